What follows belongs to an exercise in optimizing a design on an open flow for small area, a short achievable clock period and few clock cycles per item; a production flow would make more cautious choices. At most, simulation tests tie the RTL to the original design; equivalence was not proved. The runs stand in the order in which they began. Some may have run side by side, so a run need not build on the results above it, and the first need not be the original design. Some runs may be left out. An edit can pass the tests and still lose a function that they never use. No functional check of the RTL was part of runs 5 to 7, 9 and 17.

==> flow/design.v <==
package mm_pe_stream_pkg;
  localparam int PE_W         = 16;
  localparam int PE_MAX_WORDS = 256;
  localparam int PE_CNT_W     = 9;
  localparam int PE_CARRY_W = PE_W + 2;
  localparam int PE_PROD_W  = 2 * PE_W + 2;
  typedef enum logic [2:0] {
    ST_IDLE   = 3'd0,
    ST_Q      = 3'd1,
    ST_ACC0   = 3'd2,
    ST_STREAM = 3'd3,
    ST_FLUSH  = 3'd4,
    ST_DONE   = 3'd5
  } pe_state_t;
endpackage
module mm_pe_mac
#(
  parameter int W = mm_pe_stream_pkg::PE_W
) (
  input  logic [W-1:0]   i_a,
  input  logic [W-1:0]   i_b,
  input  logic [W-1:0]   i_c,
  input  logic [W-1:0]   i_d,
  input  logic [W-1:0]   i_e,
  input  logic [W+1:0]   i_f,
  output logic [2*W+1:0] o_sum
);
  localparam int PW = 2 * W + 2;
  assign o_sum = PW'(i_a) + PW'(i_b) * PW'(i_c) + PW'(i_d) * PW'(i_e) + PW'(i_f);
endmodule
module mm_pe_stream
#(
  parameter int W         = mm_pe_stream_pkg::PE_W,
  parameter int MAX_WORDS = mm_pe_stream_pkg::PE_MAX_WORDS,
  parameter int CNT_W     = mm_pe_stream_pkg::PE_CNT_W
) (
  input  logic             clk,
  input  logic             rstn,
  input  logic             start,
  input  logic [CNT_W-1:0] n_words,
  input  logic [W-1:0]     x_j,
  input  logic [W-1:0]     m_prime,
  input  logic [W-1:0]     s_hi,
  input  logic             in_valid,
  output logic             in_ready,
  input  logic [W-1:0]     y_i,
  input  logic [W-1:0]     m_i,
  input  logic [W-1:0]     s_i,
  output logic             out_valid,
  input  logic             out_ready,
  output logic [W-1:0]     out_word,
  output logic [W-1:0]     out_top,
  output logic             busy,
  output logic             done,
  output logic             err
);
  localparam int CW = W + 2;
  localparam int PW = 2 * W + 2;
  mm_pe_stream_pkg::pe_state_t        r_state;
  logic [CNT_W-1:0] r_n;
  logic [CNT_W-1:0] r_idx;
  logic [W-1:0]     r_x;
  logic [W-1:0]     r_mp;
  logic [W-1:0]     r_shi;
  logic [W-1:0]     r_q;
  logic [W-1:0]     r_y0;
  logic [W-1:0]     r_m0;
  logic [W-1:0]     r_s0;
  logic [CW-1:0]    r_carry;
  logic             r_out_valid;
  logic [W-1:0]     r_out_word;
  logic [W-1:0]     r_out_top;
  logic             r_busy;
  logic             r_done;
  logic             r_err;
  logic             w_n_legal;
  logic             w_out_free;
  logic             w_last;
  logic             w_acc0;
  logic [W-1:0]     w_q_lin;
  logic [W-1:0]     w_q;
  logic [W-1:0]     w_mac_a;
  logic [W-1:0]     w_mac_c;
  logic [W-1:0]     w_mac_e;
  logic [CW-1:0]    w_mac_f;
  logic [PW-1:0]    w_t;
  logic [W+2:0]     w_u;
  assign w_n_legal  = (n_words != '0) && (n_words <= CNT_W'(MAX_WORDS));
  assign w_out_free = !r_out_valid || out_ready;
  assign w_last     = (r_idx == (r_n - CNT_W'(1)));
  assign w_acc0     = (r_state == mm_pe_stream_pkg::ST_ACC0);
  assign w_q_lin = s_i + r_x * y_i;
  assign w_q     = w_q_lin * r_mp;
  assign w_mac_a = w_acc0 ? r_s0 : s_i;
  assign w_mac_c = w_acc0 ? r_y0 : y_i;
  assign w_mac_e = w_acc0 ? r_m0 : m_i;
  assign w_mac_f = w_acc0 ? '0   : r_carry;
  mm_pe_mac #(
    .W(W)
  ) u_mac (
    .i_a   (w_mac_a),
    .i_b   (r_x),
    .i_c   (w_mac_c),
    .i_d   (r_q),
    .i_e   (w_mac_e),
    .i_f   (w_mac_f),
    .o_sum (w_t)
  );
  assign w_u = (W+3)'(r_carry) + (W+3)'(r_shi);
  assign in_ready = (r_state == mm_pe_stream_pkg::ST_Q) || ((r_state == mm_pe_stream_pkg::ST_STREAM) && w_out_free);
  assign out_valid = r_out_valid;
  assign out_word  = r_out_word;
  assign out_top   = r_out_top;
  assign busy      = r_busy;
  assign done      = r_done;
  assign err       = r_err;
  always_ff @(posedge clk or negedge rstn) begin
    if (!rstn) begin
      r_state     <= mm_pe_stream_pkg::ST_IDLE;
      r_n         <= '0;
      r_idx       <= '0;
      r_x         <= '0;
      r_mp        <= '0;
      r_shi       <= '0;
      r_q         <= '0;
      r_y0        <= '0;
      r_m0        <= '0;
      r_s0        <= '0;
      r_carry     <= '0;
      r_out_valid <= 1'b0;
      r_out_word  <= '0;
      r_out_top   <= '0;
      r_busy      <= 1'b0;
      r_done      <= 1'b0;
      r_err       <= 1'b0;
    end else begin
      r_done <= 1'b0;
      r_err  <= 1'b0;
      if (r_out_valid && out_ready) begin
        r_out_valid <= 1'b0;
      end
      case (r_state)
        mm_pe_stream_pkg::ST_IDLE: begin
          if (start) begin
            if (!w_n_legal) begin
              r_err <= 1'b1;
            end else begin
              r_n       <= n_words;
              r_x       <= x_j;
              r_mp      <= m_prime;
              r_shi     <= s_hi;
              r_carry   <= '0;
              r_out_top <= '0;
              r_busy    <= 1'b1;
              r_state   <= mm_pe_stream_pkg::ST_Q;
            end
          end
        end
        mm_pe_stream_pkg::ST_Q: begin
          if (in_valid) begin
            r_q     <= w_q;
            r_y0    <= y_i;
            r_m0    <= m_i;
            r_s0    <= s_i;
            r_state <= mm_pe_stream_pkg::ST_ACC0;
          end
        end
        mm_pe_stream_pkg::ST_ACC0: begin
          r_carry <= w_t[PW-1:W];
          r_idx   <= CNT_W'(1);
          r_state <= (r_n > CNT_W'(1)) ? mm_pe_stream_pkg::ST_STREAM : mm_pe_stream_pkg::ST_FLUSH;
        end
        mm_pe_stream_pkg::ST_STREAM: begin
          if (in_valid && w_out_free) begin
            r_out_word  <= w_t[W-1:0];
            r_out_valid <= 1'b1;
            r_carry     <= w_t[PW-1:W];
            if (w_last) begin
              r_state <= mm_pe_stream_pkg::ST_FLUSH;
            end else begin
              r_idx <= r_idx + CNT_W'(1);
            end
          end
        end
        mm_pe_stream_pkg::ST_FLUSH: begin
          if (w_out_free) begin
            r_out_word  <= w_u[W-1:0];
            r_out_valid <= 1'b1;
            r_out_top   <= W'(w_u[W+2:W]);
            r_state     <= mm_pe_stream_pkg::ST_DONE;
          end
        end
        mm_pe_stream_pkg::ST_DONE: begin
          if (r_out_valid && out_ready) begin
            r_done  <= 1'b1;
            r_busy  <= 1'b0;
            r_state <= mm_pe_stream_pkg::ST_IDLE;
          end
        end
        default: begin
          r_state <= mm_pe_stream_pkg::ST_IDLE;
        end
      endcase
    end
  end
endmodule
==> flow/run.sh <==
#!/bin/bash
# synth_recipe.tcl (not shown) runs the flow's synth.tcl, then flattens the netlist and writes it again
# the make line also repeats each setting of config.mk as NAME=value (left out here)
make -C /OpenROAD-flow-scripts/flow DESIGN_CONFIG=/design/flow/config.mk WORK_HOME=/design/flow/orfs CLKGATE_MAP_FILE= SYNTH_SCRIPT=/design/flow/synth_recipe.tcl finish
==> flow/config.mk <==
export PLATFORM = sky130hd
export DESIGN_NAME = mm_pe_stream
export DESIGN_NICKNAME = mm_pe_stream
export VERILOG_FILES = /design/flow/design.v
export SDC_FILE = /design/flow/constraint.sdc
export NUM_CORES = 4
export LEC_CHECK = 0
export CAP_MARGIN = 20
export CORE_MARGIN = 2
export CORE_UTILIZATION = 40
export SLEW_MARGIN = 20
==> flow/constraint.sdc <==
create_clock -name core_clock -period 12.5 [get_ports {clk}]
set_input_delay 2.5000 -clock core_clock [delete_from_list [all_inputs] [get_ports {clk}]]
set_output_delay 2.5000 -clock core_clock [all_outputs]
set_load 0.01 [all_outputs]
==> run_results.csv, run 1 <==
group,metric,value,unit
clocking,htree_levels,4,
floorplanning,die_h,305,um
synthesis,synth_edf_count,0,
global_routing,track_usage,20.9,%
synthesis,synth_ff_type,"dfrtp_1",
global_routing,antenna_found_initial,2,
clocking,cts_tree,"done",
floorplanning,initial_core_util,40.3,%
detailed_routing,totalWireLength,92.8,mm
timing,skew,0.0196,ns
clocking,cts_sinks,174,
synthesis,synth_seq_cells,174,
synthesis,synth_area_per_cell,8.92,sq um
synthesis,yosys_warnings,1,
flow_run,drv_cap,0,
critical_path,slowest_stage,"fa_1",
synthesis,synth_async_sr_flop_share,100,%
timing,fin_crit,12.02,ns
critical_path,crit_required,12.86,ns
detailed_routing,drt-initial-drc-count,1211,
timing,max_slew_margin,32.6,%
clocking,insertion_delay,0.52,ns
critical_path,cp-start-kind,"primary input",
critical_path,crit_top_cell,"fa_1",
synthesis,synth_area,0.0361,sq mm
clocking,cts_buffers,17,
clocking,path_clk_slew,0.08,ns
floorplanning,die_w,305,um
synthesis,synth_cell_types,73,
global_routing,grt_overflow,0,
finish,fin_nets,5255,
detailed_routing,firstDrtPassIters,5,
detailed_routing,drc,0,
timing,slew_viol_final,0,
timing,max_slew.worst_pin.slew,1.01,ns
detailed_routing,via_per_inst,4.98,
floorplanning,core_area,0.0897,sq mm
finish,mostFrequentLayoutCells,"796 x inv_1, 605 x nand2_1, 597 x fa_1",
finish,diodes,0,
finish,final_common_cell,"inv_1",
global_routing,grt_pass1_vias,28100,
finish,register_area,0.00435,sq mm
clocking,cts_root_buffer,"clkbuf_16",
placed_design,placement.io_buffers,133,
finish,multi_input_area,0.0282,sq mm
timing,setup-violations-final,0,
floorplanning,fp-row-count,110,
timing,min_period_over_period,96.1,%
critical_path,cp_num_buf_inv,8,
clocking,cts_hold_buf,0,
finish,drive_gt1_share,5.92,%
floorplanning,io_pins,147,
detailed_routing,wl_per_cell,17.4,um
status,status,"timing/DRC/antenna clean",
synthesis,yosysSeqAreaShare,12.0,%
finish,nFillCells,8867,
critical_path,cpPeakStageDelay,0.56,ns
timing,finalHoldViolCount,0,
clocking,clk_path_buf_depth,2,
timing,fin_hold_ws,0.475,ns
critical_path,worstPathMaxFanout,9,
critical_path,worstSetupEndpointType,"flop",
floorplanning,dieArea,0.0928,sq mm
finish,syn_to_final_growth,10.0,%
placed_design,routabilityCongestion,0.859,
critical_path,crit_type,"in2reg",
global_routing,grt_first_pass_wirelength,153,mm
timing,maxClockFrequency,0.0832,GHz
global_routing,grt_max_degree,89,
detailed_routing,antenna_left,0,
critical_path,crit_family,"adder cells",
placed_design,hpwl,74.7,mm
worst_hold_path,worstHoldPathType,"reg2reg",
timing,finalSetupTns,0,ns
detailed_routing,vias,26600,
critical_path,arrival,12.38,ns
synthesis,syn_inst,4052,
## metal layers
layer | track usage, % | wire (um) | vias up
met4 | 7.52 | 3140 | 2
met1 | 27.1 | 40100 | 13500
li1 | - | - | 12500
met3 | 2.80 | 3310 | 115
met2 | 35.9 | 46200 | 449
met5 | 0 | 14 | -
## flip-flops by register name, indices dropped and copies added (netlist names)
signal,flops
r_done,1
r_out_word,16
r_mp,16
r_s0,16
r_shi,16
r_n,9
r_carry,18
r_out_top,3
r_q,16
r_idx,9
r_out_valid,1
r_x,16
r_busy,1
r_state,3
r_err,1
r_m0,16
r_y0,16
## kinds of logic (layout without fill, tap and decap cells)
group           count (synthesis)  in the layout  synth area share (%)
simple gates                 1260           1260                  16.9
flops                         174            174                  12.0
xor+xnor                      185            185                  4.60
fa+ha+maj                     989            989                  46.7
mux                           100            100                  3.07
other cells                     1             13                0.0104
buf+inv                       959           1064                  10.1
compound gates                384            384                  6.62
## worst register-to-register path: cells and delay by family (launching register included)
family | cells | cell delay, ns
AO/OA/AOI/OAI | 10 | 1.90
XOR/XNOR | 2 | 0.37
buffers and inverters | 9 | 0.73
AND/OR/NAND/NOR | 7 | 1.84
multiplexers | 1 | 0.63
flip-flops | 1 | 0.68
adder cells (fa/ha/maj) | 10 | 4.63
## synth_stat cells (all sizes together), types with 88 or more instances
library cell  instances  share of area [%]
nor2b               120                2.1
a21oi               103                1.4
o21ai               122                1.7
inv                 797                8.3
nor2                 88               0.91
nand2               605                6.3
fa                  598                 33
and2                309                5.3
xnor2               133                3.3
ha                  391                 14
clkbuf              143                1.5
dfrtp               174                 12
## stage by stage
stage	util (%)	setup WS [ns]	std cells	instance area [sq um]
2_1_floorplan	-	0.519	4064	36200
3_3_place_gp	43.6	-0.225	5312	39100
3_5_place_dp	43.6	-0.342	5312	39100
4_1_cts	44.3	0.178	5344	39800
5_1_grt	44.3	-0.0326	5345	39800
6_report	44.3	0.483	5345	39800
## layout make-up
type                    count  area share, %
inverters                 797           7.52
repair buffers            235           5.31
clock inverters            15          0.500
clock buffers              17           1.07
flip-flops and latches    174           10.9
well taps                1176           3.70
multi-input cells        2931           71.0
## what timing repair did
item | in CTS | in global routing
setup buffers | 0 | 1
setup endpoints to repair | 0 | 1
gates resized for setup | 0 | 6
## worst paths after layout
| kind | slack, ns | endpoint | start | cells after the start |
|---|---|---|---|---|
| min in group asynchronous | 1.93 | r_m0[5] | rstn | 1 |
| worst min register to register | 0.48 | r_y0[1] | r_y0[1] | 2 |
| worst max-delay path | 0.48 | r_q[15] | y_i[1] | 39 |
| worst min-delay path | 0.48 | r_y0[1] | r_y0[1] | 2 |
| worst max register to register | 1.55 | r_carry[13] | r_state[1] | 39 |
| max in group asynchronous | 9.25 | r_x[11] | rstn | 2 |
Testbench counts, summed over its fixed seeds: cycles 13,435, words 13,043.
Power of run 1 is not shown: default switching activity piles up to over one toggle a cycle in this logic, so the estimate is an artifact.
==> run 2: changes to the inputs <==
==> flow/design.v (replaced) <==
package mm_pe_stream_pkg;
  localparam int PE_W         = 16;
  localparam int PE_MAX_WORDS = 256;
  localparam int PE_CNT_W     = 9;
  localparam int PE_SUM_W   = 2 * PE_W + 2;
  localparam int PE_CARRY_W = PE_W + 2;
  localparam logic [2:0] PH_IDLE = 3'd0;   
  localparam logic [2:0] PH_P1   = 3'd1;   
  localparam logic [2:0] PH_PQ   = 3'd2;   
  localparam logic [2:0] PH_RUN  = 3'd3;   
  localparam logic [2:0] PH_FL   = 3'd4;   
  localparam logic [2:0] PH_END  = 3'd5;   
  localparam logic [2:0] K_T  = 3'd0;   
  localparam logic [2:0] K_Q  = 3'd1;   
  localparam logic [2:0] K_W0 = 3'd2;   
  localparam logic [2:0] K_W  = 3'd3;   
  localparam logic [2:0] K_F  = 3'd4;   
endpackage
module mm_pe_mac (
  input  logic [24:0] i_xd,
  input  logic [24:0] i_qd,
  input  logic [15:0] i_y,
  input  logic [15:0] i_m,
  input  logic [15:0] i_s,
  output logic [67:0] o_rows
);
  logic n1, n2, n3, n4, n5, n6, n7, n8, n9, n10, n11, n12, n13, n14, n15, n16, n17, n18, n19, n20, n21, n22, n23, n24, n25, n26, n27, n28, n29, n30, n31, n32, n33, n34, n35, n36, n37, n38, n39, n40, n41, n42, n43, n44, n45, n46, n47, n48, n49, n50, n51, n52, n53, n54, n55, n56, n57, n58, n59, n60, n61, n62, n63, n64, n65, n66, n67, n68, n69, n70, n71, n72, n73, n74, n75, n76, n77, n78, n79, n80, n81, n82, n83, n84, n85, n86, n87, n88, n89, n90, n91, n92, n93, n94, n95, n96, n97, n98, n99, n100, n101, n102, n103, n104, n105, n106, n107, n108, n109, n110, n111, n112, n113, n114, n115, n116, n117, n118, n119, n120, n121, n122, n123, n124, n125, n126, n127, n128, n129, n130, n131, n132, n133, n134, n135, n136, n137, n138, n139, n140, n141, n142, n143, n144, n145, n146, n147, n148, n149, n150, n151, n152, n153, n154, n155, n156, n157, n158, n159, n160, n161, n162, n163, n164, n165, n166, n167, n168, n169, n170, n171, n172, n173, n174, n175, n176, n177, n178, n179, n180, n181, n182, n183, n184, n185, n186, n187, n188, n189, n190, n191, n192, n193, n194, n195, n196, n197, n198, n199, n200, n201, n202, n203, n204, n205, n206, n207, n208, n209, n210, n211, n212, n213, n214, n215, n216, n217, n218, n219, n220, n221, n222, n223, n224, n225, n226, n227, n228, n229, n230, n231, n232, n233, n234, n235, n236, n237, n238, n239, n240, n241, n242, n243, n244, n245, n246, n247, n248, n249, n250, n251, n252, n253, n254, n255, n256, n257, n258, n259, n260, n261, n262, n263, n264, n265, n266, n267, n268, n269, n270, n271, n272, n273, n274, n275, n276, n277, n278, n279, n280, n281, n282, n283, n284, n285, n286, n287, n288, n289, n290, n291, n292, n293, n294, n295, n296, n297, n298, n299, n300, n301, n302, n303, n304, n305, n306, n307, n308, n309, n310, n311, n312, n313, n314, n315, n316, n317, n318, n319, n320, n321, n322, n323, n324, n325, n326, n327, n328, n329, n330, n331, n332, n333, n334, n335, n336, n337, n338, n339, n340, n341, n342, n343, n344, n345, n346, n347, n348, n349, n350, n351, n352, n353, n354, n355, n356, n357, n358, n359, n360, n361, n362, n363, n364, n365, n366, n367, n368, n369, n370, n371, n372, n373, n374, n375, n376, n377, n378, n379, n380, n381, n382, n383, n384, n385, n386, n387, n388, n389, n390, n391, n392, n393, n394, n395, n396, n397, n398, n399, n400, n401, n402, n403, n404, n405, n406, n407, n408, n409, n410, n411, n412, n413, n414, n415, n416, n417, n418, n419, n420, n421, n422, n423, n424, n425, n426, n427, n428, n429, n430, n431, n432, n433, n434, n435, n436, n437, n438, n439, n440, n441, n442, n443, n444, n445, n446, n447, n448, n449, n450, n451, n452, n453, n454, n455, n456, n457, n458, n459, n460, n461, n462, n463, n464, n465, n466, n467, n468, n469, n470, n471, n472, n473, n474, n475, n476, n477, n478, n479, n480, n481, n482, n483, n484, n485, n486, n487, n488, n489, n490, n491, n492, n493, n494, n495, n496, n497, n498, n499, n500, n501, n502, n503, n504, n505, n506, n507, n508, n509, n510, n511, n512, n513, n514, n515, n516, n517, n518, n519, n520, n521, n522, n523, n524, n525, n526, n527, n528, n529, n530, n531, n532, n533, n534, n535, n536, n537, n538, n539, n540, n541, n542, n543, n544, n545, n546, n547, n548, n549, n550, n551, n552, n553, n554, n555, n556, n557, n558, n559, n560, n561, n562, n563, n564, n565, n566, n567, n568, n569, n570, n571, n572, n573, n574, n575, n576, n577, n578, n579, n580, n581, n582, n583, n584, n585, n586, n587, n588, n589, n590, n591, n592, n593, n594, n595, n596, n597, n598, n599, n600, n601, n602, n603, n604, n605, n606, n607, n608, n609, n610, n611, n612, n613, n614, n615, n616, n617, n618, n619, n620, n621, n622, n623, n624, n625, n626, n627, n628, n629, n630, n631, n632, n633, n634, n635, n636, n637, n638, n639, n640, n641, n642, n643, n644, n645, n646, n647, n648, n649, n650, n651, n652, n653, n654, n655, n656, n657, n658, n659, n660, n661, n662, n663, n664, n665, n666, n667, n668, n669, n670, n671, n672, n673, n674, n675, n676, n677, n678, n679, n680, n681, n682, n683, n684, n685, n686, n687, n688, n689, n690, n691, n692, n693, n694, n695, n696, n697, n698, n699, n700, n701, n702, n703, n704, n705, n706, n707, n708, n709, n710, n711, n712, n713, n714, n715, n716, n717, n718, n719, n720, n721, n722, n723, n724, n725, n726, n727, n728, n729, n730, n731, n732, n733, n734, n735, n736, n737, n738, n739, n740, n741, n742, n743, n744, n745, n746, n747, n748, n749, n750, n751, n752, n753, n754, n755, n756, n757, n758, n759, n760, n761, n762, n763, n764, n765, n766, n767, n768, n769, n770, n771, n772, n773, n774, n775, n776, n777, n778, n779, n780, n781, n782, n783, n784, n785, n786, n787, n788, n789, n790, n791, n792, n793, n794, n795, n796, n797, n798, n799, n800, n801, n802, n803, n804, n805, n806, n807, n808, n809, n810, n811, n812, n813, n814, n815, n816, n817, n818, n819, n820, n821, n822, n823, n824, n825, n826, n827, n828, n829, n830, n831, n832, n833, n834, n835, n836, n837, n838, n839, n840, n841, n842, n843, n844, n845, n846, n847, n848, n849, n850, n851, n852, n853, n854, n855, n856, n857, n858, n859, n860, n861, n862, n863, n864, n865, n866, n867, n868, n869, n870, n871, n872, n873, n874, n875, n876, n877, n878, n879, n880, n881, n882, n883, n884, n885, n886, n887, n888, n889, n890, n891, n892, n893, n894, n895, n896, n897, n898, n899, n900, n901, n902, n903, n904, n905, n906, n907, n908, n909, n910, n911, n912, n913, n914, n915, n916, n917, n918, n919, n920, n921, n922, n923, n924, n925, n926, n927, n928, n929, n930, n931, n932, n933, n934, n935, n936, n937, n938, n939, n940;
  assign n1 = (((i_xd[0] & i_y[0])) ^ i_xd[16]);
  assign n2 = (((i_qd[0] & i_m[0])) ^ i_qd[16]);
  assign n3 = (((i_xd[0] & i_y[1]) | (i_xd[8] & i_y[0])) ^ i_xd[16]);
  assign n4 = (((i_qd[0] & i_m[1]) | (i_qd[8] & i_m[0])) ^ i_qd[16]);
  assign n5 = (((i_xd[0] & i_y[2]) | (i_xd[8] & i_y[1])) ^ i_xd[16]);
  assign n6 = (((i_xd[1] & i_y[0])) ^ i_xd[17]);
  assign n7 = (((i_qd[0] & i_m[2]) | (i_qd[8] & i_m[1])) ^ i_qd[16]);
  assign n8 = (((i_qd[1] & i_m[0])) ^ i_qd[17]);
  assign n9 = (((i_xd[0] & i_y[3]) | (i_xd[8] & i_y[2])) ^ i_xd[16]);
  assign n10 = (((i_xd[1] & i_y[1]) | (i_xd[9] & i_y[0])) ^ i_xd[17]);
  assign n11 = (((i_qd[0] & i_m[3]) | (i_qd[8] & i_m[2])) ^ i_qd[16]);
  assign n12 = (((i_qd[1] & i_m[1]) | (i_qd[9] & i_m[0])) ^ i_qd[17]);
  assign n13 = (((i_xd[0] & i_y[4]) | (i_xd[8] & i_y[3])) ^ i_xd[16]);
  assign n14 = (((i_xd[1] & i_y[2]) | (i_xd[9] & i_y[1])) ^ i_xd[17]);
  assign n15 = (((i_xd[2] & i_y[0])) ^ i_xd[18]);
  assign n16 = (((i_qd[0] & i_m[4]) | (i_qd[8] & i_m[3])) ^ i_qd[16]);
  assign n17 = (((i_qd[1] & i_m[2]) | (i_qd[9] & i_m[1])) ^ i_qd[17]);
  assign n18 = (((i_qd[2] & i_m[0])) ^ i_qd[18]);
  assign n19 = (((i_xd[0] & i_y[5]) | (i_xd[8] & i_y[4])) ^ i_xd[16]);
  assign n20 = (((i_xd[1] & i_y[3]) | (i_xd[9] & i_y[2])) ^ i_xd[17]);
  assign n21 = (((i_xd[2] & i_y[1]) | (i_xd[10] & i_y[0])) ^ i_xd[18]);
  assign n22 = (((i_qd[0] & i_m[5]) | (i_qd[8] & i_m[4])) ^ i_qd[16]);
  assign n23 = (((i_qd[1] & i_m[3]) | (i_qd[9] & i_m[2])) ^ i_qd[17]);
  assign n24 = (((i_qd[2] & i_m[1]) | (i_qd[10] & i_m[0])) ^ i_qd[18]);
  assign n25 = (((i_xd[0] & i_y[6]) | (i_xd[8] & i_y[5])) ^ i_xd[16]);
  assign n26 = (((i_xd[1] & i_y[4]) | (i_xd[9] & i_y[3])) ^ i_xd[17]);
  assign n27 = (((i_xd[2] & i_y[2]) | (i_xd[10] & i_y[1])) ^ i_xd[18]);
  assign n28 = (((i_xd[3] & i_y[0])) ^ i_xd[19]);
  assign n29 = (((i_qd[0] & i_m[6]) | (i_qd[8] & i_m[5])) ^ i_qd[16]);
  assign n30 = (((i_qd[1] & i_m[4]) | (i_qd[9] & i_m[3])) ^ i_qd[17]);
  assign n31 = (((i_qd[2] & i_m[2]) | (i_qd[10] & i_m[1])) ^ i_qd[18]);
  assign n32 = (((i_qd[3] & i_m[0])) ^ i_qd[19]);
  assign n33 = (((i_xd[0] & i_y[7]) | (i_xd[8] & i_y[6])) ^ i_xd[16]);
  assign n34 = (((i_xd[1] & i_y[5]) | (i_xd[9] & i_y[4])) ^ i_xd[17]);
  assign n35 = (((i_xd[2] & i_y[3]) | (i_xd[10] & i_y[2])) ^ i_xd[18]);
  assign n36 = (((i_xd[3] & i_y[1]) | (i_xd[11] & i_y[0])) ^ i_xd[19]);
  assign n37 = (((i_qd[0] & i_m[7]) | (i_qd[8] & i_m[6])) ^ i_qd[16]);
  assign n38 = (((i_qd[1] & i_m[5]) | (i_qd[9] & i_m[4])) ^ i_qd[17]);
  assign n39 = (((i_qd[2] & i_m[3]) | (i_qd[10] & i_m[2])) ^ i_qd[18]);
  assign n40 = (((i_qd[3] & i_m[1]) | (i_qd[11] & i_m[0])) ^ i_qd[19]);
  assign n41 = (((i_xd[0] & i_y[8]) | (i_xd[8] & i_y[7])) ^ i_xd[16]);
  assign n42 = (((i_xd[1] & i_y[6]) | (i_xd[9] & i_y[5])) ^ i_xd[17]);
  assign n43 = (((i_xd[2] & i_y[4]) | (i_xd[10] & i_y[3])) ^ i_xd[18]);
  assign n44 = (((i_xd[3] & i_y[2]) | (i_xd[11] & i_y[1])) ^ i_xd[19]);
  assign n45 = (((i_xd[4] & i_y[0])) ^ i_xd[20]);
  assign n46 = (((i_qd[0] & i_m[8]) | (i_qd[8] & i_m[7])) ^ i_qd[16]);
  assign n47 = (((i_qd[1] & i_m[6]) | (i_qd[9] & i_m[5])) ^ i_qd[17]);
  assign n48 = (((i_qd[2] & i_m[4]) | (i_qd[10] & i_m[3])) ^ i_qd[18]);
  assign n49 = (((i_qd[3] & i_m[2]) | (i_qd[11] & i_m[1])) ^ i_qd[19]);
  assign n50 = (((i_qd[4] & i_m[0])) ^ i_qd[20]);
  assign n51 = (((i_xd[0] & i_y[9]) | (i_xd[8] & i_y[8])) ^ i_xd[16]);
  assign n52 = (((i_xd[1] & i_y[7]) | (i_xd[9] & i_y[6])) ^ i_xd[17]);
  assign n53 = (((i_xd[2] & i_y[5]) | (i_xd[10] & i_y[4])) ^ i_xd[18]);
  assign n54 = (((i_xd[3] & i_y[3]) | (i_xd[11] & i_y[2])) ^ i_xd[19]);
  assign n55 = (((i_xd[4] & i_y[1]) | (i_xd[12] & i_y[0])) ^ i_xd[20]);
  assign n56 = (((i_qd[0] & i_m[9]) | (i_qd[8] & i_m[8])) ^ i_qd[16]);
  assign n57 = (((i_qd[1] & i_m[7]) | (i_qd[9] & i_m[6])) ^ i_qd[17]);
  assign n58 = (((i_qd[2] & i_m[5]) | (i_qd[10] & i_m[4])) ^ i_qd[18]);
  assign n59 = (((i_qd[3] & i_m[3]) | (i_qd[11] & i_m[2])) ^ i_qd[19]);
  assign n60 = (((i_qd[4] & i_m[1]) | (i_qd[12] & i_m[0])) ^ i_qd[20]);
  assign n61 = (((i_xd[0] & i_y[10]) | (i_xd[8] & i_y[9])) ^ i_xd[16]);
  assign n62 = (((i_xd[1] & i_y[8]) | (i_xd[9] & i_y[7])) ^ i_xd[17]);
  assign n63 = (((i_xd[2] & i_y[6]) | (i_xd[10] & i_y[5])) ^ i_xd[18]);
  assign n64 = (((i_xd[3] & i_y[4]) | (i_xd[11] & i_y[3])) ^ i_xd[19]);
  assign n65 = (((i_xd[4] & i_y[2]) | (i_xd[12] & i_y[1])) ^ i_xd[20]);
  assign n66 = (((i_xd[5] & i_y[0])) ^ i_xd[21]);
  assign n67 = (((i_qd[0] & i_m[10]) | (i_qd[8] & i_m[9])) ^ i_qd[16]);
  assign n68 = (((i_qd[1] & i_m[8]) | (i_qd[9] & i_m[7])) ^ i_qd[17]);
  assign n69 = (((i_qd[2] & i_m[6]) | (i_qd[10] & i_m[5])) ^ i_qd[18]);
  assign n70 = (((i_qd[3] & i_m[4]) | (i_qd[11] & i_m[3])) ^ i_qd[19]);
  assign n71 = (((i_qd[4] & i_m[2]) | (i_qd[12] & i_m[1])) ^ i_qd[20]);
  assign n72 = (((i_qd[5] & i_m[0])) ^ i_qd[21]);
  assign n73 = (((i_xd[0] & i_y[11]) | (i_xd[8] & i_y[10])) ^ i_xd[16]);
  assign n74 = (((i_xd[1] & i_y[9]) | (i_xd[9] & i_y[8])) ^ i_xd[17]);
  assign n75 = (((i_xd[2] & i_y[7]) | (i_xd[10] & i_y[6])) ^ i_xd[18]);
  assign n76 = (((i_xd[3] & i_y[5]) | (i_xd[11] & i_y[4])) ^ i_xd[19]);
  assign n77 = (((i_xd[4] & i_y[3]) | (i_xd[12] & i_y[2])) ^ i_xd[20]);
  assign n78 = (((i_xd[5] & i_y[1]) | (i_xd[13] & i_y[0])) ^ i_xd[21]);
  assign n79 = (((i_qd[0] & i_m[11]) | (i_qd[8] & i_m[10])) ^ i_qd[16]);
  assign n80 = (((i_qd[1] & i_m[9]) | (i_qd[9] & i_m[8])) ^ i_qd[17]);
  assign n81 = (((i_qd[2] & i_m[7]) | (i_qd[10] & i_m[6])) ^ i_qd[18]);
  assign n82 = (((i_qd[3] & i_m[5]) | (i_qd[11] & i_m[4])) ^ i_qd[19]);
  assign n83 = (((i_qd[4] & i_m[3]) | (i_qd[12] & i_m[2])) ^ i_qd[20]);
  assign n84 = (((i_qd[5] & i_m[1]) | (i_qd[13] & i_m[0])) ^ i_qd[21]);
  assign n85 = (((i_xd[0] & i_y[12]) | (i_xd[8] & i_y[11])) ^ i_xd[16]);
  assign n86 = (((i_xd[1] & i_y[10]) | (i_xd[9] & i_y[9])) ^ i_xd[17]);
  assign n87 = (((i_xd[2] & i_y[8]) | (i_xd[10] & i_y[7])) ^ i_xd[18]);
  assign n88 = (((i_xd[3] & i_y[6]) | (i_xd[11] & i_y[5])) ^ i_xd[19]);
  assign n89 = (((i_xd[4] & i_y[4]) | (i_xd[12] & i_y[3])) ^ i_xd[20]);
  assign n90 = (((i_xd[5] & i_y[2]) | (i_xd[13] & i_y[1])) ^ i_xd[21]);
  assign n91 = (((i_xd[6] & i_y[0])) ^ i_xd[22]);
  assign n92 = (((i_qd[0] & i_m[12]) | (i_qd[8] & i_m[11])) ^ i_qd[16]);
  assign n93 = (((i_qd[1] & i_m[10]) | (i_qd[9] & i_m[9])) ^ i_qd[17]);
  assign n94 = (((i_qd[2] & i_m[8]) | (i_qd[10] & i_m[7])) ^ i_qd[18]);
  assign n95 = (((i_qd[3] & i_m[6]) | (i_qd[11] & i_m[5])) ^ i_qd[19]);
  assign n96 = (((i_qd[4] & i_m[4]) | (i_qd[12] & i_m[3])) ^ i_qd[20]);
  assign n97 = (((i_qd[5] & i_m[2]) | (i_qd[13] & i_m[1])) ^ i_qd[21]);
  assign n98 = (((i_qd[6] & i_m[0])) ^ i_qd[22]);
  assign n99 = (((i_xd[0] & i_y[13]) | (i_xd[8] & i_y[12])) ^ i_xd[16]);
  assign n100 = (((i_xd[1] & i_y[11]) | (i_xd[9] & i_y[10])) ^ i_xd[17]);
  assign n101 = (((i_xd[2] & i_y[9]) | (i_xd[10] & i_y[8])) ^ i_xd[18]);
  assign n102 = (((i_xd[3] & i_y[7]) | (i_xd[11] & i_y[6])) ^ i_xd[19]);
  assign n103 = (((i_xd[4] & i_y[5]) | (i_xd[12] & i_y[4])) ^ i_xd[20]);
  assign n104 = (((i_xd[5] & i_y[3]) | (i_xd[13] & i_y[2])) ^ i_xd[21]);
  assign n105 = (((i_xd[6] & i_y[1]) | (i_xd[14] & i_y[0])) ^ i_xd[22]);
  assign n106 = (((i_qd[0] & i_m[13]) | (i_qd[8] & i_m[12])) ^ i_qd[16]);
  assign n107 = (((i_qd[1] & i_m[11]) | (i_qd[9] & i_m[10])) ^ i_qd[17]);
  assign n108 = (((i_qd[2] & i_m[9]) | (i_qd[10] & i_m[8])) ^ i_qd[18]);
  assign n109 = (((i_qd[3] & i_m[7]) | (i_qd[11] & i_m[6])) ^ i_qd[19]);
  assign n110 = (((i_qd[4] & i_m[5]) | (i_qd[12] & i_m[4])) ^ i_qd[20]);
  assign n111 = (((i_qd[5] & i_m[3]) | (i_qd[13] & i_m[2])) ^ i_qd[21]);
  assign n112 = (((i_qd[6] & i_m[1]) | (i_qd[14] & i_m[0])) ^ i_qd[22]);
  assign n113 = (((i_xd[0] & i_y[14]) | (i_xd[8] & i_y[13])) ^ i_xd[16]);
  assign n114 = (((i_xd[1] & i_y[12]) | (i_xd[9] & i_y[11])) ^ i_xd[17]);
  assign n115 = (((i_xd[2] & i_y[10]) | (i_xd[10] & i_y[9])) ^ i_xd[18]);
  assign n116 = (((i_xd[3] & i_y[8]) | (i_xd[11] & i_y[7])) ^ i_xd[19]);
  assign n117 = (((i_xd[4] & i_y[6]) | (i_xd[12] & i_y[5])) ^ i_xd[20]);
  assign n118 = (((i_xd[5] & i_y[4]) | (i_xd[13] & i_y[3])) ^ i_xd[21]);
  assign n119 = (((i_xd[6] & i_y[2]) | (i_xd[14] & i_y[1])) ^ i_xd[22]);
  assign n120 = (((i_xd[7] & i_y[0])) ^ i_xd[23]);
  assign n121 = (((i_qd[0] & i_m[14]) | (i_qd[8] & i_m[13])) ^ i_qd[16]);
  assign n122 = (((i_qd[1] & i_m[12]) | (i_qd[9] & i_m[11])) ^ i_qd[17]);
  assign n123 = (((i_qd[2] & i_m[10]) | (i_qd[10] & i_m[9])) ^ i_qd[18]);
  assign n124 = (((i_qd[3] & i_m[8]) | (i_qd[11] & i_m[7])) ^ i_qd[19]);
  assign n125 = (((i_qd[4] & i_m[6]) | (i_qd[12] & i_m[5])) ^ i_qd[20]);
  assign n126 = (((i_qd[5] & i_m[4]) | (i_qd[13] & i_m[3])) ^ i_qd[21]);
  assign n127 = (((i_qd[6] & i_m[2]) | (i_qd[14] & i_m[1])) ^ i_qd[22]);
  assign n128 = (((i_qd[7] & i_m[0])) ^ i_qd[23]);
  assign n129 = (((i_xd[0] & i_y[15]) | (i_xd[8] & i_y[14])) ^ i_xd[16]);
  assign n130 = (((i_xd[1] & i_y[13]) | (i_xd[9] & i_y[12])) ^ i_xd[17]);
  assign n131 = (((i_xd[2] & i_y[11]) | (i_xd[10] & i_y[10])) ^ i_xd[18]);
  assign n132 = (((i_xd[3] & i_y[9]) | (i_xd[11] & i_y[8])) ^ i_xd[19]);
  assign n133 = (((i_xd[4] & i_y[7]) | (i_xd[12] & i_y[6])) ^ i_xd[20]);
  assign n134 = (((i_xd[5] & i_y[5]) | (i_xd[13] & i_y[4])) ^ i_xd[21]);
  assign n135 = (((i_xd[6] & i_y[3]) | (i_xd[14] & i_y[2])) ^ i_xd[22]);
  assign n136 = (((i_xd[7] & i_y[1]) | (i_xd[15] & i_y[0])) ^ i_xd[23]);
  assign n137 = (((i_qd[0] & i_m[15]) | (i_qd[8] & i_m[14])) ^ i_qd[16]);
  assign n138 = (((i_qd[1] & i_m[13]) | (i_qd[9] & i_m[12])) ^ i_qd[17]);
  assign n139 = (((i_qd[2] & i_m[11]) | (i_qd[10] & i_m[10])) ^ i_qd[18]);
  assign n140 = (((i_qd[3] & i_m[9]) | (i_qd[11] & i_m[8])) ^ i_qd[19]);
  assign n141 = (((i_qd[4] & i_m[7]) | (i_qd[12] & i_m[6])) ^ i_qd[20]);
  assign n142 = (((i_qd[5] & i_m[5]) | (i_qd[13] & i_m[4])) ^ i_qd[21]);
  assign n143 = (((i_qd[6] & i_m[3]) | (i_qd[14] & i_m[2])) ^ i_qd[22]);
  assign n144 = (((i_qd[7] & i_m[1]) | (i_qd[15] & i_m[0])) ^ i_qd[23]);
  assign n145 = (((i_xd[8] & i_y[15])) ^ i_xd[16]);
  assign n146 = (((i_xd[1] & i_y[14]) | (i_xd[9] & i_y[13])) ^ i_xd[17]);
  assign n147 = (((i_xd[2] & i_y[12]) | (i_xd[10] & i_y[11])) ^ i_xd[18]);
  assign n148 = (((i_xd[3] & i_y[10]) | (i_xd[11] & i_y[9])) ^ i_xd[19]);
  assign n149 = (((i_xd[4] & i_y[8]) | (i_xd[12] & i_y[7])) ^ i_xd[20]);
  assign n150 = (((i_xd[5] & i_y[6]) | (i_xd[13] & i_y[5])) ^ i_xd[21]);
  assign n151 = (((i_xd[6] & i_y[4]) | (i_xd[14] & i_y[3])) ^ i_xd[22]);
  assign n152 = (((i_xd[7] & i_y[2]) | (i_xd[15] & i_y[1])) ^ i_xd[23]);
  assign n153 = (i_xd[24] & i_y[0]);
  assign n154 = (((i_qd[8] & i_m[15])) ^ i_qd[16]);
  assign n155 = (((i_qd[1] & i_m[14]) | (i_qd[9] & i_m[13])) ^ i_qd[17]);
  assign n156 = (((i_qd[2] & i_m[12]) | (i_qd[10] & i_m[11])) ^ i_qd[18]);
  assign n157 = (((i_qd[3] & i_m[10]) | (i_qd[11] & i_m[9])) ^ i_qd[19]);
  assign n158 = (((i_qd[4] & i_m[8]) | (i_qd[12] & i_m[7])) ^ i_qd[20]);
  assign n159 = (((i_qd[5] & i_m[6]) | (i_qd[13] & i_m[5])) ^ i_qd[21]);
  assign n160 = (((i_qd[6] & i_m[4]) | (i_qd[14] & i_m[3])) ^ i_qd[22]);
  assign n161 = (((i_qd[7] & i_m[2]) | (i_qd[15] & i_m[1])) ^ i_qd[23]);
  assign n162 = (i_qd[24] & i_m[0]);
  assign n163 = (((i_xd[1] & i_y[15]) | (i_xd[9] & i_y[14])) ^ i_xd[17]);
  assign n164 = (((i_xd[2] & i_y[13]) | (i_xd[10] & i_y[12])) ^ i_xd[18]);
  assign n165 = (((i_xd[3] & i_y[11]) | (i_xd[11] & i_y[10])) ^ i_xd[19]);
  assign n166 = (((i_xd[4] & i_y[9]) | (i_xd[12] & i_y[8])) ^ i_xd[20]);
  assign n167 = (((i_xd[5] & i_y[7]) | (i_xd[13] & i_y[6])) ^ i_xd[21]);
  assign n168 = (((i_xd[6] & i_y[5]) | (i_xd[14] & i_y[4])) ^ i_xd[22]);
  assign n169 = (((i_xd[7] & i_y[3]) | (i_xd[15] & i_y[2])) ^ i_xd[23]);
  assign n170 = (i_xd[24] & i_y[1]);
  assign n171 = (((i_qd[1] & i_m[15]) | (i_qd[9] & i_m[14])) ^ i_qd[17]);
  assign n172 = (((i_qd[2] & i_m[13]) | (i_qd[10] & i_m[12])) ^ i_qd[18]);
  assign n173 = (((i_qd[3] & i_m[11]) | (i_qd[11] & i_m[10])) ^ i_qd[19]);
  assign n174 = (((i_qd[4] & i_m[9]) | (i_qd[12] & i_m[8])) ^ i_qd[20]);
  assign n175 = (((i_qd[5] & i_m[7]) | (i_qd[13] & i_m[6])) ^ i_qd[21]);
  assign n176 = (((i_qd[6] & i_m[5]) | (i_qd[14] & i_m[4])) ^ i_qd[22]);
  assign n177 = (((i_qd[7] & i_m[3]) | (i_qd[15] & i_m[2])) ^ i_qd[23]);
  assign n178 = (i_qd[24] & i_m[1]);
  assign n179 = (((i_xd[9] & i_y[15])) ^ i_xd[17]);
  assign n180 = (((i_xd[2] & i_y[14]) | (i_xd[10] & i_y[13])) ^ i_xd[18]);
  assign n181 = (((i_xd[3] & i_y[12]) | (i_xd[11] & i_y[11])) ^ i_xd[19]);
  assign n182 = (((i_xd[4] & i_y[10]) | (i_xd[12] & i_y[9])) ^ i_xd[20]);
  assign n183 = (((i_xd[5] & i_y[8]) | (i_xd[13] & i_y[7])) ^ i_xd[21]);
  assign n184 = (((i_xd[6] & i_y[6]) | (i_xd[14] & i_y[5])) ^ i_xd[22]);
  assign n185 = (((i_xd[7] & i_y[4]) | (i_xd[15] & i_y[3])) ^ i_xd[23]);
  assign n186 = (i_xd[24] & i_y[2]);
  assign n187 = (((i_qd[9] & i_m[15])) ^ i_qd[17]);
  assign n188 = (((i_qd[2] & i_m[14]) | (i_qd[10] & i_m[13])) ^ i_qd[18]);
  assign n189 = (((i_qd[3] & i_m[12]) | (i_qd[11] & i_m[11])) ^ i_qd[19]);
  assign n190 = (((i_qd[4] & i_m[10]) | (i_qd[12] & i_m[9])) ^ i_qd[20]);
  assign n191 = (((i_qd[5] & i_m[8]) | (i_qd[13] & i_m[7])) ^ i_qd[21]);
  assign n192 = (((i_qd[6] & i_m[6]) | (i_qd[14] & i_m[5])) ^ i_qd[22]);
  assign n193 = (((i_qd[7] & i_m[4]) | (i_qd[15] & i_m[3])) ^ i_qd[23]);
  assign n194 = (i_qd[24] & i_m[2]);
  assign n195 = (((i_xd[2] & i_y[15]) | (i_xd[10] & i_y[14])) ^ i_xd[18]);
  assign n196 = (((i_xd[3] & i_y[13]) | (i_xd[11] & i_y[12])) ^ i_xd[19]);
  assign n197 = (((i_xd[4] & i_y[11]) | (i_xd[12] & i_y[10])) ^ i_xd[20]);
  assign n198 = (((i_xd[5] & i_y[9]) | (i_xd[13] & i_y[8])) ^ i_xd[21]);
  assign n199 = (((i_xd[6] & i_y[7]) | (i_xd[14] & i_y[6])) ^ i_xd[22]);
  assign n200 = (((i_xd[7] & i_y[5]) | (i_xd[15] & i_y[4])) ^ i_xd[23]);
  assign n201 = (i_xd[24] & i_y[3]);
  assign n202 = (((i_qd[2] & i_m[15]) | (i_qd[10] & i_m[14])) ^ i_qd[18]);
  assign n203 = (((i_qd[3] & i_m[13]) | (i_qd[11] & i_m[12])) ^ i_qd[19]);
  assign n204 = (((i_qd[4] & i_m[11]) | (i_qd[12] & i_m[10])) ^ i_qd[20]);
  assign n205 = (((i_qd[5] & i_m[9]) | (i_qd[13] & i_m[8])) ^ i_qd[21]);
  assign n206 = (((i_qd[6] & i_m[7]) | (i_qd[14] & i_m[6])) ^ i_qd[22]);
  assign n207 = (((i_qd[7] & i_m[5]) | (i_qd[15] & i_m[4])) ^ i_qd[23]);
  assign n208 = (i_qd[24] & i_m[3]);
  assign n209 = (((i_xd[10] & i_y[15])) ^ i_xd[18]);
  assign n210 = (((i_xd[3] & i_y[14]) | (i_xd[11] & i_y[13])) ^ i_xd[19]);
  assign n211 = (((i_xd[4] & i_y[12]) | (i_xd[12] & i_y[11])) ^ i_xd[20]);
  assign n212 = (((i_xd[5] & i_y[10]) | (i_xd[13] & i_y[9])) ^ i_xd[21]);
  assign n213 = (((i_xd[6] & i_y[8]) | (i_xd[14] & i_y[7])) ^ i_xd[22]);
  assign n214 = (((i_xd[7] & i_y[6]) | (i_xd[15] & i_y[5])) ^ i_xd[23]);
  assign n215 = (i_xd[24] & i_y[4]);
  assign n216 = (((i_qd[10] & i_m[15])) ^ i_qd[18]);
  assign n217 = (((i_qd[3] & i_m[14]) | (i_qd[11] & i_m[13])) ^ i_qd[19]);
  assign n218 = (((i_qd[4] & i_m[12]) | (i_qd[12] & i_m[11])) ^ i_qd[20]);
  assign n219 = (((i_qd[5] & i_m[10]) | (i_qd[13] & i_m[9])) ^ i_qd[21]);
  assign n220 = (((i_qd[6] & i_m[8]) | (i_qd[14] & i_m[7])) ^ i_qd[22]);
  assign n221 = (((i_qd[7] & i_m[6]) | (i_qd[15] & i_m[5])) ^ i_qd[23]);
  assign n222 = (i_qd[24] & i_m[4]);
  assign n223 = (((i_xd[3] & i_y[15]) | (i_xd[11] & i_y[14])) ^ i_xd[19]);
  assign n224 = (((i_xd[4] & i_y[13]) | (i_xd[12] & i_y[12])) ^ i_xd[20]);
  assign n225 = (((i_xd[5] & i_y[11]) | (i_xd[13] & i_y[10])) ^ i_xd[21]);
  assign n226 = (((i_xd[6] & i_y[9]) | (i_xd[14] & i_y[8])) ^ i_xd[22]);
  assign n227 = (((i_xd[7] & i_y[7]) | (i_xd[15] & i_y[6])) ^ i_xd[23]);
  assign n228 = (i_xd[24] & i_y[5]);
  assign n229 = (((i_qd[3] & i_m[15]) | (i_qd[11] & i_m[14])) ^ i_qd[19]);
  assign n230 = (((i_qd[4] & i_m[13]) | (i_qd[12] & i_m[12])) ^ i_qd[20]);
  assign n231 = (((i_qd[5] & i_m[11]) | (i_qd[13] & i_m[10])) ^ i_qd[21]);
  assign n232 = (((i_qd[6] & i_m[9]) | (i_qd[14] & i_m[8])) ^ i_qd[22]);
  assign n233 = (((i_qd[7] & i_m[7]) | (i_qd[15] & i_m[6])) ^ i_qd[23]);
  assign n234 = (i_qd[24] & i_m[5]);
  assign n235 = (((i_xd[11] & i_y[15])) ^ i_xd[19]);
  assign n236 = (((i_xd[4] & i_y[14]) | (i_xd[12] & i_y[13])) ^ i_xd[20]);
  assign n237 = (((i_xd[5] & i_y[12]) | (i_xd[13] & i_y[11])) ^ i_xd[21]);
  assign n238 = (((i_xd[6] & i_y[10]) | (i_xd[14] & i_y[9])) ^ i_xd[22]);
  assign n239 = (((i_xd[7] & i_y[8]) | (i_xd[15] & i_y[7])) ^ i_xd[23]);
  assign n240 = (i_xd[24] & i_y[6]);
  assign n241 = (((i_qd[11] & i_m[15])) ^ i_qd[19]);
  assign n242 = (((i_qd[4] & i_m[14]) | (i_qd[12] & i_m[13])) ^ i_qd[20]);
  assign n243 = (((i_qd[5] & i_m[12]) | (i_qd[13] & i_m[11])) ^ i_qd[21]);
  assign n244 = (((i_qd[6] & i_m[10]) | (i_qd[14] & i_m[9])) ^ i_qd[22]);
  assign n245 = (((i_qd[7] & i_m[8]) | (i_qd[15] & i_m[7])) ^ i_qd[23]);
  assign n246 = (i_qd[24] & i_m[6]);
  assign n247 = (((i_xd[4] & i_y[15]) | (i_xd[12] & i_y[14])) ^ i_xd[20]);
  assign n248 = (((i_xd[5] & i_y[13]) | (i_xd[13] & i_y[12])) ^ i_xd[21]);
  assign n249 = (((i_xd[6] & i_y[11]) | (i_xd[14] & i_y[10])) ^ i_xd[22]);
  assign n250 = (((i_xd[7] & i_y[9]) | (i_xd[15] & i_y[8])) ^ i_xd[23]);
  assign n251 = (i_xd[24] & i_y[7]);
  assign n252 = (((i_qd[4] & i_m[15]) | (i_qd[12] & i_m[14])) ^ i_qd[20]);
  assign n253 = (((i_qd[5] & i_m[13]) | (i_qd[13] & i_m[12])) ^ i_qd[21]);
  assign n254 = (((i_qd[6] & i_m[11]) | (i_qd[14] & i_m[10])) ^ i_qd[22]);
  assign n255 = (((i_qd[7] & i_m[9]) | (i_qd[15] & i_m[8])) ^ i_qd[23]);
  assign n256 = (i_qd[24] & i_m[7]);
  assign n257 = (((i_xd[12] & i_y[15])) ^ i_xd[20]);
  assign n258 = (((i_xd[5] & i_y[14]) | (i_xd[13] & i_y[13])) ^ i_xd[21]);
  assign n259 = (((i_xd[6] & i_y[12]) | (i_xd[14] & i_y[11])) ^ i_xd[22]);
  assign n260 = (((i_xd[7] & i_y[10]) | (i_xd[15] & i_y[9])) ^ i_xd[23]);
  assign n261 = (i_xd[24] & i_y[8]);
  assign n262 = (((i_qd[12] & i_m[15])) ^ i_qd[20]);
  assign n263 = (((i_qd[5] & i_m[14]) | (i_qd[13] & i_m[13])) ^ i_qd[21]);
  assign n264 = (((i_qd[6] & i_m[12]) | (i_qd[14] & i_m[11])) ^ i_qd[22]);
  assign n265 = (((i_qd[7] & i_m[10]) | (i_qd[15] & i_m[9])) ^ i_qd[23]);
  assign n266 = (i_qd[24] & i_m[8]);
  assign n267 = (((i_xd[5] & i_y[15]) | (i_xd[13] & i_y[14])) ^ i_xd[21]);
  assign n268 = (((i_xd[6] & i_y[13]) | (i_xd[14] & i_y[12])) ^ i_xd[22]);
  assign n269 = (((i_xd[7] & i_y[11]) | (i_xd[15] & i_y[10])) ^ i_xd[23]);
  assign n270 = (i_xd[24] & i_y[9]);
  assign n271 = (((i_qd[5] & i_m[15]) | (i_qd[13] & i_m[14])) ^ i_qd[21]);
  assign n272 = (((i_qd[6] & i_m[13]) | (i_qd[14] & i_m[12])) ^ i_qd[22]);
  assign n273 = (((i_qd[7] & i_m[11]) | (i_qd[15] & i_m[10])) ^ i_qd[23]);
  assign n274 = (i_qd[24] & i_m[9]);
  assign n275 = (((i_xd[13] & i_y[15])) ^ i_xd[21]);
  assign n276 = (((i_xd[6] & i_y[14]) | (i_xd[14] & i_y[13])) ^ i_xd[22]);
  assign n277 = (((i_xd[7] & i_y[12]) | (i_xd[15] & i_y[11])) ^ i_xd[23]);
  assign n278 = (i_xd[24] & i_y[10]);
  assign n279 = (((i_qd[13] & i_m[15])) ^ i_qd[21]);
  assign n280 = (((i_qd[6] & i_m[14]) | (i_qd[14] & i_m[13])) ^ i_qd[22]);
  assign n281 = (((i_qd[7] & i_m[12]) | (i_qd[15] & i_m[11])) ^ i_qd[23]);
  assign n282 = (i_qd[24] & i_m[10]);
  assign n283 = (((i_xd[6] & i_y[15]) | (i_xd[14] & i_y[14])) ^ i_xd[22]);
  assign n284 = (((i_xd[7] & i_y[13]) | (i_xd[15] & i_y[12])) ^ i_xd[23]);
  assign n285 = (i_xd[24] & i_y[11]);
  assign n286 = (((i_qd[6] & i_m[15]) | (i_qd[14] & i_m[14])) ^ i_qd[22]);
  assign n287 = (((i_qd[7] & i_m[13]) | (i_qd[15] & i_m[12])) ^ i_qd[23]);
  assign n288 = (i_qd[24] & i_m[11]);
  assign n289 = (((i_xd[14] & i_y[15])) ^ i_xd[22]);
  assign n290 = (((i_xd[7] & i_y[14]) | (i_xd[15] & i_y[13])) ^ i_xd[23]);
  assign n291 = (i_xd[24] & i_y[12]);
  assign n292 = (((i_qd[14] & i_m[15])) ^ i_qd[22]);
  assign n293 = (((i_qd[7] & i_m[14]) | (i_qd[15] & i_m[13])) ^ i_qd[23]);
  assign n294 = (i_qd[24] & i_m[12]);
  assign n295 = (((i_xd[7] & i_y[15]) | (i_xd[15] & i_y[14])) ^ i_xd[23]);
  assign n296 = (i_xd[24] & i_y[13]);
  assign n297 = (((i_qd[7] & i_m[15]) | (i_qd[15] & i_m[14])) ^ i_qd[23]);
  assign n298 = (i_qd[24] & i_m[13]);
  assign n299 = (((i_xd[15] & i_y[15])) ^ i_xd[23]);
  assign n300 = (i_xd[24] & i_y[14]);
  assign n301 = (((i_qd[15] & i_m[15])) ^ i_qd[23]);
  assign n302 = (i_qd[24] & i_m[14]);
  assign n303 = (i_xd[24] & i_y[15]);
  assign n304 = (i_qd[24] & i_m[15]);
  assign n305 = i_s[10] ^ i_xd[21] ^ i_qd[21];
  assign n306 = (i_s[10] & i_xd[21]) | (i_s[10] & i_qd[21]) | (i_xd[21] & i_qd[21]);
  assign n307 = i_s[11] ^ n73;
  assign n308 = i_s[11] & n73;
  assign n309 = i_s[12] ^ i_xd[22] ^ i_qd[22];
  assign n310 = (i_s[12] & i_xd[22]) | (i_s[12] & i_qd[22]) | (i_xd[22] & i_qd[22]);
  assign n311 = n85 ^ n86 ^ n87;
  assign n312 = (n85 & n86) | (n85 & n87) | (n86 & n87);
  assign n313 = n88 ^ n89;
  assign n314 = n88 & n89;
  assign n315 = i_s[13] ^ n99 ^ n100;
  assign n316 = (i_s[13] & n99) | (i_s[13] & n100) | (n99 & n100);
  assign n317 = n101 ^ n102 ^ n103;
  assign n318 = (n101 & n102) | (n101 & n103) | (n102 & n103);
  assign n319 = n104 ^ n105;
  assign n320 = n104 & n105;
  assign n321 = i_s[14] ^ i_xd[23] ^ i_qd[23];
  assign n322 = (i_s[14] & i_xd[23]) | (i_s[14] & i_qd[23]) | (i_xd[23] & i_qd[23]);
  assign n323 = n113 ^ n114 ^ n115;
  assign n324 = (n113 & n114) | (n113 & n115) | (n114 & n115);
  assign n325 = n116 ^ n117 ^ n118;
  assign n326 = (n116 & n117) | (n116 & n118) | (n117 & n118);
  assign n327 = n119 ^ n120 ^ n121;
  assign n328 = (n119 & n120) | (n119 & n121) | (n120 & n121);
  assign n329 = n122 ^ n123;
  assign n330 = n122 & n123;
  assign n331 = i_s[15] ^ n129 ^ n130;
  assign n332 = (i_s[15] & n129) | (i_s[15] & n130) | (n129 & n130);
  assign n333 = n131 ^ n132 ^ n133;
  assign n334 = (n131 & n132) | (n131 & n133) | (n132 & n133);
  assign n335 = n134 ^ n135 ^ n136;
  assign n336 = (n134 & n135) | (n134 & n136) | (n135 & n136);
  assign n337 = n137 ^ n138 ^ n139;
  assign n338 = (n137 & n138) | (n137 & n139) | (n138 & n139);
  assign n339 = n140 ^ n141;
  assign n340 = n140 & n141;
  assign n341 = n153 ^ n162 ^ n145;
  assign n342 = (n153 & n162) | (n153 & n145) | (n162 & n145);
  assign n343 = n146 ^ n147 ^ n148;
  assign n344 = (n146 & n147) | (n146 & n148) | (n147 & n148);
  assign n345 = n149 ^ n150 ^ n151;
  assign n346 = (n149 & n150) | (n149 & n151) | (n150 & n151);
  assign n347 = n152 ^ n154 ^ n155;
  assign n348 = (n152 & n154) | (n152 & n155) | (n154 & n155);
  assign n349 = n156 ^ n157 ^ n158;
  assign n350 = (n156 & n157) | (n156 & n158) | (n157 & n158);
  assign n351 = ~i_xd[16] ^ ~i_qd[16] ^ n170;
  assign n352 = (~i_xd[16] & ~i_qd[16]) | (~i_xd[16] & n170) | (~i_qd[16] & n170);
  assign n353 = n178 ^ n163 ^ n164;
  assign n354 = (n178 & n163) | (n178 & n164) | (n163 & n164);
  assign n355 = n165 ^ n166 ^ n167;
  assign n356 = (n165 & n166) | (n165 & n167) | (n166 & n167);
  assign n357 = n168 ^ n169 ^ n171;
  assign n358 = (n168 & n169) | (n168 & n171) | (n169 & n171);
  assign n359 = n172 ^ n173 ^ n174;
  assign n360 = (n172 & n173) | (n172 & n174) | (n173 & n174);
  assign n361 = ~(n186 ^ n194);
  assign n362 = n186 | n194;
  assign n363 = n179 ^ n180 ^ n181;
  assign n364 = (n179 & n180) | (n179 & n181) | (n180 & n181);
  assign n365 = n182 ^ n183 ^ n184;
  assign n366 = (n182 & n183) | (n182 & n184) | (n183 & n184);
  assign n367 = n185 ^ n187 ^ n188;
  assign n368 = (n185 & n187) | (n185 & n188) | (n187 & n188);
  assign n369 = n189 ^ n190;
  assign n370 = n189 & n190;
  assign n371 = ~(~i_xd[17] ^ ~i_qd[17]);
  assign n372 = ~i_xd[17] | ~i_qd[17];
  assign n373 = n201 ^ n208 ^ n195;
  assign n374 = (n201 & n208) | (n201 & n195) | (n208 & n195);
  assign n375 = n196 ^ n197 ^ n198;
  assign n376 = (n196 & n197) | (n196 & n198) | (n197 & n198);
  assign n377 = n199 ^ n200 ^ n202;
  assign n378 = (n199 & n200) | (n199 & n202) | (n200 & n202);
  assign n379 = n203 ^ n204;
  assign n380 = n203 & n204;
  assign n381 = n215 ^ n222 ^ n209;
  assign n382 = (n215 & n222) | (n215 & n209) | (n222 & n209);
  assign n383 = n210 ^ n211 ^ n212;
  assign n384 = (n210 & n211) | (n210 & n212) | (n211 & n212);
  assign n385 = n213 ^ n214 ^ n216;
  assign n386 = (n213 & n214) | (n213 & n216) | (n214 & n216);
  assign n387 = ~(~i_xd[18] ^ ~i_qd[18]);
  assign n388 = ~i_xd[18] | ~i_qd[18];
  assign n389 = n228 ^ n234 ^ n223;
  assign n390 = (n228 & n234) | (n228 & n223) | (n234 & n223);
  assign n391 = n224 ^ n225;
  assign n392 = n224 & n225;
  assign n393 = n240 ^ n246 ^ n235;
  assign n394 = (n240 & n246) | (n240 & n235) | (n246 & n235);
  assign n395 = ~(~i_xd[19]);
  assign n396 = ~i_xd[19];
  assign n397 = i_s[6] ^ i_xd[19] ^ i_qd[19];
  assign n398 = (i_s[6] & i_xd[19]) | (i_s[6] & i_qd[19]) | (i_xd[19] & i_qd[19]);
  assign n399 = i_s[7] ^ n33;
  assign n400 = i_s[7] & n33;
  assign n401 = i_s[8] ^ i_xd[20] ^ i_qd[20];
  assign n402 = (i_s[8] & i_xd[20]) | (i_s[8] & i_qd[20]) | (i_xd[20] & i_qd[20]);
  assign n403 = n41 ^ n42 ^ n43;
  assign n404 = (n41 & n42) | (n41 & n43) | (n42 & n43);
  assign n405 = n44 ^ n45;
  assign n406 = n44 & n45;
  assign n407 = i_s[9] ^ n51 ^ n52;
  assign n408 = (i_s[9] & n51) | (i_s[9] & n52) | (n51 & n52);
  assign n409 = n53 ^ n54 ^ n55;
  assign n410 = (n53 & n54) | (n53 & n55) | (n54 & n55);
  assign n411 = n56 ^ n57;
  assign n412 = n56 & n57;
  assign n413 = n61 ^ n62 ^ n63;
  assign n414 = (n61 & n62) | (n61 & n63) | (n62 & n63);
  assign n415 = n64 ^ n65 ^ n66;
  assign n416 = (n64 & n65) | (n64 & n66) | (n65 & n66);
  assign n417 = n67 ^ n68 ^ n69;
  assign n418 = (n67 & n68) | (n67 & n69) | (n68 & n69);
  assign n419 = n70 ^ n71;
  assign n420 = n70 & n71;
  assign n421 = n74 ^ n75 ^ n76;
  assign n422 = (n74 & n75) | (n74 & n76) | (n75 & n76);
  assign n423 = n77 ^ n78 ^ n79;
  assign n424 = (n77 & n78) | (n77 & n79) | (n78 & n79);
  assign n425 = n80 ^ n81 ^ n82;
  assign n426 = (n80 & n81) | (n80 & n82) | (n81 & n82);
  assign n427 = n83 ^ n84 ^ n306;
  assign n428 = (n83 & n84) | (n83 & n306) | (n84 & n306);
  assign n429 = n90 ^ n91 ^ n92;
  assign n430 = (n90 & n91) | (n90 & n92) | (n91 & n92);
  assign n431 = n93 ^ n94 ^ n95;
  assign n432 = (n93 & n94) | (n93 & n95) | (n94 & n95);
  assign n433 = n96 ^ n97 ^ n98;
  assign n434 = (n96 & n97) | (n96 & n98) | (n97 & n98);
  assign n435 = n309 ^ n308 ^ n313;
  assign n436 = (n309 & n308) | (n309 & n313) | (n308 & n313);
  assign n437 = n106 ^ n107 ^ n108;
  assign n438 = (n106 & n107) | (n106 & n108) | (n107 & n108);
  assign n439 = n109 ^ n110 ^ n111;
  assign n440 = (n109 & n110) | (n109 & n111) | (n110 & n111);
  assign n441 = n112 ^ n310 ^ n314;
  assign n442 = (n112 & n310) | (n112 & n314) | (n310 & n314);
  assign n443 = n319 ^ n312 ^ n315;
  assign n444 = (n319 & n312) | (n319 & n315) | (n312 & n315);
  assign n445 = n124 ^ n125 ^ n126;
  assign n446 = (n124 & n125) | (n124 & n126) | (n125 & n126);
  assign n447 = n127 ^ n128 ^ n321;
  assign n448 = (n127 & n128) | (n127 & n321) | (n128 & n321);
  assign n449 = n320 ^ n329 ^ n316;
  assign n450 = (n320 & n329) | (n320 & n316) | (n329 & n316);
  assign n451 = n318 ^ n323 ^ n325;
  assign n452 = (n318 & n323) | (n318 & n325) | (n323 & n325);
  assign n453 = n142 ^ n143 ^ n144;
  assign n454 = (n142 & n143) | (n142 & n144) | (n143 & n144);
  assign n455 = n322 ^ n330 ^ n339;
  assign n456 = (n322 & n330) | (n322 & n339) | (n330 & n339);
  assign n457 = n324 ^ n326 ^ n328;
  assign n458 = (n324 & n326) | (n324 & n328) | (n326 & n328);
  assign n459 = n331 ^ n333 ^ n335;
  assign n460 = (n331 & n333) | (n331 & n335) | (n333 & n335);
  assign n461 = n159 ^ n160 ^ n161;
  assign n462 = (n159 & n160) | (n159 & n161) | (n160 & n161);
  assign n463 = n340 ^ n332 ^ n334;
  assign n464 = (n340 & n332) | (n340 & n334) | (n332 & n334);
  assign n465 = n336 ^ n338 ^ n341;
  assign n466 = (n336 & n338) | (n336 & n341) | (n338 & n341);
  assign n467 = n343 ^ n345 ^ n347;
  assign n468 = (n343 & n345) | (n343 & n347) | (n345 & n347);
  assign n469 = n175 ^ n176 ^ n177;
  assign n470 = (n175 & n176) | (n175 & n177) | (n176 & n177);
  assign n471 = n351 ^ n342 ^ n344;
  assign n472 = (n351 & n342) | (n351 & n344) | (n342 & n344);
  assign n473 = n346 ^ n348 ^ n350;
  assign n474 = (n346 & n348) | (n346 & n350) | (n348 & n350);
  assign n475 = n353 ^ n355 ^ n357;
  assign n476 = (n353 & n355) | (n353 & n357) | (n355 & n357);
  assign n477 = n191 ^ n192 ^ n193;
  assign n478 = (n191 & n192) | (n191 & n193) | (n192 & n193);
  assign n479 = n352 ^ n361 ^ n369;
  assign n480 = (n352 & n361) | (n352 & n369) | (n361 & n369);
  assign n481 = n354 ^ n356 ^ n358;
  assign n482 = (n354 & n356) | (n354 & n358) | (n356 & n358);
  assign n483 = n360 ^ n363 ^ n365;
  assign n484 = (n360 & n363) | (n360 & n365) | (n363 & n365);
  assign n485 = n205 ^ n206 ^ n207;
  assign n486 = (n205 & n206) | (n205 & n207) | (n206 & n207);
  assign n487 = n362 ^ n371 ^ n370;
  assign n488 = (n362 & n371) | (n362 & n370) | (n371 & n370);
  assign n489 = n379 ^ n364 ^ n366;
  assign n490 = (n379 & n364) | (n379 & n366) | (n364 & n366);
  assign n491 = n368 ^ n373 ^ n375;
  assign n492 = (n368 & n373) | (n368 & n375) | (n373 & n375);
  assign n493 = n217 ^ n218 ^ n219;
  assign n494 = (n217 & n218) | (n217 & n219) | (n218 & n219);
  assign n495 = n220 ^ n221 ^ n372;
  assign n496 = (n220 & n221) | (n220 & n372) | (n221 & n372);
  assign n497 = n380 ^ n374 ^ n376;
  assign n498 = (n380 & n374) | (n380 & n376) | (n374 & n376);
  assign n499 = n378 ^ n381 ^ n383;
  assign n500 = (n378 & n381) | (n378 & n383) | (n381 & n383);
  assign n501 = n226 ^ n227 ^ n229;
  assign n502 = (n226 & n227) | (n226 & n229) | (n227 & n229);
  assign n503 = n230 ^ n231 ^ n232;
  assign n504 = (n230 & n231) | (n230 & n232) | (n231 & n232);
  assign n505 = n233 ^ n387 ^ n391;
  assign n506 = (n233 & n387) | (n233 & n391) | (n387 & n391);
  assign n507 = n382 ^ n384 ^ n386;
  assign n508 = (n382 & n384) | (n382 & n386) | (n384 & n386);
  assign n509 = n236 ^ n237 ^ n238;
  assign n510 = (n236 & n237) | (n236 & n238) | (n237 & n238);
  assign n511 = n239 ^ n241 ^ n242;
  assign n512 = (n239 & n241) | (n239 & n242) | (n241 & n242);
  assign n513 = n243 ^ n244 ^ n245;
  assign n514 = (n243 & n244) | (n243 & n245) | (n244 & n245);
  assign n515 = n388 ^ n392 ^ n390;
  assign n516 = (n388 & n392) | (n388 & n390) | (n392 & n390);
  assign n517 = ~i_qd[19] ^ n395 ^ n251;
  assign n518 = (~i_qd[19] & n395) | (~i_qd[19] & n251) | (n395 & n251);
  assign n519 = n256 ^ n247 ^ n248;
  assign n520 = (n256 & n247) | (n256 & n248) | (n247 & n248);
  assign n521 = n249 ^ n250 ^ n252;
  assign n522 = (n249 & n250) | (n249 & n252) | (n250 & n252);
  assign n523 = n253 ^ n254 ^ n255;
  assign n524 = (n253 & n254) | (n253 & n255) | (n254 & n255);
  assign n525 = n396 ^ n261 ^ n266;
  assign n526 = (n396 & n261) | (n396 & n266) | (n261 & n266);
  assign n527 = n257 ^ n258 ^ n259;
  assign n528 = (n257 & n258) | (n257 & n259) | (n258 & n259);
  assign n529 = n260 ^ n262 ^ n263;
  assign n530 = (n260 & n262) | (n260 & n263) | (n262 & n263);
  assign n531 = ~(~i_xd[20] ^ ~i_qd[20]);
  assign n532 = ~i_xd[20] | ~i_qd[20];
  assign n533 = n270 ^ n274 ^ n267;
  assign n534 = (n270 & n274) | (n270 & n267) | (n274 & n267);
  assign n535 = n268 ^ n269;
  assign n536 = n268 & n269;
  assign n537 = n278 ^ n282 ^ n275;
  assign n538 = (n278 & n282) | (n278 & n275) | (n282 & n275);
  assign n539 = ~(~i_xd[21]);
  assign n540 = ~i_xd[21];
  assign n541 = i_s[2] ^ i_xd[17];
  assign n542 = i_s[2] & i_xd[17];
  assign n543 = i_s[4] ^ i_xd[18] ^ i_qd[18];
  assign n544 = (i_s[4] & i_xd[18]) | (i_s[4] & i_qd[18]) | (i_xd[18] & i_qd[18]);
  assign n545 = n13 ^ n14;
  assign n546 = n13 & n14;
  assign n547 = i_s[5] ^ n19 ^ n20;
  assign n548 = (i_s[5] & n19) | (i_s[5] & n20) | (n19 & n20);
  assign n549 = n21 ^ n22;
  assign n550 = n21 & n22;
  assign n551 = n25 ^ n26 ^ n27;
  assign n552 = (n25 & n26) | (n25 & n27) | (n26 & n27);
  assign n553 = n28 ^ n29 ^ n30;
  assign n554 = (n28 & n29) | (n28 & n30) | (n29 & n30);
  assign n555 = n31 ^ n32;
  assign n556 = n31 & n32;
  assign n557 = n34 ^ n35 ^ n36;
  assign n558 = (n34 & n35) | (n34 & n36) | (n35 & n36);
  assign n559 = n37 ^ n38 ^ n39;
  assign n560 = (n37 & n38) | (n37 & n39) | (n38 & n39);
  assign n561 = n40 ^ n398 ^ n399;
  assign n562 = (n40 & n398) | (n40 & n399) | (n398 & n399);
  assign n563 = n46 ^ n47 ^ n48;
  assign n564 = (n46 & n47) | (n46 & n48) | (n47 & n48);
  assign n565 = n49 ^ n50 ^ n401;
  assign n566 = (n49 & n50) | (n49 & n401) | (n50 & n401);
  assign n567 = n400 ^ n405 ^ n403;
  assign n568 = (n400 & n405) | (n400 & n403) | (n405 & n403);
  assign n569 = n58 ^ n59 ^ n60;
  assign n570 = (n58 & n59) | (n58 & n60) | (n59 & n60);
  assign n571 = n402 ^ n406 ^ n411;
  assign n572 = (n402 & n406) | (n402 & n411) | (n406 & n411);
  assign n573 = n404 ^ n407 ^ n409;
  assign n574 = (n404 & n407) | (n404 & n409) | (n407 & n409);
  assign n575 = n72 ^ n305 ^ n412;
  assign n576 = (n72 & n305) | (n72 & n412) | (n305 & n412);
  assign n577 = n419 ^ n408 ^ n410;
  assign n578 = (n419 & n408) | (n419 & n410) | (n408 & n410);
  assign n579 = n413 ^ n415 ^ n417;
  assign n580 = (n413 & n415) | (n413 & n417) | (n415 & n417);
  assign n581 = n420 ^ n307 ^ n414;
  assign n582 = (n420 & n307) | (n420 & n414) | (n307 & n414);
  assign n583 = n416 ^ n418 ^ n421;
  assign n584 = (n416 & n418) | (n416 & n421) | (n418 & n421);
  assign n585 = n423 ^ n425 ^ n427;
  assign n586 = (n423 & n425) | (n423 & n427) | (n425 & n427);
  assign n587 = n422 ^ n424 ^ n426;
  assign n588 = (n422 & n424) | (n422 & n426) | (n424 & n426);
  assign n589 = n428 ^ n429 ^ n431;
  assign n590 = (n428 & n429) | (n428 & n431) | (n429 & n431);
  assign n591 = n433 ^ n311 ^ n435;
  assign n592 = (n433 & n311) | (n433 & n435) | (n311 & n435);
  assign n593 = n430 ^ n432 ^ n434;
  assign n594 = (n430 & n432) | (n430 & n434) | (n432 & n434);
  assign n595 = n437 ^ n439 ^ n317;
  assign n596 = (n437 & n439) | (n437 & n317) | (n439 & n317);
  assign n597 = n436 ^ n441 ^ n443;
  assign n598 = (n436 & n441) | (n436 & n443) | (n441 & n443);
  assign n599 = n438 ^ n440 ^ n445;
  assign n600 = (n438 & n440) | (n438 & n445) | (n440 & n445);
  assign n601 = n327 ^ n442 ^ n447;
  assign n602 = (n327 & n442) | (n327 & n447) | (n442 & n447);
  assign n603 = n449 ^ n444 ^ n451;
  assign n604 = (n449 & n444) | (n449 & n451) | (n444 & n451);
  assign n605 = n446 ^ n453 ^ n337;
  assign n606 = (n446 & n453) | (n446 & n337) | (n453 & n337);
  assign n607 = n448 ^ n450 ^ n455;
  assign n608 = (n448 & n450) | (n448 & n455) | (n450 & n455);
  assign n609 = n457 ^ n452 ^ n459;
  assign n610 = (n457 & n452) | (n457 & n459) | (n452 & n459);
  assign n611 = n454 ^ n461 ^ n349;
  assign n612 = (n454 & n461) | (n454 & n349) | (n461 & n349);
  assign n613 = n456 ^ n458 ^ n463;
  assign n614 = (n456 & n458) | (n456 & n463) | (n458 & n463);
  assign n615 = n460 ^ n465 ^ n467;
  assign n616 = (n460 & n465) | (n460 & n467) | (n465 & n467);
  assign n617 = n462 ^ n469 ^ n359;
  assign n618 = (n462 & n469) | (n462 & n359) | (n469 & n359);
  assign n619 = n464 ^ n471 ^ n473;
  assign n620 = (n464 & n471) | (n464 & n473) | (n471 & n473);
  assign n621 = n466 ^ n468 ^ n475;
  assign n622 = (n466 & n468) | (n466 & n475) | (n468 & n475);
  assign n623 = n470 ^ n477 ^ n367;
  assign n624 = (n470 & n477) | (n470 & n367) | (n477 & n367);
  assign n625 = n472 ^ n474 ^ n479;
  assign n626 = (n472 & n474) | (n472 & n479) | (n474 & n479);
  assign n627 = n481 ^ n476 ^ n483;
  assign n628 = (n481 & n476) | (n481 & n483) | (n476 & n483);
  assign n629 = n478 ^ n485 ^ n377;
  assign n630 = (n478 & n485) | (n478 & n377) | (n485 & n377);
  assign n631 = n480 ^ n487 ^ n482;
  assign n632 = (n480 & n487) | (n480 & n482) | (n487 & n482);
  assign n633 = n489 ^ n484 ^ n491;
  assign n634 = (n489 & n484) | (n489 & n491) | (n484 & n491);
  assign n635 = n486 ^ n493 ^ n385;
  assign n636 = (n486 & n493) | (n486 & n385) | (n493 & n385);
  assign n637 = n495 ^ n488 ^ n490;
  assign n638 = (n495 & n488) | (n495 & n490) | (n488 & n490);
  assign n639 = n497 ^ n492 ^ n499;
  assign n640 = (n497 & n492) | (n497 & n499) | (n492 & n499);
  assign n641 = n494 ^ n496 ^ n501;
  assign n642 = (n494 & n496) | (n494 & n501) | (n496 & n501);
  assign n643 = n503 ^ n389 ^ n498;
  assign n644 = (n503 & n389) | (n503 & n498) | (n389 & n498);
  assign n645 = n505 ^ n507 ^ n500;
  assign n646 = (n505 & n507) | (n505 & n500) | (n507 & n500);
  assign n647 = n502 ^ n504 ^ n509;
  assign n648 = (n502 & n504) | (n502 & n509) | (n504 & n509);
  assign n649 = n511 ^ n513 ^ n393;
  assign n650 = (n511 & n513) | (n511 & n393) | (n513 & n393);
  assign n651 = n506 ^ n508 ^ n515;
  assign n652 = (n506 & n508) | (n506 & n515) | (n508 & n515);
  assign n653 = n517 ^ n510 ^ n512;
  assign n654 = (n517 & n510) | (n517 & n512) | (n510 & n512);
  assign n655 = n514 ^ n394 ^ n519;
  assign n656 = (n514 & n394) | (n514 & n519) | (n394 & n519);
  assign n657 = n521 ^ n523 ^ n516;
  assign n658 = (n521 & n523) | (n521 & n516) | (n523 & n516);
  assign n659 = n264 ^ n265 ^ n518;
  assign n660 = (n264 & n265) | (n264 & n518) | (n265 & n518);
  assign n661 = n525 ^ n520 ^ n522;
  assign n662 = (n525 & n520) | (n525 & n522) | (n520 & n522);
  assign n663 = n524 ^ n527 ^ n529;
  assign n664 = (n524 & n527) | (n524 & n529) | (n527 & n529);
  assign n665 = n271 ^ n272 ^ n273;
  assign n666 = (n271 & n272) | (n271 & n273) | (n272 & n273);
  assign n667 = n526 ^ n531 ^ n535;
  assign n668 = (n526 & n531) | (n526 & n535) | (n531 & n535);
  assign n669 = n528 ^ n530 ^ n533;
  assign n670 = (n528 & n530) | (n528 & n533) | (n530 & n533);
  assign n671 = n276 ^ n277 ^ n279;
  assign n672 = (n276 & n277) | (n276 & n279) | (n277 & n279);
  assign n673 = n280 ^ n281 ^ n532;
  assign n674 = (n280 & n281) | (n280 & n532) | (n281 & n532);
  assign n675 = n536 ^ n534 ^ n537;
  assign n676 = (n536 & n534) | (n536 & n537) | (n534 & n537);
  assign n677 = ~i_qd[21] ^ n539 ^ n285;
  assign n678 = (~i_qd[21] & n539) | (~i_qd[21] & n285) | (n539 & n285);
  assign n679 = n288 ^ n283 ^ n284;
  assign n680 = (n288 & n283) | (n288 & n284) | (n283 & n284);
  assign n681 = n286 ^ n287 ^ n538;
  assign n682 = (n286 & n287) | (n286 & n538) | (n287 & n538);
  assign n683 = n540 ^ n291 ^ n294;
  assign n684 = (n540 & n291) | (n540 & n294) | (n291 & n294);
  assign n685 = n289 ^ n290 ^ n292;
  assign n686 = (n289 & n290) | (n289 & n292) | (n290 & n292);
  assign n687 = ~(~i_xd[22] ^ ~i_qd[22]);
  assign n688 = ~i_xd[22] | ~i_qd[22];
  assign n689 = n296 ^ n298;
  assign n690 = n296 & n298;
  assign n691 = i_s[0] ^ i_xd[16];
  assign n692 = i_s[0] & i_xd[16];
  assign n693 = i_qd[17] ^ n541 ^ n5;
  assign n694 = (i_qd[17] & n541) | (i_qd[17] & n5) | (n541 & n5);
  assign n695 = i_s[3] ^ n542 ^ n9;
  assign n696 = (i_s[3] & n542) | (i_s[3] & n9) | (n542 & n9);
  assign n697 = n10 ^ n11;
  assign n698 = n10 & n11;
  assign n699 = n15 ^ n16 ^ n17;
  assign n700 = (n15 & n16) | (n15 & n17) | (n16 & n17);
  assign n701 = n18 ^ n543 ^ n545;
  assign n702 = (n18 & n543) | (n18 & n545) | (n543 & n545);
  assign n703 = n23 ^ n24 ^ n544;
  assign n704 = (n23 & n24) | (n23 & n544) | (n24 & n544);
  assign n705 = n546 ^ n549 ^ n547;
  assign n706 = (n546 & n549) | (n546 & n547) | (n549 & n547);
  assign n707 = n397 ^ n550 ^ n555;
  assign n708 = (n397 & n550) | (n397 & n555) | (n550 & n555);
  assign n709 = n548 ^ n551 ^ n553;
  assign n710 = (n548 & n551) | (n548 & n553) | (n551 & n553);
  assign n711 = n556 ^ n552 ^ n554;
  assign n712 = (n556 & n552) | (n556 & n554) | (n552 & n554);
  assign n713 = n557 ^ n559 ^ n561;
  assign n714 = (n557 & n559) | (n557 & n561) | (n559 & n561);
  assign n715 = n558 ^ n560 ^ n563;
  assign n716 = (n558 & n560) | (n558 & n563) | (n560 & n563);
  assign n717 = n565 ^ n562 ^ n567;
  assign n718 = (n565 & n562) | (n565 & n567) | (n562 & n567);
  assign n719 = n564 ^ n569 ^ n566;
  assign n720 = (n564 & n569) | (n564 & n566) | (n569 & n566);
  assign n721 = n571 ^ n568 ^ n573;
  assign n722 = (n571 & n568) | (n571 & n573) | (n568 & n573);
  assign n723 = n570 ^ n572 ^ n575;
  assign n724 = (n570 & n572) | (n570 & n575) | (n572 & n575);
  assign n725 = n577 ^ n574 ^ n579;
  assign n726 = (n577 & n574) | (n577 & n579) | (n574 & n579);
  assign n727 = n576 ^ n578 ^ n581;
  assign n728 = (n576 & n578) | (n576 & n581) | (n578 & n581);
  assign n729 = n580 ^ n583 ^ n585;
  assign n730 = (n580 & n583) | (n580 & n585) | (n583 & n585);
  assign n731 = n582 ^ n587 ^ n584;
  assign n732 = (n582 & n587) | (n582 & n584) | (n587 & n584);
  assign n733 = n586 ^ n589 ^ n591;
  assign n734 = (n586 & n589) | (n586 & n591) | (n589 & n591);
  assign n735 = n588 ^ n593 ^ n590;
  assign n736 = (n588 & n593) | (n588 & n590) | (n593 & n590);
  assign n737 = n595 ^ n592 ^ n597;
  assign n738 = (n595 & n592) | (n595 & n597) | (n592 & n597);
  assign n739 = n594 ^ n596 ^ n599;
  assign n740 = (n594 & n596) | (n594 & n599) | (n596 & n599);
  assign n741 = n601 ^ n598 ^ n603;
  assign n742 = (n601 & n598) | (n601 & n603) | (n598 & n603);
  assign n743 = n600 ^ n605 ^ n602;
  assign n744 = (n600 & n605) | (n600 & n602) | (n605 & n602);
  assign n745 = n607 ^ n604 ^ n609;
  assign n746 = (n607 & n604) | (n607 & n609) | (n604 & n609);
  assign n747 = n606 ^ n611 ^ n608;
  assign n748 = (n606 & n611) | (n606 & n608) | (n611 & n608);
  assign n749 = n610 ^ n613 ^ n615;
  assign n750 = (n610 & n613) | (n610 & n615) | (n613 & n615);
  assign n751 = n612 ^ n617 ^ n614;
  assign n752 = (n612 & n617) | (n612 & n614) | (n617 & n614);
  assign n753 = n616 ^ n619 ^ n621;
  assign n754 = (n616 & n619) | (n616 & n621) | (n619 & n621);
  assign n755 = n618 ^ n623 ^ n620;
  assign n756 = (n618 & n623) | (n618 & n620) | (n623 & n620);
  assign n757 = n625 ^ n622 ^ n627;
  assign n758 = (n625 & n622) | (n625 & n627) | (n622 & n627);
  assign n759 = n624 ^ n629 ^ n626;
  assign n760 = (n624 & n629) | (n624 & n626) | (n629 & n626);
  assign n761 = n631 ^ n628 ^ n633;
  assign n762 = (n631 & n628) | (n631 & n633) | (n628 & n633);
  assign n763 = n630 ^ n635 ^ n632;
  assign n764 = (n630 & n635) | (n630 & n632) | (n635 & n632);
  assign n765 = n637 ^ n634 ^ n639;
  assign n766 = (n637 & n634) | (n637 & n639) | (n634 & n639);
  assign n767 = n636 ^ n641 ^ n638;
  assign n768 = (n636 & n641) | (n636 & n638) | (n641 & n638);
  assign n769 = n643 ^ n640 ^ n645;
  assign n770 = (n643 & n640) | (n643 & n645) | (n640 & n645);
  assign n771 = n642 ^ n647 ^ n649;
  assign n772 = (n642 & n647) | (n642 & n649) | (n647 & n649);
  assign n773 = n644 ^ n646 ^ n651;
  assign n774 = (n644 & n646) | (n644 & n651) | (n646 & n651);
  assign n775 = n653 ^ n648 ^ n650;
  assign n776 = (n653 & n648) | (n653 & n650) | (n648 & n650);
  assign n777 = n655 ^ n652 ^ n657;
  assign n778 = (n655 & n652) | (n655 & n657) | (n652 & n657);
  assign n779 = n659 ^ n654 ^ n661;
  assign n780 = (n659 & n654) | (n659 & n661) | (n654 & n661);
  assign n781 = n656 ^ n663 ^ n658;
  assign n782 = (n656 & n663) | (n656 & n658) | (n663 & n658);
  assign n783 = n665 ^ n660 ^ n662;
  assign n784 = (n665 & n660) | (n665 & n662) | (n660 & n662);
  assign n785 = n667 ^ n664 ^ n669;
  assign n786 = (n667 & n664) | (n667 & n669) | (n664 & n669);
  assign n787 = n666 ^ n671 ^ n673;
  assign n788 = (n666 & n671) | (n666 & n673) | (n671 & n673);
  assign n789 = n668 ^ n670 ^ n675;
  assign n790 = (n668 & n670) | (n668 & n675) | (n670 & n675);
  assign n791 = n677 ^ n672 ^ n674;
  assign n792 = (n677 & n672) | (n677 & n674) | (n672 & n674);
  assign n793 = n679 ^ n681 ^ n676;
  assign n794 = (n679 & n681) | (n679 & n676) | (n681 & n676);
  assign n795 = n293 ^ n678 ^ n683;
  assign n796 = (n293 & n678) | (n293 & n683) | (n678 & n683);
  assign n797 = n680 ^ n685 ^ n682;
  assign n798 = (n680 & n685) | (n680 & n682) | (n685 & n682);
  assign n799 = n295 ^ n297 ^ n689;
  assign n800 = (n295 & n297) | (n295 & n689) | (n297 & n689);
  assign n801 = n684 ^ n687 ^ n686;
  assign n802 = (n684 & n687) | (n684 & n686) | (n687 & n686);
  assign n803 = n300 ^ n302 ^ n690;
  assign n804 = (n300 & n302) | (n300 & n690) | (n302 & n690);
  assign n805 = n299 ^ n301 ^ n688;
  assign n806 = (n299 & n301) | (n299 & n688) | (n301 & n688);
  assign n807 = ~(~i_xd[23] ^ ~i_qd[23]);
  assign n808 = ~i_xd[23] | ~i_qd[23];
  assign n809 = n303 ^ n304;
  assign n810 = n303 & n304;
  assign n811 = i_qd[16] ^ n691;
  assign n812 = i_qd[16] & n691;
  assign n813 = i_s[1] ^ n692 ^ n3;
  assign n814 = (i_s[1] & n692) | (i_s[1] & n3) | (n692 & n3);
  assign n815 = n6 ^ n7 ^ n8;
  assign n816 = (n6 & n7) | (n6 & n8) | (n7 & n8);
  assign n817 = n12 ^ n697 ^ n694;
  assign n818 = (n12 & n697) | (n12 & n694) | (n697 & n694);
  assign n819 = n698 ^ n696 ^ n699;
  assign n820 = (n698 & n696) | (n698 & n699) | (n696 & n699);
  assign n821 = n700 ^ n703 ^ n702;
  assign n822 = (n700 & n703) | (n700 & n702) | (n703 & n702);
  assign n823 = n704 ^ n707 ^ n706;
  assign n824 = (n704 & n707) | (n704 & n706) | (n707 & n706);
  assign n825 = n708 ^ n711 ^ n710;
  assign n826 = (n708 & n711) | (n708 & n710) | (n711 & n710);
  assign n827 = n712 ^ n715 ^ n714;
  assign n828 = (n712 & n715) | (n712 & n714) | (n715 & n714);
  assign n829 = n716 ^ n719 ^ n718;
  assign n830 = (n716 & n719) | (n716 & n718) | (n719 & n718);
  assign n831 = n720 ^ n723 ^ n722;
  assign n832 = (n720 & n723) | (n720 & n722) | (n723 & n722);
  assign n833 = n724 ^ n726 ^ n727;
  assign n834 = (n724 & n726) | (n724 & n727) | (n726 & n727);
  assign n835 = n728 ^ n731 ^ n730;
  assign n836 = (n728 & n731) | (n728 & n730) | (n731 & n730);
  assign n837 = n732 ^ n735 ^ n734;
  assign n838 = (n732 & n735) | (n732 & n734) | (n735 & n734);
  assign n839 = n736 ^ n739 ^ n738;
  assign n840 = (n736 & n739) | (n736 & n738) | (n739 & n738);
  assign n841 = n740 ^ n743 ^ n742;
  assign n842 = (n740 & n743) | (n740 & n742) | (n743 & n742);
  assign n843 = n744 ^ n747 ^ n746;
  assign n844 = (n744 & n747) | (n744 & n746) | (n747 & n746);
  assign n845 = n748 ^ n751 ^ n750;
  assign n846 = (n748 & n751) | (n748 & n750) | (n751 & n750);
  assign n847 = n752 ^ n755 ^ n754;
  assign n848 = (n752 & n755) | (n752 & n754) | (n755 & n754);
  assign n849 = n756 ^ n759 ^ n758;
  assign n850 = (n756 & n759) | (n756 & n758) | (n759 & n758);
  assign n851 = n760 ^ n763 ^ n762;
  assign n852 = (n760 & n763) | (n760 & n762) | (n763 & n762);
  assign n853 = n764 ^ n767 ^ n766;
  assign n854 = (n764 & n767) | (n764 & n766) | (n767 & n766);
  assign n855 = n771 ^ n768 ^ n770;
  assign n856 = (n771 & n768) | (n771 & n770) | (n768 & n770);
  assign n857 = n772 ^ n775 ^ n774;
  assign n858 = (n772 & n775) | (n772 & n774) | (n775 & n774);
  assign n859 = n776 ^ n779 ^ n778;
  assign n860 = (n776 & n779) | (n776 & n778) | (n779 & n778);
  assign n861 = n780 ^ n783 ^ n785;
  assign n862 = (n780 & n783) | (n780 & n785) | (n783 & n785);
  assign n863 = n787 ^ n784 ^ n786;
  assign n864 = (n787 & n784) | (n787 & n786) | (n784 & n786);
  assign n865 = n791 ^ n788 ^ n790;
  assign n866 = (n791 & n788) | (n791 & n790) | (n788 & n790);
  assign n867 = n795 ^ n792 ^ n794;
  assign n868 = (n795 & n792) | (n795 & n794) | (n792 & n794);
  assign n869 = n799 ^ n796 ^ n801;
  assign n870 = (n799 & n796) | (n799 & n801) | (n796 & n801);
  assign n871 = n803 ^ n800 ^ n805;
  assign n872 = (n803 & n800) | (n803 & n805) | (n800 & n805);
  assign n873 = n809 ^ n807 ^ n804;
  assign n874 = (n809 & n807) | (n809 & n804) | (n807 & n804);
  assign n875 = n1 ^ n2;
  assign n876 = n1 & n2;
  assign n877 = n4 ^ n812 ^ n813;
  assign n878 = (n4 & n812) | (n4 & n813) | (n812 & n813);
  assign n879 = n814 ^ n815 ^ n693;
  assign n880 = (n814 & n815) | (n814 & n693) | (n815 & n693);
  assign n881 = n816 ^ n695 ^ n817;
  assign n882 = (n816 & n695) | (n816 & n817) | (n695 & n817);
  assign n883 = n818 ^ n701 ^ n819;
  assign n884 = (n818 & n701) | (n818 & n819) | (n701 & n819);
  assign n885 = n820 ^ n705 ^ n821;
  assign n886 = (n820 & n705) | (n820 & n821) | (n705 & n821);
  assign n887 = n709 ^ n822 ^ n823;
  assign n888 = (n709 & n822) | (n709 & n823) | (n822 & n823);
  assign n889 = n824 ^ n713 ^ n825;
  assign n890 = (n824 & n713) | (n824 & n825) | (n713 & n825);
  assign n891 = n826 ^ n717 ^ n827;
  assign n892 = (n826 & n717) | (n826 & n827) | (n717 & n827);
  assign n893 = n721 ^ n828 ^ n829;
  assign n894 = (n721 & n828) | (n721 & n829) | (n828 & n829);
  assign n895 = n725 ^ n830 ^ n831;
  assign n896 = (n725 & n830) | (n725 & n831) | (n830 & n831);
  assign n897 = n729 ^ n832 ^ n833;
  assign n898 = (n729 & n832) | (n729 & n833) | (n832 & n833);
  assign n899 = n834 ^ n733 ^ n835;
  assign n900 = (n834 & n733) | (n834 & n835) | (n733 & n835);
  assign n901 = n836 ^ n737 ^ n837;
  assign n902 = (n836 & n737) | (n836 & n837) | (n737 & n837);
  assign n903 = n741 ^ n838 ^ n839;
  assign n904 = (n741 & n838) | (n741 & n839) | (n838 & n839);
  assign n905 = n745 ^ n840 ^ n841;
  assign n906 = (n745 & n840) | (n745 & n841) | (n840 & n841);
  assign n907 = n749 ^ n842 ^ n843;
  assign n908 = (n749 & n842) | (n749 & n843) | (n842 & n843);
  assign n909 = n753 ^ n844 ^ n845;
  assign n910 = (n753 & n844) | (n753 & n845) | (n844 & n845);
  assign n911 = n757 ^ n846 ^ n847;
  assign n912 = (n757 & n846) | (n757 & n847) | (n846 & n847);
  assign n913 = n761 ^ n848 ^ n849;
  assign n914 = (n761 & n848) | (n761 & n849) | (n848 & n849);
  assign n915 = n765 ^ n850 ^ n851;
  assign n916 = (n765 & n850) | (n765 & n851) | (n850 & n851);
  assign n917 = n769 ^ n852 ^ n853;
  assign n918 = (n769 & n852) | (n769 & n853) | (n852 & n853);
  assign n919 = n773 ^ n854 ^ n855;
  assign n920 = (n773 & n854) | (n773 & n855) | (n854 & n855);
  assign n921 = n777 ^ n856 ^ n857;
  assign n922 = (n777 & n856) | (n777 & n857) | (n856 & n857);
  assign n923 = n781 ^ n858 ^ n859;
  assign n924 = (n781 & n858) | (n781 & n859) | (n858 & n859);
  assign n925 = n782 ^ n861 ^ n860;
  assign n926 = (n782 & n861) | (n782 & n860) | (n861 & n860);
  assign n927 = n789 ^ n862 ^ n863;
  assign n928 = (n789 & n862) | (n789 & n863) | (n862 & n863);
  assign n929 = n793 ^ n864 ^ n865;
  assign n930 = (n793 & n864) | (n793 & n865) | (n864 & n865);
  assign n931 = n797 ^ n866 ^ n867;
  assign n932 = (n797 & n866) | (n797 & n867) | (n866 & n867);
  assign n933 = n798 ^ n869 ^ n868;
  assign n934 = (n798 & n869) | (n798 & n868) | (n869 & n868);
  assign n935 = n802 ^ n871 ^ n870;
  assign n936 = (n802 & n871) | (n802 & n870) | (n871 & n870);
  assign n937 = n806 ^ n873 ^ n872;
  assign n938 = (n806 & n873) | (n806 & n872) | (n873 & n872);
  assign n939 = n810 ^ n808 ^ n874;
  assign n940 = (n810 & n808) | (n810 & n874) | (n808 & n874);
  assign o_rows[0] = n875;
  assign o_rows[1] = n876;
  assign o_rows[2] = n878;
  assign o_rows[3] = n880;
  assign o_rows[4] = n882;
  assign o_rows[5] = n884;
  assign o_rows[6] = n886;
  assign o_rows[7] = n888;
  assign o_rows[8] = n890;
  assign o_rows[9] = n892;
  assign o_rows[10] = n894;
  assign o_rows[11] = n896;
  assign o_rows[12] = n898;
  assign o_rows[13] = n900;
  assign o_rows[14] = n902;
  assign o_rows[15] = n904;
  assign o_rows[16] = n906;
  assign o_rows[17] = n908;
  assign o_rows[18] = n910;
  assign o_rows[19] = n912;
  assign o_rows[20] = n914;
  assign o_rows[21] = n916;
  assign o_rows[22] = n918;
  assign o_rows[23] = n920;
  assign o_rows[24] = n922;
  assign o_rows[25] = n924;
  assign o_rows[26] = n926;
  assign o_rows[27] = n928;
  assign o_rows[28] = n930;
  assign o_rows[29] = n932;
  assign o_rows[30] = n934;
  assign o_rows[31] = n936;
  assign o_rows[32] = n938;
  assign o_rows[33] = n940;
  assign o_rows[34] = n811;
  assign o_rows[35] = n877;
  assign o_rows[36] = n879;
  assign o_rows[37] = n881;
  assign o_rows[38] = n883;
  assign o_rows[39] = n885;
  assign o_rows[40] = n887;
  assign o_rows[41] = n889;
  assign o_rows[42] = n891;
  assign o_rows[43] = n893;
  assign o_rows[44] = n895;
  assign o_rows[45] = n897;
  assign o_rows[46] = n899;
  assign o_rows[47] = n901;
  assign o_rows[48] = n903;
  assign o_rows[49] = n905;
  assign o_rows[50] = n907;
  assign o_rows[51] = n909;
  assign o_rows[52] = n911;
  assign o_rows[53] = n913;
  assign o_rows[54] = n915;
  assign o_rows[55] = n917;
  assign o_rows[56] = n919;
  assign o_rows[57] = n921;
  assign o_rows[58] = n923;
  assign o_rows[59] = n925;
  assign o_rows[60] = n927;
  assign o_rows[61] = n929;
  assign o_rows[62] = n931;
  assign o_rows[63] = n933;
  assign o_rows[64] = n935;
  assign o_rows[65] = n937;
  assign o_rows[66] = n939;
  assign o_rows[67] = 1'b1;
endmodule
module mm_pe_booth_rec (
  input  logic [15:0] i_v,
  output logic [24:0] o_d
);
  logic [16:0] e;
  assign e = {i_v, 1'b0};
  for (genvar j = 0; j < 8; j++) begin : g_dig
    logic b0, b1, b2;
    assign b0 = e[2*j];
    assign b1 = e[2*j+1];
    assign b2 = e[2*j+2];
    assign o_d[j]    = b1 ^ b0;
    assign o_d[8+j]  = (b2 & ~b1 & ~b0) | (~b2 & b1 & b0);
    assign o_d[16+j] = b2 & ~(b1 & b0);
  end
  assign o_d[24] = i_v[15];
endmodule
module mm_pe_stream
#(
  parameter int W         = mm_pe_stream_pkg::PE_W,
  parameter int MAX_WORDS = mm_pe_stream_pkg::PE_MAX_WORDS,
  parameter int CNT_W     = mm_pe_stream_pkg::PE_CNT_W
) (
  input  logic             clk,
  input  logic             rstn,
  input  logic             start,
  input  logic [CNT_W-1:0] n_words,
  input  logic [W-1:0]     x_j,
  input  logic [W-1:0]     m_prime,
  input  logic [W-1:0]     s_hi,
  input  logic             in_valid,
  output logic             in_ready,
  input  logic [W-1:0]     y_i,
  input  logic [W-1:0]     m_i,
  input  logic [W-1:0]     s_i,
  output logic             out_valid,
  input  logic             out_ready,
  output logic [W-1:0]     out_word,
  output logic [W-1:0]     out_top,
  output logic             busy,
  output logic             done,
  output logic             err
);
  localparam int SW = mm_pe_stream_pkg::PE_SUM_W;
  localparam int CW = mm_pe_stream_pkg::PE_CARRY_W;
  logic [2:0]       r_ph;
  logic             r_busy, r_done, r_err;
  logic             r_irdy;         
  logic             r_room;         
  logic [2:0]       r_cr;           
  logic             r_first;        
  logic [CNT_W-1:0] r_cnt;          
  logic [24:0]      r_xd;           
  logic [24:0]      r_qd;           
  logic [W-1:0]     r_top;          
  logic             r_ir_v, r_cs_v;
  logic [2:0]       r_ir_k, r_cs_k;
  logic [W-1:0]     r_y, r_m, r_s;
  logic [2*SW-1:0]  r_rows;
  logic [CW-1:0]    r_c;
  logic             r_ov;
  logic [W-1:0]     r_out;
  logic [W-1:0]     r_qb [3];
  logic [1:0]       r_qn, r_wp, r_rp;
  logic [2*SW-1:0]  w_rows;
  logic [SW-1:0]    w_t;
  logic [24:0]      w_rec;
  mm_pe_mac u_mac (
    .i_xd   (r_xd),
    .i_qd   (r_qd),
    .i_y    (r_y),
    .i_m    (r_m),
    .i_s    (r_s),
    .o_rows (w_rows)
  );
  assign w_t = r_rows[SW-1:0] + r_rows[2*SW-1:SW] + SW'(r_c);
  mm_pe_booth_rec u_rec (
    .i_v (r_ph == mm_pe_stream_pkg::PH_IDLE ? m_prime : w_t[W-1:0]),
    .o_d (w_rec)
  );
  logic [24:0] w_xrec;
  mm_pe_booth_rec u_xrec (
    .i_v (x_j),
    .o_d (w_xrec)
  );
  logic w_start, w_legal, w_take, w_pop, w_push, w_ins_f, w_cap_t, w_sel_t;
  logic w_cs_q, w_cs_w0, w_cs_f;
  logic [2:0] w_cr_n;
  logic [CNT_W-1:0] w_cnt_n;
  assign w_legal = (n_words != '0) && (n_words <= CNT_W'(MAX_WORDS));
  assign w_start = start && (r_ph == mm_pe_stream_pkg::PH_IDLE);
  assign w_take  = in_valid && r_irdy;
  assign w_pop   = r_ov && out_ready;
  assign w_cap_t = (r_ph == mm_pe_stream_pkg::PH_P1) && in_valid;
  assign w_ins_f = (r_ph == mm_pe_stream_pkg::PH_FL) && r_room;
  assign w_sel_t = r_cs_v && (r_cs_k == mm_pe_stream_pkg::K_T);
  assign w_cs_q  = r_cs_v && (r_cs_k == mm_pe_stream_pkg::K_Q);
  assign w_cs_w0 = r_cs_v && (r_cs_k == mm_pe_stream_pkg::K_W0);
  assign w_cs_f  = r_cs_v && (r_cs_k == mm_pe_stream_pkg::K_F);
  assign w_push  = r_cs_v && ((r_cs_k == mm_pe_stream_pkg::K_W) || (r_cs_k == mm_pe_stream_pkg::K_F));
  assign w_cr_n  = r_cr + 3'((w_take && !r_first) || w_ins_f) - 3'(w_pop);
  assign w_cnt_n = r_cnt - CNT_W'(w_take);
  assign in_ready  = r_irdy;
  assign out_valid = r_ov;
  assign out_word  = r_out;
  assign out_top   = r_top;
  assign busy      = r_busy;
  assign done      = r_done;
  assign err       = r_err;
  always_ff @(posedge clk or negedge rstn) begin
    if (!rstn) begin
      r_ph    <= mm_pe_stream_pkg::PH_IDLE;
      r_busy  <= 1'b0;
      r_done  <= 1'b0;
      r_err   <= 1'b0;
      r_irdy  <= 1'b0;
      r_room  <= 1'b0;
      r_cr    <= '0;
      r_first <= 1'b0;
      r_ir_v  <= 1'b0;
      r_cs_v  <= 1'b0;
      r_ir_k  <= mm_pe_stream_pkg::K_T;
      r_cs_k  <= mm_pe_stream_pkg::K_T;
    end else begin
      r_done <= 1'b0;
      r_err  <= 1'b0;
      r_irdy <= 1'b0;
      r_cr   <= w_cr_n;
      r_room <= (w_cr_n != 3'd4);
      r_cs_v <= r_ir_v;
      r_cs_k <= r_ir_k;
      r_ir_v <= 1'b0;
      if (w_take) r_first <= 1'b0;
      if (w_sel_t) begin
        r_ir_v <= 1'b1;
        r_ir_k <= mm_pe_stream_pkg::K_Q;
      end else if (w_cap_t) begin
        r_ir_v <= 1'b1;
        r_ir_k <= mm_pe_stream_pkg::K_T;
      end else if (w_ins_f) begin
        r_ir_v <= 1'b1;
        r_ir_k <= mm_pe_stream_pkg::K_F;
      end else if (w_take) begin
        r_ir_v <= 1'b1;
        r_ir_k <= r_first ? mm_pe_stream_pkg::K_W0 : mm_pe_stream_pkg::K_W;
      end
      case (r_ph)
        mm_pe_stream_pkg::PH_IDLE: begin
          if (start) begin
            if (w_legal) begin
              r_busy  <= 1'b1;
              r_first <= 1'b1;
              r_ph    <= mm_pe_stream_pkg::PH_P1;
            end else begin
              r_err <= 1'b1;
            end
          end
        end
        mm_pe_stream_pkg::PH_P1: begin
          if (in_valid) r_ph <= mm_pe_stream_pkg::PH_PQ;
        end
        mm_pe_stream_pkg::PH_PQ: begin
          if (r_ir_v && (r_ir_k == mm_pe_stream_pkg::K_Q)) begin
            r_irdy <= 1'b1;
            r_ph   <= mm_pe_stream_pkg::PH_RUN;
          end
        end
        mm_pe_stream_pkg::PH_RUN: begin
          if (w_cnt_n == '0) begin
            r_ph <= mm_pe_stream_pkg::PH_FL;
          end else begin
            r_irdy <= (w_cr_n != 3'd4);
          end
        end
        mm_pe_stream_pkg::PH_FL: begin
          if (r_room) r_ph <= mm_pe_stream_pkg::PH_END;
        end
        mm_pe_stream_pkg::PH_END: begin
          if (w_cr_n == 3'd0) begin
            r_done <= 1'b1;
            r_busy <= 1'b0;
            r_ph   <= mm_pe_stream_pkg::PH_IDLE;
          end
        end
        default: r_ph <= mm_pe_stream_pkg::PH_IDLE;
      endcase
    end
  end
  always_ff @(posedge clk) begin
    if (w_start && w_legal) begin
      r_xd  <= w_xrec;
      r_top <= s_hi;
      r_c   <= '0;
    end
    if (w_start && w_legal) r_cnt <= n_words;
    else                    r_cnt <= w_cnt_n;
    if ((w_start && w_legal) || w_cs_q) r_qd <= w_rec;
    r_y <= (w_sel_t || w_ins_f) ? '0 : y_i;
    r_m <= w_sel_t ? w_t[W-1:0] : ((r_ph == mm_pe_stream_pkg::PH_P1 || w_ins_f) ? '0 : m_i);
    r_s <= w_ins_f ? r_top : (w_sel_t ? '0 : s_i);
    r_rows <= w_rows;
    if (w_cs_w0 || w_push) r_c <= w_t[SW-1:W];
    if (w_cs_f) r_top <= w_t[2*W-1:W];
  end
  logic w_free, w_buf_in;
  assign w_free   = !r_ov || w_pop;
  assign w_buf_in = w_push && (!w_free || (r_qn != 2'd0));
  always_ff @(posedge clk or negedge rstn) begin
    if (!rstn) begin
      r_ov <= 1'b0;
      r_qn <= '0;
      r_wp <= '0;
      r_rp <= '0;
    end else begin
      if (w_free) begin
        r_ov <= (r_qn != 2'd0) || w_push;
        if (r_qn != 2'd0) r_rp <= (r_rp == 2'd2) ? 2'd0 : r_rp + 2'd1;
      end
      if (w_buf_in) r_wp <= (r_wp == 2'd2) ? 2'd0 : r_wp + 2'd1;
      r_qn <= r_qn + 2'(w_buf_in) - 2'(w_free && (r_qn != 2'd0));
    end
  end
  always_ff @(posedge clk) begin
    if (w_free) begin
      if (r_qn != 2'd0) r_out <= r_qb[r_rp];
      else if (w_push)  r_out <= w_t[W-1:0];
    end
    if (w_buf_in) r_qb[r_wp] <= w_t[W-1:0];
  end
endmodule
==> run 2 against run 1 <==
  * Worst setup slack better by 6.8 ns
  * Non-clock buffer count is 54 lower
  * Synthesized area is 31% lower
==> run_results.csv, run 2 <==
group,metric,value,unit
detailed_routing,drc,0,
timing,fin_crit,5.21,ns
synthesis,ys_top_cells_by_area,"fa_1 24%, edfxtp_1 18%, dfxtp_1 9.9%",
floorplanning,dieArea,0.0648,sq mm
clocking,cts_tree,"done",
synthesis,muxShareOfSynthArea,1.40,%
floorplanning,fp-row-count,91,
floorplanning,die_h,254,um
finish,top_register,"r_rows",
global_routing,grt_first_pass_wirelength,118,mm
clocking,cts_buffers,36,
finish,post-route-util,46.0,%
timing,min_period_over_period,41.7,%
critical_path,arrival,5.64,ns
synthesis,synth_commonest_cells,"345 x inv_1, 307 x fa_1, 240 x a22oi_1",
synthesis,synth_xor_area_share,10.8,%
global_routing,grt_max_degree,36,
clocking,post_cts_resized,0,
clocking,cts_hold_buf,0,
synthesis,syn_inst,2408,
timing,slew_viol_final,0,
clocking,htree_levels,2,
synthesis,synth_cell_types,77,
floorplanning,io_pins,147,
timing,fin_hold_ws,0.380,ns
synthesis,synth_compound_area_share,13.1,%
clocking,cts_root_buffer,"clkbuf_16",
critical_path,crit_type,"reg2reg",
placed_design,routabilityCongestion,0.905,
placed_design,hpwl,58.5,mm
floorplanning,die_w,254,um
detailed_routing,via_per_inst,5.57,
timing,fin_ws,7.29,ns
clocking,cts_sinks,299,
clocking,post_cts_buffers,0,
critical_path,crit_required,12.93,ns
synthesis,synth_area_per_cell,10.4,sq um
synthesis,yosysSeqAreaShare,30.3,%
finish,fin_nets,2948,
critical_path,worstSetupEndpointType,"flop",
timing,max_slew_margin,20.7,%
synthesis,yosys_warnings,1,
detailed_routing,firstDrtPassIters,7,
floorplanning,initial_core_util,40.6,%
synthesis,synth_edf_count,148,
timing,skew,0.0278,ns
finish,largest_reg_flops,67,
detailed_routing,antenna_left,0,
placed_design,placement.io_buffers,146,
synthesis,yosys.area_share.simple,6.82,%
critical_path,cp-start-kind,"flop",
synthesis,synth_area,0.0251,sq mm
detailed_routing,vias,18400,
synthesis,synth_seq_cells,299,
floorplanning,core_area,0.0618,sq mm
clocking,clk_path_buf_depth,3,
timing,finalHoldViolCount,0,
detailed_routing,totalWireLength,78.5,mm
placed_design,dp_slack,6.69,ns
clocking,insertion_delay,0.58,ns
finish,mostFrequentLayoutCells,"345 x inv_1, 307 x fa_1, 240 x a22oi_1",
finish,nFillCells,5713,
synthesis,synth_comb_area_leader,"adder cells",
global_routing,grt_pass1_vias,19100,
timing,setup-violations-final,0,
timing,finalSetupTns,0,ns
synthesis,yosys.area.top_type,"fa_1",
synthesis,synth_most_common_cell,"inv_1",
finish,final_common_cell,"inv_1",
flow_run,drv_cap,0,
timing,rsz0062_at_grt,"no",
finish,syn_to_final_growth,13.4,%
status,status,"timing/DRC/antenna clean",
finish,reg.largest.list,"r_rows (67), r_qb (48)",
synthesis,synth_async_sr_flop_share,9.03,%
detailed_routing,wl_per_cell,23.8,um
synthesis,yosys.area_share.adder,29.3,%
detailed_routing,drt-initial-drc-count,1884,
global_routing,track_usage,24.7,%
critical_path,worstPathMaxFanout,13,
global_routing,grt_overflow,0,
global_routing,antenna_found_initial,5,
synthesis,synth_top_area_share,24.5,%
timing,max_slew.worst_pin.slew,1.19,ns
timing,maxClockFrequency,0.192,GHz
finish,drive_gt1_share,5.68,%
worst_hold_path,worstHoldPathType,"reg2reg",
synthesis,synth_ff_type,"edfxtp_1",
clocking,path_clk_slew,0.06,ns
==> run 2: layer usage <==
layer	global-route usage, %	wire (um)	up-vias
li1	-	-	7951
met1	30.7	29600	9436
met2	41.7	39200	823
met3	5.03	6330	182
met4	10.6	3470	0
met5	0	0	-
==> run 2: path summary, 6_finish.rpt <==
kind | start | slack, ns | cells past startpoint | end
worst max-delay path | r_xd[22] | 7.29 | 11 | r_rows[51]
worst min-delay path | r_ir_v | 0.38 | 0 | r_cs_v
worst max register to register | r_xd[22] | 7.29 | 11 | r_rows[51]
worst min register to register | r_ir_v | 0.38 | 0 | r_cs_v
max in group asynchronous | rstn | 9.92 | 2 | r_cs_k[1]
min in group asynchronous | rstn | 2.31 | 2 | r_rp[1]
==> run 2: stage by stage <==
stage                     cells  instance area [sq um]
after global placement     3234                  27100
final                      3303                  28500
after detailed placement   3234                  27200
after CTS                  3300                  28500
after floorplan            2408                  25100
after global routing       3303                  28500
==> run 2: layout make-up <==
cell class,instances,area (sq um),area share [%]
Antenna cell,3,7.51,0.0264
Clock buffer,51,1040,3.65
Clock inverter,15,265,0.932
Inverter,354,1330,4.67
Multi-Input combinational cell,1563,15500,54.3
Sequential cell,299,7600,26.7
Tap cell,837,1050,3.68
Timing Repair Buffer,181,1720,6.06
==> run 2: cell families (layout without fill, tap and decap cells) <==
kind of cell | Yosys count | after routing
adder cells (fa/ha/maj) | 403 | 403
AND/OR/NAND/NOR | 352 | 352
XOR/XNOR | 310 | 310
AO/OA/AOI/OAI | 464 | 464
multiplexers | 34 | 34
flip-flops | 299 | 299
other | 0 | 3
buffers and inverters | 546 | 601
==> run 2: worst max-delay path, cell delays in order, from the launching register on <==
cell	delay, ns
edfxtp_1	0.75
clkinv_1	0.91
xnor2_1	0.50
fa_1	0.50
fa_1	0.51
inv_1	0.05
fa_1	0.46
fa_1	0.39
inv_1	0.08
fa_1	0.42
inv_1	0.09
fa_1	0.40
Testbench counts for the RTL of run 2, summed over its fixed seeds: cycles 13,915, words 13,043.
Power of run 2 is left out for the same reason.
==> run 3: changes to the inputs <==
--- a/flow/config.mk
+++ b/flow/config.mk
@@ -8,4 +8,4 @@
 export CAP_MARGIN = 20
 export CORE_MARGIN = 2
-export CORE_UTILIZATION = 40
-export SLEW_MARGIN = 20
+export CORE_UTILIZATION = 60
+export SLEW_MARGIN = 60
==> run 3 against run 2 <==
  * Still clean on timing, DRC and antenna
  * Synthesized area did not move
  * Non-clock buffer count rose by 60
  * Routed wire length fell by 5.9%
  * Sequential cell count did not move
  * Largest cell class unchanged
==> run_results.csv, run 3 <==
group,metric,value,unit
detailed_routing,vias,18600,
finish,post-route-util,69.6,%
critical_path,rrSetupSlack,7.88,ns
synthesis,muxShareOfSynthArea,1.40,%
critical_path,worstPathMaxFanout,6,
finish,drive_gt1_share,9.56,%
synthesis,yosys_warnings,1,
finish,reg.largest.list,"r_rows (67), r_qb (48)",
global_routing,track_usage,34.7,%
placed_design,placement.io_buffers,146,
synthesis,yosys.area_share.adder,29.3,%
synthesis,synth_compound_area_share,13.1,%
placed_design,routabilityCongestion,0.951,
detailed_routing,drc,0,
timing,max_slew.worst_pin.slew,0.613,ns
synthesis,synth_xor_area_share,10.8,%
synthesis,synth_top_area_share,24.5,%
finish,mostFrequentLayoutCells,"344 x inv_1, 307 x fa_1, 240 x a22oi_1",
clocking,post_cts_resized,0,
floorplanning,dieArea,0.0435,sq mm
clocking,path_clk_slew,0.06,ns
timing,slew_viol_final,0,
worst_hold_path,hp-start,"r_ir_v",
clocking,cts_root_buffer,"clkbuf_16",
floorplanning,fp-row-count,74,
timing,fin_crit,4.75,ns
worst_hold_path,hold_end,"r_cs_v",
critical_path,r2r_cells,11,
placed_design,hpwl,56.5,mm
synthesis,yosys.area_share.simple,6.82,%
clocking,htree_levels,2,
global_routing,grt_first_pass_wirelength,113,mm
critical_path,r2r-start,"r_xd[23]",
synthesis,syn_inst,2408,
timing,max_slew_margin,58.9,%
synthesis,synth_edf_count,148,
synthesis,synth_comb_area_leader,"adder cells",
timing,min_period_over_period,38.0,%
synthesis,synth_commonest_cells,"345 x inv_1, 307 x fa_1, 240 x a22oi_1",
finish,fin_nets,3007,
timing,rsz0062_at_grt,"no",
timing,finalSetupTns,0,ns
synthesis,ys_top_cells_by_area,"fa_1 24%, edfxtp_1 18%, dfxtp_1 9.9%",
floorplanning,io_pins,147,
clocking,cts_hold_buf,0,
finish,top_register,"r_rows",
global_routing,antenna_found_initial,3,
clocking,post_cts_buffers,0,
critical_path,rr_endpoint,"r_rows[54]",
synthesis,yosys.area.top_type,"fa_1",
detailed_routing,wl_per_cell,24.2,um
critical_path,cp-start-kind,"primary input",
timing,skew,0.0229,ns
worst_hold_path,worstHoldPathType,"reg2reg",
finish,largest_reg_flops,67,
clocking,clk_path_buf_depth,3,
global_routing,grt_overflow,0,
synthesis,synth_async_sr_flop_share,9.03,%
detailed_routing,antenna_left,0,
synthesis,synth_cell_types,77,
worst_hold_path,whs_path_depth,0,
floorplanning,die_w,209,um
timing,setup-violations-final,0,
timing,finalHoldViolCount,0,
detailed_routing,via_per_inst,6.10,
clocking,cts_buffers,35,
synthesis,synth_ff_type,"edfxtp_1",
synthesis,synth_most_common_cell,"inv_1",
detailed_routing,totalWireLength,73.9,mm
synthesis,synth_area,0.0251,sq mm
critical_path,crit_required,12.94,ns
clocking,insertion_delay,0.56,ns
synthesis,yosysSeqAreaShare,30.3,%
critical_path,arrival,5.19,ns
global_routing,grt_pass1_vias,19100,
clocking,cts_tree,"done",
floorplanning,initial_core_util,61.2,%
detailed_routing,drt-initial-drc-count,1850,
synthesis,synth_seq_cells,299,
floorplanning,die_h,209,um
flow_run,drv_cap,0,
detailed_routing,firstDrtPassIters,5,
clocking,cts_sinks,299,
finish,final_common_cell,"inv_1",
critical_path,crit_type,"in2reg",
global_routing,grt_max_degree,36,
status,status,"timing/DRC/antenna clean",
critical_path,worstSetupEndpointType,"flop",
finish,syn_to_final_growth,13.8,%
synthesis,synth_area_per_cell,10.4,sq um
floorplanning,core_area,0.0410,sq mm
timing,maxClockFrequency,0.211,GHz
run 3: cell counts after synthesis:
No cell type changed its count.
run 3: worst max path at each step:
stage                     from         end  slack [ns]  depth (start not counted)
finish                in_valid     r_ph[0]        7.75                         11
global route          in_valid     r_ph[0]        7.50                         11
CTS                   in_valid     r_ph[0]        7.79                         11
detailed placement    in_valid     r_ph[0]        7.21                         11
global placement    n_words[0]    r_xd[24]        6.80                          7
floorplan            out_ready  r_qb[1][0]        7.68                          5
run 3: through the flow:
stage	hold slack [ns]	area, sq um	setup slack (ns)	instances
global placement	0.373	26800	6.80	2936
floorplan	0.354	25100	7.68	2408
detailed placement	0.379	27300	7.21	2986
global route	0.407	28600	7.50	3053
CTS	0.393	28500	7.79	3050
finish	0.390	28600	7.75	3054
run 3: cells by family (layout without fill, tap and decap cells):
family,Yosys count,after routing
AOI/OAI and AO/OA,464,464
xor gates and xnor gates,310,310
adders and majority gates,403,403
buffers and inverters,546,659
DFF,299,299
muxes,34,34
other,0,1
and+or+nand+nor,352,352
run 3: metal layers:
metal | GRT usage, % | vias up | wire length (um)
met2 | 56.5 | 942 | 35600
li1 | - | 8070 | -
met5 | 0 | - | 0
met1 | 46.1 | 9413 | 28700
met4 | 15.3 | 0 | 3370
met3 | 5.68 | 190 | 6200
run 3: cell type report:
class,instances,area [sq um]
multi-input cells,1563,15500
well taps,532,666
repair buffers,241,2200
inverters,354,1340
clock buffers,45,976
fillers,3174,12500
clock inverters,19,195
diodes,1,2.50
flip-flops and latches,299,7650
run 3: worst max-delay path, stage by stage:
cell             delay, ns
clkdlybuf4s50_1       0.56
nand2_1               0.17
inv_1                 0.14
ha_1                  0.22
nand2b_1              0.13
o41ai_1               0.36
nand2_1               0.12
a2111oi_2             0.45
nand2b_1              0.16
a21oi_1               0.07
o32a_1                0.29
Power of run 3 is left out for the same reason.
==> run 4: changes to the inputs <==
--- a/flow/config.mk
+++ b/flow/config.mk
@@ -8,4 +8,4 @@
 export CAP_MARGIN = 20
 export CORE_MARGIN = 2
-export CORE_UTILIZATION = 60
-export SLEW_MARGIN = 60
+export CORE_UTILIZATION = 40
+export SLEW_MARGIN = 80
==> run 4 against run 3 <==
  * Sequential cell count did not move
  * Cell count up 15%
  * Synthesized cell count stayed put
  * Non-clock buffer count grew 138
  * Critical endpoint unchanged
  * Largest cell class unchanged
==> run_results.csv, run 4 <==
group,metric,value,unit
placed_design,placement.io_buffers,146,
global_routing,track_usage,25.3,%
timing,max_slew_margin,78.3,%
floorplanning,fp-row-count,91,
finish,drive_gt1_share,16.9,%
timing,max_slew.worst_pin.slew,0.326,ns
critical_path,worstPathMaxFanout,6,
critical_path,rrSetupSlack,7.89,ns
finish,fin_nets,3146,
timing,min_period_over_period,38.4,%
critical_path,r2r-start,"r_xd[7]",
worst_hold_path,hp-start,"r_ir_v",
timing,slew_viol_final,0,
finish,reg.largest.list,"r_rows (67), r_qb (48)",
status,status,"timing/DRC/antenna clean",
timing,maxClockFrequency,0.208,GHz
clocking,path_clk_slew,0.06,ns
clocking,cts_sinks,299,
synthesis,synth_top_area_share,24.5,%
critical_path,arrival,5.26,ns
synthesis,synth_cell_types,77,
critical_path,worstSetupEndpointType,"flop",
worst_hold_path,worstHoldPathType,"reg2reg",
clocking,cts_buffers,36,
critical_path,cp-start-kind,"primary input",
floorplanning,dieArea,0.0648,sq mm
finish,final_common_cell,"inv_1",
detailed_routing,vias,19100,
clocking,insertion_delay,0.58,ns
synthesis,synth_commonest_cells,"345 x inv_1, 307 x fa_1, 240 x a22oi_1",
floorplanning,die_w,254,um
clocking,cts_hold_buf,0,
synthesis,yosysSeqAreaShare,30.3,%
critical_path,crit_required,12.96,ns
detailed_routing,firstDrtPassIters,5,
synthesis,synth_edf_count,148,
timing,fin_crit,4.80,ns
critical_path,rr_endpoint,"r_rows[54]",
clocking,post_cts_resized,0,
worst_hold_path,whs_path_depth,0,
clocking,htree_levels,2,
global_routing,grt_overflow,0,
clocking,post_cts_buffers,0,
timing,skew,0.0185,ns
clocking,cts_root_buffer,"clkbuf_16",
detailed_routing,via_per_inst,5.46,
synthesis,synth_most_common_cell,"inv_1",
critical_path,crit_type,"in2reg",
timing,finalSetupTns,0,ns
detailed_routing,totalWireLength,80.4,mm
floorplanning,core_area,0.0618,sq mm
synthesis,syn_inst,2408,
finish,top_register,"r_rows",
finish,mostFrequentLayoutCells,"344 x inv_1, 306 x fa_1, 239 x a22oi_1",
synthesis,ys_top_cells_by_area,"fa_1 24%, edfxtp_1 18%, dfxtp_1 9.9%",
detailed_routing,antenna_left,0,
clocking,cts_tree,"done",
global_routing,grt_max_degree,28,
clocking,clk_path_buf_depth,3,
timing,setup-violations-final,0,
floorplanning,die_h,254,um
flow_run,drv_cap,0,
finish,syn_to_final_growth,23.6,%
timing,rsz0062_at_grt,"no",
detailed_routing,drt-initial-drc-count,1722,
critical_path,r2r_cells,14,
synthesis,synth_ff_type,"edfxtp_1",
global_routing,grt_pass1_vias,20100,
synthesis,synth_async_sr_flop_share,9.03,%
floorplanning,initial_core_util,40.6,%
floorplanning,io_pins,147,
placed_design,hpwl,63.5,mm
timing,fin_hold_ws,0.390,ns
timing,finalHoldViolCount,0,
detailed_routing,drc,0,
global_routing,grt_first_pass_wirelength,122,mm
synthesis,synth_seq_cells,299,
finish,largest_reg_flops,67,
synthesis,yosys_warnings,1,
synthesis,yosys.area.top_type,"fa_1",
worst_hold_path,hold_end,"r_cs_v",
global_routing,antenna_found_initial,3,
synthesis,synth_area,0.0251,sq mm
detailed_routing,wl_per_cell,23.0,um
synthesis,synth_area_per_cell,10.4,sq um
placed_design,routabilityCongestion,0.905,
run 4: changes by cell type in the layout (fill, tap and decap cells not counted), sizes merged, moves of 3 or more:
| cell | before | now |
|---|---|---|
| clkdlybuf4s18 | 0 | 54 |
| buf | 95 | 136 |
| clkdlybuf4s15 | 0 | 31 |
| clkinv | 14 | 20 |
| clkbuf | 45 | 48 |
| clkdlybuf4s25 | 0 | 3 |
run 4: worst max path at each step:
stage / start / endpoint / slack [ns] / depth (start not counted)
global route: in_valid / r_ph[0] / 7.44 / 13
global placement: n_words[0] / r_qd[5] / 6.83 / 7
finish: in_valid / r_ph[0] / 7.70 / 13
CTS: in_valid / r_ph[0] / 7.70 / 13
detailed placement: in_valid / r_ph[0] / 7.13 / 13
floorplan: out_ready / r_qb[1][0] / 7.68 / 5
run 4: final cells by class:
| cell class | count | area (sq um) |
|---|---|---|
| fill | 5440 | 30800 |
| clock buffer | 42 | 923 |
| clock inverter | 24 | 274 |
| inverter | 354 | 1360 |
| antenna | 1 | 2.50 |
| sequential | 299 | 7720 |
| multi-input combinational | 1563 | 16200 |
| timing repair buffer | 379 | 3460 |
| tap | 837 | 1050 |
run 4: through the flow:
| step | setup slack, ns | area (sq um) | utilization, % | cells |
|---|---|---|---|---|
| after floorplan | 7.68 | 25100 | - | 2408 |
| after global placement | 6.83 | 27100 | 43.9 | 3234 |
| final | 7.70 | 31000 | 50.2 | 3499 |
| after detailed placement | 7.13 | 29400 | 47.6 | 3413 |
| after global routing | 7.44 | 31000 | 50.2 | 3499 |
| after CTS | 7.70 | 30600 | 49.5 | 3479 |
run 4: cells by family (layout without fill, tap and decap cells):
logic type / after synthesis / after routing / synth area share [%]
AOI/OAI and AO/OA: 464 / 464 / 13.1
xor gates and xnor gates: 310 / 310 / 10.8
adders and majority gates: 403 / 403 / 29.3
buffers and inverters: 546 / 799 / 8.25
DFF: 299 / 299 / 30.3
muxes: 34 / 34 / 1.40
other: 0 / 1 / 0
and+or+nand+nor: 352 / 352 / 6.82
run 4: metal layers:
metal | up-vias | global-route usage (%) | part of all wire (%)
li1 | 8344 | - | -
met1 | 9683 | 31.1 | 37
met2 | 865 | 43.7 | 50
met3 | 215 | 4.59 | 8.0
met4 | 0 | 10.9 | 5.0
met5 | - | 0 | 0
run 4: critical path: stages:
cell and delay (ns):
clkdlybuf4s50_1 0.60, nand2_1 0.21, inv_1 0.13, ha_1 0.20, ha_1 0.28, nand2_1 0.16, nor2_1 0.11, nand2_1 0.09
a2111oi_4 0.32, buf_1 0.18, nand2b_1 0.13, a21oi_1 0.07, o32a_1 0.29
Power of run 4 is left out for the same reason.
==> run 5: changes to the inputs <==
--- a/flow/design.v
+++ b/flow/design.v
@@ -1102,4 +1102,6 @@
   logic [SW-1:0]    w_t;
   logic [24:0]      w_rec;
+  logic             w_idle;
+  assign w_idle = (r_ph == mm_pe_stream_pkg::PH_IDLE);
   mm_pe_mac u_mac (
     .i_xd   (r_xd),
@@ -1112,5 +1114,5 @@
   assign w_t = r_rows[SW-1:0] + r_rows[2*SW-1:SW] + SW'(r_c);
   mm_pe_booth_rec u_rec (
-    .i_v (r_ph == mm_pe_stream_pkg::PH_IDLE ? m_prime : w_t[W-1:0]),
+    .i_v (w_idle ? m_prime : w_t[W-1:0]),
     .o_d (w_rec)
   );
@@ -1224,12 +1226,12 @@
   end
   always_ff @(posedge clk) begin
-    if (w_start && w_legal) begin
-      r_xd  <= w_xrec;
-      r_top <= s_hi;
-      r_c   <= '0;
+    if (w_idle) begin
+      r_xd <= w_xrec;
+      r_c  <= '0;
     end
-    if (w_start && w_legal) r_cnt <= n_words;
-    else                    r_cnt <= w_cnt_n;
-    if ((w_start && w_legal) || w_cs_q) r_qd <= w_rec;
+    if (w_start && w_legal) r_top <= s_hi;
+    if (w_idle) r_cnt <= n_words;
+    else        r_cnt <= w_cnt_n;
+    if (w_idle || w_cs_q) r_qd <= w_rec;
     r_y <= (w_sel_t || w_ins_f) ? '0 : y_i;
     r_m <= w_sel_t ? w_t[W-1:0] : ((r_ph == mm_pe_stream_pkg::PH_P1 || w_ins_f) ? '0 : m_i);
@@ -1262,5 +1264,5 @@
       else if (w_push)  r_out <= w_t[W-1:0];
     end
-    if (w_buf_in) r_qb[r_wp] <= w_t[W-1:0];
+    if (w_push) r_qb[r_wp] <= w_t[W-1:0];
   end
 endmodule
--- a/flow/config.mk
+++ b/flow/config.mk
@@ -8,4 +8,4 @@
 export CAP_MARGIN = 20
 export CORE_MARGIN = 2
-export CORE_UTILIZATION = 40
-export SLEW_MARGIN = 80
+export CORE_UTILIZATION = 60
+export SLEW_MARGIN = 60
==> run 5 against run 4 <==
  * Still clean on timing, DRC and antenna
  * Synthesized cell count up 1.9%
  * Sequential cell count unchanged
  * Cell area down 8.2%
  * Routed wire length down 7.7%
  * Critical path type unchanged
  * Critical endpoint unchanged
  * Largest cell class unchanged
==> run_results.csv, run 5 <==
group,metric,value,unit
clocking,post_cts_resized,0,
critical_path,crit_type,"in2reg",
synthesis,yosysSeqAreaShare,30.2,%
flow_run,drv_cap,0,
finish,final_common_cell,"inv_1",
worst_hold_path,worstHoldPathType,"reg2reg",
synthesis,synth_async_sr_flop_share,9.03,%
finish,top_register,"r_rows",
timing,rsz0062_at_grt,"no",
timing,min_period_over_period,37.5,%
synthesis,ys_top_cells_by_area,"fa_1 24%, edfxtp_1 18%, dfxtp_1 9.8%",
synthesis,yosys_warnings,1,
synthesis,synth_most_common_cell,"inv_1",
critical_path,cpPeakStageDelay,0.56,ns
timing,max_slew_margin,56.7,%
detailed_routing,firstDrtPassIters,6,
timing,finalSetupTns,0,ns
placed_design,place_inst,3018,
clocking,cts_sinks,299,
clocking,post_cts_buffers,0,
clocking,cts_hold_buf,0,
critical_path,rrSetupSlack,7.86,ns
timing,finalHoldViolCount,0,
finish,fin_nets,3033,
floorplanning,initial_core_util,60.5,%
finish,mostFrequentLayoutCells,"342 x inv_1, 307 x fa_1, 240 x a22oi_1",
global_routing,use_met3,9.36,%
global_routing,top_usage_layer,"met2",
worst_hold_path,whs_path_depth,0,
timing,maxClockFrequency,0.213,GHz
critical_path,crit_chain,"clkdlybuf4s50_1 > nand2_1 > o21bai_1 > ha_1 > inv_1 > fa_1 > xnor2_1 > xnor2_1 > nor3_1 > nand2b_1 > a21oi_1 > o32a_1",
detailed_routing,drc,0,
critical_path,rr_endpoint,"r_rows[54]",
placed_design,hpwl,57.4,mm
clocking,htree_levels,2,
clocking,cts_buffers,34,
synthesis,yosys.area.top_type,"fa_1",
status,status,"timing/DRC/antenna clean",
timing,skew,0.0236,ns
synthesis,synth_area,0.0252,sq mm
clocking,path_clk_slew,0.06,ns
synthesis,synth_edf_count,148,
floorplanning,fp-row-count,75,
critical_path,r2r-start,"r_xd[19]",
floorplanning,die_h,209,um
global_routing,antenna_found_initial,2,
floorplanning,dieArea,0.0437,sq mm
global_routing,grt_pass1_vias,19600,
finish,largest_reg_flops,67,
detailed_routing,antenna_left,0,
clocking,cts_root_buffer,"clkbuf_16",
timing,fin_crit,4.69,ns
floorplanning,core_area,0.0417,sq mm
synthesis,synth_commonest_cells,"342 x inv_1, 307 x fa_1, 240 x a22oi_1",
global_routing,met2_usage,55.4,%
critical_path,worstSetupEndpointType,"flop",
critical_path,arrival,5.13,ns
critical_path,r2r_cells,11,
synthesis,synth_ff_type,"edfxtp_1",
synthesis,synth_area_per_cell,10.3,sq um
critical_path,worstPathMaxFanout,6,
detailed_routing,drt-initial-drc-count,1932,
synthesis,synth_top_area_share,24.4,%
clocking,insertion_delay,0.56,ns
synthesis,synth_cell_types,78,
timing,max_slew.worst_pin.slew,0.643,ns
finish,reg.largest.list,"r_rows (67), r_qb (48)",
detailed_routing,via_per_inst,6.06,
clocking,cts_tree,"done",
detailed_routing,wl_per_cell,24.1,um
global_routing,grt_max_degree,52,
finish,final_cells,3084,
critical_path,cp-start-kind,"primary input",
critical_path,slowest_stage,"clkdlybuf4s50_1",
critical_path,crit_required,12.94,ns
finish,syn_to_final_growth,13.0,%
finish,diodes,0,
detailed_routing,totalWireLength,74.2,mm
synthesis,synth_seq_cells,299,
placed_design,placement.io_buffers,146,
worst_hold_path,hp-start,"r_ir_v",
critical_path,crit_top_cell,"xnor2_1",
finish,drive_gt1_share,9.00,%
global_routing,grt_overflow,0,
timing,slew_viol_final,0,
synthesis,syn_inst,2454,
timing,setup-violations-final,0,
detailed_routing,vias,18700,
clocking,clk_path_buf_depth,3,
global_routing,met1_usage,44.8,%
global_routing,track_usage,34.9,%
global_routing,grt_first_pass_wirelength,114,mm
worst_hold_path,hold_end,"r_cs_v",
floorplanning,io_pins,147,
floorplanning,die_w,209,um
placed_design,routabilityCongestion,1.04,
run 5: worst max path at each step:
stage | startpoint | slack, ns | to | depth (start not counted)
6_report | in_valid | 7.81 | r_ph[0] | 12
2_1_floorplan | out_ready | 7.95 | r_ph[0] | 12
5_1_grt | in_valid | 7.53 | r_ph[0] | 12
3_5_place_dp | in_valid | 7.25 | r_ph[0] | 12
4_1_cts | in_valid | 7.83 | r_ph[0] | 12
3_3_place_gp | in_valid | 7.29 | r_ph[0] | 10
run 5: layout make-up:
| type | count | area, sq um |
|---|---|---|
| Multi-Input combinational cell | 1606 | 15600 |
| Fill cell | 3236 | 13200 |
| Sequential cell | 299 | 7650 |
| Timing Repair Buffer | 228 | 2100 |
| Inverter | 351 | 1330 |
| Clock buffer | 46 | 926 |
| Tap cell | 539 | 674 |
| Clock inverter | 15 | 178 |
run 5: per-stage QoR:
stage / worst slack, ns / hold slack, ns / area [sq um] / utilization, %
finish: 7.81 / 0.390 / 28500 / 68.4
global route: 7.53 / 0.411 / 28500 / 68.4
CTS: 7.83 / 0.392 / 28400 / 68.2
detailed placement: 7.25 / 0.377 / 27300 / 65.6
global placement: 7.29 / 0.368 / 26800 / 64.3
floorplan: 7.95 / 0.354 / 25200 / -
run 5: per-layer routing:
metal / up-vias / wire [um]
met1: 9279 / 28400
met5: - / 11
li1: 8116 / -
met4: 2 / 4140
met2: 1050 / 33800
met3: 237 / 7900
run 5: kinds of logic after synthesis:
kind of cell	synth area share, %
fa+ha+maj	29.1
xor+xnor	11.0
compound gates	12.7
flops	30.2
simple gates	7.30
buf+inv	8.42
mux	1.25
run 5: critical path, delay by kind of cell:
| kind | cells | cell delay (ns) |
|---|---|---|
| compound gates | 3 | 0.56 |
| simple gates | 3 | 0.62 |
| xor+xnor | 2 | 0.31 |
| fa+ha+maj | 2 | 0.54 |
| buf+inv | 2 | 0.61 |
Power of run 5 is left out for the same reason.
==> run 6: changes to the inputs <==
--- a/flow/config.mk
+++ b/flow/config.mk
@@ -6,6 +6,6 @@
 export NUM_CORES = 4
 export LEC_CHECK = 0
-export CAP_MARGIN = 20
+export CAP_MARGIN = 50
 export CORE_MARGIN = 2
 export CORE_UTILIZATION = 60
-export SLEW_MARGIN = 60
+export SLEW_MARGIN = 80
==> run 6 against run 5 <==
  * Die area unchanged
  * Cell count increased by 4.2%
  * Via count increased by 2.6%
  * Count of clock-buffer cells in the layout increased by 6
  * First-iteration DRC count increased by 5.6%
  * Critical path type is now reg2reg
  * Highest routed layer unchanged
==> run_results.csv, run 6 <==
group,metric,value,unit
status,status,"timing/DRC/antenna clean",
global_routing,top_usage_layer,"met2",
critical_path,cp-start-kind,"flop",
global_routing,grt_overflow,0,
finish,post-route-util,72.6,%
finish,final_common_cell,"inv_1",
global_routing,grt_first_pass_wirelength,116,mm
clocking,post_cts_resized,0,
clocking,cts_tree,"done",
critical_path,crit_chain,"buf_2 > buf_2 > a22oi_1 > clkdlybuf4s50_1 > xnor2_2 > ha_1 > inv_1 > fa_1 > inv_1 > fa_1 > inv_1 > fa_1 > fa_1 > inv_1 > fa_1",
clocking,post_cts_buffers,0,
detailed_routing,drt-initial-drc-count,2041,
global_routing,met2_usage,56.9,%
floorplanning,io_pins,147,
floorplanning,die_w,209,um
floorplanning,dieArea,0.0437,sq mm
synthesis,synth_seq_cells,299,
timing,max_slew.worst_pin.slew,0.338,ns
timing,fin_crit,4.71,ns
detailed_routing,totalWireLength,75.7,mm
critical_path,crit_family,"adder cells",
synthesis,synth_area_per_cell,10.3,sq um
timing,fin_ws,7.79,ns
floorplanning,fp-row-count,75,
critical_path,cp-startpoint,"r_xd[6]",
synthesis,ys_top_cells_by_area,"fa_1 24%, edfxtp_1 18%, dfxtp_1 9.8%",
finish,reg.largest.list,"r_rows (67), r_qb (48)",
detailed_routing,antenna_left,0,
synthesis,yosys.area.top_type,"fa_1",
timing,skew,0.0153,ns
clocking,cts_sinks,299,
critical_path,crit_top_cell,"fa_1",
detailed_routing,vias,19200,
finish,top_register,"r_rows",
clocking,clk_path_buf_depth,3,
finish,largest_reg_flops,67,
critical_path,crit_required,12.92,ns
floorplanning,die_h,209,um
flow_run,drv_cap,0,
timing,rsz0062_at_grt,"no",
global_routing,antenna_found_initial,5,
clocking,cts_buffers,34,
critical_path,crit_type,"reg2reg",
placed_design,placement.io_buffers,146,
detailed_routing,drc,0,
clocking,insertion_delay,0.55,ns
worst_hold_path,worstHoldPathType,"reg2reg",
synthesis,yosysSeqAreaShare,30.2,%
synthesis,synth_edf_count,148,
synthesis,synth_commonest_cells,"342 x inv_1, 307 x fa_1, 240 x a22oi_1",
timing,min_period_over_period,37.7,%
floorplanning,core_area,0.0417,sq mm
clocking,htree_levels,2,
floorplanning,initial_core_util,60.5,%
finish,final_cells,3215,
placed_design,dp_slack,7.28,ns
synthesis,synth_async_sr_flop_share,9.03,%
timing,finalSetupTns,0,ns
global_routing,track_usage,35.3,%
clocking,path_clk_slew,0.06,ns
detailed_routing,firstDrtPassIters,6,
synthesis,synth_ff_type,"edfxtp_1",
timing,finalHoldViolCount,0,
placed_design,routabilityCongestion,1.04,
critical_path,cpPeakStageDelay,0.58,ns
finish,syn_to_final_growth,20.0,%
global_routing,grt_pass1_vias,19900,
worst_hold_path,hp-start,"r_ir_v",
finish,mostFrequentLayoutCells,"342 x inv_1, 306 x fa_1, 240 x a22oi_1",
synthesis,synth_most_common_cell,"inv_1",
synthesis,synth_cell_types,78,
finish,diodes,0,
timing,slew_viol_final,0,
critical_path,cp_num_buf_inv,7,
global_routing,grt_max_degree,39,
global_routing,met1_usage,46.2,%
detailed_routing,via_per_inst,5.96,
critical_path,r2r-start,"r_xd[6]",
synthesis,syn_inst,2454,
critical_path,worstSetupEndpointType,"flop",
critical_path,slowest_stage,"clkdlybuf4s50_1",
global_routing,use_met3,7.11,%
synthesis,yosys_warnings,1,
clocking,cts_root_buffer,"clkbuf_16",
detailed_routing,wl_per_cell,23.5,um
timing,max_slew_margin,77.5,%
finish,drive_gt1_share,16.0,%
timing,setup-violations-final,0,
clocking,cts_hold_buf,0,
placed_design,place_inst,3146,
finish,fin_nets,3164,
critical_path,worstPathMaxFanout,6,
critical_path,arrival,5.13,ns
placed_design,hpwl,59.5,mm
timing,maxClockFrequency,0.212,GHz
synthesis,synth_top_area_share,24.4,%
synthesis,synth_area,0.0252,sq mm
run 6: layout make-up:
cell class | count | area [sq um]
clock inverter | 9 | 98.8
clock buffer | 52 | 958
fill | 2966 | 11400
inverter | 351 | 1350
sequential | 299 | 7740
multi-input combinational | 1606 | 16300
timing repair buffer | 359 | 3160
tap | 539 | 674
run 6: metrics by stage:
stage	hold WS [ns]	instance area (sq um)
after global placement	0.368	26800
after global routing	0.414	30200
after floorplan	0.354	25200
after detailed placement	0.376	28900
after CTS	0.405	30000
final	0.415	30200
run 6: layer usage:
layer | vias up | wire length, um
met1 | 9515 | 29300
met5 | - | 13
met4 | 2 | 3960
met2 | 1041 | 35200
li1 | 8380 | -
met3 | 238 | 7250
run 6: cell families (layout without fill, tap and decap cells):
kind of cell | count (synthesis) | count (layout) | share of synthesized area, %
AO/OA/AOI/OAI | 458 | 458 | 12.7
XOR/XNOR | 315 | 315 | 11.0
adder cells (fa/ha/maj) | 403 | 403 | 29.1
buffers and inverters | 549 | 771 | 8.42
flip-flops | 299 | 299 | 30.2
multiplexers | 28 | 28 | 1.25
AND/OR/NAND/NOR | 402 | 402 | 7.30
run 6: final timing paths:
check	slack, ns	to	depth (start not counted)
worst max-delay path	7.79	r_rows[48]	15
worst min-delay path	0.41	r_cs_v	0
worst max register to register	7.79	r_rows[48]	15
worst min register to register	0.41	r_cs_v	0
max in group asynchronous	10.45	r_rp[1]	1
min in group asynchronous	1.82	r_err	1
run 6: worst register-to-register path: stages, from the launching register on:
cell             delay, ns
edfxtp_1              0.46
buf_2                 0.21
buf_2                 0.16
a22oi_1               0.20
clkdlybuf4s50_1       0.58
xnor2_2               0.11
ha_1                  0.32
inv_1                 0.07
fa_1                  0.53
inv_1                 0.05
fa_1                  0.47
inv_1                 0.05
fa_1                  0.37
fa_1                  0.49
inv_1                 0.05
fa_1                  0.46
Power of run 6 is left out for the same reason.
## Run 7: large edit since run 6, in outline
flow/design.v: 1268 -> 977 lines; modules unchanged: 2
  mm_pe_mac: edited, 1018 -> 708 lines, shown in part
  mm_pe_fa: new, 10 lines
  mm_pe_ha: new, 9 lines
==> module mm_pe_mac as of run 7, first 8 of 708 lines <==
module mm_pe_mac (
  input  logic [24:0] i_xd,
  input  logic [24:0] i_qd,
  input  logic [15:0] i_y,
  input  logic [15:0] i_m,
  input  logic [15:0] i_s,
  output logic [67:0] o_rows
);
==> module mm_pe_fa as of run 7 <==
module mm_pe_fa (
  input  logic i_a,
  input  logic i_b,
  input  logic i_c,
  output logic o_s,
  output logic o_c
);
  assign o_s = i_a ^ i_b ^ i_c;
  assign o_c = (i_a & i_b) | (i_a & i_c) | (i_b & i_c);
endmodule
==> module mm_pe_ha as of run 7 <==
module mm_pe_ha (
  input  logic i_a,
  input  logic i_b,
  output logic o_s,
  output logic o_c
);
  assign o_s = i_a ^ i_b;
  assign o_c = i_a & i_b;
endmodule
--- a/flow/config.mk
+++ b/flow/config.mk
@@ -6,6 +6,8 @@
 export NUM_CORES = 4
 export LEC_CHECK = 0
-export CAP_MARGIN = 50
+export CAP_MARGIN = 20
 export CORE_MARGIN = 2
 export CORE_UTILIZATION = 60
-export SLEW_MARGIN = 80
+export SLEW_MARGIN = 60
+export SYNTH_HIERARCHICAL = 1
+export SYNTH_MINIMUM_KEEP_SIZE = 0
==> run 7 against run 6 <==
  * Clock skew increased by 0.011 ns
  * Register-to-register slack improved by 0.35 ns
  * Cell count decreased by 9.4%
  * Count of clock-buffer cells in the layout increased by 2
  * Utilization decreased by 6.4 points
  * Cell area decreased by 3.2%
  * Critical path depth unchanged
  * Largest cell class unchanged
  * Routed wire length decreased by 2.8%
  * Global-route usage decreased by 3.2 points
==> run_results.csv, run 7 <==
group,metric,value,unit
status,status,"timing/DRC/antenna clean",
finish,top_register,"r_rows",
placed_design,placement.io_buffers,146,
synthesis,synth_commonest_cells,"307 x fa_1, 296 x xnor2_1, 224 x a22oi_2",
floorplanning,die_w,216,um
synthesis,ys_top_cells_by_area,"fa_1 23%, edfxtp_1 17%, a22oi_2 10%",
timing,skew,0.0263,ns
clocking,cts_hold_buf,0,
critical_path,cpPeakStageDelay,0.43,ns
synthesis,synth_async_sr_flop_share,9.00,%
placed_design,hpwl,55.2,mm
clocking,post_cts_resized,0,
placed_design,placed_area,0.0280,sq mm
critical_path,slowest_stage,"clkdlybuf4s50_1",
floorplanning,die_h,216,um
finish,final_common_cell,"fa_1",
timing,finalHoldViolCount,0,
placed_design,dp_slack,7.07,ns
timing,maxClockFrequency,0.206,GHz
global_routing,grt_first_pass_wirelength,112,mm
synthesis,synth_area_per_cell,11.9,sq um
clocking,clk_path_buf_depth,3,
clocking,insertion_delay,0.57,ns
critical_path,crit_type,"in2reg",
global_routing,antenna_found_initial,1,
detailed_routing,drc,0,
finish,mostFrequentLayoutCells,"307 x fa_1, 292 x xnor2_1, 224 x a22oi_2",
placed_design,routabilityCongestion,0.909,
timing,fin_hold_ws,0.378,ns
critical_path,cp-start-kind,"primary input",
floorplanning,core_area,0.0442,sq mm
global_routing,grt_overflow,0,
clocking,path_clk_slew,0.06,ns
timing,rsz0062_at_grt,"no",
timing,fin_ws,7.64,ns
synthesis,syn_inst,2254,
synthesis,synth_edf_count,148,
finish,syn_to_final_growth,8.74,%
global_routing,grt_max_degree,54,
clocking,htree_levels,2,
detailed_routing,wl_per_cell,25.3,um
timing,finalSetupTns,0,ns
critical_path,worstSetupEndpointType,"flop",
timing,setup-violations-final,0,
critical_path,worstPathMaxFanout,3,
clocking,cts_buffers,36,
floorplanning,dieArea,0.0466,sq mm
floorplanning,fp-row-count,77,
critical_path,crit_required,12.94,ns
detailed_routing,antenna_left,0,
synthesis,synth_top_area_share,22.8,%
floorplanning,io_pins,147,
synthesis,synth_area,0.0269,sq mm
synthesis,synth_seq_cells,300,
finish,drive_gt1_share,20.7,%
clocking,cts_root_buffer,"clkbuf_16",
timing,fin_crit,4.86,ns
critical_path,crit_family,"adder cells",
detailed_routing,via_per_inst,6.05,
finish,nFillCells,3445,
detailed_routing,totalWireLength,73.6,mm
flow_run,drv_cap,0,
detailed_routing,drt-initial-drc-count,1327,
floorplanning,initial_core_util,60.9,%
clocking,cts_sinks,300,
timing,slew_viol_final,0,
detailed_routing,firstDrtPassIters,5,
timing,min_period_over_period,38.9,%
worst_hold_path,worstHoldPathType,"reg2reg",
critical_path,cp_num_buf_inv,3,
timing,max_slew.worst_pin.slew,0.639,ns
timing,max_slew_margin,57.1,%
global_routing,grt_pass1_vias,18800,
synthesis,yosys_warnings,7,
finish,diodes,0,
finish,largest_reg_flops,68,
detailed_routing,vias,17600,
finish,reg.largest.list,"r_rows (68), r_qb (48)",
global_routing,track_usage,32.1,%
clocking,post_cts_buffers,0,
finish,fin_nets,2807,
clocking,cts_tree,"done",
synthesis,yosysSeqAreaShare,28.3,%
synthesis,synth_most_common_cell,"fa_1",
synthesis,yosys.area.top_type,"fa_1",
finish,final_area,0.0293,sq mm
synthesis,synth_cell_types,81,
critical_path,arrival,5.30,ns
critical_path,crit_chain,"clkdlybuf4s50_1 > and2_1 > ha_1 > inv_1 > ha_1 > inv_1 > fa_1 > xnor2_1 > xnor2_1 > nor4_1 > nor2_1 > nand3_1 > o21ai_0 > a2bb2oi_1 > o22a_1",
synthesis,synth_ff_type,"edfxtp_1",
[run 7: stage by stage]
stage / util (%) / cells
final: 66.2 / 2914
after CTS: 66.1 / 2913
after global placement: 61.9 / 2784
after global routing: 66.2 / 2914
after floorplan: - / 2254
after detailed placement: 63.3 / 2847
[run 7: layout make-up]
cell class,count,area (sq um),area share [%]
tap,592,741,2.53
timing repair buffer,275,2460,8.42
sequential,300,7660,26.2
inverter,46,173,0.590
clock buffer,54,1080,3.69
multi-input combinational,1635,17000,58.1
clock inverter,12,161,0.551
[run 7: logic make-up (layout without fill, tap and decap cells)]
kind of cell	count (synthesis)	count (layout)	synth area share, %
adders and majority gates	403	403	27.3
muxes	20	20	0.757
buffers and inverters	319	387	9.05
and+or+nand+nor	428	428	7.68
other	1	1	0.0139
DFF	300	300	28.3
xor gates and xnor gates	311	311	10.1
AOI/OAI and AO/OA	472	472	16.8
[run 7: layer usage]
| layer | vias to the layer above | part of all wire, % | global-route usage, % |
|---|---|---|---|
| met1 | 9052 | 39 | 41.6 |
| met5 | - | 0 | 0 |
| met2 | 716 | 49 | 53.4 |
| li1 | 7703 | - | - |
| met3 | 162 | 6.8 | 5.60 |
| met4 | 0 | 4.6 | 13.9 |
[run 7: final timing paths]
path / from / cells past startpoint / end / slack (ns)
max in group asynchronous: rstn / 2 / r_rp[1] / 9.90
min: r_ir_v / 0 / r_cs_v / 0.38
max reg2reg: r_xd[1] / 10 / r_rows[50] / 8.14
max: out_ready / 15 / r_ph[0] / 7.64
min in group asynchronous: rstn / 2 / r_done / 2.32
min reg2reg: r_ir_v / 0 / r_cs_v / 0.38
[run 7: worst reg2reg max path: stages, from the launching register on]
cell	delay (ns)
edfxtp_1	0.55
buf_4	0.25
buf_4	0.18
a22oi_2	0.20
xnor2_1	0.15
fa_1	0.47
fa_1	0.57
fa_1	0.47
fa_1	0.44
fa_1	0.52
fa_1	0.44
[run 7: Yosys stat by module, one instance, submodules excluded]
module	area [sq um]	flip-flops and latches
mm_pe_fa	20.0	0
mm_pe_stream	12300	300
mm_pe_ha	12.5	0
mm_pe_mac	7980	0
mm_pe_booth_rec	293	0
Power of run 7 is left out for the same reason.
==> run 8: changes to the inputs <==
--- a/flow/design.v
+++ b/flow/design.v
@@ -18,6 +18,6 @@
 endpackage
 module mm_pe_mac (
-  input  logic [24:0] i_xd,
-  input  logic [24:0] i_qd,
+  input  logic [32:0] i_xd,
+  input  logic [32:0] i_qd,
   input  logic [15:0] i_y,
   input  logic [15:0] i_m,
@@ -76,15 +76,15 @@
   assign n49 = (((i_qd[3] & i_m[2]) | (i_qd[11] & i_m[1])) ^ i_qd[19]);
   assign n50 = (((i_qd[4] & i_m[0])) ^ i_qd[20]);
-  assign n51 = (((i_xd[0] & i_y[9]) | (i_xd[8] & i_y[8])) ^ i_xd[16]);
+  assign n51 = (((i_xd[0] & i_y[9]) | (i_xd[8] & i_y[8])) ^ ~i_xd[25]);
   assign n52 = (((i_xd[1] & i_y[7]) | (i_xd[9] & i_y[6])) ^ i_xd[17]);
   assign n53 = (((i_xd[2] & i_y[5]) | (i_xd[10] & i_y[4])) ^ i_xd[18]);
   assign n54 = (((i_xd[3] & i_y[3]) | (i_xd[11] & i_y[2])) ^ i_xd[19]);
   assign n55 = (((i_xd[4] & i_y[1]) | (i_xd[12] & i_y[0])) ^ i_xd[20]);
-  assign n56 = (((i_qd[0] & i_m[9]) | (i_qd[8] & i_m[8])) ^ i_qd[16]);
+  assign n56 = (((i_qd[0] & i_m[9]) | (i_qd[8] & i_m[8])) ^ ~i_qd[25]);
   assign n57 = (((i_qd[1] & i_m[7]) | (i_qd[9] & i_m[6])) ^ i_qd[17]);
   assign n58 = (((i_qd[2] & i_m[5]) | (i_qd[10] & i_m[4])) ^ i_qd[18]);
   assign n59 = (((i_qd[3] & i_m[3]) | (i_qd[11] & i_m[2])) ^ i_qd[19]);
   assign n60 = (((i_qd[4] & i_m[1]) | (i_qd[12] & i_m[0])) ^ i_qd[20]);
-  assign n61 = (((i_xd[0] & i_y[10]) | (i_xd[8] & i_y[9])) ^ i_xd[16]);
+  assign n61 = (((i_xd[0] & i_y[10]) | (i_xd[8] & i_y[9])) ^ ~i_xd[25]);
   assign n62 = (((i_xd[1] & i_y[8]) | (i_xd[9] & i_y[7])) ^ i_xd[17]);
   assign n63 = (((i_xd[2] & i_y[6]) | (i_xd[10] & i_y[5])) ^ i_xd[18]);
@@ -92,5 +92,5 @@
   assign n65 = (((i_xd[4] & i_y[2]) | (i_xd[12] & i_y[1])) ^ i_xd[20]);
   assign n66 = (((i_xd[5] & i_y[0])) ^ i_xd[21]);
-  assign n67 = (((i_qd[0] & i_m[10]) | (i_qd[8] & i_m[9])) ^ i_qd[16]);
+  assign n67 = (((i_qd[0] & i_m[10]) | (i_qd[8] & i_m[9])) ^ ~i_qd[25]);
   assign n68 = (((i_qd[1] & i_m[8]) | (i_qd[9] & i_m[7])) ^ i_qd[17]);
   assign n69 = (((i_qd[2] & i_m[6]) | (i_qd[10] & i_m[5])) ^ i_qd[18]);
@@ -98,18 +98,18 @@
   assign n71 = (((i_qd[4] & i_m[2]) | (i_qd[12] & i_m[1])) ^ i_qd[20]);
   assign n72 = (((i_qd[5] & i_m[0])) ^ i_qd[21]);
-  assign n73 = (((i_xd[0] & i_y[11]) | (i_xd[8] & i_y[10])) ^ i_xd[16]);
-  assign n74 = (((i_xd[1] & i_y[9]) | (i_xd[9] & i_y[8])) ^ i_xd[17]);
+  assign n73 = (((i_xd[0] & i_y[11]) | (i_xd[8] & i_y[10])) ^ ~i_xd[25]);
+  assign n74 = (((i_xd[1] & i_y[9]) | (i_xd[9] & i_y[8])) ^ ~i_xd[26]);
   assign n75 = (((i_xd[2] & i_y[7]) | (i_xd[10] & i_y[6])) ^ i_xd[18]);
   assign n76 = (((i_xd[3] & i_y[5]) | (i_xd[11] & i_y[4])) ^ i_xd[19]);
   assign n77 = (((i_xd[4] & i_y[3]) | (i_xd[12] & i_y[2])) ^ i_xd[20]);
   assign n78 = (((i_xd[5] & i_y[1]) | (i_xd[13] & i_y[0])) ^ i_xd[21]);
-  assign n79 = (((i_qd[0] & i_m[11]) | (i_qd[8] & i_m[10])) ^ i_qd[16]);
-  assign n80 = (((i_qd[1] & i_m[9]) | (i_qd[9] & i_m[8])) ^ i_qd[17]);
+  assign n79 = (((i_qd[0] & i_m[11]) | (i_qd[8] & i_m[10])) ^ ~i_qd[25]);
+  assign n80 = (((i_qd[1] & i_m[9]) | (i_qd[9] & i_m[8])) ^ ~i_qd[26]);
   assign n81 = (((i_qd[2] & i_m[7]) | (i_qd[10] & i_m[6])) ^ i_qd[18]);
   assign n82 = (((i_qd[3] & i_m[5]) | (i_qd[11] & i_m[4])) ^ i_qd[19]);
   assign n83 = (((i_qd[4] & i_m[3]) | (i_qd[12] & i_m[2])) ^ i_qd[20]);
   assign n84 = (((i_qd[5] & i_m[1]) | (i_qd[13] & i_m[0])) ^ i_qd[21]);
-  assign n85 = (((i_xd[0] & i_y[12]) | (i_xd[8] & i_y[11])) ^ i_xd[16]);
-  assign n86 = (((i_xd[1] & i_y[10]) | (i_xd[9] & i_y[9])) ^ i_xd[17]);
+  assign n85 = (((i_xd[0] & i_y[12]) | (i_xd[8] & i_y[11])) ^ ~i_xd[25]);
+  assign n86 = (((i_xd[1] & i_y[10]) | (i_xd[9] & i_y[9])) ^ ~i_xd[26]);
   assign n87 = (((i_xd[2] & i_y[8]) | (i_xd[10] & i_y[7])) ^ i_xd[18]);
   assign n88 = (((i_xd[3] & i_y[6]) | (i_xd[11] & i_y[5])) ^ i_xd[19]);
@@ -117,6 +117,6 @@
   assign n90 = (((i_xd[5] & i_y[2]) | (i_xd[13] & i_y[1])) ^ i_xd[21]);
   assign n91 = (((i_xd[6] & i_y[0])) ^ i_xd[22]);
-  assign n92 = (((i_qd[0] & i_m[12]) | (i_qd[8] & i_m[11])) ^ i_qd[16]);
-  assign n93 = (((i_qd[1] & i_m[10]) | (i_qd[9] & i_m[9])) ^ i_qd[17]);
+  assign n92 = (((i_qd[0] & i_m[12]) | (i_qd[8] & i_m[11])) ^ ~i_qd[25]);
+  assign n93 = (((i_qd[1] & i_m[10]) | (i_qd[9] & i_m[9])) ^ ~i_qd[26]);
   assign n94 = (((i_qd[2] & i_m[8]) | (i_qd[10] & i_m[7])) ^ i_qd[18]);
   assign n95 = (((i_qd[3] & i_m[6]) | (i_qd[11] & i_m[5])) ^ i_qd[19]);
@@ -124,21 +124,21 @@
   assign n97 = (((i_qd[5] & i_m[2]) | (i_qd[13] & i_m[1])) ^ i_qd[21]);
   assign n98 = (((i_qd[6] & i_m[0])) ^ i_qd[22]);
-  assign n99 = (((i_xd[0] & i_y[13]) | (i_xd[8] & i_y[12])) ^ i_xd[16]);
-  assign n100 = (((i_xd[1] & i_y[11]) | (i_xd[9] & i_y[10])) ^ i_xd[17]);
-  assign n101 = (((i_xd[2] & i_y[9]) | (i_xd[10] & i_y[8])) ^ i_xd[18]);
+  assign n99 = (((i_xd[0] & i_y[13]) | (i_xd[8] & i_y[12])) ^ ~i_xd[25]);
+  assign n100 = (((i_xd[1] & i_y[11]) | (i_xd[9] & i_y[10])) ^ ~i_xd[26]);
+  assign n101 = (((i_xd[2] & i_y[9]) | (i_xd[10] & i_y[8])) ^ ~i_xd[27]);
   assign n102 = (((i_xd[3] & i_y[7]) | (i_xd[11] & i_y[6])) ^ i_xd[19]);
   assign n103 = (((i_xd[4] & i_y[5]) | (i_xd[12] & i_y[4])) ^ i_xd[20]);
   assign n104 = (((i_xd[5] & i_y[3]) | (i_xd[13] & i_y[2])) ^ i_xd[21]);
   assign n105 = (((i_xd[6] & i_y[1]) | (i_xd[14] & i_y[0])) ^ i_xd[22]);
-  assign n106 = (((i_qd[0] & i_m[13]) | (i_qd[8] & i_m[12])) ^ i_qd[16]);
-  assign n107 = (((i_qd[1] & i_m[11]) | (i_qd[9] & i_m[10])) ^ i_qd[17]);
-  assign n108 = (((i_qd[2] & i_m[9]) | (i_qd[10] & i_m[8])) ^ i_qd[18]);
+  assign n106 = (((i_qd[0] & i_m[13]) | (i_qd[8] & i_m[12])) ^ ~i_qd[25]);
+  assign n107 = (((i_qd[1] & i_m[11]) | (i_qd[9] & i_m[10])) ^ ~i_qd[26]);
+  assign n108 = (((i_qd[2] & i_m[9]) | (i_qd[10] & i_m[8])) ^ ~i_qd[27]);
   assign n109 = (((i_qd[3] & i_m[7]) | (i_qd[11] & i_m[6])) ^ i_qd[19]);
   assign n110 = (((i_qd[4] & i_m[5]) | (i_qd[12] & i_m[4])) ^ i_qd[20]);
   assign n111 = (((i_qd[5] & i_m[3]) | (i_qd[13] & i_m[2])) ^ i_qd[21]);
   assign n112 = (((i_qd[6] & i_m[1]) | (i_qd[14] & i_m[0])) ^ i_qd[22]);
-  assign n113 = (((i_xd[0] & i_y[14]) | (i_xd[8] & i_y[13])) ^ i_xd[16]);
-  assign n114 = (((i_xd[1] & i_y[12]) | (i_xd[9] & i_y[11])) ^ i_xd[17]);
-  assign n115 = (((i_xd[2] & i_y[10]) | (i_xd[10] & i_y[9])) ^ i_xd[18]);
+  assign n113 = (((i_xd[0] & i_y[14]) | (i_xd[8] & i_y[13])) ^ ~i_xd[25]);
+  assign n114 = (((i_xd[1] & i_y[12]) | (i_xd[9] & i_y[11])) ^ ~i_xd[26]);
+  assign n115 = (((i_xd[2] & i_y[10]) | (i_xd[10] & i_y[9])) ^ ~i_xd[27]);
   assign n116 = (((i_xd[3] & i_y[8]) | (i_xd[11] & i_y[7])) ^ i_xd[19]);
   assign n117 = (((i_xd[4] & i_y[6]) | (i_xd[12] & i_y[5])) ^ i_xd[20]);
@@ -146,7 +146,7 @@
   assign n119 = (((i_xd[6] & i_y[2]) | (i_xd[14] & i_y[1])) ^ i_xd[22]);
   assign n120 = (((i_xd[7] & i_y[0])) ^ i_xd[23]);
-  assign n121 = (((i_qd[0] & i_m[14]) | (i_qd[8] & i_m[13])) ^ i_qd[16]);
-  assign n122 = (((i_qd[1] & i_m[12]) | (i_qd[9] & i_m[11])) ^ i_qd[17]);
-  assign n123 = (((i_qd[2] & i_m[10]) | (i_qd[10] & i_m[9])) ^ i_qd[18]);
+  assign n121 = (((i_qd[0] & i_m[14]) | (i_qd[8] & i_m[13])) ^ ~i_qd[25]);
+  assign n122 = (((i_qd[1] & i_m[12]) | (i_qd[9] & i_m[11])) ^ ~i_qd[26]);
+  assign n123 = (((i_qd[2] & i_m[10]) | (i_qd[10] & i_m[9])) ^ ~i_qd[27]);
   assign n124 = (((i_qd[3] & i_m[8]) | (i_qd[11] & i_m[7])) ^ i_qd[19]);
   assign n125 = (((i_qd[4] & i_m[6]) | (i_qd[12] & i_m[5])) ^ i_qd[20]);
@@ -154,24 +154,24 @@
   assign n127 = (((i_qd[6] & i_m[2]) | (i_qd[14] & i_m[1])) ^ i_qd[22]);
   assign n128 = (((i_qd[7] & i_m[0])) ^ i_qd[23]);
-  assign n129 = (((i_xd[0] & i_y[15]) | (i_xd[8] & i_y[14])) ^ i_xd[16]);
-  assign n130 = (((i_xd[1] & i_y[13]) | (i_xd[9] & i_y[12])) ^ i_xd[17]);
-  assign n131 = (((i_xd[2] & i_y[11]) | (i_xd[10] & i_y[10])) ^ i_xd[18]);
-  assign n132 = (((i_xd[3] & i_y[9]) | (i_xd[11] & i_y[8])) ^ i_xd[19]);
+  assign n129 = (((i_xd[0] & i_y[15]) | (i_xd[8] & i_y[14])) ^ ~i_xd[25]);
+  assign n130 = (((i_xd[1] & i_y[13]) | (i_xd[9] & i_y[12])) ^ ~i_xd[26]);
+  assign n131 = (((i_xd[2] & i_y[11]) | (i_xd[10] & i_y[10])) ^ ~i_xd[27]);
+  assign n132 = (((i_xd[3] & i_y[9]) | (i_xd[11] & i_y[8])) ^ ~i_xd[28]);
   assign n133 = (((i_xd[4] & i_y[7]) | (i_xd[12] & i_y[6])) ^ i_xd[20]);
   assign n134 = (((i_xd[5] & i_y[5]) | (i_xd[13] & i_y[4])) ^ i_xd[21]);
   assign n135 = (((i_xd[6] & i_y[3]) | (i_xd[14] & i_y[2])) ^ i_xd[22]);
   assign n136 = (((i_xd[7] & i_y[1]) | (i_xd[15] & i_y[0])) ^ i_xd[23]);
-  assign n137 = (((i_qd[0] & i_m[15]) | (i_qd[8] & i_m[14])) ^ i_qd[16]);
-  assign n138 = (((i_qd[1] & i_m[13]) | (i_qd[9] & i_m[12])) ^ i_qd[17]);
-  assign n139 = (((i_qd[2] & i_m[11]) | (i_qd[10] & i_m[10])) ^ i_qd[18]);
-  assign n140 = (((i_qd[3] & i_m[9]) | (i_qd[11] & i_m[8])) ^ i_qd[19]);
+  assign n137 = (((i_qd[0] & i_m[15]) | (i_qd[8] & i_m[14])) ^ ~i_qd[25]);
+  assign n138 = (((i_qd[1] & i_m[13]) | (i_qd[9] & i_m[12])) ^ ~i_qd[26]);
+  assign n139 = (((i_qd[2] & i_m[11]) | (i_qd[10] & i_m[10])) ^ ~i_qd[27]);
+  assign n140 = (((i_qd[3] & i_m[9]) | (i_qd[11] & i_m[8])) ^ ~i_qd[28]);
   assign n141 = (((i_qd[4] & i_m[7]) | (i_qd[12] & i_m[6])) ^ i_qd[20]);
   assign n142 = (((i_qd[5] & i_m[5]) | (i_qd[13] & i_m[4])) ^ i_qd[21]);
   assign n143 = (((i_qd[6] & i_m[3]) | (i_qd[14] & i_m[2])) ^ i_qd[22]);
   assign n144 = (((i_qd[7] & i_m[1]) | (i_qd[15] & i_m[0])) ^ i_qd[23]);
-  assign n145 = (((i_xd[8] & i_y[15])) ^ i_xd[16]);
-  assign n146 = (((i_xd[1] & i_y[14]) | (i_xd[9] & i_y[13])) ^ i_xd[17]);
-  assign n147 = (((i_xd[2] & i_y[12]) | (i_xd[10] & i_y[11])) ^ i_xd[18]);
-  assign n148 = (((i_xd[3] & i_y[10]) | (i_xd[11] & i_y[9])) ^ i_xd[19]);
+  assign n145 = (((i_xd[8] & i_y[15])) ^ ~i_xd[25]);
+  assign n146 = (((i_xd[1] & i_y[14]) | (i_xd[9] & i_y[13])) ^ ~i_xd[26]);
+  assign n147 = (((i_xd[2] & i_y[12]) | (i_xd[10] & i_y[11])) ^ ~i_xd[27]);
+  assign n148 = (((i_xd[3] & i_y[10]) | (i_xd[11] & i_y[9])) ^ ~i_xd[28]);
   assign n149 = (((i_xd[4] & i_y[8]) | (i_xd[12] & i_y[7])) ^ i_xd[20]);
   assign n150 = (((i_xd[5] & i_y[6]) | (i_xd[13] & i_y[5])) ^ i_xd[21]);
@@ -179,8 +179,8 @@
   assign n152 = (((i_xd[7] & i_y[2]) | (i_xd[15] & i_y[1])) ^ i_xd[23]);
   assign n153 = (i_xd[24] & i_y[0]);
-  assign n154 = (((i_qd[8] & i_m[15])) ^ i_qd[16]);
-  assign n155 = (((i_qd[1] & i_m[14]) | (i_qd[9] & i_m[13])) ^ i_qd[17]);
-  assign n156 = (((i_qd[2] & i_m[12]) | (i_qd[10] & i_m[11])) ^ i_qd[18]);
-  assign n157 = (((i_qd[3] & i_m[10]) | (i_qd[11] & i_m[9])) ^ i_qd[19]);
+  assign n154 = (((i_qd[8] & i_m[15])) ^ ~i_qd[25]);
+  assign n155 = (((i_qd[1] & i_m[14]) | (i_qd[9] & i_m[13])) ^ ~i_qd[26]);
+  assign n156 = (((i_qd[2] & i_m[12]) | (i_qd[10] & i_m[11])) ^ ~i_qd[27]);
+  assign n157 = (((i_qd[3] & i_m[10]) | (i_qd[11] & i_m[9])) ^ ~i_qd[28]);
   assign n158 = (((i_qd[4] & i_m[8]) | (i_qd[12] & i_m[7])) ^ i_qd[20]);
   assign n159 = (((i_qd[5] & i_m[6]) | (i_qd[13] & i_m[5])) ^ i_qd[21]);
@@ -188,143 +188,143 @@
   assign n161 = (((i_qd[7] & i_m[2]) | (i_qd[15] & i_m[1])) ^ i_qd[23]);
   assign n162 = (i_qd[24] & i_m[0]);
-  assign n163 = (((i_xd[1] & i_y[15]) | (i_xd[9] & i_y[14])) ^ i_xd[17]);
-  assign n164 = (((i_xd[2] & i_y[13]) | (i_xd[10] & i_y[12])) ^ i_xd[18]);
-  assign n165 = (((i_xd[3] & i_y[11]) | (i_xd[11] & i_y[10])) ^ i_xd[19]);
-  assign n166 = (((i_xd[4] & i_y[9]) | (i_xd[12] & i_y[8])) ^ i_xd[20]);
+  assign n163 = (((i_xd[1] & i_y[15]) | (i_xd[9] & i_y[14])) ^ ~i_xd[26]);
+  assign n164 = (((i_xd[2] & i_y[13]) | (i_xd[10] & i_y[12])) ^ ~i_xd[27]);
+  assign n165 = (((i_xd[3] & i_y[11]) | (i_xd[11] & i_y[10])) ^ ~i_xd[28]);
+  assign n166 = (((i_xd[4] & i_y[9]) | (i_xd[12] & i_y[8])) ^ ~i_xd[29]);
   assign n167 = (((i_xd[5] & i_y[7]) | (i_xd[13] & i_y[6])) ^ i_xd[21]);
   assign n168 = (((i_xd[6] & i_y[5]) | (i_xd[14] & i_y[4])) ^ i_xd[22]);
   assign n169 = (((i_xd[7] & i_y[3]) | (i_xd[15] & i_y[2])) ^ i_xd[23]);
   assign n170 = (i_xd[24] & i_y[1]);
-  assign n171 = (((i_qd[1] & i_m[15]) | (i_qd[9] & i_m[14])) ^ i_qd[17]);
-  assign n172 = (((i_qd[2] & i_m[13]) | (i_qd[10] & i_m[12])) ^ i_qd[18]);
-  assign n173 = (((i_qd[3] & i_m[11]) | (i_qd[11] & i_m[10])) ^ i_qd[19]);
-  assign n174 = (((i_qd[4] & i_m[9]) | (i_qd[12] & i_m[8])) ^ i_qd[20]);
+  assign n171 = (((i_qd[1] & i_m[15]) | (i_qd[9] & i_m[14])) ^ ~i_qd[26]);
+  assign n172 = (((i_qd[2] & i_m[13]) | (i_qd[10] & i_m[12])) ^ ~i_qd[27]);
+  assign n173 = (((i_qd[3] & i_m[11]) | (i_qd[11] & i_m[10])) ^ ~i_qd[28]);
+  assign n174 = (((i_qd[4] & i_m[9]) | (i_qd[12] & i_m[8])) ^ ~i_qd[29]);
   assign n175 = (((i_qd[5] & i_m[7]) | (i_qd[13] & i_m[6])) ^ i_qd[21]);
   assign n176 = (((i_qd[6] & i_m[5]) | (i_qd[14] & i_m[4])) ^ i_qd[22]);
   assign n177 = (((i_qd[7] & i_m[3]) | (i_qd[15] & i_m[2])) ^ i_qd[23]);
   assign n178 = (i_qd[24] & i_m[1]);
-  assign n179 = (((i_xd[9] & i_y[15])) ^ i_xd[17]);
-  assign n180 = (((i_xd[2] & i_y[14]) | (i_xd[10] & i_y[13])) ^ i_xd[18]);
-  assign n181 = (((i_xd[3] & i_y[12]) | (i_xd[11] & i_y[11])) ^ i_xd[19]);
-  assign n182 = (((i_xd[4] & i_y[10]) | (i_xd[12] & i_y[9])) ^ i_xd[20]);
+  assign n179 = (((i_xd[9] & i_y[15])) ^ ~i_xd[26]);
+  assign n180 = (((i_xd[2] & i_y[14]) | (i_xd[10] & i_y[13])) ^ ~i_xd[27]);
+  assign n181 = (((i_xd[3] & i_y[12]) | (i_xd[11] & i_y[11])) ^ ~i_xd[28]);
+  assign n182 = (((i_xd[4] & i_y[10]) | (i_xd[12] & i_y[9])) ^ ~i_xd[29]);
   assign n183 = (((i_xd[5] & i_y[8]) | (i_xd[13] & i_y[7])) ^ i_xd[21]);
   assign n184 = (((i_xd[6] & i_y[6]) | (i_xd[14] & i_y[5])) ^ i_xd[22]);
   assign n185 = (((i_xd[7] & i_y[4]) | (i_xd[15] & i_y[3])) ^ i_xd[23]);
   assign n186 = (i_xd[24] & i_y[2]);
-  assign n187 = (((i_qd[9] & i_m[15])) ^ i_qd[17]);
-  assign n188 = (((i_qd[2] & i_m[14]) | (i_qd[10] & i_m[13])) ^ i_qd[18]);
-  assign n189 = (((i_qd[3] & i_m[12]) | (i_qd[11] & i_m[11])) ^ i_qd[19]);
-  assign n190 = (((i_qd[4] & i_m[10]) | (i_qd[12] & i_m[9])) ^ i_qd[20]);
+  assign n187 = (((i_qd[9] & i_m[15])) ^ ~i_qd[26]);
+  assign n188 = (((i_qd[2] & i_m[14]) | (i_qd[10] & i_m[13])) ^ ~i_qd[27]);
+  assign n189 = (((i_qd[3] & i_m[12]) | (i_qd[11] & i_m[11])) ^ ~i_qd[28]);
+  assign n190 = (((i_qd[4] & i_m[10]) | (i_qd[12] & i_m[9])) ^ ~i_qd[29]);
   assign n191 = (((i_qd[5] & i_m[8]) | (i_qd[13] & i_m[7])) ^ i_qd[21]);
   assign n192 = (((i_qd[6] & i_m[6]) | (i_qd[14] & i_m[5])) ^ i_qd[22]);
   assign n193 = (((i_qd[7] & i_m[4]) | (i_qd[15] & i_m[3])) ^ i_qd[23]);
   assign n194 = (i_qd[24] & i_m[2]);
-  assign n195 = (((i_xd[2] & i_y[15]) | (i_xd[10] & i_y[14])) ^ i_xd[18]);
-  assign n196 = (((i_xd[3] & i_y[13]) | (i_xd[11] & i_y[12])) ^ i_xd[19]);
-  assign n197 = (((i_xd[4] & i_y[11]) | (i_xd[12] & i_y[10])) ^ i_xd[20]);
-  assign n198 = (((i_xd[5] & i_y[9]) | (i_xd[13] & i_y[8])) ^ i_xd[21]);
+  assign n195 = (((i_xd[2] & i_y[15]) | (i_xd[10] & i_y[14])) ^ ~i_xd[27]);
+  assign n196 = (((i_xd[3] & i_y[13]) | (i_xd[11] & i_y[12])) ^ ~i_xd[28]);
+  assign n197 = (((i_xd[4] & i_y[11]) | (i_xd[12] & i_y[10])) ^ ~i_xd[29]);
+  assign n198 = (((i_xd[5] & i_y[9]) | (i_xd[13] & i_y[8])) ^ ~i_xd[30]);
   assign n199 = (((i_xd[6] & i_y[7]) | (i_xd[14] & i_y[6])) ^ i_xd[22]);
   assign n200 = (((i_xd[7] & i_y[5]) | (i_xd[15] & i_y[4])) ^ i_xd[23]);
   assign n201 = (i_xd[24] & i_y[3]);
-  assign n202 = (((i_qd[2] & i_m[15]) | (i_qd[10] & i_m[14])) ^ i_qd[18]);
-  assign n203 = (((i_qd[3] & i_m[13]) | (i_qd[11] & i_m[12])) ^ i_qd[19]);
-  assign n204 = (((i_qd[4] & i_m[11]) | (i_qd[12] & i_m[10])) ^ i_qd[20]);
-  assign n205 = (((i_qd[5] & i_m[9]) | (i_qd[13] & i_m[8])) ^ i_qd[21]);
+  assign n202 = (((i_qd[2] & i_m[15]) | (i_qd[10] & i_m[14])) ^ ~i_qd[27]);
+  assign n203 = (((i_qd[3] & i_m[13]) | (i_qd[11] & i_m[12])) ^ ~i_qd[28]);
+  assign n204 = (((i_qd[4] & i_m[11]) | (i_qd[12] & i_m[10])) ^ ~i_qd[29]);
+  assign n205 = (((i_qd[5] & i_m[9]) | (i_qd[13] & i_m[8])) ^ ~i_qd[30]);
   assign n206 = (((i_qd[6] & i_m[7]) | (i_qd[14] & i_m[6])) ^ i_qd[22]);
   assign n207 = (((i_qd[7] & i_m[5]) | (i_qd[15] & i_m[4])) ^ i_qd[23]);
   assign n208 = (i_qd[24] & i_m[3]);
-  assign n209 = (((i_xd[10] & i_y[15])) ^ i_xd[18]);
-  assign n210 = (((i_xd[3] & i_y[14]) | (i_xd[11] & i_y[13])) ^ i_xd[19]);
-  assign n211 = (((i_xd[4] & i_y[12]) | (i_xd[12] & i_y[11])) ^ i_xd[20]);
-  assign n212 = (((i_xd[5] & i_y[10]) | (i_xd[13] & i_y[9])) ^ i_xd[21]);
+  assign n209 = (((i_xd[10] & i_y[15])) ^ ~i_xd[27]);
+  assign n210 = (((i_xd[3] & i_y[14]) | (i_xd[11] & i_y[13])) ^ ~i_xd[28]);
+  assign n211 = (((i_xd[4] & i_y[12]) | (i_xd[12] & i_y[11])) ^ ~i_xd[29]);
+  assign n212 = (((i_xd[5] & i_y[10]) | (i_xd[13] & i_y[9])) ^ ~i_xd[30]);
   assign n213 = (((i_xd[6] & i_y[8]) | (i_xd[14] & i_y[7])) ^ i_xd[22]);
   assign n214 = (((i_xd[7] & i_y[6]) | (i_xd[15] & i_y[5])) ^ i_xd[23]);
   assign n215 = (i_xd[24] & i_y[4]);
-  assign n216 = (((i_qd[10] & i_m[15])) ^ i_qd[18]);
-  assign n217 = (((i_qd[3] & i_m[14]) | (i_qd[11] & i_m[13])) ^ i_qd[19]);
-  assign n218 = (((i_qd[4] & i_m[12]) | (i_qd[12] & i_m[11])) ^ i_qd[20]);
-  assign n219 = (((i_qd[5] & i_m[10]) | (i_qd[13] & i_m[9])) ^ i_qd[21]);
+  assign n216 = (((i_qd[10] & i_m[15])) ^ ~i_qd[27]);
+  assign n217 = (((i_qd[3] & i_m[14]) | (i_qd[11] & i_m[13])) ^ ~i_qd[28]);
+  assign n218 = (((i_qd[4] & i_m[12]) | (i_qd[12] & i_m[11])) ^ ~i_qd[29]);
+  assign n219 = (((i_qd[5] & i_m[10]) | (i_qd[13] & i_m[9])) ^ ~i_qd[30]);
   assign n220 = (((i_qd[6] & i_m[8]) | (i_qd[14] & i_m[7])) ^ i_qd[22]);
   assign n221 = (((i_qd[7] & i_m[6]) | (i_qd[15] & i_m[5])) ^ i_qd[23]);
   assign n222 = (i_qd[24] & i_m[4]);
-  assign n223 = (((i_xd[3] & i_y[15]) | (i_xd[11] & i_y[14])) ^ i_xd[19]);
-  assign n224 = (((i_xd[4] & i_y[13]) | (i_xd[12] & i_y[12])) ^ i_xd[20]);
-  assign n225 = (((i_xd[5] & i_y[11]) | (i_xd[13] & i_y[10])) ^ i_xd[21]);
-  assign n226 = (((i_xd[6] & i_y[9]) | (i_xd[14] & i_y[8])) ^ i_xd[22]);
+  assign n223 = (((i_xd[3] & i_y[15]) | (i_xd[11] & i_y[14])) ^ ~i_xd[28]);
+  assign n224 = (((i_xd[4] & i_y[13]) | (i_xd[12] & i_y[12])) ^ ~i_xd[29]);
+  assign n225 = (((i_xd[5] & i_y[11]) | (i_xd[13] & i_y[10])) ^ ~i_xd[30]);
+  assign n226 = (((i_xd[6] & i_y[9]) | (i_xd[14] & i_y[8])) ^ ~i_xd[31]);
   assign n227 = (((i_xd[7] & i_y[7]) | (i_xd[15] & i_y[6])) ^ i_xd[23]);
   assign n228 = (i_xd[24] & i_y[5]);
-  assign n229 = (((i_qd[3] & i_m[15]) | (i_qd[11] & i_m[14])) ^ i_qd[19]);
-  assign n230 = (((i_qd[4] & i_m[13]) | (i_qd[12] & i_m[12])) ^ i_qd[20]);
-  assign n231 = (((i_qd[5] & i_m[11]) | (i_qd[13] & i_m[10])) ^ i_qd[21]);
-  assign n232 = (((i_qd[6] & i_m[9]) | (i_qd[14] & i_m[8])) ^ i_qd[22]);
+  assign n229 = (((i_qd[3] & i_m[15]) | (i_qd[11] & i_m[14])) ^ ~i_qd[28]);
+  assign n230 = (((i_qd[4] & i_m[13]) | (i_qd[12] & i_m[12])) ^ ~i_qd[29]);
+  assign n231 = (((i_qd[5] & i_m[11]) | (i_qd[13] & i_m[10])) ^ ~i_qd[30]);
+  assign n232 = (((i_qd[6] & i_m[9]) | (i_qd[14] & i_m[8])) ^ ~i_qd[31]);
   assign n233 = (((i_qd[7] & i_m[7]) | (i_qd[15] & i_m[6])) ^ i_qd[23]);
   assign n234 = (i_qd[24] & i_m[5]);
-  assign n235 = (((i_xd[11] & i_y[15])) ^ i_xd[19]);
-  assign n236 = (((i_xd[4] & i_y[14]) | (i_xd[12] & i_y[13])) ^ i_xd[20]);
-  assign n237 = (((i_xd[5] & i_y[12]) | (i_xd[13] & i_y[11])) ^ i_xd[21]);
-  assign n238 = (((i_xd[6] & i_y[10]) | (i_xd[14] & i_y[9])) ^ i_xd[22]);
+  assign n235 = (((i_xd[11] & i_y[15])) ^ ~i_xd[28]);
+  assign n236 = (((i_xd[4] & i_y[14]) | (i_xd[12] & i_y[13])) ^ ~i_xd[29]);
+  assign n237 = (((i_xd[5] & i_y[12]) | (i_xd[13] & i_y[11])) ^ ~i_xd[30]);
+  assign n238 = (((i_xd[6] & i_y[10]) | (i_xd[14] & i_y[9])) ^ ~i_xd[31]);
   assign n239 = (((i_xd[7] & i_y[8]) | (i_xd[15] & i_y[7])) ^ i_xd[23]);
   assign n240 = (i_xd[24] & i_y[6]);
-  assign n241 = (((i_qd[11] & i_m[15])) ^ i_qd[19]);
-  assign n242 = (((i_qd[4] & i_m[14]) | (i_qd[12] & i_m[13])) ^ i_qd[20]);
-  assign n243 = (((i_qd[5] & i_m[12]) | (i_qd[13] & i_m[11])) ^ i_qd[21]);
-  assign n244 = (((i_qd[6] & i_m[10]) | (i_qd[14] & i_m[9])) ^ i_qd[22]);
+  assign n241 = (((i_qd[11] & i_m[15])) ^ ~i_qd[28]);
+  assign n242 = (((i_qd[4] & i_m[14]) | (i_qd[12] & i_m[13])) ^ ~i_qd[29]);
+  assign n243 = (((i_qd[5] & i_m[12]) | (i_qd[13] & i_m[11])) ^ ~i_qd[30]);
+  assign n244 = (((i_qd[6] & i_m[10]) | (i_qd[14] & i_m[9])) ^ ~i_qd[31]);
   assign n245 = (((i_qd[7] & i_m[8]) | (i_qd[15] & i_m[7])) ^ i_qd[23]);
   assign n246 = (i_qd[24] & i_m[6]);
-  assign n247 = (((i_xd[4] & i_y[15]) | (i_xd[12] & i_y[14])) ^ i_xd[20]);
-  assign n248 = (((i_xd[5] & i_y[13]) | (i_xd[13] & i_y[12])) ^ i_xd[21]);
-  assign n249 = (((i_xd[6] & i_y[11]) | (i_xd[14] & i_y[10])) ^ i_xd[22]);
-  assign n250 = (((i_xd[7] & i_y[9]) | (i_xd[15] & i_y[8])) ^ i_xd[23]);
+  assign n247 = (((i_xd[4] & i_y[15]) | (i_xd[12] & i_y[14])) ^ ~i_xd[29]);
+  assign n248 = (((i_xd[5] & i_y[13]) | (i_xd[13] & i_y[12])) ^ ~i_xd[30]);
+  assign n249 = (((i_xd[6] & i_y[11]) | (i_xd[14] & i_y[10])) ^ ~i_xd[31]);
+  assign n250 = (((i_xd[7] & i_y[9]) | (i_xd[15] & i_y[8])) ^ ~i_xd[32]);
   assign n251 = (i_xd[24] & i_y[7]);
-  assign n252 = (((i_qd[4] & i_m[15]) | (i_qd[12] & i_m[14])) ^ i_qd[20]);
-  assign n253 = (((i_qd[5] & i_m[13]) | (i_qd[13] & i_m[12])) ^ i_qd[21]);
-  assign n254 = (((i_qd[6] & i_m[11]) | (i_qd[14] & i_m[10])) ^ i_qd[22]);
-  assign n255 = (((i_qd[7] & i_m[9]) | (i_qd[15] & i_m[8])) ^ i_qd[23]);
+  assign n252 = (((i_qd[4] & i_m[15]) | (i_qd[12] & i_m[14])) ^ ~i_qd[29]);
+  assign n253 = (((i_qd[5] & i_m[13]) | (i_qd[13] & i_m[12])) ^ ~i_qd[30]);
+  assign n254 = (((i_qd[6] & i_m[11]) | (i_qd[14] & i_m[10])) ^ ~i_qd[31]);
+  assign n255 = (((i_qd[7] & i_m[9]) | (i_qd[15] & i_m[8])) ^ ~i_qd[32]);
   assign n256 = (i_qd[24] & i_m[7]);
-  assign n257 = (((i_xd[12] & i_y[15])) ^ i_xd[20]);
-  assign n258 = (((i_xd[5] & i_y[14]) | (i_xd[13] & i_y[13])) ^ i_xd[21]);
-  assign n259 = (((i_xd[6] & i_y[12]) | (i_xd[14] & i_y[11])) ^ i_xd[22]);
-  assign n260 = (((i_xd[7] & i_y[10]) | (i_xd[15] & i_y[9])) ^ i_xd[23]);
+  assign n257 = (((i_xd[12] & i_y[15])) ^ ~i_xd[29]);
+  assign n258 = (((i_xd[5] & i_y[14]) | (i_xd[13] & i_y[13])) ^ ~i_xd[30]);
+  assign n259 = (((i_xd[6] & i_y[12]) | (i_xd[14] & i_y[11])) ^ ~i_xd[31]);
+  assign n260 = (((i_xd[7] & i_y[10]) | (i_xd[15] & i_y[9])) ^ ~i_xd[32]);
   assign n261 = (i_xd[24] & i_y[8]);
-  assign n262 = (((i_qd[12] & i_m[15])) ^ i_qd[20]);
-  assign n263 = (((i_qd[5] & i_m[14]) | (i_qd[13] & i_m[13])) ^ i_qd[21]);
-  assign n264 = (((i_qd[6] & i_m[12]) | (i_qd[14] & i_m[11])) ^ i_qd[22]);
-  assign n265 = (((i_qd[7] & i_m[10]) | (i_qd[15] & i_m[9])) ^ i_qd[23]);
+  assign n262 = (((i_qd[12] & i_m[15])) ^ ~i_qd[29]);
+  assign n263 = (((i_qd[5] & i_m[14]) | (i_qd[13] & i_m[13])) ^ ~i_qd[30]);
+  assign n264 = (((i_qd[6] & i_m[12]) | (i_qd[14] & i_m[11])) ^ ~i_qd[31]);
+  assign n265 = (((i_qd[7] & i_m[10]) | (i_qd[15] & i_m[9])) ^ ~i_qd[32]);
   assign n266 = (i_qd[24] & i_m[8]);
-  assign n267 = (((i_xd[5] & i_y[15]) | (i_xd[13] & i_y[14])) ^ i_xd[21]);
-  assign n268 = (((i_xd[6] & i_y[13]) | (i_xd[14] & i_y[12])) ^ i_xd[22]);
-  assign n269 = (((i_xd[7] & i_y[11]) | (i_xd[15] & i_y[10])) ^ i_xd[23]);
+  assign n267 = (((i_xd[5] & i_y[15]) | (i_xd[13] & i_y[14])) ^ ~i_xd[30]);
+  assign n268 = (((i_xd[6] & i_y[13]) | (i_xd[14] & i_y[12])) ^ ~i_xd[31]);
+  assign n269 = (((i_xd[7] & i_y[11]) | (i_xd[15] & i_y[10])) ^ ~i_xd[32]);
   assign n270 = (i_xd[24] & i_y[9]);
-  assign n271 = (((i_qd[5] & i_m[15]) | (i_qd[13] & i_m[14])) ^ i_qd[21]);
-  assign n272 = (((i_qd[6] & i_m[13]) | (i_qd[14] & i_m[12])) ^ i_qd[22]);
-  assign n273 = (((i_qd[7] & i_m[11]) | (i_qd[15] & i_m[10])) ^ i_qd[23]);
+  assign n271 = (((i_qd[5] & i_m[15]) | (i_qd[13] & i_m[14])) ^ ~i_qd[30]);
+  assign n272 = (((i_qd[6] & i_m[13]) | (i_qd[14] & i_m[12])) ^ ~i_qd[31]);
+  assign n273 = (((i_qd[7] & i_m[11]) | (i_qd[15] & i_m[10])) ^ ~i_qd[32]);
   assign n274 = (i_qd[24] & i_m[9]);
-  assign n275 = (((i_xd[13] & i_y[15])) ^ i_xd[21]);
-  assign n276 = (((i_xd[6] & i_y[14]) | (i_xd[14] & i_y[13])) ^ i_xd[22]);
-  assign n277 = (((i_xd[7] & i_y[12]) | (i_xd[15] & i_y[11])) ^ i_xd[23]);
+  assign n275 = (((i_xd[13] & i_y[15])) ^ ~i_xd[30]);
+  assign n276 = (((i_xd[6] & i_y[14]) | (i_xd[14] & i_y[13])) ^ ~i_xd[31]);
+  assign n277 = (((i_xd[7] & i_y[12]) | (i_xd[15] & i_y[11])) ^ ~i_xd[32]);
   assign n278 = (i_xd[24] & i_y[10]);
-  assign n279 = (((i_qd[13] & i_m[15])) ^ i_qd[21]);
-  assign n280 = (((i_qd[6] & i_m[14]) | (i_qd[14] & i_m[13])) ^ i_qd[22]);
-  assign n281 = (((i_qd[7] & i_m[12]) | (i_qd[15] & i_m[11])) ^ i_qd[23]);
+  assign n279 = (((i_qd[13] & i_m[15])) ^ ~i_qd[30]);
+  assign n280 = (((i_qd[6] & i_m[14]) | (i_qd[14] & i_m[13])) ^ ~i_qd[31]);
+  assign n281 = (((i_qd[7] & i_m[12]) | (i_qd[15] & i_m[11])) ^ ~i_qd[32]);
   assign n282 = (i_qd[24] & i_m[10]);
-  assign n283 = (((i_xd[6] & i_y[15]) | (i_xd[14] & i_y[14])) ^ i_xd[22]);
-  assign n284 = (((i_xd[7] & i_y[13]) | (i_xd[15] & i_y[12])) ^ i_xd[23]);
+  assign n283 = (((i_xd[6] & i_y[15]) | (i_xd[14] & i_y[14])) ^ ~i_xd[31]);
+  assign n284 = (((i_xd[7] & i_y[13]) | (i_xd[15] & i_y[12])) ^ ~i_xd[32]);
   assign n285 = (i_xd[24] & i_y[11]);
-  assign n286 = (((i_qd[6] & i_m[15]) | (i_qd[14] & i_m[14])) ^ i_qd[22]);
-  assign n287 = (((i_qd[7] & i_m[13]) | (i_qd[15] & i_m[12])) ^ i_qd[23]);
+  assign n286 = (((i_qd[6] & i_m[15]) | (i_qd[14] & i_m[14])) ^ ~i_qd[31]);
+  assign n287 = (((i_qd[7] & i_m[13]) | (i_qd[15] & i_m[12])) ^ ~i_qd[32]);
   assign n288 = (i_qd[24] & i_m[11]);
-  assign n289 = (((i_xd[14] & i_y[15])) ^ i_xd[22]);
-  assign n290 = (((i_xd[7] & i_y[14]) | (i_xd[15] & i_y[13])) ^ i_xd[23]);
+  assign n289 = (((i_xd[14] & i_y[15])) ^ ~i_xd[31]);
+  assign n290 = (((i_xd[7] & i_y[14]) | (i_xd[15] & i_y[13])) ^ ~i_xd[32]);
   assign n291 = (i_xd[24] & i_y[12]);
-  assign n292 = (((i_qd[14] & i_m[15])) ^ i_qd[22]);
-  assign n293 = (((i_qd[7] & i_m[14]) | (i_qd[15] & i_m[13])) ^ i_qd[23]);
+  assign n292 = (((i_qd[14] & i_m[15])) ^ ~i_qd[31]);
+  assign n293 = (((i_qd[7] & i_m[14]) | (i_qd[15] & i_m[13])) ^ ~i_qd[32]);
   assign n294 = (i_qd[24] & i_m[12]);
-  assign n295 = (((i_xd[7] & i_y[15]) | (i_xd[15] & i_y[14])) ^ i_xd[23]);
+  assign n295 = (((i_xd[7] & i_y[15]) | (i_xd[15] & i_y[14])) ^ ~i_xd[32]);
   assign n296 = (i_xd[24] & i_y[13]);
-  assign n297 = (((i_qd[7] & i_m[15]) | (i_qd[15] & i_m[14])) ^ i_qd[23]);
+  assign n297 = (((i_qd[7] & i_m[15]) | (i_qd[15] & i_m[14])) ^ ~i_qd[32]);
   assign n298 = (i_qd[24] & i_m[13]);
-  assign n299 = (((i_xd[15] & i_y[15])) ^ i_xd[23]);
+  assign n299 = (((i_xd[15] & i_y[15])) ^ ~i_xd[32]);
   assign n300 = (i_xd[24] & i_y[14]);
-  assign n301 = (((i_qd[15] & i_m[15])) ^ i_qd[23]);
+  assign n301 = (((i_qd[15] & i_m[15])) ^ ~i_qd[32]);
   assign n302 = (i_qd[24] & i_m[14]);
   assign n303 = (i_xd[24] & i_y[15]);
@@ -353,5 +353,5 @@
   mm_pe_fa u_n347 (.i_a(n152), .i_b(n154), .i_c(n155), .o_s(n347), .o_c(n348));
   mm_pe_fa u_n349 (.i_a(n156), .i_b(n157), .i_c(n158), .o_s(n349), .o_c(n350));
-  mm_pe_fa u_n351 (.i_a(~i_xd[16]), .i_b(~i_qd[16]), .i_c(n170), .o_s(n351), .o_c(n352));
+  mm_pe_fa u_n351 (.i_a(i_xd[25]), .i_b(i_qd[25]), .i_c(n170), .o_s(n351), .o_c(n352));
   mm_pe_fa u_n353 (.i_a(n178), .i_b(n163), .i_c(n164), .o_s(n353), .o_c(n354));
   mm_pe_fa u_n355 (.i_a(n165), .i_b(n166), .i_c(n167), .o_s(n355), .o_c(n356));
@@ -364,6 +364,6 @@
   mm_pe_fa u_n367 (.i_a(n185), .i_b(n187), .i_c(n188), .o_s(n367), .o_c(n368));
   mm_pe_ha u_n369 (.i_a(n189), .i_b(n190), .o_s(n369), .o_c(n370));
-  assign n371 = ~(~i_xd[17] ^ ~i_qd[17]);
-  assign n372 = ~i_xd[17] | ~i_qd[17];
+  assign n371 = ~(i_xd[26] ^ i_qd[26]);
+  assign n372 = i_xd[26] | i_qd[26];
   mm_pe_fa u_n373 (.i_a(n201), .i_b(n208), .i_c(n195), .o_s(n373), .o_c(n374));
   mm_pe_fa u_n375 (.i_a(n196), .i_b(n197), .i_c(n198), .o_s(n375), .o_c(n376));
@@ -373,11 +373,11 @@
   mm_pe_fa u_n383 (.i_a(n210), .i_b(n211), .i_c(n212), .o_s(n383), .o_c(n384));
   mm_pe_fa u_n385 (.i_a(n213), .i_b(n214), .i_c(n216), .o_s(n385), .o_c(n386));
-  assign n387 = ~(~i_xd[18] ^ ~i_qd[18]);
-  assign n388 = ~i_xd[18] | ~i_qd[18];
+  assign n387 = ~(i_xd[27] ^ i_qd[27]);
+  assign n388 = i_xd[27] | i_qd[27];
   mm_pe_fa u_n389 (.i_a(n228), .i_b(n234), .i_c(n223), .o_s(n389), .o_c(n390));
   mm_pe_ha u_n391 (.i_a(n224), .i_b(n225), .o_s(n391), .o_c(n392));
   mm_pe_fa u_n393 (.i_a(n240), .i_b(n246), .i_c(n235), .o_s(n393), .o_c(n394));
-  assign n395 = ~(~i_xd[19]);
-  assign n396 = ~i_xd[19];
+  assign n395 = ~(i_xd[28]);
+  assign n396 = i_xd[28];
   mm_pe_fa u_n397 (.i_a(i_s[6]), .i_b(i_xd[19]), .i_c(i_qd[19]), .o_s(n397), .o_c(n398));
   mm_pe_ha u_n399 (.i_a(i_s[7]), .i_b(n33), .o_s(n399), .o_c(n400));
@@ -440,5 +440,5 @@
   mm_pe_fa u_n513 (.i_a(n243), .i_b(n244), .i_c(n245), .o_s(n513), .o_c(n514));
   mm_pe_fa u_n515 (.i_a(n388), .i_b(n392), .i_c(n390), .o_s(n515), .o_c(n516));
-  mm_pe_fa u_n517 (.i_a(~i_qd[19]), .i_b(n395), .i_c(n251), .o_s(n517), .o_c(n518));
+  mm_pe_fa u_n517 (.i_a(i_qd[28]), .i_b(n395), .i_c(n251), .o_s(n517), .o_c(n518));
   mm_pe_fa u_n519 (.i_a(n256), .i_b(n247), .i_c(n248), .o_s(n519), .o_c(n520));
   mm_pe_fa u_n521 (.i_a(n249), .i_b(n250), .i_c(n252), .o_s(n521), .o_c(n522));
@@ -447,11 +447,11 @@
   mm_pe_fa u_n527 (.i_a(n257), .i_b(n258), .i_c(n259), .o_s(n527), .o_c(n528));
   mm_pe_fa u_n529 (.i_a(n260), .i_b(n262), .i_c(n263), .o_s(n529), .o_c(n530));
-  assign n531 = ~(~i_xd[20] ^ ~i_qd[20]);
-  assign n532 = ~i_xd[20] | ~i_qd[20];
+  assign n531 = ~(i_xd[29] ^ i_qd[29]);
+  assign n532 = i_xd[29] | i_qd[29];
   mm_pe_fa u_n533 (.i_a(n270), .i_b(n274), .i_c(n267), .o_s(n533), .o_c(n534));
   mm_pe_ha u_n535 (.i_a(n268), .i_b(n269), .o_s(n535), .o_c(n536));
   mm_pe_fa u_n537 (.i_a(n278), .i_b(n282), .i_c(n275), .o_s(n537), .o_c(n538));
-  assign n539 = ~(~i_xd[21]);
-  assign n540 = ~i_xd[21];
+  assign n539 = ~(i_xd[30]);
+  assign n540 = i_xd[30];
   mm_pe_ha u_n541 (.i_a(i_s[2]), .i_b(i_xd[17]), .o_s(n541), .o_c(n542));
   mm_pe_fa u_n543 (.i_a(i_s[4]), .i_b(i_xd[18]), .i_c(i_qd[18]), .o_s(n543), .o_c(n544));
@@ -522,11 +522,11 @@
   mm_pe_fa u_n673 (.i_a(n280), .i_b(n281), .i_c(n532), .o_s(n673), .o_c(n674));
   mm_pe_fa u_n675 (.i_a(n536), .i_b(n534), .i_c(n537), .o_s(n675), .o_c(n676));
-  mm_pe_fa u_n677 (.i_a(~i_qd[21]), .i_b(n539), .i_c(n285), .o_s(n677), .o_c(n678));
+  mm_pe_fa u_n677 (.i_a(i_qd[30]), .i_b(n539), .i_c(n285), .o_s(n677), .o_c(n678));
   mm_pe_fa u_n679 (.i_a(n288), .i_b(n283), .i_c(n284), .o_s(n679), .o_c(n680));
   mm_pe_fa u_n681 (.i_a(n286), .i_b(n287), .i_c(n538), .o_s(n681), .o_c(n682));
   mm_pe_fa u_n683 (.i_a(n540), .i_b(n291), .i_c(n294), .o_s(n683), .o_c(n684));
   mm_pe_fa u_n685 (.i_a(n289), .i_b(n290), .i_c(n292), .o_s(n685), .o_c(n686));
-  assign n687 = ~(~i_xd[22] ^ ~i_qd[22]);
-  assign n688 = ~i_xd[22] | ~i_qd[22];
+  assign n687 = ~(i_xd[31] ^ i_qd[31]);
+  assign n688 = i_xd[31] | i_qd[31];
   mm_pe_ha u_n689 (.i_a(n296), .i_b(n298), .o_s(n689), .o_c(n690));
   mm_pe_ha u_n691 (.i_a(i_s[0]), .i_b(i_xd[16]), .o_s(n691), .o_c(n692));
@@ -588,6 +588,6 @@
   mm_pe_fa u_n803 (.i_a(n300), .i_b(n302), .i_c(n690), .o_s(n803), .o_c(n804));
   mm_pe_fa u_n805 (.i_a(n299), .i_b(n301), .i_c(n688), .o_s(n805), .o_c(n806));
-  assign n807 = ~(~i_xd[23] ^ ~i_qd[23]);
-  assign n808 = ~i_xd[23] | ~i_qd[23];
+  assign n807 = ~(i_xd[32] ^ i_qd[32]);
+  assign n808 = i_xd[32] | i_qd[32];
   mm_pe_ha u_n809 (.i_a(n303), .i_b(n304), .o_s(n809), .o_c(n810));
   mm_pe_ha u_n811 (.i_a(i_qd[16]), .i_b(n691), .o_s(n811), .o_c(n812));
@@ -746,5 +746,5 @@
 module mm_pe_booth_rec (
   input  logic [15:0] i_v,
-  output logic [24:0] o_d
+  output logic [32:0] o_d
 );
   logic [16:0] e;
@@ -758,4 +758,5 @@
     assign o_d[8+j]  = (b2 & ~b1 & ~b0) | (~b2 & b1 & b0);
     assign o_d[16+j] = b2 & ~(b1 & b0);
+    assign o_d[25+j] = ~(b2 & ~(b1 & b0));
   end
   assign o_d[24] = i_v[15];
@@ -796,6 +797,7 @@
   logic             r_first;        
   logic [CNT_W-1:0] r_cnt;          
-  logic [24:0]      r_xd;           
-  logic [24:0]      r_qd;           
+  logic             r_cnt1;         
+  logic [32:0]      r_xd;           
+  logic [32:0]      r_qd;           
   logic [W-1:0]     r_top;          
   logic             r_ir_v, r_cs_v;
@@ -810,5 +812,5 @@
   logic [2*SW-1:0]  w_rows;
   logic [SW-1:0]    w_t;
-  logic [24:0]      w_rec;
+  logic [32:0]      w_rec;
   logic             w_idle;
   assign w_idle = (r_ph == mm_pe_stream_pkg::PH_IDLE);
@@ -826,5 +828,5 @@
     .o_d (w_rec)
   );
-  logic [24:0] w_xrec;
+  logic [32:0] w_xrec;
   mm_pe_booth_rec u_xrec (
     .i_v (x_j),
@@ -835,4 +837,5 @@
   logic [2:0] w_cr_n;
   logic [CNT_W-1:0] w_cnt_n;
+  logic w_inc, w_room_n, w_zero_n, w_last;
   assign w_legal = (n_words != '0) && (n_words <= CNT_W'(MAX_WORDS));
   assign w_start = start && (r_ph == mm_pe_stream_pkg::PH_IDLE);
@@ -846,6 +849,10 @@
   assign w_cs_f  = r_cs_v && (r_cs_k == mm_pe_stream_pkg::K_F);
   assign w_push  = r_cs_v && ((r_cs_k == mm_pe_stream_pkg::K_W) || (r_cs_k == mm_pe_stream_pkg::K_F));
-  assign w_cr_n  = r_cr + 3'((w_take && !r_first) || w_ins_f) - 3'(w_pop);
-  assign w_cnt_n = r_cnt - CNT_W'(w_take);
+  assign w_inc    = (w_take && !r_first) || w_ins_f;
+  assign w_cr_n   = r_cr + 3'(w_inc) - 3'(w_pop);
+  assign w_room_n = !(((r_cr == 3'd4) && !w_pop) || ((r_cr == 3'd3) && w_inc && !w_pop));
+  assign w_zero_n = ((r_cr == 3'd0) && !w_inc) || ((r_cr == 3'd1) && w_pop && !w_inc);
+  assign w_last   = w_take && r_cnt1;
+  assign w_cnt_n  = r_cnt - CNT_W'(w_take);
   assign in_ready  = r_irdy;
   assign out_valid = r_ov;
@@ -874,5 +881,5 @@
       r_irdy <= 1'b0;
       r_cr   <= w_cr_n;
-      r_room <= (w_cr_n != 3'd4);
+      r_room <= w_room_n;
       r_cs_v <= r_ir_v;
       r_cs_k <= r_ir_k;
@@ -914,8 +921,8 @@
         end
         mm_pe_stream_pkg::PH_RUN: begin
-          if (w_cnt_n == '0) begin
+          if (w_last) begin
             r_ph <= mm_pe_stream_pkg::PH_FL;
           end else begin
-            r_irdy <= (w_cr_n != 3'd4);
+            r_irdy <= w_room_n;
           end
         end
@@ -924,5 +931,5 @@
         end
         mm_pe_stream_pkg::PH_END: begin
-          if (w_cr_n == 3'd0) begin
+          if (w_zero_n) begin
             r_done <= 1'b1;
             r_busy <= 1'b0;
@@ -940,6 +947,11 @@
     end
     if (w_start && w_legal) r_top <= s_hi;
-    if (w_idle) r_cnt <= n_words;
-    else        r_cnt <= w_cnt_n;
+    if (w_idle) begin
+      r_cnt  <= n_words;
+      r_cnt1 <= (n_words == CNT_W'(1));
+    end else begin
+      r_cnt  <= w_cnt_n;
+      r_cnt1 <= w_take ? (r_cnt == CNT_W'(2)) : r_cnt1;
+    end
     if (w_idle || w_cs_q) r_qd <= w_rec;
     r_y <= (w_sel_t || w_ins_f) ? '0 : y_i;
==> run 8 against run 7 <==
  * Critical path depth is 5 lower
  * Routed wire length rose by 1.6%
  * Synthesized area increased by 1.4%
  * Hold slack better by 0.0084 ns
  * Count of clock-buffer cells in the layout is 4 lower
  * Non-clock buffer count shrank 7
  * Die area increased by 1.3%
  * Clock skew down 0.015 ns
  * Sequential share of layout area grew 1.4 points
  * Sequential cell count rose by 17
==> run_results.csv, run 8 <==
group,metric,value,unit
synthesis,synth_cell_types,81,
placed_design,hpwl,57.8,mm
clocking,post_cts_resized,0,
synthesis,ys_top_cells_by_area,"fa_1 23%, edfxtp_1 18%, dfxtp_1 9.2%",
synthesis,synth_edf_count,165,
synthesis,synth_most_common_cell,"fa_1",
timing,maxClockFrequency,0.228,GHz
global_routing,grt_max_degree,66,
global_routing,track_usage,32.4,%
clocking,cts_hold_buf,0,
finish,nFillCells,3497,
detailed_routing,drt-initial-drc-count,1496,
synthesis,yosysSeqAreaShare,29.8,%
global_routing,antenna_found_initial,0,
clocking,cts_sinks,317,
synthesis,synth_area_per_cell,11.8,sq um
finish,final_common_cell,"fa_1",
synthesis,syn_inst,2318,
floorplanning,die_h,217,um
timing,fin_crit,4.39,ns
clocking,clk_path_buf_depth,3,
synthesis,yosys_warnings,7,
global_routing,grt_first_pass_wirelength,115,mm
critical_path,crit_type,"reg2reg",
synthesis,muxShareOfSynthArea,0.710,%
detailed_routing,antenna_left,0,
synthesis,yosys.area.top_type,"fa_1",
clocking,post_cts_buffers,0,
timing,slew_viol_final,0,
clocking,path_clk_slew,0.06,ns
synthesis,synth_top_area_share,22.5,%
detailed_routing,via_per_inst,6.05,
status,status,"timing/DRC/antenna clean",
floorplanning,fp-row-count,78,
timing,max_slew_margin,57.0,%
timing,finalHoldViolCount,0,
finish,fin_nets,2865,
floorplanning,initial_core_util,60.4,%
critical_path,crit_required,12.92,ns
placed_design,placement.io_buffers,146,
clocking,insertion_delay,0.55,ns
synthesis,synth_comb_area_leader,"adder cells",
finish,syn_to_final_growth,8.47,%
clocking,cts_root_buffer,"clkbuf_16",
timing,skew,0.0112,ns
finish,drive_gt1_share,18.7,%
global_routing,grt_pass1_vias,19000,
finish,reg.largest.list,"r_rows (68), r_qb (48)",
timing,min_period_over_period,35.1,%
global_routing,top_usage_layer,"met2",
synthesis,yosys.area_share.adder,26.9,%
global_routing,met1_usage,43.8,%
synthesis,synth_seq_cells,317,
detailed_routing,firstDrtPassIters,6,
global_routing,grt_overflow,0,
global_routing,use_met3,4.16,%
critical_path,cp-start-kind,"flop",
clocking,cts_tree,"done",
critical_path,worstSetupEndpointType,"flop",
synthesis,synth_xor_area_share,10.0,%
detailed_routing,totalWireLength,74.8,mm
critical_path,arrival,4.81,ns
timing,setup-violations-final,0,
detailed_routing,drc,0,
finish,largest_reg_flops,68,
synthesis,synth_commonest_cells,"307 x fa_1, 260 x xnor2_1, 207 x nand2_1",
floorplanning,core_area,0.0452,sq mm
floorplanning,die_w,217,um
detailed_routing,vias,18000,
floorplanning,dieArea,0.0472,sq mm
timing,finalSetupTns,0,ns
worst_hold_path,worstHoldPathType,"reg2reg",
clocking,htree_levels,2,
floorplanning,io_pins,147,
synthesis,yosys.area_share.simple,7.59,%
placed_design,routabilityCongestion,0.871,
synthesis,synth_ff_type,"edfxtp_1",
timing,rsz0062_at_grt,"no",
finish,mostFrequentLayoutCells,"307 x fa_1, 257 x xnor2_1, 205 x nand2_1",
timing,max_slew.worst_pin.slew,0.642,ns
clocking,cts_buffers,36,
synthesis,synth_compound_area_share,16.0,%
global_routing,met2_usage,53.8,%
detailed_routing,wl_per_cell,25.1,um
finish,top_register,"r_rows",
flow_run,drv_cap,0,
synthesis,synth_area,0.0273,sq mm
synthesis,synth_async_sr_flop_share,8.52,%
critical_path,worstPathMaxFanout,6,
-- run 8: layout make-up --
cell class                 instances  area [sq um]  area share [%]
antenna                            2          5.00          0.0169
clock buffer                      50          1030            3.46
clock inverter                    16           145           0.490
inverter                          69           259           0.875
multi-input combinational       1660         16800            56.8
sequential                       317          8170            27.6
tap                              600           751            2.54
timing repair buffer             268          2430            8.19
-- run 8: final timing paths --
check                           startpoint          to  slack [ns]  depth (start not counted)
worst max-delay path               r_xd[1]  r_rows[50]        8.11                         10
worst min-delay path                r_ir_v      r_cs_v        0.39                          0
worst max register to register     r_xd[1]  r_rows[50]        8.11                         10
worst min register to register      r_ir_v      r_cs_v        0.39                          0
max in group asynchronous             rstn     r_rp[0]        9.89                          2
min in group asynchronous             rstn     r_ph[2]        2.32                          2
-- run 8: per-module statistics from Yosys (local to each module, per instance) --
module / cells / cell area, sq um / copies in the design
mm_pe_booth_rec: 47 / 314 / 2
mm_pe_fa: 1 / 20.0 / 287
mm_pe_mac: 825 / 7610 / 1
mm_pe_stream: 1089 / 13000 / 1
mm_pe_ha: 1 / 12.5 / 23
-- run 8: per-stage QoR --
step | hold WS, ns | setup WS (ns) | instance area [sq um] | instances | utilization, %
floorplan | 0.347 | 8.40 | 27300 | 2318 | -
global placement | 0.367 | 7.65 | 27700 | 2838 | 61.3
global route | 0.395 | 8.08 | 29600 | 2980 | 65.5
finish | 0.386 | 8.11 | 29600 | 2982 | 65.5
detailed placement | 0.373 | 7.66 | 28400 | 2913 | 62.8
CTS | 0.387 | 8.16 | 29600 | 2979 | 65.4
-- run 8: logic make-up (layout without fill, tap and decap cells) --
group / count (synthesis) / count (layout)
other cells: 1 / 3
xor+xnor: 312 / 312
buf+inv: 341 / 403
compound gates: 484 / 484
fa+ha+maj: 403 / 403
flops: 317 / 317
simple gates: 441 / 441
mux: 19 / 19
-- run 8: critical path: stages, from the launching register on --
cell and delay [ns]:
edfxtp_1 0.52, buf_4 0.23, buf_4 0.19, a22oi_2 0.20, xnor2_1 0.16, fa_1 0.49
fa_1 0.58, fa_1 0.47, fa_1 0.45, fa_1 0.52, fa_1 0.44
-- run 8: layer usage --
metal / vias to the layer above / wire length [um]
met2: 710 / 36700
met4: 0 / 3000
met5: - / 0
met1: 9253 / 30500
met3: 160 / 4630
li1: 7917 / -
Testbench counts for the RTL of run 8, summed over its fixed seeds: cycles 13,915, words 13,043.
Power of run 8 is left out for the same reason.
## Run 9: large edit since run 8, in outline
flow/design.v: 989 -> 1540 lines; modules unchanged: 0
  mm_pe_mac: edited, 708 -> 1121 lines, shown in part
  mm_pe_col: new, 114 lines
  mm_pe_sel: new, 3 lines
  mm_pe_inv: new, 3 lines
  mm_pe_and: new, 3 lines
  mm_pe_xor: new, 3 lines
  mm_pe_xnor: new, 3 lines
  mm_pe_fa: edited, 10 -> 4 lines
  mm_pe_fa1: new, 4 lines
  mm_pe_ha: edited, 9 -> 4 lines
  mm_pe_ha1: new, 4 lines
  mm_pe_booth_rec: edited, 18 -> 17 lines
  mm_pe_stream: edited, 226 -> 238 lines
  code outside the modules changed too, not shown
==> module mm_pe_mac, changes in run 9, first 13 of 1824 lines <==
@@ -1,708 +1,1121 @@
 module mm_pe_mac (
-  input  logic [32:0] i_xd,
-  input  logic [32:0] i_qd,
-  input  logic [15:0] i_y,
-  input  logic [15:0] i_m,
+  input  logic [15:0] i_x,
+  input  logic [15:0] i_q,
+  input  logic [24:0] i_yd,
+  input  logic [24:0] i_md,
   input  logic [15:0] i_s,
   output logic [67:0] o_rows
 );
==> module mm_pe_col as of run 9 <==
module mm_pe_col (
  input  logic [67:0] i_r,
  input  logic [17:0] i_c,
  output logic [33:0] o_a,
  output logic [33:0] o_b
);
  logic n2139, n2140, n2142, n2143, n2145, n2146, n2148, n2149, n2151, n2152, n2154, n2155, n2157, n2158, n2160, n2161;
  logic n2163, n2164, n2166, n2167, n2169, n2170, n2172, n2173, n2175, n2176, n2178, n2179, n2181, n2182, n2184, n2185;
  logic n2187, n2188, n2190, n2191, n2193, n2194, n2196, n2197, n2199, n2200, n2202, n2203, n2205, n2206, n2208, n2209;
  logic n2211, n2212, n2214, n2215, n2217, n2218, n2220, n2221, n2223, n2224, n2226, n2227, n2229, n2230, n2232, n2233;
  logic n2235, n2236, n2238, n2239;
  mm_pe_ha u2141 (.i_a(i_r[0]), .i_b(i_r[34]), .o_s(n2139), .o_c(n2140));
  mm_pe_fa u2144 (.i_a(i_r[1]), .i_b(i_r[35]), .i_c(i_c[1]), .o_s(n2142), .o_c(n2143));
  mm_pe_fa u2147 (.i_a(i_r[2]), .i_b(i_r[36]), .i_c(i_c[2]), .o_s(n2145), .o_c(n2146));
  mm_pe_fa u2150 (.i_a(i_r[3]), .i_b(i_r[37]), .i_c(i_c[3]), .o_s(n2148), .o_c(n2149));
  mm_pe_fa u2153 (.i_a(i_r[4]), .i_b(i_r[38]), .i_c(i_c[4]), .o_s(n2151), .o_c(n2152));
  mm_pe_fa u2156 (.i_a(i_r[5]), .i_b(i_r[39]), .i_c(i_c[5]), .o_s(n2154), .o_c(n2155));
  mm_pe_fa u2159 (.i_a(i_r[6]), .i_b(i_r[40]), .i_c(i_c[6]), .o_s(n2157), .o_c(n2158));
  mm_pe_fa u2162 (.i_a(i_r[7]), .i_b(i_r[41]), .i_c(i_c[7]), .o_s(n2160), .o_c(n2161));
  mm_pe_fa u2165 (.i_a(i_r[8]), .i_b(i_r[42]), .i_c(i_c[8]), .o_s(n2163), .o_c(n2164));
  mm_pe_fa u2168 (.i_a(i_r[9]), .i_b(i_r[43]), .i_c(i_c[9]), .o_s(n2166), .o_c(n2167));
  mm_pe_fa u2171 (.i_a(i_r[10]), .i_b(i_r[44]), .i_c(i_c[10]), .o_s(n2169), .o_c(n2170));
  mm_pe_fa u2174 (.i_a(i_r[11]), .i_b(i_r[45]), .i_c(i_c[11]), .o_s(n2172), .o_c(n2173));
  mm_pe_fa u2177 (.i_a(i_r[12]), .i_b(i_r[46]), .i_c(i_c[12]), .o_s(n2175), .o_c(n2176));
  mm_pe_fa u2180 (.i_a(i_r[13]), .i_b(i_r[47]), .i_c(i_c[13]), .o_s(n2178), .o_c(n2179));
  mm_pe_fa u2183 (.i_a(i_r[14]), .i_b(i_r[48]), .i_c(i_c[14]), .o_s(n2181), .o_c(n2182));
  mm_pe_fa u2186 (.i_a(i_r[15]), .i_b(i_r[49]), .i_c(i_c[15]), .o_s(n2184), .o_c(n2185));
  mm_pe_fa u2189 (.i_a(i_r[16]), .i_b(i_r[50]), .i_c(i_c[16]), .o_s(n2187), .o_c(n2188));
  mm_pe_fa u2192 (.i_a(i_r[17]), .i_b(i_r[51]), .i_c(i_c[17]), .o_s(n2190), .o_c(n2191));
  mm_pe_ha u2195 (.i_a(i_r[18]), .i_b(i_r[52]), .o_s(n2193), .o_c(n2194));
  mm_pe_ha u2198 (.i_a(i_r[19]), .i_b(i_r[53]), .o_s(n2196), .o_c(n2197));
  mm_pe_ha u2201 (.i_a(i_r[20]), .i_b(i_r[54]), .o_s(n2199), .o_c(n2200));
  mm_pe_ha u2204 (.i_a(i_r[21]), .i_b(i_r[55]), .o_s(n2202), .o_c(n2203));
  mm_pe_ha u2207 (.i_a(i_r[22]), .i_b(i_r[56]), .o_s(n2205), .o_c(n2206));
  mm_pe_ha u2210 (.i_a(i_r[23]), .i_b(i_r[57]), .o_s(n2208), .o_c(n2209));
  mm_pe_ha u2213 (.i_a(i_r[24]), .i_b(i_r[58]), .o_s(n2211), .o_c(n2212));
  mm_pe_ha u2216 (.i_a(i_r[25]), .i_b(i_r[59]), .o_s(n2214), .o_c(n2215));
  mm_pe_ha u2219 (.i_a(i_r[26]), .i_b(i_r[60]), .o_s(n2217), .o_c(n2218));
  mm_pe_ha u2222 (.i_a(i_r[27]), .i_b(i_r[61]), .o_s(n2220), .o_c(n2221));
  mm_pe_ha u2225 (.i_a(i_r[28]), .i_b(i_r[62]), .o_s(n2223), .o_c(n2224));
  mm_pe_ha u2228 (.i_a(i_r[29]), .i_b(i_r[63]), .o_s(n2226), .o_c(n2227));
  mm_pe_ha u2231 (.i_a(i_r[30]), .i_b(i_r[64]), .o_s(n2229), .o_c(n2230));
  mm_pe_ha u2234 (.i_a(i_r[31]), .i_b(i_r[65]), .o_s(n2232), .o_c(n2233));
  mm_pe_ha u2237 (.i_a(i_r[32]), .i_b(i_r[66]), .o_s(n2235), .o_c(n2236));
  mm_pe_ha u2240 (.i_a(i_r[33]), .i_b(i_r[67]), .o_s(n2238), .o_c(n2239));
  assign o_a[0] = n2139;
  assign o_b[0] = i_c[0];
  assign o_a[1] = n2140;
  assign o_b[1] = n2142;
  assign o_a[2] = n2143;
  assign o_b[2] = n2145;
  assign o_a[3] = n2146;
  assign o_b[3] = n2148;
  assign o_a[4] = n2149;
  assign o_b[4] = n2151;
  assign o_a[5] = n2152;
  assign o_b[5] = n2154;
  assign o_a[6] = n2155;
  assign o_b[6] = n2157;
  assign o_a[7] = n2158;
  assign o_b[7] = n2160;
  assign o_a[8] = n2161;
  assign o_b[8] = n2163;
  assign o_a[9] = n2164;
  assign o_b[9] = n2166;
  assign o_a[10] = n2167;
  assign o_b[10] = n2169;
  assign o_a[11] = n2170;
  assign o_b[11] = n2172;
  assign o_a[12] = n2173;
  assign o_b[12] = n2175;
  assign o_a[13] = n2176;
  assign o_b[13] = n2178;
  assign o_a[14] = n2179;
  assign o_b[14] = n2181;
  assign o_a[15] = n2182;
  assign o_b[15] = n2184;
  assign o_a[16] = n2185;
  assign o_b[16] = n2187;
  assign o_a[17] = n2188;
  assign o_b[17] = n2190;
  assign o_a[18] = n2191;
  assign o_b[18] = n2193;
  assign o_a[19] = n2194;
  assign o_b[19] = n2196;
  assign o_a[20] = n2197;
  assign o_b[20] = n2199;
  assign o_a[21] = n2200;
  assign o_b[21] = n2202;
  assign o_a[22] = n2203;
  assign o_b[22] = n2205;
  assign o_a[23] = n2206;
  assign o_b[23] = n2208;
  assign o_a[24] = n2209;
  assign o_b[24] = n2211;
  assign o_a[25] = n2212;
  assign o_b[25] = n2214;
  assign o_a[26] = n2215;
  assign o_b[26] = n2217;
  assign o_a[27] = n2218;
  assign o_b[27] = n2220;
  assign o_a[28] = n2221;
  assign o_b[28] = n2223;
  assign o_a[29] = n2224;
  assign o_b[29] = n2226;
  assign o_a[30] = n2227;
  assign o_b[30] = n2229;
  assign o_a[31] = n2230;
  assign o_b[31] = n2232;
  assign o_a[32] = n2233;
  assign o_b[32] = n2235;
  assign o_a[33] = n2236;
  assign o_b[33] = n2238;
endmodule
==> module mm_pe_sel as of run 9 <==
module mm_pe_sel (input logic i_one, input logic i_two, input logic i_a, input logic i_b, output logic o_y);
  assign o_y = (i_one & i_a) | (i_two & i_b);
endmodule
==> module mm_pe_inv as of run 9 <==
module mm_pe_inv (input logic i_a, output logic o_y);
  assign o_y = ~i_a;
endmodule
==> module mm_pe_and as of run 9 <==
module mm_pe_and (input logic i_a, input logic i_b, output logic o_y);
  assign o_y = i_a & i_b;
endmodule
==> module mm_pe_xor as of run 9 <==
module mm_pe_xor (input logic i_a, input logic i_b, output logic o_y);
  assign o_y = i_a ^ i_b;
endmodule
==> module mm_pe_xnor as of run 9 <==
module mm_pe_xnor (input logic i_a, input logic i_b, output logic o_y);
  assign o_y = ~(i_a ^ i_b);
endmodule
==> module mm_pe_fa as of run 9 <==
module mm_pe_fa (input logic i_a, input logic i_b, input logic i_c, output logic o_s, output logic o_c);
  assign o_s = i_a ^ i_b ^ i_c;
  assign o_c = (i_a & i_b) | (i_a & i_c) | (i_b & i_c);
endmodule
==> module mm_pe_fa1 as of run 9 <==
module mm_pe_fa1 (input logic i_a, input logic i_b, output logic o_s, output logic o_c);
  assign o_s = ~(i_a ^ i_b);
  assign o_c = i_a | i_b;
endmodule
==> module mm_pe_ha as of run 9 <==
module mm_pe_ha (input logic i_a, input logic i_b, output logic o_s, output logic o_c);
  assign o_s = i_a ^ i_b;
  assign o_c = i_a & i_b;
endmodule
==> module mm_pe_ha1 as of run 9 <==
module mm_pe_ha1 (input logic i_a, output logic o_s, output logic o_c);
  assign o_s = ~i_a;
  assign o_c = i_a;
endmodule
==> module mm_pe_booth_rec as of run 9 <==
module mm_pe_booth_rec (
  input  logic [15:0] i_v,
  output logic [24:0] o_d
);
  logic [16:0] e;
  assign e = {i_v, 1'b0};
  for (genvar j = 0; j < 8; j++) begin : g_dig
    logic b0, b1, b2;
    assign b0 = e[2*j];
    assign b1 = e[2*j+1];
    assign b2 = e[2*j+2];
    assign o_d[j]    = b1 ^ b0;
    assign o_d[8+j]  = (b2 & ~b1 & ~b0) | (~b2 & b1 & b0);
    assign o_d[16+j] = b2 & ~(b1 & b0);
  end
  assign o_d[24] = i_v[15];
endmodule
==> module mm_pe_stream, changes in run 9 <==
@@ -27,4 +27,5 @@
   localparam int SW = mm_pe_stream_pkg::PE_SUM_W;
   localparam int CW = mm_pe_stream_pkg::PE_CARRY_W;
+  localparam int NR = mm_pe_stream_pkg::PE_ROWS;
   logic [2:0]       r_ph;
   logic             r_busy, r_done, r_err;
@@ -35,11 +36,13 @@
   logic [CNT_W-1:0] r_cnt;          
   logic             r_cnt1;         
-  logic [32:0]      r_xd;           
-  logic [32:0]      r_qd;           
-  logic [W-1:0]     r_top;          
+  logic [W-1:0]     r_x;            
+  logic [W-1:0]     r_q;            
+  logic [W-1:0]     r_shi;          
+  logic [1:0]       r_top;          
   logic             r_ir_v, r_cs_v;
   logic [2:0]       r_ir_k, r_cs_k;
-  logic [W-1:0]     r_y, r_m, r_s;
-  logic [2*SW-1:0]  r_rows;
+  logic [24:0]      r_yd, r_md;     
+  logic [W-1:0]     r_s;
+  logic [NR*SW-1:0] r_rows;
   logic [CW-1:0]    r_c;
   logic             r_ov;
@@ -47,26 +50,32 @@
   logic [W-1:0]     r_qb [3];
   logic [1:0]       r_qn, r_wp, r_rp;
-  logic [2*SW-1:0]  w_rows;
-  logic [SW-1:0]    w_t;
-  logic [32:0]      w_rec;
+  logic [NR*SW-1:0] w_rows;
+  logic [SW-1:0]    w_t, w_a, w_b;
+  logic [24:0]      w_yrec, w_mrec;
+  logic [W-1:0]     w_yin, w_min;
   logic             w_idle;
   assign w_idle = (r_ph == mm_pe_stream_pkg::PH_IDLE);
   mm_pe_mac u_mac (
-    .i_xd   (r_xd),
-    .i_qd   (r_qd),
-    .i_y    (r_y),
-    .i_m    (r_m),
+    .i_x    (r_x),
+    .i_q    (r_q),
+    .i_yd   (r_yd),
+    .i_md   (r_md),
     .i_s    (r_s),
     .o_rows (w_rows)
   );
-  assign w_t = r_rows[SW-1:0] + r_rows[2*SW-1:SW] + SW'(r_c);
-  mm_pe_booth_rec u_rec (
-    .i_v (w_idle ? m_prime : w_t[W-1:0]),
-    .o_d (w_rec)
-  );
-  logic [32:0] w_xrec;
-  mm_pe_booth_rec u_xrec (
-    .i_v (x_j),
-    .o_d (w_xrec)
+  mm_pe_col u_col (
+    .i_r (r_rows),
+    .i_c (r_c),
+    .o_a (w_a),
+    .o_b (w_b)
+  );
+  assign w_t = w_a + w_b;
+  mm_pe_booth_rec u_yrec (
+    .i_v (w_yin),
+    .o_d (w_yrec)
+  );
+  mm_pe_booth_rec u_mrec (
+    .i_v (w_min),
+    .o_d (w_mrec)
   );
   logic w_start, w_legal, w_take, w_pop, w_push, w_ins_f, w_cap_t, w_sel_t;
@@ -95,5 +104,5 @@
   assign out_valid = r_ov;
   assign out_word  = r_out;
-  assign out_top   = r_top;
+  assign out_top   = {{(W-2){1'b0}}, r_top};
   assign busy      = r_busy;
   assign done      = r_done;
@@ -178,10 +187,12 @@
     end
   end
+  assign w_yin = (w_sel_t || w_ins_f) ? '0 : y_i;
+  assign w_min = w_sel_t ? r_q : ((r_ph == mm_pe_stream_pkg::PH_P1 || w_ins_f) ? '0 : m_i);
   always_ff @(posedge clk) begin
     if (w_idle) begin
-      r_xd <= w_xrec;
-      r_c  <= '0;
-    end
-    if (w_start && w_legal) r_top <= s_hi;
+      r_x <= x_j;
+      r_c <= '0;
+    end
+    if (w_idle) r_shi <= s_hi;
     if (w_idle) begin
       r_cnt  <= n_words;
@@ -191,11 +202,12 @@
       r_cnt1 <= w_take ? (r_cnt == CNT_W'(2)) : r_cnt1;
     end
-    if (w_idle || w_cs_q) r_qd <= w_rec;
-    r_y <= (w_sel_t || w_ins_f) ? '0 : y_i;
-    r_m <= w_sel_t ? w_t[W-1:0] : ((r_ph == mm_pe_stream_pkg::PH_P1 || w_ins_f) ? '0 : m_i);
-    r_s <= w_ins_f ? r_top : (w_sel_t ? '0 : s_i);
+    if (w_idle)                 r_q <= m_prime;
+    else if (w_sel_t || w_cs_q) r_q <= w_t[W-1:0];
+    r_yd <= w_yrec;
+    r_md <= w_mrec;
+    r_s <= w_ins_f ? r_shi : (w_sel_t ? '0 : s_i);
     r_rows <= w_rows;
     if (w_cs_w0 || w_push) r_c <= w_t[SW-1:W];
-    if (w_cs_f) r_top <= w_t[2*W-1:W];
+    if (w_cs_f) r_top <= w_t[W+1:W];
   end
   logic w_free, w_buf_in;
removed: flow/run.sh
==> flow/flow/run.sh (new file) <==
#!/bin/bash
# Layout flow: the standard flow, with the port buffers made from plain
# buffers (sky130_fd_sc_hd__buf_2) instead of the cell buffer_ports picks by itself.
set -e
cp standard.sh standard_sh.txt
cp config.mk config_in.txt
echo 'export BUFFER_PORTS_ARGS = -buffer_cell sky130_fd_sc_hd__buf_2' >> config.mk
bash standard.sh > standard.log 2>&1
==> flow/standard.sh (new file) <==
#!/bin/bash
# synth_recipe.tcl (not shown) runs the flow's synth.tcl, then flattens the netlist and writes it again
# the make line also repeats each setting of config.mk as NAME=value (left out here)
make -C /OpenROAD-flow-scripts/flow DESIGN_CONFIG=/design/flow/config.mk WORK_HOME=/design/flow/orfs CLKGATE_MAP_FILE= SYNTH_SCRIPT=/design/flow/synth_recipe.tcl "${@:-finish}"
--- a/flow/config.mk
+++ b/flow/config.mk
@@ -8,6 +8,8 @@
 export CAP_MARGIN = 20
 export CORE_MARGIN = 2
-export CORE_UTILIZATION = 60
+export CORE_UTILIZATION = 70
+export CTS_BUF_LIST = sky130_fd_sc_hd__clkbuf_4 sky130_fd_sc_hd__clkbuf_8
 export SLEW_MARGIN = 60
 export SYNTH_HIERARCHICAL = 1
 export SYNTH_MINIMUM_KEEP_SIZE = 0
+export BUFFER_PORTS_ARGS = -buffer_cell sky130_fd_sc_hd__buf_2
==> run 9 against run 8 <==
  * Still clean on timing, DRC and antenna
  * Synthesized area fell by 8.4%
  * Routed wire length fell by 8.2%
  * Utilization rose by 9.8 points
  * Maximum frequency rose by 0.14%
  * Worst setup slack improved by 0.0060 ns
  * Cell area fell by 10%
  * Non-clock buffer count fell by 65
  * Synthesized cell count fell by 6.5%
  * Critical path type unchanged
  * Highest routed layer unchanged
==> run_results.csv, run 9 <==
group,metric,value,unit
timing,setup-violations-final,0,
finish,post-route-util,75.3,%
clocking,cts_sinks,303,
finish,fin_nets,2756,
finish,largest_reg_flops,68,
critical_path,rrSetupSlack,8.12,ns
finish,mostFrequentLayoutCells,"306 x fa_1, 288 x xor2_1, 256 x a22o_1",
floorplanning,fp-row-count,69,
synthesis,synth_seq_cells,303,
critical_path,r2r_cells,10,
detailed_routing,wl_per_cell,25.0,um
clocking,post_cts_resized,0,
detailed_routing,drt-initial-drc-count,1831,
critical_path,worstSetupEndpointType,"flop",
finish,reg.largest.list,"r_rows (68), r_qb (48)",
detailed_routing,antenna_left,0,
clocking,clk_path_buf_depth,3,
synthesis,syn_inst,2167,
worst_hold_path,whs_path_depth,0,
detailed_routing,via_per_inst,6.45,
synthesis,synth_top_area_share,24.5,%
placed_design,routabilityCongestion,0.941,
global_routing,antenna_found_initial,0,
floorplanning,initial_core_util,70.6,%
floorplanning,die_w,193,um
clocking,htree_levels,2,
detailed_routing,route.met2.wl,30.2,mm
detailed_routing,totalWireLength,68.7,mm
synthesis,synth_most_common_cell,"fa_1",
synthesis,ys_top_cells_by_area,"fa_1 25%, edfxtp_1 16%, dfxtp_1 11%",
placed_design,hpwl,51.4,mm
floorplanning,dieArea,0.0372,sq mm
finish,drive_gt1_share,16.1,%
finish,final_area,0.0267,sq mm
timing,maxClockFrequency,0.228,GHz
timing,skew,0.0332,ns
synthesis,synth_commonest_cells,"306 x fa_1, 289 x xor2_1, 256 x a22o_1",
finish,syn_to_final_growth,6.68,%
timing,max_slew.worst_pin.slew,0.591,ns
synthesis,synth_async_sr_flop_share,8.91,%
timing,min_period_over_period,35.0,%
global_routing,grt_max_degree,67,
clocking,post_cts_buffers,0,
synthesis,yosys_warnings,7,
global_routing,grt_pass1_vias,17900,
global_routing,track_usage,38.0,%
timing,finalHoldViolCount,0,
global_routing,grt_overflow,0,
critical_path,crit_required,13.00,ns
placed_design,placement.io_buffers,132,
critical_path,cp-start-kind,"flop",
clocking,cts_buffers,49,
critical_path,rr_endpoint,"r_rows[51]",
placed_design,placed_area,0.0255,sq mm
worst_hold_path,hp-start,"r_ir_v",
critical_path,arrival,4.88,ns
clocking,cts_root_buffer,"clkbuf_8",
finish,final_common_cell,"fa_1",
status,status,"timing/DRC/antenna clean",
clocking,cts_tree,"done",
timing,max_slew_margin,60.6,%
synthesis,synth_ff_type,"dfxtp_1",
synthesis,yosysSeqAreaShare,30.1,%
detailed_routing,met1_length,27.5,mm
floorplanning,die_h,193,um
detailed_routing,wl_met3,8.85,mm
finish,diodes,0,
synthesis,synth_cell_types,66,
detailed_routing,vias,17700,
synthesis,synth_area_per_cell,11.5,sq um
critical_path,crit_type,"reg2reg",
detailed_routing,firstDrtPassIters,5,
floorplanning,core_area,0.0354,sq mm
synthesis,yosys.area.top_type,"fa_1",
worst_hold_path,worstHoldPathType,"reg2reg",
detailed_routing,routed.top_layer,"met4",
synthesis,synth_edf_count,133,
synthesis,synth_area,0.0250,sq mm
detailed_routing,drc,0,
floorplanning,io_pins,147,
critical_path,worstPathMaxFanout,7,
timing,slew_viol_final,0,
worst_hold_path,hold_end,"r_cs_v",
timing,fin_crit,4.38,ns
finish,top_register,"r_rows",
clocking,path_clk_slew,0.07,ns
clocking,insertion_delay,0.65,ns
critical_path,r2r-start,"r_x[8]",
timing,rsz0062_at_grt,"no",
timing,finalSetupTns,0,ns
global_routing,grt_first_pass_wirelength,105,mm
flow_run,drv_cap,0,
clocking,cts_hold_buf,0,
-- run 9: cell count changes after synthesis, sizes merged, moves of 9 or more --
| cell | previous run | this run |
|---|---|---|
| a22o | 14 | 256 |
| clkbuf | 56 | 30 |
| nor2b | 5 | 24 |
| nand2 | 207 | 135 |
| a22oi | 241 | 0 |
| edfxtp | 165 | 133 |
| xnor2 | 260 | 18 |
| dfxtp | 125 | 143 |
| o21ai | 103 | 90 |
| a21oi | 61 | 52 |
| nor2 | 79 | 51 |
| xor2 | 52 | 289 |
| buf | 216 | 163 |
| and2 | 49 | 85 |
-- run 9: worst max-delay path, stage by stage, from the launching register on --
cell	delay, ns
edfxtp_1	0.53
buf_4	0.24
buf_4	0.16
a22o_1	0.22
xor2_1	0.24
fa_1	0.48
fa_1	0.54
fa_1	0.44
fa_1	0.43
fa_1	0.53
fa_1	0.44
-- run 9: logic make-up after synthesis --
kind of cell | share of synthesized area [%]
AOI/OAI and AO/OA | 14.0
xor gates and xnor gates | 10.8
adders and majority gates | 29.5
buffers and inverters | 6.66
DFF | 30.1
muxes | 0.946
other | 0.0300
and+or+nand+nor | 7.96
-- run 9: Yosys stat by module, one instance, submodules excluded --
module,times used,flip-flops and latches,cells inside,cell area (sq um)
mm_pe_stream,1,303,982,11700
mm_pe_mac,1,0,69,514
mm_pe_col,1,0,68,510
mm_pe_booth_rec,2,0,39,293
mm_pe_fa1,6,0,5,27.5
mm_pe_fa,304,0,1,20.0
mm_pe_ha,40,0,1,12.5
mm_pe_ha1,2,0,2,11.3
mm_pe_sel,240,0,1,8.76
mm_pe_xor,272,0,1,8.76
mm_pe_and,64,0,1,6.26
mm_pe_inv,16,0,1,3.75
-- run 9: per-stage QoR --
stage               setup WS (ns)  std cells  hold slack [ns]
global placement             8.12       2608            0.383
finish                       8.12       2741            0.395
global route                 8.08       2741            0.394
CTS                          8.16       2739            0.389
detailed placement           8.06       2649            0.385
floorplan                    8.45       2180            0.347
-- run 9: how the worst max path moves through the flow --
stage               start    endpoint  slack [ns]
6_report           r_x[8]  r_rows[51]        8.12
5_1_grt            r_x[8]  r_rows[52]        8.08
4_1_cts            r_x[8]  r_rows[52]        8.16
3_5_place_dp   n_words[4]     r_ph[0]        8.06
3_3_place_gp   n_words[4]     r_ph[0]        8.12
2_1_floorplan  n_words[4]     r_ph[0]        8.45
-- run 9: cell type report --
| cell class | count | area [sq um] |
|---|---|---|
| multi-input cells | 1608 | 15900 |
| fillers | 2455 | 8730 |
| flip-flops and latches | 303 | 7590 |
| repair buffers | 203 | 1220 |
| clock buffers | 79 | 943 |
| well taps | 461 | 577 |
| inverters | 76 | 285 |
| clock inverters | 11 | 109 |
-- run 9: layer usage --
metal	track usage (%)	vias to the layer above
met3	12.9	174
met5	0	-
met1	53.2	8748
li1	-	7565
met2	56.8	1202
met4	11.6	0
Power of run 9 is left out for the same reason.
==> run 10: changes to the inputs <==
--- a/flow/design.v
+++ b/flow/design.v
@@ -5,5 +5,5 @@
   localparam int PE_SUM_W   = 2 * PE_W + 2;
   localparam int PE_CARRY_W = PE_W + 2;
-  localparam int PE_ROWS = 2;
+  localparam int PE_ROWS = 3;
   localparam logic [2:0] PH_IDLE = 3'd0;   
   localparam logic [2:0] PH_P1   = 3'd1;   
@@ -24,5 +24,5 @@
   input  logic [24:0] i_md,
   input  logic [15:0] i_s,
-  output logic [67:0] o_rows
+  output logic [101:0] o_rows
 );
   logic n1, n2, n3, n4, n5, n6, n7, n8, n9, n10, n11, n12, n13, n14, n15, n16;
@@ -153,11 +153,5 @@
   logic n2001, n2002, n2003, n2004, n2005, n2006, n2007, n2008, n2009, n2010, n2011, n2012, n2013, n2014, n2015, n2016;
   logic n2017, n2018, n2019, n2020, n2021, n2022, n2023, n2024, n2025, n2026, n2027, n2028, n2029, n2030, n2031, n2032;
-  logic n2033, n2034, n2035, n2036, n2037, n2038, n2039, n2040, n2041, n2042, n2043, n2044, n2045, n2046, n2047, n2048;
-  logic n2049, n2050, n2051, n2052, n2053, n2054, n2055, n2056, n2057, n2058, n2059, n2060, n2061, n2062, n2063, n2064;
-  logic n2065, n2066, n2067, n2068, n2069, n2070, n2071, n2072, n2073, n2074, n2075, n2076, n2077, n2078, n2079, n2080;
-  logic n2081, n2082, n2083, n2084, n2085, n2086, n2087, n2088, n2089, n2090, n2091, n2092, n2093, n2094, n2095, n2096;
-  logic n2097, n2098, n2099, n2100, n2101, n2102, n2103, n2104, n2105, n2106, n2107, n2108, n2109, n2110, n2111, n2112;
-  logic n2113, n2114, n2115, n2116, n2117, n2118, n2119, n2120, n2121, n2122, n2123, n2124, n2125, n2126, n2127, n2128;
-  logic n2129, n2130, n2131, n2132, n2133, n2134, n2135, n2136, n2137, n2138;
+  logic n2033, n2034, n2035, n2036, n2037, n2038, n2039;
   mm_pe_and u2 (.i_a(i_yd[0]), .i_b(i_x[0]), .o_y(n1));
   mm_pe_xor u4 (.i_a(n1), .i_b(i_yd[16]), .o_y(n3));
@@ -1037,219 +1031,258 @@
   mm_pe_fa u2036 (.i_a(n1932), .i_b(n1927), .i_c(n1935), .o_s(n2034), .o_c(n2035));
   mm_pe_fa u2039 (.i_a(n1941), .i_b(n1938), .i_c(n1933), .o_s(n2037), .o_c(n2038));
-  mm_pe_ha u2042 (.i_a(n3), .i_b(n595), .o_s(n2040), .o_c(n2041));
-  mm_pe_fa u2045 (.i_a(n599), .i_b(n1945), .i_c(n1947), .o_s(n2043), .o_c(n2044));
-  mm_pe_fa u2048 (.i_a(n1948), .i_b(n1950), .i_c(n1767), .o_s(n2046), .o_c(n2047));
-  mm_pe_fa u2051 (.i_a(n1951), .i_b(n1770), .i_c(n1953), .o_s(n2049), .o_c(n2050));
-  mm_pe_fa u2054 (.i_a(n1954), .i_b(n1779), .i_c(n1956), .o_s(n2052), .o_c(n2053));
-  mm_pe_fa u2057 (.i_a(n1957), .i_b(n1785), .i_c(n1959), .o_s(n2055), .o_c(n2056));
-  mm_pe_fa u2060 (.i_a(n1791), .i_b(n1960), .i_c(n1962), .o_s(n2058), .o_c(n2059));
-  mm_pe_fa u2063 (.i_a(n1963), .i_b(n1797), .i_c(n1965), .o_s(n2061), .o_c(n2062));
-  mm_pe_fa u2066 (.i_a(n1966), .i_b(n1803), .i_c(n1968), .o_s(n2064), .o_c(n2065));
-  mm_pe_fa u2069 (.i_a(n1809), .i_b(n1969), .i_c(n1971), .o_s(n2067), .o_c(n2068));
-  mm_pe_fa u2072 (.i_a(n1815), .i_b(n1972), .i_c(n1974), .o_s(n2070), .o_c(n2071));
-  mm_pe_fa u2075 (.i_a(n1821), .i_b(n1975), .i_c(n1977), .o_s(n2073), .o_c(n2074));
-  mm_pe_fa u2078 (.i_a(n1978), .i_b(n1827), .i_c(n1980), .o_s(n2076), .o_c(n2077));
-  mm_pe_fa u2081 (.i_a(n1981), .i_b(n1833), .i_c(n1983), .o_s(n2079), .o_c(n2080));
-  mm_pe_fa u2084 (.i_a(n1839), .i_b(n1984), .i_c(n1986), .o_s(n2082), .o_c(n2083));
-  mm_pe_fa u2087 (.i_a(n1845), .i_b(n1987), .i_c(n1989), .o_s(n2085), .o_c(n2086));
-  mm_pe_fa u2090 (.i_a(n1851), .i_b(n1990), .i_c(n1992), .o_s(n2088), .o_c(n2089));
-  mm_pe_fa u2093 (.i_a(n1857), .i_b(n1993), .i_c(n1995), .o_s(n2091), .o_c(n2092));
-  mm_pe_fa u2096 (.i_a(n1863), .i_b(n1996), .i_c(n1998), .o_s(n2094), .o_c(n2095));
-  mm_pe_fa u2099 (.i_a(n1869), .i_b(n1999), .i_c(n2001), .o_s(n2097), .o_c(n2098));
-  mm_pe_fa u2102 (.i_a(n1875), .i_b(n2002), .i_c(n2004), .o_s(n2100), .o_c(n2101));
-  mm_pe_fa u2105 (.i_a(n1881), .i_b(n2005), .i_c(n2007), .o_s(n2103), .o_c(n2104));
-  mm_pe_fa u2108 (.i_a(n1887), .i_b(n2008), .i_c(n2010), .o_s(n2106), .o_c(n2107));
-  mm_pe_fa u2111 (.i_a(n1893), .i_b(n2011), .i_c(n2013), .o_s(n2109), .o_c(n2110));
-  mm_pe_fa u2114 (.i_a(n1899), .i_b(n2014), .i_c(n2016), .o_s(n2112), .o_c(n2113));
-  mm_pe_fa u2117 (.i_a(n1900), .i_b(n2019), .i_c(n2017), .o_s(n2115), .o_c(n2116));
-  mm_pe_fa u2120 (.i_a(n1911), .i_b(n2020), .i_c(n2022), .o_s(n2118), .o_c(n2119));
-  mm_pe_fa u2123 (.i_a(n1917), .i_b(n2023), .i_c(n2025), .o_s(n2121), .o_c(n2122));
-  mm_pe_fa u2126 (.i_a(n1923), .i_b(n2026), .i_c(n2028), .o_s(n2124), .o_c(n2125));
-  mm_pe_fa u2129 (.i_a(n1924), .i_b(n2031), .i_c(n2029), .o_s(n2127), .o_c(n2128));
-  mm_pe_fa u2132 (.i_a(n1930), .i_b(n2034), .i_c(n2032), .o_s(n2130), .o_c(n2131));
-  mm_pe_fa u2135 (.i_a(n1936), .i_b(n2037), .i_c(n2035), .o_s(n2133), .o_c(n2134));
-  mm_pe_fa u2138 (.i_a(n1942), .i_b(n1939), .i_c(n2038), .o_s(n2136), .o_c(n2137));
-  assign o_rows[0] = n2040;
-  assign o_rows[1] = n2041;
-  assign o_rows[2] = n2044;
-  assign o_rows[3] = n2047;
-  assign o_rows[4] = n2050;
-  assign o_rows[5] = n2053;
-  assign o_rows[6] = n2056;
-  assign o_rows[7] = n2059;
-  assign o_rows[8] = n2062;
-  assign o_rows[9] = n2065;
-  assign o_rows[10] = n2068;
-  assign o_rows[11] = n2071;
-  assign o_rows[12] = n2074;
-  assign o_rows[13] = n2077;
-  assign o_rows[14] = n2080;
-  assign o_rows[15] = n2083;
-  assign o_rows[16] = n2086;
-  assign o_rows[17] = n2089;
-  assign o_rows[18] = n2092;
-  assign o_rows[19] = n2095;
-  assign o_rows[20] = n2098;
-  assign o_rows[21] = n2101;
-  assign o_rows[22] = n2104;
-  assign o_rows[23] = n2107;
-  assign o_rows[24] = n2110;
-  assign o_rows[25] = n2113;
-  assign o_rows[26] = n2116;
-  assign o_rows[27] = n2119;
-  assign o_rows[28] = n2122;
-  assign o_rows[29] = n2125;
-  assign o_rows[30] = n2128;
-  assign o_rows[31] = n2131;
-  assign o_rows[32] = n2134;
-  assign o_rows[33] = n2137;
-  assign o_rows[34] = n1944;
-  assign o_rows[35] = n2043;
-  assign o_rows[36] = n2046;
-  assign o_rows[37] = n2049;
-  assign o_rows[38] = n2052;
-  assign o_rows[39] = n2055;
-  assign o_rows[40] = n2058;
-  assign o_rows[41] = n2061;
-  assign o_rows[42] = n2064;
-  assign o_rows[43] = n2067;
-  assign o_rows[44] = n2070;
-  assign o_rows[45] = n2073;
-  assign o_rows[46] = n2076;
-  assign o_rows[47] = n2079;
-  assign o_rows[48] = n2082;
-  assign o_rows[49] = n2085;
-  assign o_rows[50] = n2088;
-  assign o_rows[51] = n2091;
-  assign o_rows[52] = n2094;
-  assign o_rows[53] = n2097;
-  assign o_rows[54] = n2100;
-  assign o_rows[55] = n2103;
-  assign o_rows[56] = n2106;
-  assign o_rows[57] = n2109;
-  assign o_rows[58] = n2112;
-  assign o_rows[59] = n2115;
-  assign o_rows[60] = n2118;
-  assign o_rows[61] = n2121;
-  assign o_rows[62] = n2124;
-  assign o_rows[63] = n2127;
-  assign o_rows[64] = n2130;
-  assign o_rows[65] = n2133;
-  assign o_rows[66] = n2136;
-  assign o_rows[67] = 1'b1;
+  assign o_rows[0] = n1944;
+  assign o_rows[1] = n1945;
+  assign o_rows[2] = n1948;
+  assign o_rows[3] = n1951;
+  assign o_rows[4] = n1954;
+  assign o_rows[5] = n1957;
+  assign o_rows[6] = n1960;
+  assign o_rows[7] = n1963;
+  assign o_rows[8] = n1966;
+  assign o_rows[9] = n1969;
+  assign o_rows[10] = n1972;
+  assign o_rows[11] = n1975;
+  assign o_rows[12] = n1978;
+  assign o_rows[13] = n1981;
+  assign o_rows[14] = n1984;
+  assign o_rows[15] = n1987;
+  assign o_rows[16] = n1990;
+  assign o_rows[17] = n1993;
+  assign o_rows[18] = n1996;
+  assign o_rows[19] = n1999;
+  assign o_rows[20] = n2002;
+  assign o_rows[21] = n2005;
+  assign o_rows[22] = n2008;
+  assign o_rows[23] = n2011;
+  assign o_rows[24] = n2014;
+  assign o_rows[25] = n2017;
+  assign o_rows[26] = n2020;
+  assign o_rows[27] = n2023;
+  assign o_rows[28] = n2026;
+  assign o_rows[29] = n2029;
+  assign o_rows[30] = n2032;
+  assign o_rows[31] = n2035;
+  assign o_rows[32] = n2038;
+  assign o_rows[33] = 1'b1;
+  assign o_rows[34] = n3;
+  assign o_rows[35] = n1947;
+  assign o_rows[36] = n1950;
+  assign o_rows[37] = n1953;
+  assign o_rows[38] = n1956;
+  assign o_rows[39] = n1959;
+  assign o_rows[40] = n1962;
+  assign o_rows[41] = n1965;
+  assign o_rows[42] = n1968;
+  assign o_rows[43] = n1971;
+  assign o_rows[44] = n1974;
+  assign o_rows[45] = n1977;
+  assign o_rows[46] = n1980;
+  assign o_rows[47] = n1983;
+  assign o_rows[48] = n1986;
+  assign o_rows[49] = n1989;
+  assign o_rows[50] = n1992;
+  assign o_rows[51] = n1995;
+  assign o_rows[52] = n1998;
+  assign o_rows[53] = n2001;
+  assign o_rows[54] = n2004;
+  assign o_rows[55] = n2007;
+  assign o_rows[56] = n2010;
+  assign o_rows[57] = n2013;
+  assign o_rows[58] = n2016;
+  assign o_rows[59] = n2019;
+  assign o_rows[60] = n2022;
+  assign o_rows[61] = n2025;
+  assign o_rows[62] = n2028;
+  assign o_rows[63] = n2031;
+  assign o_rows[64] = n2034;
+  assign o_rows[65] = n2037;
+  assign o_rows[66] = n1942;
+  assign o_rows[67] = 1'b0;
+  assign o_rows[68] = n595;
+  assign o_rows[69] = n599;
+  assign o_rows[70] = n1767;
+  assign o_rows[71] = n1770;
+  assign o_rows[72] = n1779;
+  assign o_rows[73] = n1785;
+  assign o_rows[74] = n1791;
+  assign o_rows[75] = n1797;
+  assign o_rows[76] = n1803;
+  assign o_rows[77] = n1809;
+  assign o_rows[78] = n1815;
+  assign o_rows[79] = n1821;
+  assign o_rows[80] = n1827;
+  assign o_rows[81] = n1833;
+  assign o_rows[82] = n1839;
+  assign o_rows[83] = n1845;
+  assign o_rows[84] = n1851;
+  assign o_rows[85] = n1857;
+  assign o_rows[86] = n1863;
+  assign o_rows[87] = n1869;
+  assign o_rows[88] = n1875;
+  assign o_rows[89] = n1881;
+  assign o_rows[90] = n1887;
+  assign o_rows[91] = n1893;
+  assign o_rows[92] = n1899;
+  assign o_rows[93] = n1900;
+  assign o_rows[94] = n1911;
+  assign o_rows[95] = n1917;
+  assign o_rows[96] = n1923;
+  assign o_rows[97] = n1924;
+  assign o_rows[98] = n1930;
+  assign o_rows[99] = n1936;
+  assign o_rows[100] = n1939;
+  assign o_rows[101] = 1'b0;
 endmodule
 module mm_pe_col (
-  input  logic [67:0] i_r,
+  input  logic [101:0] i_r,
   input  logic [17:0] i_c,
   output logic [33:0] o_a,
   output logic [33:0] o_b
 );
-  logic n2139, n2140, n2142, n2143, n2145, n2146, n2148, n2149, n2151, n2152, n2154, n2155, n2157, n2158, n2160, n2161;
-  logic n2163, n2164, n2166, n2167, n2169, n2170, n2172, n2173, n2175, n2176, n2178, n2179, n2181, n2182, n2184, n2185;
-  logic n2187, n2188, n2190, n2191, n2193, n2194, n2196, n2197, n2199, n2200, n2202, n2203, n2205, n2206, n2208, n2209;
-  logic n2211, n2212, n2214, n2215, n2217, n2218, n2220, n2221, n2223, n2224, n2226, n2227, n2229, n2230, n2232, n2233;
-  logic n2235, n2236, n2238, n2239;
-  mm_pe_ha u2141 (.i_a(i_r[0]), .i_b(i_r[34]), .o_s(n2139), .o_c(n2140));
-  mm_pe_fa u2144 (.i_a(i_r[1]), .i_b(i_r[35]), .i_c(i_c[1]), .o_s(n2142), .o_c(n2143));
-  mm_pe_fa u2147 (.i_a(i_r[2]), .i_b(i_r[36]), .i_c(i_c[2]), .o_s(n2145), .o_c(n2146));
-  mm_pe_fa u2150 (.i_a(i_r[3]), .i_b(i_r[37]), .i_c(i_c[3]), .o_s(n2148), .o_c(n2149));
-  mm_pe_fa u2153 (.i_a(i_r[4]), .i_b(i_r[38]), .i_c(i_c[4]), .o_s(n2151), .o_c(n2152));
-  mm_pe_fa u2156 (.i_a(i_r[5]), .i_b(i_r[39]), .i_c(i_c[5]), .o_s(n2154), .o_c(n2155));
-  mm_pe_fa u2159 (.i_a(i_r[6]), .i_b(i_r[40]), .i_c(i_c[6]), .o_s(n2157), .o_c(n2158));
-  mm_pe_fa u2162 (.i_a(i_r[7]), .i_b(i_r[41]), .i_c(i_c[7]), .o_s(n2160), .o_c(n2161));
-  mm_pe_fa u2165 (.i_a(i_r[8]), .i_b(i_r[42]), .i_c(i_c[8]), .o_s(n2163), .o_c(n2164));
-  mm_pe_fa u2168 (.i_a(i_r[9]), .i_b(i_r[43]), .i_c(i_c[9]), .o_s(n2166), .o_c(n2167));
-  mm_pe_fa u2171 (.i_a(i_r[10]), .i_b(i_r[44]), .i_c(i_c[10]), .o_s(n2169), .o_c(n2170));
-  mm_pe_fa u2174 (.i_a(i_r[11]), .i_b(i_r[45]), .i_c(i_c[11]), .o_s(n2172), .o_c(n2173));
-  mm_pe_fa u2177 (.i_a(i_r[12]), .i_b(i_r[46]), .i_c(i_c[12]), .o_s(n2175), .o_c(n2176));
-  mm_pe_fa u2180 (.i_a(i_r[13]), .i_b(i_r[47]), .i_c(i_c[13]), .o_s(n2178), .o_c(n2179));
-  mm_pe_fa u2183 (.i_a(i_r[14]), .i_b(i_r[48]), .i_c(i_c[14]), .o_s(n2181), .o_c(n2182));
-  mm_pe_fa u2186 (.i_a(i_r[15]), .i_b(i_r[49]), .i_c(i_c[15]), .o_s(n2184), .o_c(n2185));
-  mm_pe_fa u2189 (.i_a(i_r[16]), .i_b(i_r[50]), .i_c(i_c[16]), .o_s(n2187), .o_c(n2188));
-  mm_pe_fa u2192 (.i_a(i_r[17]), .i_b(i_r[51]), .i_c(i_c[17]), .o_s(n2190), .o_c(n2191));
-  mm_pe_ha u2195 (.i_a(i_r[18]), .i_b(i_r[52]), .o_s(n2193), .o_c(n2194));
-  mm_pe_ha u2198 (.i_a(i_r[19]), .i_b(i_r[53]), .o_s(n2196), .o_c(n2197));
-  mm_pe_ha u2201 (.i_a(i_r[20]), .i_b(i_r[54]), .o_s(n2199), .o_c(n2200));
-  mm_pe_ha u2204 (.i_a(i_r[21]), .i_b(i_r[55]), .o_s(n2202), .o_c(n2203));
-  mm_pe_ha u2207 (.i_a(i_r[22]), .i_b(i_r[56]), .o_s(n2205), .o_c(n2206));
-  mm_pe_ha u2210 (.i_a(i_r[23]), .i_b(i_r[57]), .o_s(n2208), .o_c(n2209));
-  mm_pe_ha u2213 (.i_a(i_r[24]), .i_b(i_r[58]), .o_s(n2211), .o_c(n2212));
-  mm_pe_ha u2216 (.i_a(i_r[25]), .i_b(i_r[59]), .o_s(n2214), .o_c(n2215));
-  mm_pe_ha u2219 (.i_a(i_r[26]), .i_b(i_r[60]), .o_s(n2217), .o_c(n2218));
-  mm_pe_ha u2222 (.i_a(i_r[27]), .i_b(i_r[61]), .o_s(n2220), .o_c(n2221));
-  mm_pe_ha u2225 (.i_a(i_r[28]), .i_b(i_r[62]), .o_s(n2223), .o_c(n2224));
-  mm_pe_ha u2228 (.i_a(i_r[29]), .i_b(i_r[63]), .o_s(n2226), .o_c(n2227));
-  mm_pe_ha u2231 (.i_a(i_r[30]), .i_b(i_r[64]), .o_s(n2229), .o_c(n2230));
-  mm_pe_ha u2234 (.i_a(i_r[31]), .i_b(i_r[65]), .o_s(n2232), .o_c(n2233));
-  mm_pe_ha u2237 (.i_a(i_r[32]), .i_b(i_r[66]), .o_s(n2235), .o_c(n2236));
-  mm_pe_ha u2240 (.i_a(i_r[33]), .i_b(i_r[67]), .o_s(n2238), .o_c(n2239));
-  assign o_a[0] = n2139;
-  assign o_b[0] = i_c[0];
-  assign o_a[1] = n2140;
-  assign o_b[1] = n2142;
-  assign o_a[2] = n2143;
-  assign o_b[2] = n2145;
-  assign o_a[3] = n2146;
-  assign o_b[3] = n2148;
-  assign o_a[4] = n2149;
-  assign o_b[4] = n2151;
-  assign o_a[5] = n2152;
-  assign o_b[5] = n2154;
-  assign o_a[6] = n2155;
-  assign o_b[6] = n2157;
-  assign o_a[7] = n2158;
-  assign o_b[7] = n2160;
-  assign o_a[8] = n2161;
-  assign o_b[8] = n2163;
-  assign o_a[9] = n2164;
-  assign o_b[9] = n2166;
-  assign o_a[10] = n2167;
-  assign o_b[10] = n2169;
-  assign o_a[11] = n2170;
-  assign o_b[11] = n2172;
-  assign o_a[12] = n2173;
-  assign o_b[12] = n2175;
-  assign o_a[13] = n2176;
-  assign o_b[13] = n2178;
-  assign o_a[14] = n2179;
-  assign o_b[14] = n2181;
-  assign o_a[15] = n2182;
-  assign o_b[15] = n2184;
-  assign o_a[16] = n2185;
-  assign o_b[16] = n2187;
-  assign o_a[17] = n2188;
-  assign o_b[17] = n2190;
-  assign o_a[18] = n2191;
-  assign o_b[18] = n2193;
-  assign o_a[19] = n2194;
-  assign o_b[19] = n2196;
-  assign o_a[20] = n2197;
-  assign o_b[20] = n2199;
-  assign o_a[21] = n2200;
-  assign o_b[21] = n2202;
-  assign o_a[22] = n2203;
-  assign o_b[22] = n2205;
-  assign o_a[23] = n2206;
-  assign o_b[23] = n2208;
-  assign o_a[24] = n2209;
-  assign o_b[24] = n2211;
-  assign o_a[25] = n2212;
-  assign o_b[25] = n2214;
-  assign o_a[26] = n2215;
-  assign o_b[26] = n2217;
-  assign o_a[27] = n2218;
-  assign o_b[27] = n2220;
-  assign o_a[28] = n2221;
-  assign o_b[28] = n2223;
-  assign o_a[29] = n2224;
-  assign o_b[29] = n2226;
-  assign o_a[30] = n2227;
-  assign o_b[30] = n2229;
-  assign o_a[31] = n2230;
-  assign o_b[31] = n2232;
-  assign o_a[32] = n2233;
-  assign o_b[32] = n2235;
-  assign o_a[33] = n2236;
-  assign o_b[33] = n2238;
+  logic n2040, n2041, n2043, n2044, n2046, n2047, n2049, n2050, n2052, n2053, n2055, n2056, n2058, n2059, n2061, n2062;
+  logic n2064, n2065, n2067, n2068, n2070, n2071, n2073, n2074, n2076, n2077, n2079, n2080, n2082, n2083, n2085, n2086;
+  logic n2088, n2089, n2091, n2092, n2094, n2095, n2097, n2098, n2100, n2101, n2103, n2104, n2106, n2107, n2109, n2110;
+  logic n2112, n2113, n2115, n2116, n2118, n2119, n2121, n2122, n2124, n2125, n2127, n2128, n2130, n2131, n2133, n2134;
+  logic n2136, n2137, n2139, n2140, n2142, n2143, n2145, n2146, n2148, n2149, n2151, n2152, n2154, n2155, n2157, n2158;
+  logic n2160, n2161, n2163, n2164, n2166, n2167, n2169, n2170, n2172, n2173, n2175, n2176, n2178, n2179, n2181, n2182;
+  logic n2184, n2185, n2187, n2188, n2190, n2191, n2193, n2194, n2196, n2197, n2199, n2200, n2202, n2203, n2205, n2206;
+  logic n2208, n2209, n2211, n2212, n2214, n2215, n2217, n2218, n2220, n2221, n2223, n2224, n2226, n2227, n2229, n2230;
+  logic n2232, n2233, n2235, n2236, n2238, n2239, n2241, n2242;
+  mm_pe_ha u2042 (.i_a(i_r[0]), .i_b(i_r[34]), .o_s(n2040), .o_c(n2041));
+  mm_pe_fa u2045 (.i_a(i_r[1]), .i_b(i_r[35]), .i_c(i_r[69]), .o_s(n2043), .o_c(n2044));
+  mm_pe_fa u2048 (.i_a(i_r[2]), .i_b(i_r[36]), .i_c(i_r[70]), .o_s(n2046), .o_c(n2047));
+  mm_pe_fa u2051 (.i_a(i_r[3]), .i_b(i_r[37]), .i_c(i_r[71]), .o_s(n2049), .o_c(n2050));
+  mm_pe_fa u2054 (.i_a(i_r[4]), .i_b(i_r[38]), .i_c(i_r[72]), .o_s(n2052), .o_c(n2053));
+  mm_pe_fa u2057 (.i_a(i_r[5]), .i_b(i_r[39]), .i_c(i_r[73]), .o_s(n2055), .o_c(n2056));
+  mm_pe_fa u2060 (.i_a(i_r[6]), .i_b(i_r[40]), .i_c(i_r[74]), .o_s(n2058), .o_c(n2059));
+  mm_pe_fa u2063 (.i_a(i_r[7]), .i_b(i_r[41]), .i_c(i_r[75]), .o_s(n2061), .o_c(n2062));
+  mm_pe_fa u2066 (.i_a(i_r[8]), .i_b(i_r[42]), .i_c(i_r[76]), .o_s(n2064), .o_c(n2065));
+  mm_pe_fa u2069 (.i_a(i_r[9]), .i_b(i_r[43]), .i_c(i_r[77]), .o_s(n2067), .o_c(n2068));
+  mm_pe_fa u2072 (.i_a(i_r[10]), .i_b(i_r[44]), .i_c(i_r[78]), .o_s(n2070), .o_c(n2071));
+  mm_pe_fa u2075 (.i_a(i_r[11]), .i_b(i_r[45]), .i_c(i_r[79]), .o_s(n2073), .o_c(n2074));
+  mm_pe_fa u2078 (.i_a(i_r[12]), .i_b(i_r[46]), .i_c(i_r[80]), .o_s(n2076), .o_c(n2077));
+  mm_pe_fa u2081 (.i_a(i_r[13]), .i_b(i_r[47]), .i_c(i_r[81]), .o_s(n2079), .o_c(n2080));
+  mm_pe_fa u2084 (.i_a(i_r[14]), .i_b(i_r[48]), .i_c(i_r[82]), .o_s(n2082), .o_c(n2083));
+  mm_pe_fa u2087 (.i_a(i_r[15]), .i_b(i_r[49]), .i_c(i_r[83]), .o_s(n2085), .o_c(n2086));
+  mm_pe_fa u2090 (.i_a(i_r[16]), .i_b(i_r[50]), .i_c(i_r[84]), .o_s(n2088), .o_c(n2089));
+  mm_pe_fa u2093 (.i_a(i_r[17]), .i_b(i_r[51]), .i_c(i_r[85]), .o_s(n2091), .o_c(n2092));
+  mm_pe_ha u2096 (.i_a(i_r[18]), .i_b(i_r[52]), .o_s(n2094), .o_c(n2095));
+  mm_pe_ha u2099 (.i_a(i_r[19]), .i_b(i_r[53]), .o_s(n2097), .o_c(n2098));
+  mm_pe_ha u2102 (.i_a(i_r[20]), .i_b(i_r[54]), .o_s(n2100), .o_c(n2101));
+  mm_pe_ha u2105 (.i_a(i_r[21]), .i_b(i_r[55]), .o_s(n2103), .o_c(n2104));
+  mm_pe_ha u2108 (.i_a(i_r[22]), .i_b(i_r[56]), .o_s(n2106), .o_c(n2107));
+  mm_pe_ha u2111 (.i_a(i_r[23]), .i_b(i_r[57]), .o_s(n2109), .o_c(n2110));
+  mm_pe_ha u2114 (.i_a(i_r[24]), .i_b(i_r[58]), .o_s(n2112), .o_c(n2113));
+  mm_pe_ha u2117 (.i_a(i_r[25]), .i_b(i_r[59]), .o_s(n2115), .o_c(n2116));
+  mm_pe_ha u2120 (.i_a(i_r[26]), .i_b(i_r[60]), .o_s(n2118), .o_c(n2119));
+  mm_pe_ha u2123 (.i_a(i_r[27]), .i_b(i_r[61]), .o_s(n2121), .o_c(n2122));
+  mm_pe_ha u2126 (.i_a(i_r[28]), .i_b(i_r[62]), .o_s(n2124), .o_c(n2125));
+  mm_pe_ha u2129 (.i_a(i_r[29]), .i_b(i_r[63]), .o_s(n2127), .o_c(n2128));
+  mm_pe_ha u2132 (.i_a(i_r[30]), .i_b(i_r[64]), .o_s(n2130), .o_c(n2131));
+  mm_pe_ha u2135 (.i_a(i_r[31]), .i_b(i_r[65]), .o_s(n2133), .o_c(n2134));
+  mm_pe_ha u2138 (.i_a(i_r[32]), .i_b(i_r[66]), .o_s(n2136), .o_c(n2137));
+  mm_pe_ha u2141 (.i_a(i_r[33]), .i_b(i_r[67]), .o_s(n2139), .o_c(n2140));
+  mm_pe_ha u2144 (.i_a(i_r[68]), .i_b(i_c[0]), .o_s(n2142), .o_c(n2143));
+  mm_pe_fa u2147 (.i_a(i_c[1]), .i_b(n2041), .i_c(n2043), .o_s(n2145), .o_c(n2146));
+  mm_pe_fa u2150 (.i_a(i_c[2]), .i_b(n2044), .i_c(n2046), .o_s(n2148), .o_c(n2149));
+  mm_pe_fa u2153 (.i_a(i_c[3]), .i_b(n2047), .i_c(n2049), .o_s(n2151), .o_c(n2152));
+  mm_pe_fa u2156 (.i_a(i_c[4]), .i_b(n2050), .i_c(n2052), .o_s(n2154), .o_c(n2155));
+  mm_pe_fa u2159 (.i_a(i_c[5]), .i_b(n2053), .i_c(n2055), .o_s(n2157), .o_c(n2158));
+  mm_pe_fa u2162 (.i_a(i_c[6]), .i_b(n2056), .i_c(n2058), .o_s(n2160), .o_c(n2161));
+  mm_pe_fa u2165 (.i_a(i_c[7]), .i_b(n2059), .i_c(n2061), .o_s(n2163), .o_c(n2164));
+  mm_pe_fa u2168 (.i_a(i_c[8]), .i_b(n2062), .i_c(n2064), .o_s(n2166), .o_c(n2167));
+  mm_pe_fa u2171 (.i_a(i_c[9]), .i_b(n2065), .i_c(n2067), .o_s(n2169), .o_c(n2170));
+  mm_pe_fa u2174 (.i_a(i_c[10]), .i_b(n2068), .i_c(n2070), .o_s(n2172), .o_c(n2173));
+  mm_pe_fa u2177 (.i_a(i_c[11]), .i_b(n2071), .i_c(n2073), .o_s(n2175), .o_c(n2176));
+  mm_pe_fa u2180 (.i_a(i_c[12]), .i_b(n2074), .i_c(n2076), .o_s(n2178), .o_c(n2179));
+  mm_pe_fa u2183 (.i_a(i_c[13]), .i_b(n2077), .i_c(n2079), .o_s(n2181), .o_c(n2182));
+  mm_pe_fa u2186 (.i_a(i_c[14]), .i_b(n2080), .i_c(n2082), .o_s(n2184), .o_c(n2185));
+  mm_pe_fa u2189 (.i_a(i_c[15]), .i_b(n2083), .i_c(n2085), .o_s(n2187), .o_c(n2188));
+  mm_pe_fa u2192 (.i_a(i_c[16]), .i_b(n2086), .i_c(n2088), .o_s(n2190), .o_c(n2191));
+  mm_pe_fa u2195 (.i_a(i_c[17]), .i_b(n2089), .i_c(n2091), .o_s(n2193), .o_c(n2194));
+  mm_pe_fa u2198 (.i_a(i_r[86]), .i_b(n2094), .i_c(n2092), .o_s(n2196), .o_c(n2197));
+  mm_pe_fa u2201 (.i_a(i_r[87]), .i_b(n2095), .i_c(n2097), .o_s(n2199), .o_c(n2200));
+  mm_pe_fa u2204 (.i_a(i_r[88]), .i_b(n2098), .i_c(n2100), .o_s(n2202), .o_c(n2203));
+  mm_pe_fa u2207 (.i_a(i_r[89]), .i_b(n2101), .i_c(n2103), .o_s(n2205), .o_c(n2206));
+  mm_pe_fa u2210 (.i_a(i_r[90]), .i_b(n2104), .i_c(n2106), .o_s(n2208), .o_c(n2209));
+  mm_pe_fa u2213 (.i_a(i_r[91]), .i_b(n2107), .i_c(n2109), .o_s(n2211), .o_c(n2212));
+  mm_pe_fa u2216 (.i_a(i_r[92]), .i_b(n2110), .i_c(n2112), .o_s(n2214), .o_c(n2215));
+  mm_pe_fa u2219 (.i_a(i_r[93]), .i_b(n2113), .i_c(n2115), .o_s(n2217), .o_c(n2218));
+  mm_pe_fa u2222 (.i_a(i_r[94]), .i_b(n2116), .i_c(n2118), .o_s(n2220), .o_c(n2221));
+  mm_pe_fa u2225 (.i_a(i_r[95]), .i_b(n2119), .i_c(n2121), .o_s(n2223), .o_c(n2224));
+  mm_pe_fa u2228 (.i_a(i_r[96]), .i_b(n2122), .i_c(n2124), .o_s(n2226), .o_c(n2227));
+  mm_pe_fa u2231 (.i_a(i_r[97]), .i_b(n2125), .i_c(n2127), .o_s(n2229), .o_c(n2230));
+  mm_pe_fa u2234 (.i_a(i_r[98]), .i_b(n2128), .i_c(n2130), .o_s(n2232), .o_c(n2233));
+  mm_pe_fa u2237 (.i_a(i_r[99]), .i_b(n2131), .i_c(n2133), .o_s(n2235), .o_c(n2236));
+  mm_pe_fa u2240 (.i_a(i_r[100]), .i_b(n2134), .i_c(n2136), .o_s(n2238), .o_c(n2239));
+  mm_pe_fa u2243 (.i_a(i_r[101]), .i_b(n2137), .i_c(n2139), .o_s(n2241), .o_c(n2242));
+  assign o_a[0] = n2142;
+  assign o_b[0] = n2040;
+  assign o_a[1] = n2143;
+  assign o_b[1] = n2145;
+  assign o_a[2] = n2146;
+  assign o_b[2] = n2148;
+  assign o_a[3] = n2149;
+  assign o_b[3] = n2151;
+  assign o_a[4] = n2152;
+  assign o_b[4] = n2154;
+  assign o_a[5] = n2155;
+  assign o_b[5] = n2157;
+  assign o_a[6] = n2158;
+  assign o_b[6] = n2160;
+  assign o_a[7] = n2161;
+  assign o_b[7] = n2163;
+  assign o_a[8] = n2164;
+  assign o_b[8] = n2166;
+  assign o_a[9] = n2167;
+  assign o_b[9] = n2169;
+  assign o_a[10] = n2170;
+  assign o_b[10] = n2172;
+  assign o_a[11] = n2173;
+  assign o_b[11] = n2175;
+  assign o_a[12] = n2176;
+  assign o_b[12] = n2178;
+  assign o_a[13] = n2179;
+  assign o_b[13] = n2181;
+  assign o_a[14] = n2182;
+  assign o_b[14] = n2184;
+  assign o_a[15] = n2185;
+  assign o_b[15] = n2187;
+  assign o_a[16] = n2188;
+  assign o_b[16] = n2190;
+  assign o_a[17] = n2191;
+  assign o_b[17] = n2193;
+  assign o_a[18] = n2194;
+  assign o_b[18] = n2196;
+  assign o_a[19] = n2197;
+  assign o_b[19] = n2199;
+  assign o_a[20] = n2200;
+  assign o_b[20] = n2202;
+  assign o_a[21] = n2203;
+  assign o_b[21] = n2205;
+  assign o_a[22] = n2206;
+  assign o_b[22] = n2208;
+  assign o_a[23] = n2209;
+  assign o_b[23] = n2211;
+  assign o_a[24] = n2212;
+  assign o_b[24] = n2214;
+  assign o_a[25] = n2215;
+  assign o_b[25] = n2217;
+  assign o_a[26] = n2218;
+  assign o_b[26] = n2220;
+  assign o_a[27] = n2221;
+  assign o_b[27] = n2223;
+  assign o_a[28] = n2224;
+  assign o_b[28] = n2226;
+  assign o_a[29] = n2227;
+  assign o_b[29] = n2229;
+  assign o_a[30] = n2230;
+  assign o_b[30] = n2232;
+  assign o_a[31] = n2233;
+  assign o_b[31] = n2235;
+  assign o_a[32] = n2236;
+  assign o_b[32] = n2238;
+  assign o_a[33] = n2239;
+  assign o_b[33] = n2241;
 endmodule
 module mm_pe_sel (input logic i_one, input logic i_two, input logic i_a, input logic i_b, output logic o_y);
==> run 10 against run 9 <==
  * Global-route usage decreased by 1.8 points
  * Via count grew 0.96%
  * Non-clock buffer count is 9 lower
  * Utilization barely moved
  * Clock skew shrank 0.0084 ns
  * Critical endpoint is now r_q[12]
  * Sequential cell count rose by 34
  * Die area rose by 4.4%
  * Maximum frequency increased by 8.6%
  * Cell count rose by 2.6%
  * Synthesized area rose by 4.5%
==> run_results.csv, run 10 <==
group,metric,value,unit
synthesis,synth_comb_area_leader,"adder cells",
finish,top_register,"r_rows",
timing,skew,0.0247,ns
synthesis,synth_seq_cells,337,
synthesis,yosys_warnings,7,
clocking,post_cts_buffers,0,
synthesis,muxShareOfSynthArea,0.982,%
detailed_routing,antenna_left,0,
finish,mostFrequentLayoutCells,"307 x fa_1, 287 x xor2_1, 256 x a22o_1",
timing,fin_hold_ws,0.381,ns
synthesis,yosysSeqAreaShare,31.5,%
clocking,cts_sinks,337,
critical_path,cpPeakStageDelay,0.52,ns
finish,largest_reg_flops,102,
detailed_routing,met1_length,28.7,mm
finish,syn_to_final_growth,5.92,%
clocking,clk_path_buf_depth,3,
synthesis,synth_top_area_share,23.5,%
global_routing,antenna_found_initial,1,
detailed_routing,firstDrtPassIters,8,
timing,rsz0062_at_grt,"no",
floorplanning,io_pins,147,
status,status,"timing/DRC/antenna clean",
synthesis,synth_async_sr_flop_share,8.01,%
critical_path,worstPathMaxFanout,3,
clocking,cts_hold_buf,0,
critical_path,cp-start-kind,"flop",
timing,setup-violations-final,0,
clocking,cts_root_buffer,"clkbuf_8",
synthesis,synth_most_common_cell,"fa_1",
synthesis,synth_commonest_cells,"307 x fa_1, 287 x xor2_1, 256 x a22o_1",
timing,maxClockFrequency,0.248,GHz
synthesis,synth_xor_area_share,10.4,%
critical_path,slowest_stage,"fa_1",
critical_path,crit_family,"compound AO/OA/AOI/OAI gates",
clocking,cts_buffers,53,
global_routing,grt_max_degree,51,
critical_path,worstSetupEndpointType,"flop",
floorplanning,initial_core_util,71.1,%
clocking,insertion_delay,0.64,ns
detailed_routing,routed.top_layer,"met5",
worst_hold_path,worstHoldPathType,"reg2reg",
critical_path,crit_chain,"fa_1 > fa_1 > inv_1 > fa_1 > nand2b_1 > a21o_1 > a31oi_1 > a41oi_1 > o21ba_2 > xor2_1 > o21ai_0",
detailed_routing,wl_per_cell,24.4,um
synthesis,yosys.area_share.adder,28.3,%
finish,final_area,0.0277,sq mm
placed_design,hpwl,51.0,mm
critical_path,crit_required,12.83,ns
detailed_routing,drt-initial-drc-count,1572,
finish,fin_nets,2816,
floorplanning,fp-row-count,70,
synthesis,synth_area,0.0261,sq mm
clocking,path_clk_slew,0.07,ns
synthesis,ys_top_cells_by_area,"fa_1 24%, edfxtp_1 15%, dfxtp_1 14%",
detailed_routing,vias,17900,
detailed_routing,wl_met3,7.92,mm
detailed_routing,route.met2.wl,30.4,mm
floorplanning,dieArea,0.0389,sq mm
finish,final_common_cell,"fa_1",
synthesis,synth_area_per_cell,11.5,sq um
synthesis,syn_inst,2268,
floorplanning,die_h,197,um
timing,max_slew_margin,60.2,%
detailed_routing,via_per_inst,6.35,
synthesis,synth_cell_types,70,
placed_design,placed_area,0.0264,sq mm
floorplanning,core_area,0.0367,sq mm
global_routing,grt_pass1_vias,18100,
critical_path,cp_num_buf_inv,1,
flow_run,drv_cap,0,
global_routing,grt_overflow,0,
detailed_routing,drc,0,
synthesis,synth_compound_area_share,13.5,%
finish,reg.largest.list,"r_rows (102), r_qb (48)",
global_routing,track_usage,36.2,%
synthesis,synth_edf_count,133,
finish,multi_input_area,0.0161,sq mm
finish,nFillCells,2461,
timing,max_slew.worst_pin.slew,0.594,ns
critical_path,crit_type,"reg2reg",
synthesis,synth_ff_type,"dfxtp_1",
placed_design,placement.io_buffers,132,
timing,slew_viol_final,0,
detailed_routing,totalWireLength,68.5,mm
synthesis,yosys.area_share.simple,8.08,%
global_routing,grt_first_pass_wirelength,106,mm
placed_design,routabilityCongestion,0.967,
synthesis,yosys.area.top_type,"fa_1",
clocking,post_cts_resized,0,
critical_path,arrival,4.36,ns
clocking,htree_levels,2,
finish,register_area,0.00828,sq mm
floorplanning,die_w,197,um
timing,finalHoldViolCount,0,
critical_path,crit_top_cell,"fa_1",
finish,drive_gt1_share,16.0,%
timing,finalSetupTns,0,ns
finish,diodes,0,
clocking,cts_tree,"done",
timing,min_period_over_period,32.3,%
timing,fin_crit,4.03,ns
==> run 10: worst paths after layout <==
check,startpoint,to,slack (ns),cells after the start
min in group asynchronous,rstn,r_cr[2],1.79,1
worst max register to register,r_rows[35],r_q[12],8.47,11
worst min register to register,r_ir_v,r_cs_v,0.38,0
worst min-delay path,r_ir_v,r_cs_v,0.38,0
worst max-delay path,r_rows[35],r_q[12],8.47,11
max in group asynchronous,rstn,r_rp[1],10.39,1
==> run 10: area by class of cell <==
cell class / count / area share, %
Clock buffer: 88 / 3.79
Tap cell: 468 / 2.12
Clock inverter: 11 / 0.620
Multi-Input combinational cell: 1642 / 58.4
Inverter: 72 / 0.977
Timing Repair Buffer: 194 / 4.16
Sequential cell: 337 / 30.0
==> run 10: through the flow <==
stage	worst slack (ns)	instances	utilization, %
floorplan	8.45	2282	-
global placement	8.07	2677	70.9
detailed placement	8.00	2713	71.9
CTS	8.54	2812	75.2
global route	8.38	2812	75.4
finish	8.47	2812	75.4
==> run 10: modules after synthesis, one instance, submodules excluded, a selection <==
module	cells inside	flops+latches
mm_pe_and	1	0
mm_pe_stream	1047	337
mm_pe_sel	1	0
mm_pe_inv	1	0
mm_pe_mac	104	0
mm_pe_booth_rec	39	0
mm_pe_col	68	0
mm_pe_ha1	2	0
mm_pe_fa1	5	0
==> run 10: worst register-to-register path: stages (launching register included) <==
cell      delay [ns]
dfxtp_1         0.38
fa_1            0.45
fa_1            0.52
inv_1           0.06
fa_1            0.42
nand2b_1        0.20
a21o_1          0.21
a31oi_1         0.44
a41oi_1         0.27
o21ba_2         0.26
xor2_1          0.27
o21ai_0         0.24
==> run 10: kinds of logic (layout without fill, tap and decap cells) <==
kind of cell             count (synthesis)  in the layout
AO/OA/AOI/OAI                          469            469
XOR/XNOR                               308            308
adder cells (fa/ha/maj)                406            406
buffers and inverters                  303            365
flip-flops                             337            337
multiplexers                            25             25
other                                    3             17
AND/OR/NAND/NOR                        417            417
==> run 10: per-layer routing <==
| metal | up-vias | GRT usage, % |
|---|---|---|
| li1 | 7752 | - |
| met1 | 8921 | 52.2 |
| met2 | 1044 | 54.6 |
| met3 | 140 | 10.3 |
| met4 | 2 | 9.13 |
| met5 | - | 0.639 |
Testbench counts for the RTL of run 10, summed over its fixed seeds: cycles 13,915, words 13,043.
Power of run 10 is left out for the same reason.
==> run 11: changes to the inputs <==
--- a/flow/config.mk
+++ b/flow/config.mk
@@ -9,5 +9,7 @@
 export CORE_MARGIN = 2
 export CORE_UTILIZATION = 70
-export CTS_BUF_LIST = sky130_fd_sc_hd__clkbuf_4 sky130_fd_sc_hd__clkbuf_8
+export CTS_BUF_LIST = sky130_fd_sc_hd__clkbuf_16
+export CTS_CLUSTER_DIAMETER = 80
+export CTS_CLUSTER_SIZE = 24
 export SLEW_MARGIN = 60
 export SYNTH_HIERARCHICAL = 1
==> run 11 against run 10 <==
  * Cell count down 2.2%
  * Via count down 1.5%
  * Non-clock buffer count unchanged
  * Sequential share of layout area up 0.62 points
  * Global-route usage down 0.53 points
  * Routed wire length down 1.2%
  * Synthesized cell count unchanged
  * Count of clock-buffer cells in the layout down 67
  * Hold slack worse by 0.0032 ns
  * Sequential cell count unchanged
  * Largest cell class unchanged
  * Highest routed layer unchanged
==> run_results.csv, run 11 <==
group,metric,value,unit
finish,final_common_cell,"fa_1",
critical_path,worstPathMaxFanout,3,
flow_run,drv_cap,0,
global_routing,grt_pass1_vias,17700,
finish,reg.largest.list,"r_rows (102), r_qb (48)",
timing,rsz0062_at_grt,"no",
placed_design,placed_area,0.0264,sq mm
synthesis,synth_most_common_cell,"fa_1",
clocking,path_clk_slew,0.09,ns
global_routing,grt_first_pass_wirelength,105,mm
synthesis,syn_inst,2268,
synthesis,ys_top_cells_by_area,"fa_1 24%, edfxtp_1 15%, dfxtp_1 14%",
finish,mostFrequentLayoutCells,"307 x fa_1, 287 x xor2_1, 256 x a22o_1",
synthesis,synth_commonest_cells,"307 x fa_1, 287 x xor2_1, 256 x a22o_1",
floorplanning,dieArea,0.0389,sq mm
finish,diodes,0,
clocking,cts_tree,"done",
detailed_routing,antenna_left,0,
floorplanning,io_pins,147,
timing,fin_crit,4.03,ns
floorplanning,core_area,0.0367,sq mm
finish,final_area,0.0271,sq mm
synthesis,synth_area_per_cell,11.5,sq um
finish,post-route-util,73.8,%
critical_path,slowest_stage,"fa_1",
synthesis,yosysSeqAreaShare,31.5,%
critical_path,crit_type,"reg2reg",
synthesis,synth_async_sr_flop_share,8.01,%
floorplanning,die_h,197,um
placed_design,routabilityCongestion,0.967,
status,status,"timing/DRC/antenna clean",
synthesis,synth_seq_cells,337,
critical_path,cp-start-kind,"flop",
synthesis,yosys.area.top_type,"fa_1",
clocking,insertion_delay,0.56,ns
finish,syn_to_final_growth,3.79,%
timing,finalSetupTns,0,ns
synthesis,yosys_warnings,7,
timing,skew,0.0195,ns
timing,max_slew_margin,60.6,%
finish,drive_gt1_share,13.4,%
clocking,cts_buffers,21,
synthesis,synth_top_area_share,23.5,%
global_routing,grt_max_degree,51,
floorplanning,die_w,197,um
placed_design,place_inst,2713,
timing,slew_viol_final,0,
detailed_routing,totalWireLength,67.7,mm
timing,finalHoldViolCount,0,
finish,largest_reg_flops,102,
timing,max_slew.worst_pin.slew,0.587,ns
detailed_routing,drt-initial-drc-count,1634,
global_routing,antenna_found_initial,2,
synthesis,synth_cell_types,70,
clocking,post_cts_resized,0,
timing,setup-violations-final,0,
clocking,cts_root_buffer,"clkbuf_16",
floorplanning,initial_core_util,71.1,%
critical_path,crit_required,12.94,ns
detailed_routing,wl_per_cell,24.6,um
finish,top_register,"r_rows",
critical_path,cpPeakStageDelay,0.52,ns
clocking,post_cts_buffers,0,
critical_path,arrival,4.46,ns
detailed_routing,vias,17600,
detailed_routing,firstDrtPassIters,5,
worst_hold_path,worstHoldPathType,"reg2reg",
critical_path,crit_chain,"fa_1 > fa_1 > inv_1 > fa_1 > nand2b_1 > a21o_1 > a31oi_1 > a41oi_1 > o21ai_0 > xor2_1 > and2_1",
clocking,cts_sinks,337,
timing,maxClockFrequency,0.248,GHz
synthesis,synth_area,0.0261,sq mm
finish,final_cells,2751,
clocking,clk_path_buf_depth,3,
timing,min_period_over_period,32.2,%
placed_design,placement.io_buffers,132,
synthesis,synth_ff_type,"dfxtp_1",
clocking,htree_levels,1,
global_routing,grt_overflow,0,
placed_design,hpwl,51.0,mm
synthesis,synth_edf_count,133,
global_routing,track_usage,35.7,%
clocking,cts_hold_buf,0,
finish,fin_nets,2784,
critical_path,crit_top_cell,"fa_1",
floorplanning,fp-row-count,70,
detailed_routing,drc,0,
critical_path,worstSetupEndpointType,"flop",
detailed_routing,via_per_inst,6.39,
==> run 11: cell types whose count changed in the layout (fill, tap and decap cells not counted), moves of 4 or more <==
cell | before | now
clkbuf_8 | 62 | 0
clkbuf_4 | 26 | 0
clkbuf_16 | 0 | 21
inv_1 | 71 | 78
bufinv_16 | 4 | 0
==> run 11: cell families (layout without fill, tap and decap cells) <==
logic type | count (synthesis) | count (layout) | share of synthesized area (%)
fa+ha+maj | 406 | 406 | 28.3
buf+inv | 303 | 304 | 7.26
mux | 25 | 25 | 0.982
flops | 337 | 337 | 31.5
xor+xnor | 308 | 308 | 10.4
other cells | 3 | 17 | 0.0431
compound gates | 469 | 469 | 13.5
simple gates | 417 | 417 | 8.08
==> run 11: cell type report <==
cell class | instances | area, sq um
multi-input cells | 1642 | 16100
fillers | 2528 | 9600
flip-flops and latches | 337 | 8280
repair buffers | 194 | 1150
well taps | 468 | 586
clock buffers | 21 | 526
inverters | 72 | 270
clock inverters | 17 | 145
==> run 11: modules after synthesis, one instance, submodules excluded, excerpt <==
module           area (sq um)  cells  times used  flops+latches
mm_pe_mac                 773    104           1              0
mm_pe_col                 510     68           1              0
mm_pe_booth_rec           293     39           2              0
mm_pe_fa1                27.5      5           6              0
mm_pe_xor                8.76      1         272              0
mm_pe_sel                8.76      1         240              0
mm_pe_and                6.26      1          64              0
mm_pe_inv                3.75      1          16              0
==> run 11: worst max-delay path: cells and delay by family, from the launching register on <==
| kind | cells | cell delay, ns |
|---|---|---|
| AND/OR/NAND/NOR | 2 | 0.39 |
| XOR/XNOR | 1 | 0.47 |
| buffers and inverters | 1 | 0.07 |
| flip-flops | 1 | 0.39 |
| AO/OA/AOI/OAI | 4 | 1.17 |
| adder cells (fa/ha/maj) | 3 | 1.41 |
==> run 11: final timing paths <==
path                                  from  endpoint  slack (ns)  cells after the start
max in group asynchronous             rstn   r_rp[1]       10.33                      1
worst max register to register  r_rows[35]    r_c[0]        8.47                     11
min in group asynchronous             rstn   r_ph[1]        1.85                      1
worst max-delay path            r_rows[35]    r_c[0]        8.47                     11
worst min register to register      r_ir_v    r_cs_v        0.38                      0
worst min-delay path                r_ir_v    r_cs_v        0.38                      0
==> run 11: through the flow <==
stage	worst slack [ns]	hold slack [ns]
after floorplan	8.45	0.347
after global placement	8.07	0.357
after detailed placement	8.00	0.363
after CTS	8.51	0.370
after global routing	8.34	0.379
final	8.47	0.378
==> run 11: per-layer routing <==
metal | wire length, um | track usage (%) | up-vias
li1 | - | - | 7659
met1 | 28600 | 52.6 | 8864
met2 | 30300 | 54.7 | 967
met3 | 7550 | 8.50 | 98
met4 | 1230 | 7.38 | 4
met5 | 27 | 0 | -
Power of run 11 is left out for the same reason.
==> run 12: changes to the inputs <==
--- a/flow/config.mk
+++ b/flow/config.mk
@@ -12,5 +12,5 @@
 export CTS_CLUSTER_DIAMETER = 80
 export CTS_CLUSTER_SIZE = 24
-export SLEW_MARGIN = 60
+export SLEW_MARGIN = 45
 export SYNTH_HIERARCHICAL = 1
 export SYNTH_MINIMUM_KEEP_SIZE = 0
==> run 12 against run 11 <==
  * Still clean on timing, DRC and antenna
  * Worst setup slack improved by 0.026 ns
  * Utilization shrank 0.72 points
  * Routed wire length down 0.24%
  * Global-route usage is 0.32 points lower
  * Non-clock buffer count is 25 lower
  * Die area unchanged
  * Sequential cell count unchanged
  * Register-to-register slack improved by 0.03 ns
  * Critical path depth unchanged
  * Highest routed layer unchanged
==> run_results.csv, run 12 <==
group,metric,value,unit
global_routing,track_usage,35.4,%
synthesis,yosys.area.top_type,"fa_1",
floorplanning,die_w,197,um
placed_design,routabilityCongestion,0.967,
detailed_routing,vias,17500,
placed_design,hpwl,50.4,mm
synthesis,synth_seq_cells,337,
floorplanning,fp-row-count,70,
synthesis,synth_ff_type,"dfxtp_1",
global_routing,grt_max_degree,51,
placed_design,placement.io_buffers,132,
worst_hold_path,whs_path_depth,0,
finish,final_common_cell,"fa_1",
synthesis,synth_edf_count,133,
critical_path,arrival,4.33,ns
synthesis,yosys_warnings,7,
clocking,htree_levels,1,
clocking,insertion_delay,0.56,ns
critical_path,crit_type,"reg2reg",
floorplanning,initial_core_util,71.1,%
clocking,cts_sinks,337,
critical_path,rr_endpoint,"r_q[12]",
finish,top_register,"r_rows",
detailed_routing,totalWireLength,67.5,mm
timing,finalHoldViolCount,0,
global_routing,grt_first_pass_wirelength,104,mm
finish,diodes,0,
global_routing,grt_overflow,0,
synthesis,synth_cell_types,70,
clocking,path_clk_slew,0.09,ns
critical_path,rrSetupSlack,8.50,ns
synthesis,synth_commonest_cells,"307 x fa_1, 287 x xor2_1, 256 x a22o_1",
clocking,post_cts_buffers,0,
finish,mostFrequentLayoutCells,"307 x fa_1, 287 x xor2_1, 256 x a22o_1",
finish,largest_reg_flops,102,
clocking,cts_hold_buf,0,
timing,rsz0062_at_grt,"no",
clocking,post_cts_resized,0,
timing,max_slew.worst_pin.slew,0.879,ns
timing,skew,0.0222,ns
timing,slew_viol_final,0,
synthesis,synth_async_sr_flop_share,8.01,%
synthesis,synth_most_common_cell,"fa_1",
detailed_routing,antenna_left,0,
timing,max_slew_margin,41.3,%
clocking,cts_buffers,21,
finish,fin_nets,2759,
clocking,cts_tree,"done",
synthesis,yosysSeqAreaShare,31.5,%
worst_hold_path,worstHoldPathType,"reg2reg",
critical_path,worstPathMaxFanout,3,
worst_hold_path,hold_end,"r_cs_v",
critical_path,r2r_cells,11,
timing,fin_crit,4.00,ns
synthesis,synth_area,0.0261,sq mm
detailed_routing,via_per_inst,6.41,
worst_hold_path,hp-start,"r_ir_v",
detailed_routing,firstDrtPassIters,7,
critical_path,cp-start-kind,"flop",
synthesis,ys_top_cells_by_area,"fa_1 24%, edfxtp_1 15%, dfxtp_1 14%",
critical_path,crit_required,12.83,ns
synthesis,syn_inst,2268,
floorplanning,core_area,0.0367,sq mm
floorplanning,io_pins,147,
critical_path,worstSetupEndpointType,"flop",
clocking,clk_path_buf_depth,3,
clocking,cts_root_buffer,"clkbuf_16",
floorplanning,die_h,197,um
detailed_routing,drc,0,
global_routing,grt_pass1_vias,17300,
status,status,"timing/DRC/antenna clean",
flow_run,drv_cap,0,
timing,min_period_over_period,32.0,%
critical_path,r2r-start,"r_rows[35]",
timing,setup-violations-final,0,
detailed_routing,wl_per_cell,24.8,um
synthesis,synth_area_per_cell,11.5,sq um
finish,drive_gt1_share,10.9,%
synthesis,synth_top_area_share,23.5,%
finish,reg.largest.list,"r_rows (102), r_qb (48)",
detailed_routing,drt-initial-drc-count,1699,
floorplanning,dieArea,0.0389,sq mm
global_routing,antenna_found_initial,1,
finish,syn_to_final_growth,2.77,%
timing,maxClockFrequency,0.250,GHz
timing,finalSetupTns,0,ns
==> run 12: cell count changes in the layout (fill, tap and decap cells not counted), sizes merged <==
cell,previous run,this run
buf,194,169
clkinv,2,3
inv,87,86
==> run 12: layout make-up <==
cell class | count | area (sq um)
inverters | 72 | 270
flip-flops and latches | 337 | 8230
multi-input cells | 1642 | 16100
repair buffers | 169 | 980
well taps | 468 | 586
fillers | 2590 | 9860
clock buffers | 21 | 526
clock inverters | 17 | 149
==> run 12: worst max path at each step <==
stage / end / from
floorplan: r_ph[0] / n_words[4]
global placement: r_ph[0] / n_words[4]
detailed placement: r_ph[0] / n_words[4]
CTS: r_c[0] / r_rows[35]
global route: r_q[12] / r_rows[35]
finish: r_q[12] / r_rows[35]
==> run 12: routing by layer <==
| metal | wire length (um) | up-vias | GRT usage, % |
|---|---|---|---|
| li1 | - | 7611 | - |
| met1 | 28900 | 8844 | 52.7 |
| met2 | 30100 | 917 | 53.7 |
| met3 | 7280 | 88 | 8.09 |
| met4 | 1210 | 2 | 7.24 |
| met5 | 13 | - | 0 |
==> run 12: critical path: stages (launching register included) <==
cell      delay, ns
dfxtp_1        0.38
fa_1           0.45
fa_1           0.53
inv_1          0.07
fa_1           0.42
nand2b_1       0.18
a21o_1         0.21
a31oi_1        0.45
a41oi_1        0.28
o21ba_2        0.27
xor2_1         0.17
o21ai_0        0.37
==> run 12: through the flow <==
step           hold WS (ns)  instance area [sq um]  std cells  setup slack, ns  utilization (%)
2_1_floorplan         0.347                  26200       2282             8.45                -
3_3_place_gp          0.357                  26000       2677             8.07             70.9
3_5_place_dp          0.365                  26100       2683             7.99             71.1
4_1_cts               0.387                  26800       2721             8.55             73.0
5_1_grt               0.404                  26800       2726             8.36             73.1
6_report              0.396                  26800       2726             8.50             73.1
==> run 12: cells by family after synthesis <==
group	Yosys count	synth area share, %
AO/OA/AOI/OAI	469	13.5
XOR/XNOR	308	10.4
adder cells (fa/ha/maj)	406	28.3
buffers and inverters	303	7.26
flip-flops	337	31.5
multiplexers	25	0.982
other	3	0.0431
AND/OR/NAND/NOR	417	8.08
==> run 12: Yosys stat by module (local to each module, per instance), a selection <==
module / cells inside / times used / area (sq um)
mm_pe_stream: 1047 / 1 / 12500
mm_pe_mac: 104 / 1 / 773
mm_pe_booth_rec: 39 / 2 / 293
mm_pe_fa1: 5 / 6 / 27.5
mm_pe_ha: 1 / 40 / 12.5
mm_pe_ha1: 2 / 2 / 11.3
mm_pe_xor: 1 / 272 / 8.76
mm_pe_and: 1 / 64 / 6.26
Power of run 12 is left out for the same reason.
==> run 13: changes to the inputs <==
==> flow/flow/run.sh (replaced) <==
#!/bin/bash
# Layout flow: the standard flow, with the port buffers made from plain
# buffers (sky130_fd_sc_hd__buf_1) instead of the cell buffer_ports picks by itself.
set -e
cp standard.sh standard_sh.txt
cp config.mk config_in.txt
echo 'export BUFFER_PORTS_ARGS = -buffer_cell sky130_fd_sc_hd__buf_1' >> config.mk
bash standard.sh > standard.log 2>&1
--- a/flow/config.mk
+++ b/flow/config.mk
@@ -12,6 +12,6 @@
 export CTS_CLUSTER_DIAMETER = 80
 export CTS_CLUSTER_SIZE = 24
-export SLEW_MARGIN = 45
+export SLEW_MARGIN = 60
 export SYNTH_HIERARCHICAL = 1
 export SYNTH_MINIMUM_KEEP_SIZE = 0
-export BUFFER_PORTS_ARGS = -buffer_cell sky130_fd_sc_hd__buf_2
+export BUFFER_PORTS_ARGS = -buffer_cell sky130_fd_sc_hd__buf_1
==> run 13 against run 12 <==
  * Sequential share of layout area decreased by 0.057 points
  * First-iteration DRC count down 2.1%
  * Register-to-register slack about the same
  * Critical endpoint unchanged
==> run_results.csv, run 13 <==
group,metric,value,unit
placed_design,placement.io_buffers,132,
finish,register_area,0.00828,sq mm
floorplanning,io_pins,147,
detailed_routing,vias,17800,
clocking,cts_tree,"done",
synthesis,yosys.area.top_type,"fa_1",
critical_path,slowest_stage,"fa_1",
synthesis,ys_top_cells_by_area,"fa_1 24%, edfxtp_1 15%, dfxtp_1 14%",
floorplanning,fp-row-count,70,
critical_path,worstSetupEndpointType,"flop",
timing,finalSetupTns,0,ns
finish,diodes,0,
timing,rsz0062_at_grt,"no",
critical_path,worstPathMaxFanout,3,
detailed_routing,drc,0,
critical_path,r2r_cells,11,
global_routing,grt_pass1_vias,17800,
detailed_routing,wl_per_cell,24.7,um
clocking,htree_levels,1,
flow_run,drv_cap,0,
finish,largest_reg_flops,102,
clocking,cts_sinks,337,
clocking,cts_buffers,22,
detailed_routing,firstDrtPassIters,5,
synthesis,synth_area_per_cell,11.5,sq um
critical_path,cp-start-kind,"flop",
finish,fin_nets,2793,
global_routing,grt_overflow,0,
clocking,insertion_delay,0.58,ns
finish,top_register,"r_rows",
clocking,post_cts_buffers,0,
synthesis,yosys_warnings,7,
critical_path,crit_required,12.82,ns
floorplanning,dieArea,0.0389,sq mm
critical_path,crit_type,"reg2reg",
synthesis,yosysSeqAreaShare,31.5,%
finish,multi_input_area,0.0161,sq mm
clocking,cts_hold_buf,0,
synthesis,synth_cell_types,70,
synthesis,synth_top_area_share,23.5,%
detailed_routing,via_per_inst,6.43,
synthesis,synth_ff_type,"dfxtp_1",
synthesis,synth_seq_cells,337,
timing,fin_crit,4.00,ns
finish,drive_gt1_share,7.98,%
floorplanning,die_w,197,um
critical_path,r2r-start,"r_rows[1]",
global_routing,antenna_found_initial,0,
detailed_routing,antenna_left,0,
placed_design,routabilityCongestion,0.946,
floorplanning,core_area,0.0367,sq mm
critical_path,cpPeakStageDelay,0.52,ns
detailed_routing,drt-initial-drc-count,1664,
finish,mostFrequentLayoutCells,"307 x fa_1, 287 x xor2_1, 256 x a22o_1",
clocking,path_clk_slew,0.09,ns
synthesis,synth_commonest_cells,"307 x fa_1, 287 x xor2_1, 256 x a22o_1",
timing,slew_viol_final,0,
timing,skew,0.0290,ns
finish,reg.largest.list,"r_rows (102), r_qb (48)",
critical_path,crit_chain,"fa_1 > fa_1 > inv_1 > fa_1 > nand2b_1 > a21o_1 > a31oi_1 > a41oi_1 > o21ba_2 > xor2_1 > o21ai_0",
critical_path,crit_top_cell,"fa_1",
critical_path,cp-startpoint,"r_rows[1]",
timing,min_period_over_period,32.0,%
finish,syn_to_final_growth,3.62,%
global_routing,grt_first_pass_wirelength,105,mm
timing,finalHoldViolCount,0,
critical_path,rrSetupSlack,8.50,ns
clocking,cts_root_buffer,"clkbuf_16",
synthesis,synth_edf_count,133,
global_routing,grt_max_degree,51,
timing,max_slew_margin,61.4,%
worst_hold_path,worstHoldPathType,"reg2reg",
floorplanning,die_h,197,um
clocking,post_cts_resized,0,
finish,nFillCells,2577,
floorplanning,initial_core_util,71.1,%
synthesis,synth_area,0.0261,sq mm
synthesis,syn_inst,2268,
timing,max_slew.worst_pin.slew,0.574,ns
critical_path,crit_end,"r_q[12]",
placed_design,hpwl,51.3,mm
finish,final_common_cell,"fa_1",
detailed_routing,totalWireLength,68.2,mm
critical_path,arrival,4.31,ns
clocking,clk_path_buf_depth,3,
critical_path,rr_endpoint,"r_q[12]",
synthesis,synth_async_sr_flop_share,8.01,%
global_routing,track_usage,35.7,%
timing,setup-violations-final,0,
timing,maxClockFrequency,0.250,GHz
status,status,"timing/DRC/antenna clean",
finish,post-route-util,73.7,%
synthesis,synth_most_common_cell,"fa_1",
[run 13: worst min-delay path by stage]
stage | startpoint | to | cells past startpoint
CTS | r_ir_v | r_cs_v | 0
finish | r_ir_v | r_cs_v | 0
floorplan | r_ir_v | r_cs_v | 0
global route | r_ir_v | r_cs_v | 0
global placement | r_ir_v | r_cs_v | 0
detailed placement | r_ir_v | r_cs_v | 0
[run 13: area by class of cell]
type / count / area share (%)
well taps: 468 / 2.16
flip-flops and latches: 337 / 30.6
inverters: 72 / 0.999
multi-input cells: 1642 / 59.6
repair buffers: 202 / 3.84
clock inverters: 17 / 0.620
clock buffers: 23 / 2.13
[run 13: per-layer routing]
layer  wire (um)  part of all wire [%]  vias up  GRT usage (%)
met5           0                     0        -              0
met4        1430                   2.1        0           7.57
met3        7800                    11      133           7.26
met2       30300                    44     1026           55.0
met1       28700                    42     8924           52.9
li1            -                     -     7672              -
[run 13: Yosys stat by module, one instance, submodules excluded, a selection]
module / cells inside / times used
mm_pe_stream: 1047 / 1
mm_pe_booth_rec: 39 / 2
mm_pe_fa1: 5 / 6
mm_pe_fa: 1 / 305
mm_pe_ha: 1 / 40
mm_pe_ha1: 2 / 2
mm_pe_sel: 1 / 240
[run 13: worst max-delay path: cells and delay by family (launching register included)]
family / cells / cell delay (ns)
flip-flops: 1 / 0.33
buffers and inverters: 1 / 0.06
XOR/XNOR: 1 / 0.17
adder cells (fa/ha/maj): 3 / 1.45
AND/OR/NAND/NOR: 1 / 0.18
AO/OA/AOI/OAI: 5 / 1.57
[run 13: per-stage QoR]
step	cell area (sq um)	hold WS (ns)	setup WS, ns	std cells
6_report	27100	0.403	8.50	2761
5_1_grt	27100	0.420	8.45	2761
4_1_cts	27000	0.404	8.61	2760
3_5_place_dp	26300	0.378	8.07	2720
3_3_place_gp	25900	0.369	8.13	2681
2_1_floorplan	26200	0.347	8.45	2282
[run 13: logic make-up (layout without fill, tap and decap cells)]
group	Yosys count	in the layout	share of synthesized area, %
buffers and inverters	303	314	7.26
multiplexers	25	25	0.982
adder cells (fa/ha/maj)	406	406	28.3
flip-flops	337	337	31.5
other	3	17	0.0431
AND/OR/NAND/NOR	417	417	8.08
AO/OA/AOI/OAI	469	469	13.5
XOR/XNOR	308	308	10.4
Power of run 13 is left out for the same reason.
==> run 14: changes to the inputs <==
--- a/flow/config.mk
+++ b/flow/config.mk
@@ -12,5 +12,5 @@
 export CTS_CLUSTER_DIAMETER = 80
 export CTS_CLUSTER_SIZE = 24
-export SLEW_MARGIN = 60
+export SLEW_MARGIN = 30
 export SYNTH_HIERARCHICAL = 1
 export SYNTH_MINIMUM_KEEP_SIZE = 0
==> run 14 against run 13 <==
  * Register-to-register slack lost 0.04 ns
  * Cell count shrank 1.4%
  * Highest routed layer unchanged
  * Synthesized area is the same
  * Cell area shrank 1.5%
  * Maximum frequency shrank 1.1%
  * Global-route usage shrank 0.14 points
  * Synthesized cell count is the same
  * Sequential share of layout area grew 0.25 points
  * Routed wire length shrank 0.80%
  * Still clean
  * Count of clock-buffer cells in the layout shrank 1
  * Critical path depth shrank 4
  * Critical endpoint is now r_rows[53]
  * Hold slack gained 0.031 ns
==> run_results.csv, run 14 <==
group,metric,value,unit
detailed_routing,totalWireLength,67.7,mm
timing,rsz0062_at_grt,"no",
synthesis,yosys_warnings,7,
synthesis,synth_ff_type,"dfxtp_1",
global_routing,grt_max_degree,51,
synthesis,synth_async_sr_flop_share,8.01,%
placed_design,placement.io_buffers,132,
placed_design,hpwl,49.8,mm
finish,top_register,"r_rows",
finish,largest_reg_flops,102,
floorplanning,io_pins,147,
detailed_routing,drt-initial-drc-count,1774,
clocking,insertion_delay,0.57,ns
critical_path,worstSetupEndpointType,"flop",
global_routing,grt_first_pass_wirelength,104,mm
global_routing,track_usage,35.5,%
synthesis,synth_commonest_cells,"307 x fa_1, 287 x xor2_1, 256 x a22o_1",
synthesis,synth_area_per_cell,11.5,sq um
synthesis,synth_cell_types,70,
synthesis,synth_top_area_share,23.5,%
critical_path,crit_top_cell,"fa_1",
timing,skew,0.0235,ns
clocking,clk_path_buf_depth,3,
critical_path,arrival,4.48,ns
flow_run,drv_cap,0,
global_routing,grt_pass1_vias,17600,
placed_design,placed_area,0.0259,sq mm
global_routing,antenna_found_initial,0,
finish,final_common_cell,"fa_1",
floorplanning,initial_core_util,71.1,%
clocking,cts_buffers,22,
timing,slew_viol_final,0,
finish,mostFrequentLayoutCells,"307 x fa_1, 287 x xor2_1, 256 x a22o_1",
finish,fin_nets,2753,
clocking,htree_levels,1,
timing,finalSetupTns,0,ns
timing,max_slew_margin,30.0,%
clocking,cts_root_buffer,"clkbuf_16",
floorplanning,die_h,197,um
floorplanning,die_w,197,um
finish,syn_to_final_growth,2.07,%
critical_path,cpPeakStageDelay,0.99,ns
timing,max_slew.worst_pin.slew,1.05,ns
timing,fin_crit,4.04,ns
clocking,post_cts_resized,0,
status,status,"timing/DRC/antenna clean",
finish,nFillCells,2667,
timing,maxClockFrequency,0.247,GHz
global_routing,grt_overflow,0,
detailed_routing,drc,0,
synthesis,synth_seq_cells,337,
clocking,cts_tree,"done",
clocking,post_cts_buffers,0,
detailed_routing,vias,17600,
timing,min_period_over_period,32.3,%
finish,drive_gt1_share,4.70,%
floorplanning,core_area,0.0367,sq mm
finish,final_area,0.0267,sq mm
synthesis,synth_area,0.0261,sq mm
finish,reg.largest.list,"r_rows (102), r_qb (48)",
synthesis,ys_top_cells_by_area,"fa_1 24%, edfxtp_1 15%, dfxtp_1 14%",
placed_design,routabilityCongestion,0.946,
timing,finalHoldViolCount,0,
detailed_routing,wl_per_cell,24.9,um
finish,diodes,0,
synthesis,synth_edf_count,133,
detailed_routing,via_per_inst,6.45,
synthesis,yosysSeqAreaShare,31.5,%
floorplanning,fp-row-count,70,
clocking,cts_sinks,337,
critical_path,slowest_stage,"edfxtp_1",
clocking,path_clk_slew,0.09,ns
synthesis,syn_inst,2268,
clocking,cts_hold_buf,0,
synthesis,yosys.area.top_type,"fa_1",
critical_path,crit_required,12.94,ns
detailed_routing,firstDrtPassIters,7,
floorplanning,dieArea,0.0389,sq mm
detailed_routing,antenna_left,0,
worst_hold_path,worstHoldPathType,"reg2reg",
finish,post-route-util,72.6,%
critical_path,worstPathMaxFanout,18,
timing,setup-violations-final,0,
critical_path,crit_type,"reg2reg",
synthesis,synth_most_common_cell,"fa_1",
critical_path,cp-start-kind,"flop",
critical_path,crit_chain,"a22o_1 > xor2_1 > fa_1 > fa_1 > fa_1 > fa_1 > fa_1",
-- run 14: changes by cell type in the layout (fill, tap and decap cells not counted), sizes merged --
cell	before	now
buf	202	162
inv	82	84
bufinv	0	1
clkbuf	23	22
clkinv	5	4
clkinvlp	2	1
-- run 14: through the flow --
step / setup slack [ns] / std cells / hold slack (ns)
6_report: 8.46 / 2721 / 0.433
5_1_grt: 8.40 / 2721 / 0.442
4_1_cts: 8.56 / 2721 / 0.429
3_5_place_dp: 8.11 / 2681 / 0.397
3_3_place_gp: 8.13 / 2681 / 0.369
2_1_floorplan: 8.45 / 2282 / 0.347
-- run 14: cell families (layout without fill, tap and decap cells) --
| family | count (synthesis) | in the layout | synth area share [%] |
|---|---|---|---|
| DFF | 337 | 337 | 31.5 |
| buffers and inverters | 303 | 274 | 7.26 |
| adders and majority gates | 406 | 406 | 28.3 |
| muxes | 25 | 25 | 0.982 |
| other | 3 | 17 | 0.0431 |
| and+or+nand+nor | 417 | 417 | 8.08 |
| AOI/OAI and AO/OA | 469 | 469 | 13.5 |
| xor gates and xnor gates | 308 | 308 | 10.4 |
-- run 14: cell type report --
class / count / area (sq um) / area share, %
clock buffers: 22 / 551 / 2.07
clock inverters: 18 / 208 / 0.779
inverters: 72 / 270 / 1.01
multi-input cells: 1642 / 16100 / 60.4
flip-flops and latches: 337 / 8220 / 30.9
well taps: 468 / 586 / 2.20
repair buffers: 162 / 721 / 2.70
-- run 14: critical path, delay by kind of cell (launching register included) --
kind,cells,cell delay [ns]
fa+ha+maj,5,2.51
xor+xnor,1,0.10
flops,1,0.99
compound gates,1,0.29
-- run 14: final timing paths --
path / startpoint / to / slack [ns] / cells past startpoint
min in group asynchronous: rstn / r_cr[1] / 1.92 / 2
hold reg to reg: r_ir_v / r_cs_v / 0.43 / 0
setup reg to reg: r_q[13] / r_rows[53] / 8.46 / 7
hold / removal: r_ir_v / r_cs_v / 0.43 / 0
max in group asynchronous: rstn / r_rp[0] / 10.27 / 2
setup / recovery: r_q[13] / r_rows[53] / 8.46 / 7
-- run 14: modules after synthesis, one instance, submodules excluded --
module	cells	flops+latches
mm_pe_booth_rec	39	0
mm_pe_mac	104	0
mm_pe_and	1	0
mm_pe_inv	1	0
mm_pe_fa	1	0
mm_pe_fa1	5	0
mm_pe_stream	1047	337
mm_pe_xor	1	0
mm_pe_ha	1	0
mm_pe_sel	1	0
mm_pe_col	68	0
mm_pe_ha1	2	0
-- run 14: per-layer routing --
metal | share of wire, % | global-route usage, % | vias up
li1 | - | - | 7587
met1 | 42 | 53.3 | 8864
met2 | 44 | 53.8 | 989
met3 | 12 | 7.22 | 119
met4 | 2.5 | 8.41 | 0
met5 | 0 | 0 | -
Power of run 14 is left out for the same reason.
==> run 15: changes to the inputs <==
--- a/flow/config.mk
+++ b/flow/config.mk
@@ -8,9 +8,9 @@
 export CAP_MARGIN = 20
 export CORE_MARGIN = 2
-export CORE_UTILIZATION = 70
+export CORE_UTILIZATION = 78
 export CTS_BUF_LIST = sky130_fd_sc_hd__clkbuf_16
-export CTS_CLUSTER_DIAMETER = 80
-export CTS_CLUSTER_SIZE = 24
-export SLEW_MARGIN = 30
+export CTS_CLUSTER_DIAMETER = 100
+export CTS_CLUSTER_SIZE = 30
+export SLEW_MARGIN = 45
 export SYNTH_HIERARCHICAL = 1
 export SYNTH_MINIMUM_KEEP_SIZE = 0
==> run 15 against run 14 <==
  * Critical path depth rose by 1
  * Maximum frequency increased by 1.1%
  * Non-clock buffer count grew 7
  * Via count grew 1.4%
  * Clock skew fell by 0.0023 ns
  * First-iteration DRC count rose by 14%
  * Critical path type is now in2reg
  * Highest routed layer unchanged
==> run_results.csv, run 15 <==
group,metric,value,unit
floorplanning,fp-row-count,67,
synthesis,synth_seq_cells,337,
synthesis,synth_cell_types,70,
synthesis,synth_async_sr_flop_share,8.01,%
floorplanning,core_area,0.0333,sq mm
timing,fin_crit,4.00,ns
detailed_routing,wl_per_cell,24.6,um
detailed_routing,drt-initial-drc-count,2015,
worst_hold_path,whs_path_depth,0,
synthesis,synth_edf_count,133,
global_routing,track_usage,38.6,%
finish,final_common_cell,"fa_1",
floorplanning,die_w,187,um
clocking,htree_levels,1,
synthesis,synth_area,0.0261,sq mm
critical_path,worstPathMaxFanout,3,
synthesis,syn_inst,2268,
finish,syn_to_final_growth,1.47,%
timing,setup-violations-final,0,
clocking,clk_path_buf_depth,3,
synthesis,synth_compound_area_share,13.5,%
finish,final_area,0.0265,sq mm
clocking,cts_sinks,337,
placed_design,routabilityCongestion,0.970,
clocking,cts_hold_buf,0,
critical_path,cp-start-kind,"primary input",
critical_path,arrival,4.47,ns
finish,reg.largest.list,"r_rows (102), r_qb (48)",
floorplanning,die_h,187,um
floorplanning,dieArea,0.0350,sq mm
clocking,insertion_delay,0.53,ns
timing,slew_viol_final,0,
clocking,post_cts_buffers,0,
worst_hold_path,worstHoldPathType,"reg2reg",
detailed_routing,totalWireLength,66.5,mm
synthesis,synth_comb_area_leader,"adder cells",
clocking,cts_buffers,16,
detailed_routing,drc,0,
placed_design,placed_area,0.0259,sq mm
detailed_routing,via_per_inst,6.60,
placed_design,place_inst,2665,
timing,min_period_over_period,32.0,%
synthesis,yosysSeqAreaShare,31.5,%
finish,final_cells,2699,
detailed_routing,antenna_left,0,
floorplanning,initial_core_util,78.5,%
global_routing,grt_overflow,0,
global_routing,grt_pass1_vias,17900,
finish,drive_gt1_share,4.80,%
finish,top_register,"r_rows",
critical_path,r2r_cells,7,
synthesis,ys_top_cells_by_area,"fa_1 24%, edfxtp_1 15%, dfxtp_1 14%",
synthesis,yosys.area_share.simple,8.08,%
clocking,cts_tree,"done",
global_routing,grt_first_pass_wirelength,104,mm
synthesis,synth_ff_type,"dfxtp_1",
synthesis,yosys.area_share.adder,28.3,%
detailed_routing,vias,17800,
status,status,"timing/DRC/antenna clean",
finish,mostFrequentLayoutCells,"307 x fa_1, 287 x xor2_1, 256 x a22o_1",
synthesis,muxShareOfSynthArea,0.982,%
critical_path,crit_required,12.97,ns
synthesis,synth_commonest_cells,"307 x fa_1, 287 x xor2_1, 256 x a22o_1",
global_routing,antenna_found_initial,2,
critical_path,crit_type,"in2reg",
finish,largest_reg_flops,102,
timing,finalHoldViolCount,0,
critical_path,worstSetupEndpointType,"flop",
synthesis,yosys_warnings,7,
detailed_routing,firstDrtPassIters,5,
synthesis,yosys.area.top_type,"fa_1",
synthesis,synth_top_area_share,23.5,%
clocking,post_cts_resized,0,
placed_design,hpwl,49.5,mm
timing,max_slew.worst_pin.slew,0.875,ns
floorplanning,io_pins,147,
flow_run,drv_cap,0,
synthesis,synth_area_per_cell,11.5,sq um
clocking,cts_root_buffer,"clkbuf_16",
timing,rsz0062_at_grt,"no",
clocking,path_clk_slew,0.11,ns
timing,skew,0.0212,ns
finish,fin_nets,2754,
placed_design,placement.io_buffers,132,
synthesis,synth_xor_area_share,10.4,%
synthesis,synth_most_common_cell,"fa_1",
global_routing,grt_max_degree,64,
timing,maxClockFrequency,0.250,GHz
timing,max_slew_margin,41.7,%
timing,finalSetupTns,0,ns
## run 15: cell counts after synthesis
No cell type changed its count.
## run 15: worst paths after layout
check / start / end / slack, ns
worst max-delay path: n_words[4] / r_ph[0] / 8.50
worst min-delay path: r_ir_v / r_cs_v / 0.38
worst max register to register: r_q[12] / r_rows[53] / 8.54
worst min register to register: r_ir_v / r_cs_v / 0.38
max in group asynchronous: rstn / r_rp[1] / 10.24
min in group asynchronous: rstn / r_err / 1.95
## run 15: cell type report
type / count / area [sq um]
fill: 2120 / 6790
sequential: 337 / 8230
tap: 448 / 561
antenna: 3 / 7.51
multi-input combinational: 1642 / 16100
timing repair buffer: 169 / 818
inverter: 72 / 270
clock buffer: 17 / 425
clock inverter: 11 / 82.6
## run 15: cell families after synthesis
family                   Yosys count
buffers and inverters            303
adder cells (fa/ha/maj)          406
other                              3
AO/OA/AOI/OAI                    469
multiplexers                      25
XOR/XNOR                         308
flip-flops                       337
AND/OR/NAND/NOR                  417
## run 15: metal layers
layer	GRT usage [%]	share of wire, %	vias up
met5	0	0	-
met4	9.40	2.3	0
met3	9.38	13	158
met2	59.8	45	1217
met1	55.7	40	8824
li1	-	-	7601
## run 15: Yosys stat by module, one instance, submodules excluded, a selection
module,flip-flops and latches,cell area [sq um],times used,cells inside
mm_pe_stream,337,12500,1,1047
mm_pe_fa1,0,27.5,6,5
mm_pe_inv,0,3.75,16,1
mm_pe_fa,0,20.0,305,1
mm_pe_ha,0,12.5,40,1
mm_pe_xor,0,8.76,272,1
mm_pe_booth_rec,0,293,2,39
mm_pe_ha1,0,11.3,2,2
## run 15: metrics by stage
step / setup WS [ns] / utilization [%] / hold slack (ns)
finish: 8.50 / 79.6 / 0.377
global route: 8.33 / 79.6 / 0.405
CTS: 8.52 / 79.5 / 0.388
detailed placement: 8.01 / 77.9 / 0.371
global placement: 8.14 / 77.5 / 0.360
floorplan: 8.45 / - / 0.347
## run 15: worst max-delay path, cell delays in order
cell,delay (ns)
buf_1,0.08
or4_1,0.50
nor4_1,0.45
nor2b_1,0.24
xnor2_1,0.20
o211ai_1,0.13
a211oi_1,0.26
a21o_1,0.11
Power of run 15 is left out for the same reason.
==> run 16: changes to the inputs <==
--- a/flow/config.mk
+++ b/flow/config.mk
@@ -8,9 +8,9 @@
 export CAP_MARGIN = 20
 export CORE_MARGIN = 2
-export CORE_UTILIZATION = 78
+export CORE_UTILIZATION = 85
 export CTS_BUF_LIST = sky130_fd_sc_hd__clkbuf_16
 export CTS_CLUSTER_DIAMETER = 100
 export CTS_CLUSTER_SIZE = 30
-export SLEW_MARGIN = 45
+export SLEW_MARGIN = 30
 export SYNTH_HIERARCHICAL = 1
 export SYNTH_MINIMUM_KEEP_SIZE = 0
==> run 16 against run 15 <==
  * Cell area shrank 0.85%
  * Synthesized area is the same
  * Still clean on timing, DRC and antenna
  * Maximum frequency shrank 2.2%
  * Worst setup slack lost 0.091 ns
  * Hold slack gained 0.022 ns
  * Routed wire length grew 11%
  * Die area shrank 8.1%
  * Synthesized cell count is the same
  * Sequential share of layout area grew 0.26 points
==> run_results.csv, run 16 <==
group,metric,value,unit
floorplanning,dieArea,0.0321,sq mm
global_routing,grt_first_pass_wirelength,111,mm
critical_path,crit_required,12.93,ns
clocking,insertion_delay,0.54,ns
synthesis,synth_seq_cells,337,
synthesis,synth_async_sr_flop_share,8.01,%
placed_design,hpwl,51.8,mm
finish,top_register,"r_rows",
floorplanning,fp-row-count,64,
synthesis,synth_area_per_cell,11.5,sq um
global_routing,top_usage_layer,"met2",
finish,syn_to_final_growth,0.613,%
floorplanning,initial_core_util,85.8,%
timing,max_slew.worst_pin.slew,1.11,ns
timing,min_period_over_period,32.7,%
critical_path,crit_family,"adder cells",
placed_design,routabilityCongestion,1.01,
critical_path,cp-start-kind,"flop",
clocking,cts_tree,"done",
timing,slew_viol_final,0,
critical_path,worstPathMaxFanout,18,
floorplanning,die_h,179,um
critical_path,worstSetupEndpointType,"flop",
synthesis,yosys_warnings,7,
critical_path,r2r_cells,7,
finish,reg.largest.list,"r_rows (102), r_qb (48)",
clocking,cts_sinks,337,
synthesis,synth_top_area_share,23.5,%
critical_path,cp_num_buf_inv,0,
clocking,cts_hold_buf,0,
global_routing,met1_usage,60.5,%
timing,finalHoldViolCount,0,
placed_design,placement.io_buffers,132,
global_routing,track_usage,46.9,%
synthesis,synth_commonest_cells,"307 x fa_1, 287 x xor2_1, 256 x a22o_1",
synthesis,synth_area,0.0261,sq mm
synthesis,synth_edf_count,133,
critical_path,rrSetupSlack,8.41,ns
critical_path,r2r-start,"r_q[9]",
finish,final_common_cell,"fa_1",
clocking,cts_root_buffer,"clkbuf_16",
clocking,cts_buffers,16,
detailed_routing,totalWireLength,74.1,mm
finish,drive_gt1_share,3.98,%
detailed_routing,drt-initial-drc-count,2904,
worst_hold_path,whs_path_depth,0,
status,status,"timing/DRC/antenna clean",
floorplanning,io_pins,147,
finish,mostFrequentLayoutCells,"307 x fa_1, 287 x xor2_1, 256 x a22o_1",
global_routing,use_met3,17.0,%
flow_run,drv_cap,0,
synthesis,synth_ff_type,"dfxtp_1",
finish,post-route-util,86.3,%
worst_hold_path,hold_end,"r_cs_v",
detailed_routing,antenna_left,0,
finish,nFillCells,1514,
finish,fin_nets,2741,
timing,max_slew_margin,25.8,%
synthesis,synth_most_common_cell,"fa_1",
timing,setup-violations-final,0,
global_routing,antenna_found_initial,3,
finish,largest_reg_flops,102,
detailed_routing,firstDrtPassIters,9,
timing,finalSetupTns,0,ns
worst_hold_path,hp-start,"r_ir_v",
detailed_routing,drc,0,
timing,fin_crit,4.09,ns
critical_path,rr_endpoint,"r_rows[52]",
floorplanning,core_area,0.0304,sq mm
timing,maxClockFrequency,0.245,GHz
timing,skew,0.0278,ns
critical_path,crit_type,"reg2reg",
global_routing,met2_usage,72.6,%
global_routing,grt_pass1_vias,19100,
detailed_routing,wl_per_cell,28.1,um
synthesis,yosys.area.top_type,"fa_1",
clocking,post_cts_buffers,0,
clocking,path_clk_slew,0.12,ns
global_routing,grt_overflow,0,
clocking,post_cts_resized,0,
critical_path,crit_top_cell,"fa_1",
synthesis,ys_top_cells_by_area,"fa_1 24%, edfxtp_1 15%, dfxtp_1 14%",
clocking,clk_path_buf_depth,3,
critical_path,arrival,4.52,ns
global_routing,grt_max_degree,51,
critical_path,cpPeakStageDelay,1.04,ns
critical_path,slowest_stage,"edfxtp_1",
critical_path,crit_chain,"a22o_1 > xor2_1 > fa_1 > fa_1 > fa_1 > fa_1 > fa_1",
timing,rsz0062_at_grt,"no",
synthesis,yosysSeqAreaShare,31.5,%
clocking,htree_levels,1,
floorplanning,die_w,179,um
synthesis,synth_cell_types,70,
detailed_routing,via_per_inst,7.25,
detailed_routing,vias,19100,
synthesis,syn_inst,2268,
worst_hold_path,worstHoldPathType,"reg2reg",
-- run 16: cell counts after synthesis --
Identical to the previous run, type by type.
-- run 16: worst reg2reg max path: stages (launching register included) --
cell and delay, ns:
edfxtp_1 1.04, a22o_1 0.29, xor2_1 0.34, fa_1 0.37
fa_1 0.46, fa_1 0.50, fa_1 0.56, fa_1 0.43
-- run 16: worst max path at each step --
stage,startpoint,endpoint,depth (start not counted)
detailed placement,n_words[4],r_ph[0],8
finish,r_q[9],r_rows[52],7
floorplan,n_words[4],r_ph[0],7
global placement,n_words[4],r_ph[0],8
global route,r_rows[1],r_q[12],11
CTS,r_rows[1],r_q[12],11
-- run 16: stage by stage --
stage	instance area, sq um	hold slack (ns)	worst slack (ns)	instances
final	26300	0.399	8.41	2634
after global routing	26300	0.401	8.29	2631
after CTS	26300	0.393	8.57	2631
after detailed placement	25800	0.367	8.12	2603
after global placement	25700	0.360	8.15	2603
after floorplan	26200	0.347	8.45	2282
-- run 16: Yosys stat by module, one instance, submodules excluded, excerpt --
| module | copies in the design | flops+latches | cells inside | cell area (sq um) |
|---|---|---|---|---|
| mm_pe_and | 64 | 0 | 1 | 6.26 |
| mm_pe_booth_rec | 2 | 0 | 39 | 293 |
| mm_pe_col | 1 | 0 | 68 | 510 |
| mm_pe_fa | 305 | 0 | 1 | 20.0 |
| mm_pe_fa1 | 6 | 0 | 5 | 27.5 |
| mm_pe_ha | 40 | 0 | 1 | 12.5 |
| mm_pe_ha1 | 2 | 0 | 2 | 11.3 |
| mm_pe_inv | 16 | 0 | 1 | 3.75 |
| mm_pe_sel | 240 | 0 | 1 | 8.76 |
| mm_pe_stream | 1 | 337 | 1047 | 12500 |
| mm_pe_xor | 272 | 0 | 1 | 8.76 |
-- run 16: kinds of logic after synthesis --
logic type	after synthesis	share of synthesized area (%)
AOI/OAI and AO/OA	469	13.5
DFF	337	31.5
buffers and inverters	303	7.26
adders and majority gates	406	28.3
and+or+nand+nor	417	8.08
muxes	25	0.982
other	3	0.0431
xor gates and xnor gates	308	10.4
-- run 16: metal layers --
metal / up-vias / wire length, um
met2: 1816 / 33400
li1: 7579 / -
met3: 439 / 10800
met1: 9264 / 25800
met4: 4 / 4060
met5: - / 83
-- run 16: area by class of cell --
class	count	area [sq um]	share of cell area (%)
Tap cell	396	495	1.89
Antenna cell	3	7.51	0.0286
Timing Repair Buffer	156	676	2.57
Inverter	72	270	1.03
Clock buffer	17	425	1.62
Multi-Input combinational cell	1642	16100	61.2
Sequential cell	337	8230	31.3
Clock inverter	11	81.3	0.310
Power of run 16 is left out for the same reason.
==> run 17: changes to the inputs <==
--- a/flow/design.v
+++ b/flow/design.v
@@ -3,6 +3,6 @@
   localparam int PE_MAX_WORDS = 256;
   localparam int PE_CNT_W     = 9;
-  localparam int PE_SUM_W   = 2 * PE_W + 2;
-  localparam int PE_CARRY_W = PE_W + 2;
+  localparam int PE_SUM_W   = 2 * PE_W + 1;
+  localparam int PE_CARRY_W = PE_W + 1;
   localparam int PE_ROWS = 3;
   localparam logic [2:0] PH_IDLE = 3'd0;   
@@ -24,5 +24,5 @@
   input  logic [24:0] i_md,
   input  logic [15:0] i_s,
-  output logic [101:0] o_rows
+  output logic [98:0] o_rows
 );
   logic n1, n2, n3, n4, n5, n6, n7, n8, n9, n10, n11, n12, n13, n14, n15, n16;
@@ -1064,79 +1064,76 @@
   assign o_rows[31] = n2035;
   assign o_rows[32] = n2038;
-  assign o_rows[33] = 1'b1;
-  assign o_rows[34] = n3;
-  assign o_rows[35] = n1947;
-  assign o_rows[36] = n1950;
-  assign o_rows[37] = n1953;
-  assign o_rows[38] = n1956;
-  assign o_rows[39] = n1959;
-  assign o_rows[40] = n1962;
-  assign o_rows[41] = n1965;
-  assign o_rows[42] = n1968;
-  assign o_rows[43] = n1971;
-  assign o_rows[44] = n1974;
-  assign o_rows[45] = n1977;
-  assign o_rows[46] = n1980;
-  assign o_rows[47] = n1983;
-  assign o_rows[48] = n1986;
-  assign o_rows[49] = n1989;
-  assign o_rows[50] = n1992;
-  assign o_rows[51] = n1995;
-  assign o_rows[52] = n1998;
-  assign o_rows[53] = n2001;
-  assign o_rows[54] = n2004;
-  assign o_rows[55] = n2007;
-  assign o_rows[56] = n2010;
-  assign o_rows[57] = n2013;
-  assign o_rows[58] = n2016;
-  assign o_rows[59] = n2019;
-  assign o_rows[60] = n2022;
-  assign o_rows[61] = n2025;
-  assign o_rows[62] = n2028;
-  assign o_rows[63] = n2031;
-  assign o_rows[64] = n2034;
-  assign o_rows[65] = n2037;
-  assign o_rows[66] = n1942;
-  assign o_rows[67] = 1'b0;
-  assign o_rows[68] = n595;
-  assign o_rows[69] = n599;
-  assign o_rows[70] = n1767;
-  assign o_rows[71] = n1770;
-  assign o_rows[72] = n1779;
-  assign o_rows[73] = n1785;
-  assign o_rows[74] = n1791;
-  assign o_rows[75] = n1797;
-  assign o_rows[76] = n1803;
-  assign o_rows[77] = n1809;
-  assign o_rows[78] = n1815;
-  assign o_rows[79] = n1821;
-  assign o_rows[80] = n1827;
-  assign o_rows[81] = n1833;
-  assign o_rows[82] = n1839;
-  assign o_rows[83] = n1845;
-  assign o_rows[84] = n1851;
-  assign o_rows[85] = n1857;
-  assign o_rows[86] = n1863;
-  assign o_rows[87] = n1869;
-  assign o_rows[88] = n1875;
-  assign o_rows[89] = n1881;
-  assign o_rows[90] = n1887;
-  assign o_rows[91] = n1893;
-  assign o_rows[92] = n1899;
-  assign o_rows[93] = n1900;
-  assign o_rows[94] = n1911;
-  assign o_rows[95] = n1917;
-  assign o_rows[96] = n1923;
-  assign o_rows[97] = n1924;
-  assign o_rows[98] = n1930;
-  assign o_rows[99] = n1936;
-  assign o_rows[100] = n1939;
-  assign o_rows[101] = 1'b0;
+  assign o_rows[33] = n3;
+  assign o_rows[34] = n1947;
+  assign o_rows[35] = n1950;
+  assign o_rows[36] = n1953;
+  assign o_rows[37] = n1956;
+  assign o_rows[38] = n1959;
+  assign o_rows[39] = n1962;
+  assign o_rows[40] = n1965;
+  assign o_rows[41] = n1968;
+  assign o_rows[42] = n1971;
+  assign o_rows[43] = n1974;
+  assign o_rows[44] = n1977;
+  assign o_rows[45] = n1980;
+  assign o_rows[46] = n1983;
+  assign o_rows[47] = n1986;
+  assign o_rows[48] = n1989;
+  assign o_rows[49] = n1992;
+  assign o_rows[50] = n1995;
+  assign o_rows[51] = n1998;
+  assign o_rows[52] = n2001;
+  assign o_rows[53] = n2004;
+  assign o_rows[54] = n2007;
+  assign o_rows[55] = n2010;
+  assign o_rows[56] = n2013;
+  assign o_rows[57] = n2016;
+  assign o_rows[58] = n2019;
+  assign o_rows[59] = n2022;
+  assign o_rows[60] = n2025;
+  assign o_rows[61] = n2028;
+  assign o_rows[62] = n2031;
+  assign o_rows[63] = n2034;
+  assign o_rows[64] = n2037;
+  assign o_rows[65] = n1942;
+  assign o_rows[66] = n595;
+  assign o_rows[67] = n599;
+  assign o_rows[68] = n1767;
+  assign o_rows[69] = n1770;
+  assign o_rows[70] = n1779;
+  assign o_rows[71] = n1785;
+  assign o_rows[72] = n1791;
+  assign o_rows[73] = n1797;
+  assign o_rows[74] = n1803;
+  assign o_rows[75] = n1809;
+  assign o_rows[76] = n1815;
+  assign o_rows[77] = n1821;
+  assign o_rows[78] = n1827;
+  assign o_rows[79] = n1833;
+  assign o_rows[80] = n1839;
+  assign o_rows[81] = n1845;
+  assign o_rows[82] = n1851;
+  assign o_rows[83] = n1857;
+  assign o_rows[84] = n1863;
+  assign o_rows[85] = n1869;
+  assign o_rows[86] = n1875;
+  assign o_rows[87] = n1881;
+  assign o_rows[88] = n1887;
+  assign o_rows[89] = n1893;
+  assign o_rows[90] = n1899;
+  assign o_rows[91] = n1900;
+  assign o_rows[92] = n1911;
+  assign o_rows[93] = n1917;
+  assign o_rows[94] = n1923;
+  assign o_rows[95] = n1924;
+  assign o_rows[96] = n1930;
+  assign o_rows[97] = n1936;
+  assign o_rows[98] = n1939;
 endmodule
 module mm_pe_col (
-  input  logic [101:0] i_r,
-  input  logic [17:0] i_c,
-  output logic [33:0] o_a,
-  output logic [33:0] o_b
+  input  logic [98:0] i_r,
+  input  logic [16:0] i_c,
+  output logic [32:0] o_a,
+  output logic [32:0] o_b
 );
   logic n2040, n2041, n2043, n2044, n2046, n2047, n2049, n2050, n2052, n2053, n2055, n2056, n2058, n2059, n2061, n2062;
@@ -1148,141 +1145,137 @@
   logic n2184, n2185, n2187, n2188, n2190, n2191, n2193, n2194, n2196, n2197, n2199, n2200, n2202, n2203, n2205, n2206;
   logic n2208, n2209, n2211, n2212, n2214, n2215, n2217, n2218, n2220, n2221, n2223, n2224, n2226, n2227, n2229, n2230;
-  logic n2232, n2233, n2235, n2236, n2238, n2239, n2241, n2242;
-  mm_pe_ha u2042 (.i_a(i_r[0]), .i_b(i_r[34]), .o_s(n2040), .o_c(n2041));
-  mm_pe_fa u2045 (.i_a(i_r[1]), .i_b(i_r[35]), .i_c(i_r[69]), .o_s(n2043), .o_c(n2044));
-  mm_pe_fa u2048 (.i_a(i_r[2]), .i_b(i_r[36]), .i_c(i_r[70]), .o_s(n2046), .o_c(n2047));
-  mm_pe_fa u2051 (.i_a(i_r[3]), .i_b(i_r[37]), .i_c(i_r[71]), .o_s(n2049), .o_c(n2050));
-  mm_pe_fa u2054 (.i_a(i_r[4]), .i_b(i_r[38]), .i_c(i_r[72]), .o_s(n2052), .o_c(n2053));
-  mm_pe_fa u2057 (.i_a(i_r[5]), .i_b(i_r[39]), .i_c(i_r[73]), .o_s(n2055), .o_c(n2056));
-  mm_pe_fa u2060 (.i_a(i_r[6]), .i_b(i_r[40]), .i_c(i_r[74]), .o_s(n2058), .o_c(n2059));
-  mm_pe_fa u2063 (.i_a(i_r[7]), .i_b(i_r[41]), .i_c(i_r[75]), .o_s(n2061), .o_c(n2062));
-  mm_pe_fa u2066 (.i_a(i_r[8]), .i_b(i_r[42]), .i_c(i_r[76]), .o_s(n2064), .o_c(n2065));
-  mm_pe_fa u2069 (.i_a(i_r[9]), .i_b(i_r[43]), .i_c(i_r[77]), .o_s(n2067), .o_c(n2068));
-  mm_pe_fa u2072 (.i_a(i_r[10]), .i_b(i_r[44]), .i_c(i_r[78]), .o_s(n2070), .o_c(n2071));
-  mm_pe_fa u2075 (.i_a(i_r[11]), .i_b(i_r[45]), .i_c(i_r[79]), .o_s(n2073), .o_c(n2074));
-  mm_pe_fa u2078 (.i_a(i_r[12]), .i_b(i_r[46]), .i_c(i_r[80]), .o_s(n2076), .o_c(n2077));
-  mm_pe_fa u2081 (.i_a(i_r[13]), .i_b(i_r[47]), .i_c(i_r[81]), .o_s(n2079), .o_c(n2080));
-  mm_pe_fa u2084 (.i_a(i_r[14]), .i_b(i_r[48]), .i_c(i_r[82]), .o_s(n2082), .o_c(n2083));
-  mm_pe_fa u2087 (.i_a(i_r[15]), .i_b(i_r[49]), .i_c(i_r[83]), .o_s(n2085), .o_c(n2086));
-  mm_pe_fa u2090 (.i_a(i_r[16]), .i_b(i_r[50]), .i_c(i_r[84]), .o_s(n2088), .o_c(n2089));
-  mm_pe_fa u2093 (.i_a(i_r[17]), .i_b(i_r[51]), .i_c(i_r[85]), .o_s(n2091), .o_c(n2092));
-  mm_pe_ha u2096 (.i_a(i_r[18]), .i_b(i_r[52]), .o_s(n2094), .o_c(n2095));
-  mm_pe_ha u2099 (.i_a(i_r[19]), .i_b(i_r[53]), .o_s(n2097), .o_c(n2098));
-  mm_pe_ha u2102 (.i_a(i_r[20]), .i_b(i_r[54]), .o_s(n2100), .o_c(n2101));
-  mm_pe_ha u2105 (.i_a(i_r[21]), .i_b(i_r[55]), .o_s(n2103), .o_c(n2104));
-  mm_pe_ha u2108 (.i_a(i_r[22]), .i_b(i_r[56]), .o_s(n2106), .o_c(n2107));
-  mm_pe_ha u2111 (.i_a(i_r[23]), .i_b(i_r[57]), .o_s(n2109), .o_c(n2110));
-  mm_pe_ha u2114 (.i_a(i_r[24]), .i_b(i_r[58]), .o_s(n2112), .o_c(n2113));
-  mm_pe_ha u2117 (.i_a(i_r[25]), .i_b(i_r[59]), .o_s(n2115), .o_c(n2116));
-  mm_pe_ha u2120 (.i_a(i_r[26]), .i_b(i_r[60]), .o_s(n2118), .o_c(n2119));
-  mm_pe_ha u2123 (.i_a(i_r[27]), .i_b(i_r[61]), .o_s(n2121), .o_c(n2122));
-  mm_pe_ha u2126 (.i_a(i_r[28]), .i_b(i_r[62]), .o_s(n2124), .o_c(n2125));
-  mm_pe_ha u2129 (.i_a(i_r[29]), .i_b(i_r[63]), .o_s(n2127), .o_c(n2128));
-  mm_pe_ha u2132 (.i_a(i_r[30]), .i_b(i_r[64]), .o_s(n2130), .o_c(n2131));
-  mm_pe_ha u2135 (.i_a(i_r[31]), .i_b(i_r[65]), .o_s(n2133), .o_c(n2134));
-  mm_pe_ha u2138 (.i_a(i_r[32]), .i_b(i_r[66]), .o_s(n2136), .o_c(n2137));
-  mm_pe_ha u2141 (.i_a(i_r[33]), .i_b(i_r[67]), .o_s(n2139), .o_c(n2140));
-  mm_pe_ha u2144 (.i_a(i_r[68]), .i_b(i_c[0]), .o_s(n2142), .o_c(n2143));
-  mm_pe_fa u2147 (.i_a(i_c[1]), .i_b(n2041), .i_c(n2043), .o_s(n2145), .o_c(n2146));
-  mm_pe_fa u2150 (.i_a(i_c[2]), .i_b(n2044), .i_c(n2046), .o_s(n2148), .o_c(n2149));
-  mm_pe_fa u2153 (.i_a(i_c[3]), .i_b(n2047), .i_c(n2049), .o_s(n2151), .o_c(n2152));
-  mm_pe_fa u2156 (.i_a(i_c[4]), .i_b(n2050), .i_c(n2052), .o_s(n2154), .o_c(n2155));
-  mm_pe_fa u2159 (.i_a(i_c[5]), .i_b(n2053), .i_c(n2055), .o_s(n2157), .o_c(n2158));
-  mm_pe_fa u2162 (.i_a(i_c[6]), .i_b(n2056), .i_c(n2058), .o_s(n2160), .o_c(n2161));
-  mm_pe_fa u2165 (.i_a(i_c[7]), .i_b(n2059), .i_c(n2061), .o_s(n2163), .o_c(n2164));
-  mm_pe_fa u2168 (.i_a(i_c[8]), .i_b(n2062), .i_c(n2064), .o_s(n2166), .o_c(n2167));
-  mm_pe_fa u2171 (.i_a(i_c[9]), .i_b(n2065), .i_c(n2067), .o_s(n2169), .o_c(n2170));
-  mm_pe_fa u2174 (.i_a(i_c[10]), .i_b(n2068), .i_c(n2070), .o_s(n2172), .o_c(n2173));
-  mm_pe_fa u2177 (.i_a(i_c[11]), .i_b(n2071), .i_c(n2073), .o_s(n2175), .o_c(n2176));
-  mm_pe_fa u2180 (.i_a(i_c[12]), .i_b(n2074), .i_c(n2076), .o_s(n2178), .o_c(n2179));
-  mm_pe_fa u2183 (.i_a(i_c[13]), .i_b(n2077), .i_c(n2079), .o_s(n2181), .o_c(n2182));
-  mm_pe_fa u2186 (.i_a(i_c[14]), .i_b(n2080), .i_c(n2082), .o_s(n2184), .o_c(n2185));
-  mm_pe_fa u2189 (.i_a(i_c[15]), .i_b(n2083), .i_c(n2085), .o_s(n2187), .o_c(n2188));
-  mm_pe_fa u2192 (.i_a(i_c[16]), .i_b(n2086), .i_c(n2088), .o_s(n2190), .o_c(n2191));
-  mm_pe_fa u2195 (.i_a(i_c[17]), .i_b(n2089), .i_c(n2091), .o_s(n2193), .o_c(n2194));
-  mm_pe_fa u2198 (.i_a(i_r[86]), .i_b(n2094), .i_c(n2092), .o_s(n2196), .o_c(n2197));
-  mm_pe_fa u2201 (.i_a(i_r[87]), .i_b(n2095), .i_c(n2097), .o_s(n2199), .o_c(n2200));
-  mm_pe_fa u2204 (.i_a(i_r[88]), .i_b(n2098), .i_c(n2100), .o_s(n2202), .o_c(n2203));
-  mm_pe_fa u2207 (.i_a(i_r[89]), .i_b(n2101), .i_c(n2103), .o_s(n2205), .o_c(n2206));
-  mm_pe_fa u2210 (.i_a(i_r[90]), .i_b(n2104), .i_c(n2106), .o_s(n2208), .o_c(n2209));
-  mm_pe_fa u2213 (.i_a(i_r[91]), .i_b(n2107), .i_c(n2109), .o_s(n2211), .o_c(n2212));
-  mm_pe_fa u2216 (.i_a(i_r[92]), .i_b(n2110), .i_c(n2112), .o_s(n2214), .o_c(n2215));
-  mm_pe_fa u2219 (.i_a(i_r[93]), .i_b(n2113), .i_c(n2115), .o_s(n2217), .o_c(n2218));
-  mm_pe_fa u2222 (.i_a(i_r[94]), .i_b(n2116), .i_c(n2118), .o_s(n2220), .o_c(n2221));
-  mm_pe_fa u2225 (.i_a(i_r[95]), .i_b(n2119), .i_c(n2121), .o_s(n2223), .o_c(n2224));
-  mm_pe_fa u2228 (.i_a(i_r[96]), .i_b(n2122), .i_c(n2124), .o_s(n2226), .o_c(n2227));
-  mm_pe_fa u2231 (.i_a(i_r[97]), .i_b(n2125), .i_c(n2127), .o_s(n2229), .o_c(n2230));
-  mm_pe_fa u2234 (.i_a(i_r[98]), .i_b(n2128), .i_c(n2130), .o_s(n2232), .o_c(n2233));
-  mm_pe_fa u2237 (.i_a(i_r[99]), .i_b(n2131), .i_c(n2133), .o_s(n2235), .o_c(n2236));
-  mm_pe_fa u2240 (.i_a(i_r[100]), .i_b(n2134), .i_c(n2136), .o_s(n2238), .o_c(n2239));
-  mm_pe_fa u2243 (.i_a(i_r[101]), .i_b(n2137), .i_c(n2139), .o_s(n2241), .o_c(n2242));
-  assign o_a[0] = n2142;
+  logic n2232, n2233, n2235, n2236;
+  mm_pe_ha u2042 (.i_a(i_r[0]), .i_b(i_r[33]), .o_s(n2040), .o_c(n2041));
+  mm_pe_fa u2045 (.i_a(i_r[1]), .i_b(i_r[34]), .i_c(i_r[67]), .o_s(n2043), .o_c(n2044));
+  mm_pe_fa u2048 (.i_a(i_r[2]), .i_b(i_r[35]), .i_c(i_r[68]), .o_s(n2046), .o_c(n2047));
+  mm_pe_fa u2051 (.i_a(i_r[3]), .i_b(i_r[36]), .i_c(i_r[69]), .o_s(n2049), .o_c(n2050));
+  mm_pe_fa u2054 (.i_a(i_r[4]), .i_b(i_r[37]), .i_c(i_r[70]), .o_s(n2052), .o_c(n2053));
+  mm_pe_fa u2057 (.i_a(i_r[5]), .i_b(i_r[38]), .i_c(i_r[71]), .o_s(n2055), .o_c(n2056));
+  mm_pe_fa u2060 (.i_a(i_r[6]), .i_b(i_r[39]), .i_c(i_r[72]), .o_s(n2058), .o_c(n2059));
+  mm_pe_fa u2063 (.i_a(i_r[7]), .i_b(i_r[40]), .i_c(i_r[73]), .o_s(n2061), .o_c(n2062));
+  mm_pe_fa u2066 (.i_a(i_r[8]), .i_b(i_r[41]), .i_c(i_r[74]), .o_s(n2064), .o_c(n2065));
+  mm_pe_fa u2069 (.i_a(i_r[9]), .i_b(i_r[42]), .i_c(i_r[75]), .o_s(n2067), .o_c(n2068));
+  mm_pe_fa u2072 (.i_a(i_r[10]), .i_b(i_r[43]), .i_c(i_r[76]), .o_s(n2070), .o_c(n2071));
+  mm_pe_fa u2075 (.i_a(i_r[11]), .i_b(i_r[44]), .i_c(i_r[77]), .o_s(n2073), .o_c(n2074));
+  mm_pe_fa u2078 (.i_a(i_r[12]), .i_b(i_r[45]), .i_c(i_r[78]), .o_s(n2076), .o_c(n2077));
+  mm_pe_fa u2081 (.i_a(i_r[13]), .i_b(i_r[46]), .i_c(i_r[79]), .o_s(n2079), .o_c(n2080));
+  mm_pe_fa u2084 (.i_a(i_r[14]), .i_b(i_r[47]), .i_c(i_r[80]), .o_s(n2082), .o_c(n2083));
+  mm_pe_fa u2087 (.i_a(i_r[15]), .i_b(i_r[48]), .i_c(i_r[81]), .o_s(n2085), .o_c(n2086));
+  mm_pe_fa u2090 (.i_a(i_r[16]), .i_b(i_r[49]), .i_c(i_r[82]), .o_s(n2088), .o_c(n2089));
+  mm_pe_ha u2093 (.i_a(i_r[17]), .i_b(i_r[50]), .o_s(n2091), .o_c(n2092));
+  mm_pe_ha u2096 (.i_a(i_r[18]), .i_b(i_r[51]), .o_s(n2094), .o_c(n2095));
+  mm_pe_ha u2099 (.i_a(i_r[19]), .i_b(i_r[52]), .o_s(n2097), .o_c(n2098));
+  mm_pe_ha u2102 (.i_a(i_r[20]), .i_b(i_r[53]), .o_s(n2100), .o_c(n2101));
+  mm_pe_ha u2105 (.i_a(i_r[21]), .i_b(i_r[54]), .o_s(n2103), .o_c(n2104));
+  mm_pe_ha u2108 (.i_a(i_r[22]), .i_b(i_r[55]), .o_s(n2106), .o_c(n2107));
+  mm_pe_ha u2111 (.i_a(i_r[23]), .i_b(i_r[56]), .o_s(n2109), .o_c(n2110));
+  mm_pe_ha u2114 (.i_a(i_r[24]), .i_b(i_r[57]), .o_s(n2112), .o_c(n2113));
+  mm_pe_ha u2117 (.i_a(i_r[25]), .i_b(i_r[58]), .o_s(n2115), .o_c(n2116));
+  mm_pe_ha u2120 (.i_a(i_r[26]), .i_b(i_r[59]), .o_s(n2118), .o_c(n2119));
+  mm_pe_ha u2123 (.i_a(i_r[27]), .i_b(i_r[60]), .o_s(n2121), .o_c(n2122));
+  mm_pe_ha u2126 (.i_a(i_r[28]), .i_b(i_r[61]), .o_s(n2124), .o_c(n2125));
+  mm_pe_ha u2129 (.i_a(i_r[29]), .i_b(i_r[62]), .o_s(n2127), .o_c(n2128));
+  mm_pe_ha u2132 (.i_a(i_r[30]), .i_b(i_r[63]), .o_s(n2130), .o_c(n2131));
+  mm_pe_ha u2135 (.i_a(i_r[31]), .i_b(i_r[64]), .o_s(n2133), .o_c(n2134));
+  mm_pe_ha u2138 (.i_a(i_r[32]), .i_b(i_r[65]), .o_s(n2136), .o_c(n2137));
+  mm_pe_ha u2141 (.i_a(i_r[66]), .i_b(i_c[0]), .o_s(n2139), .o_c(n2140));
+  mm_pe_fa u2144 (.i_a(i_c[1]), .i_b(n2041), .i_c(n2043), .o_s(n2142), .o_c(n2143));
+  mm_pe_fa u2147 (.i_a(i_c[2]), .i_b(n2044), .i_c(n2046), .o_s(n2145), .o_c(n2146));
+  mm_pe_fa u2150 (.i_a(i_c[3]), .i_b(n2047), .i_c(n2049), .o_s(n2148), .o_c(n2149));
+  mm_pe_fa u2153 (.i_a(i_c[4]), .i_b(n2050), .i_c(n2052), .o_s(n2151), .o_c(n2152));
+  mm_pe_fa u2156 (.i_a(i_c[5]), .i_b(n2053), .i_c(n2055), .o_s(n2154), .o_c(n2155));
+  mm_pe_fa u2159 (.i_a(i_c[6]), .i_b(n2056), .i_c(n2058), .o_s(n2157), .o_c(n2158));
+  mm_pe_fa u2162 (.i_a(i_c[7]), .i_b(n2059), .i_c(n2061), .o_s(n2160), .o_c(n2161));
+  mm_pe_fa u2165 (.i_a(i_c[8]), .i_b(n2062), .i_c(n2064), .o_s(n2163), .o_c(n2164));
+  mm_pe_fa u2168 (.i_a(i_c[9]), .i_b(n2065), .i_c(n2067), .o_s(n2166), .o_c(n2167));
+  mm_pe_fa u2171 (.i_a(i_c[10]), .i_b(n2068), .i_c(n2070), .o_s(n2169), .o_c(n2170));
+  mm_pe_fa u2174 (.i_a(i_c[11]), .i_b(n2071), .i_c(n2073), .o_s(n2172), .o_c(n2173));
+  mm_pe_fa u2177 (.i_a(i_c[12]), .i_b(n2074), .i_c(n2076), .o_s(n2175), .o_c(n2176));
+  mm_pe_fa u2180 (.i_a(i_c[13]), .i_b(n2077), .i_c(n2079), .o_s(n2178), .o_c(n2179));
+  mm_pe_fa u2183 (.i_a(i_c[14]), .i_b(n2080), .i_c(n2082), .o_s(n2181), .o_c(n2182));
+  mm_pe_fa u2186 (.i_a(i_c[15]), .i_b(n2083), .i_c(n2085), .o_s(n2184), .o_c(n2185));
+  mm_pe_fa u2189 (.i_a(i_c[16]), .i_b(n2086), .i_c(n2088), .o_s(n2187), .o_c(n2188));
+  mm_pe_fa u2192 (.i_a(i_r[83]), .i_b(n2091), .i_c(n2089), .o_s(n2190), .o_c(n2191));
+  mm_pe_fa u2195 (.i_a(i_r[84]), .i_b(n2092), .i_c(n2094), .o_s(n2193), .o_c(n2194));
+  mm_pe_fa u2198 (.i_a(i_r[85]), .i_b(n2095), .i_c(n2097), .o_s(n2196), .o_c(n2197));
+  mm_pe_fa u2201 (.i_a(i_r[86]), .i_b(n2098), .i_c(n2100), .o_s(n2199), .o_c(n2200));
+  mm_pe_fa u2204 (.i_a(i_r[87]), .i_b(n2101), .i_c(n2103), .o_s(n2202), .o_c(n2203));
+  mm_pe_fa u2207 (.i_a(i_r[88]), .i_b(n2104), .i_c(n2106), .o_s(n2205), .o_c(n2206));
+  mm_pe_fa u2210 (.i_a(i_r[89]), .i_b(n2107), .i_c(n2109), .o_s(n2208), .o_c(n2209));
+  mm_pe_fa u2213 (.i_a(i_r[90]), .i_b(n2110), .i_c(n2112), .o_s(n2211), .o_c(n2212));
+  mm_pe_fa u2216 (.i_a(i_r[91]), .i_b(n2113), .i_c(n2115), .o_s(n2214), .o_c(n2215));
+  mm_pe_fa u2219 (.i_a(i_r[92]), .i_b(n2116), .i_c(n2118), .o_s(n2217), .o_c(n2218));
+  mm_pe_fa u2222 (.i_a(i_r[93]), .i_b(n2119), .i_c(n2121), .o_s(n2220), .o_c(n2221));
+  mm_pe_fa u2225 (.i_a(i_r[94]), .i_b(n2122), .i_c(n2124), .o_s(n2223), .o_c(n2224));
+  mm_pe_fa u2228 (.i_a(i_r[95]), .i_b(n2125), .i_c(n2127), .o_s(n2226), .o_c(n2227));
+  mm_pe_fa u2231 (.i_a(i_r[96]), .i_b(n2128), .i_c(n2130), .o_s(n2229), .o_c(n2230));
+  mm_pe_fa u2234 (.i_a(i_r[97]), .i_b(n2131), .i_c(n2133), .o_s(n2232), .o_c(n2233));
+  mm_pe_fa u2237 (.i_a(i_r[98]), .i_b(n2134), .i_c(n2136), .o_s(n2235), .o_c(n2236));
+  assign o_a[0] = n2139;
   assign o_b[0] = n2040;
-  assign o_a[1] = n2143;
-  assign o_b[1] = n2145;
-  assign o_a[2] = n2146;
-  assign o_b[2] = n2148;
-  assign o_a[3] = n2149;
-  assign o_b[3] = n2151;
-  assign o_a[4] = n2152;
-  assign o_b[4] = n2154;
-  assign o_a[5] = n2155;
-  assign o_b[5] = n2157;
-  assign o_a[6] = n2158;
-  assign o_b[6] = n2160;
-  assign o_a[7] = n2161;
-  assign o_b[7] = n2163;
-  assign o_a[8] = n2164;
-  assign o_b[8] = n2166;
-  assign o_a[9] = n2167;
-  assign o_b[9] = n2169;
-  assign o_a[10] = n2170;
-  assign o_b[10] = n2172;
-  assign o_a[11] = n2173;
-  assign o_b[11] = n2175;
-  assign o_a[12] = n2176;
-  assign o_b[12] = n2178;
-  assign o_a[13] = n2179;
-  assign o_b[13] = n2181;
-  assign o_a[14] = n2182;
-  assign o_b[14] = n2184;
-  assign o_a[15] = n2185;
-  assign o_b[15] = n2187;
-  assign o_a[16] = n2188;
-  assign o_b[16] = n2190;
-  assign o_a[17] = n2191;
-  assign o_b[17] = n2193;
-  assign o_a[18] = n2194;
-  assign o_b[18] = n2196;
-  assign o_a[19] = n2197;
-  assign o_b[19] = n2199;
-  assign o_a[20] = n2200;
-  assign o_b[20] = n2202;
-  assign o_a[21] = n2203;
-  assign o_b[21] = n2205;
-  assign o_a[22] = n2206;
-  assign o_b[22] = n2208;
-  assign o_a[23] = n2209;
-  assign o_b[23] = n2211;
-  assign o_a[24] = n2212;
-  assign o_b[24] = n2214;
-  assign o_a[25] = n2215;
-  assign o_b[25] = n2217;
-  assign o_a[26] = n2218;
-  assign o_b[26] = n2220;
-  assign o_a[27] = n2221;
-  assign o_b[27] = n2223;
-  assign o_a[28] = n2224;
-  assign o_b[28] = n2226;
-  assign o_a[29] = n2227;
-  assign o_b[29] = n2229;
-  assign o_a[30] = n2230;
-  assign o_b[30] = n2232;
-  assign o_a[31] = n2233;
-  assign o_b[31] = n2235;
-  assign o_a[32] = n2236;
-  assign o_b[32] = n2238;
-  assign o_a[33] = n2239;
-  assign o_b[33] = n2241;
+  assign o_a[1] = n2140;
+  assign o_b[1] = n2142;
+  assign o_a[2] = n2143;
+  assign o_b[2] = n2145;
+  assign o_a[3] = n2146;
+  assign o_b[3] = n2148;
+  assign o_a[4] = n2149;
+  assign o_b[4] = n2151;
+  assign o_a[5] = n2152;
+  assign o_b[5] = n2154;
+  assign o_a[6] = n2155;
+  assign o_b[6] = n2157;
+  assign o_a[7] = n2158;
+  assign o_b[7] = n2160;
+  assign o_a[8] = n2161;
+  assign o_b[8] = n2163;
+  assign o_a[9] = n2164;
+  assign o_b[9] = n2166;
+  assign o_a[10] = n2167;
+  assign o_b[10] = n2169;
+  assign o_a[11] = n2170;
+  assign o_b[11] = n2172;
+  assign o_a[12] = n2173;
+  assign o_b[12] = n2175;
+  assign o_a[13] = n2176;
+  assign o_b[13] = n2178;
+  assign o_a[14] = n2179;
+  assign o_b[14] = n2181;
+  assign o_a[15] = n2182;
+  assign o_b[15] = n2184;
+  assign o_a[16] = n2185;
+  assign o_b[16] = n2187;
+  assign o_a[17] = n2188;
+  assign o_b[17] = n2190;
+  assign o_a[18] = n2191;
+  assign o_b[18] = n2193;
+  assign o_a[19] = n2194;
+  assign o_b[19] = n2196;
+  assign o_a[20] = n2197;
+  assign o_b[20] = n2199;
+  assign o_a[21] = n2200;
+  assign o_b[21] = n2202;
+  assign o_a[22] = n2203;
+  assign o_b[22] = n2205;
+  assign o_a[23] = n2206;
+  assign o_b[23] = n2208;
+  assign o_a[24] = n2209;
+  assign o_b[24] = n2211;
+  assign o_a[25] = n2212;
+  assign o_b[25] = n2214;
+  assign o_a[26] = n2215;
+  assign o_b[26] = n2217;
+  assign o_a[27] = n2218;
+  assign o_b[27] = n2220;
+  assign o_a[28] = n2221;
+  assign o_b[28] = n2223;
+  assign o_a[29] = n2224;
+  assign o_b[29] = n2226;
+  assign o_a[30] = n2227;
+  assign o_b[30] = n2229;
+  assign o_a[31] = n2230;
+  assign o_b[31] = n2232;
+  assign o_a[32] = n2233;
+  assign o_b[32] = n2235;
 endmodule
 module mm_pe_sel (input logic i_one, input logic i_two, input logic i_a, input logic i_b, output logic o_y);
--- a/flow/config.mk
+++ b/flow/config.mk
@@ -8,9 +8,9 @@
 export CAP_MARGIN = 20
 export CORE_MARGIN = 2
-export CORE_UTILIZATION = 85
+export CORE_UTILIZATION = 78
 export CTS_BUF_LIST = sky130_fd_sc_hd__clkbuf_16
 export CTS_CLUSTER_DIAMETER = 100
 export CTS_CLUSTER_SIZE = 30
-export SLEW_MARGIN = 30
+export SLEW_MARGIN = 45
 export SYNTH_HIERARCHICAL = 1
 export SYNTH_MINIMUM_KEEP_SIZE = 0
==> run 17 against run 16 <==
  * Non-clock buffer count rose by 17
  * Register-to-register slack improved by 0.04 ns
  * Clock skew rose by 0.0038 ns
  * Critical path type unchanged
==> run_results.csv, run 17 <==
group,metric,value,unit
status,status,"timing/DRC/antenna clean",
critical_path,crit_type,"reg2reg",
clocking,cts_root_buffer,"clkbuf_16",
placed_design,placement.io_buffers,132,
floorplanning,dieArea,0.0345,sq mm
floorplanning,io_pins,147,
clocking,htree_levels,1,
critical_path,r2r_cells,10,
global_routing,grt_first_pass_wirelength,103,mm
critical_path,cpPeakStageDelay,0.55,ns
clocking,cts_sinks,333,
synthesis,yosys.area.top_type,"fa_1",
finish,diodes,0,
critical_path,arrival,4.33,ns
critical_path,rrSetupSlack,8.45,ns
placed_design,hpwl,49.0,mm
finish,fin_nets,2701,
placed_design,routabilityCongestion,0.970,
timing,max_slew.worst_pin.slew,0.847,ns
worst_hold_path,worstHoldPathType,"reg2reg",
finish,syn_to_final_growth,1.69,%
finish,mostFrequentLayoutCells,"305 x fa_1, 289 x xor2_1, 256 x a22o_1",
synthesis,synth_async_sr_flop_share,8.11,%
critical_path,crit_required,12.78,ns
floorplanning,die_w,186,um
placed_design,place_inst,2608,
critical_path,crit_end,"r_c[14]",
synthesis,synth_commonest_cells,"305 x fa_1, 289 x xor2_1, 256 x a22o_1",
clocking,clk_path_buf_depth,3,
floorplanning,initial_core_util,79.2,%
critical_path,cp-start-kind,"flop",
timing,max_slew_margin,43.5,%
floorplanning,fp-row-count,66,
detailed_routing,via_per_inst,6.80,
critical_path,r2r-start,"r_rows[1]",
critical_path,worstPathMaxFanout,3,
detailed_routing,drt-initial-drc-count,2260,
critical_path,crit_chain,"fa_1 > fa_1 > fa_1 > a211oi_1 > o21ai_0 > a31oi_1 > a31oi_1 > a31oi_1 > o21ai_0 > mux2i_1",
synthesis,synth_seq_cells,333,
timing,min_period_over_period,32.4,%
timing,finalSetupTns,0,ns
critical_path,cp-startpoint,"r_rows[1]",
critical_path,worstSetupEndpointType,"flop",
global_routing,track_usage,40.0,%
timing,slew_viol_final,0,
global_routing,grt_pass1_vias,17700,
global_routing,antenna_found_initial,2,
clocking,cts_tree,"done",
synthesis,ys_top_cells_by_area,"fa_1 24%, edfxtp_1 15%, dfxtp_1 14%",
critical_path,rr_endpoint,"r_c[14]",
detailed_routing,wl_per_cell,25.8,um
synthesis,synth_cell_types,73,
timing,fin_crit,4.05,ns
synthesis,synth_edf_count,132,
critical_path,slowest_stage,"fa_1",
clocking,cts_buffers,16,
finish,final_common_cell,"fa_1",
timing,setup-violations-final,0,
clocking,path_clk_slew,0.11,ns
synthesis,synth_ff_type,"dfxtp_1",
detailed_routing,firstDrtPassIters,6,
synthesis,yosysSeqAreaShare,31.5,%
clocking,post_cts_resized,0,
detailed_routing,vias,18000,
synthesis,syn_inst,2209,
flow_run,drv_cap,0,
timing,finalHoldViolCount,0,
finish,top_register,"r_rows",
finish,final_cells,2640,
clocking,post_cts_buffers,0,
global_routing,grt_max_degree,67,
synthesis,synth_area_per_cell,11.7,sq um
floorplanning,die_h,186,um
synthesis,synth_most_common_cell,"fa_1",
detailed_routing,totalWireLength,68.0,mm
clocking,cts_hold_buf,0,
timing,rsz0062_at_grt,"no",
synthesis,synth_area,0.0258,sq mm
synthesis,synth_top_area_share,23.7,%
global_routing,grt_overflow,0,
finish,drive_gt1_share,4.91,%
timing,skew,0.0316,ns
timing,maxClockFrequency,0.247,GHz
floorplanning,core_area,0.0325,sq mm
synthesis,yosys_warnings,7,
clocking,insertion_delay,0.54,ns
finish,reg.largest.list,"r_rows (99), r_qb (48)",
detailed_routing,drc,0,
detailed_routing,antenna_left,0,
finish,largest_reg_flops,99,
run 17: cell type report:
| cell class | count | area, sq um |
|---|---|---|
| multi-input cells | 1597 | 15900 |
| flip-flops and latches | 333 | 8140 |
| fillers | 1965 | 6340 |
| repair buffers | 173 | 865 |
| well taps | 442 | 553 |
| clock buffers | 17 | 425 |
| inverters | 67 | 251 |
| clock inverters | 11 | 95.1 |
run 17: layer usage:
metal / global-route usage, % / part of all wire (%) / vias to the layer above / routed length, um
met4: 9.07 / 2.9 / 2 / 1960
met3: 12.3 / 15 / 243 / 10200
met2: 60.8 / 44 / 1550 / 29900
met1: 57.4 / 38 / 8724 / 26000
met5: 0 / 0.018 / - / 12
li1: - / - / 7439 / -
run 17: worst min path at each step:
stage | start | endpoint | slack (ns) | cells past startpoint
after floorplan | r_ir_v | r_cs_v | 0.35 | 0
after global placement | r_ir_v | r_cs_v | 0.37 | 0
after detailed placement | r_ir_v | r_cs_v | 0.36 | 0
after CTS | r_ir_v | r_cs_v | 0.39 | 0
after global routing | r_ir_v | r_cs_v | 0.40 | 0
final | r_ir_v | r_cs_v | 0.39 | 0
run 17: through the flow:
step | setup WS [ns] | hold WS, ns | utilization [%] | instance area (sq um)
floorplan | 8.57 | 0.354 | - | 25800
global placement | 8.29 | 0.366 | 78.3 | 25500
detailed placement | 8.20 | 0.364 | 78.7 | 25600
CTS | 8.53 | 0.389 | 80.3 | 26100
global route | 8.31 | 0.404 | 80.5 | 26200
finish | 8.45 | 0.388 | 80.5 | 26200
run 17: cell families (layout without fill, tap and decap cells):
family / Yosys count / after routing / share of synthesized area [%]
compound gates: 448 / 448 / 13.4
fa+ha+maj: 403 / 403 / 28.5
simple gates: 401 / 401 / 7.97
flops: 333 / 333 / 31.5
xor+xnor: 308 / 308 / 10.5
buf+inv: 292 / 268 / 7.20
mux: 23 / 23 / 0.957
other cells: 1 / 14 / 0.0146
run 17: Yosys stat by module, one instance, submodules excluded, a selection:
| module | cell area (sq um) | flops+latches |
|---|---|---|
| mm_pe_and | 6.26 | 0 |
| mm_pe_col | 495 | 0 |
| mm_pe_ha | 12.5 | 0 |
| mm_pe_ha1 | 11.3 | 0 |
| mm_pe_mac | 743 | 0 |
| mm_pe_stream | 12200 | 333 |
| mm_pe_xor | 8.76 | 0 |
run 17: worst max-delay path, delay by kind of cell (launching register included):
family | cells | cell delay, ns
muxes | 1 | 0.15
AOI/OAI and AO/OA | 6 | 1.83
adders and majority gates | 3 | 1.49
DFF | 1 | 0.34
Power of run 17 is left out for the same reason.

-- re-timing with driven ports --
How much do the figures lean on ideal ports? The routed layouts below were timed once more, with nothing changed but the port constraints.
Step 1 assumes that a clkbuf_16 drives the clock port and a buf_2 every other input.
Step 2 also shifts input and output timing later by t, the mid clock arrival at the registers, as if the neighbouring blocks saw the same clock.
Slacks: ideal / step 1 / step 2; pairs: ideal / step 1.
run | t (ns) | slack for setup (ns) | slew at the worst register clock pin (ns)
run 1 | 0.583 | 0.483 / 0.530 / -0.053 | 0.09 / 0.09
run 2 | 0.620 | 7.288 / 7.288 / 6.721 | 0.06 / 0.06
run 3 | 0.608 | 7.754 / 7.790 / 7.182 | 0.07 / 0.07
run 4 | 0.638 | 7.699 / 7.731 / 7.093 | 0.06 / 0.06
run 5 | 0.611 | 7.809 / 7.849 / 7.239 | 0.07 / 0.07
run 6 | 0.603 | 7.789 / 7.789 / 7.245 | 0.06 / 0.06
run 7 | 0.619 | 7.638 / 7.677 / 7.058 | 0.07 / 0.07
run 8 | 0.607 | 8.114 / 8.114 / 7.622 | 0.06 / 0.06
run 9 | 0.693 | 8.121 / 8.121 / 8.008 | 0.07 / 0.07
run 10 | 0.679 | 8.466 / 8.466 / 8.096 | 0.07 / 0.07
run 11 | 0.605 | 8.471 / 8.471 / 8.097 | 0.10 / 0.10
run 12 | 0.606 | 8.497 / 8.497 / 7.962 | 0.10 / 0.10
run 13 | 0.623 | 8.501 / 8.501 / 8.053 | 0.09 / 0.09
run 14 | 0.617 | 8.457 / 8.457 / 8.080 | 0.10 / 0.10
run 15 | 0.583 | 8.502 / 8.538 / 7.959 | 0.11 / 0.11
run 16 | 0.584 | 8.411 / 8.411 / 8.082 | 0.12 / 0.12
run 17 | 0.573 | 8.454 / 8.454 / 8.189 | 0.12 / 0.12
Met with ideal ports but missed after step 2: setup timing in run 1. The setup slack of run 4, which loses most, moves by +0.032 ns with the drivers and by -0.606 ns with both steps.
